Source: an optimization exercise on an open RTL-to-GDS flow (aim: small area). Production flows keep margins and buffers that such runs may drop.
At most, simulation tests tie the RTL to the original design; equivalence was not proved.
Order is by start time. A run may have started before the one above it ended, and the first run may already hold edits.
Some runs may be left out. An edit can pass the tests and still lose a function that they never use.
For runs 2 to 5, 15, 16, 18 and 22, only the layout was checked, not whether the RTL still works.

==> design.v <==
`default_nettype none
package pan_tilt_pkg;
	localparam int POS_W = 12;
	typedef logic [POS_W-1:0] pos_t;
	localparam int VEC_W = 18;
	typedef logic signed [VEC_W-1:0] vec_t;
	localparam int ANG_W = 16;
	typedef logic [ANG_W-1:0] ang_t;
	localparam ang_t HALF_TURN    = 16'd32768;
	localparam ang_t QUARTER_TURN = 16'd16384;
	localparam int N_STAGES = 14;
	localparam logic [N_STAGES*ANG_W-1:0] ATAN_TABLE = {
		16'd8192, 16'd4836, 16'd2555, 16'd1297,
		16'd651,  16'd326,  16'd163,  16'd81,
		16'd41,   16'd20,   16'd10,   16'd5,
		16'd3,    16'd1
	};
	localparam logic [15:0] CORDIC_GAIN = 16'd26981;
	localparam int GAIN_FRAC = 14;
	typedef logic [7:0] dmx_t;
	localparam int TILT_SHIFT = 6;
	localparam int LATENCY = 30;
endpackage
`default_nettype wire
`timescale 1ns/1ps
`default_nettype none
module aim_setup (
	input  logic clk,
	input  logic reset,
	input  logic in_valid,
	input  pan_tilt_pkg::pos_t x_com,
	input  pan_tilt_pkg::pos_t y_com,
	input  pan_tilt_pkg::pos_t x_light,
	input  pan_tilt_pkg::pos_t y_light,
	input  pan_tilt_pkg::pos_t height,
	output logic out_valid,
	output pan_tilt_pkg::vec_t out_x,
	output pan_tilt_pkg::vec_t out_y,
	output pan_tilt_pkg::ang_t out_z,
	output pan_tilt_pkg::vec_t out_aux
);
	logic signed [pan_tilt_pkg::POS_W:0] dx;
	logic signed [pan_tilt_pkg::POS_W:0] dy;
	pan_tilt_pkg::vec_t fold_x;
	pan_tilt_pkg::vec_t fold_y;
	pan_tilt_pkg::ang_t fold_z;
	logic [pan_tilt_pkg::POS_W+15:0] height_prod;
	pan_tilt_pkg::vec_t height_scaled;
	always_comb begin
		dx = $signed({1'b0, x_com}) - $signed({1'b0, x_light});
		dy = $signed({1'b0, y_com}) - $signed({1'b0, y_light});
		if (dx < 0) begin
			fold_x = -pan_tilt_pkg::vec_t'(dx);
			fold_y = -pan_tilt_pkg::vec_t'(dy);
			fold_z = pan_tilt_pkg::HALF_TURN;
		end else begin
			fold_x = pan_tilt_pkg::vec_t'(dx);
			fold_y = pan_tilt_pkg::vec_t'(dy);
			fold_z = '0;
		end
		height_prod = height * pan_tilt_pkg::CORDIC_GAIN;
		height_scaled = pan_tilt_pkg::vec_t'(height_prod >> pan_tilt_pkg::GAIN_FRAC);
	end
	always_ff @(posedge clk) begin
		if (reset) begin
			out_valid <= 1'b0;
		end else begin
			out_valid <= in_valid;
		end
	end
	always_ff @(posedge clk) begin
		out_x   <= fold_x;
		out_y   <= fold_y;
		out_z   <= fold_z;
		out_aux <= height_scaled;
	end
endmodule
`default_nettype wire
`timescale 1ns/1ps
`default_nettype none
module cordic_stage #(
	parameter int STAGE = 0
) (
	input  logic clk,
	input  logic reset,
	input  logic in_valid,
	input  pan_tilt_pkg::vec_t in_x,
	input  pan_tilt_pkg::vec_t in_y,
	input  pan_tilt_pkg::ang_t in_z,
	input  pan_tilt_pkg::vec_t in_aux,
	output logic out_valid,
	output pan_tilt_pkg::vec_t out_x,
	output pan_tilt_pkg::vec_t out_y,
	output pan_tilt_pkg::ang_t out_z,
	output pan_tilt_pkg::vec_t out_aux
);
	pan_tilt_pkg::vec_t x_shr;
	pan_tilt_pkg::vec_t y_shr;
	pan_tilt_pkg::vec_t next_x;
	pan_tilt_pkg::vec_t next_y;
	pan_tilt_pkg::ang_t next_z;
	always_comb begin
		x_shr = in_x >>> STAGE;
		y_shr = in_y >>> STAGE;
		if (!in_y[pan_tilt_pkg::VEC_W-1]) begin
			next_x = in_x + y_shr;
			next_y = in_y - x_shr;
			next_z = in_z + pan_tilt_pkg::ATAN_TABLE[(pan_tilt_pkg::N_STAGES-1-STAGE)*pan_tilt_pkg::ANG_W +: pan_tilt_pkg::ANG_W];
		end else begin
			next_x = in_x - y_shr;
			next_y = in_y + x_shr;
			next_z = in_z - pan_tilt_pkg::ATAN_TABLE[(pan_tilt_pkg::N_STAGES-1-STAGE)*pan_tilt_pkg::ANG_W +: pan_tilt_pkg::ANG_W];
		end
	end
	always_ff @(posedge clk) begin
		if (reset) begin
			out_valid <= 1'b0;
		end else begin
			out_valid <= in_valid;
		end
	end
	always_ff @(posedge clk) begin
		out_x   <= next_x;
		out_y   <= next_y;
		out_z   <= next_z;
		out_aux <= in_aux;
	end
endmodule
`default_nettype wire
`timescale 1ns/1ps
`default_nettype none
module angle_to_dmx (
	input  logic clk,
	input  logic reset,
	input  logic in_valid,
	input  pan_tilt_pkg::ang_t in_z,
	input  pan_tilt_pkg::vec_t in_aux,
	output logic out_valid,
	output pan_tilt_pkg::dmx_t pan,
	output pan_tilt_pkg::dmx_t tilt
);
	pan_tilt_pkg::ang_t pan_ang;
	pan_tilt_pkg::ang_t pan_offset;
	logic signed [pan_tilt_pkg::ANG_W-1:0] tilt_ang;
	pan_tilt_pkg::dmx_t pan_byte;
	pan_tilt_pkg::dmx_t tilt_byte;
	always_comb begin
		pan_ang = in_aux[pan_tilt_pkg::ANG_W-1:0];
		pan_offset = pan_ang + pan_tilt_pkg::HALF_TURN;
		pan_byte = pan_offset[pan_tilt_pkg::ANG_W-1:pan_tilt_pkg::ANG_W-8];
		tilt_ang = $signed(in_z - pan_ang);
		if (tilt_ang < 0) begin
			tilt_byte = 8'd0;
		end else if (tilt_ang >= $signed({1'b0, pan_tilt_pkg::QUARTER_TURN})) begin
			tilt_byte = 8'd255;
		end else begin
			tilt_byte = tilt_ang[pan_tilt_pkg::TILT_SHIFT +: 8];
		end
	end
	always_ff @(posedge clk) begin
		if (reset) begin
			out_valid <= 1'b0;
		end else begin
			out_valid <= in_valid;
		end
	end
	always_ff @(posedge clk) begin
		if (in_valid) begin
			pan  <= pan_byte;
			tilt <= tilt_byte;
		end
	end
endmodule
`default_nettype wire
`timescale 1ns/1ps
`default_nettype none
module pan_tilt_top (
	input  logic clk,
	input  logic reset,
	input  logic in_valid,
	input  pan_tilt_pkg::pos_t x_com,
	input  pan_tilt_pkg::pos_t y_com,
	input  pan_tilt_pkg::pos_t x_light,
	input  pan_tilt_pkg::pos_t y_light,
	input  pan_tilt_pkg::pos_t height,
	output logic out_valid,
	output pan_tilt_pkg::dmx_t pan,
	output pan_tilt_pkg::dmx_t tilt
);
	logic pan_valid [0:pan_tilt_pkg::N_STAGES];
	pan_tilt_pkg::vec_t pan_x     [0:pan_tilt_pkg::N_STAGES];
	pan_tilt_pkg::vec_t pan_y     [0:pan_tilt_pkg::N_STAGES];
	pan_tilt_pkg::ang_t pan_z     [0:pan_tilt_pkg::N_STAGES];
	pan_tilt_pkg::vec_t pan_aux   [0:pan_tilt_pkg::N_STAGES];
	logic tilt_valid [0:pan_tilt_pkg::N_STAGES];
	pan_tilt_pkg::vec_t tilt_x     [0:pan_tilt_pkg::N_STAGES];
	pan_tilt_pkg::vec_t tilt_y     [0:pan_tilt_pkg::N_STAGES];
	pan_tilt_pkg::ang_t tilt_z     [0:pan_tilt_pkg::N_STAGES];
	pan_tilt_pkg::vec_t tilt_aux   [0:pan_tilt_pkg::N_STAGES];
	aim_setup setup (
		.clk       (clk),
		.reset     (reset),
		.in_valid  (in_valid),
		.x_com     (x_com),
		.y_com     (y_com),
		.x_light   (x_light),
		.y_light   (y_light),
		.height    (height),
		.out_valid (pan_valid[0]),
		.out_x     (pan_x[0]),
		.out_y     (pan_y[0]),
		.out_z     (pan_z[0]),
		.out_aux   (pan_aux[0])
	);
	for (genvar i = 0; i < pan_tilt_pkg::N_STAGES; i++) begin : g_pan
		cordic_stage #(.STAGE(i)) stage (
			.clk       (clk),
			.reset     (reset),
			.in_valid  (pan_valid[i]),
			.in_x      (pan_x[i]),
			.in_y      (pan_y[i]),
			.in_z      (pan_z[i]),
			.in_aux    (pan_aux[i]),
			.out_valid (pan_valid[i+1]),
			.out_x     (pan_x[i+1]),
			.out_y     (pan_y[i+1]),
			.out_z     (pan_z[i+1]),
			.out_aux   (pan_aux[i+1])
		);
	end
	assign tilt_valid[0] = pan_valid[pan_tilt_pkg::N_STAGES];
	assign tilt_x[0]     = pan_aux[pan_tilt_pkg::N_STAGES];
	assign tilt_y[0]     = pan_x[pan_tilt_pkg::N_STAGES];
	assign tilt_z[0]   = pan_z[pan_tilt_pkg::N_STAGES];
	assign tilt_aux[0] = {{(pan_tilt_pkg::VEC_W-pan_tilt_pkg::ANG_W){1'b0}}, pan_z[pan_tilt_pkg::N_STAGES]};
	for (genvar i = 0; i < pan_tilt_pkg::N_STAGES; i++) begin : g_tilt
		cordic_stage #(.STAGE(i)) stage (
			.clk       (clk),
			.reset     (reset),
			.in_valid  (tilt_valid[i]),
			.in_x      (tilt_x[i]),
			.in_y      (tilt_y[i]),
			.in_z      (tilt_z[i]),
			.in_aux    (tilt_aux[i]),
			.out_valid (tilt_valid[i+1]),
			.out_x     (tilt_x[i+1]),
			.out_y     (tilt_y[i+1]),
			.out_z     (tilt_z[i+1]),
			.out_aux   (tilt_aux[i+1])
		);
	end
	angle_to_dmx mapper (
		.clk       (clk),
		.reset     (reset),
		.in_valid  (tilt_valid[pan_tilt_pkg::N_STAGES]),
		.in_z      (tilt_z[pan_tilt_pkg::N_STAGES]),
		.in_aux    (tilt_aux[pan_tilt_pkg::N_STAGES]),
		.out_valid (out_valid),
		.pan       (pan),
		.tilt      (tilt)
	);
endmodule
`default_nettype wire
==> run.sh <==
#!/bin/bash
# synth_recipe.tcl (not shown) runs the flow's synth.tcl, then flattens the netlist and writes it again
# the make line also repeats each setting of config.mk as NAME=value (left out here)
make -C /OpenROAD-flow-scripts/flow DESIGN_CONFIG=/design/flow/config.mk WORK_HOME=/design/flow/orfs CLKGATE_MAP_FILE= SYNTH_SCRIPT=/design/flow/synth_recipe.tcl finish
==> config.mk <==
export PLATFORM = sky130hd
export DESIGN_NAME = pan_tilt_top
export DESIGN_NICKNAME = pan_tilt_top
export VERILOG_FILES = /design/flow/design.v
export SDC_FILE = /design/flow/constraint.sdc
export NUM_CORES = 4
export LEC_CHECK = 0
export CAP_MARGIN = 20
export CORE_MARGIN = 2
export CORE_UTILIZATION = 40
export SLEW_MARGIN = 20
==> constraint.sdc <==
create_clock -name core_clock -period 5.0 [get_ports {clk}]
set_input_delay 1.0000 -clock core_clock [delete_from_list [all_inputs] [get_ports {clk}]]
set_output_delay 1.0000 -clock core_clock [all_outputs]
set_load 0.01 [all_outputs]
==> flow_summary.ini, run 1 <==
[logic_synthesis]
synth_flop_cell = dfxtp_1
yosys_warnings = 32
netlist_area_um2 = 108000
netlist.top_cell.by_area = dfxtp_1
synthArstFlopShare = 0
synth_edf_count = 16
yosysMostFrequentCell = dfxtp_1
synth_commonest_cells = 1,745 x dfxtp_1, 1,442 x ha_1, 1,034 x nor2_1
synth_area_leaders = dfxtp_1 32%, ha_1 17%, xnor2_1 8.1%, a21oi_1 4.3%, nor2_1 3.6%
postSynthCellCount = 12021
synth_cell_types = 107
netlist.area_leader.share = 0.324
ys_seq_elements = 1761
avgSynthCellArea_um2 = 8.98
seq_area_frac_synth = 0.328

[placement]
post-dp-hpwl_um = 185000
dp_cells = 15582
globalplace.congestion = 0.849
io_buffer_count = 79

[critical_path]
critPathMaxFanout = 3
r2r_cells = 12
cp-startpoint = height[10]
crit_family = adder cells
r2r_end = g_pan[3].stage.out_x[16]$_DFF_P_
r2r-start = g_pan[2].stage.out_y[17]$_DFF_P_
start_kind = primary input
crit_buf_inv = 5
crit_required_ns = 5.70
path_class = in2reg
crit_chain = clkdlybuf4s50_1 -> inv_1 -> ha_1 -> inv_1 -> fa_1 -> inv_1 -> fa_1 -> inv_1 -> fa_1 -> fa_1 -> ha_1 -> and3_1 -> nand2_1 -> a211oi_1 -> nor2b_1 -> o21bai_1 -> mux2i_1 -> o2111ai_1
crit_slowest_cell = clkdlybuf4s50_1
crit_path_end_kind = register
cp.arrival_ns = 5.40
rrSetupSlack_ns = 0.87
cpPeakStageDelay_ns = 0.49

[clocking]
root_buffer = clkbuf_16
cts_resized = 0
tritoncts = done
cts_buffers = 201
clockBufferDepth = 4
clkLatencyLatePin_ns = 0.87
cts_num_sinks = 1761
hold_buffers = 0
post_cts_buffers = 0
clk_pin_slew_worst_paths_ns = 0.06
htreeDepth = 4

[floorplanning]
floorplan.initialDensity = 0.402
num_rows = 190
die-area_um2 = 274000
core_um2 = 268000
pin_count = 80
fp.dieW_um = 523
fp.dieH_um = 523

[cells_and_area]
drive_gt1_frac = 0.0488
fin_nets = 13854
area_growth_syn_to_layout_pct = 11.2
utilization = 0.448
fin_cells = 15937
fillers = 26320

[global_route]
grt_busiest_layer = met2
grt_use_met3 = 0.0205
first_global_vias = 77412
grt_overflow = 0
grt_first_pass_wirelength_um = 388000
grtUsageMet1 = 0.233
grt_util_met2 = 0.273
antenna_found_initial = 9
grt_max_degree = 57
grt_usage = 0.167

[route]
drtAntennaViolNets = 0
wl_per_cell_um = 14.7
avgViaCountPerCell = 5.14
vias = 81934
drcViolationCount = 0
drt-pass1-iter-count = 6
routed_wirelength_um = 234000
drtIter0Drc = 4271

[sta]
rsz0062_at_grt = false
hold_viol_final = 0
relSlewSlack = 0.329
worst_pin_slew_ns = 0.992
period_needed_ns = 4.70
setup_viol = 0
finClkSkew_ns = 0.0793
max_freq_ghz = 0.213
fin_crit_sh = 0.940
maxSlewViolCount = 0

[hold_path]
hp-class = reg2reg
holdPathEnd = g_pan[9].stage.out_aux[12]$_DFF_P_
holdCritStartpoint = g_pan[8].stage.out_aux[12]$_DFF_P_
holdPathStages = 0

[status]
outcome = finished clean

[job]
maxCapViolCount = 0
layer usage:
layer,vias to the layer above,part of all wire
met5,-,0.000043
met4,2,0.022
met3,321,0.035
met2,1136,0.45
met1,37480,0.50
li1,42995,-
cells in the final DEF, fill, tap and decap left out, drive strengths merged, types with 154 or more instances in the layout:
cell type  count
dfxtp       1745
ha          1442
nor2        1037
xnor2       1005
a21oi        930
inv          887
nand2        539
nor3         494
o21ai        483
xor2         446
clkbuf       263
nand3        236
a21o         213
nor2b        204
and3         167
o21bai       154
worst max-delay path by stage:
stage	to	slack [ns]	cells after the start
final	setup.out_aux[7]$_DFF_P_	0.30	18
after global routing	setup.out_aux[7]$_DFF_P_	0.10	18
after CTS	setup.out_aux[7]$_DFF_P_	0.32	18
after detailed placement	setup.out_aux[7]$_DFF_P_	-0.61	18
after global placement	setup.out_aux[12]$_DFF_P_	-0.60	19
after floorplan	setup.out_aux[7]$_DFF_P_	0.20	17
worst register-to-register path, cell delays in order (launching register included):
cell	delay [ns]
dfxtp_1	0.94
inv_1	0.46
o41ai_1	0.20
xor2_1	0.19
ha_1	0.28
o21ai_1	0.09
a21oi_1	0.12
and3_1	0.20
a221oi_1	0.53
o21ai_1	0.22
o31ai_1	0.44
mux2i_1	0.24
nand2_1	0.06
layout make-up:
class                           count  area [um2]  share of cell area
Timing Repair Buffer              169        1470              0.0122
Sequential cell                  1761       35400               0.295
Antenna cell                        1        2.50           0.0000208
Clock buffer                      263        5600              0.0466
Inverter                          873        3280              0.0273
Clock inverter                     91        1250              0.0104
Multi-Input combinational cell   9227       68600               0.571
Tap cell                         3552        4440              0.0370
registers in the layout, indices dropped and copies added (netlist names), 8 cells and up:
name and count:
setup.out_x 18, g_pan.stage.out_y 220, mapper.pan 8, g_pan.stage.out_valid 14
g_tilt.stage.out_x 204, g_pan.stage.out_aux 182, g_tilt.stage.out_aux 197, g_tilt.stage.out_y 216
setup.out_aux 13, g_tilt.stage.out_valid 14, setup.out_y 18, mapper.tilt 8
g_tilt.stage.out_z 210, g_pan.stage.out_z 184, g_pan.stage.out_x 252
through the flow:
| step | setup TNS, ns | hold slack [ns] | area [um2] | worst slack [ns] |
|---|---|---|---|---|
| after floorplan | 0 | 0.310 | 108000 | 0.204 |
| after global placement | -5.09 | 0.310 | 113000 | -0.598 |
| after detailed placement | -4.93 | 0.312 | 113000 | -0.606 |
| after CTS | 0 | 0.291 | 120000 | 0.320 |
| after global routing | 0 | 0.298 | 120000 | 0.101 |
| final | 0 | 0.299 | 120000 | 0.300 |
cells by family after synthesis:
| logic type | count (synthesis) | share of synthesized area |
|---|---|---|
| simple gates | 3324 | 0.151 |
| compound gates | 2801 | 0.169 |
| flops | 1761 | 0.328 |
| fa+ha+maj | 1558 | 0.189 |
| xor+xnor | 1451 | 0.118 |
| buf+inv | 1037 | 0.0363 |
| mux | 88 | 0.00852 |
| other cells | 1 | 0.0000347 |
Power of run 1 is not shown: default switching activity piles up to over one toggle a cycle in this logic, so the estimate is an artifact.
==> run 2: changes to the inputs <==
==> design.v (replaced) <==
`default_nettype none
package pan_tilt_pkg;
	localparam int POS_W = 12;
	typedef logic [POS_W-1:0] pos_t;
	localparam int VEC_W = 18;
	typedef logic signed [VEC_W-1:0] vec_t;
	localparam int ANG_W = 16;
	typedef logic [ANG_W-1:0] ang_t;
	localparam ang_t HALF_TURN    = 16'd32768;
	localparam ang_t QUARTER_TURN = 16'd16384;
	localparam int N_STAGES = 14;
	localparam logic [N_STAGES*ANG_W-1:0] ATAN_TABLE = {
		16'd8192, 16'd4836, 16'd2555, 16'd1297,
		16'd651,  16'd326,  16'd163,  16'd81,
		16'd41,   16'd20,   16'd10,   16'd5,
		16'd3,    16'd1
	};
	localparam logic [15:0] CORDIC_GAIN = 16'd26981;
	localparam int GAIN_FRAC = 14;
	typedef logic [7:0] dmx_t;
	localparam int TILT_SHIFT = 6;
	localparam int LATENCY = 30;
endpackage
`default_nettype wire
`timescale 1ns/1ps
`default_nettype none
module add_rca #(
	parameter int W = 8
) (
	input  logic [W-1:0] a,
	input  logic [W-1:0] b,
	input  logic ci,
	output logic [W-1:0] s
);
	logic [W:0] c;
	assign c[0] = ci;
	for (genvar j = 0; j < W; j++) begin : g_bit
		assign s[j] = a[j] ^ b[j] ^ c[j];
		assign c[j+1] = (a[j] & b[j]) | (c[j] & (a[j] ^ b[j]));
	end
endmodule
module add_bk #(
	parameter int W = 8
) (
	input  logic [W-1:0] a,
	input  logic [W-1:0] b,
	input  logic ci,
	output logic [W-1:0] s
);
	logic [W-1:0] p, g, pp, gg;
	always_comb begin
		p = a ^ b;
		g = a & b;
		g[0] = g[0] | (p[0] & ci);
		pp = p;
		gg = g;
		for (int l = 0; (1 << l) < W; l++) begin
			for (int j = (2 << l) - 1; j < W; j += (2 << l)) begin
				gg[j] = gg[j] | (pp[j] & gg[j - (1 << l)]);
				pp[j] = pp[j] & pp[j - (1 << l)];
			end
		end
		for (int l = $clog2(W) - 1; l >= 1; l--) begin
			for (int j = (3 << (l - 1)) - 1; j < W; j += (2 << (l - 1))) begin
				if (j - (1 << (l - 1)) >= 0 && ((j + 1) % (2 << (l - 1))) != 0) begin
					gg[j] = gg[j] | (pp[j] & gg[j - (1 << (l - 1))]);
					pp[j] = pp[j] & pp[j - (1 << (l - 1))];
				end
			end
		end
		s = p ^ {gg[W-2:0], ci};
	end
endmodule
module add_sk #(
	parameter int W = 8
) (
	input  logic [W-1:0] a,
	input  logic [W-1:0] b,
	input  logic ci,
	output logic [W-1:0] s
);
	logic [W-1:0] p, g, pp, gg;
	always_comb begin
		p = a ^ b;
		g = a & b;
		g[0] = g[0] | (p[0] & ci);
		pp = p;
		gg = g;
		for (int l = 0; (1 << l) < W; l++) begin
			for (int j = 0; j < W; j++) begin
				if ((j >> l) & 1) begin
					gg[j] = gg[j] | (pp[j] & gg[((j >> l) << l) - 1]);
					pp[j] = pp[j] & pp[((j >> l) << l) - 1];
				end
			end
		end
		s = p ^ {gg[W-2:0], ci};
	end
endmodule
`default_nettype wire
`timescale 1ns/1ps
`default_nettype none
module pan_tilt_top (
	input  logic clk,
	input  logic reset,
	input  logic in_valid,
	input  logic [11:0] x_com,
	input  logic [11:0] y_com,
	input  logic [11:0] x_light,
	input  logic [11:0] y_light,
	input  logic [11:0] height,
	output logic out_valid,
	output logic [7:0] pan,
	output logic [7:0] tilt
);
	logic [0:0] sf_s0;
	logic [11:0] px0_s0;
	logic [12:0] py0_s0;
	logic [12:0] dx_s0;
	logic [12:0] dy_s0;
	logic [11:0] height_r1;
	logic [0:0] sf_r1;
	logic [11:0] px0_r1;
	logic [12:0] py0_r1;
	logic [12:0] hs_s1;
	logic [26:0] hprod_s1;
	logic [0:0] pb0_s1;
	logic [12:0] px1_s1;
	logic [12:0] py1_s1;
	logic [0:0] pb1_s1;
	logic [12:0] px2_s1;
	logic [12:0] py2_s1;
	logic [0:0] sf_r2;
	logic [12:0] hs_r2;
	logic [0:0] pb0_r2;
	logic [0:0] pb1_r2;
	logic [12:0] px2_r2;
	logic [12:0] py2_r2;
	logic [0:0] pb2_s2;
	logic [13:0] px3_s2;
	logic [11:0] py3_s2;
	logic [0:0] pb3_s2;
	logic [13:0] px4_s2;
	logic [10:0] py4_s2;
	logic [0:0] sf_r3;
	logic [12:0] hs_r3;
	logic [0:0] pb0_r3;
	logic [0:0] pb1_r3;
	logic [0:0] pb2_r3;
	logic [0:0] pb3_r3;
	logic [13:0] px4_r3;
	logic [10:0] py4_r3;
	logic [0:0] pb4_s3;
	logic [13:0] px5_s3;
	logic [10:0] py5_s3;
	logic [0:0] pb5_s3;
	logic [13:0] px6_s3;
	logic [9:0] py6_s3;
	logic [0:0] sf_r4;
	logic [12:0] hs_r4;
	logic [0:0] pb0_r4;
	logic [0:0] pb1_r4;
	logic [0:0] pb2_r4;
	logic [0:0] pb3_r4;
	logic [0:0] pb4_r4;
	logic [0:0] pb5_r4;
	logic [13:0] px6_r4;
	logic [9:0] py6_r4;
	logic [0:0] pb6_s4;
	logic [13:0] px7_s4;
	logic [8:0] py7_s4;
	logic [0:0] pb7_s4;
	logic [13:0] px8_s4;
	logic [7:0] py8_s4;
	logic [0:0] pb8_s4;
	logic [6:0] py9_s4;
	logic [2:0] pa9_s4;
	logic [13:0] pX_s4;
	logic [0:0] sf_r5;
	logic [12:0] hs_r5;
	logic [0:0] pb0_r5;
	logic [0:0] pb1_r5;
	logic [0:0] pb2_r5;
	logic [0:0] pb3_r5;
	logic [0:0] pb4_r5;
	logic [0:0] pb5_r5;
	logic [0:0] pb6_r5;
	logic [0:0] pb7_r5;
	logic [0:0] pb8_r5;
	logic [6:0] py9_r5;
	logic [2:0] pa9_r5;
	logic [13:0] pX_r5;
	logic [0:0] pb9_s5;
	logic [5:0] py10_s5;
	logic [2:0] pa10_s5;
	logic pc9_s5;
	logic [3:0] plo9_s5;
	logic [0:0] pb10_s5;
	logic [4:0] py11_s5;
	logic [2:0] pa11_s5;
	logic pc10_s5;
	logic [3:0] plo10_s5;
	logic [0:0] pb11_s5;
	logic [4:0] py12_s5;
	logic [2:0] pa12_s5;
	logic pc11_s5;
	logic [3:0] plo11_s5;
	logic [0:0] pb12_s5;
	logic [3:0] py13_s5;
	logic [2:0] pa13_s5;
	logic pc12_s5;
	logic [3:0] plo12_s5;
	logic [0:0] sf_r6;
	logic [12:0] hs_r6;
	logic [0:0] pb0_r6;
	logic [0:0] pb1_r6;
	logic [0:0] pb2_r6;
	logic [0:0] pb3_r6;
	logic [0:0] pb4_r6;
	logic [0:0] pb5_r6;
	logic [0:0] pb6_r6;
	logic [0:0] pb7_r6;
	logic [0:0] pb8_r6;
	logic [13:0] pX_r6;
	logic [0:0] pb9_r6;
	logic [0:0] pb10_r6;
	logic [0:0] pb11_r6;
	logic [0:0] pb12_r6;
	logic [3:0] py13_r6;
	logic [2:0] pa13_r6;
	logic [0:0] pb13_s6;
	logic [2:0] pa14_s6;
	logic [13:0] px14_s6;
	logic [13:0] tx1_s6;
	logic [14:0] ty1_s6;
	logic [7:0] pan_b_s6;
	logic pcsa_s6_1, pcsa_s6_2;
	logic pcsa_s6_3, pcsa_s6_4;
	logic pcsa_s6_5, pcsa_s6_6;
	logic pcsa_s6_7, pcsa_s6_8;
	logic pcsa_s6_9, pcsa_s6_10;
	logic pcsa_s6_11, pcsa_s6_12;
	logic pcsa_s6_13, pcsa_s6_14;
	logic pcsa_s6_15, pcsa_s6_16;
	logic pcsa_s6_17, pcsa_s6_18;
	logic pcsa_s6_19, pcsa_s6_20;
	logic pcsa_s6_21, pcsa_s6_22;
	logic pcsa_s6_23, pcsa_s6_24;
	logic pcsa_s6_25, pcsa_s6_26;
	logic pcsa_s6_27, pcsa_s6_28;
	logic pcsa_s6_29, pcsa_s6_30;
	logic pcsa_s6_31, pcsa_s6_32;
	logic pcsa_s6_33, pcsa_s6_34;
	logic pcsa_s6_35, pcsa_s6_36;
	logic pcsa_s6_37, pcsa_s6_38;
	logic pcsa_s6_39, pcsa_s6_40;
	logic pcsa_s6_41, pcsa_s6_42;
	logic pcsa_s6_43, pcsa_s6_44;
	logic pcsa_s6_45, pcsa_s6_46;
	logic pcsa_s6_47, pcsa_s6_48;
	logic pcsa_s6_49, pcsa_s6_50;
	logic pcsa_s6_51, pcsa_s6_52;
	logic pcsa_s6_53, pcsa_s6_54;
	logic pcsa_s6_55, pcsa_s6_56;
	logic pcsa_s6_57, pcsa_s6_58;
	logic pcsa_s6_59, pcsa_s6_60;
	logic pcsa_s6_61, pcsa_s6_62;
	logic pcsa_s6_63, pcsa_s6_64;
	logic pcsa_s6_65, pcsa_s6_66;
	logic pcsa_s6_67, pcsa_s6_68;
	logic pcsa_s6_69, pcsa_s6_70;
	logic pcsa_s6_71, pcsa_s6_72;
	logic pcsa_s6_73, pcsa_s6_74;
	logic [15:0] pcsa_s6_75, pcsa_s6_76, pcsa_s6_77;
	logic [0:0] tb1_s6;
	logic [14:0] tx2_s6;
	logic [13:0] ty2_s6;
	logic [7:0] pan_b_r7;
	logic [0:0] tb1_r7;
	logic [14:0] tx2_r7;
	logic [13:0] ty2_r7;
	logic [0:0] tb2_s7;
	logic [14:0] tx3_s7;
	logic [12:0] ty3_s7;
	logic [0:0] tb3_s7;
	logic [14:0] tx4_s7;
	logic [12:0] ty4_s7;
	logic [7:0] pan_b_r8;
	logic [0:0] tb1_r8;
	logic [0:0] tb2_r8;
	logic [0:0] tb3_r8;
	logic [14:0] tx4_r8;
	logic [12:0] ty4_r8;
	logic [0:0] tb4_s8;
	logic [14:0] tx5_s8;
	logic [11:0] ty5_s8;
	logic [0:0] tb5_s8;
	logic [14:0] tx6_s8;
	logic [10:0] ty6_s8;
	logic [7:0] pan_b_r9;
	logic [0:0] tb1_r9;
	logic [0:0] tb2_r9;
	logic [0:0] tb3_r9;
	logic [0:0] tb4_r9;
	logic [0:0] tb5_r9;
	logic [14:0] tx6_r9;
	logic [10:0] ty6_r9;
	logic [0:0] tb6_s9;
	logic [14:0] tx7_s9;
	logic [9:0] ty7_s9;
	logic [0:0] tb7_s9;
	logic [14:0] tx8_s9;
	logic [8:0] ty8_s9;
	logic [7:0] pan_b_r10;
	logic [0:0] tb1_r10;
	logic [0:0] tb2_r10;
	logic [0:0] tb3_r10;
	logic [0:0] tb4_r10;
	logic [0:0] tb5_r10;
	logic [0:0] tb6_r10;
	logic [0:0] tb7_r10;
	logic [14:0] tx8_r10;
	logic [8:0] ty8_r10;
	logic [0:0] tb8_s10;
	logic [7:0] ty9_s10;
	logic [2:0] ta9_s10;
	logic [14:0] tX_s10;
	logic [0:0] tb9_s10;
	logic [6:0] ty10_s10;
	logic [2:0] ta10_s10;
	logic tc9_s10;
	logic [3:0] tlo9_s10;
	logic [7:0] pan_b_r11;
	logic [0:0] tb1_r11;
	logic [0:0] tb2_r11;
	logic [0:0] tb3_r11;
	logic [0:0] tb4_r11;
	logic [0:0] tb5_r11;
	logic [0:0] tb6_r11;
	logic [0:0] tb7_r11;
	logic [0:0] tb8_r11;
	logic [14:0] tX_r11;
	logic [0:0] tb9_r11;
	logic [6:0] ty10_r11;
	logic [2:0] ta10_r11;
	logic [0:0] tb10_s11;
	logic [5:0] ty11_s11;
	logic [2:0] ta11_s11;
	logic tc10_s11;
	logic [3:0] tlo10_s11;
	logic [0:0] tb11_s11;
	logic [4:0] ty12_s11;
	logic [2:0] ta12_s11;
	logic tc11_s11;
	logic [3:0] tlo11_s11;
	logic [0:0] tb12_s11;
	logic [4:0] ty13_s11;
	logic tc12_s11;
	logic [3:0] tlo12_s11;
	logic [0:0] tb13_s11;
	logic [7:0] pan_b_r12;
	logic [0:0] tb1_r12;
	logic [0:0] tb2_r12;
	logic [0:0] tb3_r12;
	logic [0:0] tb4_r12;
	logic [0:0] tb5_r12;
	logic [0:0] tb6_r12;
	logic [0:0] tb7_r12;
	logic [0:0] tb8_r12;
	logic [0:0] tb9_r12;
	logic [0:0] tb10_r12;
	logic [0:0] tb11_r12;
	logic [0:0] tb12_r12;
	logic [0:0] tb13_r12;
	logic [7:0] tilt_b_s12;
	logic tcsa_s12_1, tcsa_s12_2;
	logic tcsa_s12_3, tcsa_s12_4;
	logic tcsa_s12_5, tcsa_s12_6;
	logic tcsa_s12_7, tcsa_s12_8;
	logic tcsa_s12_9, tcsa_s12_10;
	logic tcsa_s12_11, tcsa_s12_12;
	logic tcsa_s12_13, tcsa_s12_14;
	logic tcsa_s12_15, tcsa_s12_16;
	logic tcsa_s12_17, tcsa_s12_18;
	logic tcsa_s12_19, tcsa_s12_20;
	logic tcsa_s12_21, tcsa_s12_22;
	logic tcsa_s12_23, tcsa_s12_24;
	logic tcsa_s12_25, tcsa_s12_26;
	logic tcsa_s12_27, tcsa_s12_28;
	logic tcsa_s12_29, tcsa_s12_30;
	logic tcsa_s12_31, tcsa_s12_32;
	logic tcsa_s12_33, tcsa_s12_34;
	logic tcsa_s12_35, tcsa_s12_36;
	logic tcsa_s12_37, tcsa_s12_38;
	logic tcsa_s12_39, tcsa_s12_40;
	logic tcsa_s12_41, tcsa_s12_42;
	logic tcsa_s12_43, tcsa_s12_44;
	logic tcsa_s12_45, tcsa_s12_46;
	logic tcsa_s12_47, tcsa_s12_48;
	logic tcsa_s12_49, tcsa_s12_50;
	logic tcsa_s12_51, tcsa_s12_52;
	logic tcsa_s12_53, tcsa_s12_54;
	logic tcsa_s12_55, tcsa_s12_56;
	logic tcsa_s12_57, tcsa_s12_58;
	logic tcsa_s12_59, tcsa_s12_60;
	logic tcsa_s12_61, tcsa_s12_62;
	logic tcsa_s12_63, tcsa_s12_64;
	logic tcsa_s12_65, tcsa_s12_66;
	logic tcsa_s12_67, tcsa_s12_68;
	logic tcsa_s12_69, tcsa_s12_70;
	logic tcsa_s12_71, tcsa_s12_72;
	logic tcsa_s12_73, tcsa_s12_74;
	logic [15:0] tcsa_s12_75, tcsa_s12_76, tcsa_s12_77;
	logic [12:1] vld;
	assign dx_s0 = {1'b0, x_com} - {1'b0, x_light};
	assign dy_s0 = {1'b0, y_com} - {1'b0, y_light};
	assign sf_s0 = dx_s0[12];
	add_sk #(.W(12)) u_add1 (.a((dx_s0[11:0] ^ {12{dx_s0[12]}})), .b(12'd0), .ci(dx_s0[12]), .s(px0_s0));
	add_sk #(.W(13)) u_add2 (.a((dy_s0 ^ {13{dx_s0[12]}})), .b(13'd0), .ci(dx_s0[12]), .s(py0_s0));
	assign hprod_s1 = height_r1 * 15'd26981;
	assign hs_s1 = hprod_s1[26:14];
	assign pb0_s1 = ~py0_r1[12];
	add_sk #(.W(13)) u_add3 (.a({1'b0, px0_r1}), .b({1'b0, (py0_r1[11:0] ^ {12{py0_r1[12]}})}), .ci(py0_r1[12]), .s(px1_s1));
	add_sk #(.W(13)) u_add4 (.a(py0_r1), .b(({1'b0, px0_r1[11:0]} ^ {13{~py0_r1[12]}})), .ci(~py0_r1[12]), .s(py1_s1));
	assign pb1_s1 = ~py1_s1[12];
	add_sk #(.W(13)) u_add5 (.a(px1_s1), .b({2'b0, (py1_s1[11:1] ^ {11{py1_s1[12]}})}), .ci(py1_s1[12]), .s(px2_s1));
	add_sk #(.W(13)) u_add6 (.a(py1_s1), .b(({1'b0, px1_s1[12:1]} ^ {13{~py1_s1[12]}})), .ci(~py1_s1[12]), .s(py2_s1));
	assign pb2_s2 = ~py2_r2[12];
	add_sk #(.W(14)) u_add7 (.a({1'b0, px2_r2}), .b({4'b0, (py2_r2[11:2] ^ {10{py2_r2[12]}})}), .ci(py2_r2[12]), .s(px3_s2));
	add_sk #(.W(12)) u_add8 (.a(py2_r2[11:0]), .b(({1'b0, px2_r2[12:2]} ^ {12{~py2_r2[12]}})), .ci(~py2_r2[12]), .s(py3_s2));
	assign pb3_s2 = ~py3_s2[11];
	add_sk #(.W(14)) u_add9 (.a(px3_s2), .b({6'b0, (py3_s2[10:3] ^ {8{py3_s2[11]}})}), .ci(py3_s2[11]), .s(px4_s2));
	add_sk #(.W(11)) u_add10 (.a(py3_s2[10:0]), .b((px3_s2[13:3] ^ {11{~py3_s2[11]}})), .ci(~py3_s2[11]), .s(py4_s2));
	assign pb4_s3 = ~py4_r3[10];
	add_sk #(.W(14)) u_add11 (.a(px4_r3), .b({8'b0, (py4_r3[9:4] ^ {6{py4_r3[10]}})}), .ci(py4_r3[10]), .s(px5_s3));
	add_sk #(.W(11)) u_add12 (.a(py4_r3), .b(({1'b0, px4_r3[13:4]} ^ {11{~py4_r3[10]}})), .ci(~py4_r3[10]), .s(py5_s3));
	assign pb5_s3 = ~py5_s3[10];
	add_sk #(.W(14)) u_add13 (.a(px5_s3), .b({9'b0, (py5_s3[9:5] ^ {5{py5_s3[10]}})}), .ci(py5_s3[10]), .s(px6_s3));
	add_sk #(.W(10)) u_add14 (.a(py5_s3[9:0]), .b(({1'b0, px5_s3[13:5]} ^ {10{~py5_s3[10]}})), .ci(~py5_s3[10]), .s(py6_s3));
	assign pb6_s4 = ~py6_r4[9];
	add_sk #(.W(14)) u_add15 (.a(px6_r4), .b({11'b0, (py6_r4[8:6] ^ {3{py6_r4[9]}})}), .ci(py6_r4[9]), .s(px7_s4));
	add_sk #(.W(9)) u_add16 (.a(py6_r4[8:0]), .b(({1'b0, px6_r4[13:6]} ^ {9{~py6_r4[9]}})), .ci(~py6_r4[9]), .s(py7_s4));
	assign pb7_s4 = ~py7_s4[8];
	add_sk #(.W(14)) u_add17 (.a(px7_s4), .b({13'b0, (py7_s4[7:7] ^ {1{py7_s4[8]}})}), .ci(py7_s4[8]), .s(px8_s4));
	add_sk #(.W(8)) u_add18 (.a(py7_s4[7:0]), .b(({1'b0, px7_s4[13:7]} ^ {8{~py7_s4[8]}})), .ci(~py7_s4[8]), .s(py8_s4));
	assign pb8_s4 = ~py8_s4[7];
	assign pX_s4 = px8_s4;
	assign pa9_s4 = {2'b0, py8_s4[7]};
	add_sk #(.W(7)) u_add19 (.a(py8_s4[6:0]), .b(({1'b0, px8_s4[13:8]} ^ {7{~py8_s4[7]}})), .ci(~py8_s4[7]), .s(py9_s4));
	assign pb9_s5 = ~py9_r5[6];
	assign pa10_s5 = pa9_r5 + {2'b0, py9_r5[6]};
	assign plo9_s5 = {1'b0, pX_r5[2:0]} + {1'b0, pa9_r5};
	assign pc9_s5 = (&pX_r5[8:3]) & plo9_s5[3];
	add_sk #(.W(6)) u_add20 (.a(py9_r5[5:0]), .b(({1'b0, pX_r5[13:9]} ^ {6{~py9_r5[6]}})), .ci(~(pc9_s5 ^ py9_r5[6])), .s(py10_s5));
	assign pb10_s5 = ~py10_s5[5];
	assign pa11_s5 = pa10_s5 + {2'b0, py10_s5[5]};
	assign plo10_s5 = {1'b0, pX_r5[2:0]} + {1'b0, pa10_s5};
	assign pc10_s5 = (&pX_r5[9:3]) & plo10_s5[3];
	add_sk #(.W(5)) u_add21 (.a(py10_s5[4:0]), .b(({1'b0, pX_r5[13:10]} ^ {5{~py10_s5[5]}})), .ci(~(pc10_s5 ^ py10_s5[5])), .s(py11_s5));
	assign pb11_s5 = ~py11_s5[4];
	assign pa12_s5 = pa11_s5 + {2'b0, py11_s5[4]};
	assign plo11_s5 = {1'b0, pX_r5[2:0]} + {1'b0, pa11_s5};
	assign pc11_s5 = (&pX_r5[10:3]) & plo11_s5[3];
	add_sk #(.W(5)) u_add22 (.a(py11_s5), .b(({2'b0, pX_r5[13:11]} ^ {5{~py11_s5[4]}})), .ci(~(pc11_s5 ^ py11_s5[4])), .s(py12_s5));
	assign pb12_s5 = ~py12_s5[4];
	assign pa13_s5 = pa12_s5 + {2'b0, py12_s5[4]};
	assign plo12_s5 = {1'b0, pX_r5[2:0]} + {1'b0, pa12_s5};
	assign pc12_s5 = (&pX_r5[11:3]) & plo12_s5[3];
	add_sk #(.W(4)) u_add23 (.a(py12_s5[3:0]), .b(({2'b0, pX_r5[13:12]} ^ {4{~py12_s5[4]}})), .ci(~(pc12_s5 ^ py12_s5[4])), .s(py13_s5));
	assign pb13_s6 = ~py13_r6[3];
	assign pa14_s6 = pa13_r6 + {2'b0, py13_r6[3]};
	add_sk #(.W(14)) u_add24 (.a(pX_r6), .b({11'b0, pa14_s6}), .ci(1'b0), .s(px14_s6));
	add_sk #(.W(14)) u_add25 (.a(px14_s6), .b({1'b0, hs_r6}), .ci(1'b0), .s(tx1_s6));
	add_sk #(.W(15)) u_add26 (.a({1'b0, px14_s6}), .b(~{2'b0, hs_r6}), .ci(1'b1), .s(ty1_s6));
	assign pcsa_s6_1 = 1'b1 ^ pb2_r6 ^ pb3_r6;
	assign pcsa_s6_2 = (1'b1 & pb2_r6) | (1'b1 & pb3_r6) | (pb2_r6 & pb3_r6);
	assign pcsa_s6_3 = pb4_r6 ^ pb6_r6 ^ pb7_r6;
	assign pcsa_s6_4 = (pb4_r6 & pb6_r6) | (pb4_r6 & pb7_r6) | (pb6_r6 & pb7_r6);
	assign pcsa_s6_5 = pb8_r6 ^ pb11_r6 ^ pb12_r6;
	assign pcsa_s6_6 = (pb8_r6 & pb11_r6) | (pb8_r6 & pb12_r6) | (pb11_r6 & pb12_r6);
	assign pcsa_s6_7 = pb13_s6 ^ pcsa_s6_1 ^ pcsa_s6_3;
	assign pcsa_s6_8 = (pb13_s6 & pcsa_s6_1) | (pb13_s6 & pcsa_s6_3) | (pcsa_s6_1 & pcsa_s6_3);
	assign pcsa_s6_9 = pb2_r6 ^ pb4_r6 ^ pb5_r6;
	assign pcsa_s6_10 = (pb2_r6 & pb4_r6) | (pb2_r6 & pb5_r6) | (pb4_r6 & pb5_r6);
	assign pcsa_s6_11 = pb6_r6 ^ pb10_r6 ^ pb12_r6;
	assign pcsa_s6_12 = (pb6_r6 & pb10_r6) | (pb6_r6 & pb12_r6) | (pb10_r6 & pb12_r6);
	assign pcsa_s6_13 = pcsa_s6_2 ^ pcsa_s6_4 ^ pcsa_s6_6;
	assign pcsa_s6_14 = (pcsa_s6_2 & pcsa_s6_4) | (pcsa_s6_2 & pcsa_s6_6) | (pcsa_s6_4 & pcsa_s6_6);
	assign pcsa_s6_15 = pcsa_s6_9 ^ pcsa_s6_11 ^ pcsa_s6_8;
	assign pcsa_s6_16 = (pcsa_s6_9 & pcsa_s6_11) | (pcsa_s6_9 & pcsa_s6_8) | (pcsa_s6_11 & pcsa_s6_8);
	assign pcsa_s6_17 = 1'b1 ^ pb1_r6 ^ pb5_r6;
	assign pcsa_s6_18 = (1'b1 & pb1_r6) | (1'b1 & pb5_r6) | (pb1_r6 & pb5_r6);
	assign pcsa_s6_19 = pb9_r6 ^ pb11_r6 ^ pcsa_s6_10;
	assign pcsa_s6_20 = (pb9_r6 & pb11_r6) | (pb9_r6 & pcsa_s6_10) | (pb11_r6 & pcsa_s6_10);
	assign pcsa_s6_21 = pcsa_s6_12 ^ pcsa_s6_17 ^ pcsa_s6_14;
	assign pcsa_s6_22 = (pcsa_s6_12 & pcsa_s6_17) | (pcsa_s6_12 & pcsa_s6_14) | (pcsa_s6_17 & pcsa_s6_14);
	assign pcsa_s6_23 = pcsa_s6_19 ^ pcsa_s6_16 ^ pcsa_s6_21;
	assign pcsa_s6_24 = (pcsa_s6_19 & pcsa_s6_16) | (pcsa_s6_19 & pcsa_s6_21) | (pcsa_s6_16 & pcsa_s6_21);
	assign pcsa_s6_25 = 1'b1 ^ pb2_r6 ^ pb4_r6;
	assign pcsa_s6_26 = (1'b1 & pb2_r6) | (1'b1 & pb4_r6) | (pb2_r6 & pb4_r6);
	assign pcsa_s6_27 = pb8_r6 ^ pb10_r6 ^ pcsa_s6_18;
	assign pcsa_s6_28 = (pb8_r6 & pb10_r6) | (pb8_r6 & pcsa_s6_18) | (pb10_r6 & pcsa_s6_18);
	assign pcsa_s6_29 = pcsa_s6_25 ^ pcsa_s6_20 ^ pcsa_s6_27;
	assign pcsa_s6_30 = (pcsa_s6_25 & pcsa_s6_20) | (pcsa_s6_25 & pcsa_s6_27) | (pcsa_s6_20 & pcsa_s6_27);
	assign pcsa_s6_31 = pcsa_s6_22 ^ pcsa_s6_29 ^ pcsa_s6_24;
	assign pcsa_s6_32 = (pcsa_s6_22 & pcsa_s6_29) | (pcsa_s6_22 & pcsa_s6_24) | (pcsa_s6_29 & pcsa_s6_24);
	assign pcsa_s6_33 = 1'b1 ^ pb2_r6 ^ pb3_r6;
	assign pcsa_s6_34 = (1'b1 & pb2_r6) | (1'b1 & pb3_r6) | (pb2_r6 & pb3_r6);
	assign pcsa_s6_35 = pb7_r6 ^ pb9_r6 ^ pcsa_s6_26;
	assign pcsa_s6_36 = (pb7_r6 & pb9_r6) | (pb7_r6 & pcsa_s6_26) | (pb9_r6 & pcsa_s6_26);
	assign pcsa_s6_37 = pcsa_s6_33 ^ pcsa_s6_28 ^ pcsa_s6_35;
	assign pcsa_s6_38 = (pcsa_s6_33 & pcsa_s6_28) | (pcsa_s6_33 & pcsa_s6_35) | (pcsa_s6_28 & pcsa_s6_35);
	assign pcsa_s6_39 = pcsa_s6_30 ^ pcsa_s6_37 ^ pcsa_s6_32;
	assign pcsa_s6_40 = (pcsa_s6_30 & pcsa_s6_37) | (pcsa_s6_30 & pcsa_s6_32) | (pcsa_s6_37 & pcsa_s6_32);
	assign pcsa_s6_41 = 1'b1 ^ pb1_r6 ^ pb2_r6;
	assign pcsa_s6_42 = (1'b1 & pb1_r6) | (1'b1 & pb2_r6) | (pb1_r6 & pb2_r6);
	assign pcsa_s6_43 = pb6_r6 ^ pb8_r6 ^ pcsa_s6_34;
	assign pcsa_s6_44 = (pb6_r6 & pb8_r6) | (pb6_r6 & pcsa_s6_34) | (pb8_r6 & pcsa_s6_34);
	assign pcsa_s6_45 = pcsa_s6_41 ^ pcsa_s6_36 ^ pcsa_s6_43;
	assign pcsa_s6_46 = (pcsa_s6_41 & pcsa_s6_36) | (pcsa_s6_41 & pcsa_s6_43) | (pcsa_s6_36 & pcsa_s6_43);
	assign pcsa_s6_47 = pcsa_s6_38 ^ pcsa_s6_45 ^ pcsa_s6_40;
	assign pcsa_s6_48 = (pcsa_s6_38 & pcsa_s6_45) | (pcsa_s6_38 & pcsa_s6_40) | (pcsa_s6_45 & pcsa_s6_40);
	assign pcsa_s6_49 = 1'b1 ^ pb1_r6 ^ pb2_r6;
	assign pcsa_s6_50 = (1'b1 & pb1_r6) | (1'b1 & pb2_r6) | (pb1_r6 & pb2_r6);
	assign pcsa_s6_51 = pb5_r6 ^ pb7_r6 ^ pcsa_s6_42;
	assign pcsa_s6_52 = (pb5_r6 & pb7_r6) | (pb5_r6 & pcsa_s6_42) | (pb7_r6 & pcsa_s6_42);
	assign pcsa_s6_53 = pcsa_s6_49 ^ pcsa_s6_44 ^ pcsa_s6_51;
	assign pcsa_s6_54 = (pcsa_s6_49 & pcsa_s6_44) | (pcsa_s6_49 & pcsa_s6_51) | (pcsa_s6_44 & pcsa_s6_51);
	assign pcsa_s6_55 = pcsa_s6_46 ^ pcsa_s6_53 ^ pcsa_s6_48;
	assign pcsa_s6_56 = (pcsa_s6_46 & pcsa_s6_53) | (pcsa_s6_46 & pcsa_s6_48) | (pcsa_s6_53 & pcsa_s6_48);
	assign pcsa_s6_57 = pb1_r6 ^ pb2_r6 ^ pb4_r6;
	assign pcsa_s6_58 = (pb1_r6 & pb2_r6) | (pb1_r6 & pb4_r6) | (pb2_r6 & pb4_r6);
	assign pcsa_s6_59 = pb6_r6 ^ pcsa_s6_50 ^ pcsa_s6_57;
	assign pcsa_s6_60 = (pb6_r6 & pcsa_s6_50) | (pb6_r6 & pcsa_s6_57) | (pcsa_s6_50 & pcsa_s6_57);
	assign pcsa_s6_61 = pcsa_s6_52 ^ pcsa_s6_59 ^ pcsa_s6_54;
	assign pcsa_s6_62 = (pcsa_s6_52 & pcsa_s6_59) | (pcsa_s6_52 & pcsa_s6_54) | (pcsa_s6_59 & pcsa_s6_54);
	assign pcsa_s6_63 = pb2_r6 ^ pb3_r6 ^ pb5_r6;
	assign pcsa_s6_64 = (pb2_r6 & pb3_r6) | (pb2_r6 & pb5_r6) | (pb3_r6 & pb5_r6);
	assign pcsa_s6_65 = pcsa_s6_58 ^ pcsa_s6_63 ^ pcsa_s6_60;
	assign pcsa_s6_66 = (pcsa_s6_58 & pcsa_s6_63) | (pcsa_s6_58 & pcsa_s6_60) | (pcsa_s6_63 & pcsa_s6_60);
	assign pcsa_s6_67 = pb1_r6 ^ pb4_r6 ^ pcsa_s6_64;
	assign pcsa_s6_68 = (pb1_r6 & pb4_r6) | (pb1_r6 & pcsa_s6_64) | (pb4_r6 & pcsa_s6_64);
	assign pcsa_s6_69 = 1'b1 ^ pb3_r6 ^ pcsa_s6_68;
	assign pcsa_s6_70 = (1'b1 & pb3_r6) | (1'b1 & pcsa_s6_68) | (pb3_r6 & pcsa_s6_68);
	assign pcsa_s6_71 = 1'b1 ^ pb2_r6 ^ pcsa_s6_70;
	assign pcsa_s6_72 = (1'b1 & pb2_r6) | (1'b1 & pcsa_s6_70) | (pb2_r6 & pcsa_s6_70);
	assign pcsa_s6_73 = 1'b1 ^ pb1_r6 ^ pcsa_s6_72;
	assign pcsa_s6_74 = (1'b1 & pb1_r6) | (1'b1 & pcsa_s6_72) | (pb1_r6 & pcsa_s6_72);
	assign pcsa_s6_75 = {1'b0, pb0_r6, pcsa_s6_73, pcsa_s6_71, pcsa_s6_69, pcsa_s6_66, pcsa_s6_62, pcsa_s6_56, pcsa_s6_55, pcsa_s6_47, pcsa_s6_39, pcsa_s6_31, pcsa_s6_23, pcsa_s6_13, pcsa_s6_5, 1'b1};
	assign pcsa_s6_76 = {1'b0, pcsa_s6_74, 1'b0, 1'b0, 1'b0, pcsa_s6_67, pcsa_s6_65, pcsa_s6_61, 1'b0, 1'b0, 1'b0, 1'b0, 1'b0, pcsa_s6_15, pcsa_s6_7, 1'b0};
	add_sk #(.W(16)) u_add27 (.a(pcsa_s6_75), .b(pcsa_s6_76), .ci(1'b0), .s(pcsa_s6_77));
	assign pan_b_s6 = {pcsa_s6_77[15] ^ sf_r6, pcsa_s6_77[14:8]};
	assign tb1_s6 = ~ty1_s6[14];
	add_sk #(.W(15)) u_add28 (.a({1'b0, tx1_s6}), .b({2'b0, (ty1_s6[13:1] ^ {13{ty1_s6[14]}})}), .ci(ty1_s6[14]), .s(tx2_s6));
	add_sk #(.W(14)) u_add29 (.a(ty1_s6[13:0]), .b(({1'b0, tx1_s6[13:1]} ^ {14{~ty1_s6[14]}})), .ci(~ty1_s6[14]), .s(ty2_s6));
	assign tb2_s7 = ~ty2_r7[13];
	add_sk #(.W(15)) u_add30 (.a(tx2_r7), .b({4'b0, (ty2_r7[12:2] ^ {11{ty2_r7[13]}})}), .ci(ty2_r7[13]), .s(tx3_s7));
	add_sk #(.W(13)) u_add31 (.a(ty2_r7[12:0]), .b((tx2_r7[14:2] ^ {13{~ty2_r7[13]}})), .ci(~ty2_r7[13]), .s(ty3_s7));
	assign tb3_s7 = ~ty3_s7[12];
	add_sk #(.W(15)) u_add32 (.a(tx3_s7), .b({6'b0, (ty3_s7[11:3] ^ {9{ty3_s7[12]}})}), .ci(ty3_s7[12]), .s(tx4_s7));
	add_sk #(.W(13)) u_add33 (.a(ty3_s7), .b(({1'b0, tx3_s7[14:3]} ^ {13{~ty3_s7[12]}})), .ci(~ty3_s7[12]), .s(ty4_s7));
	assign tb4_s8 = ~ty4_r8[12];
	add_sk #(.W(15)) u_add34 (.a(tx4_r8), .b({7'b0, (ty4_r8[11:4] ^ {8{ty4_r8[12]}})}), .ci(ty4_r8[12]), .s(tx5_s8));
	add_sk #(.W(12)) u_add35 (.a(ty4_r8[11:0]), .b(({1'b0, tx4_r8[14:4]} ^ {12{~ty4_r8[12]}})), .ci(~ty4_r8[12]), .s(ty5_s8));
	assign tb5_s8 = ~ty5_s8[11];
	add_sk #(.W(15)) u_add36 (.a(tx5_s8), .b({9'b0, (ty5_s8[10:5] ^ {6{ty5_s8[11]}})}), .ci(ty5_s8[11]), .s(tx6_s8));
	add_sk #(.W(11)) u_add37 (.a(ty5_s8[10:0]), .b(({1'b0, tx5_s8[14:5]} ^ {11{~ty5_s8[11]}})), .ci(~ty5_s8[11]), .s(ty6_s8));
	assign tb6_s9 = ~ty6_r9[10];
	add_sk #(.W(15)) u_add38 (.a(tx6_r9), .b({11'b0, (ty6_r9[9:6] ^ {4{ty6_r9[10]}})}), .ci(ty6_r9[10]), .s(tx7_s9));
	add_sk #(.W(10)) u_add39 (.a(ty6_r9[9:0]), .b(({1'b0, tx6_r9[14:6]} ^ {10{~ty6_r9[10]}})), .ci(~ty6_r9[10]), .s(ty7_s9));
	assign tb7_s9 = ~ty7_s9[9];
	add_sk #(.W(15)) u_add40 (.a(tx7_s9), .b({13'b0, (ty7_s9[8:7] ^ {2{ty7_s9[9]}})}), .ci(ty7_s9[9]), .s(tx8_s9));
	add_sk #(.W(9)) u_add41 (.a(ty7_s9[8:0]), .b(({1'b0, tx7_s9[14:7]} ^ {9{~ty7_s9[9]}})), .ci(~ty7_s9[9]), .s(ty8_s9));
	assign tb8_s10 = ~ty8_r10[8];
	assign tX_s10 = tx8_r10;
	assign ta9_s10 = {2'b0, ty8_r10[8]};
	add_sk #(.W(8)) u_add42 (.a(ty8_r10[7:0]), .b(({1'b0, tx8_r10[14:8]} ^ {8{~ty8_r10[8]}})), .ci(~ty8_r10[8]), .s(ty9_s10));
	assign tb9_s10 = ~ty9_s10[7];
	assign ta10_s10 = ta9_s10 + {2'b0, ty9_s10[7]};
	assign tlo9_s10 = {1'b0, tX_s10[2:0]} + {1'b0, ta9_s10};
	assign tc9_s10 = (&tX_s10[8:3]) & tlo9_s10[3];
	add_sk #(.W(7)) u_add43 (.a(ty9_s10[6:0]), .b(({1'b0, tX_s10[14:9]} ^ {7{~ty9_s10[7]}})), .ci(~(tc9_s10 ^ ty9_s10[7])), .s(ty10_s10));
	assign tb10_s11 = ~ty10_r11[6];
	assign ta11_s11 = ta10_r11 + {2'b0, ty10_r11[6]};
	assign tlo10_s11 = {1'b0, tX_r11[2:0]} + {1'b0, ta10_r11};
	assign tc10_s11 = (&tX_r11[9:3]) & tlo10_s11[3];
	add_sk #(.W(6)) u_add44 (.a(ty10_r11[5:0]), .b(({1'b0, tX_r11[14:10]} ^ {6{~ty10_r11[6]}})), .ci(~(tc10_s11 ^ ty10_r11[6])), .s(ty11_s11));
	assign tb11_s11 = ~ty11_s11[5];
	assign ta12_s11 = ta11_s11 + {2'b0, ty11_s11[5]};
	assign tlo11_s11 = {1'b0, tX_r11[2:0]} + {1'b0, ta11_s11};
	assign tc11_s11 = (&tX_r11[10:3]) & tlo11_s11[3];
	add_sk #(.W(5)) u_add45 (.a(ty11_s11[4:0]), .b(({1'b0, tX_r11[14:11]} ^ {5{~ty11_s11[5]}})), .ci(~(tc11_s11 ^ ty11_s11[5])), .s(ty12_s11));
	assign tb12_s11 = ~ty12_s11[4];
	assign tlo12_s11 = {1'b0, tX_r11[2:0]} + {1'b0, ta12_s11};
	assign tc12_s11 = (&tX_r11[11:3]) & tlo12_s11[3];
	add_sk #(.W(5)) u_add46 (.a(ty12_s11), .b(({2'b0, tX_r11[14:12]} ^ {5{~ty12_s11[4]}})), .ci(~(tc12_s11 ^ ty12_s11[4])), .s(ty13_s11));
	assign tb13_s11 = ~ty13_s11[4];
	assign tcsa_s12_1 = 1'b1 ^ tb2_r12 ^ tb3_r12;
	assign tcsa_s12_2 = (1'b1 & tb2_r12) | (1'b1 & tb3_r12) | (tb2_r12 & tb3_r12);
	assign tcsa_s12_3 = tcsa_s12_1 ^ tb4_r12 ^ tb6_r12;
	assign tcsa_s12_4 = (tcsa_s12_1 & tb4_r12) | (tcsa_s12_1 & tb6_r12) | (tb4_r12 & tb6_r12);
	assign tcsa_s12_5 = tcsa_s12_3 ^ tb7_r12 ^ tb8_r12;
	assign tcsa_s12_6 = (tcsa_s12_3 & tb7_r12) | (tcsa_s12_3 & tb8_r12) | (tb7_r12 & tb8_r12);
	assign tcsa_s12_7 = tcsa_s12_5 ^ tb11_r12 ^ tb12_r12;
	assign tcsa_s12_8 = (tcsa_s12_5 & tb11_r12) | (tcsa_s12_5 & tb12_r12) | (tb11_r12 & tb12_r12);
	assign tcsa_s12_9 = tb2_r12 ^ tcsa_s12_2 ^ tb4_r12;
	assign tcsa_s12_10 = (tb2_r12 & tcsa_s12_2) | (tb2_r12 & tb4_r12) | (tcsa_s12_2 & tb4_r12);
	assign tcsa_s12_11 = tcsa_s12_9 ^ tb5_r12 ^ tb6_r12;
	assign tcsa_s12_12 = (tcsa_s12_9 & tb5_r12) | (tcsa_s12_9 & tb6_r12) | (tb5_r12 & tb6_r12);
	assign tcsa_s12_13 = tcsa_s12_4 ^ tcsa_s12_11 ^ tcsa_s12_6;
	assign tcsa_s12_14 = (tcsa_s12_4 & tcsa_s12_11) | (tcsa_s12_4 & tcsa_s12_6) | (tcsa_s12_11 & tcsa_s12_6);
	assign tcsa_s12_15 = tcsa_s12_13 ^ tb10_r12 ^ tb12_r12;
	assign tcsa_s12_16 = (tcsa_s12_13 & tb10_r12) | (tcsa_s12_13 & tb12_r12) | (tb10_r12 & tb12_r12);
	assign tcsa_s12_17 = 1'b1 ^ tb1_r12 ^ tcsa_s12_10;
	assign tcsa_s12_18 = (1'b1 & tb1_r12) | (1'b1 & tcsa_s12_10) | (tb1_r12 & tcsa_s12_10);
	assign tcsa_s12_19 = tb5_r12 ^ tcsa_s12_17 ^ tcsa_s12_12;
	assign tcsa_s12_20 = (tb5_r12 & tcsa_s12_17) | (tb5_r12 & tcsa_s12_12) | (tcsa_s12_17 & tcsa_s12_12);
	assign tcsa_s12_21 = tcsa_s12_19 ^ tb9_r12 ^ tcsa_s12_14;
	assign tcsa_s12_22 = (tcsa_s12_19 & tb9_r12) | (tcsa_s12_19 & tcsa_s12_14) | (tb9_r12 & tcsa_s12_14);
	assign tcsa_s12_23 = tcsa_s12_21 ^ tb11_r12 ^ tcsa_s12_16;
	assign tcsa_s12_24 = (tcsa_s12_21 & tb11_r12) | (tcsa_s12_21 & tcsa_s12_16) | (tb11_r12 & tcsa_s12_16);
	assign tcsa_s12_25 = 1'b1 ^ tb2_r12 ^ tb4_r12;
	assign tcsa_s12_26 = (1'b1 & tb2_r12) | (1'b1 & tb4_r12) | (tb2_r12 & tb4_r12);
	assign tcsa_s12_27 = tcsa_s12_25 ^ tcsa_s12_18 ^ tcsa_s12_20;
	assign tcsa_s12_28 = (tcsa_s12_25 & tcsa_s12_18) | (tcsa_s12_25 & tcsa_s12_20) | (tcsa_s12_18 & tcsa_s12_20);
	assign tcsa_s12_29 = tcsa_s12_27 ^ tb8_r12 ^ tcsa_s12_22;
	assign tcsa_s12_30 = (tcsa_s12_27 & tb8_r12) | (tcsa_s12_27 & tcsa_s12_22) | (tb8_r12 & tcsa_s12_22);
	assign tcsa_s12_31 = tb10_r12 ^ tcsa_s12_29 ^ tcsa_s12_24;
	assign tcsa_s12_32 = (tb10_r12 & tcsa_s12_29) | (tb10_r12 & tcsa_s12_24) | (tcsa_s12_29 & tcsa_s12_24);
	assign tcsa_s12_33 = 1'b1 ^ tb2_r12 ^ tb3_r12;
	assign tcsa_s12_34 = (1'b1 & tb2_r12) | (1'b1 & tb3_r12) | (tb2_r12 & tb3_r12);
	assign tcsa_s12_35 = tcsa_s12_33 ^ tcsa_s12_26 ^ tb7_r12;
	assign tcsa_s12_36 = (tcsa_s12_33 & tcsa_s12_26) | (tcsa_s12_33 & tb7_r12) | (tcsa_s12_26 & tb7_r12);
	assign tcsa_s12_37 = tcsa_s12_28 ^ tcsa_s12_35 ^ tb9_r12;
	assign tcsa_s12_38 = (tcsa_s12_28 & tcsa_s12_35) | (tcsa_s12_28 & tb9_r12) | (tcsa_s12_35 & tb9_r12);
	assign tcsa_s12_39 = tcsa_s12_37 ^ tcsa_s12_30 ^ tcsa_s12_32;
	assign tcsa_s12_40 = (tcsa_s12_37 & tcsa_s12_30) | (tcsa_s12_37 & tcsa_s12_32) | (tcsa_s12_30 & tcsa_s12_32);
	assign tcsa_s12_41 = 1'b1 ^ tb1_r12 ^ tb2_r12;
	assign tcsa_s12_42 = (1'b1 & tb1_r12) | (1'b1 & tb2_r12) | (tb1_r12 & tb2_r12);
	assign tcsa_s12_43 = tcsa_s12_41 ^ tcsa_s12_34 ^ tb6_r12;
	assign tcsa_s12_44 = (tcsa_s12_41 & tcsa_s12_34) | (tcsa_s12_41 & tb6_r12) | (tcsa_s12_34 & tb6_r12);
	assign tcsa_s12_45 = tcsa_s12_43 ^ tcsa_s12_36 ^ tb8_r12;
	assign tcsa_s12_46 = (tcsa_s12_43 & tcsa_s12_36) | (tcsa_s12_43 & tb8_r12) | (tcsa_s12_36 & tb8_r12);
	assign tcsa_s12_47 = tcsa_s12_45 ^ tcsa_s12_38 ^ tcsa_s12_40;
	assign tcsa_s12_48 = (tcsa_s12_45 & tcsa_s12_38) | (tcsa_s12_45 & tcsa_s12_40) | (tcsa_s12_38 & tcsa_s12_40);
	assign tcsa_s12_49 = 1'b1 ^ tb1_r12 ^ tb2_r12;
	assign tcsa_s12_50 = (1'b1 & tb1_r12) | (1'b1 & tb2_r12) | (tb1_r12 & tb2_r12);
	assign tcsa_s12_51 = tcsa_s12_42 ^ tcsa_s12_49 ^ tb5_r12;
	assign tcsa_s12_52 = (tcsa_s12_42 & tcsa_s12_49) | (tcsa_s12_42 & tb5_r12) | (tcsa_s12_49 & tb5_r12);
	assign tcsa_s12_53 = tcsa_s12_51 ^ tcsa_s12_44 ^ tb7_r12;
	assign tcsa_s12_54 = (tcsa_s12_51 & tcsa_s12_44) | (tcsa_s12_51 & tb7_r12) | (tcsa_s12_44 & tb7_r12);
	assign tcsa_s12_55 = tcsa_s12_53 ^ tcsa_s12_46 ^ tcsa_s12_48;
	assign tcsa_s12_56 = (tcsa_s12_53 & tcsa_s12_46) | (tcsa_s12_53 & tcsa_s12_48) | (tcsa_s12_46 & tcsa_s12_48);
	assign tcsa_s12_57 = tb1_r12 ^ tb2_r12 ^ tcsa_s12_50;
	assign tcsa_s12_58 = (tb1_r12 & tb2_r12) | (tb1_r12 & tcsa_s12_50) | (tb2_r12 & tcsa_s12_50);
	assign tcsa_s12_59 = tcsa_s12_57 ^ tb4_r12 ^ tcsa_s12_52;
	assign tcsa_s12_60 = (tcsa_s12_57 & tb4_r12) | (tcsa_s12_57 & tcsa_s12_52) | (tb4_r12 & tcsa_s12_52);
	assign tcsa_s12_61 = tb6_r12 ^ tcsa_s12_59 ^ tcsa_s12_54;
	assign tcsa_s12_62 = (tb6_r12 & tcsa_s12_59) | (tb6_r12 & tcsa_s12_54) | (tcsa_s12_59 & tcsa_s12_54);
	assign tcsa_s12_63 = tb2_r12 ^ tb3_r12 ^ tcsa_s12_58;
	assign tcsa_s12_64 = (tb2_r12 & tb3_r12) | (tb2_r12 & tcsa_s12_58) | (tb3_r12 & tcsa_s12_58);
	assign tcsa_s12_65 = tcsa_s12_63 ^ tb5_r12 ^ tcsa_s12_60;
	assign tcsa_s12_66 = (tcsa_s12_63 & tb5_r12) | (tcsa_s12_63 & tcsa_s12_60) | (tb5_r12 & tcsa_s12_60);
	assign tcsa_s12_67 = tb1_r12 ^ tcsa_s12_64 ^ tb4_r12;
	assign tcsa_s12_68 = (tb1_r12 & tcsa_s12_64) | (tb1_r12 & tb4_r12) | (tcsa_s12_64 & tb4_r12);
	assign tcsa_s12_69 = 1'b1 ^ tb3_r12 ^ tcsa_s12_68;
	assign tcsa_s12_70 = (1'b1 & tb3_r12) | (1'b1 & tcsa_s12_68) | (tb3_r12 & tcsa_s12_68);
	assign tcsa_s12_71 = 1'b1 ^ tb2_r12 ^ tcsa_s12_70;
	assign tcsa_s12_72 = (1'b1 & tb2_r12) | (1'b1 & tcsa_s12_70) | (tb2_r12 & tcsa_s12_70);
	assign tcsa_s12_73 = 1'b1 ^ tb1_r12 ^ tcsa_s12_72;
	assign tcsa_s12_74 = (1'b1 & tb1_r12) | (1'b1 & tcsa_s12_72) | (tb1_r12 & tcsa_s12_72);
	assign tcsa_s12_75 = {1'b1, 1'b1, tcsa_s12_73, tcsa_s12_71, tcsa_s12_69, tcsa_s12_66, tcsa_s12_62, tcsa_s12_56, tcsa_s12_55, tcsa_s12_47, tcsa_s12_39, tcsa_s12_31, tcsa_s12_23, tcsa_s12_8, tb13_r12, 1'b1};
	assign tcsa_s12_76 = {1'b0, tcsa_s12_74, 1'b0, 1'b0, 1'b0, tcsa_s12_67, tcsa_s12_65, tcsa_s12_61, 1'b0, 1'b0, 1'b0, 1'b0, 1'b0, tcsa_s12_15, tcsa_s12_7, 1'b0};
	add_sk #(.W(16)) u_add47 (.a(tcsa_s12_75), .b(tcsa_s12_76), .ci(1'b0), .s(tcsa_s12_77));
	assign tilt_b_s12 = tcsa_s12_77[15] ? 8'd0 : tcsa_s12_77[14] ? 8'd255 : tcsa_s12_77[13:6];
	always_ff @(posedge clk) begin
		if (reset) vld <= '0;
		else vld <= {vld[11:1], in_valid};
	end
	always_ff @(posedge clk) begin
		height_r1 <= height;
		sf_r1 <= sf_s0;
		px0_r1 <= px0_s0;
		py0_r1 <= py0_s0;
		sf_r2 <= sf_r1;
		hs_r2 <= hs_s1;
		pb0_r2 <= pb0_s1;
		pb1_r2 <= pb1_s1;
		px2_r2 <= px2_s1;
		py2_r2 <= py2_s1;
		sf_r3 <= sf_r2;
		hs_r3 <= hs_r2;
		pb0_r3 <= pb0_r2;
		pb1_r3 <= pb1_r2;
		pb2_r3 <= pb2_s2;
		pb3_r3 <= pb3_s2;
		px4_r3 <= px4_s2;
		py4_r3 <= py4_s2;
		sf_r4 <= sf_r3;
		hs_r4 <= hs_r3;
		pb0_r4 <= pb0_r3;
		pb1_r4 <= pb1_r3;
		pb2_r4 <= pb2_r3;
		pb3_r4 <= pb3_r3;
		pb4_r4 <= pb4_s3;
		pb5_r4 <= pb5_s3;
		px6_r4 <= px6_s3;
		py6_r4 <= py6_s3;
		sf_r5 <= sf_r4;
		hs_r5 <= hs_r4;
		pb0_r5 <= pb0_r4;
		pb1_r5 <= pb1_r4;
		pb2_r5 <= pb2_r4;
		pb3_r5 <= pb3_r4;
		pb4_r5 <= pb4_r4;
		pb5_r5 <= pb5_r4;
		pb6_r5 <= pb6_s4;
		pb7_r5 <= pb7_s4;
		pb8_r5 <= pb8_s4;
		py9_r5 <= py9_s4;
		pa9_r5 <= pa9_s4;
		pX_r5 <= pX_s4;
		sf_r6 <= sf_r5;
		hs_r6 <= hs_r5;
		pb0_r6 <= pb0_r5;
		pb1_r6 <= pb1_r5;
		pb2_r6 <= pb2_r5;
		pb3_r6 <= pb3_r5;
		pb4_r6 <= pb4_r5;
		pb5_r6 <= pb5_r5;
		pb6_r6 <= pb6_r5;
		pb7_r6 <= pb7_r5;
		pb8_r6 <= pb8_r5;
		pX_r6 <= pX_r5;
		pb9_r6 <= pb9_s5;
		pb10_r6 <= pb10_s5;
		pb11_r6 <= pb11_s5;
		pb12_r6 <= pb12_s5;
		py13_r6 <= py13_s5;
		pa13_r6 <= pa13_s5;
		pan_b_r7 <= pan_b_s6;
		tb1_r7 <= tb1_s6;
		tx2_r7 <= tx2_s6;
		ty2_r7 <= ty2_s6;
		pan_b_r8 <= pan_b_r7;
		tb1_r8 <= tb1_r7;
		tb2_r8 <= tb2_s7;
		tb3_r8 <= tb3_s7;
		tx4_r8 <= tx4_s7;
		ty4_r8 <= ty4_s7;
		pan_b_r9 <= pan_b_r8;
		tb1_r9 <= tb1_r8;
		tb2_r9 <= tb2_r8;
		tb3_r9 <= tb3_r8;
		tb4_r9 <= tb4_s8;
		tb5_r9 <= tb5_s8;
		tx6_r9 <= tx6_s8;
		ty6_r9 <= ty6_s8;
		pan_b_r10 <= pan_b_r9;
		tb1_r10 <= tb1_r9;
		tb2_r10 <= tb2_r9;
		tb3_r10 <= tb3_r9;
		tb4_r10 <= tb4_r9;
		tb5_r10 <= tb5_r9;
		tb6_r10 <= tb6_s9;
		tb7_r10 <= tb7_s9;
		tx8_r10 <= tx8_s9;
		ty8_r10 <= ty8_s9;
		pan_b_r11 <= pan_b_r10;
		tb1_r11 <= tb1_r10;
		tb2_r11 <= tb2_r10;
		tb3_r11 <= tb3_r10;
		tb4_r11 <= tb4_r10;
		tb5_r11 <= tb5_r10;
		tb6_r11 <= tb6_r10;
		tb7_r11 <= tb7_r10;
		tb8_r11 <= tb8_s10;
		tX_r11 <= tX_s10;
		tb9_r11 <= tb9_s10;
		ty10_r11 <= ty10_s10;
		ta10_r11 <= ta10_s10;
		pan_b_r12 <= pan_b_r11;
		tb1_r12 <= tb1_r11;
		tb2_r12 <= tb2_r11;
		tb3_r12 <= tb3_r11;
		tb4_r12 <= tb4_r11;
		tb5_r12 <= tb5_r11;
		tb6_r12 <= tb6_r11;
		tb7_r12 <= tb7_r11;
		tb8_r12 <= tb8_r11;
		tb9_r12 <= tb9_r11;
		tb10_r12 <= tb10_s11;
		tb11_r12 <= tb11_s11;
		tb12_r12 <= tb12_s11;
		tb13_r12 <= tb13_s11;
	end
	assign out_valid = vld[12];
	assign pan = pan_b_r12;
	assign tilt = tilt_b_s12;
endmodule
`default_nettype wire
==> flow_summary.ini, run 2 <==
[cells_and_area]
drive_gt1_frac = 0.228
fin_nets = 4384
num_antenna_cells = 0
regArea_um2 = 9770
postLayoutCellArea_um2 = 41300
area_growth_syn_to_layout_pct = 26.7
layout_common_cells = 462 x dfxtp_1, 425 x ha_1, 400 x buf_4
fillers = 7226
multi_input_area_um2 = 22600
final_common_cell = dfxtp_1

[clocking]
tritoncts = done
cts_buffers = 56
cts_num_sinks = 486
clkLatencyLatePin_ns = 0.61
root_buffer = clkbuf_16
clockBufferDepth = 3
hold_buffers = 0
clk_pin_slew_worst_paths_ns = 0.06
htreeDepth = 2

[floorplanning]
core_um2 = 80500
fp.dieH_um = 289
die-area_um2 = 83800
pin_count = 80
num_rows = 104
floorplan.initialDensity = 0.405
fp.dieW_um = 289

[logic_synthesis]
postSynthCellCount = 3113
seq_area_frac_synth = 0.298
yosys_warnings = 14
synth_area_leaders = dfxtp_1 30%, ha_1 17%, fa_1 15%, xnor2_1 11%, xor2_1 6.7%
netlist.top_cell.by_area = dfxtp_1
synth_edf_count = 0
yosysMostFrequentCell = dfxtp_1
avgSynthCellArea_um2 = 10.5
synth_commonest_cells = 486 x dfxtp_1, 445 x ha_1, 404 x xnor2_1
ys_seq_elements = 486
netlist.area_leader.share = 0.298
synth_flop_cell = dfxtp_1
synth_cell_types = 81
synthArstFlopShare = 0
netlist_area_um2 = 32600

[critical_path]
crit_path_end_kind = primary output
crit_buf_inv = 8
cp-startpoint = tb2_r12$_DFF_P_
crit_required_ns = 4.00
critPathMaxFanout = 3
crit_top_cell = fa_2
cp.arrival_ns = 6.28
r2r_end = py13_r6[3]$_DFF_P_
crit_family = adder cells
start_kind = register
r2r_cells = 32
path_class = reg2out
crit_slowest_cell = fa_1
rrSetupSlack_ns = -1.52
cpPeakStageDelay_ns = 0.46
r2r-start = pX_r5[5]$_DFF_P_

[hold_path]
holdCritStartpoint = pb7_r5$_DFF_P_
holdPathEnd = pb7_r6$_DFF_P_
holdPathStages = 0
hp-class = reg2reg

[sta]
finClkSkew_ns = 0.0223
worst_pin_slew_ns = 0.820
relSlewSlack = 0.452
setup_ws_ns = -2.28
period_needed_ns = 7.28
setup_viol = 41
max_freq_ghz = 0.137
hold_viol_final = 0
maxSlewViolCount = 0
fin_crit_sh = 1.46
rsz0062_at_grt = true

[route]
vias = 21486
avgViaCountPerCell = 4.53
drcViolationCount = 0
drtIter0Drc = 668
routed_wirelength_um = 65200
drt-pass1-iter-count = 4
wl_per_cell_um = 13.8
drtAntennaViolNets = 0

[placement]
post-dp-hpwl_um = 53200
globalplace.congestion = 0.825
io_buffer_count = 79
place_area_um2 = 38100

[job]
maxCapViolCount = 0

[global_route]
antenna_found_initial = 0
grt_usage = 0.160
grt_max_degree = 21
grt_overflow = 0
first_global_vias = 22074
grt_first_pass_wirelength_um = 109000

[status]
violations = setup timing
outcome = complete, but fails checks
run 2: worst reg2reg max path: cells and delay by family, from the launching register on:
kind | cells | cell delay [ns]
adder cells (fa/ha/maj) | 9 | 3.10
XOR/XNOR | 9 | 1.38
AO/OA/AOI/OAI | 7 | 0.97
flip-flops | 1 | 0.33
AND/OR/NAND/NOR | 3 | 0.32
buffers and inverters | 4 | 0.29
run 2: final cells by class:
cell class                 count  share of cell area
tap                         1060              0.0321
sequential                   486               0.237
inverter                     384              0.0351
multi-input combinational   2196               0.547
clock inverter                27             0.00966
clock buffer                  74              0.0378
timing repair buffer         511               0.102
run 2: what timing repair did:
item / 4_1_cts / 5_1_grt
setup buffers: 28 / 38
gates resized for setup: 118 / 138
endpoints found under the setup margin: 61 / 99
pin swaps: 80 / 110
run 2: cells by family (layout without fill, tap and decap cells):
| group | after synthesis | count (layout) | synth area share |
|---|---|---|---|
| mux | 11 | 11 | 0.00345 |
| buf+inv | 431 | 996 | 0.0503 |
| fa+ha+maj | 687 | 687 | 0.319 |
| flops | 486 | 486 | 0.298 |
| simple gates | 420 | 420 | 0.0643 |
| xor+xnor | 659 | 659 | 0.179 |
| compound gates | 419 | 419 | 0.0853 |
run 2: how the worst max path moves through the flow:
stage / to / slack, ns / cells after the start
2_1_floorplan: tilt[0] / -1.50 / 23
3_3_place_gp: tilt[0] / -2.08 / 23
3_5_place_dp: tilt[0] / -2.12 / 23
4_1_cts: tilt[0] / -2.37 / 25
5_1_grt: tilt[0] / -2.51 / 25
6_report: tilt[0] / -2.28 / 25
run 2: stage by stage:
step | cells | util | hold WS [ns] | setup slack [ns] | setup TNS (ns)
final | 4738 | 0.513 | 0.318 | -2.28 | -37.69
after global routing | 4738 | 0.513 | 0.327 | -2.51 | -49.03
after CTS | 4711 | 0.503 | 0.321 | -2.37 | -39.29
after detailed placement | 4586 | 0.473 | 0.312 | -2.12 | -43.31
after global placement | 4586 | 0.473 | 0.310 | -2.08 | -42.39
after floorplan | 3113 | - | 0.310 | -1.50 | -28.48
run 2: per-layer routing:
metal	routed length [um]	vias up	global-route usage
met2	31300	146	0.278
met3	1480	75	0.0192
met1	31300	10043	0.214
li1	-	11222	-
met5	0	-	0
met4	1100	0	0.0348
Power of run 2 is left out for the same reason.
==> run 3: too many edits to list; what changed since run 2 <==
design.v: 801 -> 845 lines; modules unchanged: 3
  pan_tilt_top: edited, 698 -> 742 lines, not shown
==> flow_summary.ini, run 3 <==
[clocking]
cts_num_sinks = 535
htreeDepth = 2
cts_buffers = 59
root_buffer = clkbuf_16
clockBufferDepth = 3
clkLatencyLatePin_ns = 0.64
tritoncts = done
clk_pin_slew_worst_paths_ns = 0.06

[logic_synthesis]
netlist.top_cell.by_area = dfxtp_1
netlist_area_um2 = 34300
synthArstFlopShare = 0
ys_seq_elements = 535
yosysMostFrequentCell = dfxtp_1
seq_area_frac_synth = 0.312
synth_flop_cell = dfxtp_1
netlist.area_leader.share = 0.312
avgSynthCellArea_um2 = 10.4
synth_area_leaders = dfxtp_1 31%, ha_1 16%, fa_1 14%, xnor2_1 10%, xor2_1 6.0%
synth_edf_count = 0
postSynthCellCount = 3280
synth_cell_types = 88
yosys_warnings = 14
synth_commonest_cells = 535 x dfxtp_1, 446 x ha_1, 410 x xnor2_1

[route]
routed_wirelength_um = 63900
vias = 22322
drtIter0Drc = 627
drtAntennaViolNets = 0
drt-pass1-iter-count = 5
avgViaCountPerCell = 4.55
wl_per_cell_um = 13.0
drcViolationCount = 0

[critical_path]
crit_required_ns = 4.00
critPathMaxFanout = 6
crit_chain = inv_4 -> buf_4 -> ha_1 -> xor2_1 -> fa_2 -> fa_2 -> fa_1 -> fa_1 -> fa_2 -> fa_2 -> fa_2 -> fa_2 -> nand2_2 -> o41ai_2 -> a21o_1 -> a21oi_2 -> or2_4 -> nor3_4 -> buf_6 -> nand2_4 -> a21oi_2 -> buf_2
crit_slowest_cell = fa_2
path_class = reg2out
crit_family = adder cells
r2r-start = py6_r4[9]$_DFF_P_
crit_buf_inv = 4
cp-startpoint = tb2_r13$_DFF_P_
crit_path_end_kind = primary output
cpPeakStageDelay_ns = 0.55
cp.arrival_ns = 6.42
crit_top_cell = fa_2
start_kind = register

[hold_path]
holdCritStartpoint = pb0_r5$_DFF_P_
hp-class = reg2reg

[status]
violations = setup timing
outcome = complete, but fails checks

[global_route]
antenna_found_initial = 0
grt_usage = 0.145
grt_max_degree = 18
first_global_vias = 22845
grt_overflow = 0
grt_first_pass_wirelength_um = 107000

[sta]
rsz0062_at_grt = true
finClkSkew_ns = 0.0523
relSlewSlack = 0.515
fin_crit_sh = 1.48
maxSlewViolCount = 0
worst_pin_slew_ns = 0.722
hold_viol_final = 0
setup_viol = 31
period_needed_ns = 7.42
max_freq_ghz = 0.135
setup_ws_ns = -2.42

[job]
maxCapViolCount = 0

[placement]
post-dp-hpwl_um = 52900
dp_cells = 4769
place_area_um2 = 39100
globalplace.congestion = 0.843
io_buffer_count = 79

[cells_and_area]
multi_input_area_um2 = 22900
postLayoutCellArea_um2 = 42200
fin_cells = 4910
num_antenna_cells = 0
layout_common_cells = 507 x dfxtp_1, 423 x ha_1, 391 x xnor2_1
fin_nets = 4467
area_growth_syn_to_layout_pct = 23.3
drive_gt1_frac = 0.194
regArea_um2 = 10800
fillers = 7730
final_common_cell = dfxtp_1

[floorplanning]
die-area_um2 = 88000
pin_count = 80
fp.dieH_um = 297
core_um2 = 85000
fp.dieW_um = 297
num_rows = 107
floorplan.initialDensity = 0.403
==> run 3: cell count changes after synthesis, moves of 12 or more <==
| cell | previous run | this run |
|---|---|---|
| dfxtp_1 | 486 | 535 |
| nor2_1 | 103 | 130 |
| nor3_1 | 33 | 54 |
| o21bai_1 | 26 | 11 |
| xor2_1 | 248 | 233 |
| nand3_1 | 41 | 53 |
==> run 3: final cells by class <==
| type | instances | area share |
|---|---|---|
| clock buffer | 77 | 0.0394 |
| clock inverter | 34 | 0.0117 |
| inverter | 386 | 0.0344 |
| multi-input combinational | 2302 | 0.543 |
| sequential | 535 | 0.255 |
| tap | 1144 | 0.0339 |
| timing repair buffer | 432 | 0.0828 |
==> run 3: repair_timing <==
action / 4_1_cts / 5_1_grt
hold buffers: 0 / 0
setup endpoints to repair: 46 / 84
setup buffers: 17 / 17
pin swaps: 62 / 69
gates resized for setup: 105 / 132
==> run 3: cell families (layout without fill, tap and decap cells) <==
group | Yosys count | after routing | synth area share
AOI/OAI and AO/OA | 415 | 415 | 0.0813
xor gates and xnor gates | 650 | 650 | 0.168
adders and majority gates | 693 | 693 | 0.306
buffers and inverters | 443 | 929 | 0.0495
DFF | 535 | 535 | 0.312
muxes | 17 | 17 | 0.00507
and+or+nand+nor | 527 | 527 | 0.0776
==> run 3: worst paths after layout <==
| check | endpoint | slack [ns] | cells after the start |
|---|---|---|---|
| max | tilt[0] | -2.42 | 22 |
| min | pb0_r6$_DFF_P_ | 0.28 | 0 |
| max reg2reg | py9_r5[6]$_DFF_P_ | -0.64 | 28 |
| min reg2reg | pb0_r6$_DFF_P_ | 0.28 | 0 |
==> run 3: stage by stage <==
step	util	hold WS, ns	TNS, ns	worst slack [ns]
detailed placement	0.459	0.312	-28.45	-2.41
finish	0.497	0.275	-25.74	-2.42
CTS	0.489	0.265	-26.13	-2.51
floorplan	-	0.310	-16.50	-1.78
global placement	0.459	0.310	-27.60	-2.35
global route	0.497	0.284	-33.98	-2.73
==> run 3: worst register-to-register path: cells and delay by family, from the launching register on <==
kind	cells	cell delay, ns
AO/OA/AOI/OAI	13	2.47
XOR/XNOR	8	1.32
adder cells (fa/ha/maj)	3	1.07
flip-flops	1	0.37
AND/OR/NAND/NOR	3	0.21
buffers and inverters	1	0.14
==> run 3: metal layers <==
metal	part of all wire	up-vias	global-route usage
li1	-	11669	-
met4	0.021	0	0.0411
met3	0.023	96	0.0174
met5	0	-	0
met1	0.45	10371	0.176
met2	0.50	186	0.268
Power of run 3 is left out for the same reason.
## Run 4: large edit since run 3, in outline
design.v: 845 -> 831 lines; modules unchanged: 3
  pan_tilt_top: edited, 742 -> 728 lines, not shown
==> flow_summary.ini, run 4 <==
[global_route]
grt_first_pass_wirelength_um = 108000
grt_max_degree = 20
grt_usage = 0.153
first_global_vias = 23036
grt_overflow = 0
antenna_found_initial = 1

[logic_synthesis]
ys_seq_elements = 486
netlist.area_leader.share = 0.294
synth_area_leaders = dfxtp_1 29%, ha_1 18%, fa_1 14%, xnor2_1 11%, xor2_1 6.6%
synth_flop_cell = dfxtp_1
synth_commonest_cells = 486 x dfxtp_1, 465 x ha_1, 407 x xnor2_1
synthArstFlopShare = 0
avgSynthCellArea_um2 = 10.4
yosys_warnings = 14
synth_edf_count = 0
netlist.top_cell.by_area = dfxtp_1
netlist_area_um2 = 33100
seq_area_frac_synth = 0.294
synth_cell_types = 77
postSynthCellCount = 3170
yosysMostFrequentCell = dfxtp_1

[placement]
post-dp-hpwl_um = 52200
globalplace.congestion = 0.817
dp_cells = 4614
io_buffer_count = 79

[route]
avgViaCountPerCell = 4.61
route.met3.wl_um = 1520
wl_met1_um = 27900
routed-wl-met2_um = 32500
routed_wirelength_um = 63800
wl_per_cell_um = 13.3
vias = 22135
drcViolationCount = 0
drt-pass1-iter-count = 7
top_layer = met4
drtAntennaViolNets = 0
drtIter0Drc = 534

[sta]
fin_crit_sh = 1.32
worst_pin_slew_ns = 0.660
period_needed_ns = 6.58
setup_viol = 39
hold_viol_final = 0
relSlewSlack = 0.554
setup_ws_ns = -1.58
maxSlewViolCount = 0
max_freq_ghz = 0.152
rsz0062_at_grt = true
finClkSkew_ns = 0.0231

[clocking]
clk_pin_slew_worst_paths_ns = 0.07
clockBufferDepth = 3
cts_buffers = 54
root_buffer = clkbuf_16
cts_num_sinks = 486
htreeDepth = 2
tritoncts = done
clkLatencyLatePin_ns = 0.62
hold_buffers = 0

[cells_and_area]
num_antenna_cells = 0
fin_nets = 4455
drive_gt1_frac = 0.217
fin_cells = 4804
utilization = 0.509
area_growth_syn_to_layout_pct = 26.0
final_common_cell = dfxtp_1
layout_common_cells = 472 x dfxtp_1, 456 x ha_1, 401 x buf_4

[critical_path]
path_class = reg2reg
r2r_end = py13_r6[3]$_DFF_P_
crit_top_cell = fa_2
crit_slowest_cell = fa_2
r2r-start = pX_r5[7]$_DFF_P_
cpPeakStageDelay_ns = 0.37
crit_required_ns = 5.49
critPathMaxFanout = 4
cp.arrival_ns = 7.07
rrSetupSlack_ns = -1.58
r2r_cells = 32
start_kind = register
crit_path_end_kind = register

[hold_path]
hp-class = reg2reg
holdCritStartpoint = hs_r4[12]$_DFF_P_
holdPathEnd = hs_r5[12]$_DFF_P_
holdPathStages = 0

[floorplanning]
core_um2 = 82000
pin_count = 80
floorplan.initialDensity = 0.404
die-area_um2 = 85000
fp.dieW_um = 292
num_rows = 105
fp.dieH_um = 292

[status]
violations = setup timing
outcome = complete, but fails checks

[job]
maxCapViolCount = 0
## run 4: cell count changes in the layout (fill, tap and decap cells not counted), sizes merged, moves of 16 or more
cell | before | now
buf | 361 | 444
dfxtp | 535 | 486
ha | 446 | 465
nor3 | 54 | 36
o21bai | 11 | 29
xor2 | 233 | 251
a21o | 89 | 106
inv | 393 | 376
nand3 | 53 | 37
## run 4: per-stage QoR
step	hold WS [ns]	setup TNS (ns)	instance area, um2	worst slack (ns)
after detailed placement	0.312	-34.01	38300	-1.67
after global placement	0.310	-30.43	38300	-1.54
final	0.319	-27.65	41700	-1.58
after global routing	0.323	-39.26	41700	-1.85
after floorplan	0.309	-18.19	33800	-1.49
after CTS	0.319	-29.14	41000	-1.62
## run 4: worst max path at each step
stage	startpoint	to	cells past startpoint	slack, ns
2_1_floorplan	pX_r5[7]$_DFF_P_	py13_r6[3]$_DFF_P_	32	-1.49
3_3_place_gp	pX_r5[7]$_DFF_P_	py13_r6[3]$_DFF_P_	32	-1.54
3_5_place_dp	pX_r5[7]$_DFF_P_	py13_r6[3]$_DFF_P_	32	-1.67
4_1_cts	pX_r5[7]$_DFF_P_	py13_r6[3]$_DFF_P_	32	-1.62
5_1_grt	pX_r5[7]$_DFF_P_	py13_r6[3]$_DFF_P_	32	-1.85
6_report	pX_r5[7]$_DFF_P_	py13_r6[3]$_DFF_P_	32	-1.58
## run 4: logic make-up (layout without fill, tap and decap cells)
group	after synthesis	count (layout)	share of synthesized area
multiplexers	9	9	0.00280
AND/OR/NAND/NOR	442	442	0.0648
buffers and inverters	417	981	0.0485
adder cells (fa/ha/maj)	711	711	0.323
flip-flops	486	486	0.294
AO/OA/AOI/OAI	441	441	0.0885
XOR/XNOR	664	664	0.179
## run 4: what timing repair did
action                     CTS  global route
setup endpoints to repair   58            96
setup buffers               62            35
pin swaps                   76            66
gates resized for setup    113           106
## run 4: cell type report
cell class	count	area, um2
fillers	7434	40300
multi-input cells	2267	23000
flip-flops and latches	486	9760
repair buffers	515	4260
clock buffers	64	1470
inverters	364	1370
well taps	1070	1340
clock inverters	38	453
## run 4: metal layers
layer / global-route usage / up-vias
met1: 0.182 / 10359
met4: 0.0492 / 0
li1: - / 11451
met3: 0.0182 / 101
met5: 0 / -
met2: 0.284 / 224
## run 4: worst max-delay path: cells and delay by family, from the launching register on
kind | cells | cell delay [ns]
AO/OA/AOI/OAI | 7 | 0.93
XOR/XNOR | 9 | 1.49
adder cells (fa/ha/maj) | 9 | 3.10
buffers and inverters | 4 | 0.25
flip-flops | 1 | 0.33
AND/OR/NAND/NOR | 3 | 0.33
Power of run 4 is left out for the same reason.
==> run 5: changes to the inputs <==
--- a/config.mk
+++ b/config.mk
@@ -7,2 +7,3 @@
 export LEC_CHECK = 0
+export ABC_AREA = 1
 export CAP_MARGIN = 20
==> flow_summary.ini, run 5 <==
[sta]
worst_pin_slew_ns = 0.560
period_needed_ns = 5.95
hold_ws_ns = 0.304
hold_viol_final = 0
fin_setup_tns_ns = -8.03
relSlewSlack = 0.625
fin_crit_sh = 1.19
setup_ws_ns = -0.955
rsz0062_at_grt = true
maxSlewViolCount = 0
setup_viol = 16
max_freq_ghz = 0.168
finClkSkew_ns = 0.0345

[hold_path]
holdPathStages = 0
hp-class = reg2reg
holdCritStartpoint = pb1_r3$_DFF_P_
holdPathEnd = pb1_r4$_DFF_P_

[cells_and_area]
regArea_um2 = 9760
layout_common_cells = 610 x inv_1, 471 x dfxtp_1, 461 x nand2_1
fin_cells = 5186
final_common_cell = inv_1
multi_input_area_um2 = 22400
area_growth_syn_to_layout_pct = 20.6
drive_gt1_frac = 0.167
fillers = 7797
num_antenna_cells = 0
postLayoutCellArea_um2 = 40800
fin_nets = 4774

[status]
outcome = complete, but fails checks
violations = setup timing

[placement]
post-dp-hpwl_um = 52900
globalplace.congestion = 0.837
io_buffer_count = 79
dp_cells = 5028
place_area_um2 = 37600

[critical_path]
rrSetupSlack_ns = -0.95
path_class = reg2reg
cp.arrival_ns = 6.49
crit_top_cell = fa_2
r2r_end = py13_r6[3]$_DFF_P_
crit_slowest_cell = fa_1
start_kind = register
crit_path_end_kind = register
cpPeakStageDelay_ns = 0.47
r2r_cells = 34
r2r-start = pX_r5[6]$_DFF_P_
critPathMaxFanout = 4
crit_required_ns = 5.53

[route]
vias = 22939
routed_wirelength_um = 64200
wl_per_cell_um = 12.4
drcViolationCount = 0
drt-pass1-iter-count = 4
drtAntennaViolNets = 0
avgViaCountPerCell = 4.42
drtIter0Drc = 689

[global_route]
grt_overflow = 0
grt_first_pass_wirelength_um = 108000
first_global_vias = 23104
grt_max_degree = 26
grt_usage = 0.151
antenna_found_initial = 1

[logic_synthesis]
netlist.top_cell.by_area = dfxtp_1
synth_area_leaders = dfxtp_1 29%, ha_1 17%, fa_1 14%, xor2_1 9.3%, inv_1 7.0%
synth_edf_count = 0
seq_area_frac_synth = 0.288
yosysMostFrequentCell = inv_1
synth_flop_cell = dfxtp_1
netlist_area_um2 = 33800
synth_commonest_cells = 631 x inv_1, 493 x nand2_1, 486 x dfxtp_1
yosys_warnings = 14
avgSynthCellArea_um2 = 9.32
ys_seq_elements = 486
postSynthCellCount = 3626
netlist.area_leader.share = 0.288
synthArstFlopShare = 0
synth_cell_types = 60

[clocking]
cts_buffers = 57
clockBufferDepth = 3
cts_num_sinks = 486
hold_buffers = 0
htreeDepth = 2
clk_pin_slew_worst_paths_ns = 0.06
root_buffer = clkbuf_16
tritoncts = done
clkLatencyLatePin_ns = 0.63

[floorplanning]
fp.dieW_um = 295
fp.dieH_um = 295
pin_count = 80
num_rows = 106
floorplan.initialDensity = 0.404
die-area_um2 = 86800
core_um2 = 83700

[job]
maxCapViolCount = 0
## run 5: cell types whose count changed in the layout (fill, tap and decap cells not counted), moves of 55 or more
cell	change
xor2_1	+113
nand3_1	+86
a21o_1	-76
inv_1	+259
xnor2_1	-161
buf_4	-141
nand2_1	+367
a21oi_1	+55
## run 5: what timing repair did
item | in CTS | in global routing
setup buffers | 31 | 30
endpoints found under the setup margin | 32 | 61
pin swaps | 30 | 80
gates resized for setup | 105 | 158
cloned | 0 | 1
## run 5: per-stage QoR
step / utilization / setup WS [ns]
after floorplan: - / -0.773
after global placement: 0.450 / -0.926
after detailed placement: 0.450 / -0.984
after CTS: 0.476 / -0.944
after global routing: 0.487 / -1.30
final: 0.487 / -0.955
## run 5: cells by family (layout without fill, tap and decap cells)
group	Yosys count	in the layout	synth area share
buf+inv	669	1095	0.0770
simple gates	846	846	0.110
compound gates	326	326	0.0557
fa+ha+maj	704	704	0.314
xor+xnor	584	584	0.153
flops	486	486	0.288
mux	11	11	0.00344
## run 5: worst max path at each step
| stage | start | end | depth (start not counted) |
|---|---|---|---|
| 6_report | pX_r5[6]$_DFF_P_ | py13_r6[3]$_DFF_P_ | 34 |
| 5_1_grt | pX_r5[6]$_DFF_P_ | py13_r6[3]$_DFF_P_ | 39 |
| 4_1_cts | pX_r5[6]$_DFF_P_ | py13_r6[3]$_DFF_P_ | 40 |
| 3_5_place_dp | pX_r5[6]$_DFF_P_ | py13_r6[3]$_DFF_P_ | 40 |
| 3_3_place_gp | pX_r5[6]$_DFF_P_ | py13_r6[3]$_DFF_P_ | 34 |
| 2_1_floorplan | pX_r5[5]$_DFF_P_ | py13_r6[3]$_DFF_P_ | 40 |
## run 5: area by class of cell
type / instances / share of cell area
clock buffer: 65 / 0.0362
multi-input combinational: 2471 / 0.550
timing repair buffer: 353 / 0.0715
clock inverter: 39 / 0.00945
tap: 1134 / 0.0348
inverter: 638 / 0.0589
sequential: 486 / 0.239
## run 5: metal layers
| layer | up-vias | share of wire | GRT usage |
|---|---|---|---|
| met1 | 10558 | 0.47 | 0.193 |
| met5 | - | 0.00020 | 0 |
| li1 | 12148 | - | - |
| met3 | 75 | 0.022 | 0.0200 |
| met2 | 156 | 0.49 | 0.267 |
| met4 | 2 | 0.019 | 0.0371 |
## run 5: critical path: cells and delay by family (launching register included)
kind,cells,cell delay (ns)
AO/OA/AOI/OAI,3,0.44
XOR/XNOR,3,0.50
adder cells (fa/ha/maj),9,3.12
buffers and inverters,4,0.28
flip-flops,1,0.33
AND/OR/NAND/NOR,15,1.19
Power of run 5 is left out for the same reason.
==> run 6: changes to the inputs <==
==> design.v (replaced) <==
`default_nettype none
package pan_tilt_pkg;
	localparam int POS_W = 12;
	typedef logic [POS_W-1:0] pos_t;
	localparam int VEC_W = 18;
	typedef logic signed [VEC_W-1:0] vec_t;
	localparam int ANG_W = 16;
	typedef logic [ANG_W-1:0] ang_t;
	localparam ang_t HALF_TURN    = 16'd32768;
	localparam ang_t QUARTER_TURN = 16'd16384;
	localparam int N_STAGES = 14;
	localparam logic [N_STAGES*ANG_W-1:0] ATAN_TABLE = {
		16'd8192, 16'd4836, 16'd2555, 16'd1297,
		16'd651,  16'd326,  16'd163,  16'd81,
		16'd41,   16'd20,   16'd10,   16'd5,
		16'd3,    16'd1
	};
	localparam logic [15:0] CORDIC_GAIN = 16'd26981;
	localparam int GAIN_FRAC = 14;
	typedef logic [7:0] dmx_t;
	localparam int TILT_SHIFT = 6;
	localparam int LATENCY = 30;
endpackage
`default_nettype wire
`timescale 1ns/1ps
`default_nettype none
module add_rca #(
	parameter int W = 8
) (
	input  logic [W-1:0] a,
	input  logic [W-1:0] b,
	input  logic ci,
	output logic [W-1:0] s
);
	logic [W:0] c;
	assign c[0] = ci;
	for (genvar j = 0; j < W; j++) begin : g_bit
		assign s[j] = a[j] ^ b[j] ^ c[j];
		assign c[j+1] = (a[j] & b[j]) | (c[j] & (a[j] ^ b[j]));
	end
endmodule
module add_bk #(
	parameter int W = 8
) (
	input  logic [W-1:0] a,
	input  logic [W-1:0] b,
	input  logic ci,
	output logic [W-1:0] s
);
	localparam int LG = (W > 32) ? 6 : (W > 16) ? 5 : (W > 8) ? 4 : (W > 4) ? 3 : (W > 2) ? 2 : 1;
	logic [W-1:0] p, g, pp, gg;
	always_comb begin
		p = a ^ b;
		g = a & b;
		g[0] = g[0] | (p[0] & ci);
		pp = p;
		gg = g;
		for (int l = 0; (1 << l) < W; l++) begin
			for (int j = (2 << l) - 1; j < W; j += (2 << l)) begin
				gg[j] = gg[j] | (pp[j] & gg[j - (1 << l)]);
				pp[j] = pp[j] & pp[j - (1 << l)];
			end
		end
		for (int l = LG - 1; l >= 1; l--) begin
			for (int j = (3 << (l - 1)) - 1; j < W; j += (2 << (l - 1))) begin
				if (j - (1 << (l - 1)) >= 0 && ((j + 1) % (2 << (l - 1))) != 0) begin
					gg[j] = gg[j] | (pp[j] & gg[j - (1 << (l - 1))]);
					pp[j] = pp[j] & pp[j - (1 << (l - 1))];
				end
			end
		end
		s = p ^ {gg[W-2:0], ci};
	end
endmodule
module add_sk #(
	parameter int W = 8
) (
	input  logic [W-1:0] a,
	input  logic [W-1:0] b,
	input  logic ci,
	output logic [W-1:0] s
);
	logic [W-1:0] p, g, pp, gg;
	always_comb begin
		p = a ^ b;
		g = a & b;
		g[0] = g[0] | (p[0] & ci);
		pp = p;
		gg = g;
		for (int l = 0; (1 << l) < W; l++) begin
			for (int j = 0; j < W; j++) begin
				if ((j >> l) & 1) begin
					gg[j] = gg[j] | (pp[j] & gg[((j >> l) << l) - 1]);
					pp[j] = pp[j] & pp[((j >> l) << l) - 1];
				end
			end
		end
		s = p ^ {gg[W-2:0], ci};
	end
endmodule
`default_nettype wire
`timescale 1ns/1ps
`default_nettype none
module pan_tilt_top (
	input  logic clk,
	input  logic reset,
	input  logic in_valid,
	input  logic [11:0] x_com,
	input  logic [11:0] y_com,
	input  logic [11:0] x_light,
	input  logic [11:0] y_light,
	input  logic [11:0] height,
	output logic out_valid,
	output logic [7:0] pan,
	output logic [7:0] tilt
);
	logic [0:0] sf_s0;
	logic [11:0] px0_s0;
	logic [12:0] py0_s0;
	logic [12:0] dx_s0;
	logic [12:0] dy_s0;
	logic [11:0] height_r1;
	logic [0:0] sf_r1;
	logic [11:0] px0_r1;
	logic [12:0] py0_r1;
	logic [12:0] hs_s1;
	logic [26:0] hprod_s1;
	logic [0:0] pb0_s1;
	logic [12:0] px1_s1;
	logic [12:0] py1_s1;
	logic [0:0] pb1_s1;
	logic [12:0] px2_s1;
	logic [12:0] py2_s1;
	logic [0:0] sf_r2;
	logic [12:0] hs_r2;
	logic [0:0] pb0_r2;
	logic [0:0] pb1_r2;
	logic [12:0] px2_r2;
	logic [12:0] py2_r2;
	logic [0:0] pb2_s2;
	logic [13:0] px3_s2;
	logic [11:0] py3_s2;
	logic [0:0] pb3_s2;
	logic [13:0] px4_s2;
	logic [10:0] py4_s2;
	logic [0:0] sf_r3;
	logic [12:0] hs_r3;
	logic [0:0] pb0_r3;
	logic [0:0] pb1_r3;
	logic [0:0] pb2_r3;
	logic [0:0] pb3_r3;
	logic [13:0] px4_r3;
	logic [10:0] py4_r3;
	logic [0:0] pb4_s3;
	logic [13:0] px5_s3;
	logic [10:0] py5_s3;
	logic [0:0] pb5_s3;
	logic [13:0] px6_s3;
	logic [9:0] py6_s3;
	logic [0:0] sf_r4;
	logic [12:0] hs_r4;
	logic [0:0] pb0_r4;
	logic [0:0] pb1_r4;
	logic [0:0] pb2_r4;
	logic [0:0] pb3_r4;
	logic [0:0] pb4_r4;
	logic [0:0] pb5_r4;
	logic [13:0] px6_r4;
	logic [9:0] py6_r4;
	logic [0:0] pb6_s4;
	logic [13:0] px7_s4;
	logic [8:0] py7_s4;
	logic [0:0] pb7_s4;
	logic [13:0] px8_s4;
	logic [7:0] py8_s4;
	logic [0:0] pb8_s4;
	logic [6:0] py9_s4;
	logic [2:0] pa9_s4;
	logic [13:0] pX_s4;
	logic [0:0] sf_r5;
	logic [12:0] hs_r5;
	logic [0:0] pb0_r5;
	logic [0:0] pb1_r5;
	logic [0:0] pb2_r5;
	logic [0:0] pb3_r5;
	logic [0:0] pb4_r5;
	logic [0:0] pb5_r5;
	logic [0:0] pb6_r5;
	logic [0:0] pb7_r5;
	logic [0:0] pb8_r5;
	logic [6:0] py9_r5;
	logic [2:0] pa9_r5;
	logic [13:0] pX_r5;
	logic [0:0] pb9_s5;
	logic [5:0] py10_s5;
	logic [2:0] pa10_s5;
	logic pc9_s5;
	logic [3:0] plo9_s5;
	logic [0:0] pb10_s5;
	logic [4:0] py11_s5;
	logic [2:0] pa11_s5;
	logic pc10_s5;
	logic [3:0] plo10_s5;
	logic [0:0] pb11_s5;
	logic [4:0] py12_s5;
	logic [2:0] pa12_s5;
	logic pc11_s5;
	logic [3:0] plo11_s5;
	logic [0:0] sf_r6;
	logic [12:0] hs_r6;
	logic [0:0] pb0_r6;
	logic [0:0] pb1_r6;
	logic [0:0] pb2_r6;
	logic [0:0] pb3_r6;
	logic [0:0] pb4_r6;
	logic [0:0] pb5_r6;
	logic [0:0] pb6_r6;
	logic [0:0] pb7_r6;
	logic [0:0] pb8_r6;
	logic [13:0] pX_r6;
	logic [0:0] pb9_r6;
	logic [0:0] pb10_r6;
	logic [0:0] pb11_r6;
	logic [4:0] py12_r6;
	logic [2:0] pa12_r6;
	logic [0:0] pb12_s6;
	logic [3:0] py13_s6;
	logic [2:0] pa13_s6;
	logic pc12_s6;
	logic [3:0] plo12_s6;
	logic [0:0] pb13_s6;
	logic [2:0] pa14_s6;
	logic [13:0] px14_s6;
	logic [13:0] tx1_s6;
	logic [14:0] ty1_s6;
	logic [0:0] sf_r7;
	logic [0:0] pb0_r7;
	logic [0:0] pb1_r7;
	logic [0:0] pb2_r7;
	logic [0:0] pb3_r7;
	logic [0:0] pb4_r7;
	logic [0:0] pb5_r7;
	logic [0:0] pb6_r7;
	logic [0:0] pb7_r7;
	logic [0:0] pb8_r7;
	logic [0:0] pb9_r7;
	logic [0:0] pb10_r7;
	logic [0:0] pb11_r7;
	logic [0:0] pb12_r7;
	logic [0:0] pb13_r7;
	logic [13:0] tx1_r7;
	logic [14:0] ty1_r7;
	logic [7:0] pan_b_s7;
	logic pcsa_s7_1, pcsa_s7_2;
	logic pcsa_s7_3, pcsa_s7_4;
	logic pcsa_s7_5, pcsa_s7_6;
	logic pcsa_s7_7, pcsa_s7_8;
	logic pcsa_s7_9, pcsa_s7_10;
	logic pcsa_s7_11, pcsa_s7_12;
	logic pcsa_s7_13, pcsa_s7_14;
	logic pcsa_s7_15, pcsa_s7_16;
	logic pcsa_s7_17, pcsa_s7_18;
	logic pcsa_s7_19, pcsa_s7_20;
	logic pcsa_s7_21, pcsa_s7_22;
	logic pcsa_s7_23, pcsa_s7_24;
	logic pcsa_s7_25, pcsa_s7_26;
	logic pcsa_s7_27, pcsa_s7_28;
	logic pcsa_s7_29, pcsa_s7_30;
	logic pcsa_s7_31, pcsa_s7_32;
	logic pcsa_s7_33, pcsa_s7_34;
	logic pcsa_s7_35, pcsa_s7_36;
	logic pcsa_s7_37, pcsa_s7_38;
	logic pcsa_s7_39, pcsa_s7_40;
	logic pcsa_s7_41, pcsa_s7_42;
	logic pcsa_s7_43, pcsa_s7_44;
	logic pcsa_s7_45, pcsa_s7_46;
	logic pcsa_s7_47, pcsa_s7_48;
	logic pcsa_s7_49, pcsa_s7_50;
	logic pcsa_s7_51, pcsa_s7_52;
	logic pcsa_s7_53, pcsa_s7_54;
	logic pcsa_s7_55, pcsa_s7_56;
	logic pcsa_s7_57, pcsa_s7_58;
	logic pcsa_s7_59, pcsa_s7_60;
	logic pcsa_s7_61, pcsa_s7_62;
	logic pcsa_s7_63, pcsa_s7_64;
	logic pcsa_s7_65, pcsa_s7_66;
	logic pcsa_s7_67, pcsa_s7_68;
	logic pcsa_s7_69, pcsa_s7_70;
	logic pcsa_s7_71, pcsa_s7_72;
	logic pcsa_s7_73, pcsa_s7_74;
	logic pcsa_s7_75, pcsa_s7_76;
	logic pcsa_s7_77, pcsa_s7_78;
	logic pcsa_s7_79, pcsa_s7_80;
	logic pcsa_s7_81, pcsa_s7_82;
	logic pcsa_s7_83, pcsa_s7_84;
	logic [15:0] pcsa_s7_85, pcsa_s7_86, pcsa_s7_87;
	logic [0:0] tb1_s7;
	logic [14:0] tx2_s7;
	logic [13:0] ty2_s7;
	logic [0:0] tb2_s7;
	logic [14:0] tx3_s7;
	logic [12:0] ty3_s7;
	logic [7:0] pan_b_r8;
	logic [0:0] tb1_r8;
	logic [0:0] tb2_r8;
	logic [14:0] tx3_r8;
	logic [12:0] ty3_r8;
	logic [0:0] tb3_s8;
	logic [14:0] tx4_s8;
	logic [12:0] ty4_s8;
	logic [0:0] tb4_s8;
	logic [14:0] tx5_s8;
	logic [11:0] ty5_s8;
	logic [7:0] pan_b_r9;
	logic [0:0] tb1_r9;
	logic [0:0] tb2_r9;
	logic [0:0] tb3_r9;
	logic [0:0] tb4_r9;
	logic [14:0] tx5_r9;
	logic [11:0] ty5_r9;
	logic [0:0] tb5_s9;
	logic [14:0] tx6_s9;
	logic [10:0] ty6_s9;
	logic [0:0] tb6_s9;
	logic [14:0] tx7_s9;
	logic [9:0] ty7_s9;
	logic [7:0] pan_b_r10;
	logic [0:0] tb1_r10;
	logic [0:0] tb2_r10;
	logic [0:0] tb3_r10;
	logic [0:0] tb4_r10;
	logic [0:0] tb5_r10;
	logic [0:0] tb6_r10;
	logic [14:0] tx7_r10;
	logic [9:0] ty7_r10;
	logic [0:0] tb7_s10;
	logic [14:0] tx8_s10;
	logic [8:0] ty8_s10;
	logic [0:0] tb8_s10;
	logic [7:0] ty9_s10;
	logic [2:0] ta9_s10;
	logic [14:0] tX_s10;
	logic [7:0] pan_b_r11;
	logic [0:0] tb1_r11;
	logic [0:0] tb2_r11;
	logic [0:0] tb3_r11;
	logic [0:0] tb4_r11;
	logic [0:0] tb5_r11;
	logic [0:0] tb6_r11;
	logic [0:0] tb7_r11;
	logic [0:0] tb8_r11;
	logic [7:0] ty9_r11;
	logic [2:0] ta9_r11;
	logic [14:0] tX_r11;
	logic [15:0] tpart_s11;
	logic tpcsa_s11_1, tpcsa_s11_2;
	logic tpcsa_s11_3, tpcsa_s11_4;
	logic tpcsa_s11_5, tpcsa_s11_6;
	logic tpcsa_s11_7, tpcsa_s11_8;
	logic tpcsa_s11_9, tpcsa_s11_10;
	logic tpcsa_s11_11, tpcsa_s11_12;
	logic tpcsa_s11_13, tpcsa_s11_14;
	logic tpcsa_s11_15, tpcsa_s11_16;
	logic tpcsa_s11_17, tpcsa_s11_18;
	logic tpcsa_s11_19, tpcsa_s11_20;
	logic tpcsa_s11_21, tpcsa_s11_22;
	logic tpcsa_s11_23, tpcsa_s11_24;
	logic tpcsa_s11_25, tpcsa_s11_26;
	logic tpcsa_s11_27, tpcsa_s11_28;
	logic tpcsa_s11_29, tpcsa_s11_30;
	logic tpcsa_s11_31, tpcsa_s11_32;
	logic tpcsa_s11_33, tpcsa_s11_34;
	logic tpcsa_s11_35, tpcsa_s11_36;
	logic tpcsa_s11_37, tpcsa_s11_38;
	logic tpcsa_s11_39, tpcsa_s11_40;
	logic tpcsa_s11_41, tpcsa_s11_42;
	logic tpcsa_s11_43, tpcsa_s11_44;
	logic tpcsa_s11_45, tpcsa_s11_46;
	logic tpcsa_s11_47, tpcsa_s11_48;
	logic tpcsa_s11_49, tpcsa_s11_50;
	logic tpcsa_s11_51, tpcsa_s11_52;
	logic tpcsa_s11_53, tpcsa_s11_54;
	logic tpcsa_s11_55, tpcsa_s11_56;
	logic [15:0] tpcsa_s11_57, tpcsa_s11_58, tpcsa_s11_59;
	logic [0:0] tb9_s11;
	logic [6:0] ty10_s11;
	logic [2:0] ta10_s11;
	logic tc9_s11;
	logic [3:0] tlo9_s11;
	logic [0:0] tb10_s11;
	logic [5:0] ty11_s11;
	logic [2:0] ta11_s11;
	logic tc10_s11;
	logic [3:0] tlo10_s11;
	logic [0:0] tb11_s11;
	logic [4:0] ty12_s11;
	logic [2:0] ta12_s11;
	logic tc11_s11;
	logic [3:0] tlo11_s11;
	logic [0:0] tb12_s11;
	logic [4:0] ty13_s11;
	logic tc12_s11;
	logic [3:0] tlo12_s11;
	logic [7:0] pan_b_r12;
	logic [15:0] tpart_r12;
	logic [0:0] tb9_r12;
	logic [0:0] tb10_r12;
	logic [0:0] tb11_r12;
	logic [0:0] tb12_r12;
	logic [4:0] ty13_r12;
	logic [0:0] tb13_s12;
	logic [7:0] tilt_b_s12;
	logic tqcsa_s12_1, tqcsa_s12_2;
	logic tqcsa_s12_3, tqcsa_s12_4;
	logic tqcsa_s12_5, tqcsa_s12_6;
	logic [7:0] tqcsa_s12_7, tqcsa_s12_8, tqcsa_s12_9;
	logic [15:0] tsum_s12;
	logic [12:1] vld;
	assign dx_s0 = {1'b0, x_com} - {1'b0, x_light};
	assign dy_s0 = {1'b0, y_com} - {1'b0, y_light};
	assign sf_s0 = dx_s0[12];
	add_sk #(.W(12)) u_add1 (.a((dx_s0[11:0] ^ {12{dx_s0[12]}})), .b(12'd0), .ci(dx_s0[12]), .s(px0_s0));
	add_sk #(.W(13)) u_add2 (.a((dy_s0 ^ {13{dx_s0[12]}})), .b(13'd0), .ci(dx_s0[12]), .s(py0_s0));
	assign hprod_s1 = height_r1 * 15'd26981;
	assign hs_s1 = hprod_s1[26:14];
	assign pb0_s1 = ~py0_r1[12];
	add_sk #(.W(13)) u_add3 (.a({1'b0, px0_r1}), .b({1'b0, (py0_r1[11:0] ^ {12{py0_r1[12]}})}), .ci(py0_r1[12]), .s(px1_s1));
	add_sk #(.W(13)) u_add4 (.a(py0_r1), .b(({1'b0, px0_r1[11:0]} ^ {13{~py0_r1[12]}})), .ci(~py0_r1[12]), .s(py1_s1));
	assign pb1_s1 = ~py1_s1[12];
	add_sk #(.W(13)) u_add5 (.a(px1_s1), .b({2'b0, (py1_s1[11:1] ^ {11{py1_s1[12]}})}), .ci(py1_s1[12]), .s(px2_s1));
	add_sk #(.W(13)) u_add6 (.a(py1_s1), .b(({1'b0, px1_s1[12:1]} ^ {13{~py1_s1[12]}})), .ci(~py1_s1[12]), .s(py2_s1));
	assign pb2_s2 = ~py2_r2[12];
	add_sk #(.W(14)) u_add7 (.a({1'b0, px2_r2}), .b({4'b0, (py2_r2[11:2] ^ {10{py2_r2[12]}})}), .ci(py2_r2[12]), .s(px3_s2));
	add_sk #(.W(12)) u_add8 (.a(py2_r2[11:0]), .b(({1'b0, px2_r2[12:2]} ^ {12{~py2_r2[12]}})), .ci(~py2_r2[12]), .s(py3_s2));
	assign pb3_s2 = ~py3_s2[11];
	add_sk #(.W(14)) u_add9 (.a(px3_s2), .b({6'b0, (py3_s2[10:3] ^ {8{py3_s2[11]}})}), .ci(py3_s2[11]), .s(px4_s2));
	add_sk #(.W(11)) u_add10 (.a(py3_s2[10:0]), .b((px3_s2[13:3] ^ {11{~py3_s2[11]}})), .ci(~py3_s2[11]), .s(py4_s2));
	assign pb4_s3 = ~py4_r3[10];
	add_sk #(.W(14)) u_add11 (.a(px4_r3), .b({8'b0, (py4_r3[9:4] ^ {6{py4_r3[10]}})}), .ci(py4_r3[10]), .s(px5_s3));
	add_sk #(.W(11)) u_add12 (.a(py4_r3), .b(({1'b0, px4_r3[13:4]} ^ {11{~py4_r3[10]}})), .ci(~py4_r3[10]), .s(py5_s3));
	assign pb5_s3 = ~py5_s3[10];
	add_sk #(.W(14)) u_add13 (.a(px5_s3), .b({9'b0, (py5_s3[9:5] ^ {5{py5_s3[10]}})}), .ci(py5_s3[10]), .s(px6_s3));
	add_sk #(.W(10)) u_add14 (.a(py5_s3[9:0]), .b(({1'b0, px5_s3[13:5]} ^ {10{~py5_s3[10]}})), .ci(~py5_s3[10]), .s(py6_s3));
	assign pb6_s4 = ~py6_r4[9];
	add_sk #(.W(14)) u_add15 (.a(px6_r4), .b({11'b0, (py6_r4[8:6] ^ {3{py6_r4[9]}})}), .ci(py6_r4[9]), .s(px7_s4));
	add_sk #(.W(9)) u_add16 (.a(py6_r4[8:0]), .b(({1'b0, px6_r4[13:6]} ^ {9{~py6_r4[9]}})), .ci(~py6_r4[9]), .s(py7_s4));
	assign pb7_s4 = ~py7_s4[8];
	add_sk #(.W(14)) u_add17 (.a(px7_s4), .b({13'b0, (py7_s4[7:7] ^ {1{py7_s4[8]}})}), .ci(py7_s4[8]), .s(px8_s4));
	add_sk #(.W(8)) u_add18 (.a(py7_s4[7:0]), .b(({1'b0, px7_s4[13:7]} ^ {8{~py7_s4[8]}})), .ci(~py7_s4[8]), .s(py8_s4));
	assign pb8_s4 = ~py8_s4[7];
	assign pX_s4 = px8_s4;
	assign pa9_s4 = {2'b0, py8_s4[7]};
	add_sk #(.W(7)) u_add19 (.a(py8_s4[6:0]), .b(({1'b0, px8_s4[13:8]} ^ {7{~py8_s4[7]}})), .ci(~py8_s4[7]), .s(py9_s4));
	assign pb9_s5 = ~py9_r5[6];
	assign pa10_s5 = pa9_r5 + {2'b0, py9_r5[6]};
	assign plo9_s5 = {1'b0, pX_r5[2:0]} + {1'b0, pa9_r5};
	assign pc9_s5 = (&pX_r5[8:3]) & plo9_s5[3];
	add_sk #(.W(6)) u_add20 (.a(py9_r5[5:0]), .b(({1'b0, pX_r5[13:9]} ^ {6{~py9_r5[6]}})), .ci(~(pc9_s5 ^ py9_r5[6])), .s(py10_s5));
	assign pb10_s5 = ~py10_s5[5];
	assign pa11_s5 = pa10_s5 + {2'b0, py10_s5[5]};
	assign plo10_s5 = {1'b0, pX_r5[2:0]} + {1'b0, pa10_s5};
	assign pc10_s5 = (&pX_r5[9:3]) & plo10_s5[3];
	add_sk #(.W(5)) u_add21 (.a(py10_s5[4:0]), .b(({1'b0, pX_r5[13:10]} ^ {5{~py10_s5[5]}})), .ci(~(pc10_s5 ^ py10_s5[5])), .s(py11_s5));
	assign pb11_s5 = ~py11_s5[4];
	assign pa12_s5 = pa11_s5 + {2'b0, py11_s5[4]};
	assign plo11_s5 = {1'b0, pX_r5[2:0]} + {1'b0, pa11_s5};
	assign pc11_s5 = (&pX_r5[10:3]) & plo11_s5[3];
	add_sk #(.W(5)) u_add22 (.a(py11_s5), .b(({2'b0, pX_r5[13:11]} ^ {5{~py11_s5[4]}})), .ci(~(pc11_s5 ^ py11_s5[4])), .s(py12_s5));
	assign pb12_s6 = ~py12_r6[4];
	assign pa13_s6 = pa12_r6 + {2'b0, py12_r6[4]};
	assign plo12_s6 = {1'b0, pX_r6[2:0]} + {1'b0, pa12_r6};
	assign pc12_s6 = (&pX_r6[11:3]) & plo12_s6[3];
	add_sk #(.W(4)) u_add23 (.a(py12_r6[3:0]), .b(({2'b0, pX_r6[13:12]} ^ {4{~py12_r6[4]}})), .ci(~(pc12_s6 ^ py12_r6[4])), .s(py13_s6));
	assign pb13_s6 = ~py13_s6[3];
	assign pa14_s6 = pa13_s6 + {2'b0, py13_s6[3]};
	add_sk #(.W(14)) u_add24 (.a(pX_r6), .b({11'b0, pa14_s6}), .ci(1'b0), .s(px14_s6));
	add_sk #(.W(14)) u_add25 (.a(px14_s6), .b({1'b0, hs_r6}), .ci(1'b0), .s(tx1_s6));
	add_sk #(.W(15)) u_add26 (.a({1'b0, px14_s6}), .b(~{2'b0, hs_r6}), .ci(1'b1), .s(ty1_s6));
	assign pcsa_s7_1 = pb2_r7 ^ pb3_r7;
	assign pcsa_s7_2 = pb2_r7 & pb3_r7;
	assign pcsa_s7_3 = pcsa_s7_1 ^ pb4_r7 ^ pb6_r7;
	assign pcsa_s7_4 = (pcsa_s7_1 & pb4_r7) | (pcsa_s7_1 & pb6_r7) | (pb4_r7 & pb6_r7);
	assign pcsa_s7_5 = pb7_r7 ^ pb8_r7;
	assign pcsa_s7_6 = pb7_r7 & pb8_r7;
	assign pcsa_s7_7 = pcsa_s7_2 ^ pb2_r7 ^ pb4_r7;
	assign pcsa_s7_8 = (pcsa_s7_2 & pb2_r7) | (pcsa_s7_2 & pb4_r7) | (pb2_r7 & pb4_r7);
	assign pcsa_s7_9 = pb5_r7 ^ pb6_r7;
	assign pcsa_s7_10 = pb5_r7 & pb6_r7;
	assign pcsa_s7_11 = pb1_r7 ^ pb5_r7;
	assign pcsa_s7_12 = pb1_r7 & pb5_r7;
	assign pcsa_s7_13 = pcsa_s7_3 ^ pcsa_s7_5 ^ pb11_r7;
	assign pcsa_s7_14 = (pcsa_s7_3 & pcsa_s7_5) | (pcsa_s7_3 & pb11_r7) | (pcsa_s7_5 & pb11_r7);
	assign pcsa_s7_15 = pcsa_s7_4 ^ pcsa_s7_6 ^ pcsa_s7_7;
	assign pcsa_s7_16 = (pcsa_s7_4 & pcsa_s7_6) | (pcsa_s7_4 & pcsa_s7_7) | (pcsa_s7_6 & pcsa_s7_7);
	assign pcsa_s7_17 = pcsa_s7_9 ^ pb10_r7;
	assign pcsa_s7_18 = pcsa_s7_9 & pb10_r7;
	assign pcsa_s7_19 = pcsa_s7_8 ^ pcsa_s7_10 ^ pcsa_s7_11;
	assign pcsa_s7_20 = (pcsa_s7_8 & pcsa_s7_10) | (pcsa_s7_8 & pcsa_s7_11) | (pcsa_s7_10 & pcsa_s7_11);
	assign pcsa_s7_21 = pb9_r7 ^ pb11_r7 ^ 1'b1;
	assign pcsa_s7_22 = (pb9_r7 & pb11_r7) | (pb9_r7 & 1'b1) | (pb11_r7 & 1'b1);
	assign pcsa_s7_23 = pcsa_s7_12 ^ pb2_r7 ^ pb4_r7;
	assign pcsa_s7_24 = (pcsa_s7_12 & pb2_r7) | (pcsa_s7_12 & pb4_r7) | (pb2_r7 & pb4_r7);
	assign pcsa_s7_25 = pb8_r7 ^ pb10_r7 ^ 1'b1;
	assign pcsa_s7_26 = (pb8_r7 & pb10_r7) | (pb8_r7 & 1'b1) | (pb10_r7 & 1'b1);
	assign pcsa_s7_27 = pb2_r7 ^ pb3_r7 ^ pb7_r7;
	assign pcsa_s7_28 = (pb2_r7 & pb3_r7) | (pb2_r7 & pb7_r7) | (pb3_r7 & pb7_r7);
	assign pcsa_s7_29 = pb9_r7 ^ 1'b1;
	assign pcsa_s7_30 = pb9_r7 & 1'b1;
	assign pcsa_s7_31 = pb1_r7 ^ pb2_r7 ^ pb6_r7;
	assign pcsa_s7_32 = (pb1_r7 & pb2_r7) | (pb1_r7 & pb6_r7) | (pb2_r7 & pb6_r7);
	assign pcsa_s7_33 = pb8_r7 ^ 1'b1;
	assign pcsa_s7_34 = pb8_r7 & 1'b1;
	assign pcsa_s7_35 = pb1_r7 ^ pb2_r7 ^ pb5_r7;
	assign pcsa_s7_36 = (pb1_r7 & pb2_r7) | (pb1_r7 & pb5_r7) | (pb2_r7 & pb5_r7);
	assign pcsa_s7_37 = pb7_r7 ^ 1'b1;
	assign pcsa_s7_38 = pb7_r7 & 1'b1;
	assign pcsa_s7_39 = pb1_r7 ^ pb2_r7 ^ pb4_r7;
	assign pcsa_s7_40 = (pb1_r7 & pb2_r7) | (pb1_r7 & pb4_r7) | (pb2_r7 & pb4_r7);
	assign pcsa_s7_41 = pcsa_s7_13 ^ pb12_r7;
	assign pcsa_s7_42 = pcsa_s7_13 & pb12_r7;
	assign pcsa_s7_43 = pcsa_s7_14 ^ pcsa_s7_15 ^ pcsa_s7_17;
	assign pcsa_s7_44 = (pcsa_s7_14 & pcsa_s7_15) | (pcsa_s7_14 & pcsa_s7_17) | (pcsa_s7_15 & pcsa_s7_17);
	assign pcsa_s7_45 = pcsa_s7_16 ^ pcsa_s7_18 ^ pcsa_s7_19;
	assign pcsa_s7_46 = (pcsa_s7_16 & pcsa_s7_18) | (pcsa_s7_16 & pcsa_s7_19) | (pcsa_s7_18 & pcsa_s7_19);
	assign pcsa_s7_47 = pcsa_s7_20 ^ pcsa_s7_22 ^ pcsa_s7_23;
	assign pcsa_s7_48 = (pcsa_s7_20 & pcsa_s7_22) | (pcsa_s7_20 & pcsa_s7_23) | (pcsa_s7_22 & pcsa_s7_23);
	assign pcsa_s7_49 = pcsa_s7_24 ^ pcsa_s7_26 ^ pcsa_s7_27;
	assign pcsa_s7_50 = (pcsa_s7_24 & pcsa_s7_26) | (pcsa_s7_24 & pcsa_s7_27) | (pcsa_s7_26 & pcsa_s7_27);
	assign pcsa_s7_51 = pcsa_s7_28 ^ pcsa_s7_30 ^ pcsa_s7_31;
	assign pcsa_s7_52 = (pcsa_s7_28 & pcsa_s7_30) | (pcsa_s7_28 & pcsa_s7_31) | (pcsa_s7_30 & pcsa_s7_31);
	assign pcsa_s7_53 = pcsa_s7_32 ^ pcsa_s7_34 ^ pcsa_s7_35;
	assign pcsa_s7_54 = (pcsa_s7_32 & pcsa_s7_34) | (pcsa_s7_32 & pcsa_s7_35) | (pcsa_s7_34 & pcsa_s7_35);
	assign pcsa_s7_55 = pcsa_s7_36 ^ pcsa_s7_38 ^ pcsa_s7_39;
	assign pcsa_s7_56 = (pcsa_s7_36 & pcsa_s7_38) | (pcsa_s7_36 & pcsa_s7_39) | (pcsa_s7_38 & pcsa_s7_39);
	assign pcsa_s7_57 = pcsa_s7_40 ^ pb2_r7 ^ pb3_r7;
	assign pcsa_s7_58 = (pcsa_s7_40 & pb2_r7) | (pcsa_s7_40 & pb3_r7) | (pb2_r7 & pb3_r7);
	assign pcsa_s7_59 = pcsa_s7_41 ^ pb13_r7;
	assign pcsa_s7_60 = pcsa_s7_41 & pb13_r7;
	assign pcsa_s7_61 = pcsa_s7_42 ^ pcsa_s7_43 ^ pb12_r7;
	assign pcsa_s7_62 = (pcsa_s7_42 & pcsa_s7_43) | (pcsa_s7_42 & pb12_r7) | (pcsa_s7_43 & pb12_r7);
	assign pcsa_s7_63 = pcsa_s7_44 ^ pcsa_s7_45 ^ pcsa_s7_21;
	assign pcsa_s7_64 = (pcsa_s7_44 & pcsa_s7_45) | (pcsa_s7_44 & pcsa_s7_21) | (pcsa_s7_45 & pcsa_s7_21);
	assign pcsa_s7_65 = pcsa_s7_46 ^ pcsa_s7_47 ^ pcsa_s7_25;
	assign pcsa_s7_66 = (pcsa_s7_46 & pcsa_s7_47) | (pcsa_s7_46 & pcsa_s7_25) | (pcsa_s7_47 & pcsa_s7_25);
	assign pcsa_s7_67 = pcsa_s7_48 ^ pcsa_s7_49 ^ pcsa_s7_29;
	assign pcsa_s7_68 = (pcsa_s7_48 & pcsa_s7_49) | (pcsa_s7_48 & pcsa_s7_29) | (pcsa_s7_49 & pcsa_s7_29);
	assign pcsa_s7_69 = pcsa_s7_50 ^ pcsa_s7_51 ^ pcsa_s7_33;
	assign pcsa_s7_70 = (pcsa_s7_50 & pcsa_s7_51) | (pcsa_s7_50 & pcsa_s7_33) | (pcsa_s7_51 & pcsa_s7_33);
	assign pcsa_s7_71 = pcsa_s7_52 ^ pcsa_s7_53 ^ pcsa_s7_37;
	assign pcsa_s7_72 = (pcsa_s7_52 & pcsa_s7_53) | (pcsa_s7_52 & pcsa_s7_37) | (pcsa_s7_53 & pcsa_s7_37);
	assign pcsa_s7_73 = pcsa_s7_54 ^ pcsa_s7_55 ^ pb6_r7;
	assign pcsa_s7_74 = (pcsa_s7_54 & pcsa_s7_55) | (pcsa_s7_54 & pb6_r7) | (pcsa_s7_55 & pb6_r7);
	assign pcsa_s7_75 = pcsa_s7_56 ^ pcsa_s7_57 ^ pb5_r7;
	assign pcsa_s7_76 = (pcsa_s7_56 & pcsa_s7_57) | (pcsa_s7_56 & pb5_r7) | (pcsa_s7_57 & pb5_r7);
	assign pcsa_s7_77 = pcsa_s7_58 ^ pb1_r7 ^ pb4_r7;
	assign pcsa_s7_78 = (pcsa_s7_58 & pb1_r7) | (pcsa_s7_58 & pb4_r7) | (pb1_r7 & pb4_r7);
	assign pcsa_s7_79 = pb3_r7 ^ 1'b1;
	assign pcsa_s7_80 = pb3_r7 & 1'b1;
	assign pcsa_s7_81 = pb2_r7 ^ 1'b1;
	assign pcsa_s7_82 = pb2_r7 & 1'b1;
	assign pcsa_s7_83 = pb1_r7 ^ 1'b1;
	assign pcsa_s7_84 = pb1_r7 & 1'b1;
	assign pcsa_s7_85 = {1'b0, pcsa_s7_84, pcsa_s7_82, pcsa_s7_80, pcsa_s7_78, pcsa_s7_76, pcsa_s7_74, pcsa_s7_72, pcsa_s7_70, pcsa_s7_68, pcsa_s7_66, pcsa_s7_64, pcsa_s7_62, pcsa_s7_60, pcsa_s7_59, 1'b1};
	assign pcsa_s7_86 = {1'b0, pb0_r7, pcsa_s7_83, pcsa_s7_81, pcsa_s7_79, pcsa_s7_77, pcsa_s7_75, pcsa_s7_73, pcsa_s7_71, pcsa_s7_69, pcsa_s7_67, pcsa_s7_65, pcsa_s7_63, pcsa_s7_61, 1'b1, 1'b0};
	add_sk #(.W(16)) u_add27 (.a(pcsa_s7_85), .b(pcsa_s7_86), .ci(1'b0), .s(pcsa_s7_87));
	assign pan_b_s7 = {pcsa_s7_87[15] ^ sf_r7, pcsa_s7_87[14:8]};
	assign tb1_s7 = ~ty1_r7[14];
	add_sk #(.W(15)) u_add28 (.a({1'b0, tx1_r7}), .b({2'b0, (ty1_r7[13:1] ^ {13{ty1_r7[14]}})}), .ci(ty1_r7[14]), .s(tx2_s7));
	add_sk #(.W(14)) u_add29 (.a(ty1_r7[13:0]), .b(({1'b0, tx1_r7[13:1]} ^ {14{~ty1_r7[14]}})), .ci(~ty1_r7[14]), .s(ty2_s7));
	assign tb2_s7 = ~ty2_s7[13];
	add_sk #(.W(15)) u_add30 (.a(tx2_s7), .b({4'b0, (ty2_s7[12:2] ^ {11{ty2_s7[13]}})}), .ci(ty2_s7[13]), .s(tx3_s7));
	add_sk #(.W(13)) u_add31 (.a(ty2_s7[12:0]), .b((tx2_s7[14:2] ^ {13{~ty2_s7[13]}})), .ci(~ty2_s7[13]), .s(ty3_s7));
	assign tb3_s8 = ~ty3_r8[12];
	add_sk #(.W(15)) u_add32 (.a(tx3_r8), .b({6'b0, (ty3_r8[11:3] ^ {9{ty3_r8[12]}})}), .ci(ty3_r8[12]), .s(tx4_s8));
	add_sk #(.W(13)) u_add33 (.a(ty3_r8), .b(({1'b0, tx3_r8[14:3]} ^ {13{~ty3_r8[12]}})), .ci(~ty3_r8[12]), .s(ty4_s8));
	assign tb4_s8 = ~ty4_s8[12];
	add_sk #(.W(15)) u_add34 (.a(tx4_s8), .b({7'b0, (ty4_s8[11:4] ^ {8{ty4_s8[12]}})}), .ci(ty4_s8[12]), .s(tx5_s8));
	add_sk #(.W(12)) u_add35 (.a(ty4_s8[11:0]), .b(({1'b0, tx4_s8[14:4]} ^ {12{~ty4_s8[12]}})), .ci(~ty4_s8[12]), .s(ty5_s8));
	assign tb5_s9 = ~ty5_r9[11];
	add_sk #(.W(15)) u_add36 (.a(tx5_r9), .b({9'b0, (ty5_r9[10:5] ^ {6{ty5_r9[11]}})}), .ci(ty5_r9[11]), .s(tx6_s9));
	add_sk #(.W(11)) u_add37 (.a(ty5_r9[10:0]), .b(({1'b0, tx5_r9[14:5]} ^ {11{~ty5_r9[11]}})), .ci(~ty5_r9[11]), .s(ty6_s9));
	assign tb6_s9 = ~ty6_s9[10];
	add_sk #(.W(15)) u_add38 (.a(tx6_s9), .b({11'b0, (ty6_s9[9:6] ^ {4{ty6_s9[10]}})}), .ci(ty6_s9[10]), .s(tx7_s9));
	add_sk #(.W(10)) u_add39 (.a(ty6_s9[9:0]), .b(({1'b0, tx6_s9[14:6]} ^ {10{~ty6_s9[10]}})), .ci(~ty6_s9[10]), .s(ty7_s9));
	assign tb7_s10 = ~ty7_r10[9];
	add_sk #(.W(15)) u_add40 (.a(tx7_r10), .b({13'b0, (ty7_r10[8:7] ^ {2{ty7_r10[9]}})}), .ci(ty7_r10[9]), .s(tx8_s10));
	add_sk #(.W(9)) u_add41 (.a(ty7_r10[8:0]), .b(({1'b0, tx7_r10[14:7]} ^ {9{~ty7_r10[9]}})), .ci(~ty7_r10[9]), .s(ty8_s10));
	assign tb8_s10 = ~ty8_s10[8];
	assign tX_s10 = tx8_s10;
	assign ta9_s10 = {2'b0, ty8_s10[8]};
	add_sk #(.W(8)) u_add42 (.a(ty8_s10[7:0]), .b(({1'b0, tx8_s10[14:8]} ^ {8{~ty8_s10[8]}})), .ci(~ty8_s10[8]), .s(ty9_s10));
	assign tpcsa_s11_1 = tb2_r11 ^ tb3_r11;
	assign tpcsa_s11_2 = tb2_r11 & tb3_r11;
	assign tpcsa_s11_3 = tpcsa_s11_1 ^ tb4_r11 ^ tb6_r11;
	assign tpcsa_s11_4 = (tpcsa_s11_1 & tb4_r11) | (tpcsa_s11_1 & tb6_r11) | (tb4_r11 & tb6_r11);
	assign tpcsa_s11_5 = tpcsa_s11_2 ^ tb2_r11 ^ tb4_r11;
	assign tpcsa_s11_6 = (tpcsa_s11_2 & tb2_r11) | (tpcsa_s11_2 & tb4_r11) | (tb2_r11 & tb4_r11);
	assign tpcsa_s11_7 = tb1_r11 ^ tb2_r11;
	assign tpcsa_s11_8 = tb1_r11 & tb2_r11;
	assign tpcsa_s11_9 = tb1_r11 ^ tb2_r11 ^ tb5_r11;
	assign tpcsa_s11_10 = (tb1_r11 & tb2_r11) | (tb1_r11 & tb5_r11) | (tb2_r11 & tb5_r11);
	assign tpcsa_s11_11 = tb1_r11 ^ tb2_r11;
	assign tpcsa_s11_12 = tb1_r11 & tb2_r11;
	assign tpcsa_s11_13 = tpcsa_s11_3 ^ tb7_r11;
	assign tpcsa_s11_14 = tpcsa_s11_3 & tb7_r11;
	assign tpcsa_s11_15 = tpcsa_s11_4 ^ tpcsa_s11_5 ^ tb5_r11;
	assign tpcsa_s11_16 = (tpcsa_s11_4 & tpcsa_s11_5) | (tpcsa_s11_4 & tb5_r11) | (tpcsa_s11_5 & tb5_r11);
	assign tpcsa_s11_17 = tpcsa_s11_6 ^ tb1_r11 ^ tb5_r11;
	assign tpcsa_s11_18 = (tpcsa_s11_6 & tb1_r11) | (tpcsa_s11_6 & tb5_r11) | (tb1_r11 & tb5_r11);
	assign tpcsa_s11_19 = tb2_r11 ^ tb4_r11 ^ tb8_r11;
	assign tpcsa_s11_20 = (tb2_r11 & tb4_r11) | (tb2_r11 & tb8_r11) | (tb4_r11 & tb8_r11);
	assign tpcsa_s11_21 = tb2_r11 ^ tb3_r11 ^ tb7_r11;
	assign tpcsa_s11_22 = (tb2_r11 & tb3_r11) | (tb2_r11 & tb7_r11) | (tb3_r11 & tb7_r11);
	assign tpcsa_s11_23 = tpcsa_s11_7 ^ tb6_r11 ^ tb8_r11;
	assign tpcsa_s11_24 = (tpcsa_s11_7 & tb6_r11) | (tpcsa_s11_7 & tb8_r11) | (tb6_r11 & tb8_r11);
	assign tpcsa_s11_25 = tpcsa_s11_8 ^ tpcsa_s11_9 ^ tb7_r11;
	assign tpcsa_s11_26 = (tpcsa_s11_8 & tpcsa_s11_9) | (tpcsa_s11_8 & tb7_r11) | (tpcsa_s11_9 & tb7_r11);
	assign tpcsa_s11_27 = tpcsa_s11_10 ^ tpcsa_s11_11 ^ tb4_r11;
	assign tpcsa_s11_28 = (tpcsa_s11_10 & tpcsa_s11_11) | (tpcsa_s11_10 & tb4_r11) | (tpcsa_s11_11 & tb4_r11);
	assign tpcsa_s11_29 = tpcsa_s11_12 ^ tb2_r11 ^ tb3_r11;
	assign tpcsa_s11_30 = (tpcsa_s11_12 & tb2_r11) | (tpcsa_s11_12 & tb3_r11) | (tb2_r11 & tb3_r11);
	assign tpcsa_s11_31 = tpcsa_s11_13 ^ tb8_r11;
	assign tpcsa_s11_32 = tpcsa_s11_13 & tb8_r11;
	assign tpcsa_s11_33 = tpcsa_s11_14 ^ tpcsa_s11_15 ^ tb6_r11;
	assign tpcsa_s11_34 = (tpcsa_s11_14 & tpcsa_s11_15) | (tpcsa_s11_14 & tb6_r11) | (tpcsa_s11_15 & tb6_r11);
	assign tpcsa_s11_35 = tpcsa_s11_16 ^ tpcsa_s11_17 ^ 1'b1;
	assign tpcsa_s11_36 = (tpcsa_s11_16 & tpcsa_s11_17) | (tpcsa_s11_16 & 1'b1) | (tpcsa_s11_17 & 1'b1);
	assign tpcsa_s11_37 = tpcsa_s11_18 ^ tpcsa_s11_19 ^ 1'b1;
	assign tpcsa_s11_38 = (tpcsa_s11_18 & tpcsa_s11_19) | (tpcsa_s11_18 & 1'b1) | (tpcsa_s11_19 & 1'b1);
	assign tpcsa_s11_39 = tpcsa_s11_20 ^ tpcsa_s11_21 ^ 1'b1;
	assign tpcsa_s11_40 = (tpcsa_s11_20 & tpcsa_s11_21) | (tpcsa_s11_20 & 1'b1) | (tpcsa_s11_21 & 1'b1);
	assign tpcsa_s11_41 = tpcsa_s11_22 ^ tpcsa_s11_23 ^ 1'b1;
	assign tpcsa_s11_42 = (tpcsa_s11_22 & tpcsa_s11_23) | (tpcsa_s11_22 & 1'b1) | (tpcsa_s11_23 & 1'b1);
	assign tpcsa_s11_43 = tpcsa_s11_24 ^ tpcsa_s11_25 ^ 1'b1;
	assign tpcsa_s11_44 = (tpcsa_s11_24 & tpcsa_s11_25) | (tpcsa_s11_24 & 1'b1) | (tpcsa_s11_25 & 1'b1);
	assign tpcsa_s11_45 = tpcsa_s11_26 ^ tpcsa_s11_27 ^ tb6_r11;
	assign tpcsa_s11_46 = (tpcsa_s11_26 & tpcsa_s11_27) | (tpcsa_s11_26 & tb6_r11) | (tpcsa_s11_27 & tb6_r11);
	assign tpcsa_s11_47 = tpcsa_s11_28 ^ tpcsa_s11_29 ^ tb5_r11;
	assign tpcsa_s11_48 = (tpcsa_s11_28 & tpcsa_s11_29) | (tpcsa_s11_28 & tb5_r11) | (tpcsa_s11_29 & tb5_r11);
	assign tpcsa_s11_49 = tpcsa_s11_30 ^ tb1_r11 ^ tb4_r11;
	assign tpcsa_s11_50 = (tpcsa_s11_30 & tb1_r11) | (tpcsa_s11_30 & tb4_r11) | (tb1_r11 & tb4_r11);
	assign tpcsa_s11_51 = tb3_r11 ^ 1'b1;
	assign tpcsa_s11_52 = tb3_r11 & 1'b1;
	assign tpcsa_s11_53 = tb2_r11 ^ 1'b1;
	assign tpcsa_s11_54 = tb2_r11 & 1'b1;
	assign tpcsa_s11_55 = tb1_r11 ^ 1'b1;
	assign tpcsa_s11_56 = tb1_r11 & 1'b1;
	assign tpcsa_s11_57 = {1'b1, tpcsa_s11_56, tpcsa_s11_54, tpcsa_s11_52, tpcsa_s11_50, tpcsa_s11_48, tpcsa_s11_46, tpcsa_s11_44, tpcsa_s11_42, tpcsa_s11_40, tpcsa_s11_38, tpcsa_s11_36, tpcsa_s11_34, tpcsa_s11_32, tpcsa_s11_31, 1'b1};
	assign tpcsa_s11_58 = {1'b0, 1'b1, tpcsa_s11_55, tpcsa_s11_53, tpcsa_s11_51, tpcsa_s11_49, tpcsa_s11_47, tpcsa_s11_45, tpcsa_s11_43, tpcsa_s11_41, tpcsa_s11_39, tpcsa_s11_37, tpcsa_s11_35, tpcsa_s11_33, 1'b1, 1'b0};
	add_sk #(.W(16)) u_add43 (.a(tpcsa_s11_57), .b(tpcsa_s11_58), .ci(1'b0), .s(tpcsa_s11_59));
	assign tpart_s11 = tpcsa_s11_59;
	assign tb9_s11 = ~ty9_r11[7];
	assign ta10_s11 = ta9_r11 + {2'b0, ty9_r11[7]};
	assign tlo9_s11 = {1'b0, tX_r11[2:0]} + {1'b0, ta9_r11};
	assign tc9_s11 = (&tX_r11[8:3]) & tlo9_s11[3];
	add_sk #(.W(7)) u_add44 (.a(ty9_r11[6:0]), .b(({1'b0, tX_r11[14:9]} ^ {7{~ty9_r11[7]}})), .ci(~(tc9_s11 ^ ty9_r11[7])), .s(ty10_s11));
	assign tb10_s11 = ~ty10_s11[6];
	assign ta11_s11 = ta10_s11 + {2'b0, ty10_s11[6]};
	assign tlo10_s11 = {1'b0, tX_r11[2:0]} + {1'b0, ta10_s11};
	assign tc10_s11 = (&tX_r11[9:3]) & tlo10_s11[3];
	add_sk #(.W(6)) u_add45 (.a(ty10_s11[5:0]), .b(({1'b0, tX_r11[14:10]} ^ {6{~ty10_s11[6]}})), .ci(~(tc10_s11 ^ ty10_s11[6])), .s(ty11_s11));
	assign tb11_s11 = ~ty11_s11[5];
	assign ta12_s11 = ta11_s11 + {2'b0, ty11_s11[5]};
	assign tlo11_s11 = {1'b0, tX_r11[2:0]} + {1'b0, ta11_s11};
	assign tc11_s11 = (&tX_r11[10:3]) & tlo11_s11[3];
	add_sk #(.W(5)) u_add46 (.a(ty11_s11[4:0]), .b(({1'b0, tX_r11[14:11]} ^ {5{~ty11_s11[5]}})), .ci(~(tc11_s11 ^ ty11_s11[5])), .s(ty12_s11));
	assign tb12_s11 = ~ty12_s11[4];
	assign tlo12_s11 = {1'b0, tX_r11[2:0]} + {1'b0, ta12_s11};
	assign tc12_s11 = (&tX_r11[11:3]) & tlo12_s11[3];
	add_sk #(.W(5)) u_add47 (.a(ty12_s11), .b(({2'b0, tX_r11[14:12]} ^ {5{~ty12_s11[4]}})), .ci(~(tc12_s11 ^ ty12_s11[4])), .s(ty13_s11));
	assign tb13_s12 = ~ty13_r12[4];
	assign tqcsa_s12_1 = tb11_r12 ^ tb12_r12;
	assign tqcsa_s12_2 = tb11_r12 & tb12_r12;
	assign tqcsa_s12_3 = tb10_r12 ^ tb12_r12;
	assign tqcsa_s12_4 = tb10_r12 & tb12_r12;
	assign tqcsa_s12_5 = tb9_r12 ^ tb11_r12;
	assign tqcsa_s12_6 = tb9_r12 & tb11_r12;
	assign tqcsa_s12_7 = {1'b0, 1'b0, tb9_r12, tqcsa_s12_6, tqcsa_s12_4, tqcsa_s12_2, tqcsa_s12_1, 1'b0};
	assign tqcsa_s12_8 = {1'b0, 1'b0, 1'b0, tb10_r12, tqcsa_s12_5, tqcsa_s12_3, tb13_s12, 1'b0};
	add_sk #(.W(8)) u_add48 (.a(tqcsa_s12_7), .b(tqcsa_s12_8), .ci(1'b0), .s(tqcsa_s12_9));
	add_sk #(.W(16)) u_add49 (.a(tpart_r12), .b({8'b0, tqcsa_s12_9}), .ci(1'b0), .s(tsum_s12));
	assign tilt_b_s12 = tsum_s12[15] ? 8'd0 : tsum_s12[14] ? 8'd255 : tsum_s12[13:6];
	always_ff @(posedge clk) begin
		if (reset) vld <= '0;
		else vld <= {vld[11:1], in_valid};
	end
	always_ff @(posedge clk) begin
		height_r1 <= height;
		sf_r1 <= sf_s0;
		px0_r1 <= px0_s0;
		py0_r1 <= py0_s0;
		sf_r2 <= sf_r1;
		hs_r2 <= hs_s1;
		pb0_r2 <= pb0_s1;
		pb1_r2 <= pb1_s1;
		px2_r2 <= px2_s1;
		py2_r2 <= py2_s1;
		sf_r3 <= sf_r2;
		hs_r3 <= hs_r2;
		pb0_r3 <= pb0_r2;
		pb1_r3 <= pb1_r2;
		pb2_r3 <= pb2_s2;
		pb3_r3 <= pb3_s2;
		px4_r3 <= px4_s2;
		py4_r3 <= py4_s2;
		sf_r4 <= sf_r3;
		hs_r4 <= hs_r3;
		pb0_r4 <= pb0_r3;
		pb1_r4 <= pb1_r3;
		pb2_r4 <= pb2_r3;
		pb3_r4 <= pb3_r3;
		pb4_r4 <= pb4_s3;
		pb5_r4 <= pb5_s3;
		px6_r4 <= px6_s3;
		py6_r4 <= py6_s3;
		sf_r5 <= sf_r4;
		hs_r5 <= hs_r4;
		pb0_r5 <= pb0_r4;
		pb1_r5 <= pb1_r4;
		pb2_r5 <= pb2_r4;
		pb3_r5 <= pb3_r4;
		pb4_r5 <= pb4_r4;
		pb5_r5 <= pb5_r4;
		pb6_r5 <= pb6_s4;
		pb7_r5 <= pb7_s4;
		pb8_r5 <= pb8_s4;
		py9_r5 <= py9_s4;
		pa9_r5 <= pa9_s4;
		pX_r5 <= pX_s4;
		sf_r6 <= sf_r5;
		hs_r6 <= hs_r5;
		pb0_r6 <= pb0_r5;
		pb1_r6 <= pb1_r5;
		pb2_r6 <= pb2_r5;
		pb3_r6 <= pb3_r5;
		pb4_r6 <= pb4_r5;
		pb5_r6 <= pb5_r5;
		pb6_r6 <= pb6_r5;
		pb7_r6 <= pb7_r5;
		pb8_r6 <= pb8_r5;
		pX_r6 <= pX_r5;
		pb9_r6 <= pb9_s5;
		pb10_r6 <= pb10_s5;
		pb11_r6 <= pb11_s5;
		py12_r6 <= py12_s5;
		pa12_r6 <= pa12_s5;
		sf_r7 <= sf_r6;
		pb0_r7 <= pb0_r6;
		pb1_r7 <= pb1_r6;
		pb2_r7 <= pb2_r6;
		pb3_r7 <= pb3_r6;
		pb4_r7 <= pb4_r6;
		pb5_r7 <= pb5_r6;
		pb6_r7 <= pb6_r6;
		pb7_r7 <= pb7_r6;
		pb8_r7 <= pb8_r6;
		pb9_r7 <= pb9_r6;
		pb10_r7 <= pb10_r6;
		pb11_r7 <= pb11_r6;
		pb12_r7 <= pb12_s6;
		pb13_r7 <= pb13_s6;
		tx1_r7 <= tx1_s6;
		ty1_r7 <= ty1_s6;
		pan_b_r8 <= pan_b_s7;
		tb1_r8 <= tb1_s7;
		tb2_r8 <= tb2_s7;
		tx3_r8 <= tx3_s7;
		ty3_r8 <= ty3_s7;
		pan_b_r9 <= pan_b_r8;
		tb1_r9 <= tb1_r8;
		tb2_r9 <= tb2_r8;
		tb3_r9 <= tb3_s8;
		tb4_r9 <= tb4_s8;
		tx5_r9 <= tx5_s8;
		ty5_r9 <= ty5_s8;
		pan_b_r10 <= pan_b_r9;
		tb1_r10 <= tb1_r9;
		tb2_r10 <= tb2_r9;
		tb3_r10 <= tb3_r9;
		tb4_r10 <= tb4_r9;
		tb5_r10 <= tb5_s9;
		tb6_r10 <= tb6_s9;
		tx7_r10 <= tx7_s9;
		ty7_r10 <= ty7_s9;
		pan_b_r11 <= pan_b_r10;
		tb1_r11 <= tb1_r10;
		tb2_r11 <= tb2_r10;
		tb3_r11 <= tb3_r10;
		tb4_r11 <= tb4_r10;
		tb5_r11 <= tb5_r10;
		tb6_r11 <= tb6_r10;
		tb7_r11 <= tb7_s10;
		tb8_r11 <= tb8_s10;
		ty9_r11 <= ty9_s10;
		ta9_r11 <= ta9_s10;
		tX_r11 <= tX_s10;
		pan_b_r12 <= pan_b_r11;
		tpart_r12 <= tpart_s11;
		tb9_r12 <= tb9_s11;
		tb10_r12 <= tb10_s11;
		tb11_r12 <= tb11_s11;
		tb12_r12 <= tb12_s11;
		ty13_r12 <= ty13_s11;
	end
	assign out_valid = vld[12];
	assign pan = pan_b_r12;
	assign tilt = tilt_b_s12;
endmodule
`default_nettype wire
==> flow_summary.ini, run 6 <==
[logic_synthesis]
netlist_area_um2 = 35200
synthXorXnorAreaFrac = 0.147
synth-simple-area-share = 0.129
synth_compound_area_frac = 0.0524
synth_commonest_cells = 721 x inv_1, 599 x nand2_1, 499 x dfxtp_1
synth_fa_ha_area_frac = 0.303
synth_cell_types = 61
synth_comb_area_leader = adder cells
synth_area_leaders = dfxtp_1 28%, ha_1 17%, fa_1 13%, xor2_1 8.7%, inv_1 7.7%
avgSynthCellArea_um2 = 8.99
yosysMostFrequentCell = inv_1
synth_edf_count = 0
postSynthCellCount = 3912
yosys_warnings = 14
muxShareOfSynthArea = 0.00246
synthArstFlopShare = 0
synth_flop_cell = dfxtp_1
seq_area_frac_synth = 0.284
ys_seq_elements = 499
netlist.top_cell.by_area = dfxtp_1
netlist.area_leader.share = 0.284

[clocking]
clockBufferDepth = 3
tritoncts = done
clkLatencyLatePin_ns = 0.64
htreeDepth = 2
hold_buffers = 0
cts_buffers = 57
clk_pin_slew_worst_paths_ns = 0.06
cts_num_sinks = 499
root_buffer = clkbuf_16

[sta]
relSlewSlack = 0.625
finClkSkew_ns = 0.0367
rsz0062_at_grt = true
setup_viol = 2
period_needed_ns = 6.17
max_freq_ghz = 0.162
setup_ws_ns = -1.17
fin_crit_sh = 1.23
hold_viol_final = 0
worst_pin_slew_ns = 0.549
maxSlewViolCount = 0

[floorplanning]
num_rows = 108
pin_count = 80
fp.dieH_um = 300
fp.dieW_um = 300
die-area_um2 = 90300
core_um2 = 86900
floorplan.initialDensity = 0.405

[global_route]
first_global_vias = 24270
antenna_found_initial = 1
grt_first_pass_wirelength_um = 114000
grt_max_degree = 28
grt_usage = 0.151
grt_overflow = 0

[cells_and_area]
final_common_cell = inv_1
area_growth_syn_to_layout_pct = 17.4
layout_common_cells = 707 x inv_1, 572 x nand2_1, 479 x dfxtp_1
fin_nets = 4959
drive_gt1_frac = 0.121
num_antenna_cells = 0
fillers = 8232

[critical_path]
cpPeakStageDelay_ns = 0.36
critPathMaxFanout = 4
cp.arrival_ns = 6.74
crit_slowest_cell = fa_2
start_kind = register
crit_path_end_kind = register
crit_required_ns = 5.56
crit_top_cell = fa_2
path_class = reg2reg

[placement]
post-dp-hpwl_um = 55700
dp_slack_ns = -1.31
globalplace.congestion = 0.818
io_buffer_count = 79

[status]
outcome = complete, but fails checks
violations = setup timing

[route]
wl_per_cell_um = 12.4
routed_wirelength_um = 66800
avgViaCountPerCell = 4.48
drt-pass1-iter-count = 5
drtAntennaViolNets = 0
drtIter0Drc = 653
drcViolationCount = 0
vias = 24111

[job]
maxCapViolCount = 0

[hold_path]
hp-class = reg2reg
## run 6: changes by cell type after synthesis, moves of 11 or more
cell     before  now
o21ai_0      49   60
inv_1       631  721
dfxtp_1     486  499
nand3_1     140  171
nand2_1     493  599
a21oi_1     183  164
xor2_1      359  348
nand4_1      27   39
nor2_1       93  133
ha_1        465  478
## run 6: cells by family after synthesis
group	after synthesis
AND/OR/NAND/NOR	1038
buffers and inverters	759
adder cells (fa/ha/maj)	711
XOR/XNOR	577
flip-flops	499
AO/OA/AOI/OAI	320
multiplexers	8
## run 6: metrics by stage
step | hold slack [ns] | TNS (ns) | utilization | cell area, um2 | cells
global route | 0.308 | -4.37 | 0.475 | 41300 | 5383
finish | 0.303 | -1.75 | 0.475 | 41300 | 5383
floorplan | 0.310 | -1.56 | - | 35300 | 3912
CTS | 0.309 | -1.83 | 0.467 | 40600 | 5366
detailed placement | 0.312 | -2.20 | 0.442 | 38400 | 5256
global placement | 0.310 | -1.81 | 0.442 | 38400 | 5256
## run 6: cell type report
class | count | area, um2 | share of cell area
multi-input combinational | 2654 | 23000 | 0.557
sequential | 499 | 10000 | 0.243
inverter | 726 | 2730 | 0.0661
timing repair buffer | 247 | 2040 | 0.0495
clock buffer | 70 | 1560 | 0.0377
tap | 1155 | 1450 | 0.0350
clock inverter | 32 | 503 | 0.0122
## run 6: worst max-delay path, delay by kind of cell, from the launching register on
family                     cells  cell delay, ns
buffers and inverters          4            0.27
adders and majority gates      8            2.71
xor gates and xnor gates       5            0.75
and+or+nand+nor               20            1.88
AOI/OAI and AO/OA              2            0.16
DFF                            1            0.31
## run 6: timing repair
item / in CTS / in global routing
setup endpoints to repair: 16 / 48
gates cloned: 0 / 0
setup buffers: 8 / 19
pin swaps: 15 / 54
resized for setup: 46 / 150
## run 6: metal layers
layer | vias up | part of all wire | GRT usage
met3 | 82 | 0.025 | 0.0195
li1 | 12768 | - | -
met5 | - | 0 | 0
met1 | 11072 | 0.48 | 0.201
met2 | 189 | 0.47 | 0.258
met4 | 0 | 0.025 | 0.0406
## run 6: path summary, 6_finish.rpt
kind / slack, ns / startpoint / to / cells past startpoint
setup reg to reg: -1.17 / tX_r11[4]$_DFF_P_ / ty13_r12[4]$_DFF_P_ / 39
setup / recovery: -1.17 / tX_r11[4]$_DFF_P_ / ty13_r12[4]$_DFF_P_ / 39
hold reg to reg: 0.30 / pb0_r3$_DFF_P_ / pb0_r4$_DFF_P_ / 0
hold / removal: 0.30 / pb0_r3$_DFF_P_ / pb0_r4$_DFF_P_ / 0
Power of run 6 is left out for the same reason.
## Run 7: large edit since run 6, in outline
design.v: 809 -> 851 lines; modules unchanged: 3
  pan_tilt_top: edited, 705 -> 747 lines, not shown
==> flow_summary.ini, run 7 <==
[route]
routed_wirelength_um = 68400
drcViolationCount = 0
drtIter0Drc = 816
wl_met1_um = 33100
avgViaCountPerCell = 4.49
vias = 24777
drt-pass1-iter-count = 5
drtAntennaViolNets = 0
wl_per_cell_um = 12.4
routed-wl-met2_um = 31700
route.met3.wl_um = 2010
top_layer = met4

[cells_and_area]
multi_input_area_um2 = 23100
num_antenna_cells = 0
area_growth_syn_to_layout_pct = 14.3
final_common_cell = inv_1
layout_common_cells = 701 x inv_1, 682 x nand2_1, 541 x dfxtp_1
drive_gt1_frac = 0.0851
regArea_um2 = 11000
fin_nets = 5059
fin_cells = 5513
fillers = 8649

[logic_synthesis]
seq_area_frac_synth = 0.300
synth_cell_types = 55
avgSynthCellArea_um2 = 8.93
postSynthCellCount = 4096
synth_flop_cell = dfxtp_1
synthArstFlopShare = 0
yosys_warnings = 14
netlist_area_um2 = 36600
ys_seq_elements = 548
yosysMostFrequentCell = inv_1
netlist.top_cell.by_area = dfxtp_1
synth_commonest_cells = 708 x inv_1, 694 x nand2_1, 548 x dfxtp_1
netlist.area_leader.share = 0.300
synth_edf_count = 0
synth_area_leaders = dfxtp_1 30%, ha_1 16%, fa_1 13%, xor2_1 7.8%, inv_1 7.3%

[floorplanning]
fp.dieH_um = 306
num_rows = 110
pin_count = 80
fp.dieW_um = 306
floorplan.initialDensity = 0.405
core_um2 = 90300
die-area_um2 = 93900

[global_route]
grt_max_degree = 19
first_global_vias = 24785
grt_usage = 0.148
grt_overflow = 0
antenna_found_initial = 1
grt_first_pass_wirelength_um = 117000

[sta]
period_needed_ns = 4.90
worst_pin_slew_ns = 0.636
setup_viol = 0
fin_crit_sh = 0.980
maxSlewViolCount = 0
hold_viol_final = 0
hold_ws_ns = 0.302
rsz0062_at_grt = true
finClkSkew_ns = 0.0315
max_freq_ghz = 0.204
relSlewSlack = 0.576

[status]
outcome = finished clean

[critical_path]
crit_buf_inv = 3
crit_family = adder cells
cp-startpoint = tb9_r13$_DFF_P_
crit_chain = ha_4 -> ha_4 -> nand2_2 -> nor2_2 -> a211oi_2 -> fa_2 -> xnor2_2 -> ha_1 -> a21o_1 -> a21oi_4 -> a21boi_4 -> nand3_2 -> o21ai_2 -> nand2_2 -> buf_6 -> buf_4 -> a21oi_2 -> buf_2
crit_slowest_cell = fa_2
cp.depth = 18
crit_path_end_kind = primary output
crit_required_ns = 4.00
critPathCapture = tilt[5]
path_class = reg2out
rrSetupSlack_ns = 0.11
cpPeakStageDelay_ns = 0.38
r2r_end = ty11_r12[5]$_DFF_P_
critPathMaxFanout = 4
r2r_cells = 27
cp.arrival_ns = 3.90
start_kind = register
r2r-start = ty8_r11[8]$_DFF_P_

[placement]
io_buffer_count = 79
post-dp-hpwl_um = 57000
globalplace.congestion = 0.844
dp_cells = 5379

[clocking]
cts_buffers = 61
tritoncts = done
clockBufferDepth = 3
clkLatencyLatePin_ns = 0.66
hold_buffers = 0
cts_num_sinks = 548
clk_pin_slew_worst_paths_ns = 0.06
root_buffer = clkbuf_16
htreeDepth = 2

[hold_path]
hp-class = reg2reg

[job]
maxCapViolCount = 0
[run 7: changes by cell type after synthesis, moves of 12 or more]
| cell | before | now |
|---|---|---|
| a21oi_1 | 164 | 176 |
| dfxtp_1 | 499 | 548 |
| inv_1 | 721 | 708 |
| nand2_1 | 599 | 694 |
| nand3_1 | 171 | 201 |
| nor2_1 | 133 | 150 |
| o21ai_0 | 60 | 48 |
| xnor2_1 | 221 | 234 |
| xor2_1 | 348 | 327 |
[run 7: layer usage]
metal	GRT usage	up-vias
met1	0.193	11217
li1	-	13235
met3	0.0223	92
met4	0.0390	0
met2	0.257	233
met5	0	-
[run 7: cells by family (layout without fill, tap and decap cells)]
| logic type | count (synthesis) | in the layout | share of synthesized area |
|---|---|---|---|
| adders and majority gates | 709 | 709 | 0.290 |
| DFF | 548 | 548 | 0.300 |
| muxes | 10 | 10 | 0.00291 |
| AOI/OAI and AO/OA | 317 | 317 | 0.0503 |
| and+or+nand+nor | 1202 | 1202 | 0.143 |
| xor gates and xnor gates | 562 | 562 | 0.135 |
| buffers and inverters | 748 | 989 | 0.0792 |
[run 7: repair_timing]
item / CTS / global route
cloned: 0 / 0
setup buffers: 7 / 14
setup endpoints to repair: 13 / 32
gates resized for setup: 39 / 95
pin swaps: 10 / 32
[run 7: how the worst min path moves through the flow]
stage	start	to	slack, ns	cells past startpoint
after floorplan	hs_r2[0]$_DFF_P_	hs_r3[0]$_DFF_P_	0.31	0
after global placement	pb2_r4$_DFF_P_	pb2_r5$_DFF_P_	0.31	0
after detailed placement	hs_r3[8]$_DFF_P_	hs_r4[8]$_DFF_P_	0.31	0
after CTS	tb1_r11$_DFF_P_	tb1_r12$_DFF_P_	0.31	0
after global routing	tb3_r10$_DFF_P_	tb3_r11$_DFF_P_	0.31	0
final	tb1_r11$_DFF_P_	tb1_r12$_DFF_P_	0.30	0
[run 7: final cells by class]
type / instances / share of cell area
clock buffer: 82 / 0.0415
sequential: 548 / 0.263
timing repair buffer: 162 / 0.0340
tap: 1176 / 0.0352
multi-input combinational: 2800 / 0.553
clock inverter: 31 / 0.00922
inverter: 714 / 0.0641
[run 7: metrics by stage]
step	setup slack (ns)	utilization	area (um2)	TNS, ns
after floorplan	-0.0135	-	36600	-0.0135
after global placement	-0.0756	0.434	39100	-0.0756
after detailed placement	-0.123	0.434	39100	-0.204
after CTS	-0.0440	0.458	41400	-0.0440
after global routing	-0.171	0.463	41800	-1.05
final	0.101	0.463	41800	0
Power of run 7 is left out for the same reason.
==> run 8: changes to the inputs <==
==> design.v: back to that of run 6 <==
==> flow/run.sh (new file) <==
#!/bin/bash
set -euo pipefail
bash standard.sh ADDER_MAP_FILE= finish > flow_make.log 2>&1
==> standard.sh (new file) <==
#!/bin/bash
# synth_recipe.tcl (not shown) runs the flow's synth.tcl, then flattens the netlist and writes it again
# the make line also repeats each setting of config.mk as NAME=value (left out here)
make -C /OpenROAD-flow-scripts/flow DESIGN_CONFIG=/design/flow/config.mk WORK_HOME=/design/flow/orfs CLKGATE_MAP_FILE= SYNTH_SCRIPT=/design/flow/synth_recipe.tcl "${@:-finish}"
removed: run.sh
==> flow_summary.ini, run 8 <==
[critical_path]
path_class = reg2out
critPathMaxFanout = 5
crit_slowest_cell = dfxtp_4
crit_path_end_kind = primary output
crit_required_ns = 4.00
r2r_end = tx7_r10[11]$_DFF_P_
cpPeakStageDelay_ns = 0.36
cp.arrival_ns = 4.04
start_kind = register
rrSetupSlack_ns = 0.58
r2r-start = ty5_r9[11]$_DFF_P_
r2r_cells = 32

[clocking]
clkLatencyLatePin_ns = 0.62
cts_buffers = 57
tritoncts = done
root_buffer = clkbuf_16
hold_buffers = 0
htreeDepth = 2
cts_num_sinks = 499
clockBufferDepth = 3
clk_pin_slew_worst_paths_ns = 0.06

[placement]
dp_cells = 6673
globalplace.congestion = 0.847
place_area_um2 = 37400
post-dp-hpwl_um = 57500
io_buffer_count = 79

[route]
wl_per_cell_um = 10.3
drt-pass1-iter-count = 5
drtIter0Drc = 990
routed_wirelength_um = 69900
vias = 29872
drcViolationCount = 0
avgViaCountPerCell = 4.40
drtAntennaViolNets = 0

[sta]
worst_pin_slew_ns = 0.765
setup_ws_ns = -0.0364
relSlewSlack = 0.489
maxSlewViolCount = 0
period_needed_ns = 5.04
finClkSkew_ns = 0.0145
rsz0062_at_grt = true
hold_viol_final = 0
max_freq_ghz = 0.199
setup_viol = 7
fin_crit_sh = 1.01

[logic_synthesis]
yosys_warnings = 14
postSynthCellCount = 5445
synth_edf_count = 0
ys_seq_elements = 499
netlist.area_leader.share = 0.284
synthArstFlopShare = 0
avgSynthCellArea_um2 = 6.47
synth_flop_cell = dfxtp_1
netlist.top_cell.by_area = dfxtp_1
synth_cell_types = 85
seq_area_frac_synth = 0.284
netlist_area_um2 = 35200
yosysMostFrequentCell = nand2_1
synth_area_leaders = dfxtp_1 28%, nand2_1 18%, xor2_1 13%, inv_1 8.7%, nor2_1 4.9%
synth_commonest_cells = 1,709 x nand2_1, 820 x inv_1, 521 x xor2_1

[floorplanning]
die-area_um2 = 90400
floorplan.initialDensity = 0.405
fp.dieH_um = 301
fp.dieW_um = 301
core_um2 = 87000
pin_count = 80
num_rows = 108

[cells_and_area]
num_antenna_cells = 0
fin_cells = 6795
postLayoutCellArea_um2 = 39900
fillers = 8975
utilization = 0.458
drive_gt1_frac = 0.110
area_growth_syn_to_layout_pct = 13.3
final_common_cell = nand2_1
fin_nets = 5656
layout_common_cells = 1,695 x nand2_1, 811 x inv_1, 521 x xor2_1

[hold_path]
holdCritStartpoint = hs_r3[0]$_DFF_P_
hp-class = reg2reg
holdPathEnd = hs_r4[0]$_DFF_P_
holdPathStages = 0

[global_route]
grt_overflow = 0
grt_max_degree = 21
grt_usage = 0.157
grt_first_pass_wirelength_um = 121000
antenna_found_initial = 1
first_global_vias = 27859

[status]
outcome = complete, but fails checks
violations = setup timing

[job]
maxCapViolCount = 0
## run 8: worst max path at each step
stage	start	to	depth (start not counted)
2_1_floorplan	tb12_r12$_DFF_P_	tilt[3]	32
3_3_place_gp	tb12_r12$_DFF_P_	tilt[6]	33
3_5_place_dp	tb12_r12$_DFF_P_	tilt[0]	35
4_1_cts	tb12_r12$_DFF_P_	tilt[4]	35
5_1_grt	tb12_r12$_DFF_P_	tilt[4]	35
6_report	tb12_r12$_DFF_P_	tilt[4]	35
## run 8: kinds of logic (layout without fill, tap and decap cells)
kind of cell	count (synthesis)	in the layout	share of synthesized area
muxes	2	2	0.000604
adders and majority gates	9	9	0.00277
buffers and inverters	904	1099	0.101
DFF	499	499	0.284
xor gates and xnor gates	714	714	0.181
and+or+nand+nor	2946	2946	0.367
AOI/OAI and AO/OA	371	371	0.0637
## run 8: worst max-delay path: cells and delay by family, from the launching register on
family                 cells  cell delay, ns
buffers and inverters     10            0.83
flip-flops                 1            0.36
AND/OR/NAND/NOR           21            1.83
AO/OA/AOI/OAI              4            0.39
## run 8: per-stage QoR
step                TNS (ns)  worst slack (ns)  hold slack [ns]
CTS                    -1.01            -0.166            0.319
global route           -2.28            -0.330            0.322
finish                -0.103           -0.0364            0.321
detailed placement     -1.67            -0.246            0.312
floorplan                  0             0.695            0.310
global placement       -1.72            -0.265            0.310
## run 8: area by class of cell
type | count | area [um2] | area share
multi-input cells | 4042 | 21900 | 0.548
clock buffers | 66 | 1510 | 0.0379
well taps | 1155 | 1450 | 0.0362
flip-flops and latches | 499 | 10000 | 0.251
inverters | 856 | 3230 | 0.0810
clock inverters | 40 | 579 | 0.0145
repair buffers | 137 | 1240 | 0.0312
## run 8: timing repair
action                     4_1_cts  5_1_grt
setup buffers                   11        5
setup endpoints to repair        8        9
pin swaps                       15       16
gates resized for setup         75       44
## run 8: per-layer routing
metal,global-route usage,part of all wire
met1,0.194,0.48
met2,0.286,0.47
met3,0.0189,0.026
met4,0.0417,0.022
met5,0,0
Power of run 8 is left out for the same reason.
==> run 9: changes to the inputs <==
==> design.v: back to that of run 7 <==
==> run.sh (new file) <==
#!/bin/bash
# synth_recipe.tcl (not shown) runs the flow's synth.tcl, then flattens the netlist and writes it again
# the make line also repeats each setting of config.mk as NAME=value (left out here)
make -C /OpenROAD-flow-scripts/flow DESIGN_CONFIG=/design/flow/config.mk WORK_HOME=/design/flow/orfs CLKGATE_MAP_FILE= SYNTH_SCRIPT=/design/flow/synth_recipe.tcl finish
--- a/config.mk
+++ b/config.mk
@@ -11,2 +11,3 @@
 export CORE_UTILIZATION = 40
+export CTS_BUF_LIST = sky130_fd_sc_hd__clkbuf_4 sky130_fd_sc_hd__clkbuf_8
 export SLEW_MARGIN = 20
removed: flow/run.sh
removed: standard.sh
==> flow_summary.ini, run 9 <==
[cells_and_area]
area_growth_syn_to_layout_pct = 14.9
drive_gt1_frac = 0.102
fin_nets = 5098
layout_common_cells = 702 x inv_1, 681 x nand2_1, 541 x dfxtp_1
final_common_cell = inv_1
postLayoutCellArea_um2 = 42000

[route]
wl_met1_um = 33200
drtIter0Drc = 787
route.met3.wl_um = 2170
top_layer = met4
routed_wirelength_um = 69200
drcViolationCount = 0
drtAntennaViolNets = 0
routed-wl-met2_um = 32300
drt-pass1-iter-count = 5
wl_per_cell_um = 12.4
vias = 25053
avgViaCountPerCell = 4.49

[logic_synthesis]
synth_edf_count = 0
synth_area_leaders = dfxtp_1 30%, ha_1 16%, fa_1 13%, xor2_1 7.8%, inv_1 7.3%
netlist_area_um2 = 36600
synth_commonest_cells = 708 x inv_1, 694 x nand2_1, 548 x dfxtp_1
synthArstFlopShare = 0
synth_flop_cell = dfxtp_1
seq_area_frac_synth = 0.300
yosys_warnings = 14
postSynthCellCount = 4096
synth_cell_types = 55
netlist.top_cell.by_area = dfxtp_1
ys_seq_elements = 548
yosysMostFrequentCell = inv_1
avgSynthCellArea_um2 = 8.93
netlist.area_leader.share = 0.300

[floorplanning]
pin_count = 80
floorplan.initialDensity = 0.405
core_um2 = 90300
die-area_um2 = 93900
num_rows = 110
fp.dieH_um = 306
fp.dieW_um = 306

[clocking]
clk_pin_slew_worst_paths_ns = 0.06
clkLatencyLatePin_ns = 0.70
cts_num_sinks = 548
root_buffer = clkbuf_8
htreeDepth = 3
cts_buffers = 95
clockBufferDepth = 3
hold_buffers = 0
tritoncts = done

[placement]
dp_slack_ns = -0.123
post-dp-hpwl_um = 57000
globalplace.congestion = 0.844
place_area_um2 = 39100
io_buffer_count = 79

[global_route]
grt_max_degree = 18
grt_overflow = 0
antenna_found_initial = 2
grt_first_pass_wirelength_um = 118000
grt_usage = 0.151
first_global_vias = 25243

[critical_path]
crit_buf_inv = 3
cpPeakStageDelay_ns = 0.38
path_class = reg2out
start_kind = register
crit_slowest_cell = fa_2
critPathMaxFanout = 4
crit_chain = ha_4 -> ha_4 -> nand2_2 -> nor2_2 -> a211oi_2 -> fa_2 -> xnor2_2 -> ha_1 -> a21o_1 -> a21oi_2 -> a21boi_4 -> nand3_2 -> o21ai_2 -> nand2_2 -> buf_4 -> nand2_1 -> nand2_1 -> inv_1 -> clkdlybuf4s15_2
crit_required_ns = 4.00
cp.arrival_ns = 3.92
crit_family = adder cells
crit_path_end_kind = primary output

[sta]
setup_ws_ns = 0.0787
maxSlewViolCount = 0
worst_pin_slew_ns = 0.623
rsz0062_at_grt = true
max_freq_ghz = 0.203
setup_viol = 0
fin_setup_tns_ns = 0
relSlewSlack = 0.582
period_needed_ns = 4.92
finClkSkew_ns = 0.0423
hold_ws_ns = 0.314
fin_crit_sh = 0.984
hold_viol_final = 0

[hold_path]
hp-class = reg2reg

[status]
outcome = finished clean

[job]
maxCapViolCount = 0
==> run 9: changes by cell type in the layout (fill, tap and decap cells not counted), sizes merged, moves of 101 or more <==
| cell | previous run | this run |
|---|---|---|
| fa | 0 | 230 |
| ha | 0 | 479 |
| inv | 852 | 716 |
| nand2 | 1836 | 713 |
| nand3 | 357 | 205 |
| nor2 | 476 | 164 |
| o21ai | 151 | 50 |
| or2 | 178 | 21 |
| xor2 | 534 | 328 |
==> run 9: through the flow <==
stage                     utilization  instances
after floorplan                     -       4096
after global placement          0.434       5379
after detailed placement        0.434       5379
after CTS                       0.461       5561
after global routing            0.466       5579
final                           0.466       5579
==> run 9: routing by layer <==
metal  track usage  vias to the layer above
met5             0                        -
met3        0.0241                      103
met4        0.0478                        0
li1              -                    13334
met2         0.261                      255
met1         0.192                    11361
==> run 9: cells by family (layout without fill, tap and decap cells) <==
family                     count (synthesis)  after routing  synth area share
DFF                                      548            548             0.300
xor gates and xnor gates                 562            562             0.135
muxes                                     10             10           0.00291
buffers and inverters                    748           1054            0.0792
and+or+nand+nor                         1202           1202             0.143
AOI/OAI and AO/OA                        317            317            0.0503
adders and majority gates                709            709             0.290
other                                      0              1                 0
==> run 9: worst paths after layout <==
path / startpoint / to / slack [ns] / cells past startpoint
setup reg to reg: ty8_r11[8]$_DFF_P_ / ty11_r12[5]$_DFF_P_ / 0.13 / 27
hold reg to reg: pb3_r7$_DFF_P_ / pb3_r8$_DFF_P_ / 0.31 / 0
setup / recovery: tb11_r13$_DFF_P_ / tilt[0] / 0.08 / 19
hold / removal: pb3_r7$_DFF_P_ / pb3_r8$_DFF_P_ / 0.31 / 0
==> run 9: area by class of cell <==
cell class                      count  area [um2]
Timing Repair Buffer              167        1460
Clock inverter                     34         474
Inverter                          714        2680
Sequential cell                   548       11000
Clock buffer                      139        1790
Tap cell                         1176        1470
Fill cell                        8689       48200
Multi-Input combinational cell   2800       23200
Antenna cell                        1        2.50
==> run 9: worst reg2reg max path: cells and delay by family, from the launching register on <==
family / cells / cell delay, ns
AO/OA/AOI/OAI: 3 / 0.50
XOR/XNOR: 4 / 0.60
AND/OR/NAND/NOR: 12 / 1.07
buffers and inverters: 2 / 0.18
adder cells (fa/ha/maj): 6 / 2.07
flip-flops: 1 / 0.33
==> run 9: repair_timing <==
item	CTS	global route
cloned	0	0
setup buffers	9	17
endpoints found under the setup margin	14	32
pin swaps	13	41
gates resized for setup	49	84
Power of run 9 is left out for the same reason.
==> run 10: too many edits to list; what changed since run 9 <==
design.v: 851 -> 825 lines; modules unchanged: 3
  pan_tilt_top: edited, 747 -> 721 lines, not shown
removed: run.sh
==> flow/run.sh (new file) <==
#!/bin/bash
set -euo pipefail
bash standard.sh ADDER_MAP_FILE= finish > flow_make.log 2>&1
==> standard.sh (new file) <==
#!/bin/bash
# synth_recipe.tcl (not shown) runs the flow's synth.tcl, then flattens the netlist and writes it again
# the make line also repeats each setting of config.mk as NAME=value (left out here)
make -C /OpenROAD-flow-scripts/flow DESIGN_CONFIG=/design/flow/config.mk WORK_HOME=/design/flow/orfs CLKGATE_MAP_FILE= SYNTH_SCRIPT=/design/flow/synth_recipe.tcl "${@:-finish}"
--- a/config.mk
+++ b/config.mk
@@ -11,3 +11,2 @@
 export CORE_UTILIZATION = 40
-export CTS_BUF_LIST = sky130_fd_sc_hd__clkbuf_4 sky130_fd_sc_hd__clkbuf_8
 export SLEW_MARGIN = 20
==> flow_summary.ini, run 10 <==
[status]
outcome = finished clean

[logic_synthesis]
synth_flop_cell = dfxtp_1
synth_cell_types = 82
synth_edf_count = 0
ys_seq_elements = 490
synth_area_leaders = dfxtp_1 28%, nand2_1 19%, xor2_1 12%, inv_1 9.0%, nor2_1 4.7%
netlist.area_leader.share = 0.276
seq_area_frac_synth = 0.276
synthXorXnorAreaFrac = 0.175
synth_commonest_cells = 1,758 x nand2_1, 848 x inv_1, 496 x xor2_1
netlist.top_cell.by_area = dfxtp_1
synthArstFlopShare = 0
synth-simple-area-share = 0.376
muxShareOfSynthArea = 0
yosysMostFrequentCell = nand2_1
synth_compound_area_frac = 0.0627
avgSynthCellArea_um2 = 6.43
synth_fa_ha_area_frac = 0.00479
synth_comb_area_leader = simple AND/OR/NAND/NOR gates
postSynthCellCount = 5526
yosys_warnings = 14
netlist_area_um2 = 35500

[critical_path]
critPathMaxFanout = 7
cpPeakStageDelay_ns = 0.40
path_class = reg2out
crit_required_ns = 4.00
rrSetupSlack_ns = 0.55
r2r-start = ty1_r7[14]$_DFF_P_
crit_top_cell = nor2_1
r2r_end = ty3_r8[10]$_DFF_P_
crit_chain = xnor2_1 -> nor2_1 -> inv_1 -> o21ai_2 -> xnor2_1 -> inv_1 -> nor2_1 -> o21ai_1 -> a31oi_1 -> nor2_1 -> maj3_1 -> nand3_1 -> nand2_1 -> nand3_2 -> nor2_4 -> nand2_1 -> xor2_2 -> inv_2 -> a31oi_1 -> dlygate4sd2_1
crit_slowest_cell = dfxtp_1
cp.arrival_ns = 3.56
crit_buf_inv = 4
crit_path_end_kind = primary output
crit_family = simple AND/OR/NAND/NOR gates
start_kind = register
r2r_cells = 28

[route]
top_layer = met4
routed-wl-met2_um = 36300
vias = 30528
drtAntennaViolNets = 0
routed_wirelength_um = 73100
wl_met1_um = 33300
wl_per_cell_um = 10.7
drt-pass1-iter-count = 7
drtIter0Drc = 1253
avgViaCountPerCell = 4.46
drcViolationCount = 0
route.met3.wl_um = 2070

[sta]
setup_viol = 0
max_freq_ghz = 0.220
period_needed_ns = 4.56
rsz0062_at_grt = false
hold_viol_final = 0
worst_pin_slew_ns = 0.643
finClkSkew_ns = 0.0500
hold_ws_ns = 0.303
maxSlewViolCount = 0
fin_crit_sh = 0.911
relSlewSlack = 0.567
setup_ws_ns = 0.445

[placement]
dp_slack_ns = 0.106
post-dp-hpwl_um = 60500
io_buffer_count = 79
dp_cells = 6736
globalplace.congestion = 0.860

[cells_and_area]
layout_common_cells = 1,758 x nand2_1, 847 x inv_1, 494 x xor2_1
final_common_cell = nand2_1
fin_nets = 5692
drive_gt1_frac = 0.0951
area_growth_syn_to_layout_pct = 11.1
fin_cells = 6841
num_antenna_cells = 0
utilization = 0.447

[clocking]
cts_buffers = 56
clk_pin_slew_worst_paths_ns = 0.06
clkLatencyLatePin_ns = 0.65
root_buffer = clkbuf_16
clockBufferDepth = 3
hold_buffers = 0
htreeDepth = 2
tritoncts = done
cts_num_sinks = 490

[floorplanning]
num_rows = 109
core_um2 = 88200
pin_count = 80
floorplan.initialDensity = 0.403
die-area_um2 = 91200
fp.dieW_um = 302
fp.dieH_um = 302

[global_route]
grt_max_degree = 24
grt_overflow = 0
grt_usage = 0.162
antenna_found_initial = 0
grt_first_pass_wirelength_um = 125000
first_global_vias = 28191

[hold_path]
hp-class = reg2reg
holdPathEnd = tb2_r9$_DFF_P_
holdPathStages = 0
holdCritStartpoint = tb2_r8$_DFF_P_

[job]
maxCapViolCount = 0
## run 10: final cells by class
cell class                 instances  area [um2]
clock buffer                      72        1540
clock inverter                    33         397
fill                            9153       48800
inverter                         883        3320
multi-input combinational       4107       22100
sequential                       490        9810
tap                             1165        1460
timing repair buffer              91         878
## run 10: logic make-up (layout without fill, tap and decap cells)
kind of cell             after synthesis  in the layout
XOR/XNOR                             696            696
flip-flops                           490            490
AND/OR/NAND/NOR                     3027           3027
buffers and inverters                929           1079
adder cells (fa/ha/maj)               16             16
AO/OA/AOI/OAI                        368            368
## run 10: routing by layer
| metal | GRT usage | vias to the layer above |
|---|---|---|
| li1 | - | 17014 |
| met1 | 0.188 | 13140 |
| met2 | 0.309 | 283 |
| met3 | 0.0238 | 91 |
| met4 | 0.0388 | 0 |
| met5 | 0 | - |
## run 10: worst register-to-register path: cells and delay by family, from the launching register on
kind                     cells  cell delay [ns]
adder cells (fa/ha/maj)      1             0.35
AND/OR/NAND/NOR             21             2.28
AO/OA/AOI/OAI                2             0.29
buffers and inverters        2             0.43
flip-flops                   1             0.57
XOR/XNOR                     2             0.39
## run 10: how the worst max path moves through the flow
stage	startpoint	endpoint	slack [ns]	cells after the start
final	tb11_r12$_DFF_P_	tilt[6]	0.44	20
after global routing	tb10_r12$_DFF_P_	tilt[5]	0.05	22
after CTS	tb12_r12$_DFF_P_	tilt[0]	-0.05	20
after detailed placement	x_com[1]	py0_r1[12]$_DFF_P_	0.11	23
after global placement	x_com[1]	py0_r1[12]$_DFF_P_	0.23	23
after floorplan	x_light[1]	py0_r1[12]$_DFF_P_	1.11	22
## run 10: metrics by stage
step                cell area [um2]  setup TNS [ns]
finish                        39500               0
global route                  39500               0
CTS                           39400         -0.0459
detailed placement            37500               0
global placement              37500               0
floorplan                     35500               0
## run 10: timing repair
action / 4_1_cts / 5_1_grt
resized for setup: 14 / 13
setup buffers: 0 / 0
pin swaps: 1 / 2
setup endpoints to repair: 8 / 11
Power of run 10 is left out for the same reason.
==> run 11: changes to the inputs <==
==> flow/run.sh (replaced) <==
#!/bin/bash
set -euo pipefail
here=$(pwd)
rm -rf "$here/synth_scripts"
cp -r "$FLOW_HOME/scripts" "$here/synth_scripts"
cp "$here/flow/abc_area.script" "$here/synth_scripts/abc_area.script"
bash standard.sh SCRIPTS_DIR="$here/synth_scripts" ADDER_MAP_FILE= synth > flow_synth.log 2>&1
bash standard.sh ADDER_MAP_FILE= finish > flow_make.log 2>&1
==> flow/abc_area.script (new file) <==
strash
dch
amap
topo
stime -c
buffer -c
upsize -c
dnsize -c
==> flow_summary.ini, run 11 <==
[status]
outcome = complete, but fails checks
violations = setup timing

[sta]
rsz0062_at_grt = true
setup_viol = 62
worst_pin_slew_ns = 1.00
period_needed_ns = 5.77
max_freq_ghz = 0.173
hold_ws_ns = 0.321
hold_viol_final = 0
setup_ws_ns = -0.769
fin_crit_sh = 1.15
fin_setup_tns_ns = -21.88
relSlewSlack = 0.323
finClkSkew_ns = 0.0263
maxSlewViolCount = 0

[cells_and_area]
drive_gt1_frac = 0.390
utilization = 0.643
final_common_cell = buf_4
num_antenna_cells = 0
fillers = 5940
fin_nets = 5656
postLayoutCellArea_um2 = 45100
layout_common_cells = 998 x buf_4, 630 x nand2_1, 529 x nor2_1
area_growth_syn_to_layout_pct = 59.0

[floorplanning]
floorplan.initialDensity = 0.404
num_rows = 97
fp.dieH_um = 270
fp.dieW_um = 270
core_um2 = 70100
pin_count = 80
die-area_um2 = 73000

[critical_path]
crit_required_ns = 5.50
crit_top_cell = o21ai_2
cp.arrival_ns = 6.26
crit_buf_inv = 5
crit_slowest_cell = dfxtp_4
crit_family = compound AO/OA/AOI/OAI gates
path_class = reg2reg
cpPeakStageDelay_ns = 0.40
start_kind = register
critPathMaxFanout = 7
crit_path_end_kind = register

[hold_path]
hp-class = reg2reg

[global_route]
grt_usage = 0.209
grt_max_degree = 29
antenna_found_initial = 0
first_global_vias = 29711
grt_first_pass_wirelength_um = 132000
grt_overflow = 0

[clocking]
cts_num_sinks = 490
root_buffer = clkbuf_16
clk_pin_slew_worst_paths_ns = 0.06
clockBufferDepth = 3
htreeDepth = 2
cts_buffers = 55
tritoncts = done
clkLatencyLatePin_ns = 0.62

[logic_synthesis]
synthArstFlopShare = 0
synth_edf_count = 0
yosys_warnings = 14
netlist_area_um2 = 28400
netlist.area_leader.share = 0.346
synth_flop_cell = dfxtp_1
avgSynthCellArea_um2 = 6.50
postSynthCellCount = 4363
yosysMostFrequentCell = nand2_1
netlist.top_cell.by_area = dfxtp_1
synth_cell_types = 73
ys_seq_elements = 490
synth_area_leaders = dfxtp_1 35%, nand2_1 11%, o21ai_0 10%, a21oi_1 9.6%, nor2_1 8.9%
synth_commonest_cells = 805 x nand2_1, 671 x nor2_1, 584 x o21ai_0
seq_area_frac_synth = 0.346

[placement]
globalplace.congestion = 0.867
io_buffer_count = 79
post-dp-hpwl_um = 54700
place_area_um2 = 35300

[job]
maxCapViolCount = 0

[route]
drtAntennaViolNets = 0
drcViolationCount = 0
wl_per_cell_um = 13.2
vias = 33210
avgViaCountPerCell = 5.05
drt-pass1-iter-count = 5
routed_wirelength_um = 86600
drtIter0Drc = 1595
-- run 11: cell types whose count changed in the layout (fill, tap and decap cells not counted), sizes merged, moves of 186 or more --
cell,delta
nor2,+208
o22ai,+218
nand2,-1095
inv,-454
o21ai,+534
buf,+1146
nand3,-351
xor2,-506
o21a,+218
xnor2,-186
a21oi,+416
-- run 11: layout make-up --
cell class	count	area (um2)	share of cell area
tap	940	1180	0.0261
sequential	490	9890	0.219
inverter	428	1670	0.0370
clock inverter	33	459	0.0102
multi-input combinational	3388	20400	0.452
clock buffer	70	1540	0.0342
timing repair buffer	1230	9990	0.222
-- run 11: cell families (layout without fill, tap and decap cells) --
group | Yosys count | count (layout) | synth area share
AOI/OAI and AO/OA | 1802 | 1802 | 0.368
and+or+nand+nor | 1582 | 1582 | 0.219
DFF | 490 | 490 | 0.346
buffers and inverters | 485 | 1761 | 0.0658
xor gates and xnor gates | 4 | 4 | 0.00124
-- run 11: what timing repair did --
action,4_1_cts,5_1_grt
setup buffers,378,209
resized for setup,449,903
hold buffers,0,0
setup endpoints to repair,84,163
gates cloned,0,0
pin swaps,213,365
-- run 11: final timing paths --
| path | from | to | slack (ns) | depth (start not counted) |
|---|---|---|---|---|
| setup / recovery | py0_r1[12]$_DFF_P_ | py2_r2[11]$_DFF_P_ | -0.77 | 46 |
| setup reg to reg | py0_r1[12]$_DFF_P_ | py2_r2[11]$_DFF_P_ | -0.77 | 46 |
| hold / removal | height_r4[2]$_DFF_P_ | height_r5[2]$_DFF_P_ | 0.32 | 0 |
| hold reg to reg | height_r4[2]$_DFF_P_ | height_r5[2]$_DFF_P_ | 0.32 | 0 |
-- run 11: metrics by stage --
step                setup WS [ns]  instances
floorplan                 -0.0683       4363
global placement           -0.527       6000
detailed placement         -0.632       6000
CTS                        -0.565       6476
global route                -1.15       6579
finish                     -0.769       6579
-- run 11: metal layers --
| metal | vias to the layer above | wire length, um | track usage |
|---|---|---|---|
| met5 | - | 0 | 0 |
| li1 | 17587 | - | - |
| met1 | 14901 | 37900 | 0.260 |
| met2 | 537 | 43500 | 0.379 |
| met3 | 185 | 2900 | 0.0244 |
| met4 | 0 | 2350 | 0.0603 |
Power of run 11 is left out for the same reason.
==> run 12: changes to the inputs <==
==> flow/abc_area.script (replaced) <==
strash
dch
map -a
topo
stime -c
buffer -c
upsize -c
dnsize -c
==> flow_summary.ini, run 12 <==
[status]
outcome = complete, but fails checks
violations = setup timing

[logic_synthesis]
synth_cell_types = 70
synthArstFlopShare = 0
netlist_area_um2 = 31900
synth_commonest_cells = 846 x nor2_1, 786 x nand2_1, 744 x inv_1
yosys_warnings = 14
avgSynthCellArea_um2 = 6.87
synth_area_leaders = dfxtp_1 31%, xor2_1 17%, nor2_1 10%, nand2_1 9.2%, inv_1 8.8%
seq_area_frac_synth = 0.307
yosysMostFrequentCell = nor2_1
synth_flop_cell = dfxtp_1
netlist.top_cell.by_area = dfxtp_1
synth_edf_count = 0
ys_seq_elements = 490
netlist.area_leader.share = 0.307
postSynthCellCount = 4645

[cells_and_area]
layout_common_cells = 759 x nor2_1, 721 x nand2_1, 718 x inv_1
drive_gt1_frac = 0.261
num_antenna_cells = 0
area_growth_syn_to_layout_pct = 36.5
fin_cells = 6561
final_common_cell = nor2_1
fin_nets = 5527

[hold_path]
holdCritStartpoint = pan_b_r9[0]$_DFF_P_
hp-class = reg2reg

[route]
avgViaCountPerCell = 4.42
drt-pass1-iter-count = 5
vias = 29010
drtIter0Drc = 875
routed_wirelength_um = 74500
drcViolationCount = 0
wl_per_cell_um = 11.4
drtAntennaViolNets = 0

[critical_path]
crit_buf_inv = 1
path_class = reg2reg
critPathCapture = tx1_r7[13]$_DFF_P_
r2r_cells = 40
crit_path_end_kind = register
cpPeakStageDelay_ns = 0.57
r2r-start = pa12_r6[1]$_DFF_P_
r2r_end = tx1_r7[13]$_DFF_P_
cp.arrival_ns = 6.19
crit_top_cell = nor2_4
crit_required_ns = 5.49
crit_slowest_cell = or4_4
rrSetupSlack_ns = -0.70
cp-startpoint = pa12_r6[1]$_DFF_P_
critPathMaxFanout = 3
cp.depth = 40
start_kind = register
crit_family = simple AND/OR/NAND/NOR gates

[floorplanning]
fp.dieH_um = 286
core_um2 = 79000
die-area_um2 = 82000
num_rows = 103
pin_count = 80
floorplan.initialDensity = 0.404
fp.dieW_um = 286

[placement]
post-dp-hpwl_um = 56100
dp_slack_ns = -0.554
io_buffer_count = 79
dp_cells = 6258
globalplace.congestion = 0.898

[clocking]
hold_buffers = 0
clkLatencyLatePin_ns = 0.62
cts_buffers = 55
root_buffer = clkbuf_16
tritoncts = done
cts_num_sinks = 490
htreeDepth = 2
clk_pin_slew_worst_paths_ns = 0.07
clockBufferDepth = 3

[global_route]
grt_usage = 0.175
grt_first_pass_wirelength_um = 121000
first_global_vias = 27174
grt_overflow = 0
antenna_found_initial = 0
grt_max_degree = 18

[sta]
relSlewSlack = 0.501
setup_viol = 32
rsz0062_at_grt = true
setup_ws_ns = -0.699
fin_crit_sh = 1.14
worst_pin_slew_ns = 0.730
max_freq_ghz = 0.175
period_needed_ns = 5.70
hold_viol_final = 0
maxSlewViolCount = 0
finClkSkew_ns = 0.0241

[job]
maxCapViolCount = 0
-- run 12: cell types whose count changed in the layout (fill, tap and decap cells not counted), sizes merged, moves of 52 or more --
cell | previous run | this run
nand3 | 3 | 78
o21a | 228 | 9
maj3 | 0 | 52
or2 | 8 | 83
nor2 | 673 | 874
buf | 1158 | 720
o22ai | 225 | 5
inv | 430 | 769
a21oi | 552 | 217
o21ai | 669 | 143
xor2 | 0 | 620
xnor2 | 4 | 276
-- run 12: final cells by class --
cell class,instances,area [um2]
fill,7308,35400
multi-input combinational,3353,21100
sequential,490,9870
timing repair buffer,799,6410
inverter,765,2880
clock buffer,72,1530
tap,1050,1310
clock inverter,32,403
-- run 12: timing repair --
action,4_1_cts,5_1_grt
pin swaps,85,193
resized for setup,133,443
setup buffers,155,74
endpoints found under the setup margin,63,124
-- run 12: metrics by stage --
step / cell area (um2) / TNS, ns / hold slack [ns] / utilization
final: 43600 / -9.45 / 0.321 / 0.551
after global routing: 43600 / -25.36 / 0.328 / 0.551
after CTS: 41600 / -6.62 / 0.325 / 0.526
after detailed placement: 38000 / -8.26 / 0.312 / 0.481
after global placement: 38000 / -4.37 / 0.310 / 0.481
after floorplan: 32100 / -1.25 / 0.310 / -
-- run 12: how the worst min path moves through the flow --
| stage | slack, ns | to | cells after the start |
|---|---|---|---|
| final | 0.32 | pan_b_r10[0]$_DFF_P_ | 0 |
| after global placement | 0.31 | height_r5[1]$_DFF_P_ | 0 |
| after CTS | 0.32 | height_r4[10]$_DFF_P_ | 0 |
| after detailed placement | 0.31 | height_r3[0]$_DFF_P_ | 0 |
| after global routing | 0.33 | pan_b_r12[1]$_DFF_P_ | 0 |
| after floorplan | 0.31 | height_r2[0]$_DFF_P_ | 0 |
-- run 12: worst reg2reg max path, delay by kind of cell, from the launching register on --
kind / cells / cell delay (ns)
buffers and inverters: 1 / 0.04
XOR/XNOR: 3 / 0.51
flip-flops: 1 / 0.37
AO/OA/AOI/OAI: 9 / 0.95
AND/OR/NAND/NOR: 26 / 3.39
adder cells (fa/ha/maj): 1 / 0.33
-- run 12: layer usage --
metal | vias up | routed length, um | track usage
met4 | 0 | 1480 | 0.0416
met5 | - | 0 | 0
met2 | 261 | 38900 | 0.338
met1 | 12940 | 32400 | 0.202
met3 | 105 | 1750 | 0.0195
li1 | 15704 | - | -
-- run 12: kinds of logic after synthesis --
group / share of synthesized area
muxes: 0.00102
adders and majority gates: 0.0166
buffers and inverters: 0.0955
and+or+nand+nor: 0.252
xor gates and xnor gates: 0.246
DFF: 0.307
AOI/OAI and AO/OA: 0.0808
Power of run 12 is left out for the same reason.
==> run 13: changes to the inputs <==
==> flow/run.sh (replaced) <==
#!/bin/bash
set -euo pipefail
bash standard.sh ADDER_MAP_FILE= finish > flow_make.log 2>&1
--- a/config.mk
+++ b/config.mk
@@ -11,2 +11,4 @@
 export CORE_UTILIZATION = 40
+export CTS_CLUSTER_DIAMETER = 100
+export CTS_CLUSTER_SIZE = 24
 export SLEW_MARGIN = 20
removed: flow/abc_area.script
==> flow_summary.ini, run 13 <==
[status]
outcome = finished clean

[critical_path]
r2r_cells = 28
critPathMaxFanout = 7
rrSetupSlack_ns = 0.55
r2r-start = ty1_r7[14]$_DFF_P_
crit_path_end_kind = primary output
cp-startpoint = tb11_r12$_DFF_P_
r2r_end = ty3_r8[10]$_DFF_P_
path_class = reg2out
start_kind = register
crit_required_ns = 4.00
cp.arrival_ns = 3.57

[logic_synthesis]
synthArstFlopShare = 0
synth_cell_types = 82
synth_commonest_cells = 1,758 x nand2_1, 848 x inv_1, 496 x xor2_1
yosys_warnings = 14
yosysMostFrequentCell = nand2_1
postSynthCellCount = 5526
synth_area_leaders = dfxtp_1 28%, nand2_1 19%, xor2_1 12%, inv_1 9.0%, nor2_1 4.7%
ys_seq_elements = 490
netlist_area_um2 = 35500
netlist.top_cell.by_area = dfxtp_1
netlist.area_leader.share = 0.276
synth_edf_count = 0
seq_area_frac_synth = 0.276
avgSynthCellArea_um2 = 6.43
synth_flop_cell = dfxtp_1

[cells_and_area]
multi_input_area_um2 = 22100
num_antenna_cells = 0
final_common_cell = nand2_1
area_growth_syn_to_layout_pct = 8.33
layout_common_cells = 1,758 x nand2_1, 847 x inv_1, 494 x xor2_1
fin_nets = 5665
utilization = 0.436
regArea_um2 = 9810
fillers = 9217
drive_gt1_frac = 0.0864

[global_route]
grtUsageMet1 = 0.189
grt_busiest_layer = met2
grt_max_degree = 25
first_global_vias = 27839
grt_overflow = 0
grt_use_met3 = 0.0146
antenna_found_initial = 0
grt_util_met2 = 0.307
grt_usage = 0.159
grt_first_pass_wirelength_um = 124000

[sta]
max_freq_ghz = 0.219
setup_viol = 0
rsz0062_at_grt = false
worst_pin_slew_ns = 0.640
relSlewSlack = 0.569
finClkSkew_ns = 0.0244
maxSlewViolCount = 0
period_needed_ns = 4.57
hold_viol_final = 0
fin_crit_sh = 0.915
fin_setup_tns_ns = 0
setup_ws_ns = 0.427

[hold_path]
hp-class = reg2reg
holdPathStages = 0
holdCritStartpoint = height_r4[7]$_DFF_P_
holdPathEnd = height_r5[7]$_DFF_P_

[floorplanning]
die-area_um2 = 91200
fp.dieW_um = 302
fp.dieH_um = 302
core_um2 = 88200
floorplan.initialDensity = 0.403
num_rows = 109
pin_count = 80

[placement]
globalplace.congestion = 0.860
post-dp-hpwl_um = 60500
dp_slack_ns = 0.106
io_buffer_count = 79

[route]
wl_per_cell_um = 10.7
routed_wirelength_um = 72400
drcViolationCount = 0
drtIter0Drc = 1206
drt-pass1-iter-count = 6
avgViaCountPerCell = 4.47
drtAntennaViolNets = 0
vias = 30313

[job]
maxCapViolCount = 0

[clocking]
cts_buffers = 29
clkLatencyLatePin_ns = 0.65
tritoncts = done
clk_pin_slew_worst_paths_ns = 0.08
clockBufferDepth = 3
root_buffer = clkbuf_16
cts_num_sinks = 490
htreeDepth = 1
hold_buffers = 0
run 13: cell count changes after synthesis, moves of 22 or more:
cell	before	now
a21oi_1	207	125
inv_1	744	848
maj3_1	45	8
nand2_1	786	1758
nand2_2	8	123
nand3_1	78	330
nand3_2	0	22
nand3b_1	1	26
nor2_1	846	446
or2_1	10	50
or2_2	69	121
xnor2_1	275	185
xor2_1	619	496
run 13: routing by layer:
| layer | part of all wire | vias to the layer above |
|---|---|---|
| met5 | 0 | - |
| met4 | 0.021 | 0 |
| met3 | 0.022 | 82 |
| met2 | 0.50 | 270 |
| met1 | 0.46 | 13049 |
| li1 | - | 16912 |
run 13: worst max path at each step:
stage,endpoint,slack [ns],cells past startpoint
finish,tilt[6],0.43,20
global route,ty1_r7[13]$_DFF_P_,0.001,33
CTS,tilt[0],-0.05,20
detailed placement,py0_r1[12]$_DFF_P_,0.11,23
global placement,py0_r1[12]$_DFF_P_,0.23,23
floorplan,py0_r1[12]$_DFF_P_,1.11,22
run 13: layout make-up:
class                           count  share of cell area
Clock buffer                       29              0.0189
Clock inverter                     13             0.00614
Inverter                          883              0.0863
Multi-Input combinational cell   4107               0.573
Sequential cell                   490               0.255
Tap cell                         1165              0.0379
Timing Repair Buffer               91              0.0228
run 13: cells by family (layout without fill, tap and decap cells):
logic type      count (synthesis)  after routing  synth area share
xor+xnor                      696            696             0.175
fa+ha+maj                      16             16           0.00479
simple gates                 3027           3027             0.376
compound gates                368            368            0.0627
buf+inv                       929           1016             0.105
flops                         490            490             0.276
run 13: repair_timing:
action | in CTS | in global routing
gates resized for setup | 14 | 13
pin swaps | 1 | 3
setup endpoints to repair | 8 | 10
setup buffers | 0 | 0
run 13: critical path, stage by stage (launching register included):
cell           delay (ns)
dfxtp_1              0.41
xnor2_1              0.11
nor2_1               0.13
inv_1                0.08
o21ai_2              0.17
xnor2_1              0.13
inv_1                0.06
nor2_1               0.08
o21ai_1              0.07
a31oi_1              0.14
nor2_1               0.06
maj3_1               0.36
nand3_1              0.08
nand2_1              0.11
nand3_2              0.12
nor2_4               0.05
nand2_1              0.11
xor2_2               0.16
inv_2                0.08
a31oi_1              0.13
dlygate4sd2_1        0.28
run 13: metrics by stage:
stage          hold slack [ns]  area [um2]  std cells
5_1_grt                  0.334       38500       6778
4_1_cts                  0.326       38400       6778
3_3_place_gp             0.310       37500       6736
6_report                 0.325       38500       6778
3_5_place_dp             0.312       37500       6736
2_1_floorplan            0.310       35500       5526
Power of run 13 is left out for the same reason.
==> run 14: changes to the inputs <==
--- a/config.mk
+++ b/config.mk
@@ -10,3 +10,3 @@
 export CORE_MARGIN = 2
-export CORE_UTILIZATION = 40
+export CORE_UTILIZATION = 55
 export CTS_CLUSTER_DIAMETER = 100
==> flow_summary.ini, run 14 <==
[status]
outcome = finished clean

[route]
drtIter0Drc = 1371
route.met3.wl_um = 1940
routed_wirelength_um = 72500
vias = 30146
wl_met1_um = 35200
top_layer = met4
drtAntennaViolNets = 0
drcViolationCount = 0
wl_per_cell_um = 11.2
avgViaCountPerCell = 4.66
routed-wl-met2_um = 33600
drt-pass1-iter-count = 5

[clocking]
clkLatencyLatePin_ns = 0.61
clk_pin_slew_worst_paths_ns = 0.10
tritoncts = done
htreeDepth = 1
root_buffer = clkbuf_16
cts_buffers = 28
clockBufferDepth = 3
cts_num_sinks = 490

[floorplanning]
core_um2 = 64100
die-area_um2 = 66700
fp.dieH_um = 258
floorplan.initialDensity = 0.554
num_rows = 93
pin_count = 80
fp.dieW_um = 258

[logic_synthesis]
synthArstFlopShare = 0
yosysMostFrequentCell = nand2_1
netlist_area_um2 = 35500
netlist.top_cell.by_area = dfxtp_1
avgSynthCellArea_um2 = 6.43
postSynthCellCount = 5526
synth_cell_types = 82
ys_seq_elements = 490
synth_area_leaders = dfxtp_1 28%, nand2_1 19%, xor2_1 12%, inv_1 9.0%, nor2_1 4.7%
synth_flop_cell = dfxtp_1
synth_commonest_cells = 1,758 x nand2_1, 848 x inv_1, 496 x xor2_1
netlist.area_leader.share = 0.276
yosys_warnings = 14
seq_area_frac_synth = 0.276
synth_edf_count = 0

[sta]
setup_viol = 0
relSlewSlack = 0.434
period_needed_ns = 4.74
setup_ws_ns = 0.260
maxSlewViolCount = 0
worst_pin_slew_ns = 0.842
finClkSkew_ns = 0.0166
max_freq_ghz = 0.211
hold_viol_final = 0
fin_crit_sh = 0.948

[critical_path]
critPathMaxFanout = 6
path_class = reg2out
crit_required_ns = 4.00
crit_path_end_kind = primary output
cp.arrival_ns = 3.74
start_kind = register

[cells_and_area]
final_common_cell = nand2_1
layout_common_cells = 1,756 x nand2_1, 847 x inv_1, 495 x xor2_1
fin_nets = 5671
utilization = 0.594
drive_gt1_frac = 0.0869
num_antenna_cells = 0
area_growth_syn_to_layout_pct = 7.11
fillers = 6308

[global_route]
grt_overflow = 0
grt_first_pass_wirelength_um = 124000
first_global_vias = 27476
antenna_found_initial = 0
grt_max_degree = 25
grt_usage = 0.218

[placement]
io_buffer_count = 79
globalplace.congestion = 0.883
dp_slack_ns = 0.228
post-dp-hpwl_um = 60500

[job]
maxCapViolCount = 0

[hold_path]
hp-class = reg2reg
## run 14: final timing paths
path | startpoint | to | slack, ns | cells past startpoint
setup / recovery | tb12_r12$_DFF_P_ | tilt[0] | 0.26 | 21
hold / removal | height_r4[5]$_DFF_P_ | height_r5[5]$_DFF_P_ | 0.33 | 0
setup reg to reg | ty1_r7[14]$_DFF_P_ | ty3_r8[10]$_DFF_P_ | 0.54 | 30
hold reg to reg | height_r4[5]$_DFF_P_ | height_r5[5]$_DFF_P_ | 0.33 | 0
## run 14: per-stage QoR
stage	TNS (ns)	hold WS (ns)	instances	area, um2
after detailed placement	0	0.312	6430	37100
after global routing	-0.00141	0.333	6473	38100
after floorplan	0	0.310	5526	35500
after CTS	0	0.323	6470	38000
after global placement	0	0.310	6430	37100
final	0	0.325	6473	38100
## run 14: cell type report
type	instances	area, um2	area share
Multi-Input combinational cell	4107	22000	0.579
Sequential cell	490	9810	0.258
Inverter	883	3320	0.0873
Tap cell	855	1070	0.0281
Timing Repair Buffer	98	943	0.0248
Clock buffer	29	726	0.0191
Clock inverter	11	139	0.00365
## run 14: cell families after synthesis
logic type,synth area share
simple gates,0.376
buf+inv,0.105
xor+xnor,0.175
flops,0.276
compound gates,0.0627
fa+ha+maj,0.00479
## run 14: what timing repair did
action                     in CTS  in global routing
setup buffers                   0                  3
pin swaps                       0                  4
setup endpoints to repair       8                  7
hold endpoints to repair        0                  0
hold buffers                    0                  0
resized for setup              13                  8
## run 14: layer usage
layer,vias up,GRT usage
li1,16911,-
met1,12806,0.282
met2,350,0.391
met3,79,0.0187
met4,0,0.0539
met5,-,0
## run 14: critical path, stage by stage (launching register included)
cell and delay (ns):
dfxtp_2 0.36, nand2_1 0.10, inv_1 0.04, o21ai_0 0.15, nand2_1 0.13, o21ai_2 0.16, xnor2_1 0.13, inv_1 0.07
nor2_1 0.08, o21ai_0 0.10, a31oi_1 0.15, nor2_1 0.06, maj3_1 0.37, nand3_1 0.10, nand2_2 0.09, nand3_1 0.11
nor2_2 0.07, nand2_2 0.08, xor2_2 0.17, nand2_1 0.07, inv_1 0.05, clkdlybuf4s50_1 0.52
Power of run 14 is left out for the same reason.
==> run 15: changes to the inputs <==
--- a/design.v
+++ b/design.v
@@ -429,28 +429,28 @@
 	assign sf_s0 = dx_s0[12];
-	add_sk #(.W(12)) u_add1 (.a((dx_s0[11:0] ^ {12{dx_s0[12]}})), .b(12'd0), .ci(dx_s0[12]), .s(px0_s0));
-	add_sk #(.W(13)) u_add2 (.a((dy_s0 ^ {13{dx_s0[12]}})), .b(13'd0), .ci(dx_s0[12]), .s(py0_s0));
+	add_rca #(.W(12)) u_add1 (.a((dx_s0[11:0] ^ {12{dx_s0[12]}})), .b(12'd0), .ci(dx_s0[12]), .s(px0_s0));
+	add_rca #(.W(13)) u_add2 (.a((dy_s0 ^ {13{dx_s0[12]}})), .b(13'd0), .ci(dx_s0[12]), .s(py0_s0));
 	assign pb0_s1 = ~py0_r1[12];
-	add_sk #(.W(13)) u_add3 (.a({1'b0, px0_r1}), .b({1'b0, (py0_r1[11:0] ^ {12{py0_r1[12]}})}), .ci(py0_r1[12]), .s(px1_s1));
-	add_sk #(.W(13)) u_add4 (.a(py0_r1), .b(({1'b0, px0_r1[11:0]} ^ {13{~py0_r1[12]}})), .ci(~py0_r1[12]), .s(py1_s1));
+	add_rca #(.W(13)) u_add3 (.a({1'b0, px0_r1}), .b({1'b0, (py0_r1[11:0] ^ {12{py0_r1[12]}})}), .ci(py0_r1[12]), .s(px1_s1));
+	add_rca #(.W(13)) u_add4 (.a(py0_r1), .b(({1'b0, px0_r1[11:0]} ^ {13{~py0_r1[12]}})), .ci(~py0_r1[12]), .s(py1_s1));
 	assign pb1_s1 = ~py1_s1[12];
-	add_sk #(.W(13)) u_add5 (.a(px1_s1), .b({2'b0, (py1_s1[11:1] ^ {11{py1_s1[12]}})}), .ci(py1_s1[12]), .s(px2_s1));
-	add_sk #(.W(13)) u_add6 (.a(py1_s1), .b(({1'b0, px1_s1[12:1]} ^ {13{~py1_s1[12]}})), .ci(~py1_s1[12]), .s(py2_s1));
+	add_rca #(.W(13)) u_add5 (.a(px1_s1), .b({2'b0, (py1_s1[11:1] ^ {11{py1_s1[12]}})}), .ci(py1_s1[12]), .s(px2_s1));
+	add_rca #(.W(13)) u_add6 (.a(py1_s1), .b(({1'b0, px1_s1[12:1]} ^ {13{~py1_s1[12]}})), .ci(~py1_s1[12]), .s(py2_s1));
 	assign pb2_s2 = ~py2_r2[12];
-	add_sk #(.W(14)) u_add7 (.a({1'b0, px2_r2}), .b({4'b0, (py2_r2[11:2] ^ {10{py2_r2[12]}})}), .ci(py2_r2[12]), .s(px3_s2));
-	add_sk #(.W(12)) u_add8 (.a(py2_r2[11:0]), .b(({1'b0, px2_r2[12:2]} ^ {12{~py2_r2[12]}})), .ci(~py2_r2[12]), .s(py3_s2));
+	add_rca #(.W(14)) u_add7 (.a({1'b0, px2_r2}), .b({4'b0, (py2_r2[11:2] ^ {10{py2_r2[12]}})}), .ci(py2_r2[12]), .s(px3_s2));
+	add_rca #(.W(12)) u_add8 (.a(py2_r2[11:0]), .b(({1'b0, px2_r2[12:2]} ^ {12{~py2_r2[12]}})), .ci(~py2_r2[12]), .s(py3_s2));
 	assign pb3_s2 = ~py3_s2[11];
-	add_sk #(.W(14)) u_add9 (.a(px3_s2), .b({6'b0, (py3_s2[10:3] ^ {8{py3_s2[11]}})}), .ci(py3_s2[11]), .s(px4_s2));
-	add_sk #(.W(11)) u_add10 (.a(py3_s2[10:0]), .b((px3_s2[13:3] ^ {11{~py3_s2[11]}})), .ci(~py3_s2[11]), .s(py4_s2));
+	add_rca #(.W(14)) u_add9 (.a(px3_s2), .b({6'b0, (py3_s2[10:3] ^ {8{py3_s2[11]}})}), .ci(py3_s2[11]), .s(px4_s2));
+	add_rca #(.W(11)) u_add10 (.a(py3_s2[10:0]), .b((px3_s2[13:3] ^ {11{~py3_s2[11]}})), .ci(~py3_s2[11]), .s(py4_s2));
 	assign pb4_s3 = ~py4_r3[10];
-	add_sk #(.W(14)) u_add11 (.a(px4_r3), .b({8'b0, (py4_r3[9:4] ^ {6{py4_r3[10]}})}), .ci(py4_r3[10]), .s(px5_s3));
-	add_sk #(.W(11)) u_add12 (.a(py4_r3), .b(({1'b0, px4_r3[13:4]} ^ {11{~py4_r3[10]}})), .ci(~py4_r3[10]), .s(py5_s3));
+	add_rca #(.W(14)) u_add11 (.a(px4_r3), .b({8'b0, (py4_r3[9:4] ^ {6{py4_r3[10]}})}), .ci(py4_r3[10]), .s(px5_s3));
+	add_rca #(.W(11)) u_add12 (.a(py4_r3), .b(({1'b0, px4_r3[13:4]} ^ {11{~py4_r3[10]}})), .ci(~py4_r3[10]), .s(py5_s3));
 	assign pb5_s3 = ~py5_s3[10];
-	add_sk #(.W(14)) u_add13 (.a(px5_s3), .b({9'b0, (py5_s3[9:5] ^ {5{py5_s3[10]}})}), .ci(py5_s3[10]), .s(px6_s3));
-	add_sk #(.W(10)) u_add14 (.a(py5_s3[9:0]), .b(({1'b0, px5_s3[13:5]} ^ {10{~py5_s3[10]}})), .ci(~py5_s3[10]), .s(py6_s3));
+	add_rca #(.W(14)) u_add13 (.a(px5_s3), .b({9'b0, (py5_s3[9:5] ^ {5{py5_s3[10]}})}), .ci(py5_s3[10]), .s(px6_s3));
+	add_rca #(.W(10)) u_add14 (.a(py5_s3[9:0]), .b(({1'b0, px5_s3[13:5]} ^ {10{~py5_s3[10]}})), .ci(~py5_s3[10]), .s(py6_s3));
 	assign pb6_s4 = ~py6_r4[9];
-	add_sk #(.W(14)) u_add15 (.a(px6_r4), .b({11'b0, (py6_r4[8:6] ^ {3{py6_r4[9]}})}), .ci(py6_r4[9]), .s(px7_s4));
-	add_sk #(.W(9)) u_add16 (.a(py6_r4[8:0]), .b(({1'b0, px6_r4[13:6]} ^ {9{~py6_r4[9]}})), .ci(~py6_r4[9]), .s(py7_s4));
+	add_rca #(.W(14)) u_add15 (.a(px6_r4), .b({11'b0, (py6_r4[8:6] ^ {3{py6_r4[9]}})}), .ci(py6_r4[9]), .s(px7_s4));
+	add_rca #(.W(9)) u_add16 (.a(py6_r4[8:0]), .b(({1'b0, px6_r4[13:6]} ^ {9{~py6_r4[9]}})), .ci(~py6_r4[9]), .s(py7_s4));
 	assign pb7_s4 = ~py7_s4[8];
-	add_sk #(.W(14)) u_add17 (.a(px7_s4), .b({13'b0, (py7_s4[7:7] ^ {1{py7_s4[8]}})}), .ci(py7_s4[8]), .s(px8_s4));
-	add_sk #(.W(8)) u_add18 (.a(py7_s4[7:0]), .b(({1'b0, px7_s4[13:7]} ^ {8{~py7_s4[8]}})), .ci(~py7_s4[8]), .s(py8_s4));
+	add_rca #(.W(14)) u_add17 (.a(px7_s4), .b({13'b0, (py7_s4[7:7] ^ {1{py7_s4[8]}})}), .ci(py7_s4[8]), .s(px8_s4));
+	add_rca #(.W(8)) u_add18 (.a(py7_s4[7:0]), .b(({1'b0, px7_s4[13:7]} ^ {8{~py7_s4[8]}})), .ci(~py7_s4[8]), .s(py8_s4));
 	assign pb8_s4 = ~py8_s4[7];
@@ -458,3 +458,3 @@
 	assign pa9_s4 = {2'b0, py8_s4[7]};
-	add_sk #(.W(7)) u_add19 (.a(py8_s4[6:0]), .b(({1'b0, px8_s4[13:8]} ^ {7{~py8_s4[7]}})), .ci(~py8_s4[7]), .s(py9_s4));
+	add_rca #(.W(7)) u_add19 (.a(py8_s4[6:0]), .b(({1'b0, px8_s4[13:8]} ^ {7{~py8_s4[7]}})), .ci(~py8_s4[7]), .s(py9_s4));
 	assign hprod_s5 = height_r5 * 15'd26981;
@@ -465,3 +465,3 @@
 	assign pc9_s5 = (&pX_r5[8:3]) & plo9_s5[3];
-	add_sk #(.W(6)) u_add20 (.a(py9_r5[5:0]), .b(({1'b0, pX_r5[13:9]} ^ {6{~py9_r5[6]}})), .ci(~(pc9_s5 ^ py9_r5[6])), .s(py10_s5));
+	add_rca #(.W(6)) u_add20 (.a(py9_r5[5:0]), .b(({1'b0, pX_r5[13:9]} ^ {6{~py9_r5[6]}})), .ci(~(pc9_s5 ^ py9_r5[6])), .s(py10_s5));
 	assign pb10_s5 = ~py10_s5[5];
@@ -470,3 +470,3 @@
 	assign pc10_s5 = (&pX_r5[9:3]) & plo10_s5[3];
-	add_sk #(.W(5)) u_add21 (.a(py10_s5[4:0]), .b(({1'b0, pX_r5[13:10]} ^ {5{~py10_s5[5]}})), .ci(~(pc10_s5 ^ py10_s5[5])), .s(py11_s5));
+	add_rca #(.W(5)) u_add21 (.a(py10_s5[4:0]), .b(({1'b0, pX_r5[13:10]} ^ {5{~py10_s5[5]}})), .ci(~(pc10_s5 ^ py10_s5[5])), .s(py11_s5));
 	assign pb11_s5 = ~py11_s5[4];
@@ -475,3 +475,3 @@
 	assign pc11_s5 = (&pX_r5[10:3]) & plo11_s5[3];
-	add_sk #(.W(5)) u_add22 (.a(py11_s5), .b(({2'b0, pX_r5[13:11]} ^ {5{~py11_s5[4]}})), .ci(~(pc11_s5 ^ py11_s5[4])), .s(py12_s5));
+	add_rca #(.W(5)) u_add22 (.a(py11_s5), .b(({2'b0, pX_r5[13:11]} ^ {5{~py11_s5[4]}})), .ci(~(pc11_s5 ^ py11_s5[4])), .s(py12_s5));
 	assign pb12_s6 = ~py12_r6[4];
@@ -480,8 +480,8 @@
 	assign pc12_s6 = (&pX_r6[11:3]) & plo12_s6[3];
-	add_sk #(.W(4)) u_add23 (.a(py12_r6[3:0]), .b(({2'b0, pX_r6[13:12]} ^ {4{~py12_r6[4]}})), .ci(~(pc12_s6 ^ py12_r6[4])), .s(py13_s6));
+	add_rca #(.W(4)) u_add23 (.a(py12_r6[3:0]), .b(({2'b0, pX_r6[13:12]} ^ {4{~py12_r6[4]}})), .ci(~(pc12_s6 ^ py12_r6[4])), .s(py13_s6));
 	assign pb13_s6 = ~py13_s6[3];
 	assign pa14_s6 = pa13_s6 + {2'b0, py13_s6[3]};
-	add_sk #(.W(14)) u_add24 (.a(pX_r6), .b({11'b0, pa14_s6}), .ci(1'b0), .s(px14_s6));
-	add_sk #(.W(14)) u_add25 (.a(px14_s6), .b({1'b0, hs_r6}), .ci(1'b0), .s(tx1_s6));
-	add_sk #(.W(15)) u_add26 (.a({1'b0, px14_s6}), .b(~{2'b0, hs_r6}), .ci(1'b1), .s(ty1_s6));
+	add_rca #(.W(14)) u_add24 (.a(pX_r6), .b({11'b0, pa14_s6}), .ci(1'b0), .s(px14_s6));
+	add_rca #(.W(14)) u_add25 (.a(px14_s6), .b({1'b0, hs_r6}), .ci(1'b0), .s(tx1_s6));
+	add_rca #(.W(15)) u_add26 (.a({1'b0, px14_s6}), .b(~{2'b0, hs_r6}), .ci(1'b1), .s(ty1_s6));
 	assign pcsa_s7_1 = pb2_r7 ^ pb3_r7;
@@ -572,25 +572,25 @@
 	assign pcsa_s7_86 = {1'b0, pb0_r7, pcsa_s7_83, pcsa_s7_81, pcsa_s7_79, pcsa_s7_77, pcsa_s7_75, pcsa_s7_73, pcsa_s7_71, pcsa_s7_69, pcsa_s7_67, pcsa_s7_65, pcsa_s7_63, pcsa_s7_61, 1'b1, 1'b0};
-	add_sk #(.W(16)) u_add27 (.a(pcsa_s7_85), .b(pcsa_s7_86), .ci(1'b0), .s(pcsa_s7_87));
+	add_rca #(.W(16)) u_add27 (.a(pcsa_s7_85), .b(pcsa_s7_86), .ci(1'b0), .s(pcsa_s7_87));
 	assign pan_b_s7 = {pcsa_s7_87[15] ^ sf_r7, pcsa_s7_87[14:8]};
 	assign tb1_s7 = ~ty1_r7[14];
-	add_sk #(.W(15)) u_add28 (.a({1'b0, tx1_r7}), .b({2'b0, (ty1_r7[13:1] ^ {13{ty1_r7[14]}})}), .ci(ty1_r7[14]), .s(tx2_s7));
-	add_sk #(.W(14)) u_add29 (.a(ty1_r7[13:0]), .b(({1'b0, tx1_r7[13:1]} ^ {14{~ty1_r7[14]}})), .ci(~ty1_r7[14]), .s(ty2_s7));
+	add_rca #(.W(15)) u_add28 (.a({1'b0, tx1_r7}), .b({2'b0, (ty1_r7[13:1] ^ {13{ty1_r7[14]}})}), .ci(ty1_r7[14]), .s(tx2_s7));
+	add_rca #(.W(14)) u_add29 (.a(ty1_r7[13:0]), .b(({1'b0, tx1_r7[13:1]} ^ {14{~ty1_r7[14]}})), .ci(~ty1_r7[14]), .s(ty2_s7));
 	assign tb2_s7 = ~ty2_s7[13];
-	add_sk #(.W(15)) u_add30 (.a(tx2_s7), .b({4'b0, (ty2_s7[12:2] ^ {11{ty2_s7[13]}})}), .ci(ty2_s7[13]), .s(tx3_s7));
-	add_sk #(.W(13)) u_add31 (.a(ty2_s7[12:0]), .b((tx2_s7[14:2] ^ {13{~ty2_s7[13]}})), .ci(~ty2_s7[13]), .s(ty3_s7));
+	add_rca #(.W(15)) u_add30 (.a(tx2_s7), .b({4'b0, (ty2_s7[12:2] ^ {11{ty2_s7[13]}})}), .ci(ty2_s7[13]), .s(tx3_s7));
+	add_rca #(.W(13)) u_add31 (.a(ty2_s7[12:0]), .b((tx2_s7[14:2] ^ {13{~ty2_s7[13]}})), .ci(~ty2_s7[13]), .s(ty3_s7));
 	assign tb3_s8 = ~ty3_r8[12];
-	add_sk #(.W(15)) u_add32 (.a(tx3_r8), .b({6'b0, (ty3_r8[11:3] ^ {9{ty3_r8[12]}})}), .ci(ty3_r8[12]), .s(tx4_s8));
-	add_sk #(.W(13)) u_add33 (.a(ty3_r8), .b(({1'b0, tx3_r8[14:3]} ^ {13{~ty3_r8[12]}})), .ci(~ty3_r8[12]), .s(ty4_s8));
+	add_rca #(.W(15)) u_add32 (.a(tx3_r8), .b({6'b0, (ty3_r8[11:3] ^ {9{ty3_r8[12]}})}), .ci(ty3_r8[12]), .s(tx4_s8));
+	add_rca #(.W(13)) u_add33 (.a(ty3_r8), .b(({1'b0, tx3_r8[14:3]} ^ {13{~ty3_r8[12]}})), .ci(~ty3_r8[12]), .s(ty4_s8));
 	assign tb4_s8 = ~ty4_s8[12];
-	add_sk #(.W(15)) u_add34 (.a(tx4_s8), .b({7'b0, (ty4_s8[11:4] ^ {8{ty4_s8[12]}})}), .ci(ty4_s8[12]), .s(tx5_s8));
-	add_sk #(.W(12)) u_add35 (.a(ty4_s8[11:0]), .b(({1'b0, tx4_s8[14:4]} ^ {12{~ty4_s8[12]}})), .ci(~ty4_s8[12]), .s(ty5_s8));
+	add_rca #(.W(15)) u_add34 (.a(tx4_s8), .b({7'b0, (ty4_s8[11:4] ^ {8{ty4_s8[12]}})}), .ci(ty4_s8[12]), .s(tx5_s8));
+	add_rca #(.W(12)) u_add35 (.a(ty4_s8[11:0]), .b(({1'b0, tx4_s8[14:4]} ^ {12{~ty4_s8[12]}})), .ci(~ty4_s8[12]), .s(ty5_s8));
 	assign tb5_s9 = ~ty5_r9[11];
-	add_sk #(.W(15)) u_add36 (.a(tx5_r9), .b({9'b0, (ty5_r9[10:5] ^ {6{ty5_r9[11]}})}), .ci(ty5_r9[11]), .s(tx6_s9));
-	add_sk #(.W(11)) u_add37 (.a(ty5_r9[10:0]), .b(({1'b0, tx5_r9[14:5]} ^ {11{~ty5_r9[11]}})), .ci(~ty5_r9[11]), .s(ty6_s9));
+	add_rca #(.W(15)) u_add36 (.a(tx5_r9), .b({9'b0, (ty5_r9[10:5] ^ {6{ty5_r9[11]}})}), .ci(ty5_r9[11]), .s(tx6_s9));
+	add_rca #(.W(11)) u_add37 (.a(ty5_r9[10:0]), .b(({1'b0, tx5_r9[14:5]} ^ {11{~ty5_r9[11]}})), .ci(~ty5_r9[11]), .s(ty6_s9));
 	assign tb6_s9 = ~ty6_s9[10];
-	add_sk #(.W(15)) u_add38 (.a(tx6_s9), .b({11'b0, (ty6_s9[9:6] ^ {4{ty6_s9[10]}})}), .ci(ty6_s9[10]), .s(tx7_s9));
-	add_sk #(.W(10)) u_add39 (.a(ty6_s9[9:0]), .b(({1'b0, tx6_s9[14:6]} ^ {10{~ty6_s9[10]}})), .ci(~ty6_s9[10]), .s(ty7_s9));
+	add_rca #(.W(15)) u_add38 (.a(tx6_s9), .b({11'b0, (ty6_s9[9:6] ^ {4{ty6_s9[10]}})}), .ci(ty6_s9[10]), .s(tx7_s9));
+	add_rca #(.W(10)) u_add39 (.a(ty6_s9[9:0]), .b(({1'b0, tx6_s9[14:6]} ^ {10{~ty6_s9[10]}})), .ci(~ty6_s9[10]), .s(ty7_s9));
 	assign tb7_s10 = ~ty7_r10[9];
-	add_sk #(.W(15)) u_add40 (.a(tx7_r10), .b({13'b0, (ty7_r10[8:7] ^ {2{ty7_r10[9]}})}), .ci(ty7_r10[9]), .s(tx8_s10));
-	add_sk #(.W(9)) u_add41 (.a(ty7_r10[8:0]), .b(({1'b0, tx7_r10[14:7]} ^ {9{~ty7_r10[9]}})), .ci(~ty7_r10[9]), .s(ty8_s10));
+	add_rca #(.W(15)) u_add40 (.a(tx7_r10), .b({13'b0, (ty7_r10[8:7] ^ {2{ty7_r10[9]}})}), .ci(ty7_r10[9]), .s(tx8_s10));
+	add_rca #(.W(9)) u_add41 (.a(ty7_r10[8:0]), .b(({1'b0, tx7_r10[14:7]} ^ {9{~ty7_r10[9]}})), .ci(~ty7_r10[9]), .s(ty8_s10));
 	assign tb8_s10 = ~ty8_s10[8];
@@ -598,3 +598,3 @@
 	assign ta9_s10 = {2'b0, ty8_s10[8]};
-	add_sk #(.W(8)) u_add42 (.a(ty8_s10[7:0]), .b(({1'b0, tx8_s10[14:8]} ^ {8{~ty8_s10[8]}})), .ci(~ty8_s10[8]), .s(ty9_s10));
+	add_rca #(.W(8)) u_add42 (.a(ty8_s10[7:0]), .b(({1'b0, tx8_s10[14:8]} ^ {8{~ty8_s10[8]}})), .ci(~ty8_s10[8]), .s(ty9_s10));
 	assign tXh9_s10 = tX_s10[14:9];
@@ -661,3 +661,3 @@
 	assign tpcsa_s11_58 = {1'b0, 1'b1, tpcsa_s11_55, tpcsa_s11_53, tpcsa_s11_51, tpcsa_s11_49, tpcsa_s11_47, tpcsa_s11_45, tpcsa_s11_43, tpcsa_s11_41, tpcsa_s11_39, tpcsa_s11_37, tpcsa_s11_35, tpcsa_s11_33, 1'b1, 1'b0};
-	add_sk #(.W(16)) u_add43 (.a(tpcsa_s11_57), .b(tpcsa_s11_58), .ci(1'b0), .s(tpcsa_s11_59));
+	add_rca #(.W(16)) u_add43 (.a(tpcsa_s11_57), .b(tpcsa_s11_58), .ci(1'b0), .s(tpcsa_s11_59));
 	assign tpart_s11 = tpcsa_s11_59;
@@ -667,3 +667,3 @@
 	assign tc9_s11 = (&tX_s11[8:3]) & tlo9_s11[3];
-	add_sk #(.W(7)) u_add44 (.a(ty9_r11[6:0]), .b(({1'b0, tX_s11[14:9]} ^ {7{~ty9_r11[7]}})), .ci(~(tc9_s11 ^ ty9_r11[7])), .s(ty10_s11));
+	add_rca #(.W(7)) u_add44 (.a(ty9_r11[6:0]), .b(({1'b0, tX_s11[14:9]} ^ {7{~ty9_r11[7]}})), .ci(~(tc9_s11 ^ ty9_r11[7])), .s(ty10_s11));
 	assign tb10_s11 = ~ty10_s11[6];
@@ -672,3 +672,3 @@
 	assign tc10_s11 = (&tX_s11[9:3]) & tlo10_s11[3];
-	add_sk #(.W(6)) u_add45 (.a(ty10_s11[5:0]), .b(({1'b0, tX_s11[14:10]} ^ {6{~ty10_s11[6]}})), .ci(~(tc10_s11 ^ ty10_s11[6])), .s(ty11_s11));
+	add_rca #(.W(6)) u_add45 (.a(ty10_s11[5:0]), .b(({1'b0, tX_s11[14:10]} ^ {6{~ty10_s11[6]}})), .ci(~(tc10_s11 ^ ty10_s11[6])), .s(ty11_s11));
 	assign tb11_s11 = ~ty11_s11[5];
@@ -677,3 +677,3 @@
 	assign tc11_s11 = (&tX_s11[10:3]) & tlo11_s11[3];
-	add_sk #(.W(5)) u_add46 (.a(ty11_s11[4:0]), .b(({1'b0, tX_s11[14:11]} ^ {5{~ty11_s11[5]}})), .ci(~(tc11_s11 ^ ty11_s11[5])), .s(ty12_s11));
+	add_rca #(.W(5)) u_add46 (.a(ty11_s11[4:0]), .b(({1'b0, tX_s11[14:11]} ^ {5{~ty11_s11[5]}})), .ci(~(tc11_s11 ^ ty11_s11[5])), .s(ty12_s11));
 	assign tb12_s11 = ~ty12_s11[4];
@@ -681,3 +681,3 @@
 	assign tc12_s11 = (&tX_s11[11:3]) & tlo12_s11[3];
-	add_sk #(.W(5)) u_add47 (.a(ty12_s11), .b(({2'b0, tX_s11[14:12]} ^ {5{~ty12_s11[4]}})), .ci(~(tc12_s11 ^ ty12_s11[4])), .s(ty13_s11));
+	add_rca #(.W(5)) u_add47 (.a(ty12_s11), .b(({2'b0, tX_s11[14:12]} ^ {5{~ty12_s11[4]}})), .ci(~(tc12_s11 ^ ty12_s11[4])), .s(ty13_s11));
 	assign tb13_s12 = ~ty13_r12[4];
@@ -691,3 +691,3 @@
 	assign tqcsa_s12_8 = {1'b0, 1'b0, 1'b0, tb10_r12, tqcsa_s12_5, tqcsa_s12_3, tb13_s12, 1'b0};
-	add_sk #(.W(8)) u_add48 (.a(tqcsa_s12_7), .b(tqcsa_s12_8), .ci(1'b0), .s(tqcsa_s12_9));
+	add_rca #(.W(8)) u_add48 (.a(tqcsa_s12_7), .b(tqcsa_s12_8), .ci(1'b0), .s(tqcsa_s12_9));
 	assign tlo_s12 = {1'b0, tpart_r12[6:0]} + tqcsa_s12_9[7:0];
--- a/config.mk
+++ b/config.mk
@@ -10,3 +10,3 @@
 export CORE_MARGIN = 2
-export CORE_UTILIZATION = 55
+export CORE_UTILIZATION = 40
 export CTS_CLUSTER_DIAMETER = 100
==> flow_summary.ini, run 15 <==
[global_route]
grt_usage = 0.147
antenna_found_initial = 0
grt_overflow = 0
first_global_vias = 24548
grt_max_degree = 29
grt_first_pass_wirelength_um = 108000

[critical_path]
cp-startpoint = tb12_r12$_DFF_P_
cp.arrival_ns = 3.82
r2r-start = ty5_r9[11]$_DFF_P_
path_class = reg2out
r2r_end = tx7_r10[12]$_DFF_P_
crit_path_end_kind = primary output
critPathMaxFanout = 6
critPathCapture = tilt[6]
crit_required_ns = 4.00
r2r_cells = 35
start_kind = register
rrSetupSlack_ns = 0.19

[logic_synthesis]
synth_area_leaders = dfxtp_1 29%, xor2_1 19%, nand2_1 15%, inv_1 9.2%, xnor2_1 5.4%
netlist_area_um2 = 33400
synth_edf_count = 0
synth_cell_types = 78
synthArstFlopShare = 0
yosysMostFrequentCell = nand2_1
netlist.top_cell.by_area = dfxtp_1
seq_area_frac_synth = 0.294
synth_flop_cell = dfxtp_1
synth_commonest_cells = 1,371 x nand2_1, 815 x inv_1, 707 x xor2_1
avgSynthCellArea_um2 = 6.89
yosys_warnings = 1
ys_seq_elements = 490
postSynthCellCount = 4852
netlist.area_leader.share = 0.294

[placement]
place_area_um2 = 35600
io_buffer_count = 79
dp_cells = 6002
globalplace.congestion = 0.836
post-dp-hpwl_um = 52000

[clocking]
root_buffer = clkbuf_16
hold_buffers = 0
clk_pin_slew_worst_paths_ns = 0.09
clockBufferDepth = 3
htreeDepth = 1
cts_num_sinks = 490
tritoncts = done
clkLatencyLatePin_ns = 0.62
cts_buffers = 29

[floorplanning]
fp.dieH_um = 293
fp.dieW_um = 293
pin_count = 80
num_rows = 105
core_um2 = 82400
floorplan.initialDensity = 0.406
die-area_um2 = 85900

[cells_and_area]
fillers = 8229
num_antenna_cells = 0
final_common_cell = nand2_1
area_growth_syn_to_layout_pct = 14.9
drive_gt1_frac = 0.155
fin_nets = 5128
utilization = 0.466
fin_cells = 6147
regArea_um2 = 9860
multi_input_area_um2 = 21100
layout_common_cells = 1,276 x nand2_1, 809 x inv_1, 682 x xor2_1
postLayoutCellArea_um2 = 38400

[sta]
maxSlewViolCount = 0
finClkSkew_ns = 0.0294
fin_crit_sh = 0.964
worst_pin_slew_ns = 0.599
rsz0062_at_grt = true
hold_viol_final = 0
hold_ws_ns = 0.327
max_freq_ghz = 0.207
period_needed_ns = 4.82
setup_viol = 0
relSlewSlack = 0.595

[route]
drtIter0Drc = 867
avgViaCountPerCell = 4.36
drtAntennaViolNets = 0
vias = 26802
drcViolationCount = 0
wl_per_cell_um = 10.5
routed_wirelength_um = 64300
drt-pass1-iter-count = 5

[hold_path]
hp-class = reg2reg

[status]
outcome = finished clean

[job]
maxCapViolCount = 0
-- run 15: stage by stage --
step,setup TNS (ns),setup slack [ns]
3_5_place_dp,-0.294,-0.0715
6_report,0,0.178
4_1_cts,-0.00908,-0.00596
5_1_grt,-1.88,-0.182
2_1_floorplan,0,0.574
3_3_place_gp,-0.0588,-0.0443
-- run 15: per-layer routing --
metal | vias to the layer above | share of wire | track usage
li1 | 14894 | - | -
met1 | 11698 | 0.44 | 0.166
met2 | 160 | 0.53 | 0.295
met3 | 50 | 0.021 | 0.0147
met4 | 0 | 0.015 | 0.0278
met5 | - | 0 | 0
-- run 15: how the worst min path moves through the flow --
stage / start / to / slack (ns) / cells after the start
after floorplan: height_r1[0]$_DFF_P_ / height_r2[0]$_DFF_P_ / 0.31 / 0
after global placement: height_r2[0]$_DFF_P_ / height_r3[0]$_DFF_P_ / 0.31 / 0
after detailed placement: height_r4[1]$_DFF_P_ / height_r5[1]$_DFF_P_ / 0.31 / 0
after CTS: pb7_r6$_DFF_P_ / pb7_r7$_DFF_P_ / 0.33 / 0
after global routing: height_r1[9]$_DFF_P_ / height_r2[9]$_DFF_P_ / 0.34 / 0
final: height_r1[9]$_DFF_P_ / height_r2[9]$_DFF_P_ / 0.33 / 0
-- run 15: cell type report --
cell class,count,area share
inverter,838,0.0827
clock inverter,14,0.00505
timing repair buffer,229,0.0517
multi-input combinational,3476,0.550
sequential,490,0.257
timing repair inverter,1,0.000228
clock buffer,29,0.0189
tap,1070,0.0349
-- run 15: cell families (layout without fill, tap and decap cells) --
kind of cell    count (synthesis)  count (layout)  share of synthesized area
buf+inv                       887            1111                      0.105
simple gates                 2225            2225                      0.292
xor+xnor                      927             928                      0.247
mux                             4               4                    0.00135
flops                         490             490                      0.294
compound gates                278             278                     0.0479
fa+ha+maj                      41              41                     0.0133
-- run 15: timing repair --
item / 4_1_cts / 5_1_grt
gates cloned: 0 / 4
pin swaps: 15 / 102
setup buffers: 7 / 92
setup endpoints to repair: 8 / 79
gates resized for setup: 60 / 262
-- run 15: worst max-delay path, stage by stage, from the launching register on --
cell	delay (ns)
dfxtp_2	0.36
buf_6	0.13
nand2_2	0.06
o21ai_2	0.07
nand2_2	0.11
inv_2	0.08
a221oi_2	0.06
a211oi_2	0.18
nand2_1	0.08
nand2_1	0.06
o21ai_1	0.06
maj3_2	0.31
o21ai_2	0.13
nand3_1	0.08
nand2_1	0.08
nand2_1	0.06
nor2_2	0.10
inv_1	0.05
nor2_2	0.10
and2_4	0.17
nand2_4	0.05
nor2_4	0.10
nand3_2	0.10
xor2_2	0.17
buf_4	0.14
inv_4	0.04
a31oi_1	0.12
buf_2	0.15
Power of run 15 is left out for the same reason.
==> run 16: changes to the inputs <==
--- a/design.v
+++ b/design.v
@@ -429,28 +429,28 @@
 	assign sf_s0 = dx_s0[12];
-	add_rca #(.W(12)) u_add1 (.a((dx_s0[11:0] ^ {12{dx_s0[12]}})), .b(12'd0), .ci(dx_s0[12]), .s(px0_s0));
-	add_rca #(.W(13)) u_add2 (.a((dy_s0 ^ {13{dx_s0[12]}})), .b(13'd0), .ci(dx_s0[12]), .s(py0_s0));
+	add_sk #(.W(12)) u_add1 (.a((dx_s0[11:0] ^ {12{dx_s0[12]}})), .b(12'd0), .ci(dx_s0[12]), .s(px0_s0));
+	add_sk #(.W(13)) u_add2 (.a((dy_s0 ^ {13{dx_s0[12]}})), .b(13'd0), .ci(dx_s0[12]), .s(py0_s0));
 	assign pb0_s1 = ~py0_r1[12];
 	add_rca #(.W(13)) u_add3 (.a({1'b0, px0_r1}), .b({1'b0, (py0_r1[11:0] ^ {12{py0_r1[12]}})}), .ci(py0_r1[12]), .s(px1_s1));
-	add_rca #(.W(13)) u_add4 (.a(py0_r1), .b(({1'b0, px0_r1[11:0]} ^ {13{~py0_r1[12]}})), .ci(~py0_r1[12]), .s(py1_s1));
+	add_sk #(.W(13)) u_add4 (.a(py0_r1), .b(({1'b0, px0_r1[11:0]} ^ {13{~py0_r1[12]}})), .ci(~py0_r1[12]), .s(py1_s1));
 	assign pb1_s1 = ~py1_s1[12];
 	add_rca #(.W(13)) u_add5 (.a(px1_s1), .b({2'b0, (py1_s1[11:1] ^ {11{py1_s1[12]}})}), .ci(py1_s1[12]), .s(px2_s1));
-	add_rca #(.W(13)) u_add6 (.a(py1_s1), .b(({1'b0, px1_s1[12:1]} ^ {13{~py1_s1[12]}})), .ci(~py1_s1[12]), .s(py2_s1));
+	add_sk #(.W(13)) u_add6 (.a(py1_s1), .b(({1'b0, px1_s1[12:1]} ^ {13{~py1_s1[12]}})), .ci(~py1_s1[12]), .s(py2_s1));
 	assign pb2_s2 = ~py2_r2[12];
 	add_rca #(.W(14)) u_add7 (.a({1'b0, px2_r2}), .b({4'b0, (py2_r2[11:2] ^ {10{py2_r2[12]}})}), .ci(py2_r2[12]), .s(px3_s2));
-	add_rca #(.W(12)) u_add8 (.a(py2_r2[11:0]), .b(({1'b0, px2_r2[12:2]} ^ {12{~py2_r2[12]}})), .ci(~py2_r2[12]), .s(py3_s2));
+	add_sk #(.W(12)) u_add8 (.a(py2_r2[11:0]), .b(({1'b0, px2_r2[12:2]} ^ {12{~py2_r2[12]}})), .ci(~py2_r2[12]), .s(py3_s2));
 	assign pb3_s2 = ~py3_s2[11];
 	add_rca #(.W(14)) u_add9 (.a(px3_s2), .b({6'b0, (py3_s2[10:3] ^ {8{py3_s2[11]}})}), .ci(py3_s2[11]), .s(px4_s2));
-	add_rca #(.W(11)) u_add10 (.a(py3_s2[10:0]), .b((px3_s2[13:3] ^ {11{~py3_s2[11]}})), .ci(~py3_s2[11]), .s(py4_s2));
+	add_sk #(.W(11)) u_add10 (.a(py3_s2[10:0]), .b((px3_s2[13:3] ^ {11{~py3_s2[11]}})), .ci(~py3_s2[11]), .s(py4_s2));
 	assign pb4_s3 = ~py4_r3[10];
 	add_rca #(.W(14)) u_add11 (.a(px4_r3), .b({8'b0, (py4_r3[9:4] ^ {6{py4_r3[10]}})}), .ci(py4_r3[10]), .s(px5_s3));
-	add_rca #(.W(11)) u_add12 (.a(py4_r3), .b(({1'b0, px4_r3[13:4]} ^ {11{~py4_r3[10]}})), .ci(~py4_r3[10]), .s(py5_s3));
+	add_sk #(.W(11)) u_add12 (.a(py4_r3), .b(({1'b0, px4_r3[13:4]} ^ {11{~py4_r3[10]}})), .ci(~py4_r3[10]), .s(py5_s3));
 	assign pb5_s3 = ~py5_s3[10];
 	add_rca #(.W(14)) u_add13 (.a(px5_s3), .b({9'b0, (py5_s3[9:5] ^ {5{py5_s3[10]}})}), .ci(py5_s3[10]), .s(px6_s3));
-	add_rca #(.W(10)) u_add14 (.a(py5_s3[9:0]), .b(({1'b0, px5_s3[13:5]} ^ {10{~py5_s3[10]}})), .ci(~py5_s3[10]), .s(py6_s3));
+	add_sk #(.W(10)) u_add14 (.a(py5_s3[9:0]), .b(({1'b0, px5_s3[13:5]} ^ {10{~py5_s3[10]}})), .ci(~py5_s3[10]), .s(py6_s3));
 	assign pb6_s4 = ~py6_r4[9];
 	add_rca #(.W(14)) u_add15 (.a(px6_r4), .b({11'b0, (py6_r4[8:6] ^ {3{py6_r4[9]}})}), .ci(py6_r4[9]), .s(px7_s4));
-	add_rca #(.W(9)) u_add16 (.a(py6_r4[8:0]), .b(({1'b0, px6_r4[13:6]} ^ {9{~py6_r4[9]}})), .ci(~py6_r4[9]), .s(py7_s4));
+	add_sk #(.W(9)) u_add16 (.a(py6_r4[8:0]), .b(({1'b0, px6_r4[13:6]} ^ {9{~py6_r4[9]}})), .ci(~py6_r4[9]), .s(py7_s4));
 	assign pb7_s4 = ~py7_s4[8];
 	add_rca #(.W(14)) u_add17 (.a(px7_s4), .b({13'b0, (py7_s4[7:7] ^ {1{py7_s4[8]}})}), .ci(py7_s4[8]), .s(px8_s4));
-	add_rca #(.W(8)) u_add18 (.a(py7_s4[7:0]), .b(({1'b0, px7_s4[13:7]} ^ {8{~py7_s4[8]}})), .ci(~py7_s4[8]), .s(py8_s4));
+	add_sk #(.W(8)) u_add18 (.a(py7_s4[7:0]), .b(({1'b0, px7_s4[13:7]} ^ {8{~py7_s4[8]}})), .ci(~py7_s4[8]), .s(py8_s4));
 	assign pb8_s4 = ~py8_s4[7];
@@ -458,3 +458,3 @@
 	assign pa9_s4 = {2'b0, py8_s4[7]};
-	add_rca #(.W(7)) u_add19 (.a(py8_s4[6:0]), .b(({1'b0, px8_s4[13:8]} ^ {7{~py8_s4[7]}})), .ci(~py8_s4[7]), .s(py9_s4));
+	add_sk #(.W(7)) u_add19 (.a(py8_s4[6:0]), .b(({1'b0, px8_s4[13:8]} ^ {7{~py8_s4[7]}})), .ci(~py8_s4[7]), .s(py9_s4));
 	assign hprod_s5 = height_r5 * 15'd26981;
@@ -465,3 +465,3 @@
 	assign pc9_s5 = (&pX_r5[8:3]) & plo9_s5[3];
-	add_rca #(.W(6)) u_add20 (.a(py9_r5[5:0]), .b(({1'b0, pX_r5[13:9]} ^ {6{~py9_r5[6]}})), .ci(~(pc9_s5 ^ py9_r5[6])), .s(py10_s5));
+	add_sk #(.W(6)) u_add20 (.a(py9_r5[5:0]), .b(({1'b0, pX_r5[13:9]} ^ {6{~py9_r5[6]}})), .ci(~(pc9_s5 ^ py9_r5[6])), .s(py10_s5));
 	assign pb10_s5 = ~py10_s5[5];
@@ -470,3 +470,3 @@
 	assign pc10_s5 = (&pX_r5[9:3]) & plo10_s5[3];
-	add_rca #(.W(5)) u_add21 (.a(py10_s5[4:0]), .b(({1'b0, pX_r5[13:10]} ^ {5{~py10_s5[5]}})), .ci(~(pc10_s5 ^ py10_s5[5])), .s(py11_s5));
+	add_sk #(.W(5)) u_add21 (.a(py10_s5[4:0]), .b(({1'b0, pX_r5[13:10]} ^ {5{~py10_s5[5]}})), .ci(~(pc10_s5 ^ py10_s5[5])), .s(py11_s5));
 	assign pb11_s5 = ~py11_s5[4];
@@ -475,3 +475,3 @@
 	assign pc11_s5 = (&pX_r5[10:3]) & plo11_s5[3];
-	add_rca #(.W(5)) u_add22 (.a(py11_s5), .b(({2'b0, pX_r5[13:11]} ^ {5{~py11_s5[4]}})), .ci(~(pc11_s5 ^ py11_s5[4])), .s(py12_s5));
+	add_sk #(.W(5)) u_add22 (.a(py11_s5), .b(({2'b0, pX_r5[13:11]} ^ {5{~py11_s5[4]}})), .ci(~(pc11_s5 ^ py11_s5[4])), .s(py12_s5));
 	assign pb12_s6 = ~py12_r6[4];
@@ -480,8 +480,8 @@
 	assign pc12_s6 = (&pX_r6[11:3]) & plo12_s6[3];
-	add_rca #(.W(4)) u_add23 (.a(py12_r6[3:0]), .b(({2'b0, pX_r6[13:12]} ^ {4{~py12_r6[4]}})), .ci(~(pc12_s6 ^ py12_r6[4])), .s(py13_s6));
+	add_sk #(.W(4)) u_add23 (.a(py12_r6[3:0]), .b(({2'b0, pX_r6[13:12]} ^ {4{~py12_r6[4]}})), .ci(~(pc12_s6 ^ py12_r6[4])), .s(py13_s6));
 	assign pb13_s6 = ~py13_s6[3];
 	assign pa14_s6 = pa13_s6 + {2'b0, py13_s6[3]};
-	add_rca #(.W(14)) u_add24 (.a(pX_r6), .b({11'b0, pa14_s6}), .ci(1'b0), .s(px14_s6));
-	add_rca #(.W(14)) u_add25 (.a(px14_s6), .b({1'b0, hs_r6}), .ci(1'b0), .s(tx1_s6));
-	add_rca #(.W(15)) u_add26 (.a({1'b0, px14_s6}), .b(~{2'b0, hs_r6}), .ci(1'b1), .s(ty1_s6));
+	add_sk #(.W(14)) u_add24 (.a(pX_r6), .b({11'b0, pa14_s6}), .ci(1'b0), .s(px14_s6));
+	add_sk #(.W(14)) u_add25 (.a(px14_s6), .b({1'b0, hs_r6}), .ci(1'b0), .s(tx1_s6));
+	add_sk #(.W(15)) u_add26 (.a({1'b0, px14_s6}), .b(~{2'b0, hs_r6}), .ci(1'b1), .s(ty1_s6));
 	assign pcsa_s7_1 = pb2_r7 ^ pb3_r7;
@@ -572,3 +572,3 @@
 	assign pcsa_s7_86 = {1'b0, pb0_r7, pcsa_s7_83, pcsa_s7_81, pcsa_s7_79, pcsa_s7_77, pcsa_s7_75, pcsa_s7_73, pcsa_s7_71, pcsa_s7_69, pcsa_s7_67, pcsa_s7_65, pcsa_s7_63, pcsa_s7_61, 1'b1, 1'b0};
-	add_rca #(.W(16)) u_add27 (.a(pcsa_s7_85), .b(pcsa_s7_86), .ci(1'b0), .s(pcsa_s7_87));
+	add_sk #(.W(16)) u_add27 (.a(pcsa_s7_85), .b(pcsa_s7_86), .ci(1'b0), .s(pcsa_s7_87));
 	assign pan_b_s7 = {pcsa_s7_87[15] ^ sf_r7, pcsa_s7_87[14:8]};
@@ -576,21 +576,21 @@
 	add_rca #(.W(15)) u_add28 (.a({1'b0, tx1_r7}), .b({2'b0, (ty1_r7[13:1] ^ {13{ty1_r7[14]}})}), .ci(ty1_r7[14]), .s(tx2_s7));
-	add_rca #(.W(14)) u_add29 (.a(ty1_r7[13:0]), .b(({1'b0, tx1_r7[13:1]} ^ {14{~ty1_r7[14]}})), .ci(~ty1_r7[14]), .s(ty2_s7));
+	add_sk #(.W(14)) u_add29 (.a(ty1_r7[13:0]), .b(({1'b0, tx1_r7[13:1]} ^ {14{~ty1_r7[14]}})), .ci(~ty1_r7[14]), .s(ty2_s7));
 	assign tb2_s7 = ~ty2_s7[13];
 	add_rca #(.W(15)) u_add30 (.a(tx2_s7), .b({4'b0, (ty2_s7[12:2] ^ {11{ty2_s7[13]}})}), .ci(ty2_s7[13]), .s(tx3_s7));
-	add_rca #(.W(13)) u_add31 (.a(ty2_s7[12:0]), .b((tx2_s7[14:2] ^ {13{~ty2_s7[13]}})), .ci(~ty2_s7[13]), .s(ty3_s7));
+	add_sk #(.W(13)) u_add31 (.a(ty2_s7[12:0]), .b((tx2_s7[14:2] ^ {13{~ty2_s7[13]}})), .ci(~ty2_s7[13]), .s(ty3_s7));
 	assign tb3_s8 = ~ty3_r8[12];
 	add_rca #(.W(15)) u_add32 (.a(tx3_r8), .b({6'b0, (ty3_r8[11:3] ^ {9{ty3_r8[12]}})}), .ci(ty3_r8[12]), .s(tx4_s8));
-	add_rca #(.W(13)) u_add33 (.a(ty3_r8), .b(({1'b0, tx3_r8[14:3]} ^ {13{~ty3_r8[12]}})), .ci(~ty3_r8[12]), .s(ty4_s8));
+	add_sk #(.W(13)) u_add33 (.a(ty3_r8), .b(({1'b0, tx3_r8[14:3]} ^ {13{~ty3_r8[12]}})), .ci(~ty3_r8[12]), .s(ty4_s8));
 	assign tb4_s8 = ~ty4_s8[12];
 	add_rca #(.W(15)) u_add34 (.a(tx4_s8), .b({7'b0, (ty4_s8[11:4] ^ {8{ty4_s8[12]}})}), .ci(ty4_s8[12]), .s(tx5_s8));
-	add_rca #(.W(12)) u_add35 (.a(ty4_s8[11:0]), .b(({1'b0, tx4_s8[14:4]} ^ {12{~ty4_s8[12]}})), .ci(~ty4_s8[12]), .s(ty5_s8));
+	add_sk #(.W(12)) u_add35 (.a(ty4_s8[11:0]), .b(({1'b0, tx4_s8[14:4]} ^ {12{~ty4_s8[12]}})), .ci(~ty4_s8[12]), .s(ty5_s8));
 	assign tb5_s9 = ~ty5_r9[11];
 	add_rca #(.W(15)) u_add36 (.a(tx5_r9), .b({9'b0, (ty5_r9[10:5] ^ {6{ty5_r9[11]}})}), .ci(ty5_r9[11]), .s(tx6_s9));
-	add_rca #(.W(11)) u_add37 (.a(ty5_r9[10:0]), .b(({1'b0, tx5_r9[14:5]} ^ {11{~ty5_r9[11]}})), .ci(~ty5_r9[11]), .s(ty6_s9));
+	add_sk #(.W(11)) u_add37 (.a(ty5_r9[10:0]), .b(({1'b0, tx5_r9[14:5]} ^ {11{~ty5_r9[11]}})), .ci(~ty5_r9[11]), .s(ty6_s9));
 	assign tb6_s9 = ~ty6_s9[10];
 	add_rca #(.W(15)) u_add38 (.a(tx6_s9), .b({11'b0, (ty6_s9[9:6] ^ {4{ty6_s9[10]}})}), .ci(ty6_s9[10]), .s(tx7_s9));
-	add_rca #(.W(10)) u_add39 (.a(ty6_s9[9:0]), .b(({1'b0, tx6_s9[14:6]} ^ {10{~ty6_s9[10]}})), .ci(~ty6_s9[10]), .s(ty7_s9));
+	add_sk #(.W(10)) u_add39 (.a(ty6_s9[9:0]), .b(({1'b0, tx6_s9[14:6]} ^ {10{~ty6_s9[10]}})), .ci(~ty6_s9[10]), .s(ty7_s9));
 	assign tb7_s10 = ~ty7_r10[9];
 	add_rca #(.W(15)) u_add40 (.a(tx7_r10), .b({13'b0, (ty7_r10[8:7] ^ {2{ty7_r10[9]}})}), .ci(ty7_r10[9]), .s(tx8_s10));
-	add_rca #(.W(9)) u_add41 (.a(ty7_r10[8:0]), .b(({1'b0, tx7_r10[14:7]} ^ {9{~ty7_r10[9]}})), .ci(~ty7_r10[9]), .s(ty8_s10));
+	add_sk #(.W(9)) u_add41 (.a(ty7_r10[8:0]), .b(({1'b0, tx7_r10[14:7]} ^ {9{~ty7_r10[9]}})), .ci(~ty7_r10[9]), .s(ty8_s10));
 	assign tb8_s10 = ~ty8_s10[8];
@@ -598,3 +598,3 @@
 	assign ta9_s10 = {2'b0, ty8_s10[8]};
-	add_rca #(.W(8)) u_add42 (.a(ty8_s10[7:0]), .b(({1'b0, tx8_s10[14:8]} ^ {8{~ty8_s10[8]}})), .ci(~ty8_s10[8]), .s(ty9_s10));
+	add_sk #(.W(8)) u_add42 (.a(ty8_s10[7:0]), .b(({1'b0, tx8_s10[14:8]} ^ {8{~ty8_s10[8]}})), .ci(~ty8_s10[8]), .s(ty9_s10));
 	assign tXh9_s10 = tX_s10[14:9];
@@ -661,3 +661,3 @@
 	assign tpcsa_s11_58 = {1'b0, 1'b1, tpcsa_s11_55, tpcsa_s11_53, tpcsa_s11_51, tpcsa_s11_49, tpcsa_s11_47, tpcsa_s11_45, tpcsa_s11_43, tpcsa_s11_41, tpcsa_s11_39, tpcsa_s11_37, tpcsa_s11_35, tpcsa_s11_33, 1'b1, 1'b0};
-	add_rca #(.W(16)) u_add43 (.a(tpcsa_s11_57), .b(tpcsa_s11_58), .ci(1'b0), .s(tpcsa_s11_59));
+	add_sk #(.W(16)) u_add43 (.a(tpcsa_s11_57), .b(tpcsa_s11_58), .ci(1'b0), .s(tpcsa_s11_59));
 	assign tpart_s11 = tpcsa_s11_59;
@@ -667,3 +667,3 @@
 	assign tc9_s11 = (&tX_s11[8:3]) & tlo9_s11[3];
-	add_rca #(.W(7)) u_add44 (.a(ty9_r11[6:0]), .b(({1'b0, tX_s11[14:9]} ^ {7{~ty9_r11[7]}})), .ci(~(tc9_s11 ^ ty9_r11[7])), .s(ty10_s11));
+	add_sk #(.W(7)) u_add44 (.a(ty9_r11[6:0]), .b(({1'b0, tX_s11[14:9]} ^ {7{~ty9_r11[7]}})), .ci(~(tc9_s11 ^ ty9_r11[7])), .s(ty10_s11));
 	assign tb10_s11 = ~ty10_s11[6];
@@ -672,3 +672,3 @@
 	assign tc10_s11 = (&tX_s11[9:3]) & tlo10_s11[3];
-	add_rca #(.W(6)) u_add45 (.a(ty10_s11[5:0]), .b(({1'b0, tX_s11[14:10]} ^ {6{~ty10_s11[6]}})), .ci(~(tc10_s11 ^ ty10_s11[6])), .s(ty11_s11));
+	add_sk #(.W(6)) u_add45 (.a(ty10_s11[5:0]), .b(({1'b0, tX_s11[14:10]} ^ {6{~ty10_s11[6]}})), .ci(~(tc10_s11 ^ ty10_s11[6])), .s(ty11_s11));
 	assign tb11_s11 = ~ty11_s11[5];
@@ -677,3 +677,3 @@
 	assign tc11_s11 = (&tX_s11[10:3]) & tlo11_s11[3];
-	add_rca #(.W(5)) u_add46 (.a(ty11_s11[4:0]), .b(({1'b0, tX_s11[14:11]} ^ {5{~ty11_s11[5]}})), .ci(~(tc11_s11 ^ ty11_s11[5])), .s(ty12_s11));
+	add_sk #(.W(5)) u_add46 (.a(ty11_s11[4:0]), .b(({1'b0, tX_s11[14:11]} ^ {5{~ty11_s11[5]}})), .ci(~(tc11_s11 ^ ty11_s11[5])), .s(ty12_s11));
 	assign tb12_s11 = ~ty12_s11[4];
@@ -681,3 +681,3 @@
 	assign tc12_s11 = (&tX_s11[11:3]) & tlo12_s11[3];
-	add_rca #(.W(5)) u_add47 (.a(ty12_s11), .b(({2'b0, tX_s11[14:12]} ^ {5{~ty12_s11[4]}})), .ci(~(tc12_s11 ^ ty12_s11[4])), .s(ty13_s11));
+	add_sk #(.W(5)) u_add47 (.a(ty12_s11), .b(({2'b0, tX_s11[14:12]} ^ {5{~ty12_s11[4]}})), .ci(~(tc12_s11 ^ ty12_s11[4])), .s(ty13_s11));
 	assign tb13_s12 = ~ty13_r12[4];
@@ -691,3 +691,3 @@
 	assign tqcsa_s12_8 = {1'b0, 1'b0, 1'b0, tb10_r12, tqcsa_s12_5, tqcsa_s12_3, tb13_s12, 1'b0};
-	add_rca #(.W(8)) u_add48 (.a(tqcsa_s12_7), .b(tqcsa_s12_8), .ci(1'b0), .s(tqcsa_s12_9));
+	add_sk #(.W(8)) u_add48 (.a(tqcsa_s12_7), .b(tqcsa_s12_8), .ci(1'b0), .s(tqcsa_s12_9));
 	assign tlo_s12 = {1'b0, tpart_r12[6:0]} + tqcsa_s12_9[7:0];
==> flow_summary.ini, run 16 <==
[status]
outcome = finished clean

[global_route]
antenna_found_initial = 0
grt_max_degree = 25
first_global_vias = 26626
grt_usage = 0.158
grt_overflow = 0
grt_use_met3 = 0.0165
grtUsageMet1 = 0.185
grt_first_pass_wirelength_um = 118000
grt_util_met2 = 0.305
grt_busiest_layer = met2

[cells_and_area]
drive_gt1_frac = 0.0679
fin_nets = 5386
num_antenna_cells = 0
final_common_cell = nand2_1
area_growth_syn_to_layout_pct = 8.72
fin_cells = 6479
layout_common_cells = 1,659 x nand2_1, 813 x inv_1, 576 x xor2_1

[critical_path]
crit_required_ns = 4.00
cpPeakStageDelay_ns = 0.37
rrSetupSlack_ns = 0.58
crit_path_end_kind = primary output
cp.arrival_ns = 3.52
start_kind = register
crit_chain = nand2_1 -> inv_1 -> o21ai_0 -> nand2_1 -> o21ai_2 -> nand2_1 -> nand2_1 -> nand3_1 -> nand2_1 -> nand2_1 -> o21ai_0 -> o21ai_0 -> maj3_1 -> nand3_1 -> nand2_1 -> nand3_1 -> nor2_1 -> nand2_1 -> xor2_2 -> inv_2 -> a21oi_1 -> dlymetal6s2s_1
crit_family = simple AND/OR/NAND/NOR gates
crit_top_cell = nand2_1
crit_slowest_cell = maj3_1
critPathMaxFanout = 7
path_class = reg2out
crit_buf_inv = 3

[route]
drtIter0Drc = 1125
drcViolationCount = 0
drtAntennaViolNets = 0
drt-pass1-iter-count = 5
avgViaCountPerCell = 4.43
routed_wirelength_um = 68100
wl_per_cell_um = 10.5
vias = 28671

[sta]
setup_ws_ns = 0.483
relSlewSlack = 0.524
worst_pin_slew_ns = 0.706
maxSlewViolCount = 0
fin_crit_sh = 0.903
finClkSkew_ns = 0.0253
hold_viol_final = 0
rsz0062_at_grt = false
period_needed_ns = 4.52
fin_setup_tns_ns = 0
setup_viol = 0
max_freq_ghz = 0.221

[floorplanning]
die-area_um2 = 87900
fp.dieH_um = 296
pin_count = 80
fp.dieW_um = 296
num_rows = 107
core_um2 = 85000
floorplan.initialDensity = 0.403

[placement]
post-dp-hpwl_um = 57200
dp_slack_ns = 0.192
dp_cells = 6435
globalplace.congestion = 0.862
io_buffer_count = 79

[logic_synthesis]
synth_area_leaders = dfxtp_1 29%, nand2_1 18%, xor2_1 15%, inv_1 8.9%, xnor2_1 4.9%
yosysMostFrequentCell = nand2_1
netlist_area_um2 = 34200
synthArstFlopShare = 0
synth_flop_cell = dfxtp_1
synth_commonest_cells = 1,659 x nand2_1, 814 x inv_1, 577 x xor2_1
yosys_warnings = 14
netlist.area_leader.share = 0.287
synth_edf_count = 0
postSynthCellCount = 5242
seq_area_frac_synth = 0.287
netlist.top_cell.by_area = dfxtp_1
ys_seq_elements = 490
avgSynthCellArea_um2 = 6.53
synth_cell_types = 75

[clocking]
htreeDepth = 1
root_buffer = clkbuf_16
clkLatencyLatePin_ns = 0.63
tritoncts = done
clockBufferDepth = 3
hold_buffers = 0
cts_num_sinks = 490
clk_pin_slew_worst_paths_ns = 0.09
cts_buffers = 28

[hold_path]
hp-class = reg2reg

[job]
maxCapViolCount = 0
run 16: cell types whose count changed after synthesis, sizes merged, moves of 6 or more:
| cell | delta |
|---|---|
| xnor2 | -14 |
| xor2 | -133 |
| a21oi | +41 |
| maj3 | -29 |
| nor2 | +85 |
| nand4 | +29 |
| clkbuf | -6 |
| inv | -7 |
| a21boi | +9 |
| nand2 | +215 |
| nand3b | +10 |
| nand3 | +110 |
| or2 | +27 |
| o21ai | +22 |
run 16: worst paths after layout:
path                            depth (start not counted)             startpoint                     to
worst max-delay path                                   22       tb12_r12$_DFF_P_                tilt[4]
worst min-delay path                                    0  height_r4[10]$_DFF_P_  height_r5[10]$_DFF_P_
worst max register to register                         28     ty1_r7[14]$_DFF_P_     ty3_r8[12]$_DFF_P_
worst min register to register                          0  height_r4[10]$_DFF_P_  height_r5[10]$_DFF_P_
run 16: layer usage:
layer | vias up | wire length, um | share of wire
li1 | 16069 | - | -
met1 | 12276 | 30600 | 0.45
met2 | 243 | 34200 | 0.50
met3 | 83 | 1750 | 0.026
met4 | 0 | 1500 | 0.022
met5 | - | 0 | 0
run 16: per-stage QoR:
step	utilization	instance area (um2)	hold slack (ns)
after detailed placement	0.426	36200	0.312
final	0.438	37200	0.328
after global routing	0.438	37200	0.337
after floorplan	-	34200	0.310
after global placement	0.426	36200	0.310
after CTS	0.437	37200	0.329
run 16: cell type report:
| cell class | instances | area, um2 |
|---|---|---|
| fillers | 8918 | 47800 |
| multi-input cells | 3871 | 21000 |
| flip-flops and latches | 490 | 9810 |
| inverters | 833 | 3140 |
| well taps | 1144 | 1430 |
| repair buffers | 99 | 938 |
| clock buffers | 31 | 742 |
| clock inverters | 11 | 174 |
run 16: cells by family (layout without fill, tap and decap cells):
group           count (synthesis)  count (layout)  share of synthesized area
compound gates                368             368                     0.0630
buf+inv                       881             974                      0.101
flops                         490             490                      0.287
mux                             2               2                   0.000585
fa+ha+maj                      12              12                    0.00369
simple gates                 2709            2709                      0.342
xor+xnor                      780             780                      0.203
run 16: timing repair:
action | 4_1_cts | 5_1_grt
resized for setup | 8 | 18
setup buffers | 1 | 1
setup endpoints to repair | 8 | 16
pin swaps | 1 | 3
Power of run 16 is left out for the same reason.
==> run 17: changes to the inputs <==
--- a/design.v
+++ b/design.v
@@ -192,3 +192,59 @@
 	logic [12:0] hs_s5;
-	logic [26:0] hprod_s5;
+	logic hcsa_s5_1, hcsa_s5_2;
+	logic hcsa_s5_3, hcsa_s5_4;
+	logic hcsa_s5_5, hcsa_s5_6;
+	logic hcsa_s5_7, hcsa_s5_8;
+	logic hcsa_s5_9, hcsa_s5_10;
+	logic hcsa_s5_11, hcsa_s5_12;
+	logic hcsa_s5_13, hcsa_s5_14;
+	logic hcsa_s5_15, hcsa_s5_16;
+	logic hcsa_s5_17, hcsa_s5_18;
+	logic hcsa_s5_19, hcsa_s5_20;
+	logic hcsa_s5_21, hcsa_s5_22;
+	logic hcsa_s5_23, hcsa_s5_24;
+	logic hcsa_s5_25, hcsa_s5_26;
+	logic hcsa_s5_27, hcsa_s5_28;
+	logic hcsa_s5_29, hcsa_s5_30;
+	logic hcsa_s5_31, hcsa_s5_32;
+	logic hcsa_s5_33, hcsa_s5_34;
+	logic hcsa_s5_35, hcsa_s5_36;
+	logic hcsa_s5_37, hcsa_s5_38;
+	logic hcsa_s5_39, hcsa_s5_40;
+	logic hcsa_s5_41, hcsa_s5_42;
+	logic hcsa_s5_43, hcsa_s5_44;
+	logic hcsa_s5_45, hcsa_s5_46;
+	logic hcsa_s5_47, hcsa_s5_48;
+	logic hcsa_s5_49, hcsa_s5_50;
+	logic hcsa_s5_51, hcsa_s5_52;
+	logic hcsa_s5_53, hcsa_s5_54;
+	logic hcsa_s5_55, hcsa_s5_56;
+	logic hcsa_s5_57, hcsa_s5_58;
+	logic hcsa_s5_59, hcsa_s5_60;
+	logic hcsa_s5_61, hcsa_s5_62;
+	logic hcsa_s5_63, hcsa_s5_64;
+	logic hcsa_s5_65, hcsa_s5_66;
+	logic hcsa_s5_67, hcsa_s5_68;
+	logic hcsa_s5_69, hcsa_s5_70;
+	logic hcsa_s5_71, hcsa_s5_72;
+	logic hcsa_s5_73, hcsa_s5_74;
+	logic hcsa_s5_75, hcsa_s5_76;
+	logic hcsa_s5_77, hcsa_s5_78;
+	logic hcsa_s5_79, hcsa_s5_80;
+	logic hcsa_s5_81, hcsa_s5_82;
+	logic hcsa_s5_83, hcsa_s5_84;
+	logic hcsa_s5_85, hcsa_s5_86;
+	logic hcsa_s5_87, hcsa_s5_88;
+	logic hcsa_s5_89, hcsa_s5_90;
+	logic hcsa_s5_91, hcsa_s5_92;
+	logic hcsa_s5_93, hcsa_s5_94;
+	logic hcsa_s5_95, hcsa_s5_96;
+	logic hcsa_s5_97, hcsa_s5_98;
+	logic hcsa_s5_99, hcsa_s5_100;
+	logic hcsa_s5_101, hcsa_s5_102;
+	logic hcsa_s5_103, hcsa_s5_104;
+	logic hcsa_s5_105, hcsa_s5_106;
+	logic hcsa_s5_107, hcsa_s5_108;
+	logic hcsa_s5_109, hcsa_s5_110;
+	logic hcsa_s5_111, hcsa_s5_112;
+	logic [26:0] hcsa_s5_113, hcsa_s5_114, hcsa_s5_115;
 	logic [0:0] pb9_s5;
@@ -426,31 +482,31 @@
 	logic [12:1] vld;
-	assign dx_s0 = {1'b0, x_com} - {1'b0, x_light};
-	assign dy_s0 = {1'b0, y_com} - {1'b0, y_light};
+	add_sk #(.W(13)) u_add1 (.a({1'b0, x_com}), .b({1'b1, ~x_light}), .ci(1'b1), .s(dx_s0));
+	add_sk #(.W(13)) u_add2 (.a({1'b0, y_com}), .b({1'b1, ~y_light}), .ci(1'b1), .s(dy_s0));
 	assign sf_s0 = dx_s0[12];
-	add_sk #(.W(12)) u_add1 (.a((dx_s0[11:0] ^ {12{dx_s0[12]}})), .b(12'd0), .ci(dx_s0[12]), .s(px0_s0));
-	add_sk #(.W(13)) u_add2 (.a((dy_s0 ^ {13{dx_s0[12]}})), .b(13'd0), .ci(dx_s0[12]), .s(py0_s0));
+	add_sk #(.W(12)) u_add3 (.a((dx_s0[11:0] ^ {12{dx_s0[12]}})), .b(12'd0), .ci(dx_s0[12]), .s(px0_s0));
+	add_sk #(.W(13)) u_add4 (.a((dy_s0 ^ {13{dx_s0[12]}})), .b(13'd0), .ci(dx_s0[12]), .s(py0_s0));
 	assign pb0_s1 = ~py0_r1[12];
-	add_rca #(.W(13)) u_add3 (.a({1'b0, px0_r1}), .b({1'b0, (py0_r1[11:0] ^ {12{py0_r1[12]}})}), .ci(py0_r1[12]), .s(px1_s1));
-	add_sk #(.W(13)) u_add4 (.a(py0_r1), .b(({1'b0, px0_r1[11:0]} ^ {13{~py0_r1[12]}})), .ci(~py0_r1[12]), .s(py1_s1));
+	add_rca #(.W(13)) u_add5 (.a({1'b0, px0_r1}), .b({1'b0, (py0_r1[11:0] ^ {12{py0_r1[12]}})}), .ci(py0_r1[12]), .s(px1_s1));
+	add_sk #(.W(13)) u_add6 (.a(py0_r1), .b(({1'b0, px0_r1[11:0]} ^ {13{~py0_r1[12]}})), .ci(~py0_r1[12]), .s(py1_s1));
 	assign pb1_s1 = ~py1_s1[12];
-	add_rca #(.W(13)) u_add5 (.a(px1_s1), .b({2'b0, (py1_s1[11:1] ^ {11{py1_s1[12]}})}), .ci(py1_s1[12]), .s(px2_s1));
-	add_sk #(.W(13)) u_add6 (.a(py1_s1), .b(({1'b0, px1_s1[12:1]} ^ {13{~py1_s1[12]}})), .ci(~py1_s1[12]), .s(py2_s1));
+	add_rca #(.W(13)) u_add7 (.a(px1_s1), .b({2'b0, (py1_s1[11:1] ^ {11{py1_s1[12]}})}), .ci(py1_s1[12]), .s(px2_s1));
+	add_sk #(.W(13)) u_add8 (.a(py1_s1), .b(({1'b0, px1_s1[12:1]} ^ {13{~py1_s1[12]}})), .ci(~py1_s1[12]), .s(py2_s1));
 	assign pb2_s2 = ~py2_r2[12];
-	add_rca #(.W(14)) u_add7 (.a({1'b0, px2_r2}), .b({4'b0, (py2_r2[11:2] ^ {10{py2_r2[12]}})}), .ci(py2_r2[12]), .s(px3_s2));
-	add_sk #(.W(12)) u_add8 (.a(py2_r2[11:0]), .b(({1'b0, px2_r2[12:2]} ^ {12{~py2_r2[12]}})), .ci(~py2_r2[12]), .s(py3_s2));
+	add_rca #(.W(14)) u_add9 (.a({1'b0, px2_r2}), .b({4'b0, (py2_r2[11:2] ^ {10{py2_r2[12]}})}), .ci(py2_r2[12]), .s(px3_s2));
+	add_sk #(.W(12)) u_add10 (.a(py2_r2[11:0]), .b(({1'b0, px2_r2[12:2]} ^ {12{~py2_r2[12]}})), .ci(~py2_r2[12]), .s(py3_s2));
 	assign pb3_s2 = ~py3_s2[11];
-	add_rca #(.W(14)) u_add9 (.a(px3_s2), .b({6'b0, (py3_s2[10:3] ^ {8{py3_s2[11]}})}), .ci(py3_s2[11]), .s(px4_s2));
-	add_sk #(.W(11)) u_add10 (.a(py3_s2[10:0]), .b((px3_s2[13:3] ^ {11{~py3_s2[11]}})), .ci(~py3_s2[11]), .s(py4_s2));
+	add_rca #(.W(14)) u_add11 (.a(px3_s2), .b({6'b0, (py3_s2[10:3] ^ {8{py3_s2[11]}})}), .ci(py3_s2[11]), .s(px4_s2));
+	add_sk #(.W(11)) u_add12 (.a(py3_s2[10:0]), .b((px3_s2[13:3] ^ {11{~py3_s2[11]}})), .ci(~py3_s2[11]), .s(py4_s2));
 	assign pb4_s3 = ~py4_r3[10];
-	add_rca #(.W(14)) u_add11 (.a(px4_r3), .b({8'b0, (py4_r3[9:4] ^ {6{py4_r3[10]}})}), .ci(py4_r3[10]), .s(px5_s3));
-	add_sk #(.W(11)) u_add12 (.a(py4_r3), .b(({1'b0, px4_r3[13:4]} ^ {11{~py4_r3[10]}})), .ci(~py4_r3[10]), .s(py5_s3));
+	add_rca #(.W(14)) u_add13 (.a(px4_r3), .b({8'b0, (py4_r3[9:4] ^ {6{py4_r3[10]}})}), .ci(py4_r3[10]), .s(px5_s3));
+	add_sk #(.W(11)) u_add14 (.a(py4_r3), .b(({1'b0, px4_r3[13:4]} ^ {11{~py4_r3[10]}})), .ci(~py4_r3[10]), .s(py5_s3));
 	assign pb5_s3 = ~py5_s3[10];
-	add_rca #(.W(14)) u_add13 (.a(px5_s3), .b({9'b0, (py5_s3[9:5] ^ {5{py5_s3[10]}})}), .ci(py5_s3[10]), .s(px6_s3));
-	add_sk #(.W(10)) u_add14 (.a(py5_s3[9:0]), .b(({1'b0, px5_s3[13:5]} ^ {10{~py5_s3[10]}})), .ci(~py5_s3[10]), .s(py6_s3));
+	add_rca #(.W(14)) u_add15 (.a(px5_s3), .b({9'b0, (py5_s3[9:5] ^ {5{py5_s3[10]}})}), .ci(py5_s3[10]), .s(px6_s3));
+	add_sk #(.W(10)) u_add16 (.a(py5_s3[9:0]), .b(({1'b0, px5_s3[13:5]} ^ {10{~py5_s3[10]}})), .ci(~py5_s3[10]), .s(py6_s3));
 	assign pb6_s4 = ~py6_r4[9];
-	add_rca #(.W(14)) u_add15 (.a(px6_r4), .b({11'b0, (py6_r4[8:6] ^ {3{py6_r4[9]}})}), .ci(py6_r4[9]), .s(px7_s4));
-	add_sk #(.W(9)) u_add16 (.a(py6_r4[8:0]), .b(({1'b0, px6_r4[13:6]} ^ {9{~py6_r4[9]}})), .ci(~py6_r4[9]), .s(py7_s4));
+	add_rca #(.W(14)) u_add17 (.a(px6_r4), .b({11'b0, (py6_r4[8:6] ^ {3{py6_r4[9]}})}), .ci(py6_r4[9]), .s(px7_s4));
+	add_sk #(.W(9)) u_add18 (.a(py6_r4[8:0]), .b(({1'b0, px6_r4[13:6]} ^ {9{~py6_r4[9]}})), .ci(~py6_r4[9]), .s(py7_s4));
 	assign pb7_s4 = ~py7_s4[8];
-	add_rca #(.W(14)) u_add17 (.a(px7_s4), .b({13'b0, (py7_s4[7:7] ^ {1{py7_s4[8]}})}), .ci(py7_s4[8]), .s(px8_s4));
-	add_sk #(.W(8)) u_add18 (.a(py7_s4[7:0]), .b(({1'b0, px7_s4[13:7]} ^ {8{~py7_s4[8]}})), .ci(~py7_s4[8]), .s(py8_s4));
+	add_rca #(.W(14)) u_add19 (.a(px7_s4), .b({13'b0, (py7_s4[7:7] ^ {1{py7_s4[8]}})}), .ci(py7_s4[8]), .s(px8_s4));
+	add_sk #(.W(8)) u_add20 (.a(py7_s4[7:0]), .b(({1'b0, px7_s4[13:7]} ^ {8{~py7_s4[8]}})), .ci(~py7_s4[8]), .s(py8_s4));
 	assign pb8_s4 = ~py8_s4[7];
@@ -458,5 +514,119 @@
 	assign pa9_s4 = {2'b0, py8_s4[7]};
-	add_sk #(.W(7)) u_add19 (.a(py8_s4[6:0]), .b(({1'b0, px8_s4[13:8]} ^ {7{~py8_s4[7]}})), .ci(~py8_s4[7]), .s(py9_s4));
-	assign hprod_s5 = height_r5 * 15'd26981;
-	assign hs_s5 = hprod_s5[26:14];
+	add_sk #(.W(7)) u_add21 (.a(py8_s4[6:0]), .b(({1'b0, px8_s4[13:8]} ^ {7{~py8_s4[7]}})), .ci(~py8_s4[7]), .s(py9_s4));
+	assign hcsa_s5_1 = height_r5[0] ^ height_r5[2];
+	assign hcsa_s5_2 = height_r5[0] & height_r5[2];
+	assign hcsa_s5_3 = height_r5[1] ^ height_r5[3] ^ height_r5[4];
+	assign hcsa_s5_4 = (height_r5[1] & height_r5[3]) | (height_r5[1] & height_r5[4]) | (height_r5[3] & height_r5[4]);
+	assign hcsa_s5_5 = height_r5[2] ^ height_r5[4] ^ height_r5[5];
+	assign hcsa_s5_6 = (height_r5[2] & height_r5[4]) | (height_r5[2] & height_r5[5]) | (height_r5[4] & height_r5[5]);
+	assign hcsa_s5_7 = height_r5[0] ^ height_r5[3] ^ height_r5[5];
+	assign hcsa_s5_8 = (height_r5[0] & height_r5[3]) | (height_r5[0] & height_r5[5]) | (height_r5[3] & height_r5[5]);
+	assign hcsa_s5_9 = height_r5[6] ^ height_r5[9];
+	assign hcsa_s5_10 = height_r5[6] & height_r5[9];
+	assign hcsa_s5_11 = height_r5[1] ^ height_r5[4] ^ height_r5[6];
+	assign hcsa_s5_12 = (height_r5[1] & height_r5[4]) | (height_r5[1] & height_r5[6]) | (height_r5[4] & height_r5[6]);
+	assign hcsa_s5_13 = height_r5[7] ^ height_r5[10];
+	assign hcsa_s5_14 = height_r5[7] & height_r5[10];
+	assign hcsa_s5_15 = height_r5[0] ^ height_r5[2] ^ height_r5[5];
+	assign hcsa_s5_16 = (height_r5[0] & height_r5[2]) | (height_r5[0] & height_r5[5]) | (height_r5[2] & height_r5[5]);
+	assign hcsa_s5_17 = height_r5[7] ^ height_r5[8] ^ height_r5[11];
+	assign hcsa_s5_18 = (height_r5[7] & height_r5[8]) | (height_r5[7] & height_r5[11]) | (height_r5[8] & height_r5[11]);
+	assign hcsa_s5_19 = height_r5[0] ^ height_r5[1] ^ height_r5[3];
+	assign hcsa_s5_20 = (height_r5[0] & height_r5[1]) | (height_r5[0] & height_r5[3]) | (height_r5[1] & height_r5[3]);
+	assign hcsa_s5_21 = height_r5[6] ^ height_r5[8] ^ height_r5[9];
+	assign hcsa_s5_22 = (height_r5[6] & height_r5[8]) | (height_r5[6] & height_r5[9]) | (height_r5[8] & height_r5[9]);
+	assign hcsa_s5_23 = height_r5[1] ^ height_r5[2] ^ height_r5[4];
+	assign hcsa_s5_24 = (height_r5[1] & height_r5[2]) | (height_r5[1] & height_r5[4]) | (height_r5[2] & height_r5[4]);
+	assign hcsa_s5_25 = height_r5[7] ^ height_r5[9] ^ height_r5[10];
+	assign hcsa_s5_26 = (height_r5[7] & height_r5[9]) | (height_r5[7] & height_r5[10]) | (height_r5[9] & height_r5[10]);
+	assign hcsa_s5_27 = height_r5[2] ^ height_r5[3] ^ height_r5[5];
+	assign hcsa_s5_28 = (height_r5[2] & height_r5[3]) | (height_r5[2] & height_r5[5]) | (height_r5[3] & height_r5[5]);
+	assign hcsa_s5_29 = height_r5[8] ^ height_r5[10] ^ height_r5[11];
+	assign hcsa_s5_30 = (height_r5[8] & height_r5[10]) | (height_r5[8] & height_r5[11]) | (height_r5[10] & height_r5[11]);
+	assign hcsa_s5_31 = height_r5[3] ^ height_r5[4] ^ height_r5[6];
+	assign hcsa_s5_32 = (height_r5[3] & height_r5[4]) | (height_r5[3] & height_r5[6]) | (height_r5[4] & height_r5[6]);
+	assign hcsa_s5_33 = height_r5[9] ^ height_r5[11];
+	assign hcsa_s5_34 = height_r5[9] & height_r5[11];
+	assign hcsa_s5_35 = height_r5[4] ^ height_r5[5] ^ height_r5[7];
+	assign hcsa_s5_36 = (height_r5[4] & height_r5[5]) | (height_r5[4] & height_r5[7]) | (height_r5[5] & height_r5[7]);
+	assign hcsa_s5_37 = height_r5[5] ^ height_r5[6];
+	assign hcsa_s5_38 = height_r5[5] & height_r5[6];
+	assign hcsa_s5_39 = height_r5[0] ^ height_r5[1];
+	assign hcsa_s5_40 = height_r5[0] & height_r5[1];
+	assign hcsa_s5_41 = height_r5[1] ^ height_r5[2] ^ height_r5[5];
+	assign hcsa_s5_42 = (height_r5[1] & height_r5[2]) | (height_r5[1] & height_r5[5]) | (height_r5[2] & height_r5[5]);
+	assign hcsa_s5_43 = hcsa_s5_1 ^ height_r5[3] ^ height_r5[6];
+	assign hcsa_s5_44 = (hcsa_s5_1 & height_r5[3]) | (hcsa_s5_1 & height_r5[6]) | (height_r5[3] & height_r5[6]);
+	assign hcsa_s5_45 = hcsa_s5_2 ^ hcsa_s5_3 ^ height_r5[7];
+	assign hcsa_s5_46 = (hcsa_s5_2 & hcsa_s5_3) | (hcsa_s5_2 & height_r5[7]) | (hcsa_s5_3 & height_r5[7]);
+	assign hcsa_s5_47 = hcsa_s5_4 ^ hcsa_s5_5 ^ height_r5[8];
+	assign hcsa_s5_48 = (hcsa_s5_4 & hcsa_s5_5) | (hcsa_s5_4 & height_r5[8]) | (hcsa_s5_5 & height_r5[8]);
+	assign hcsa_s5_49 = hcsa_s5_6 ^ hcsa_s5_7 ^ hcsa_s5_9;
+	assign hcsa_s5_50 = (hcsa_s5_6 & hcsa_s5_7) | (hcsa_s5_6 & hcsa_s5_9) | (hcsa_s5_7 & hcsa_s5_9);
+	assign hcsa_s5_51 = hcsa_s5_8 ^ hcsa_s5_10 ^ hcsa_s5_11;
+	assign hcsa_s5_52 = (hcsa_s5_8 & hcsa_s5_10) | (hcsa_s5_8 & hcsa_s5_11) | (hcsa_s5_10 & hcsa_s5_11);
+	assign hcsa_s5_53 = hcsa_s5_12 ^ hcsa_s5_14 ^ hcsa_s5_15;
+	assign hcsa_s5_54 = (hcsa_s5_12 & hcsa_s5_14) | (hcsa_s5_12 & hcsa_s5_15) | (hcsa_s5_14 & hcsa_s5_15);
+	assign hcsa_s5_55 = hcsa_s5_16 ^ hcsa_s5_18 ^ hcsa_s5_19;
+	assign hcsa_s5_56 = (hcsa_s5_16 & hcsa_s5_18) | (hcsa_s5_16 & hcsa_s5_19) | (hcsa_s5_18 & hcsa_s5_19);
+	assign hcsa_s5_57 = hcsa_s5_20 ^ hcsa_s5_22 ^ hcsa_s5_23;
+	assign hcsa_s5_58 = (hcsa_s5_20 & hcsa_s5_22) | (hcsa_s5_20 & hcsa_s5_23) | (hcsa_s5_22 & hcsa_s5_23);
+	assign hcsa_s5_59 = hcsa_s5_24 ^ hcsa_s5_26 ^ hcsa_s5_27;
+	assign hcsa_s5_60 = (hcsa_s5_24 & hcsa_s5_26) | (hcsa_s5_24 & hcsa_s5_27) | (hcsa_s5_26 & hcsa_s5_27);
+	assign hcsa_s5_61 = hcsa_s5_28 ^ hcsa_s5_30 ^ hcsa_s5_31;
+	assign hcsa_s5_62 = (hcsa_s5_28 & hcsa_s5_30) | (hcsa_s5_28 & hcsa_s5_31) | (hcsa_s5_30 & hcsa_s5_31);
+	assign hcsa_s5_63 = hcsa_s5_32 ^ hcsa_s5_34 ^ hcsa_s5_35;
+	assign hcsa_s5_64 = (hcsa_s5_32 & hcsa_s5_34) | (hcsa_s5_32 & hcsa_s5_35) | (hcsa_s5_34 & hcsa_s5_35);
+	assign hcsa_s5_65 = hcsa_s5_36 ^ hcsa_s5_37 ^ height_r5[8];
+	assign hcsa_s5_66 = (hcsa_s5_36 & hcsa_s5_37) | (hcsa_s5_36 & height_r5[8]) | (hcsa_s5_37 & height_r5[8]);
+	assign hcsa_s5_67 = hcsa_s5_38 ^ height_r5[6] ^ height_r5[7];
+	assign hcsa_s5_68 = (hcsa_s5_38 & height_r5[6]) | (hcsa_s5_38 & height_r5[7]) | (height_r5[6] & height_r5[7]);
+	assign hcsa_s5_69 = height_r5[7] ^ height_r5[8];
+	assign hcsa_s5_70 = height_r5[7] & height_r5[8];
+	assign hcsa_s5_71 = height_r5[8] ^ height_r5[9];
+	assign hcsa_s5_72 = height_r5[8] & height_r5[9];
+	assign hcsa_s5_73 = height_r5[0] ^ height_r5[3];
+	assign hcsa_s5_74 = height_r5[0] & height_r5[3];
+	assign hcsa_s5_75 = hcsa_s5_39 ^ height_r5[4] ^ height_r5[6];
+	assign hcsa_s5_76 = (hcsa_s5_39 & height_r5[4]) | (hcsa_s5_39 & height_r5[6]) | (height_r5[4] & height_r5[6]);
+	assign hcsa_s5_77 = hcsa_s5_40 ^ hcsa_s5_41 ^ height_r5[7];
+	assign hcsa_s5_78 = (hcsa_s5_40 & hcsa_s5_41) | (hcsa_s5_40 & height_r5[7]) | (hcsa_s5_41 & height_r5[7]);
+	assign hcsa_s5_79 = hcsa_s5_42 ^ hcsa_s5_43 ^ height_r5[8];
+	assign hcsa_s5_80 = (hcsa_s5_42 & hcsa_s5_43) | (hcsa_s5_42 & height_r5[8]) | (hcsa_s5_43 & height_r5[8]);
+	assign hcsa_s5_81 = hcsa_s5_44 ^ hcsa_s5_45 ^ height_r5[9];
+	assign hcsa_s5_82 = (hcsa_s5_44 & hcsa_s5_45) | (hcsa_s5_44 & height_r5[9]) | (hcsa_s5_45 & height_r5[9]);
+	assign hcsa_s5_83 = hcsa_s5_46 ^ hcsa_s5_47 ^ height_r5[10];
+	assign hcsa_s5_84 = (hcsa_s5_46 & hcsa_s5_47) | (hcsa_s5_46 & height_r5[10]) | (hcsa_s5_47 & height_r5[10]);
+	assign hcsa_s5_85 = hcsa_s5_48 ^ hcsa_s5_49 ^ height_r5[11];
+	assign hcsa_s5_86 = (hcsa_s5_48 & hcsa_s5_49) | (hcsa_s5_48 & height_r5[11]) | (hcsa_s5_49 & height_r5[11]);
+	assign hcsa_s5_87 = hcsa_s5_50 ^ hcsa_s5_51 ^ hcsa_s5_13;
+	assign hcsa_s5_88 = (hcsa_s5_50 & hcsa_s5_51) | (hcsa_s5_50 & hcsa_s5_13) | (hcsa_s5_51 & hcsa_s5_13);
+	assign hcsa_s5_89 = hcsa_s5_52 ^ hcsa_s5_53 ^ hcsa_s5_17;
+	assign hcsa_s5_90 = (hcsa_s5_52 & hcsa_s5_53) | (hcsa_s5_52 & hcsa_s5_17) | (hcsa_s5_53 & hcsa_s5_17);
+	assign hcsa_s5_91 = hcsa_s5_54 ^ hcsa_s5_55 ^ hcsa_s5_21;
+	assign hcsa_s5_92 = (hcsa_s5_54 & hcsa_s5_55) | (hcsa_s5_54 & hcsa_s5_21) | (hcsa_s5_55 & hcsa_s5_21);
+	assign hcsa_s5_93 = hcsa_s5_56 ^ hcsa_s5_57 ^ hcsa_s5_25;
+	assign hcsa_s5_94 = (hcsa_s5_56 & hcsa_s5_57) | (hcsa_s5_56 & hcsa_s5_25) | (hcsa_s5_57 & hcsa_s5_25);
+	assign hcsa_s5_95 = hcsa_s5_58 ^ hcsa_s5_59 ^ hcsa_s5_29;
+	assign hcsa_s5_96 = (hcsa_s5_58 & hcsa_s5_59) | (hcsa_s5_58 & hcsa_s5_29) | (hcsa_s5_59 & hcsa_s5_29);
+	assign hcsa_s5_97 = hcsa_s5_60 ^ hcsa_s5_61 ^ hcsa_s5_33;
+	assign hcsa_s5_98 = (hcsa_s5_60 & hcsa_s5_61) | (hcsa_s5_60 & hcsa_s5_33) | (hcsa_s5_61 & hcsa_s5_33);
+	assign hcsa_s5_99 = hcsa_s5_62 ^ hcsa_s5_63 ^ height_r5[10];
+	assign hcsa_s5_100 = (hcsa_s5_62 & hcsa_s5_63) | (hcsa_s5_62 & height_r5[10]) | (hcsa_s5_63 & height_r5[10]);
+	assign hcsa_s5_101 = hcsa_s5_64 ^ hcsa_s5_65 ^ height_r5[11];
+	assign hcsa_s5_102 = (hcsa_s5_64 & hcsa_s5_65) | (hcsa_s5_64 & height_r5[11]) | (hcsa_s5_65 & height_r5[11]);
+	assign hcsa_s5_103 = hcsa_s5_66 ^ hcsa_s5_67 ^ height_r5[9];
+	assign hcsa_s5_104 = (hcsa_s5_66 & hcsa_s5_67) | (hcsa_s5_66 & height_r5[9]) | (hcsa_s5_67 & height_r5[9]);
+	assign hcsa_s5_105 = hcsa_s5_68 ^ hcsa_s5_69 ^ height_r5[10];
+	assign hcsa_s5_106 = (hcsa_s5_68 & hcsa_s5_69) | (hcsa_s5_68 & height_r5[10]) | (hcsa_s5_69 & height_r5[10]);
+	assign hcsa_s5_107 = hcsa_s5_70 ^ hcsa_s5_71 ^ height_r5[11];
+	assign hcsa_s5_108 = (hcsa_s5_70 & hcsa_s5_71) | (hcsa_s5_70 & height_r5[11]) | (hcsa_s5_71 & height_r5[11]);
+	assign hcsa_s5_109 = hcsa_s5_72 ^ height_r5[9] ^ height_r5[10];
+	assign hcsa_s5_110 = (hcsa_s5_72 & height_r5[9]) | (hcsa_s5_72 & height_r5[10]) | (height_r5[9] & height_r5[10]);
+	assign hcsa_s5_111 = height_r5[10] ^ height_r5[11];
+	assign hcsa_s5_112 = height_r5[10] & height_r5[11];
+	assign hcsa_s5_113 = {1'b0, hcsa_s5_112, hcsa_s5_110, hcsa_s5_108, hcsa_s5_106, hcsa_s5_104, hcsa_s5_102, hcsa_s5_100, hcsa_s5_98, hcsa_s5_96, hcsa_s5_94, hcsa_s5_92, hcsa_s5_90, hcsa_s5_88, hcsa_s5_86, hcsa_s5_84, hcsa_s5_82, hcsa_s5_80, hcsa_s5_78, hcsa_s5_76, hcsa_s5_74, hcsa_s5_73, height_r5[2], height_r5[1], height_r5[0], height_r5[1], height_r5[0]};
+	assign hcsa_s5_114 = {1'b0, height_r5[11], hcsa_s5_111, hcsa_s5_109, hcsa_s5_107, hcsa_s5_105, hcsa_s5_103, hcsa_s5_101, hcsa_s5_99, hcsa_s5_97, hcsa_s5_95, hcsa_s5_93, hcsa_s5_91, hcsa_s5_89, hcsa_s5_87, hcsa_s5_85, hcsa_s5_83, hcsa_s5_81, hcsa_s5_79, hcsa_s5_77, hcsa_s5_75, height_r5[5], height_r5[4], height_r5[3], height_r5[2], 1'b0, 1'b0};
+	add_rca #(.W(27)) u_add22 (.a(hcsa_s5_113), .b(hcsa_s5_114), .ci(1'b0), .s(hcsa_s5_115));
+	assign hs_s5 = hcsa_s5_115[26:14];
 	assign pb9_s5 = ~py9_r5[6];
@@ -465,3 +635,3 @@
 	assign pc9_s5 = (&pX_r5[8:3]) & plo9_s5[3];
-	add_sk #(.W(6)) u_add20 (.a(py9_r5[5:0]), .b(({1'b0, pX_r5[13:9]} ^ {6{~py9_r5[6]}})), .ci(~(pc9_s5 ^ py9_r5[6])), .s(py10_s5));
+	add_sk #(.W(6)) u_add23 (.a(py9_r5[5:0]), .b(({1'b0, pX_r5[13:9]} ^ {6{~py9_r5[6]}})), .ci(~(pc9_s5 ^ py9_r5[6])), .s(py10_s5));
 	assign pb10_s5 = ~py10_s5[5];
@@ -470,3 +640,3 @@
 	assign pc10_s5 = (&pX_r5[9:3]) & plo10_s5[3];
-	add_sk #(.W(5)) u_add21 (.a(py10_s5[4:0]), .b(({1'b0, pX_r5[13:10]} ^ {5{~py10_s5[5]}})), .ci(~(pc10_s5 ^ py10_s5[5])), .s(py11_s5));
+	add_sk #(.W(5)) u_add24 (.a(py10_s5[4:0]), .b(({1'b0, pX_r5[13:10]} ^ {5{~py10_s5[5]}})), .ci(~(pc10_s5 ^ py10_s5[5])), .s(py11_s5));
 	assign pb11_s5 = ~py11_s5[4];
@@ -475,3 +645,3 @@
 	assign pc11_s5 = (&pX_r5[10:3]) & plo11_s5[3];
-	add_sk #(.W(5)) u_add22 (.a(py11_s5), .b(({2'b0, pX_r5[13:11]} ^ {5{~py11_s5[4]}})), .ci(~(pc11_s5 ^ py11_s5[4])), .s(py12_s5));
+	add_sk #(.W(5)) u_add25 (.a(py11_s5), .b(({2'b0, pX_r5[13:11]} ^ {5{~py11_s5[4]}})), .ci(~(pc11_s5 ^ py11_s5[4])), .s(py12_s5));
 	assign pb12_s6 = ~py12_r6[4];
@@ -480,8 +650,8 @@
 	assign pc12_s6 = (&pX_r6[11:3]) & plo12_s6[3];
-	add_sk #(.W(4)) u_add23 (.a(py12_r6[3:0]), .b(({2'b0, pX_r6[13:12]} ^ {4{~py12_r6[4]}})), .ci(~(pc12_s6 ^ py12_r6[4])), .s(py13_s6));
+	add_sk #(.W(4)) u_add26 (.a(py12_r6[3:0]), .b(({2'b0, pX_r6[13:12]} ^ {4{~py12_r6[4]}})), .ci(~(pc12_s6 ^ py12_r6[4])), .s(py13_s6));
 	assign pb13_s6 = ~py13_s6[3];
 	assign pa14_s6 = pa13_s6 + {2'b0, py13_s6[3]};
-	add_sk #(.W(14)) u_add24 (.a(pX_r6), .b({11'b0, pa14_s6}), .ci(1'b0), .s(px14_s6));
-	add_sk #(.W(14)) u_add25 (.a(px14_s6), .b({1'b0, hs_r6}), .ci(1'b0), .s(tx1_s6));
-	add_sk #(.W(15)) u_add26 (.a({1'b0, px14_s6}), .b(~{2'b0, hs_r6}), .ci(1'b1), .s(ty1_s6));
+	add_sk #(.W(14)) u_add27 (.a(pX_r6), .b({11'b0, pa14_s6}), .ci(1'b0), .s(px14_s6));
+	add_sk #(.W(14)) u_add28 (.a(px14_s6), .b({1'b0, hs_r6}), .ci(1'b0), .s(tx1_s6));
+	add_sk #(.W(15)) u_add29 (.a({1'b0, px14_s6}), .b(~{2'b0, hs_r6}), .ci(1'b1), .s(ty1_s6));
 	assign pcsa_s7_1 = pb2_r7 ^ pb3_r7;
@@ -572,25 +742,25 @@
 	assign pcsa_s7_86 = {1'b0, pb0_r7, pcsa_s7_83, pcsa_s7_81, pcsa_s7_79, pcsa_s7_77, pcsa_s7_75, pcsa_s7_73, pcsa_s7_71, pcsa_s7_69, pcsa_s7_67, pcsa_s7_65, pcsa_s7_63, pcsa_s7_61, 1'b1, 1'b0};
-	add_sk #(.W(16)) u_add27 (.a(pcsa_s7_85), .b(pcsa_s7_86), .ci(1'b0), .s(pcsa_s7_87));
+	add_sk #(.W(16)) u_add30 (.a(pcsa_s7_85), .b(pcsa_s7_86), .ci(1'b0), .s(pcsa_s7_87));
 	assign pan_b_s7 = {pcsa_s7_87[15] ^ sf_r7, pcsa_s7_87[14:8]};
 	assign tb1_s7 = ~ty1_r7[14];
-	add_rca #(.W(15)) u_add28 (.a({1'b0, tx1_r7}), .b({2'b0, (ty1_r7[13:1] ^ {13{ty1_r7[14]}})}), .ci(ty1_r7[14]), .s(tx2_s7));
-	add_sk #(.W(14)) u_add29 (.a(ty1_r7[13:0]), .b(({1'b0, tx1_r7[13:1]} ^ {14{~ty1_r7[14]}})), .ci(~ty1_r7[14]), .s(ty2_s7));
+	add_rca #(.W(15)) u_add31 (.a({1'b0, tx1_r7}), .b({2'b0, (ty1_r7[13:1] ^ {13{ty1_r7[14]}})}), .ci(ty1_r7[14]), .s(tx2_s7));
+	add_sk #(.W(14)) u_add32 (.a(ty1_r7[13:0]), .b(({1'b0, tx1_r7[13:1]} ^ {14{~ty1_r7[14]}})), .ci(~ty1_r7[14]), .s(ty2_s7));
 	assign tb2_s7 = ~ty2_s7[13];
-	add_rca #(.W(15)) u_add30 (.a(tx2_s7), .b({4'b0, (ty2_s7[12:2] ^ {11{ty2_s7[13]}})}), .ci(ty2_s7[13]), .s(tx3_s7));
-	add_sk #(.W(13)) u_add31 (.a(ty2_s7[12:0]), .b((tx2_s7[14:2] ^ {13{~ty2_s7[13]}})), .ci(~ty2_s7[13]), .s(ty3_s7));
+	add_rca #(.W(15)) u_add33 (.a(tx2_s7), .b({4'b0, (ty2_s7[12:2] ^ {11{ty2_s7[13]}})}), .ci(ty2_s7[13]), .s(tx3_s7));
+	add_sk #(.W(13)) u_add34 (.a(ty2_s7[12:0]), .b((tx2_s7[14:2] ^ {13{~ty2_s7[13]}})), .ci(~ty2_s7[13]), .s(ty3_s7));
 	assign tb3_s8 = ~ty3_r8[12];
-	add_rca #(.W(15)) u_add32 (.a(tx3_r8), .b({6'b0, (ty3_r8[11:3] ^ {9{ty3_r8[12]}})}), .ci(ty3_r8[12]), .s(tx4_s8));
-	add_sk #(.W(13)) u_add33 (.a(ty3_r8), .b(({1'b0, tx3_r8[14:3]} ^ {13{~ty3_r8[12]}})), .ci(~ty3_r8[12]), .s(ty4_s8));
+	add_rca #(.W(15)) u_add35 (.a(tx3_r8), .b({6'b0, (ty3_r8[11:3] ^ {9{ty3_r8[12]}})}), .ci(ty3_r8[12]), .s(tx4_s8));
+	add_sk #(.W(13)) u_add36 (.a(ty3_r8), .b(({1'b0, tx3_r8[14:3]} ^ {13{~ty3_r8[12]}})), .ci(~ty3_r8[12]), .s(ty4_s8));
 	assign tb4_s8 = ~ty4_s8[12];
-	add_rca #(.W(15)) u_add34 (.a(tx4_s8), .b({7'b0, (ty4_s8[11:4] ^ {8{ty4_s8[12]}})}), .ci(ty4_s8[12]), .s(tx5_s8));
-	add_sk #(.W(12)) u_add35 (.a(ty4_s8[11:0]), .b(({1'b0, tx4_s8[14:4]} ^ {12{~ty4_s8[12]}})), .ci(~ty4_s8[12]), .s(ty5_s8));
+	add_rca #(.W(15)) u_add37 (.a(tx4_s8), .b({7'b0, (ty4_s8[11:4] ^ {8{ty4_s8[12]}})}), .ci(ty4_s8[12]), .s(tx5_s8));
+	add_sk #(.W(12)) u_add38 (.a(ty4_s8[11:0]), .b(({1'b0, tx4_s8[14:4]} ^ {12{~ty4_s8[12]}})), .ci(~ty4_s8[12]), .s(ty5_s8));
 	assign tb5_s9 = ~ty5_r9[11];
-	add_rca #(.W(15)) u_add36 (.a(tx5_r9), .b({9'b0, (ty5_r9[10:5] ^ {6{ty5_r9[11]}})}), .ci(ty5_r9[11]), .s(tx6_s9));
-	add_sk #(.W(11)) u_add37 (.a(ty5_r9[10:0]), .b(({1'b0, tx5_r9[14:5]} ^ {11{~ty5_r9[11]}})), .ci(~ty5_r9[11]), .s(ty6_s9));
+	add_rca #(.W(15)) u_add39 (.a(tx5_r9), .b({9'b0, (ty5_r9[10:5] ^ {6{ty5_r9[11]}})}), .ci(ty5_r9[11]), .s(tx6_s9));
+	add_sk #(.W(11)) u_add40 (.a(ty5_r9[10:0]), .b(({1'b0, tx5_r9[14:5]} ^ {11{~ty5_r9[11]}})), .ci(~ty5_r9[11]), .s(ty6_s9));
 	assign tb6_s9 = ~ty6_s9[10];
-	add_rca #(.W(15)) u_add38 (.a(tx6_s9), .b({11'b0, (ty6_s9[9:6] ^ {4{ty6_s9[10]}})}), .ci(ty6_s9[10]), .s(tx7_s9));
-	add_sk #(.W(10)) u_add39 (.a(ty6_s9[9:0]), .b(({1'b0, tx6_s9[14:6]} ^ {10{~ty6_s9[10]}})), .ci(~ty6_s9[10]), .s(ty7_s9));
+	add_rca #(.W(15)) u_add41 (.a(tx6_s9), .b({11'b0, (ty6_s9[9:6] ^ {4{ty6_s9[10]}})}), .ci(ty6_s9[10]), .s(tx7_s9));
+	add_sk #(.W(10)) u_add42 (.a(ty6_s9[9:0]), .b(({1'b0, tx6_s9[14:6]} ^ {10{~ty6_s9[10]}})), .ci(~ty6_s9[10]), .s(ty7_s9));
 	assign tb7_s10 = ~ty7_r10[9];
-	add_rca #(.W(15)) u_add40 (.a(tx7_r10), .b({13'b0, (ty7_r10[8:7] ^ {2{ty7_r10[9]}})}), .ci(ty7_r10[9]), .s(tx8_s10));
-	add_sk #(.W(9)) u_add41 (.a(ty7_r10[8:0]), .b(({1'b0, tx7_r10[14:7]} ^ {9{~ty7_r10[9]}})), .ci(~ty7_r10[9]), .s(ty8_s10));
+	add_rca #(.W(15)) u_add43 (.a(tx7_r10), .b({13'b0, (ty7_r10[8:7] ^ {2{ty7_r10[9]}})}), .ci(ty7_r10[9]), .s(tx8_s10));
+	add_sk #(.W(9)) u_add44 (.a(ty7_r10[8:0]), .b(({1'b0, tx7_r10[14:7]} ^ {9{~ty7_r10[9]}})), .ci(~ty7_r10[9]), .s(ty8_s10));
 	assign tb8_s10 = ~ty8_s10[8];
@@ -598,3 +768,3 @@
 	assign ta9_s10 = {2'b0, ty8_s10[8]};
-	add_sk #(.W(8)) u_add42 (.a(ty8_s10[7:0]), .b(({1'b0, tx8_s10[14:8]} ^ {8{~ty8_s10[8]}})), .ci(~ty8_s10[8]), .s(ty9_s10));
+	add_sk #(.W(8)) u_add45 (.a(ty8_s10[7:0]), .b(({1'b0, tx8_s10[14:8]} ^ {8{~ty8_s10[8]}})), .ci(~ty8_s10[8]), .s(ty9_s10));
 	assign tXh9_s10 = tX_s10[14:9];
@@ -661,3 +831,3 @@
 	assign tpcsa_s11_58 = {1'b0, 1'b1, tpcsa_s11_55, tpcsa_s11_53, tpcsa_s11_51, tpcsa_s11_49, tpcsa_s11_47, tpcsa_s11_45, tpcsa_s11_43, tpcsa_s11_41, tpcsa_s11_39, tpcsa_s11_37, tpcsa_s11_35, tpcsa_s11_33, 1'b1, 1'b0};
-	add_sk #(.W(16)) u_add43 (.a(tpcsa_s11_57), .b(tpcsa_s11_58), .ci(1'b0), .s(tpcsa_s11_59));
+	add_sk #(.W(16)) u_add46 (.a(tpcsa_s11_57), .b(tpcsa_s11_58), .ci(1'b0), .s(tpcsa_s11_59));
 	assign tpart_s11 = tpcsa_s11_59;
@@ -667,3 +837,3 @@
 	assign tc9_s11 = (&tX_s11[8:3]) & tlo9_s11[3];
-	add_sk #(.W(7)) u_add44 (.a(ty9_r11[6:0]), .b(({1'b0, tX_s11[14:9]} ^ {7{~ty9_r11[7]}})), .ci(~(tc9_s11 ^ ty9_r11[7])), .s(ty10_s11));
+	add_sk #(.W(7)) u_add47 (.a(ty9_r11[6:0]), .b(({1'b0, tX_s11[14:9]} ^ {7{~ty9_r11[7]}})), .ci(~(tc9_s11 ^ ty9_r11[7])), .s(ty10_s11));
 	assign tb10_s11 = ~ty10_s11[6];
@@ -672,3 +842,3 @@
 	assign tc10_s11 = (&tX_s11[9:3]) & tlo10_s11[3];
-	add_sk #(.W(6)) u_add45 (.a(ty10_s11[5:0]), .b(({1'b0, tX_s11[14:10]} ^ {6{~ty10_s11[6]}})), .ci(~(tc10_s11 ^ ty10_s11[6])), .s(ty11_s11));
+	add_sk #(.W(6)) u_add48 (.a(ty10_s11[5:0]), .b(({1'b0, tX_s11[14:10]} ^ {6{~ty10_s11[6]}})), .ci(~(tc10_s11 ^ ty10_s11[6])), .s(ty11_s11));
 	assign tb11_s11 = ~ty11_s11[5];
@@ -677,3 +847,3 @@
 	assign tc11_s11 = (&tX_s11[10:3]) & tlo11_s11[3];
-	add_sk #(.W(5)) u_add46 (.a(ty11_s11[4:0]), .b(({1'b0, tX_s11[14:11]} ^ {5{~ty11_s11[5]}})), .ci(~(tc11_s11 ^ ty11_s11[5])), .s(ty12_s11));
+	add_sk #(.W(5)) u_add49 (.a(ty11_s11[4:0]), .b(({1'b0, tX_s11[14:11]} ^ {5{~ty11_s11[5]}})), .ci(~(tc11_s11 ^ ty11_s11[5])), .s(ty12_s11));
 	assign tb12_s11 = ~ty12_s11[4];
@@ -681,3 +851,3 @@
 	assign tc12_s11 = (&tX_s11[11:3]) & tlo12_s11[3];
-	add_sk #(.W(5)) u_add47 (.a(ty12_s11), .b(({2'b0, tX_s11[14:12]} ^ {5{~ty12_s11[4]}})), .ci(~(tc12_s11 ^ ty12_s11[4])), .s(ty13_s11));
+	add_sk #(.W(5)) u_add50 (.a(ty12_s11), .b(({2'b0, tX_s11[14:12]} ^ {5{~ty12_s11[4]}})), .ci(~(tc12_s11 ^ ty12_s11[4])), .s(ty13_s11));
 	assign tb13_s12 = ~ty13_r12[4];
@@ -691,3 +861,3 @@
 	assign tqcsa_s12_8 = {1'b0, 1'b0, 1'b0, tb10_r12, tqcsa_s12_5, tqcsa_s12_3, tb13_s12, 1'b0};
-	add_sk #(.W(8)) u_add48 (.a(tqcsa_s12_7), .b(tqcsa_s12_8), .ci(1'b0), .s(tqcsa_s12_9));
+	add_sk #(.W(8)) u_add51 (.a(tqcsa_s12_7), .b(tqcsa_s12_8), .ci(1'b0), .s(tqcsa_s12_9));
 	assign tlo_s12 = {1'b0, tpart_r12[6:0]} + tqcsa_s12_9[7:0];
==> flow_summary.ini, run 17 <==
[status]
outcome = finished clean

[sta]
hold_viol_final = 0
finClkSkew_ns = 0.0181
period_needed_ns = 4.84
fin_crit_sh = 0.969
rsz0062_at_grt = true
relSlewSlack = 0.446
maxSlewViolCount = 0
setup_viol = 0
max_freq_ghz = 0.206
hold_ws_ns = 0.324
worst_pin_slew_ns = 0.810

[global_route]
first_global_vias = 25769
grtUsageMet1 = 0.197
grt_util_met2 = 0.290
grt_max_degree = 25
antenna_found_initial = 0
grt_use_met3 = 0.0149
grt_usage = 0.157
grt_busiest_layer = met2
grt_overflow = 0
grt_first_pass_wirelength_um = 114000

[logic_synthesis]
synth_compound_area_frac = 0.0583
synthArstFlopShare = 0
synth_cell_types = 72
yosysMostFrequentCell = nand2_1
synth_area_leaders = dfxtp_1 29%, nand2_1 18%, xor2_1 15%, inv_1 8.8%, xnor2_1 5.7%
netlist.top_cell.by_area = dfxtp_1
postSynthCellCount = 5020
synth_flop_cell = dfxtp_1
synth_edf_count = 0
synth_fa_ha_area_frac = 0.00312
yosys_warnings = 14
synth_commonest_cells = 1,597 x nand2_1, 776 x inv_1, 581 x xor2_1
synthXorXnorAreaFrac = 0.217
seq_area_frac_synth = 0.295
synth-simple-area-share = 0.326
netlist_area_um2 = 33300
muxShareOfSynthArea = 0.000940
ys_seq_elements = 490
synth_comb_area_leader = simple AND/OR/NAND/NOR gates
avgSynthCellArea_um2 = 6.63
netlist.area_leader.share = 0.295

[cells_and_area]
layout_common_cells = 1,588 x nand2_1, 769 x inv_1, 581 x xor2_1
area_growth_syn_to_layout_pct = 10.6
num_antenna_cells = 0
utilization = 0.447
final_common_cell = nand2_1
drive_gt1_frac = 0.0885
fin_nets = 5212

[clocking]
clk_pin_slew_worst_paths_ns = 0.09
hold_buffers = 0
cts_num_sinks = 490
root_buffer = clkbuf_16
clkLatencyLatePin_ns = 0.61
clockBufferDepth = 3
htreeDepth = 1
cts_buffers = 28
tritoncts = done

[route]
avgViaCountPerCell = 4.46
drcViolationCount = 0
drtAntennaViolNets = 0
wl_per_cell_um = 10.7
vias = 27812
drt-pass1-iter-count = 5
routed_wirelength_um = 66500
drtIter0Drc = 1024

[floorplanning]
pin_count = 80
fp.dieH_um = 292
fp.dieW_um = 292
floorplan.initialDensity = 0.404
core_um2 = 82200
die-area_um2 = 85500
num_rows = 105

[placement]
globalplace.congestion = 0.838
io_buffer_count = 79
post-dp-hpwl_um = 55200

[hold_path]
hp-class = reg2reg

[critical_path]
critPathMaxFanout = 5
cp.arrival_ns = 3.84
crit_required_ns = 4.00
path_class = reg2out
crit_path_end_kind = primary output
start_kind = register

[job]
maxCapViolCount = 0
-- run 17: cell types whose count changed after synthesis, moves of 13 or more --
cell,before,now
or2_2,124,137
xnor2_1,193,217
nor2_1,388,318
nand3_1,308,279
inv_1,814,776
nand2_1,1659,1597
-- run 17: final timing paths --
kind	startpoint	endpoint	slack (ns)	cells past startpoint
worst max-delay path	tb10_r12$_DFF_P_	tilt[4]	0.16	25
worst max register to register	pX_r6[4]$_DFF_P_	tx1_r7[13]$_DFF_P_	0.59	29
worst min-delay path	pb6_r6$_DFF_P_	pb6_r7$_DFF_P_	0.32	0
worst min register to register	pb6_r6$_DFF_P_	pb6_r7$_DFF_P_	0.32	0
-- run 17: final cells by class --
type	instances	area, um2
Tap cell	1070	1340
Inverter	791	2990
Sequential cell	490	9820
Fill cell	8563	45400
Timing Repair Buffer	149	1300
Clock inverter	15	200
Clock buffer	30	708
Multi-Input combinational cell	3689	20400
-- run 17: kinds of logic after synthesis --
kind of cell    Yosys count
simple gates           2529
compound gates          337
flops                   490
fa+ha+maj                10
buf+inv                 841
mux                       3
xor+xnor                810
-- run 17: timing repair --
item / in CTS / in global routing
gates cloned: 0 / 0
gates resized for setup: 62 / 58
pin swaps: 18 / 26
setup buffers: 31 / 3
endpoints found under the setup margin: 8 / 39
-- run 17: per-layer routing --
| metal | share of wire | wire length [um] |
|---|---|---|
| met1 | 0.48 | 31800 |
| met2 | 0.48 | 31700 |
| met3 | 0.029 | 1910 |
| met4 | 0.017 | 1110 |
| met5 | 0 | 0 |
-- run 17: worst max-delay path: stages (launching register included) --
cell and delay, ns:
dfxtp_4 0.38, nand2_4 0.08, inv_4 0.04, o21ai_4 0.17
nand2_4 0.08, o31ai_4 0.19, maj3_2 0.22, inv_2 0.04
nor2_4 0.09, inv_2 0.06, o21ai_4 0.15, buf_4 0.14
xnor2_2 0.08, o21ai_2 0.17, and3_4 0.22, nand2_4 0.06
nor2_4 0.09, nand2_2 0.08, nor2_4 0.10, nand2_2 0.08
nor2_4 0.13, xnor2_2 0.14, inv_2 0.11, buf_6 0.13
nor2_2 0.08, buf_2 0.13
-- run 17: stage by stage --
| step | setup TNS, ns | setup slack, ns | area, um2 | instances |
|---|---|---|---|---|
| 6_report | 0 | 0.157 | 36800 | 6234 |
| 4_1_cts | -0.402 | -0.0897 | 36600 | 6236 |
| 2_1_floorplan | 0 | 0.612 | 33300 | 5020 |
| 3_3_place_gp | -0.196 | -0.0757 | 35400 | 6162 |
| 3_5_place_dp | -0.825 | -0.182 | 35400 | 6162 |
| 5_1_grt | -0.315 | -0.0828 | 36800 | 6234 |
Power of run 17 is left out for the same reason.
==> run 18: too many edits to list; what changed since run 17 <==
design.v: 995 -> 963 lines; modules unchanged: 3
  pan_tilt_top: edited, 891 -> 859 lines, not shown
==> flow_summary.ini, run 18 <==
[critical_path]
start_kind = register
cp.arrival_ns = 6.16
crit_required_ns = 5.52
cpPeakStageDelay_ns = 0.38
critPathMaxFanout = 7
path_class = reg2reg
rrSetupSlack_ns = -0.64
crit_family = simple AND/OR/NAND/NOR gates
crit_top_cell = nand2_4
crit_path_end_kind = register
crit_buf_inv = 6
crit_slowest_cell = dfxtp_4

[global_route]
grt_first_pass_wirelength_um = 119000
grt_max_degree = 25
grt_usage = 0.172
grt_overflow = 0
antenna_found_initial = 2
first_global_vias = 27236

[logic_synthesis]
synth_flop_cell = dfxtp_1
synth_commonest_cells = 1,366 x nand2_1, 722 x inv_1, 565 x xor2_1
yosysMostFrequentCell = nand2_1
netlist.area_leader.share = 0.282
synth_cell_types = 62
netlist_area_um2 = 31300
seq_area_frac_synth = 0.282
yosys_warnings = 14
synthArstFlopShare = 0
ys_seq_elements = 441
synth_area_leaders = dfxtp_1 28%, nand2_1 16%, xor2_1 16%, inv_1 8.7%, xnor2_1 6.6%
synth_edf_count = 0
avgSynthCellArea_um2 = 6.65
postSynthCellCount = 4703
netlist.top_cell.by_area = dfxtp_1

[sta]
setup_viol = 41
max_freq_ghz = 0.177
fin_setup_tns_ns = -13.37
hold_viol_final = 0
period_needed_ns = 5.64
finClkSkew_ns = 0.0370
fin_crit_sh = 1.13
maxSlewViolCount = 0
setup_ws_ns = -0.643
relSlewSlack = 0.606
rsz0062_at_grt = true
worst_pin_slew_ns = 0.590

[floorplanning]
pin_count = 80
num_rows = 102
fp.dieW_um = 284
floorplan.initialDensity = 0.404
fp.dieH_um = 284
die-area_um2 = 80400
core_um2 = 77500

[clocking]
clkLatencyLatePin_ns = 0.62
cts_buffers = 27
root_buffer = clkbuf_16
cts_num_sinks = 441
tritoncts = done
clockBufferDepth = 3
hold_buffers = 0
htreeDepth = 1
clk_pin_slew_worst_paths_ns = 0.10

[cells_and_area]
layout_common_cells = 1,141 x nand2_1, 730 x buf_4, 701 x inv_1
fillers = 7264
utilization = 0.554
fin_nets = 5606
num_antenna_cells = 0
drive_gt1_frac = 0.307
final_common_cell = nand2_1
postLayoutCellArea_um2 = 42900
multi_input_area_um2 = 22100
area_growth_syn_to_layout_pct = 37.2
regArea_um2 = 8880

[status]
outcome = complete, but fails checks
violations = setup timing

[job]
maxCapViolCount = 0

[route]
drtAntennaViolNets = 0
drt-pass1-iter-count = 5
routed_wirelength_um = 73700
wl_per_cell_um = 11.2
vias = 29352
avgViaCountPerCell = 4.45
drcViolationCount = 0
drtIter0Drc = 974

[placement]
dp_slack_ns = -0.555
globalplace.congestion = 0.849
post-dp-hpwl_um = 55800
io_buffer_count = 79
place_area_um2 = 37400

[hold_path]
hp-class = reg2reg
[run 18: changes by cell type after synthesis, moves of 23 or more]
| cell | before | now |
|---|---|---|
| nand2_1 | 1597 | 1366 |
| o21ai_1 | 41 | 18 |
| maj3_1 | 7 | 34 |
| inv_1 | 776 | 722 |
| or2_2 | 137 | 184 |
| dfxtp_1 | 490 | 441 |
[run 18: kinds of logic after synthesis]
| kind of cell | count (synthesis) | share of synthesized area |
|---|---|---|
| flops | 441 | 0.282 |
| mux | 2 | 0.000640 |
| compound gates | 316 | 0.0572 |
| xor+xnor | 804 | 0.227 |
| buf+inv | 795 | 0.0976 |
| fa+ha+maj | 39 | 0.0127 |
| simple gates | 2306 | 0.323 |
[run 18: area by class of cell]
cell class,count,area share
Clock inverter,15,0.00388
Sequential cell,441,0.207
Tap cell,1040,0.0303
Timing Repair Buffer,866,0.162
Inverter,740,0.0651
Clock buffer,29,0.0164
Multi-Input combinational cell,3467,0.515
[run 18: path summary, 6_finish.rpt]
| check | cells after the start | to | startpoint |
|---|---|---|---|
| worst max register to register | 60 | ty1_r6[8]$_DFF_P_ | py9_r5[6]$_DFF_P_ |
| worst min-delay path | 0 | height_r2[2]$_DFF_P_ | height_r1[2]$_DFF_P_ |
| worst min register to register | 0 | height_r2[2]$_DFF_P_ | height_r1[2]$_DFF_P_ |
| worst max-delay path | 60 | ty1_r6[8]$_DFF_P_ | py9_r5[6]$_DFF_P_ |
[run 18: per-stage QoR]
| step | hold WS, ns | cells |
|---|---|---|
| 2_1_floorplan | 0.310 | 4703 |
| 3_3_place_gp | 0.310 | 6325 |
| 3_5_place_dp | 0.312 | 6325 |
| 4_1_cts | 0.304 | 6508 |
| 5_1_grt | 0.296 | 6598 |
| 6_report | 0.299 | 6598 |
[run 18: what timing repair did]
item / CTS / global route
hold endpoints to repair: 0 / 0
endpoints found under the setup margin: 69 / 121
resized for setup: 185 / 595
pin swaps: 132 / 306
gates cloned: 0 / 1
setup buffers: 144 / 113
[run 18: routing by layer]
layer | wire, um | GRT usage | share of wire
met4 | 2410 | 0.0554 | 0.033
met3 | 1660 | 0.0148 | 0.023
met1 | 32000 | 0.204 | 0.43
met5 | 0 | 0 | 0
met2 | 37600 | 0.325 | 0.51
Power of run 18 is left out for the same reason.
## Run 19: large edit since run 18, in outline
design.v: 963 -> 999 lines; modules unchanged: 3
  pan_tilt_top: edited, 859 -> 895 lines, not shown
==> flow_summary.ini, run 19 <==
[placement]
post-dp-hpwl_um = 55100
io_buffer_count = 79
place_area_um2 = 35400
globalplace.congestion = 0.847
dp_slack_ns = -0.00364

[logic_synthesis]
yosys_warnings = 14
synthArstFlopShare = 0
seq_area_frac_synth = 0.293
synth_flop_cell = dfxtp_1
netlist.area_leader.share = 0.293
synth_cell_types = 72
synth_edf_count = 0
netlist.top_cell.by_area = dfxtp_1
synth_area_leaders = dfxtp_1 29%, nand2_1 18%, xor2_1 15%, inv_1 8.6%, xnor2_1 5.7%
netlist_area_um2 = 33400
synth_commonest_cells = 1,559 x nand2_1, 763 x inv_1, 585 x xor2_1
avgSynthCellArea_um2 = 6.67
yosysMostFrequentCell = nand2_1
ys_seq_elements = 489
postSynthCellCount = 5012

[critical_path]
rrSetupSlack_ns = 0.58
critPathMaxFanout = 4
cp.arrival_ns = 3.69
r2r-start = py6_r4[9]$_DFF_P_
start_kind = register
r2r_end = py9_r5[5]$_DFF_P_
crit_required_ns = 4.00
crit_path_end_kind = primary output
critPathCapture = tilt[3]
r2r_cells = 34
path_class = reg2out
cp-startpoint = ty13_r12[4]$_DFF_P_

[cells_and_area]
final_common_cell = nand2_1
fin_nets = 5167
area_growth_syn_to_layout_pct = 8.93
num_antenna_cells = 0
drive_gt1_frac = 0.0811
postLayoutCellArea_um2 = 36400
layout_common_cells = 1,556 x nand2_1, 762 x inv_1, 584 x xor2_1

[route]
drtIter0Drc = 960
drtAntennaViolNets = 0
vias = 27563
routed_wirelength_um = 65800
drcViolationCount = 0
avgViaCountPerCell = 4.45
wl_per_cell_um = 10.6
drt-pass1-iter-count = 6

[floorplanning]
fp.dieH_um = 293
num_rows = 106
core_um2 = 83200
pin_count = 80
die-area_um2 = 85900
fp.dieW_um = 293
floorplan.initialDensity = 0.402

[global_route]
grt_usage = 0.154
first_global_vias = 25447
grt_overflow = 0
grt_first_pass_wirelength_um = 113000
grt_max_degree = 25
antenna_found_initial = 0

[sta]
hold_viol_final = 0
fin_setup_tns_ns = 0
maxSlewViolCount = 0
finClkSkew_ns = 0.0443
max_freq_ghz = 0.213
fin_crit_sh = 0.939
worst_pin_slew_ns = 0.607
hold_ws_ns = 0.325
setup_viol = 0
relSlewSlack = 0.595
setup_ws_ns = 0.306
period_needed_ns = 4.69

[status]
outcome = finished clean

[clocking]
clockBufferDepth = 3
cts_buffers = 28
clk_pin_slew_worst_paths_ns = 0.09
cts_num_sinks = 489
tritoncts = done
root_buffer = clkbuf_16
clkLatencyLatePin_ns = 0.63
htreeDepth = 1

[hold_path]
hp-class = reg2reg

[job]
maxCapViolCount = 0
-- run 19: critical path, cell delays in order, from the launching register on --
cell           delay, ns
dfxtp_1             0.36
inv_1               0.08
o211ai_1            0.22
nand2_1             0.11
a21oi_2             0.16
nor2_1              0.07
a2111oi_2           0.33
or2_4               0.17
and3_4              0.19
nand2_1             0.09
nor2_2              0.12
and3_4              0.20
nand2_1             0.08
nor2_2              0.16
nand2_2             0.09
buf_4               0.16
a21oi_1             0.15
nor2_1              0.06
dlygate4sd2_1       0.27
-- run 19: stage by stage --
| step | util | instances |
|---|---|---|
| 2_1_floorplan | - | 5012 |
| 3_3_place_gp | 0.426 | 6147 |
| 3_5_place_dp | 0.426 | 6147 |
| 4_1_cts | 0.437 | 6193 |
| 5_1_grt | 0.438 | 6197 |
| 6_report | 0.438 | 6197 |
-- run 19: layout make-up --
| class | count | area [um2] |
|---|---|---|
| repair buffers | 116 | 1050 |
| flip-flops and latches | 489 | 9800 |
| clock buffers | 29 | 714 |
| fillers | 8569 | 46700 |
| well taps | 1080 | 1350 |
| clock inverters | 14 | 213 |
| inverters | 785 | 2950 |
| multi-input cells | 3684 | 20300 |
-- run 19: worst min-delay path by stage --
stage	from	endpoint	slack (ns)	cells after the start
2_1_floorplan	height_r1[0]$_DFF_P_	height_r2[0]$_DFF_P_	0.31	0
3_3_place_gp	pan_b_r10[3]$_DFF_P_	pan_b_r11[3]$_DFF_P_	0.31	0
3_5_place_dp	height_r1[1]$_DFF_P_	height_r2[1]$_DFF_P_	0.31	0
4_1_cts	height_r4[6]$_DFF_P_	height_r5[6]$_DFF_P_	0.33	0
5_1_grt	height_r4[6]$_DFF_P_	height_r5[6]$_DFF_P_	0.33	0
6_report	height_r4[7]$_DFF_P_	height_r5[7]$_DFF_P_	0.32	0
-- run 19: logic make-up (layout without fill, tap and decap cells) --
family / Yosys count / count (layout) / synth area share
flops: 489 / 489 / 0.293
xor+xnor: 813 / 813 / 0.217
compound gates: 339 / 339 / 0.0594
simple gates: 2520 / 2520 / 0.327
buf+inv: 839 / 944 / 0.100
fa+ha+maj: 10 / 10 / 0.00314
mux: 2 / 2 / 0.000599
-- run 19: what timing repair did --
item	4_1_cts	5_1_grt
setup buffers	3	4
pin swaps	4	6
endpoints found under the setup margin	7	35
hold buffers	0	0
gates resized for setup	16	17
-- run 19: layer usage --
layer	vias up	global-route usage	routed length, um
met1	11955	0.178	29600
li1	15326	-	-
met2	216	0.304	33600
met4	0	0.0318	1130
met3	66	0.0146	1490
met5	-	0	0
Power of run 19 is left out for the same reason.
==> run 20: changes to the inputs <==
--- a/config.mk
+++ b/config.mk
@@ -11,4 +11,4 @@
 export CORE_UTILIZATION = 40
-export CTS_CLUSTER_DIAMETER = 100
-export CTS_CLUSTER_SIZE = 24
+export CTS_CLUSTER_DIAMETER = 120
+export CTS_CLUSTER_SIZE = 30
 export SLEW_MARGIN = 20
==> flow_summary.ini, run 20 <==
[logic_synthesis]
seq_area_frac_synth = 0.293
synth_edf_count = 0
synth_area_leaders = dfxtp_1 29%, nand2_1 18%, xor2_1 15%, inv_1 8.6%, xnor2_1 5.7%
avgSynthCellArea_um2 = 6.67
synthArstFlopShare = 0
synth_commonest_cells = 1,559 x nand2_1, 763 x inv_1, 585 x xor2_1
netlist.area_leader.share = 0.293
yosysMostFrequentCell = nand2_1
ys_seq_elements = 489
synth_cell_types = 72
synth_flop_cell = dfxtp_1
yosys_warnings = 14
postSynthCellCount = 5012
netlist.top_cell.by_area = dfxtp_1
netlist_area_um2 = 33400

[sta]
maxSlewViolCount = 0
worst_pin_slew_ns = 0.606
fin_crit_sh = 0.931
max_freq_ghz = 0.215
period_needed_ns = 4.65
hold_viol_final = 0
relSlewSlack = 0.596
setup_viol = 0
finClkSkew_ns = 0.0247

[global_route]
grt_max_degree = 31
first_global_vias = 25382
grt_usage = 0.154
grt_first_pass_wirelength_um = 113000
antenna_found_initial = 0
grt_overflow = 0

[critical_path]
cp.arrival_ns = 3.65
crit_required_ns = 4.00
critPathMaxFanout = 7
crit_top_cell = nand2_1
cpPeakStageDelay_ns = 0.35
r2r_cells = 34
r2r_end = py9_r5[5]$_DFF_P_
crit_path_end_kind = primary output
path_class = reg2out
crit_chain = nand2_1 -> inv_1 -> nor2_1 -> xor2_1 -> a31oi_1 -> o21a_1 -> a2111oi_2 -> or2_4 -> and3_4 -> nand2_1 -> nor2_2 -> and3_4 -> nand2_1 -> nor2_2 -> nand2_2 -> xor2_1 -> inv_2 -> nor2_1 -> dlygate4sd2_1
start_kind = register
rrSetupSlack_ns = 0.57
crit_slowest_cell = dfxtp_2
r2r-start = py6_r4[9]$_DFF_P_

[cells_and_area]
fin_cells = 6179
utilization = 0.434
drive_gt1_frac = 0.0775
layout_common_cells = 1,557 x nand2_1, 762 x inv_1, 584 x xor2_1
area_growth_syn_to_layout_pct = 8.02
final_common_cell = nand2_1
fillers = 8580
postLayoutCellArea_um2 = 36100
num_antenna_cells = 0
fin_nets = 5156

[clocking]
htreeDepth = 1
cts_buffers = 21
root_buffer = clkbuf_16
cts_num_sinks = 489
tritoncts = done
clk_pin_slew_worst_paths_ns = 0.12
clockBufferDepth = 3
clkLatencyLatePin_ns = 0.58

[floorplanning]
core_um2 = 83200
die-area_um2 = 85900
num_rows = 106
pin_count = 80
floorplan.initialDensity = 0.402
fp.dieH_um = 293
fp.dieW_um = 293

[hold_path]
holdPathStages = 0
holdCritStartpoint = tb2_r9$_DFF_P_
holdPathEnd = tb2_r10$_DFF_P_
hp-class = reg2reg

[placement]
globalplace.congestion = 0.847
place_area_um2 = 35400
io_buffer_count = 79
dp_cells = 6147
post-dp-hpwl_um = 55100

[status]
outcome = finished clean

[route]
vias = 27433
drtIter0Drc = 1043
drcViolationCount = 0
avgViaCountPerCell = 4.44
routed_wirelength_um = 65500
drtAntennaViolNets = 0
wl_per_cell_um = 10.6
drt-pass1-iter-count = 5

[job]
maxCapViolCount = 0
run 20: critical path, delay by kind of cell, from the launching register on:
kind / cells / cell delay [ns]
and+or+nand+nor: 11 / 1.44
AOI/OAI and AO/OA: 3 / 0.49
buffers and inverters: 3 / 0.42
xor gates and xnor gates: 2 / 0.37
DFF: 1 / 0.35
run 20: worst max path at each step:
stage,to,cells past startpoint,start,slack [ns]
after floorplan,px0_r1[11]$_DFF_P_,28,x_light[0],0.67
after global placement,py0_r1[12]$_DFF_P_,28,x_com[1],0.08
after detailed placement,py0_r1[12]$_DFF_P_,28,x_light[1],-0.004
after CTS,tilt[0],19,tb11_r12$_DFF_P_,0.22
after global routing,tilt[5],19,ty13_r12[4]$_DFF_P_,-0.02
final,tilt[5],19,tb11_r12$_DFF_P_,0.35
run 20: final cells by class:
| class | count | area [um2] | area share |
|---|---|---|---|
| inverters | 785 | 2950 | 0.0817 |
| multi-input cells | 3684 | 20300 | 0.563 |
| clock buffers | 23 | 553 | 0.0153 |
| well taps | 1080 | 1350 | 0.0374 |
| repair buffers | 112 | 1030 | 0.0284 |
| flip-flops and latches | 489 | 9800 | 0.271 |
| clock inverters | 6 | 92.6 | 0.00256 |
run 20: timing repair:
action,4_1_cts,5_1_grt
resized for setup,16,13
hold buffers,0,0
setup buffers,3,0
endpoints found under the setup margin,7,32
pin swaps,4,0
run 20: cells by family after synthesis:
| group | synth area share |
|---|---|
| simple gates | 0.327 |
| buf+inv | 0.100 |
| xor+xnor | 0.217 |
| flops | 0.293 |
| compound gates | 0.0594 |
| fa+ha+maj | 0.00314 |
| mux | 0.000599 |
run 20: through the flow:
step / TNS [ns] / setup WS [ns] / hold WS (ns)
3_3_place_gp: 0 / 0.0827 / 0.311
4_1_cts: 0 / 0.220 / 0.330
3_5_place_dp: -0.00364 / -0.00364 / 0.312
2_1_floorplan: 0 / 0.666 / 0.310
6_report: 0 / 0.345 / 0.325
5_1_grt: -0.0704 / -0.0232 / 0.335
run 20: metal layers:
layer / up-vias / GRT usage / part of all wire
met2: 200 / 0.305 / 0.51
li1: 15295 / - / -
met4: 0 / 0.0301 / 0.015
met3: 49 / 0.0129 / 0.022
met1: 11889 / 0.178 / 0.45
met5: - / 0 / 0
Power of run 20 is left out for the same reason.
==> run 21: changes to the inputs <==
--- a/design.v
+++ b/design.v
@@ -124,3 +124,5 @@
 	logic [11:0] px0_r1;
+	logic [11:0] px0_q1;
 	logic [12:0] py0_r1;
+	logic [12:0] py0_q1;
 	logic [0:0] pb0_s1;
@@ -136,3 +138,5 @@
 	logic [12:0] px2_r2;
+	logic [12:0] px2_q2;
 	logic [12:0] py2_r2;
+	logic [12:0] py2_q2;
 	logic [0:0] pb2_s2;
@@ -150,3 +154,5 @@
 	logic [13:0] px4_r3;
+	logic [13:0] px4_q3;
 	logic [10:0] py4_r3;
+	logic [10:0] py4_q3;
 	logic [0:0] pb4_s3;
@@ -166,3 +172,5 @@
 	logic [13:0] px6_r4;
+	logic [13:0] px6_q4;
 	logic [9:0] py6_r4;
+	logic [9:0] py6_q4;
 	logic [0:0] pb6_s4;
@@ -189,4 +197,6 @@
 	logic [6:0] py9_r5;
+	logic [6:0] py9_q5;
 	logic [2:0] pa9_r5;
 	logic [13:0] pX_r5;
+	logic [13:0] pX_q5;
 	logic [12:0] hs_s5;
@@ -275,2 +285,3 @@
 	logic [13:0] pX_r6;
+	logic [13:0] pX_q6;
 	logic [12:0] hs_r6;
@@ -280,2 +291,3 @@
 	logic [4:0] py12_r6;
+	logic [4:0] py12_q6;
 	logic [2:0] pa12_r6;
@@ -307,3 +319,5 @@
 	logic [13:0] tx1_r7;
+	logic [13:0] tx1_q7;
 	logic [14:0] ty1_r7;
+	logic [14:0] ty1_q7;
 	logic [7:0] pan_b_s7;
@@ -362,3 +376,5 @@
 	logic [14:0] tx3_r8;
+	logic [14:0] tx3_q8;
 	logic [12:0] ty3_r8;
+	logic [12:0] ty3_q8;
 	logic [0:0] tb3_s8;
@@ -375,3 +391,5 @@
 	logic [14:0] tx5_r9;
+	logic [14:0] tx5_q9;
 	logic [11:0] ty5_r9;
+	logic [11:0] ty5_q9;
 	logic [0:0] tb5_s9;
@@ -390,3 +408,5 @@
 	logic [14:0] tx7_r10;
+	logic [14:0] tx7_q10;
 	logic [9:0] ty7_r10;
+	logic [9:0] ty7_q10;
 	logic [0:0] tb7_s10;
@@ -411,6 +431,9 @@
 	logic [7:0] ty9_r11;
+	logic [7:0] ty9_q11;
 	logic [2:0] ta9_r11;
 	logic [5:0] tXh9_r11;
+	logic [5:0] tXh9_q11;
 	logic [0:0] tXa9_r11;
 	logic [2:0] tXl9_r11;
+	logic [2:0] tXl9_q11;
 	logic [14:0] tX_s11;
@@ -474,2 +497,3 @@
 	logic [4:0] ty13_r12;
+	logic [4:0] ty13_q12;
 	logic [0:0] tb13_s12;
@@ -488,5 +512,7 @@
 	add_sk #(.W(13)) u_add4 (.a((dy_s0 ^ {13{dx_s0[12]}})), .b(13'd0), .ci(dx_s0[12]), .s(py0_s0));
-	assign pb0_s1 = ~py0_r1[12];
-	add_rca #(.W(13)) u_add5 (.a({1'b0, px0_r1}), .b({1'b0, (py0_r1[11:0] ^ {12{py0_r1[12]}})}), .ci(py0_r1[12]), .s(px1_s1));
-	add_sk #(.W(13)) u_add6 (.a(py0_r1), .b(({1'b0, px0_r1[11:0]} ^ {13{~py0_r1[12]}})), .ci(~py0_r1[12]), .s(py1_s1));
+	assign px0_q1 = ~px0_r1;
+	assign py0_q1 = ~py0_r1;
+	assign pb0_s1 = ~py0_q1[12];
+	add_rca #(.W(13)) u_add5 (.a({1'b0, px0_q1}), .b({1'b0, (py0_q1[11:0] ^ {12{py0_q1[12]}})}), .ci(py0_q1[12]), .s(px1_s1));
+	add_sk #(.W(13)) u_add6 (.a(py0_q1), .b(({1'b0, px0_q1[11:0]} ^ {13{~py0_q1[12]}})), .ci(~py0_q1[12]), .s(py1_s1));
 	assign pb1_s1 = ~py1_s1[12];
@@ -494,5 +520,7 @@
 	add_sk #(.W(13)) u_add8 (.a(py1_s1), .b(({1'b0, px1_s1[12:1]} ^ {13{~py1_s1[12]}})), .ci(~py1_s1[12]), .s(py2_s1));
-	assign pb2_s2 = ~py2_r2[12];
-	add_rca #(.W(14)) u_add9 (.a({1'b0, px2_r2}), .b({4'b0, (py2_r2[11:2] ^ {10{py2_r2[12]}})}), .ci(py2_r2[12]), .s(px3_s2));
-	add_sk #(.W(12)) u_add10 (.a(py2_r2[11:0]), .b(({1'b0, px2_r2[12:2]} ^ {12{~py2_r2[12]}})), .ci(~py2_r2[12]), .s(py3_s2));
+	assign px2_q2 = ~px2_r2;
+	assign py2_q2 = ~py2_r2;
+	assign pb2_s2 = ~py2_q2[12];
+	add_rca #(.W(14)) u_add9 (.a({1'b0, px2_q2}), .b({4'b0, (py2_q2[11:2] ^ {10{py2_q2[12]}})}), .ci(py2_q2[12]), .s(px3_s2));
+	add_sk #(.W(12)) u_add10 (.a(py2_q2[11:0]), .b(({1'b0, px2_q2[12:2]} ^ {12{~py2_q2[12]}})), .ci(~py2_q2[12]), .s(py3_s2));
 	assign pb3_s2 = ~py3_s2[11];
@@ -500,5 +528,7 @@
 	add_sk #(.W(11)) u_add12 (.a(py3_s2[10:0]), .b((px3_s2[13:3] ^ {11{~py3_s2[11]}})), .ci(~py3_s2[11]), .s(py4_s2));
-	assign pb4_s3 = ~py4_r3[10];
-	add_rca #(.W(14)) u_add13 (.a(px4_r3), .b({8'b0, (py4_r3[9:4] ^ {6{py4_r3[10]}})}), .ci(py4_r3[10]), .s(px5_s3));
-	add_sk #(.W(11)) u_add14 (.a(py4_r3), .b(({1'b0, px4_r3[13:4]} ^ {11{~py4_r3[10]}})), .ci(~py4_r3[10]), .s(py5_s3));
+	assign px4_q3 = ~px4_r3;
+	assign py4_q3 = ~py4_r3;
+	assign pb4_s3 = ~py4_q3[10];
+	add_rca #(.W(14)) u_add13 (.a(px4_q3), .b({8'b0, (py4_q3[9:4] ^ {6{py4_q3[10]}})}), .ci(py4_q3[10]), .s(px5_s3));
+	add_sk #(.W(11)) u_add14 (.a(py4_q3), .b(({1'b0, px4_q3[13:4]} ^ {11{~py4_q3[10]}})), .ci(~py4_q3[10]), .s(py5_s3));
 	assign pb5_s3 = ~py5_s3[10];
@@ -506,5 +536,7 @@
 	add_sk #(.W(10)) u_add16 (.a(py5_s3[9:0]), .b(({1'b0, px5_s3[13:5]} ^ {10{~py5_s3[10]}})), .ci(~py5_s3[10]), .s(py6_s3));
-	assign pb6_s4 = ~py6_r4[9];
-	add_rca #(.W(14)) u_add17 (.a(px6_r4), .b({11'b0, (py6_r4[8:6] ^ {3{py6_r4[9]}})}), .ci(py6_r4[9]), .s(px7_s4));
-	add_sk #(.W(9)) u_add18 (.a(py6_r4[8:0]), .b(({1'b0, px6_r4[13:6]} ^ {9{~py6_r4[9]}})), .ci(~py6_r4[9]), .s(py7_s4));
+	assign px6_q4 = ~px6_r4;
+	assign py6_q4 = ~py6_r4;
+	assign pb6_s4 = ~py6_q4[9];
+	add_rca #(.W(14)) u_add17 (.a(px6_q4), .b({11'b0, (py6_q4[8:6] ^ {3{py6_q4[9]}})}), .ci(py6_q4[9]), .s(px7_s4));
+	add_sk #(.W(9)) u_add18 (.a(py6_q4[8:0]), .b(({1'b0, px6_q4[13:6]} ^ {9{~py6_q4[9]}})), .ci(~py6_q4[9]), .s(py7_s4));
 	assign pb7_s4 = ~py7_s4[8];
@@ -516,2 +548,4 @@
 	add_sk #(.W(7)) u_add21 (.a(py8_s4[6:0]), .b(({1'b0, px8_s4[13:8]} ^ {7{~py8_s4[7]}})), .ci(~py8_s4[7]), .s(py9_s4));
+	assign py9_q5 = ~py9_r5;
+	assign pX_q5 = ~pX_r5;
 	assign hcsa_s5_1 = height_r5[0] ^ height_r5[2];
@@ -632,27 +666,31 @@
 	assign hs_s5 = hcsa_s5_115[26:14];
-	assign pb9_s5 = ~py9_r5[6];
-	assign pa10_s5 = pa9_r5 + {2'b0, py9_r5[6]};
-	assign plo9_s5 = {1'b0, pX_r5[2:0]} + {1'b0, pa9_r5};
-	assign pc9_s5 = (&pX_r5[8:3]) & plo9_s5[3];
-	add_sk #(.W(6)) u_add23 (.a(py9_r5[5:0]), .b(({1'b0, pX_r5[13:9]} ^ {6{~py9_r5[6]}})), .ci(~(pc9_s5 ^ py9_r5[6])), .s(py10_s5));
+	assign pb9_s5 = ~py9_q5[6];
+	assign pa10_s5 = pa9_r5 + {2'b0, py9_q5[6]};
+	assign plo9_s5 = {1'b0, pX_q5[2:0]} + {1'b0, pa9_r5};
+	assign pc9_s5 = (&pX_q5[8:3]) & plo9_s5[3];
+	add_sk #(.W(6)) u_add23 (.a(py9_q5[5:0]), .b(({1'b0, pX_q5[13:9]} ^ {6{~py9_q5[6]}})), .ci(~(pc9_s5 ^ py9_q5[6])), .s(py10_s5));
 	assign pb10_s5 = ~py10_s5[5];
 	assign pa11_s5 = pa10_s5 + {2'b0, py10_s5[5]};
-	assign plo10_s5 = {1'b0, pX_r5[2:0]} + {1'b0, pa10_s5};
-	assign pc10_s5 = (&pX_r5[9:3]) & plo10_s5[3];
-	add_sk #(.W(5)) u_add24 (.a(py10_s5[4:0]), .b(({1'b0, pX_r5[13:10]} ^ {5{~py10_s5[5]}})), .ci(~(pc10_s5 ^ py10_s5[5])), .s(py11_s5));
+	assign plo10_s5 = {1'b0, pX_q5[2:0]} + {1'b0, pa10_s5};
+	assign pc10_s5 = (&pX_q5[9:3]) & plo10_s5[3];
+	add_sk #(.W(5)) u_add24 (.a(py10_s5[4:0]), .b(({1'b0, pX_q5[13:10]} ^ {5{~py10_s5[5]}})), .ci(~(pc10_s5 ^ py10_s5[5])), .s(py11_s5));
 	assign pb11_s5 = ~py11_s5[4];
 	assign pa12_s5 = pa11_s5 + {2'b0, py11_s5[4]};
-	assign plo11_s5 = {1'b0, pX_r5[2:0]} + {1'b0, pa11_s5};
-	assign pc11_s5 = (&pX_r5[10:3]) & plo11_s5[3];
-	add_sk #(.W(5)) u_add25 (.a(py11_s5), .b(({2'b0, pX_r5[13:11]} ^ {5{~py11_s5[4]}})), .ci(~(pc11_s5 ^ py11_s5[4])), .s(py12_s5));
-	assign pb12_s6 = ~py12_r6[4];
-	assign pa13_s6 = pa12_r6 + {2'b0, py12_r6[4]};
-	assign plo12_s6 = {1'b0, pX_r6[2:0]} + {1'b0, pa12_r6};
-	assign pc12_s6 = (&pX_r6[11:3]) & plo12_s6[3];
-	add_sk #(.W(4)) u_add26 (.a(py12_r6[3:0]), .b(({2'b0, pX_r6[13:12]} ^ {4{~py12_r6[4]}})), .ci(~(pc12_s6 ^ py12_r6[4])), .s(py13_s6));
+	assign plo11_s5 = {1'b0, pX_q5[2:0]} + {1'b0, pa11_s5};
+	assign pc11_s5 = (&pX_q5[10:3]) & plo11_s5[3];
+	add_sk #(.W(5)) u_add25 (.a(py11_s5), .b(({2'b0, pX_q5[13:11]} ^ {5{~py11_s5[4]}})), .ci(~(pc11_s5 ^ py11_s5[4])), .s(py12_s5));
+	assign pX_q6 = ~pX_r6;
+	assign py12_q6 = ~py12_r6;
+	assign pb12_s6 = ~py12_q6[4];
+	assign pa13_s6 = pa12_r6 + {2'b0, py12_q6[4]};
+	assign plo12_s6 = {1'b0, pX_q6[2:0]} + {1'b0, pa12_r6};
+	assign pc12_s6 = (&pX_q6[11:3]) & plo12_s6[3];
+	add_sk #(.W(4)) u_add26 (.a(py12_q6[3:0]), .b(({2'b0, pX_q6[13:12]} ^ {4{~py12_q6[4]}})), .ci(~(pc12_s6 ^ py12_q6[4])), .s(py13_s6));
 	assign pb13_s6 = ~py13_s6[3];
 	assign pa14_s6 = pa13_s6 + {2'b0, py13_s6[3]};
-	add_sk #(.W(14)) u_add27 (.a(pX_r6), .b({11'b0, pa14_s6}), .ci(1'b0), .s(px14_s6));
+	add_sk #(.W(14)) u_add27 (.a(pX_q6), .b({11'b0, pa14_s6}), .ci(1'b0), .s(px14_s6));
 	add_sk #(.W(14)) u_add28 (.a(px14_s6), .b({1'b0, hs_r6}), .ci(1'b0), .s(tx1_s6));
 	add_sk #(.W(15)) u_add29 (.a({1'b0, px14_s6}), .b(~{2'b0, hs_r6}), .ci(1'b1), .s(ty1_s6));
+	assign tx1_q7 = ~tx1_r7;
+	assign ty1_q7 = ~ty1_r7;
 	assign pcsa_s7_1 = pb2_r7 ^ pb3_r7;
@@ -745,5 +783,5 @@
 	assign pan_b_s7 = {pcsa_s7_87[15] ^ sf_r7, pcsa_s7_87[14:8]};
-	assign tb1_s7 = ~ty1_r7[14];
-	add_rca #(.W(15)) u_add31 (.a({1'b0, tx1_r7}), .b({2'b0, (ty1_r7[13:1] ^ {13{ty1_r7[14]}})}), .ci(ty1_r7[14]), .s(tx2_s7));
-	add_sk #(.W(14)) u_add32 (.a(ty1_r7[13:0]), .b(({1'b0, tx1_r7[13:1]} ^ {14{~ty1_r7[14]}})), .ci(~ty1_r7[14]), .s(ty2_s7));
+	assign tb1_s7 = ~ty1_q7[14];
+	add_rca #(.W(15)) u_add31 (.a({1'b0, tx1_q7}), .b({2'b0, (ty1_q7[13:1] ^ {13{ty1_q7[14]}})}), .ci(ty1_q7[14]), .s(tx2_s7));
+	add_sk #(.W(14)) u_add32 (.a(ty1_q7[13:0]), .b(({1'b0, tx1_q7[13:1]} ^ {14{~ty1_q7[14]}})), .ci(~ty1_q7[14]), .s(ty2_s7));
 	assign tb2_s7 = ~ty2_s7[13];
@@ -751,5 +789,7 @@
 	add_sk #(.W(13)) u_add34 (.a(ty2_s7[12:0]), .b((tx2_s7[14:2] ^ {13{~ty2_s7[13]}})), .ci(~ty2_s7[13]), .s(ty3_s7));
-	assign tb3_s8 = ~ty3_r8[12];
-	add_rca #(.W(15)) u_add35 (.a(tx3_r8), .b({6'b0, (ty3_r8[11:3] ^ {9{ty3_r8[12]}})}), .ci(ty3_r8[12]), .s(tx4_s8));
-	add_sk #(.W(13)) u_add36 (.a(ty3_r8), .b(({1'b0, tx3_r8[14:3]} ^ {13{~ty3_r8[12]}})), .ci(~ty3_r8[12]), .s(ty4_s8));
+	assign tx3_q8 = ~tx3_r8;
+	assign ty3_q8 = ~ty3_r8;
+	assign tb3_s8 = ~ty3_q8[12];
+	add_rca #(.W(15)) u_add35 (.a(tx3_q8), .b({6'b0, (ty3_q8[11:3] ^ {9{ty3_q8[12]}})}), .ci(ty3_q8[12]), .s(tx4_s8));
+	add_sk #(.W(13)) u_add36 (.a(ty3_q8), .b(({1'b0, tx3_q8[14:3]} ^ {13{~ty3_q8[12]}})), .ci(~ty3_q8[12]), .s(ty4_s8));
 	assign tb4_s8 = ~ty4_s8[12];
@@ -757,5 +797,7 @@
 	add_sk #(.W(12)) u_add38 (.a(ty4_s8[11:0]), .b(({1'b0, tx4_s8[14:4]} ^ {12{~ty4_s8[12]}})), .ci(~ty4_s8[12]), .s(ty5_s8));
-	assign tb5_s9 = ~ty5_r9[11];
-	add_rca #(.W(15)) u_add39 (.a(tx5_r9), .b({9'b0, (ty5_r9[10:5] ^ {6{ty5_r9[11]}})}), .ci(ty5_r9[11]), .s(tx6_s9));
-	add_sk #(.W(11)) u_add40 (.a(ty5_r9[10:0]), .b(({1'b0, tx5_r9[14:5]} ^ {11{~ty5_r9[11]}})), .ci(~ty5_r9[11]), .s(ty6_s9));
+	assign tx5_q9 = ~tx5_r9;
+	assign ty5_q9 = ~ty5_r9;
+	assign tb5_s9 = ~ty5_q9[11];
+	add_rca #(.W(15)) u_add39 (.a(tx5_q9), .b({9'b0, (ty5_q9[10:5] ^ {6{ty5_q9[11]}})}), .ci(ty5_q9[11]), .s(tx6_s9));
+	add_sk #(.W(11)) u_add40 (.a(ty5_q9[10:0]), .b(({1'b0, tx5_q9[14:5]} ^ {11{~ty5_q9[11]}})), .ci(~ty5_q9[11]), .s(ty6_s9));
 	assign tb6_s9 = ~ty6_s9[10];
@@ -763,5 +805,7 @@
 	add_sk #(.W(10)) u_add42 (.a(ty6_s9[9:0]), .b(({1'b0, tx6_s9[14:6]} ^ {10{~ty6_s9[10]}})), .ci(~ty6_s9[10]), .s(ty7_s9));
-	assign tb7_s10 = ~ty7_r10[9];
-	add_rca #(.W(15)) u_add43 (.a(tx7_r10), .b({13'b0, (ty7_r10[8:7] ^ {2{ty7_r10[9]}})}), .ci(ty7_r10[9]), .s(tx8_s10));
-	add_sk #(.W(9)) u_add44 (.a(ty7_r10[8:0]), .b(({1'b0, tx7_r10[14:7]} ^ {9{~ty7_r10[9]}})), .ci(~ty7_r10[9]), .s(ty8_s10));
+	assign tx7_q10 = ~tx7_r10;
+	assign ty7_q10 = ~ty7_r10;
+	assign tb7_s10 = ~ty7_q10[9];
+	add_rca #(.W(15)) u_add43 (.a(tx7_q10), .b({13'b0, (ty7_q10[8:7] ^ {2{ty7_q10[9]}})}), .ci(ty7_q10[9]), .s(tx8_s10));
+	add_sk #(.W(9)) u_add44 (.a(ty7_q10[8:0]), .b(({1'b0, tx7_q10[14:7]} ^ {9{~ty7_q10[9]}})), .ci(~ty7_q10[9]), .s(ty8_s10));
 	assign tb8_s10 = ~ty8_s10[8];
@@ -773,8 +817,11 @@
 	assign tXl9_s10 = tX_s10[2:0];
-	assign tX_s11 = {tXh9_r11, {6{tXa9_r11}}, tXl9_r11};
-	assign tb9_s11 = ~ty9_r11[7];
-	assign ta10_s11 = ta9_r11 + {2'b0, ty9_r11[7]};
+	assign ty9_q11 = ~ty9_r11;
+	assign tXh9_q11 = ~tXh9_r11;
+	assign tXl9_q11 = ~tXl9_r11;
+	assign tX_s11 = {tXh9_q11, {6{tXa9_r11}}, tXl9_q11};
+	assign tb9_s11 = ~ty9_q11[7];
+	assign ta10_s11 = ta9_r11 + {2'b0, ty9_q11[7]};
 	assign tlo9_s11 = {1'b0, tX_s11[2:0]} + {1'b0, ta9_r11};
 	assign tc9_s11 = (&tX_s11[8:3]) & tlo9_s11[3];
-	add_sk #(.W(7)) u_add46 (.a(ty9_r11[6:0]), .b(({1'b0, tX_s11[14:9]} ^ {7{~ty9_r11[7]}})), .ci(~(tc9_s11 ^ ty9_r11[7])), .s(ty10_s11));
+	add_sk #(.W(7)) u_add46 (.a(ty9_q11[6:0]), .b(({1'b0, tX_s11[14:9]} ^ {7{~ty9_q11[7]}})), .ci(~(tc9_s11 ^ ty9_q11[7])), .s(ty10_s11));
 	assign tpcsa_s11_1 = tb2_r11 ^ tb3_r11;
@@ -859,3 +906,4 @@
 	add_sk #(.W(5)) u_add50 (.a(ty12_s11), .b(({2'b0, tX_s11[14:12]} ^ {5{~ty12_s11[4]}})), .ci(~(tc12_s11 ^ ty12_s11[4])), .s(ty13_s11));
-	assign tb13_s12 = ~ty13_r12[4];
+	assign ty13_q12 = ~ty13_r12;
+	assign tb13_s12 = ~ty13_q12[4];
 	assign tqcsa_s12_1 = tb11_r12 ^ tb12_r12;
@@ -878,4 +926,4 @@
 		sf_r1 <= sf_s0;
-		px0_r1 <= px0_s0;
-		py0_r1 <= py0_s0;
+		px0_r1 <= ~px0_s0;
+		py0_r1 <= ~py0_s0;
 		height_r2 <= height_r1;
@@ -884,4 +932,4 @@
 		pb1_r2 <= pb1_s1;
-		px2_r2 <= px2_s1;
-		py2_r2 <= py2_s1;
+		px2_r2 <= ~px2_s1;
+		py2_r2 <= ~py2_s1;
 		height_r3 <= height_r2;
@@ -892,4 +940,4 @@
 		pb3_r3 <= pb3_s2;
-		px4_r3 <= px4_s2;
-		py4_r3 <= py4_s2;
+		px4_r3 <= ~px4_s2;
+		py4_r3 <= ~py4_s2;
 		height_r4 <= height_r3;
@@ -902,4 +950,4 @@
 		pb5_r4 <= pb5_s3;
-		px6_r4 <= px6_s3;
-		py6_r4 <= py6_s3;
+		px6_r4 <= ~px6_s3;
+		py6_r4 <= ~py6_s3;
 		height_r5 <= height_r4;
@@ -915,5 +963,5 @@
 		pb8_r5 <= pb8_s4;
-		py9_r5 <= py9_s4;
+		py9_r5 <= ~py9_s4;
 		pa9_r5 <= pa9_s4;
-		pX_r5 <= pX_s4;
+		pX_r5 <= ~pX_s4;
 		sf_r6 <= sf_r5;
@@ -928,3 +976,3 @@
 		pb8_r6 <= pb8_r5;
-		pX_r6 <= pX_r5;
+		pX_r6 <= ~pX_q5;
 		hs_r6 <= hs_s5;
@@ -933,3 +981,3 @@
 		pb11_r6 <= pb11_s5;
-		py12_r6 <= py12_s5;
+		py12_r6 <= ~py12_s5;
 		pa12_r6 <= pa12_s5;
@@ -950,4 +998,4 @@
 		pb13_r7 <= pb13_s6;
-		tx1_r7 <= tx1_s6;
-		ty1_r7 <= ty1_s6;
+		tx1_r7 <= ~tx1_s6;
+		ty1_r7 <= ~ty1_s6;
 		pan_b_r8 <= pan_b_s7;
@@ -955,4 +1003,4 @@
 		tb2_r8 <= tb2_s7;
-		tx3_r8 <= tx3_s7;
-		ty3_r8 <= ty3_s7;
+		tx3_r8 <= ~tx3_s7;
+		ty3_r8 <= ~ty3_s7;
 		pan_b_r9 <= pan_b_r8;
@@ -962,4 +1010,4 @@
 		tb4_r9 <= tb4_s8;
-		tx5_r9 <= tx5_s8;
-		ty5_r9 <= ty5_s8;
+		tx5_r9 <= ~tx5_s8;
+		ty5_r9 <= ~ty5_s8;
 		pan_b_r10 <= pan_b_r9;
@@ -971,4 +1019,4 @@
 		tb6_r10 <= tb6_s9;
-		tx7_r10 <= tx7_s9;
-		ty7_r10 <= ty7_s9;
+		tx7_r10 <= ~tx7_s9;
+		ty7_r10 <= ~ty7_s9;
 		pan_b_r11 <= pan_b_r10;
@@ -982,7 +1030,7 @@
 		tb8_r11 <= tb8_s10;
-		ty9_r11 <= ty9_s10;
+		ty9_r11 <= ~ty9_s10;
 		ta9_r11 <= ta9_s10;
-		tXh9_r11 <= tXh9_s10;
+		tXh9_r11 <= ~tXh9_s10;
 		tXa9_r11 <= tXa9_s10;
-		tXl9_r11 <= tXl9_s10;
+		tXl9_r11 <= ~tXl9_s10;
 		pan_b_r12 <= pan_b_r11;
@@ -992,3 +1040,3 @@
 		tb12_r12 <= tb12_s11;
-		ty13_r12 <= ty13_s11;
+		ty13_r12 <= ~ty13_s11;
 	end
==> flow_summary.ini, run 21 <==
[status]
outcome = finished clean

[route]
drt-pass1-iter-count = 5
drcViolationCount = 0
drtIter0Drc = 1121
avgViaCountPerCell = 4.47
wl_per_cell_um = 10.5
routed_wirelength_um = 66000
vias = 28016
drtAntennaViolNets = 0

[floorplanning]
num_rows = 105
fp.dieH_um = 291
core_um2 = 81800
pin_count = 80
fp.dieW_um = 291
floorplan.initialDensity = 0.402
die-area_um2 = 84600

[placement]
globalplace.congestion = 0.843
post-dp-hpwl_um = 54900
dp_slack_ns = 0.0835
dp_cells = 6230
io_buffer_count = 79

[cells_and_area]
area_growth_syn_to_layout_pct = 8.99
fillers = 8465
num_antenna_cells = 0
drive_gt1_frac = 0.0744
final_common_cell = nand2_1
layout_common_cells = 1,794 x nand2_1, 659 x inv_1, 480 x dfxtp_1
utilization = 0.439
fin_cells = 6272
fin_nets = 5255

[logic_synthesis]
netlist_area_um2 = 32900
synth_edf_count = 0
postSynthCellCount = 5095
ys_seq_elements = 489
synth_cell_types = 68
synthXorXnorAreaFrac = 0.180
yosys_warnings = 14
netlist.area_leader.share = 0.297
netlist.top_cell.by_area = dfxtp_1
synth_commonest_cells = 1,796 x nand2_1, 661 x inv_1, 489 x dfxtp_1
synth_fa_ha_area_frac = 0.00213
synth_flop_cell = dfxtp_1
muxShareOfSynthArea = 0.00152
synth-simple-area-share = 0.376
synth_comb_area_leader = simple AND/OR/NAND/NOR gates
synthArstFlopShare = 0
yosysMostFrequentCell = nand2_1
synth_area_leaders = dfxtp_1 30%, nand2_1 20%, xor2_1 11%, inv_1 7.5%, nand3_1 6.2%
seq_area_frac_synth = 0.297
synth_compound_area_frac = 0.0559
avgSynthCellArea_um2 = 6.46

[sta]
maxSlewViolCount = 0
period_needed_ns = 4.63
finClkSkew_ns = 0.0245
hold_viol_final = 0
setup_ws_ns = 0.368
relSlewSlack = 0.633
worst_pin_slew_ns = 0.550
fin_crit_sh = 0.926
max_freq_ghz = 0.216
setup_viol = 0

[critical_path]
crit_chain = nand2_2 -> inv_1 -> nor2_1 -> inv_1 -> nor2_1 -> inv_1 -> nand2_1 -> nand3_1 -> a311o_1 -> nand3_2 -> and3_4 -> nand2_1 -> nor2_2 -> nand2_1 -> nor2_2 -> and2_1 -> inv_1 -> nor2_2 -> nand2_2 -> nand2_1 -> a31oi_1 -> clkdlybuf4s50_1
crit_family = simple AND/OR/NAND/NOR gates
crit_path_end_kind = primary output
crit_slowest_cell = clkdlybuf4s50_1
cpPeakStageDelay_ns = 0.52
crit_required_ns = 4.00
crit_buf_inv = 5
cp.arrival_ns = 3.63
critPathMaxFanout = 5
start_kind = register
r2r_cells = 34
rrSetupSlack_ns = 0.57
path_class = reg2out
cp.depth = 22

[global_route]
grt_max_degree = 31
grt_overflow = 0
antenna_found_initial = 0
grt_first_pass_wirelength_um = 117000
grt_usage = 0.159
first_global_vias = 26108

[clocking]
cts_num_sinks = 489
hold_buffers = 0
htreeDepth = 1
root_buffer = clkbuf_16
cts_buffers = 23
clk_pin_slew_worst_paths_ns = 0.11
clockBufferDepth = 3
clkLatencyLatePin_ns = 0.60
tritoncts = done

[hold_path]
hp-class = reg2reg
holdPathStages = 0

[job]
maxCapViolCount = 0
[run 21: cell types whose count changed after synthesis, sizes merged, moves of 10 or more]
cell,delta
inv,-113
xor2,-156
or2,+42
nor2,-10
nand2,+218
o21ai,-13
nand3,+107
[run 21: routing by layer]
| layer | GRT usage | vias up | wire [um] |
|---|---|---|---|
| li1 | - | 15815 | - |
| met1 | 0.210 | 11952 | 32900 |
| met2 | 0.288 | 204 | 30700 |
| met3 | 0.0137 | 45 | 1570 |
| met4 | 0.0243 | 0 | 750 |
| met5 | 0 | - | 0 |
[run 21: stage by stage]
step / area, um2 / hold slack, ns / setup TNS (ns)
3_3_place_gp: 35000 / 0.310 / 0
4_1_cts: 35800 / 0.332 / 0
2_1_floorplan: 32900 / 0.310 / 0
5_1_grt: 35900 / 0.339 / -0.0302
6_report: 35900 / 0.333 / 0
3_5_place_dp: 35000 / 0.312 / 0
[run 21: worst paths after layout]
kind | start | to
max | tb11_r12$_DFF_P_ | tilt[7]
min | tb1_r10$_DFF_P_ | tb1_r11$_DFF_P_
max reg2reg | ty5_r9[11]$_DFF_P_ | ty7_r10[9]$_DFF_P_
min reg2reg | tb1_r10$_DFF_P_ | tb1_r11$_DFF_P_
[run 21: cells by family after synthesis]
family	Yosys count
AOI/OAI and AO/OA	321
xor gates and xnor gates	664
adders and majority gates	7
buffers and inverters	720
DFF	489
muxes	5
and+or+nand+nor	2889
[run 21: what timing repair did]
item / in CTS / in global routing
setup endpoints to repair: 8 / 31
setup buffers: 0 / 7
resized for setup: 9 / 29
pin swaps: 0 / 3
[run 21: final cells by class]
class	count	area, um2	area share
Inverter	670	2520	0.0703
Clock inverter	11	163	0.00453
Sequential cell	489	9810	0.273
Timing Repair Buffer	122	1150	0.0320
Multi-Input combinational cell	3886	20300	0.566
Tap cell	1070	1340	0.0373
Clock buffer	24	589	0.0164
Power of run 21 is left out for the same reason.
==> run 22: changes to the inputs <==
--- a/design.v
+++ b/design.v
@@ -547,3 +547,3 @@
 	assign pa9_s4 = {2'b0, py8_s4[7]};
-	add_sk #(.W(7)) u_add21 (.a(py8_s4[6:0]), .b(({1'b0, px8_s4[13:8]} ^ {7{~py8_s4[7]}})), .ci(~py8_s4[7]), .s(py9_s4));
+	add_rca #(.W(7)) u_add21 (.a(py8_s4[6:0]), .b(({1'b0, px8_s4[13:8]} ^ {7{~py8_s4[7]}})), .ci(~py8_s4[7]), .s(py9_s4));
 	assign py9_q5 = ~py9_r5;
@@ -670,3 +670,3 @@
 	assign pc9_s5 = (&pX_q5[8:3]) & plo9_s5[3];
-	add_sk #(.W(6)) u_add23 (.a(py9_q5[5:0]), .b(({1'b0, pX_q5[13:9]} ^ {6{~py9_q5[6]}})), .ci(~(pc9_s5 ^ py9_q5[6])), .s(py10_s5));
+	add_rca #(.W(6)) u_add23 (.a(py9_q5[5:0]), .b(({1'b0, pX_q5[13:9]} ^ {6{~py9_q5[6]}})), .ci(~(pc9_s5 ^ py9_q5[6])), .s(py10_s5));
 	assign pb10_s5 = ~py10_s5[5];
@@ -675,3 +675,3 @@
 	assign pc10_s5 = (&pX_q5[9:3]) & plo10_s5[3];
-	add_sk #(.W(5)) u_add24 (.a(py10_s5[4:0]), .b(({1'b0, pX_q5[13:10]} ^ {5{~py10_s5[5]}})), .ci(~(pc10_s5 ^ py10_s5[5])), .s(py11_s5));
+	add_rca #(.W(5)) u_add24 (.a(py10_s5[4:0]), .b(({1'b0, pX_q5[13:10]} ^ {5{~py10_s5[5]}})), .ci(~(pc10_s5 ^ py10_s5[5])), .s(py11_s5));
 	assign pb11_s5 = ~py11_s5[4];
@@ -680,3 +680,3 @@
 	assign pc11_s5 = (&pX_q5[10:3]) & plo11_s5[3];
-	add_sk #(.W(5)) u_add25 (.a(py11_s5), .b(({2'b0, pX_q5[13:11]} ^ {5{~py11_s5[4]}})), .ci(~(pc11_s5 ^ py11_s5[4])), .s(py12_s5));
+	add_rca #(.W(5)) u_add25 (.a(py11_s5), .b(({2'b0, pX_q5[13:11]} ^ {5{~py11_s5[4]}})), .ci(~(pc11_s5 ^ py11_s5[4])), .s(py12_s5));
 	assign pX_q6 = ~pX_r6;
@@ -687,3 +687,3 @@
 	assign pc12_s6 = (&pX_q6[11:3]) & plo12_s6[3];
-	add_sk #(.W(4)) u_add26 (.a(py12_q6[3:0]), .b(({2'b0, pX_q6[13:12]} ^ {4{~py12_q6[4]}})), .ci(~(pc12_s6 ^ py12_q6[4])), .s(py13_s6));
+	add_rca #(.W(4)) u_add26 (.a(py12_q6[3:0]), .b(({2'b0, pX_q6[13:12]} ^ {4{~py12_q6[4]}})), .ci(~(pc12_s6 ^ py12_q6[4])), .s(py13_s6));
 	assign pb13_s6 = ~py13_s6[3];
@@ -813,3 +813,3 @@
 	assign ta9_s10 = {2'b0, ty8_s10[8]};
-	add_sk #(.W(8)) u_add45 (.a(ty8_s10[7:0]), .b(({1'b0, tx8_s10[14:8]} ^ {8{~ty8_s10[8]}})), .ci(~ty8_s10[8]), .s(ty9_s10));
+	add_rca #(.W(8)) u_add45 (.a(ty8_s10[7:0]), .b(({1'b0, tx8_s10[14:8]} ^ {8{~ty8_s10[8]}})), .ci(~ty8_s10[8]), .s(ty9_s10));
 	assign tXh9_s10 = tX_s10[14:9];
@@ -825,3 +825,3 @@
 	assign tc9_s11 = (&tX_s11[8:3]) & tlo9_s11[3];
-	add_sk #(.W(7)) u_add46 (.a(ty9_q11[6:0]), .b(({1'b0, tX_s11[14:9]} ^ {7{~ty9_q11[7]}})), .ci(~(tc9_s11 ^ ty9_q11[7])), .s(ty10_s11));
+	add_rca #(.W(7)) u_add46 (.a(ty9_q11[6:0]), .b(({1'b0, tX_s11[14:9]} ^ {7{~ty9_q11[7]}})), .ci(~(tc9_s11 ^ ty9_q11[7])), .s(ty10_s11));
 	assign tpcsa_s11_1 = tb2_r11 ^ tb3_r11;
@@ -896,3 +896,3 @@
 	assign tc10_s11 = (&tX_s11[9:3]) & tlo10_s11[3];
-	add_sk #(.W(6)) u_add48 (.a(ty10_s11[5:0]), .b(({1'b0, tX_s11[14:10]} ^ {6{~ty10_s11[6]}})), .ci(~(tc10_s11 ^ ty10_s11[6])), .s(ty11_s11));
+	add_rca #(.W(6)) u_add48 (.a(ty10_s11[5:0]), .b(({1'b0, tX_s11[14:10]} ^ {6{~ty10_s11[6]}})), .ci(~(tc10_s11 ^ ty10_s11[6])), .s(ty11_s11));
 	assign tb11_s11 = ~ty11_s11[5];
@@ -901,3 +901,3 @@
 	assign tc11_s11 = (&tX_s11[10:3]) & tlo11_s11[3];
-	add_sk #(.W(5)) u_add49 (.a(ty11_s11[4:0]), .b(({1'b0, tX_s11[14:11]} ^ {5{~ty11_s11[5]}})), .ci(~(tc11_s11 ^ ty11_s11[5])), .s(ty12_s11));
+	add_rca #(.W(5)) u_add49 (.a(ty11_s11[4:0]), .b(({1'b0, tX_s11[14:11]} ^ {5{~ty11_s11[5]}})), .ci(~(tc11_s11 ^ ty11_s11[5])), .s(ty12_s11));
 	assign tb12_s11 = ~ty12_s11[4];
@@ -905,3 +905,3 @@
 	assign tc12_s11 = (&tX_s11[11:3]) & tlo12_s11[3];
-	add_sk #(.W(5)) u_add50 (.a(ty12_s11), .b(({2'b0, tX_s11[14:12]} ^ {5{~ty12_s11[4]}})), .ci(~(tc12_s11 ^ ty12_s11[4])), .s(ty13_s11));
+	add_rca #(.W(5)) u_add50 (.a(ty12_s11), .b(({2'b0, tX_s11[14:12]} ^ {5{~ty12_s11[4]}})), .ci(~(tc12_s11 ^ ty12_s11[4])), .s(ty13_s11));
 	assign ty13_q12 = ~ty13_r12;
==> flow_summary.ini, run 22 <==
[placement]
globalplace.congestion = 0.830
place_area_um2 = 34600
dp_slack_ns = -0.180
io_buffer_count = 79
post-dp-hpwl_um = 53200

[floorplanning]
pin_count = 80
fp.dieH_um = 289
num_rows = 104
fp.dieW_um = 289
floorplan.initialDensity = 0.403
core_um2 = 80400
die-area_um2 = 83400

[cells_and_area]
postLayoutCellArea_um2 = 36400
fillers = 8291
layout_common_cells = 1,545 x nand2_1, 593 x inv_1, 476 x dfxtp_1
area_growth_syn_to_layout_pct = 12.2
drive_gt1_frac = 0.127
fin_nets = 5059
num_antenna_cells = 0
final_common_cell = nand2_1

[logic_synthesis]
synth_commonest_cells = 1,579 x nand2_1, 598 x inv_1, 489 x dfxtp_1
yosysMostFrequentCell = nand2_1
yosys_warnings = 11
synth_flop_cell = dfxtp_1
netlist.area_leader.share = 0.302
synth_edf_count = 0
synth_cell_types = 73
netlist.top_cell.by_area = dfxtp_1
avgSynthCellArea_um2 = 6.69
seq_area_frac_synth = 0.302
synthArstFlopShare = 0
ys_seq_elements = 489
netlist_area_um2 = 32400
synth_area_leaders = dfxtp_1 30%, nand2_1 18%, xor2_1 13%, inv_1 6.9%, nand3_1 5.9%
postSynthCellCount = 4853

[sta]
finClkSkew_ns = 0.0433
fin_crit_sh = 0.923
setup_viol = 0
period_needed_ns = 4.62
hold_ws_ns = 0.311
setup_ws_ns = 0.384
worst_pin_slew_ns = 0.602
hold_viol_final = 0
max_freq_ghz = 0.217
maxSlewViolCount = 0
relSlewSlack = 0.596

[critical_path]
crit_path_end_kind = primary output
crit_family = simple AND/OR/NAND/NOR gates
crit_chain = inv_1 -> nor3_4 -> a21oi_1 -> nand2_1 -> nand3b_1 -> nor2_1 -> o211ai_1 -> o211ai_1 -> and3_1 -> nand2_1 -> nor2_2 -> nand2_1 -> nor2_2 -> and2_1 -> inv_1 -> nor2_2 -> nand2_2 -> buf_4 -> a21oi_1 -> nor2_1 -> dlygate4sd2_1
start_kind = register
crit_slowest_cell = dfxtp_2
cp.arrival_ns = 3.62
path_class = reg2out
crit_buf_inv = 4
crit_required_ns = 4.00
cpPeakStageDelay_ns = 0.37
critPathMaxFanout = 6

[route]
routed_wirelength_um = 65100
drt-pass1-iter-count = 5
vias = 27070
wl_per_cell_um = 10.7
avgViaCountPerCell = 4.46
drtAntennaViolNets = 0
drtIter0Drc = 993
drcViolationCount = 0

[global_route]
grt_overflow = 0
grt_usage = 0.157
grt_first_pass_wirelength_um = 111000
first_global_vias = 24833
grt_max_degree = 31
antenna_found_initial = 0

[clocking]
hold_buffers = 0
htreeDepth = 1
cts_buffers = 22
clkLatencyLatePin_ns = 0.61
root_buffer = clkbuf_16
tritoncts = done
cts_num_sinks = 489
clockBufferDepth = 3
clk_pin_slew_worst_paths_ns = 0.11

[job]
maxCapViolCount = 0

[hold_path]
hp-class = reg2reg

[status]
outcome = finished clean
-- run 22: cell types whose count changed after synthesis, sizes merged, moves of 8 or more --
cell	before	now
nand4	29	16
a21boi	18	8
nor3	15	7
a21oi	113	102
nand2	1848	1673
xnor2	225	216
inv	669	612
xor2	439	496
nand3	420	402
-- run 22: kinds of logic after synthesis --
| kind of cell | synth area share |
|---|---|
| flops | 0.302 |
| simple gates | 0.360 |
| mux | 0.00266 |
| fa+ha+maj | 0.00447 |
| buf+inv | 0.0828 |
| xor+xnor | 0.196 |
| compound gates | 0.0526 |
-- run 22: per-layer routing --
layer / track usage / wire [um]
met1: 0.204 / 32000
met2: 0.284 / 30800
met3: 0.0138 / 1360
met4: 0.0255 / 933
met5: 0 / 0
-- run 22: final timing paths --
kind	startpoint	end	slack [ns]	cells after the start
setup / recovery	tb11_r12$_DFF_P_	tilt[5]	0.38	21
hold / removal	height_r4[11]$_DFF_P_	height_r5[11]$_DFF_P_	0.31	0
setup reg to reg	px6_r4[8]$_DFF_P_	py9_r5[6]$_DFF_P_	0.47	35
hold reg to reg	height_r4[11]$_DFF_P_	height_r5[11]$_DFF_P_	0.31	0
-- run 22: per-stage QoR --
step	TNS [ns]	instances	util
after floorplan	0	4853	-
after global placement	-0.273	5992	0.431
after detailed placement	-0.633	5992	0.431
after CTS	0	6028	0.440
after global routing	-0.392	6066	0.453
final	0	6066	0.453
-- run 22: layout make-up --
cell class / instances / area, um2 / area share
Multi-Input combinational cell: 3691 / 20700 / 0.568
Sequential cell: 489 / 9820 / 0.270
Inverter: 616 / 2320 / 0.0637
Timing Repair Buffer: 176 / 1570 / 0.0432
Tap cell: 1060 / 1330 / 0.0364
Clock buffer: 24 / 579 / 0.0159
Clock inverter: 10 / 125 / 0.00344
-- run 22: what timing repair did --
item | CTS | global route
hold endpoints to repair | 0 | 0
pin swaps | 2 | 28
resized for setup | 12 | 173
cloned | 0 | 2
endpoints found under the setup margin | 8 | 83
setup buffers | 2 | 36
-- run 22: worst reg2reg max path, delay by kind of cell (launching register included) --
family / cells / cell delay, ns
DFF: 1 / 0.39
and+or+nand+nor: 26 / 2.78
xor gates and xnor gates: 4 / 0.68
buffers and inverters: 3 / 0.22
AOI/OAI and AO/OA: 2 / 0.32
Power of run 22 is left out for the same reason.
==> run 23: changes to the inputs <==
--- a/design.v
+++ b/design.v
@@ -202,2 +202,3 @@
 	logic [12:0] hs_s5;
+	logic [14:0] h5_s5;
 	logic hcsa_s5_1, hcsa_s5_2;
@@ -235,26 +236,3 @@
 	logic hcsa_s5_65, hcsa_s5_66;
-	logic hcsa_s5_67, hcsa_s5_68;
-	logic hcsa_s5_69, hcsa_s5_70;
-	logic hcsa_s5_71, hcsa_s5_72;
-	logic hcsa_s5_73, hcsa_s5_74;
-	logic hcsa_s5_75, hcsa_s5_76;
-	logic hcsa_s5_77, hcsa_s5_78;
-	logic hcsa_s5_79, hcsa_s5_80;
-	logic hcsa_s5_81, hcsa_s5_82;
-	logic hcsa_s5_83, hcsa_s5_84;
-	logic hcsa_s5_85, hcsa_s5_86;
-	logic hcsa_s5_87, hcsa_s5_88;
-	logic hcsa_s5_89, hcsa_s5_90;
-	logic hcsa_s5_91, hcsa_s5_92;
-	logic hcsa_s5_93, hcsa_s5_94;
-	logic hcsa_s5_95, hcsa_s5_96;
-	logic hcsa_s5_97, hcsa_s5_98;
-	logic hcsa_s5_99, hcsa_s5_100;
-	logic hcsa_s5_101, hcsa_s5_102;
-	logic hcsa_s5_103, hcsa_s5_104;
-	logic hcsa_s5_105, hcsa_s5_106;
-	logic hcsa_s5_107, hcsa_s5_108;
-	logic hcsa_s5_109, hcsa_s5_110;
-	logic hcsa_s5_111, hcsa_s5_112;
-	logic [26:0] hcsa_s5_113, hcsa_s5_114, hcsa_s5_115;
+	logic [26:0] hcsa_s5_67, hcsa_s5_68, hcsa_s5_69;
 	logic [0:0] pb9_s5;
@@ -547,121 +525,76 @@
 	assign pa9_s4 = {2'b0, py8_s4[7]};
-	add_rca #(.W(7)) u_add21 (.a(py8_s4[6:0]), .b(({1'b0, px8_s4[13:8]} ^ {7{~py8_s4[7]}})), .ci(~py8_s4[7]), .s(py9_s4));
+	add_sk #(.W(7)) u_add21 (.a(py8_s4[6:0]), .b(({1'b0, px8_s4[13:8]} ^ {7{~py8_s4[7]}})), .ci(~py8_s4[7]), .s(py9_s4));
 	assign py9_q5 = ~py9_r5;
 	assign pX_q5 = ~pX_r5;
-	assign hcsa_s5_1 = height_r5[0] ^ height_r5[2];
-	assign hcsa_s5_2 = height_r5[0] & height_r5[2];
-	assign hcsa_s5_3 = height_r5[1] ^ height_r5[3] ^ height_r5[4];
-	assign hcsa_s5_4 = (height_r5[1] & height_r5[3]) | (height_r5[1] & height_r5[4]) | (height_r5[3] & height_r5[4]);
-	assign hcsa_s5_5 = height_r5[2] ^ height_r5[4] ^ height_r5[5];
-	assign hcsa_s5_6 = (height_r5[2] & height_r5[4]) | (height_r5[2] & height_r5[5]) | (height_r5[4] & height_r5[5]);
-	assign hcsa_s5_7 = height_r5[0] ^ height_r5[3] ^ height_r5[5];
-	assign hcsa_s5_8 = (height_r5[0] & height_r5[3]) | (height_r5[0] & height_r5[5]) | (height_r5[3] & height_r5[5]);
-	assign hcsa_s5_9 = height_r5[6] ^ height_r5[9];
-	assign hcsa_s5_10 = height_r5[6] & height_r5[9];
-	assign hcsa_s5_11 = height_r5[1] ^ height_r5[4] ^ height_r5[6];
-	assign hcsa_s5_12 = (height_r5[1] & height_r5[4]) | (height_r5[1] & height_r5[6]) | (height_r5[4] & height_r5[6]);
-	assign hcsa_s5_13 = height_r5[7] ^ height_r5[10];
-	assign hcsa_s5_14 = height_r5[7] & height_r5[10];
-	assign hcsa_s5_15 = height_r5[0] ^ height_r5[2] ^ height_r5[5];
-	assign hcsa_s5_16 = (height_r5[0] & height_r5[2]) | (height_r5[0] & height_r5[5]) | (height_r5[2] & height_r5[5]);
-	assign hcsa_s5_17 = height_r5[7] ^ height_r5[8] ^ height_r5[11];
-	assign hcsa_s5_18 = (height_r5[7] & height_r5[8]) | (height_r5[7] & height_r5[11]) | (height_r5[8] & height_r5[11]);
-	assign hcsa_s5_19 = height_r5[0] ^ height_r5[1] ^ height_r5[3];
-	assign hcsa_s5_20 = (height_r5[0] & height_r5[1]) | (height_r5[0] & height_r5[3]) | (height_r5[1] & height_r5[3]);
-	assign hcsa_s5_21 = height_r5[6] ^ height_r5[8] ^ height_r5[9];
-	assign hcsa_s5_22 = (height_r5[6] & height_r5[8]) | (height_r5[6] & height_r5[9]) | (height_r5[8] & height_r5[9]);
-	assign hcsa_s5_23 = height_r5[1] ^ height_r5[2] ^ height_r5[4];
-	assign hcsa_s5_24 = (height_r5[1] & height_r5[2]) | (height_r5[1] & height_r5[4]) | (height_r5[2] & height_r5[4]);
-	assign hcsa_s5_25 = height_r5[7] ^ height_r5[9] ^ height_r5[10];
-	assign hcsa_s5_26 = (height_r5[7] & height_r5[9]) | (height_r5[7] & height_r5[10]) | (height_r5[9] & height_r5[10]);
-	assign hcsa_s5_27 = height_r5[2] ^ height_r5[3] ^ height_r5[5];
-	assign hcsa_s5_28 = (height_r5[2] & height_r5[3]) | (height_r5[2] & height_r5[5]) | (height_r5[3] & height_r5[5]);
-	assign hcsa_s5_29 = height_r5[8] ^ height_r5[10] ^ height_r5[11];
-	assign hcsa_s5_30 = (height_r5[8] & height_r5[10]) | (height_r5[8] & height_r5[11]) | (height_r5[10] & height_r5[11]);
-	assign hcsa_s5_31 = height_r5[3] ^ height_r5[4] ^ height_r5[6];
-	assign hcsa_s5_32 = (height_r5[3] & height_r5[4]) | (height_r5[3] & height_r5[6]) | (height_r5[4] & height_r5[6]);
-	assign hcsa_s5_33 = height_r5[9] ^ height_r5[11];
-	assign hcsa_s5_34 = height_r5[9] & height_r5[11];
-	assign hcsa_s5_35 = height_r5[4] ^ height_r5[5] ^ height_r5[7];
-	assign hcsa_s5_36 = (height_r5[4] & height_r5[5]) | (height_r5[4] & height_r5[7]) | (height_r5[5] & height_r5[7]);
-	assign hcsa_s5_37 = height_r5[5] ^ height_r5[6];
-	assign hcsa_s5_38 = height_r5[5] & height_r5[6];
-	assign hcsa_s5_39 = height_r5[0] ^ height_r5[1];
-	assign hcsa_s5_40 = height_r5[0] & height_r5[1];
-	assign hcsa_s5_41 = height_r5[1] ^ height_r5[2] ^ height_r5[5];
-	assign hcsa_s5_42 = (height_r5[1] & height_r5[2]) | (height_r5[1] & height_r5[5]) | (height_r5[2] & height_r5[5]);
-	assign hcsa_s5_43 = hcsa_s5_1 ^ height_r5[3] ^ height_r5[6];
-	assign hcsa_s5_44 = (hcsa_s5_1 & height_r5[3]) | (hcsa_s5_1 & height_r5[6]) | (height_r5[3] & height_r5[6]);
-	assign hcsa_s5_45 = hcsa_s5_2 ^ hcsa_s5_3 ^ height_r5[7];
-	assign hcsa_s5_46 = (hcsa_s5_2 & hcsa_s5_3) | (hcsa_s5_2 & height_r5[7]) | (hcsa_s5_3 & height_r5[7]);
-	assign hcsa_s5_47 = hcsa_s5_4 ^ hcsa_s5_5 ^ height_r5[8];
-	assign hcsa_s5_48 = (hcsa_s5_4 & hcsa_s5_5) | (hcsa_s5_4 & height_r5[8]) | (hcsa_s5_5 & height_r5[8]);
-	assign hcsa_s5_49 = hcsa_s5_6 ^ hcsa_s5_7 ^ hcsa_s5_9;
-	assign hcsa_s5_50 = (hcsa_s5_6 & hcsa_s5_7) | (hcsa_s5_6 & hcsa_s5_9) | (hcsa_s5_7 & hcsa_s5_9);
-	assign hcsa_s5_51 = hcsa_s5_8 ^ hcsa_s5_10 ^ hcsa_s5_11;
-	assign hcsa_s5_52 = (hcsa_s5_8 & hcsa_s5_10) | (hcsa_s5_8 & hcsa_s5_11) | (hcsa_s5_10 & hcsa_s5_11);
-	assign hcsa_s5_53 = hcsa_s5_12 ^ hcsa_s5_14 ^ hcsa_s5_15;
-	assign hcsa_s5_54 = (hcsa_s5_12 & hcsa_s5_14) | (hcsa_s5_12 & hcsa_s5_15) | (hcsa_s5_14 & hcsa_s5_15);
-	assign hcsa_s5_55 = hcsa_s5_16 ^ hcsa_s5_18 ^ hcsa_s5_19;
-	assign hcsa_s5_56 = (hcsa_s5_16 & hcsa_s5_18) | (hcsa_s5_16 & hcsa_s5_19) | (hcsa_s5_18 & hcsa_s5_19);
-	assign hcsa_s5_57 = hcsa_s5_20 ^ hcsa_s5_22 ^ hcsa_s5_23;
-	assign hcsa_s5_58 = (hcsa_s5_20 & hcsa_s5_22) | (hcsa_s5_20 & hcsa_s5_23) | (hcsa_s5_22 & hcsa_s5_23);
-	assign hcsa_s5_59 = hcsa_s5_24 ^ hcsa_s5_26 ^ hcsa_s5_27;
-	assign hcsa_s5_60 = (hcsa_s5_24 & hcsa_s5_26) | (hcsa_s5_24 & hcsa_s5_27) | (hcsa_s5_26 & hcsa_s5_27);
-	assign hcsa_s5_61 = hcsa_s5_28 ^ hcsa_s5_30 ^ hcsa_s5_31;
-	assign hcsa_s5_62 = (hcsa_s5_28 & hcsa_s5_30) | (hcsa_s5_28 & hcsa_s5_31) | (hcsa_s5_30 & hcsa_s5_31);
-	assign hcsa_s5_63 = hcsa_s5_32 ^ hcsa_s5_34 ^ hcsa_s5_35;
-	assign hcsa_s5_64 = (hcsa_s5_32 & hcsa_s5_34) | (hcsa_s5_32 & hcsa_s5_35) | (hcsa_s5_34 & hcsa_s5_35);
-	assign hcsa_s5_65 = hcsa_s5_36 ^ hcsa_s5_37 ^ height_r5[8];
-	assign hcsa_s5_66 = (hcsa_s5_36 & hcsa_s5_37) | (hcsa_s5_36 & height_r5[8]) | (hcsa_s5_37 & height_r5[8]);
-	assign hcsa_s5_67 = hcsa_s5_38 ^ height_r5[6] ^ height_r5[7];
-	assign hcsa_s5_68 = (hcsa_s5_38 & height_r5[6]) | (hcsa_s5_38 & height_r5[7]) | (height_r5[6] & height_r5[7]);
-	assign hcsa_s5_69 = height_r5[7] ^ height_r5[8];
-	assign hcsa_s5_70 = height_r5[7] & height_r5[8];
-	assign hcsa_s5_71 = height_r5[8] ^ height_r5[9];
-	assign hcsa_s5_72 = height_r5[8] & height_r5[9];
-	assign hcsa_s5_73 = height_r5[0] ^ height_r5[3];
-	assign hcsa_s5_74 = height_r5[0] & height_r5[3];
-	assign hcsa_s5_75 = hcsa_s5_39 ^ height_r5[4] ^ height_r5[6];
-	assign hcsa_s5_76 = (hcsa_s5_39 & height_r5[4]) | (hcsa_s5_39 & height_r5[6]) | (height_r5[4] & height_r5[6]);
-	assign hcsa_s5_77 = hcsa_s5_40 ^ hcsa_s5_41 ^ height_r5[7];
-	assign hcsa_s5_78 = (hcsa_s5_40 & hcsa_s5_41) | (hcsa_s5_40 & height_r5[7]) | (hcsa_s5_41 & height_r5[7]);
-	assign hcsa_s5_79 = hcsa_s5_42 ^ hcsa_s5_43 ^ height_r5[8];
-	assign hcsa_s5_80 = (hcsa_s5_42 & hcsa_s5_43) | (hcsa_s5_42 & height_r5[8]) | (hcsa_s5_43 & height_r5[8]);
-	assign hcsa_s5_81 = hcsa_s5_44 ^ hcsa_s5_45 ^ height_r5[9];
-	assign hcsa_s5_82 = (hcsa_s5_44 & hcsa_s5_45) | (hcsa_s5_44 & height_r5[9]) | (hcsa_s5_45 & height_r5[9]);
-	assign hcsa_s5_83 = hcsa_s5_46 ^ hcsa_s5_47 ^ height_r5[10];
-	assign hcsa_s5_84 = (hcsa_s5_46 & hcsa_s5_47) | (hcsa_s5_46 & height_r5[10]) | (hcsa_s5_47 & height_r5[10]);
-	assign hcsa_s5_85 = hcsa_s5_48 ^ hcsa_s5_49 ^ height_r5[11];
-	assign hcsa_s5_86 = (hcsa_s5_48 & hcsa_s5_49) | (hcsa_s5_48 & height_r5[11]) | (hcsa_s5_49 & height_r5[11]);
-	assign hcsa_s5_87 = hcsa_s5_50 ^ hcsa_s5_51 ^ hcsa_s5_13;
-	assign hcsa_s5_88 = (hcsa_s5_50 & hcsa_s5_51) | (hcsa_s5_50 & hcsa_s5_13) | (hcsa_s5_51 & hcsa_s5_13);
-	assign hcsa_s5_89 = hcsa_s5_52 ^ hcsa_s5_53 ^ hcsa_s5_17;
-	assign hcsa_s5_90 = (hcsa_s5_52 & hcsa_s5_53) | (hcsa_s5_52 & hcsa_s5_17) | (hcsa_s5_53 & hcsa_s5_17);
-	assign hcsa_s5_91 = hcsa_s5_54 ^ hcsa_s5_55 ^ hcsa_s5_21;
-	assign hcsa_s5_92 = (hcsa_s5_54 & hcsa_s5_55) | (hcsa_s5_54 & hcsa_s5_21) | (hcsa_s5_55 & hcsa_s5_21);
-	assign hcsa_s5_93 = hcsa_s5_56 ^ hcsa_s5_57 ^ hcsa_s5_25;
-	assign hcsa_s5_94 = (hcsa_s5_56 & hcsa_s5_57) | (hcsa_s5_56 & hcsa_s5_25) | (hcsa_s5_57 & hcsa_s5_25);
-	assign hcsa_s5_95 = hcsa_s5_58 ^ hcsa_s5_59 ^ hcsa_s5_29;
-	assign hcsa_s5_96 = (hcsa_s5_58 & hcsa_s5_59) | (hcsa_s5_58 & hcsa_s5_29) | (hcsa_s5_59 & hcsa_s5_29);
-	assign hcsa_s5_97 = hcsa_s5_60 ^ hcsa_s5_61 ^ hcsa_s5_33;
-	assign hcsa_s5_98 = (hcsa_s5_60 & hcsa_s5_61) | (hcsa_s5_60 & hcsa_s5_33) | (hcsa_s5_61 & hcsa_s5_33);
-	assign hcsa_s5_99 = hcsa_s5_62 ^ hcsa_s5_63 ^ height_r5[10];
-	assign hcsa_s5_100 = (hcsa_s5_62 & hcsa_s5_63) | (hcsa_s5_62 & height_r5[10]) | (hcsa_s5_63 & height_r5[10]);
-	assign hcsa_s5_101 = hcsa_s5_64 ^ hcsa_s5_65 ^ height_r5[11];
-	assign hcsa_s5_102 = (hcsa_s5_64 & hcsa_s5_65) | (hcsa_s5_64 & height_r5[11]) | (hcsa_s5_65 & height_r5[11]);
-	assign hcsa_s5_103 = hcsa_s5_66 ^ hcsa_s5_67 ^ height_r5[9];
-	assign hcsa_s5_104 = (hcsa_s5_66 & hcsa_s5_67) | (hcsa_s5_66 & height_r5[9]) | (hcsa_s5_67 & height_r5[9]);
-	assign hcsa_s5_105 = hcsa_s5_68 ^ hcsa_s5_69 ^ height_r5[10];
-	assign hcsa_s5_106 = (hcsa_s5_68 & hcsa_s5_69) | (hcsa_s5_68 & height_r5[10]) | (hcsa_s5_69 & height_r5[10]);
-	assign hcsa_s5_107 = hcsa_s5_70 ^ hcsa_s5_71 ^ height_r5[11];
-	assign hcsa_s5_108 = (hcsa_s5_70 & hcsa_s5_71) | (hcsa_s5_70 & height_r5[11]) | (hcsa_s5_71 & height_r5[11]);
-	assign hcsa_s5_109 = hcsa_s5_72 ^ height_r5[9] ^ height_r5[10];
-	assign hcsa_s5_110 = (hcsa_s5_72 & height_r5[9]) | (hcsa_s5_72 & height_r5[10]) | (height_r5[9] & height_r5[10]);
-	assign hcsa_s5_111 = height_r5[10] ^ height_r5[11];
-	assign hcsa_s5_112 = height_r5[10] & height_r5[11];
-	assign hcsa_s5_113 = {1'b0, hcsa_s5_112, hcsa_s5_110, hcsa_s5_108, hcsa_s5_106, hcsa_s5_104, hcsa_s5_102, hcsa_s5_100, hcsa_s5_98, hcsa_s5_96, hcsa_s5_94, hcsa_s5_92, hcsa_s5_90, hcsa_s5_88, hcsa_s5_86, hcsa_s5_84, hcsa_s5_82, hcsa_s5_80, hcsa_s5_78, hcsa_s5_76, hcsa_s5_74, hcsa_s5_73, height_r5[2], height_r5[1], height_r5[0], height_r5[1], height_r5[0]};
-	assign hcsa_s5_114 = {1'b0, height_r5[11], hcsa_s5_111, hcsa_s5_109, hcsa_s5_107, hcsa_s5_105, hcsa_s5_103, hcsa_s5_101, hcsa_s5_99, hcsa_s5_97, hcsa_s5_95, hcsa_s5_93, hcsa_s5_91, hcsa_s5_89, hcsa_s5_87, hcsa_s5_85, hcsa_s5_83, hcsa_s5_81, hcsa_s5_79, hcsa_s5_77, hcsa_s5_75, height_r5[5], height_r5[4], height_r5[3], height_r5[2], 1'b0, 1'b0};
-	add_rca #(.W(27)) u_add22 (.a(hcsa_s5_113), .b(hcsa_s5_114), .ci(1'b0), .s(hcsa_s5_115));
-	assign hs_s5 = hcsa_s5_115[26:14];
+	add_rca #(.W(15)) u_add22 (.a({3'b0, height_r5}), .b({1'b0, height_r5, 2'b0}), .ci(1'b0), .s(h5_s5));
+	assign hcsa_s5_1 = h5_s5[3] ^ h5_s5[8];
+	assign hcsa_s5_2 = h5_s5[3] & h5_s5[8];
+	assign hcsa_s5_3 = h5_s5[4] ^ h5_s5[9];
+	assign hcsa_s5_4 = h5_s5[4] & h5_s5[9];
+	assign hcsa_s5_5 = h5_s5[5] ^ h5_s5[10];
+	assign hcsa_s5_6 = h5_s5[5] & h5_s5[10];
+	assign hcsa_s5_7 = h5_s5[0] ^ h5_s5[5];
+	assign hcsa_s5_8 = h5_s5[0] & h5_s5[5];
+	assign hcsa_s5_9 = h5_s5[1] ^ h5_s5[6] ^ h5_s5[12];
+	assign hcsa_s5_10 = (h5_s5[1] & h5_s5[6]) | (h5_s5[1] & h5_s5[12]) | (h5_s5[6] & h5_s5[12]);
+	assign hcsa_s5_11 = h5_s5[2] ^ h5_s5[7] ^ h5_s5[13];
+	assign hcsa_s5_12 = (h5_s5[2] & h5_s5[7]) | (h5_s5[2] & h5_s5[13]) | (h5_s5[7] & h5_s5[13]);
+	assign hcsa_s5_13 = hcsa_s5_1 ^ h5_s5[14] ^ height_r5[0];
+	assign hcsa_s5_14 = (hcsa_s5_1 & h5_s5[14]) | (hcsa_s5_1 & height_r5[0]) | (h5_s5[14] & height_r5[0]);
+	assign hcsa_s5_15 = hcsa_s5_2 ^ hcsa_s5_3 ^ height_r5[1];
+	assign hcsa_s5_16 = (hcsa_s5_2 & hcsa_s5_3) | (hcsa_s5_2 & height_r5[1]) | (hcsa_s5_3 & height_r5[1]);
+	assign hcsa_s5_17 = hcsa_s5_4 ^ hcsa_s5_5 ^ height_r5[2];
+	assign hcsa_s5_18 = (hcsa_s5_4 & hcsa_s5_5) | (hcsa_s5_4 & height_r5[2]) | (hcsa_s5_5 & height_r5[2]);
+	assign hcsa_s5_19 = hcsa_s5_6 ^ h5_s5[6] ^ h5_s5[11];
+	assign hcsa_s5_20 = (hcsa_s5_6 & h5_s5[6]) | (hcsa_s5_6 & h5_s5[11]) | (h5_s5[6] & h5_s5[11]);
+	assign hcsa_s5_21 = h5_s5[7] ^ h5_s5[12];
+	assign hcsa_s5_22 = h5_s5[7] & h5_s5[12];
+	assign hcsa_s5_23 = h5_s5[8] ^ h5_s5[13];
+	assign hcsa_s5_24 = h5_s5[8] & h5_s5[13];
+	assign hcsa_s5_25 = h5_s5[9] ^ h5_s5[14];
+	assign hcsa_s5_26 = h5_s5[9] & h5_s5[14];
+	assign hcsa_s5_27 = h5_s5[0] ^ h5_s5[6];
+	assign hcsa_s5_28 = h5_s5[0] & h5_s5[6];
+	assign hcsa_s5_29 = h5_s5[1] ^ h5_s5[7] ^ height_r5[2];
+	assign hcsa_s5_30 = (h5_s5[1] & h5_s5[7]) | (h5_s5[1] & height_r5[2]) | (h5_s5[7] & height_r5[2]);
+	assign hcsa_s5_31 = h5_s5[2] ^ h5_s5[8] ^ height_r5[3];
+	assign hcsa_s5_32 = (h5_s5[2] & h5_s5[8]) | (h5_s5[2] & height_r5[3]) | (h5_s5[8] & height_r5[3]);
+	assign hcsa_s5_33 = h5_s5[3] ^ h5_s5[9] ^ height_r5[4];
+	assign hcsa_s5_34 = (h5_s5[3] & h5_s5[9]) | (h5_s5[3] & height_r5[4]) | (h5_s5[9] & height_r5[4]);
+	assign hcsa_s5_35 = h5_s5[4] ^ h5_s5[10] ^ height_r5[5];
+	assign hcsa_s5_36 = (h5_s5[4] & h5_s5[10]) | (h5_s5[4] & height_r5[5]) | (h5_s5[10] & height_r5[5]);
+	assign hcsa_s5_37 = hcsa_s5_7 ^ h5_s5[11] ^ height_r5[6];
+	assign hcsa_s5_38 = (hcsa_s5_7 & h5_s5[11]) | (hcsa_s5_7 & height_r5[6]) | (h5_s5[11] & height_r5[6]);
+	assign hcsa_s5_39 = hcsa_s5_8 ^ hcsa_s5_9 ^ height_r5[7];
+	assign hcsa_s5_40 = (hcsa_s5_8 & hcsa_s5_9) | (hcsa_s5_8 & height_r5[7]) | (hcsa_s5_9 & height_r5[7]);
+	assign hcsa_s5_41 = hcsa_s5_10 ^ hcsa_s5_11 ^ height_r5[8];
+	assign hcsa_s5_42 = (hcsa_s5_10 & hcsa_s5_11) | (hcsa_s5_10 & height_r5[8]) | (hcsa_s5_11 & height_r5[8]);
+	assign hcsa_s5_43 = hcsa_s5_12 ^ hcsa_s5_13 ^ height_r5[9];
+	assign hcsa_s5_44 = (hcsa_s5_12 & hcsa_s5_13) | (hcsa_s5_12 & height_r5[9]) | (hcsa_s5_13 & height_r5[9]);
+	assign hcsa_s5_45 = hcsa_s5_14 ^ hcsa_s5_15 ^ height_r5[10];
+	assign hcsa_s5_46 = (hcsa_s5_14 & hcsa_s5_15) | (hcsa_s5_14 & height_r5[10]) | (hcsa_s5_15 & height_r5[10]);
+	assign hcsa_s5_47 = hcsa_s5_16 ^ hcsa_s5_17 ^ height_r5[11];
+	assign hcsa_s5_48 = (hcsa_s5_16 & hcsa_s5_17) | (hcsa_s5_16 & height_r5[11]) | (hcsa_s5_17 & height_r5[11]);
+	assign hcsa_s5_49 = hcsa_s5_18 ^ hcsa_s5_19 ^ height_r5[3];
+	assign hcsa_s5_50 = (hcsa_s5_18 & hcsa_s5_19) | (hcsa_s5_18 & height_r5[3]) | (hcsa_s5_19 & height_r5[3]);
+	assign hcsa_s5_51 = hcsa_s5_20 ^ hcsa_s5_21 ^ height_r5[4];
+	assign hcsa_s5_52 = (hcsa_s5_20 & hcsa_s5_21) | (hcsa_s5_20 & height_r5[4]) | (hcsa_s5_21 & height_r5[4]);
+	assign hcsa_s5_53 = hcsa_s5_22 ^ hcsa_s5_23 ^ height_r5[5];
+	assign hcsa_s5_54 = (hcsa_s5_22 & hcsa_s5_23) | (hcsa_s5_22 & height_r5[5]) | (hcsa_s5_23 & height_r5[5]);
+	assign hcsa_s5_55 = hcsa_s5_24 ^ hcsa_s5_25 ^ height_r5[6];
+	assign hcsa_s5_56 = (hcsa_s5_24 & hcsa_s5_25) | (hcsa_s5_24 & height_r5[6]) | (hcsa_s5_25 & height_r5[6]);
+	assign hcsa_s5_57 = hcsa_s5_26 ^ h5_s5[10] ^ height_r5[7];
+	assign hcsa_s5_58 = (hcsa_s5_26 & h5_s5[10]) | (hcsa_s5_26 & height_r5[7]) | (h5_s5[10] & height_r5[7]);
+	assign hcsa_s5_59 = h5_s5[11] ^ height_r5[8];
+	assign hcsa_s5_60 = h5_s5[11] & height_r5[8];
+	assign hcsa_s5_61 = h5_s5[12] ^ height_r5[9];
+	assign hcsa_s5_62 = h5_s5[12] & height_r5[9];
+	assign hcsa_s5_63 = h5_s5[13] ^ height_r5[10];
+	assign hcsa_s5_64 = h5_s5[13] & height_r5[10];
+	assign hcsa_s5_65 = h5_s5[14] ^ height_r5[11];
+	assign hcsa_s5_66 = h5_s5[14] & height_r5[11];
+	assign hcsa_s5_67 = {hcsa_s5_66, hcsa_s5_64, hcsa_s5_62, hcsa_s5_60, hcsa_s5_58, hcsa_s5_56, hcsa_s5_54, hcsa_s5_52, hcsa_s5_50, hcsa_s5_48, hcsa_s5_46, hcsa_s5_44, hcsa_s5_42, hcsa_s5_40, hcsa_s5_38, hcsa_s5_36, hcsa_s5_34, hcsa_s5_32, hcsa_s5_30, hcsa_s5_28, hcsa_s5_27, h5_s5[5], h5_s5[4], h5_s5[3], h5_s5[2], h5_s5[1], h5_s5[0]};
+	assign hcsa_s5_68 = {1'b0, hcsa_s5_65, hcsa_s5_63, hcsa_s5_61, hcsa_s5_59, hcsa_s5_57, hcsa_s5_55, hcsa_s5_53, hcsa_s5_51, hcsa_s5_49, hcsa_s5_47, hcsa_s5_45, hcsa_s5_43, hcsa_s5_41, hcsa_s5_39, hcsa_s5_37, hcsa_s5_35, hcsa_s5_33, hcsa_s5_31, hcsa_s5_29, height_r5[1], height_r5[0], 1'b0, 1'b0, 1'b0, 1'b0, 1'b0};
+	add_rca #(.W(27)) u_add23 (.a(hcsa_s5_67), .b(hcsa_s5_68), .ci(1'b0), .s(hcsa_s5_69));
+	assign hs_s5 = hcsa_s5_69[26:14];
 	assign pb9_s5 = ~py9_q5[6];
@@ -670,3 +603,3 @@
 	assign pc9_s5 = (&pX_q5[8:3]) & plo9_s5[3];
-	add_rca #(.W(6)) u_add23 (.a(py9_q5[5:0]), .b(({1'b0, pX_q5[13:9]} ^ {6{~py9_q5[6]}})), .ci(~(pc9_s5 ^ py9_q5[6])), .s(py10_s5));
+	add_sk #(.W(6)) u_add24 (.a(py9_q5[5:0]), .b(({1'b0, pX_q5[13:9]} ^ {6{~py9_q5[6]}})), .ci(~(pc9_s5 ^ py9_q5[6])), .s(py10_s5));
 	assign pb10_s5 = ~py10_s5[5];
@@ -675,3 +608,3 @@
 	assign pc10_s5 = (&pX_q5[9:3]) & plo10_s5[3];
-	add_rca #(.W(5)) u_add24 (.a(py10_s5[4:0]), .b(({1'b0, pX_q5[13:10]} ^ {5{~py10_s5[5]}})), .ci(~(pc10_s5 ^ py10_s5[5])), .s(py11_s5));
+	add_sk #(.W(5)) u_add25 (.a(py10_s5[4:0]), .b(({1'b0, pX_q5[13:10]} ^ {5{~py10_s5[5]}})), .ci(~(pc10_s5 ^ py10_s5[5])), .s(py11_s5));
 	assign pb11_s5 = ~py11_s5[4];
@@ -680,3 +613,3 @@
 	assign pc11_s5 = (&pX_q5[10:3]) & plo11_s5[3];
-	add_rca #(.W(5)) u_add25 (.a(py11_s5), .b(({2'b0, pX_q5[13:11]} ^ {5{~py11_s5[4]}})), .ci(~(pc11_s5 ^ py11_s5[4])), .s(py12_s5));
+	add_sk #(.W(5)) u_add26 (.a(py11_s5), .b(({2'b0, pX_q5[13:11]} ^ {5{~py11_s5[4]}})), .ci(~(pc11_s5 ^ py11_s5[4])), .s(py12_s5));
 	assign pX_q6 = ~pX_r6;
@@ -687,8 +620,8 @@
 	assign pc12_s6 = (&pX_q6[11:3]) & plo12_s6[3];
-	add_rca #(.W(4)) u_add26 (.a(py12_q6[3:0]), .b(({2'b0, pX_q6[13:12]} ^ {4{~py12_q6[4]}})), .ci(~(pc12_s6 ^ py12_q6[4])), .s(py13_s6));
+	add_sk #(.W(4)) u_add27 (.a(py12_q6[3:0]), .b(({2'b0, pX_q6[13:12]} ^ {4{~py12_q6[4]}})), .ci(~(pc12_s6 ^ py12_q6[4])), .s(py13_s6));
 	assign pb13_s6 = ~py13_s6[3];
 	assign pa14_s6 = pa13_s6 + {2'b0, py13_s6[3]};
-	add_sk #(.W(14)) u_add27 (.a(pX_q6), .b({11'b0, pa14_s6}), .ci(1'b0), .s(px14_s6));
-	add_sk #(.W(14)) u_add28 (.a(px14_s6), .b({1'b0, hs_r6}), .ci(1'b0), .s(tx1_s6));
-	add_sk #(.W(15)) u_add29 (.a({1'b0, px14_s6}), .b(~{2'b0, hs_r6}), .ci(1'b1), .s(ty1_s6));
+	add_sk #(.W(14)) u_add28 (.a(pX_q6), .b({11'b0, pa14_s6}), .ci(1'b0), .s(px14_s6));
+	add_sk #(.W(14)) u_add29 (.a(px14_s6), .b({1'b0, hs_r6}), .ci(1'b0), .s(tx1_s6));
+	add_sk #(.W(15)) u_add30 (.a({1'b0, px14_s6}), .b(~{2'b0, hs_r6}), .ci(1'b1), .s(ty1_s6));
 	assign tx1_q7 = ~tx1_r7;
@@ -781,10 +714,10 @@
 	assign pcsa_s7_86 = {1'b0, pb0_r7, pcsa_s7_83, pcsa_s7_81, pcsa_s7_79, pcsa_s7_77, pcsa_s7_75, pcsa_s7_73, pcsa_s7_71, pcsa_s7_69, pcsa_s7_67, pcsa_s7_65, pcsa_s7_63, pcsa_s7_61, 1'b1, 1'b0};
-	add_sk #(.W(16)) u_add30 (.a(pcsa_s7_85), .b(pcsa_s7_86), .ci(1'b0), .s(pcsa_s7_87));
+	add_sk #(.W(16)) u_add31 (.a(pcsa_s7_85), .b(pcsa_s7_86), .ci(1'b0), .s(pcsa_s7_87));
 	assign pan_b_s7 = {pcsa_s7_87[15] ^ sf_r7, pcsa_s7_87[14:8]};
 	assign tb1_s7 = ~ty1_q7[14];
-	add_rca #(.W(15)) u_add31 (.a({1'b0, tx1_q7}), .b({2'b0, (ty1_q7[13:1] ^ {13{ty1_q7[14]}})}), .ci(ty1_q7[14]), .s(tx2_s7));
-	add_sk #(.W(14)) u_add32 (.a(ty1_q7[13:0]), .b(({1'b0, tx1_q7[13:1]} ^ {14{~ty1_q7[14]}})), .ci(~ty1_q7[14]), .s(ty2_s7));
+	add_rca #(.W(15)) u_add32 (.a({1'b0, tx1_q7}), .b({2'b0, (ty1_q7[13:1] ^ {13{ty1_q7[14]}})}), .ci(ty1_q7[14]), .s(tx2_s7));
+	add_sk #(.W(14)) u_add33 (.a(ty1_q7[13:0]), .b(({1'b0, tx1_q7[13:1]} ^ {14{~ty1_q7[14]}})), .ci(~ty1_q7[14]), .s(ty2_s7));
 	assign tb2_s7 = ~ty2_s7[13];
-	add_rca #(.W(15)) u_add33 (.a(tx2_s7), .b({4'b0, (ty2_s7[12:2] ^ {11{ty2_s7[13]}})}), .ci(ty2_s7[13]), .s(tx3_s7));
-	add_sk #(.W(13)) u_add34 (.a(ty2_s7[12:0]), .b((tx2_s7[14:2] ^ {13{~ty2_s7[13]}})), .ci(~ty2_s7[13]), .s(ty3_s7));
+	add_rca #(.W(15)) u_add34 (.a(tx2_s7), .b({4'b0, (ty2_s7[12:2] ^ {11{ty2_s7[13]}})}), .ci(ty2_s7[13]), .s(tx3_s7));
+	add_sk #(.W(13)) u_add35 (.a(ty2_s7[12:0]), .b((tx2_s7[14:2] ^ {13{~ty2_s7[13]}})), .ci(~ty2_s7[13]), .s(ty3_s7));
 	assign tx3_q8 = ~tx3_r8;
@@ -792,7 +725,7 @@
 	assign tb3_s8 = ~ty3_q8[12];
-	add_rca #(.W(15)) u_add35 (.a(tx3_q8), .b({6'b0, (ty3_q8[11:3] ^ {9{ty3_q8[12]}})}), .ci(ty3_q8[12]), .s(tx4_s8));
-	add_sk #(.W(13)) u_add36 (.a(ty3_q8), .b(({1'b0, tx3_q8[14:3]} ^ {13{~ty3_q8[12]}})), .ci(~ty3_q8[12]), .s(ty4_s8));
+	add_rca #(.W(15)) u_add36 (.a(tx3_q8), .b({6'b0, (ty3_q8[11:3] ^ {9{ty3_q8[12]}})}), .ci(ty3_q8[12]), .s(tx4_s8));
+	add_sk #(.W(13)) u_add37 (.a(ty3_q8), .b(({1'b0, tx3_q8[14:3]} ^ {13{~ty3_q8[12]}})), .ci(~ty3_q8[12]), .s(ty4_s8));
 	assign tb4_s8 = ~ty4_s8[12];
-	add_rca #(.W(15)) u_add37 (.a(tx4_s8), .b({7'b0, (ty4_s8[11:4] ^ {8{ty4_s8[12]}})}), .ci(ty4_s8[12]), .s(tx5_s8));
-	add_sk #(.W(12)) u_add38 (.a(ty4_s8[11:0]), .b(({1'b0, tx4_s8[14:4]} ^ {12{~ty4_s8[12]}})), .ci(~ty4_s8[12]), .s(ty5_s8));
+	add_rca #(.W(15)) u_add38 (.a(tx4_s8), .b({7'b0, (ty4_s8[11:4] ^ {8{ty4_s8[12]}})}), .ci(ty4_s8[12]), .s(tx5_s8));
+	add_sk #(.W(12)) u_add39 (.a(ty4_s8[11:0]), .b(({1'b0, tx4_s8[14:4]} ^ {12{~ty4_s8[12]}})), .ci(~ty4_s8[12]), .s(ty5_s8));
 	assign tx5_q9 = ~tx5_r9;
@@ -800,7 +733,7 @@
 	assign tb5_s9 = ~ty5_q9[11];
-	add_rca #(.W(15)) u_add39 (.a(tx5_q9), .b({9'b0, (ty5_q9[10:5] ^ {6{ty5_q9[11]}})}), .ci(ty5_q9[11]), .s(tx6_s9));
-	add_sk #(.W(11)) u_add40 (.a(ty5_q9[10:0]), .b(({1'b0, tx5_q9[14:5]} ^ {11{~ty5_q9[11]}})), .ci(~ty5_q9[11]), .s(ty6_s9));
+	add_rca #(.W(15)) u_add40 (.a(tx5_q9), .b({9'b0, (ty5_q9[10:5] ^ {6{ty5_q9[11]}})}), .ci(ty5_q9[11]), .s(tx6_s9));
+	add_sk #(.W(11)) u_add41 (.a(ty5_q9[10:0]), .b(({1'b0, tx5_q9[14:5]} ^ {11{~ty5_q9[11]}})), .ci(~ty5_q9[11]), .s(ty6_s9));
 	assign tb6_s9 = ~ty6_s9[10];
-	add_rca #(.W(15)) u_add41 (.a(tx6_s9), .b({11'b0, (ty6_s9[9:6] ^ {4{ty6_s9[10]}})}), .ci(ty6_s9[10]), .s(tx7_s9));
-	add_sk #(.W(10)) u_add42 (.a(ty6_s9[9:0]), .b(({1'b0, tx6_s9[14:6]} ^ {10{~ty6_s9[10]}})), .ci(~ty6_s9[10]), .s(ty7_s9));
+	add_rca #(.W(15)) u_add42 (.a(tx6_s9), .b({11'b0, (ty6_s9[9:6] ^ {4{ty6_s9[10]}})}), .ci(ty6_s9[10]), .s(tx7_s9));
+	add_sk #(.W(10)) u_add43 (.a(ty6_s9[9:0]), .b(({1'b0, tx6_s9[14:6]} ^ {10{~ty6_s9[10]}})), .ci(~ty6_s9[10]), .s(ty7_s9));
 	assign tx7_q10 = ~tx7_r10;
@@ -808,4 +741,4 @@
 	assign tb7_s10 = ~ty7_q10[9];
-	add_rca #(.W(15)) u_add43 (.a(tx7_q10), .b({13'b0, (ty7_q10[8:7] ^ {2{ty7_q10[9]}})}), .ci(ty7_q10[9]), .s(tx8_s10));
-	add_sk #(.W(9)) u_add44 (.a(ty7_q10[8:0]), .b(({1'b0, tx7_q10[14:7]} ^ {9{~ty7_q10[9]}})), .ci(~ty7_q10[9]), .s(ty8_s10));
+	add_rca #(.W(15)) u_add44 (.a(tx7_q10), .b({13'b0, (ty7_q10[8:7] ^ {2{ty7_q10[9]}})}), .ci(ty7_q10[9]), .s(tx8_s10));
+	add_sk #(.W(9)) u_add45 (.a(ty7_q10[8:0]), .b(({1'b0, tx7_q10[14:7]} ^ {9{~ty7_q10[9]}})), .ci(~ty7_q10[9]), .s(ty8_s10));
 	assign tb8_s10 = ~ty8_s10[8];
@@ -813,3 +746,3 @@
 	assign ta9_s10 = {2'b0, ty8_s10[8]};
-	add_rca #(.W(8)) u_add45 (.a(ty8_s10[7:0]), .b(({1'b0, tx8_s10[14:8]} ^ {8{~ty8_s10[8]}})), .ci(~ty8_s10[8]), .s(ty9_s10));
+	add_sk #(.W(8)) u_add46 (.a(ty8_s10[7:0]), .b(({1'b0, tx8_s10[14:8]} ^ {8{~ty8_s10[8]}})), .ci(~ty8_s10[8]), .s(ty9_s10));
 	assign tXh9_s10 = tX_s10[14:9];
@@ -825,3 +758,3 @@
 	assign tc9_s11 = (&tX_s11[8:3]) & tlo9_s11[3];
-	add_rca #(.W(7)) u_add46 (.a(ty9_q11[6:0]), .b(({1'b0, tX_s11[14:9]} ^ {7{~ty9_q11[7]}})), .ci(~(tc9_s11 ^ ty9_q11[7])), .s(ty10_s11));
+	add_sk #(.W(7)) u_add47 (.a(ty9_q11[6:0]), .b(({1'b0, tX_s11[14:9]} ^ {7{~ty9_q11[7]}})), .ci(~(tc9_s11 ^ ty9_q11[7])), .s(ty10_s11));
 	assign tpcsa_s11_1 = tb2_r11 ^ tb3_r11;
@@ -890,3 +823,3 @@
 	assign tpcsa_s11_64 = {1'b0, 1'b1, tpcsa_s11_61, tpcsa_s11_59, tpcsa_s11_57, tpcsa_s11_55, tpcsa_s11_53, tpcsa_s11_51, tpcsa_s11_49, tpcsa_s11_47, tpcsa_s11_45, tpcsa_s11_43, tpcsa_s11_41, tpcsa_s11_39, 1'b1, 1'b0};
-	add_sk #(.W(16)) u_add47 (.a(tpcsa_s11_63), .b(tpcsa_s11_64), .ci(1'b0), .s(tpcsa_s11_65));
+	add_sk #(.W(16)) u_add48 (.a(tpcsa_s11_63), .b(tpcsa_s11_64), .ci(1'b0), .s(tpcsa_s11_65));
 	assign tpart_s11 = tpcsa_s11_65;
@@ -896,3 +829,3 @@
 	assign tc10_s11 = (&tX_s11[9:3]) & tlo10_s11[3];
-	add_rca #(.W(6)) u_add48 (.a(ty10_s11[5:0]), .b(({1'b0, tX_s11[14:10]} ^ {6{~ty10_s11[6]}})), .ci(~(tc10_s11 ^ ty10_s11[6])), .s(ty11_s11));
+	add_sk #(.W(6)) u_add49 (.a(ty10_s11[5:0]), .b(({1'b0, tX_s11[14:10]} ^ {6{~ty10_s11[6]}})), .ci(~(tc10_s11 ^ ty10_s11[6])), .s(ty11_s11));
 	assign tb11_s11 = ~ty11_s11[5];
@@ -901,3 +834,3 @@
 	assign tc11_s11 = (&tX_s11[10:3]) & tlo11_s11[3];
-	add_rca #(.W(5)) u_add49 (.a(ty11_s11[4:0]), .b(({1'b0, tX_s11[14:11]} ^ {5{~ty11_s11[5]}})), .ci(~(tc11_s11 ^ ty11_s11[5])), .s(ty12_s11));
+	add_sk #(.W(5)) u_add50 (.a(ty11_s11[4:0]), .b(({1'b0, tX_s11[14:11]} ^ {5{~ty11_s11[5]}})), .ci(~(tc11_s11 ^ ty11_s11[5])), .s(ty12_s11));
 	assign tb12_s11 = ~ty12_s11[4];
@@ -905,3 +838,3 @@
 	assign tc12_s11 = (&tX_s11[11:3]) & tlo12_s11[3];
-	add_rca #(.W(5)) u_add50 (.a(ty12_s11), .b(({2'b0, tX_s11[14:12]} ^ {5{~ty12_s11[4]}})), .ci(~(tc12_s11 ^ ty12_s11[4])), .s(ty13_s11));
+	add_sk #(.W(5)) u_add51 (.a(ty12_s11), .b(({2'b0, tX_s11[14:12]} ^ {5{~ty12_s11[4]}})), .ci(~(tc12_s11 ^ ty12_s11[4])), .s(ty13_s11));
 	assign ty13_q12 = ~ty13_r12;
@@ -914,3 +847,3 @@
 	assign tqcsa_s12_6 = {1'b0, 1'b0, 1'b0, tb11_r12, tqcsa_s12_3, tb13_s12, 1'b0};
-	add_sk #(.W(7)) u_add51 (.a(tqcsa_s12_5), .b(tqcsa_s12_6), .ci(1'b0), .s(tqcsa_s12_7));
+	add_sk #(.W(7)) u_add52 (.a(tqcsa_s12_5), .b(tqcsa_s12_6), .ci(1'b0), .s(tqcsa_s12_7));
 	assign tlo_s12 = {1'b0, tpart_r12[5:0]} + tqcsa_s12_7;
==> flow_summary.ini, run 23 <==
[clocking]
root_buffer = clkbuf_16
htreeDepth = 1
clkLatencyLatePin_ns = 0.58
clockBufferDepth = 3
cts_num_sinks = 489
clk_pin_slew_worst_paths_ns = 0.11
tritoncts = done
cts_buffers = 21
hold_buffers = 0

[sta]
finClkSkew_ns = 0.0166
maxSlewViolCount = 0
rsz0062_at_grt = true
fin_crit_sh = 0.937
setup_ws_ns = 0.314
relSlewSlack = 0.589
setup_viol = 0
max_freq_ghz = 0.213
fin_setup_tns_ns = 0
hold_viol_final = 0
worst_pin_slew_ns = 0.616
period_needed_ns = 4.69

[critical_path]
r2r_cells = 42
r2r_end = tx5_r9[13]$_DFF_P_
rrSetupSlack_ns = 0.32
crit_path_end_kind = primary output
path_class = reg2out
start_kind = register
r2r-start = tx3_r8[4]$_DFF_P_
critPathMaxFanout = 8
crit_required_ns = 4.00
cp.arrival_ns = 3.69

[cells_and_area]
utilization = 0.464
regArea_um2 = 9830
fillers = 8185
area_growth_syn_to_layout_pct = 14.8
final_common_cell = nand2_1
layout_common_cells = 1,628 x nand2_1, 571 x inv_1, 473 x dfxtp_1
num_antenna_cells = 0
drive_gt1_frac = 0.143
fin_nets = 5120
multi_input_area_um2 = 20600

[route]
drtAntennaViolNets = 0
drtIter0Drc = 1022
wl_per_cell_um = 11.1
drt-pass1-iter-count = 5
drcViolationCount = 0
avgViaCountPerCell = 4.52
vias = 27632
routed_wirelength_um = 68000

[logic_synthesis]
synthArstFlopShare = 0
synth_flop_cell = dfxtp_1
synth_commonest_cells = 1,733 x nand2_1, 579 x inv_1, 489 x dfxtp_1
synth_area_leaders = dfxtp_1 31%, nand2_1 20%, xor2_1 12%, nand3_1 7.2%, inv_1 6.8%
avgSynthCellArea_um2 = 6.55
synth_edf_count = 0
postSynthCellCount = 4862
seq_area_frac_synth = 0.307
ys_seq_elements = 489
yosys_warnings = 14
netlist_area_um2 = 31800
yosysMostFrequentCell = nand2_1
netlist.area_leader.share = 0.307
netlist.top_cell.by_area = dfxtp_1
synth_cell_types = 68

[floorplanning]
pin_count = 80
core_um2 = 78900
fp.dieW_um = 286
fp.dieH_um = 286
floorplan.initialDensity = 0.404
num_rows = 103
die-area_um2 = 81900

[global_route]
grt_overflow = 0
grt_usage = 0.163
first_global_vias = 24945
antenna_found_initial = 0
grt_max_degree = 31
grt_first_pass_wirelength_um = 114000

[hold_path]
holdPathStages = 0
holdCritStartpoint = height_r2[5]$_DFF_P_
hp-class = reg2reg
holdPathEnd = height_r3[5]$_DFF_P_

[placement]
io_buffer_count = 79
globalplace.congestion = 0.853
dp_slack_ns = -0.0244
post-dp-hpwl_um = 55000

[status]
outcome = finished clean

[job]
maxCapViolCount = 0
## run 23: changes by cell type after synthesis, moves of 12 or more
cell and change:
nand2_1 +154, inv_1 -19, nand2_2 -30, o21ai_0 -16
a21oi_1 -26, nor2_1 -30, xnor2_1 -20, nand3_1 +76
nand3_2 -12, xor2_1 -46
## run 23: layer usage
| metal | global-route usage | routed length [um] |
|---|---|---|
| met3 | 0.0167 | 1940 |
| met1 | 0.219 | 33600 |
| met4 | 0.0352 | 1280 |
| met2 | 0.281 | 31100 |
| met5 | 0 | 0 |
## run 23: how the worst max path moves through the flow
| stage | startpoint | endpoint | slack [ns] | depth (start not counted) |
|---|---|---|---|---|
| after detailed placement | height_r5[2]$_DFF_P_ | hs_r6[11]$_DFF_P_ | -0.02 | 46 |
| after global routing | ty1_r7[14]$_DFF_P_ | tx3_r8[14]$_DFF_P_ | -0.12 | 50 |
| final | tb11_r12$_DFF_P_ | tilt[4] | 0.31 | 24 |
| after global placement | height_r5[2]$_DFF_P_ | hs_r6[11]$_DFF_P_ | 0.06 | 46 |
| after floorplan | x_light[1] | py0_r1[11]$_DFF_P_ | 0.43 | 30 |
| after CTS | tb11_r12$_DFF_P_ | tilt[7] | 0.02 | 19 |
## run 23: layout make-up
type / instances / share of cell area
sequential: 489 / 0.269
timing repair buffer: 218 / 0.0525
clock inverter: 8 / 0.00267
multi-input combinational: 3734 / 0.564
clock buffer: 24 / 0.0150
tap: 1050 / 0.0359
inverter: 593 / 0.0615
## run 23: cells by family (layout without fill, tap and decap cells)
group / Yosys count / count (layout) / synth area share
AO/OA/AOI/OAI: 244 / 244 / 0.0455
XOR/XNOR: 639 / 639 / 0.177
buffers and inverters: 639 / 843 / 0.0789
AND/OR/NAND/NOR: 2832 / 2832 / 0.385
flip-flops: 489 / 489 / 0.307
multiplexers: 6 / 6 / 0.00193
adder cells (fa/ha/maj): 13 / 13 / 0.00409
## run 23: what timing repair did
| item | 4_1_cts | 5_1_grt |
|---|---|---|
| resized for setup | 25 | 314 |
| setup endpoints to repair | 10 | 94 |
| pin swaps | 0 | 86 |
| cloned | 0 | 0 |
| setup buffers | 0 | 77 |
## run 23: critical path, stage by stage, from the launching register on
cell and delay [ns]:
dfxtp_4 0.37, nand2_2 0.08, inv_1 0.05, nor2_1 0.08
inv_1 0.06, nor2_2 0.11, inv_1 0.06, nand2_1 0.06
nand3_1 0.07, a311o_1 0.32, nand3_2 0.10, and3_4 0.20
nand2_2 0.08, nor2_4 0.13, nand2_1 0.07, nor2_2 0.15
and2_1 0.14, inv_1 0.07, nor2_2 0.12, nand2_2 0.12
nand2_2 0.09, nand2_1 0.08, inv_4 0.12, nor2_2 0.08
dlygate4sd2_1 0.29
## run 23: through the flow
step,cells,cell area [um2],hold WS (ns)
2_1_floorplan,4862,31800,0.310
3_3_place_gp,6007,34100,0.310
3_5_place_dp,6007,34100,0.312
4_1_cts,6039,34800,0.324
5_1_grt,6116,36600,0.334
6_report,6116,36600,0.326
Power of run 23 is left out for the same reason.
==> run 24: too many edits to list; what changed since run 23 <==
design.v: 980 -> 1019 lines; modules unchanged: 3
  pan_tilt_top: edited, 876 -> 915 lines, not shown
==> flow_summary.ini, run 24 <==
[sta]
setup_ws_ns = 0.344
worst_pin_slew_ns = 0.649
hold_viol_final = 0
finClkSkew_ns = 0.0304
setup_viol = 0
max_freq_ghz = 0.215
relSlewSlack = 0.564
maxSlewViolCount = 0
fin_crit_sh = 0.931
period_needed_ns = 4.66

[logic_synthesis]
yosysMostFrequentCell = nand2_1
seq_area_frac_synth = 0.292
synth_commonest_cells = 1,801 x nand2_1, 660 x inv_1, 482 x dfxtp_1
ys_seq_elements = 482
avgSynthCellArea_um2 = 6.46
synthArstFlopShare = 0
netlist.top_cell.by_area = dfxtp_1
postSynthCellCount = 5106
synth_edf_count = 0
netlist.area_leader.share = 0.292
synth_cell_types = 69
synth_flop_cell = dfxtp_1
yosys_warnings = 14
netlist_area_um2 = 33000
synth_area_leaders = dfxtp_1 29%, nand2_1 20%, xor2_1 12%, inv_1 7.5%, nand3_1 6.0%

[cells_and_area]
layout_common_cells = 1,796 x nand2_1, 659 x inv_1, 473 x dfxtp_1
area_growth_syn_to_layout_pct = 8.55
drive_gt1_frac = 0.0823
final_common_cell = nand2_1
fin_nets = 5255
fillers = 8615
num_antenna_cells = 0

[clocking]
htreeDepth = 1
cts_num_sinks = 482
clk_pin_slew_worst_paths_ns = 0.11
clkLatencyLatePin_ns = 0.59
clockBufferDepth = 3
root_buffer = clkbuf_16
cts_buffers = 22
hold_buffers = 0
post_cts_buffers = 0
tritoncts = done

[hold_path]
hp-class = reg2reg

[placement]
globalplace.congestion = 0.841
post-dp-hpwl_um = 55500
dp_slack_ns = 0.00774
io_buffer_count = 79

[route]
avgViaCountPerCell = 4.47
vias = 28020
drt-pass1-iter-count = 5
drcViolationCount = 0
routed_wirelength_um = 65900
wl_per_cell_um = 10.5
drtAntennaViolNets = 0
drtIter0Drc = 1048

[floorplanning]
floorplan.initialDensity = 0.403
fp.dieW_um = 291
fp.dieH_um = 291
pin_count = 80
num_rows = 105
die-area_um2 = 84800
core_um2 = 81800

[global_route]
first_global_vias = 25815
grt_max_degree = 31
antenna_found_initial = 0
grt_usage = 0.157
grt_first_pass_wirelength_um = 114000
grt_overflow = 0

[critical_path]
cpPeakStageDelay_ns = 0.50
crit_slowest_cell = clkdlybuf4s50_1
path_class = reg2out
start_kind = register
crit_required_ns = 4.00
critPathMaxFanout = 6
crit_chain = or2_2 -> a31oi_4 -> nand2_1 -> a32o_1 -> a211oi_2 -> or2_4 -> and3_4 -> nand2_1 -> nor2_2 -> and3_4 -> nand2_2 -> nor2_4 -> nand2_4 -> nand2_2 -> a31oi_1 -> clkdlybuf4s50_1
crit_path_end_kind = primary output
cp.arrival_ns = 3.66

[job]
maxCapViolCount = 0

[status]
outcome = finished clean
==> run 24: cell type report <==
cell class                 count  area (um2)  share of cell area
timing repair buffer         116        1090              0.0303
clock inverter                 9         123             0.00342
multi-input combinational   3893       20500               0.573
sequential                   482        9660               0.270
clock buffer                  22         551              0.0154
inverter                     677        2550              0.0712
tap                         1070        1340              0.0374
==> run 24: timing repair <==
item / in CTS / in global routing
gates resized for setup: 10 / 31
pin swaps: 0 / 2
endpoints found under the setup margin: 8 / 41
==> run 24: final timing paths <==
kind | endpoint | from | cells past startpoint | slack (ns)
min | sf_r3$_DFF_P_ | sf_r2$_DFF_P_ | 0 | 0.33
min reg2reg | sf_r3$_DFF_P_ | sf_r2$_DFF_P_ | 0 | 0.33
max | tilt[7] | tb12_r12$_DFF_P_ | 16 | 0.34
max reg2reg | ty7_r10[9]$_DFF_P_ | ty5_r9[11]$_DFF_P_ | 34 | 0.59
==> run 24: routing by layer <==
layer / share of wire / track usage / vias to the layer above
li1: - / - / 15770
met1: 0.50 / 0.201 / 11991
met2: 0.46 / 0.286 / 199
met3: 0.026 / 0.0160 / 60
met4: 0.014 / 0.0273 / 0
met5: 0 / 0 / -
==> run 24: cell families after synthesis <==
group / share of synthesized area
XOR/XNOR: 0.181
multiplexers: 0.00152
AO/OA/AOI/OAI: 0.0545
adder cells (fa/ha/maj): 0.00121
buffers and inverters: 0.0888
AND/OR/NAND/NOR: 0.380
flip-flops: 0.292
==> run 24: stage by stage <==
stage | std cells | TNS [ns] | cell area (um2) | hold WS, ns | utilization
after floorplan | 5106 | 0 | 33000 | 0.310 | -
after global placement | 6238 | 0 | 35000 | 0.310 | 0.428
after detailed placement | 6238 | 0 | 35000 | 0.312 | 0.428
after CTS | 6269 | 0 | 35700 | 0.326 | 0.437
after global routing | 6269 | -0.0155 | 35800 | 0.334 | 0.438
final | 6269 | 0 | 35800 | 0.326 | 0.438
==> run 24: worst max-delay path: cells and delay by family (launching register included) <==
family / cells / cell delay (ns)
and+or+nand+nor: 11 / 1.63
DFF: 1 / 0.35
buffers and inverters: 1 / 0.50
AOI/OAI and AO/OA: 4 / 0.61
Power of run 24 is left out for the same reason.
==> run 25: changes to the inputs <==
--- a/design.v
+++ b/design.v
@@ -183,4 +183,4 @@
 	logic [6:0] py9_s4;
-	logic [2:0] pa9_s4;
-	logic [13:0] pX_s4;
+	logic [3:0] pa9_s4;
+	logic [10:0] pX_s4;
 	logic [11:0] height_r5;
@@ -198,5 +198,5 @@
 	logic [6:0] py9_q5;
-	logic [2:0] pa9_r5;
-	logic [13:0] pX_r5;
-	logic [13:0] pX_q5;
+	logic [3:0] pa9_r5;
+	logic [10:0] pX_r5;
+	logic [10:0] pX_q5;
 	logic [12:0] hs_s5;
@@ -261,15 +261,12 @@
 	logic [5:0] py10_s5;
-	logic [2:0] pa10_s5;
+	logic [3:0] pa10_s5;
 	logic pc9_s5;
-	logic [3:0] plo9_s5;
 	logic [0:0] pb10_s5;
 	logic [4:0] py11_s5;
-	logic [2:0] pa11_s5;
+	logic [3:0] pa11_s5;
 	logic pc10_s5;
-	logic [3:0] plo10_s5;
 	logic [0:0] pb11_s5;
 	logic [4:0] py12_s5;
-	logic [2:0] pa12_s5;
+	logic [3:0] pa12_s5;
 	logic pc11_s5;
-	logic [3:0] plo11_s5;
 	logic [0:0] sf_r6;
@@ -284,4 +281,4 @@
 	logic [0:0] pb8_r6;
-	logic [13:0] pX_r6;
-	logic [13:0] pX_q6;
+	logic [10:0] pX_r6;
+	logic [10:0] pX_q6;
 	logic [12:0] hs_r6;
@@ -292,10 +289,9 @@
 	logic [4:0] py12_q6;
-	logic [2:0] pa12_r6;
+	logic [3:0] pa12_r6;
 	logic [0:0] pb12_s6;
 	logic [3:0] py13_s6;
-	logic [2:0] pa13_s6;
+	logic [3:0] pa13_s6;
 	logic pc12_s6;
-	logic [3:0] plo12_s6;
 	logic [0:0] pb13_s6;
-	logic [2:0] pa14_s6;
+	logic [3:0] pa14_s6;
 	logic [7:0] pan_b_s6;
@@ -345,2 +341,3 @@
 	logic [13:0] px14_s6;
+	logic [10:0] pxhi_s6;
 	logic [13:0] tx1_s6;
@@ -402,7 +399,6 @@
 	logic [7:0] ty9_s10;
-	logic [2:0] ta9_s10;
-	logic [14:0] tX_s10;
+	logic [3:0] ta9_s10;
+	logic [11:0] tX_s10;
 	logic [5:0] tXh9_s10;
 	logic [0:0] tXa9_s10;
-	logic [2:0] tXl9_s10;
 	logic [7:0] pan_b_r11;
@@ -418,3 +414,3 @@
 	logic [7:0] ty9_q11;
-	logic [2:0] ta9_r11;
+	logic [3:0] ta9_r11;
 	logic [5:0] tXh9_r11;
@@ -422,10 +418,7 @@
 	logic [0:0] tXa9_r11;
-	logic [2:0] tXl9_r11;
-	logic [2:0] tXl9_q11;
-	logic [14:0] tX_s11;
+	logic [11:0] tX_s11;
 	logic [0:0] tb9_s11;
 	logic [6:0] ty10_s11;
-	logic [2:0] ta10_s11;
+	logic [3:0] ta10_s11;
 	logic tc9_s11;
-	logic [3:0] tlo9_s11;
 	logic [15:0] tpart_s11;
@@ -465,10 +458,8 @@
 	logic [5:0] ty11_s11;
-	logic [2:0] ta11_s11;
+	logic [3:0] ta11_s11;
 	logic tc10_s11;
-	logic [3:0] tlo10_s11;
 	logic [0:0] tb11_s11;
 	logic [4:0] ty12_s11;
-	logic [2:0] ta12_s11;
+	logic [3:0] ta12_s11;
 	logic tc11_s11;
-	logic [3:0] tlo11_s11;
 	logic [0:0] tb12_s11;
@@ -476,3 +467,2 @@
 	logic tc12_s11;
-	logic [3:0] tlo12_s11;
 	logic [7:0] pan_b_r12;
@@ -531,4 +521,4 @@
 	assign pb8_s4 = ~py8_s4[7];
-	assign pX_s4 = px8_s4;
-	assign pa9_s4 = {2'b0, py8_s4[7]};
+	assign pX_s4 = px8_s4[13:3];
+	assign pa9_s4 = {1'b0, px8_s4[2:0]} + {3'b0, py8_s4[7]};
 	add_sk #(.W(7)) u_add21 (.a(py8_s4[6:0]), .b(({1'b0, px8_s4[13:8]} ^ {7{~py8_s4[7]}})), .ci(~py8_s4[7]), .s(py9_s4));
@@ -653,16 +643,13 @@
 	assign pb9_s5 = ~py9_q5[6];
-	assign pa10_s5 = pa9_r5 + {2'b0, py9_q5[6]};
-	assign plo9_s5 = {1'b0, pX_q5[2:0]} + {1'b0, pa9_r5};
-	assign pc9_s5 = (&pX_q5[8:3]) & plo9_s5[3];
-	add_sk #(.W(6)) u_add23 (.a(py9_q5[5:0]), .b(({1'b0, pX_q5[13:9]} ^ {6{~py9_q5[6]}})), .ci(~(pc9_s5 ^ py9_q5[6])), .s(py10_s5));
+	assign pa10_s5 = pa9_r5 + {3'b0, py9_q5[6]};
+	assign pc9_s5 = (&pX_q5[5:0]) & pa9_r5[3];
+	add_sk #(.W(6)) u_add23 (.a(py9_q5[5:0]), .b(({1'b0, pX_q5[10:6]} ^ {6{~py9_q5[6]}})), .ci(~(pc9_s5 ^ py9_q5[6])), .s(py10_s5));
 	assign pb10_s5 = ~py10_s5[5];
-	assign pa11_s5 = pa10_s5 + {2'b0, py10_s5[5]};
-	assign plo10_s5 = {1'b0, pX_q5[2:0]} + {1'b0, pa10_s5};
-	assign pc10_s5 = (&pX_q5[9:3]) & plo10_s5[3];
-	add_sk #(.W(5)) u_add24 (.a(py10_s5[4:0]), .b(({1'b0, pX_q5[13:10]} ^ {5{~py10_s5[5]}})), .ci(~(pc10_s5 ^ py10_s5[5])), .s(py11_s5));
+	assign pa11_s5 = pa10_s5 + {3'b0, py10_s5[5]};
+	assign pc10_s5 = (&pX_q5[6:0]) & pa10_s5[3];
+	add_sk #(.W(5)) u_add24 (.a(py10_s5[4:0]), .b(({1'b0, pX_q5[10:7]} ^ {5{~py10_s5[5]}})), .ci(~(pc10_s5 ^ py10_s5[5])), .s(py11_s5));
 	assign pb11_s5 = ~py11_s5[4];
-	assign pa12_s5 = pa11_s5 + {2'b0, py11_s5[4]};
-	assign plo11_s5 = {1'b0, pX_q5[2:0]} + {1'b0, pa11_s5};
-	assign pc11_s5 = (&pX_q5[10:3]) & plo11_s5[3];
-	add_sk #(.W(5)) u_add25 (.a(py11_s5), .b(({2'b0, pX_q5[13:11]} ^ {5{~py11_s5[4]}})), .ci(~(pc11_s5 ^ py11_s5[4])), .s(py12_s5));
+	assign pa12_s5 = pa11_s5 + {3'b0, py11_s5[4]};
+	assign pc11_s5 = (&pX_q5[7:0]) & pa11_s5[3];
+	add_sk #(.W(5)) u_add25 (.a(py11_s5), .b(({2'b0, pX_q5[10:8]} ^ {5{~py11_s5[4]}})), .ci(~(pc11_s5 ^ py11_s5[4])), .s(py12_s5));
 	assign pX_q6 = ~pX_r6;
@@ -670,8 +657,7 @@
 	assign pb12_s6 = ~py12_q6[4];
-	assign pa13_s6 = pa12_r6 + {2'b0, py12_q6[4]};
-	assign plo12_s6 = {1'b0, pX_q6[2:0]} + {1'b0, pa12_r6};
-	assign pc12_s6 = (&pX_q6[11:3]) & plo12_s6[3];
-	add_sk #(.W(4)) u_add26 (.a(py12_q6[3:0]), .b(({2'b0, pX_q6[13:12]} ^ {4{~py12_q6[4]}})), .ci(~(pc12_s6 ^ py12_q6[4])), .s(py13_s6));
+	assign pa13_s6 = pa12_r6 + {3'b0, py12_q6[4]};
+	assign pc12_s6 = (&pX_q6[8:0]) & pa12_r6[3];
+	add_sk #(.W(4)) u_add26 (.a(py12_q6[3:0]), .b(({2'b0, pX_q6[10:9]} ^ {4{~py12_q6[4]}})), .ci(~(pc12_s6 ^ py12_q6[4])), .s(py13_s6));
 	assign pb13_s6 = ~py13_s6[3];
-	assign pa14_s6 = pa13_s6 + {2'b0, py13_s6[3]};
+	assign pa14_s6 = pa13_s6 + {3'b0, py13_s6[3]};
 	assign pcsa_s6_1 = pb2_r6 ^ pb3_r6;
@@ -764,3 +750,4 @@
 	assign pan_b_s6 = {pcsa_s6_87[15] ^ sf_r6, pcsa_s6_87[14:8]};
-	add_sk #(.W(14)) u_add28 (.a(pX_q6), .b({11'b0, pa14_s6}), .ci(1'b0), .s(px14_s6));
+	add_rca #(.W(11)) u_add28 (.a(pX_q6), .b(11'd0), .ci(pa14_s6[3]), .s(pxhi_s6));
+	assign px14_s6 = {pxhi_s6, pa14_s6[2:0]};
 	add_sk #(.W(14)) u_add29 (.a(px14_s6), .b({1'b0, hs_r6}), .ci(1'b0), .s(tx1_s6));
@@ -797,17 +784,14 @@
 	assign tb8_s10 = ~ty8_s10[8];
-	assign tX_s10 = tx8_s10;
-	assign ta9_s10 = {2'b0, ty8_s10[8]};
+	assign tX_s10 = tx8_s10[14:3];
+	assign ta9_s10 = {1'b0, tx8_s10[2:0]} + {3'b0, ty8_s10[8]};
 	add_sk #(.W(8)) u_add45 (.a(ty8_s10[7:0]), .b(({1'b0, tx8_s10[14:8]} ^ {8{~ty8_s10[8]}})), .ci(~ty8_s10[8]), .s(ty9_s10));
-	assign tXh9_s10 = tX_s10[14:9];
-	assign tXa9_s10 = &tX_s10[8:3];
-	assign tXl9_s10 = tX_s10[2:0];
+	assign tXh9_s10 = tX_s10[11:6];
+	assign tXa9_s10 = &tX_s10[5:0];
 	assign ty9_q11 = ~ty9_r11;
 	assign tXh9_q11 = ~tXh9_r11;
-	assign tXl9_q11 = ~tXl9_r11;
-	assign tX_s11 = {tXh9_q11, {6{tXa9_r11}}, tXl9_q11};
+	assign tX_s11 = {tXh9_q11, {6{tXa9_r11}}};
 	assign tb9_s11 = ~ty9_q11[7];
-	assign ta10_s11 = ta9_r11 + {2'b0, ty9_q11[7]};
-	assign tlo9_s11 = {1'b0, tX_s11[2:0]} + {1'b0, ta9_r11};
-	assign tc9_s11 = (&tX_s11[8:3]) & tlo9_s11[3];
-	add_sk #(.W(7)) u_add46 (.a(ty9_q11[6:0]), .b(({1'b0, tX_s11[14:9]} ^ {7{~ty9_q11[7]}})), .ci(~(tc9_s11 ^ ty9_q11[7])), .s(ty10_s11));
+	assign ta10_s11 = ta9_r11 + {3'b0, ty9_q11[7]};
+	assign tc9_s11 = (&tX_s11[5:0]) & ta9_r11[3];
+	add_sk #(.W(7)) u_add46 (.a(ty9_q11[6:0]), .b(({1'b0, tX_s11[11:6]} ^ {7{~ty9_q11[7]}})), .ci(~(tc9_s11 ^ ty9_q11[7])), .s(ty10_s11));
 	assign tpcsa_s11_1 = tb2_r11 ^ tb3_r11;
@@ -879,15 +863,12 @@
 	assign tb10_s11 = ~ty10_s11[6];
-	assign ta11_s11 = ta10_s11 + {2'b0, ty10_s11[6]};
-	assign tlo10_s11 = {1'b0, tX_s11[2:0]} + {1'b0, ta10_s11};
-	assign tc10_s11 = (&tX_s11[9:3]) & tlo10_s11[3];
-	add_sk #(.W(6)) u_add48 (.a(ty10_s11[5:0]), .b(({1'b0, tX_s11[14:10]} ^ {6{~ty10_s11[6]}})), .ci(~(tc10_s11 ^ ty10_s11[6])), .s(ty11_s11));
+	assign ta11_s11 = ta10_s11 + {3'b0, ty10_s11[6]};
+	assign tc10_s11 = (&tX_s11[6:0]) & ta10_s11[3];
+	add_sk #(.W(6)) u_add48 (.a(ty10_s11[5:0]), .b(({1'b0, tX_s11[11:7]} ^ {6{~ty10_s11[6]}})), .ci(~(tc10_s11 ^ ty10_s11[6])), .s(ty11_s11));
 	assign tb11_s11 = ~ty11_s11[5];
-	assign ta12_s11 = ta11_s11 + {2'b0, ty11_s11[5]};
-	assign tlo11_s11 = {1'b0, tX_s11[2:0]} + {1'b0, ta11_s11};
-	assign tc11_s11 = (&tX_s11[10:3]) & tlo11_s11[3];
-	add_sk #(.W(5)) u_add49 (.a(ty11_s11[4:0]), .b(({1'b0, tX_s11[14:11]} ^ {5{~ty11_s11[5]}})), .ci(~(tc11_s11 ^ ty11_s11[5])), .s(ty12_s11));
+	assign ta12_s11 = ta11_s11 + {3'b0, ty11_s11[5]};
+	assign tc11_s11 = (&tX_s11[7:0]) & ta11_s11[3];
+	add_sk #(.W(5)) u_add49 (.a(ty11_s11[4:0]), .b(({1'b0, tX_s11[11:8]} ^ {5{~ty11_s11[5]}})), .ci(~(tc11_s11 ^ ty11_s11[5])), .s(ty12_s11));
 	assign tb12_s11 = ~ty12_s11[4];
-	assign tlo12_s11 = {1'b0, tX_s11[2:0]} + {1'b0, ta12_s11};
-	assign tc12_s11 = (&tX_s11[11:3]) & tlo12_s11[3];
-	add_sk #(.W(5)) u_add50 (.a(ty12_s11), .b(({2'b0, tX_s11[14:12]} ^ {5{~ty12_s11[4]}})), .ci(~(tc12_s11 ^ ty12_s11[4])), .s(ty13_s11));
+	assign tc12_s11 = (&tX_s11[8:0]) & ta12_s11[3];
+	add_sk #(.W(5)) u_add50 (.a(ty12_s11), .b(({2'b0, tX_s11[11:9]} ^ {5{~ty12_s11[4]}})), .ci(~(tc12_s11 ^ ty12_s11[4])), .s(ty13_s11));
 	assign ty13_q12 = ~ty13_r12;
@@ -1006,3 +987,2 @@
 		tXa9_r11 <= tXa9_s10;
-		tXl9_r11 <= ~tXl9_s10;
 		pan_b_r12 <= pan_b_r11;
==> flow_summary.ini, run 25 <==
[floorplanning]
pin_count = 80
core_um2 = 81700
die-area_um2 = 84500
fp.dieW_um = 291
floorplan.initialDensity = 0.403
fp.dieH_um = 291
num_rows = 105

[hold_path]
holdCritStartpoint = tb4_r10$_DFF_P_
holdPathEnd = tb4_r11$_DFF_P_
hp-class = reg2reg
holdPathStages = 0

[logic_synthesis]
synthArstFlopShare = 0
postSynthCellCount = 5091
synth_flop_cell = dfxtp_1
synth_compound_area_frac = 0.0546
synth_fa_ha_area_frac = 0.00156
netlist_area_um2 = 32900
synth_area_leaders = dfxtp_1 29%, nand2_1 20%, xor2_1 12%, inv_1 7.6%, xnor2_1 6.1%
netlist.top_cell.by_area = dfxtp_1
synth_comb_area_leader = simple AND/OR/NAND/NOR gates
netlist.area_leader.share = 0.292
seq_area_frac_synth = 0.292
synth_edf_count = 0
synth-simple-area-share = 0.378
synth_commonest_cells = 1,774 x nand2_1, 665 x inv_1, 480 x dfxtp_1
avgSynthCellArea_um2 = 6.46
ys_seq_elements = 480
muxShareOfSynthArea = 0.00217
yosysMostFrequentCell = nand2_1
synth_cell_types = 71
yosys_warnings = 14
synthXorXnorAreaFrac = 0.183

[clocking]
clkLatencyLatePin_ns = 0.57
clockBufferDepth = 3
htreeDepth = 1
root_buffer = clkbuf_16
hold_buffers = 0
cts_buffers = 20
cts_num_sinks = 480
tritoncts = done
clk_pin_slew_worst_paths_ns = 0.11

[sta]
hold_viol_final = 0
period_needed_ns = 4.63
fin_crit_sh = 0.926
maxSlewViolCount = 0
setup_viol = 0
finClkSkew_ns = 0.0245
max_freq_ghz = 0.216
worst_pin_slew_ns = 0.557
fin_setup_tns_ns = 0
hold_ws_ns = 0.320
relSlewSlack = 0.628

[cells_and_area]
layout_common_cells = 1,772 x nand2_1, 662 x inv_1, 475 x dfxtp_1
drive_gt1_frac = 0.0727
postLayoutCellArea_um2 = 35500
utilization = 0.435
fin_nets = 5234
num_antenna_cells = 0
area_growth_syn_to_layout_pct = 8.07
regArea_um2 = 9620
fillers = 8622
multi_input_area_um2 = 20400
final_common_cell = nand2_1

[global_route]
grt_max_degree = 31
grt_first_pass_wirelength_um = 113000
grt_overflow = 0
antenna_found_initial = 2
first_global_vias = 25348
grt_usage = 0.155

[critical_path]
r2r-start = ty3_r8[12]$_DFF_P_
rrSetupSlack_ns = 0.61
crit_required_ns = 4.00
cp.arrival_ns = 3.63
path_class = reg2out
crit_path_end_kind = primary output
r2r_cells = 30
critPathMaxFanout = 7
r2r_end = tx5_r9[14]$_DFF_P_
start_kind = register

[placement]
globalplace.congestion = 0.829
place_area_um2 = 34900
post-dp-hpwl_um = 55400
io_buffer_count = 79

[job]
maxCapViolCount = 0

[route]
avgViaCountPerCell = 4.48
routed_wirelength_um = 65600
vias = 27950
drt-pass1-iter-count = 5
wl_per_cell_um = 10.5
drtAntennaViolNets = 0
drcViolationCount = 0
drtIter0Drc = 1032

[status]
outcome = finished clean
-- run 25: cell types whose count changed after synthesis, sizes merged, moves of 7 or more --
| cell | previous run | this run |
|---|---|---|
| a21o | 8 | 16 |
| nand2 | 1879 | 1837 |
| nand4 | 24 | 17 |
| nor2 | 322 | 348 |
| o21a | 11 | 3 |
| or2 | 211 | 192 |
| xnor2 | 216 | 232 |
-- run 25: worst max-delay path: stages, from the launching register on --
cell and delay [ns]:
dfxtp_2 0.37, or2_2 0.31, a31oi_2 0.15, nand2_1 0.06, a32o_1 0.21, a21oi_1 0.13
a221o_1 0.16, nand3_2 0.12, nor2_4 0.15, and3_4 0.21, nand2_1 0.09, nor2_2 0.12
and2_1 0.13, inv_1 0.08, nor2_2 0.12, nand2_2 0.08, nand2_1 0.09, nand2_1 0.06
inv_2 0.10, a21oi_1 0.05, dlygate4sd2_1 0.30
-- run 25: what timing repair did --
item / 4_1_cts / 5_1_grt
resized for setup: 10 / 21
setup buffers: 1 / 4
endpoints found under the hold margin: 0 / 0
setup endpoints to repair: 8 / 33
pin swaps: 1 / 1
-- run 25: logic make-up (layout without fill, tap and decap cells) --
logic type / count (synthesis) / in the layout
AO/OA/AOI/OAI: 315 / 315
XOR/XNOR: 679 / 679
adder cells (fa/ha/maj): 5 / 5
buffers and inverters: 730 / 814
flip-flops: 480 / 480
multiplexers: 7 / 7
AND/OR/NAND/NOR: 2875 / 2875
-- run 25: per-stage QoR --
stage / worst slack [ns] / cells
finish: 0.371 / 6245
global route: -0.00146 / 6245
CTS: 0.0107 / 6241
detailed placement: 0.0701 / 6214
global placement: 0.126 / 6214
floorplan: 0.822 / 5091
-- run 25: worst max-delay path by stage --
stage | from | endpoint | slack (ns)
final | tb12_r12$_DFF_P_ | tilt[0] | 0.37
after global routing | tb12_r12$_DFF_P_ | tilt[0] | -0.001
after CTS | tb12_r12$_DFF_P_ | tilt[6] | 0.01
after detailed placement | x_com[1] | px0_r1[9]$_DFF_P_ | 0.07
after global placement | x_light[1] | px0_r1[9]$_DFF_P_ | 0.13
after floorplan | x_light[1] | py0_r1[11]$_DFF_P_ | 0.82
-- run 25: metal layers --
metal / global-route usage / up-vias / part of all wire
li1: - / 15718 / -
met1: 0.203 / 12009 / 0.50
met2: 0.281 / 179 / 0.46
met3: 0.0134 / 42 / 0.021
met4: 0.0225 / 2 / 0.012
met5: 0 / - / 0.00011
-- run 25: final cells by class --
cell class / count / share of cell area
Tap cell: 1070 / 0.0377
Timing Repair Buffer: 108 / 0.0292
Clock inverter: 3 / 0.000986
Inverter: 680 / 0.0719
Clock buffer: 23 / 0.0150
Sequential cell: 480 / 0.271
Multi-Input combinational cell: 3881 / 0.575
Power of run 25 is left out for the same reason.

-- re-timing with driven ports --
The flow's constraints put no driver on any port. The routed layouts listed below were extracted and timed again, unchanged, in two steps.
Step 1, drivers: a clkbuf_16 drives clk and a buf_2 each remaining input, both assumed.
Step 2, shift: input delay + t, output delay - t, t = (earliest + latest rising clock arrival at the registers) / 2. This alone moves slack from input paths to output paths.
a / b / c = ideal ports / drivers / drivers and shift; a / b = the first two.
| run | shift t [ns] | setup WS [ns] | hold WS [ns] | worst slew at a driven data input, ns | pins driven straight from the clock port |
|---|---|---|---|---|---|
| run 1 | 0.926 | 0.300 / 0.360 / -0.566 | 0.299 / 0.299 / 0.299 | 0.05 | 1 |
| run 2 | 0.661 | -2.284 / -2.347 / -1.685 | 0.318 / 0.318 / 0.318 | 0.04 | 1 |
| run 3 | 0.681 | -2.423 / -2.490 / -1.809 | 0.275 / 0.275 / 0.275 | 0.05 | 1 |
| run 4 | 0.673 | -1.576 / -1.576 / -1.576 | 0.319 / 0.319 / 0.319 | 0.05 | 1 |
| run 5 | 0.685 | -0.955 / -0.955 / -0.955 | 0.304 / 0.304 / 0.304 | 0.04 | 1 |
| run 6 | 0.680 | -1.173 / -1.173 / -1.173 | 0.303 / 0.303 / 0.303 | 0.04 | 1 |
| run 7 | 0.703 | 0.101 / 0.039 / 0.112 | 0.302 / 0.302 / 0.302 | 0.04 | 1 |
| run 8 | 0.681 | -0.036 / -0.098 / 0.318 | 0.321 / 0.321 / 0.321 | 0.06 | 1 |
| run 9 | 0.746 | 0.079 / 0.016 / 0.131 | 0.314 / 0.314 / 0.314 | 0.04 | 1 |
| run 10 | 0.688 | 0.445 / 0.382 / 0.125 | 0.303 / 0.303 / 0.303 | 0.05 | 1 |
| run 11 | 0.669 | -0.769 / -0.769 / -0.769 | 0.321 / 0.321 / 0.321 | 0.04 | 1 |
| run 12 | 0.671 | -0.699 / -0.699 / -0.699 | 0.321 / 0.321 / 0.321 | 0.07 | 1 |
| run 13 | 0.695 | 0.427 / 0.365 / 0.108 | 0.325 / 0.325 / 0.325 | 0.05 | 1 |
| run 14 | 0.669 | 0.260 / 0.192 / 0.240 | 0.325 / 0.325 / 0.325 | 0.05 | 1 |
| run 15 | 0.662 | 0.178 / 0.117 / -0.027 | 0.327 / 0.327 / 0.327 | 0.05 | 1 |
| run 16 | 0.679 | 0.483 / 0.420 / 0.206 | 0.328 / 0.328 / 0.328 | 0.07 | 1 |
| run 17 | 0.658 | 0.157 / 0.095 / 0.008 | 0.324 / 0.324 / 0.324 | 0.05 | 1 |
| run 18 | 0.665 | -0.643 / -0.643 / -0.643 | 0.299 / 0.299 / 0.299 | 0.05 | 1 |
| run 19 | 0.666 | 0.306 / 0.245 / 0.012 | 0.325 / 0.325 / 0.325 | 0.05 | 1 |
| run 20 | 0.631 | 0.345 / 0.281 / 0.074 | 0.325 / 0.325 / 0.325 | 0.05 | 1 |
| run 21 | 0.653 | 0.368 / 0.306 / 0.109 | 0.333 / 0.333 / 0.333 | 0.05 | 1 |
| run 22 | 0.640 | 0.384 / 0.324 / -0.088 | 0.311 / 0.311 / 0.311 | 0.05 | 1 |
| run 23 | 0.640 | 0.314 / 0.250 / 0.065 | 0.326 / 0.326 / 0.326 | 0.05 | 1 |
| run 24 | 0.635 | 0.344 / 0.282 / 0.028 | 0.326 / 0.326 / 0.326 | 0.05 | 1 |
| run 25 | 0.614 | 0.371 / 0.312 / 0.108 | 0.320 / 0.320 / 0.320 | 0.05 | 1 |
Met with ideal ports but missed after step 2: setup timing in run 1, run 15 and run 22. For run 1, which loses most, drivers alone change the setup slack by +0.060 ns; drivers and shift together by -0.866 ns.
